Background: an optimization exercise with open tools, aiming at small area, a short achievable clock period and few clock cycles per item. Do not read the settings as production practice.
Where RTL was checked, it was by simulation tests only, not by an equivalence proof against the original.
The runs stand in the order in which they began. Some may have run side by side, so a run need not build on the results above it, and the first need not be the original design.
The series may have gaps, and a smaller design here may also do less where the tests do not look.
The RTL of runs 1 to 7, 9, 12, 15, 18, 19 and 24 was laid out without a check of its function.

### design/flow/run.sh
#!/bin/bash
# synth_recipe.tcl (not shown) runs the flow's synth.tcl, then flattens the netlist and writes it again
# the make line also repeats each setting of config.mk as NAME=value (left out here)
make -C /OpenROAD-flow-scripts/flow DESIGN_CONFIG=/design/flow/config.mk WORK_HOME=/design/flow/orfs CLKGATE_MAP_FILE= SYNTH_SCRIPT=/design/flow/synth_recipe.tcl finish
### design/flow/config.mk
export PLATFORM = sky130hd
export DESIGN_NAME = tdm_slot_timer_unit
export DESIGN_NICKNAME = tdm_slot_timer_unit
export VERILOG_FILES = /design/flow/design.v
export SDC_FILE = /design/flow/constraint.sdc
export NUM_CORES = 4
export LEC_CHECK = 0
export CAP_MARGIN = 20
export CORE_MARGIN = 2
export CORE_UTILIZATION = 40
export SLEW_MARGIN = 20
### design/flow/constraint.sdc
create_clock -name core_clock -period 10.0 [get_ports {clock}]
set_input_delay 2.0000 -clock core_clock [delete_from_list [all_inputs] [get_ports {clock}]]
set_output_delay 2.0000 -clock core_clock [all_outputs]
set_load 0.01 [all_outputs]
### design/flow/design.v
package tst_pkg;
   localparam int MAX_SLOTS = 4;
   localparam int FRAC_BITS = 16;
   localparam int TIME_W  = 48;                    
   localparam int WHOLE_W = TIME_W - FRAC_BITS;    
   localparam int END_W   = 16;                    
   localparam int CNT_W   = 3;                     
   localparam int OWN_W   = 2;                     
   localparam int SLOT_W  = 2;                     
   localparam int CUR_W   = (MAX_SLOTS > 1) ? $clog2(MAX_SLOTS) : 1;
   localparam int START_W = WHOLE_W + 2;           
   localparam int FULL_W  = START_W + FRAC_BITS;   
   localparam int NEXT_W  = 49;
   localparam int WAIT_W  = 33;
   localparam int CSR_IDX_W = 3;
   localparam int CSR_DAT_W = 16;
   localparam int NUM_END_REGS = 4;
   localparam logic [CSR_IDX_W-1:0] CSR_SLOT_END_0 = 3'd0;
   localparam logic [CSR_IDX_W-1:0] CSR_SLOT_COUNT = 3'd4;
   localparam logic [CSR_IDX_W-1:0] CSR_OWN_SLOT   = 3'd5;
   localparam logic [WAIT_W-1:0] WAIT_MAX = {WAIT_W{1'b1}};
   localparam int CFG_BITS = MAX_SLOTS*END_W + CNT_W + OWN_W + END_W + END_W + 1;
   localparam int DIV_BITS = TIME_W + END_W + WHOLE_W;
   localparam int LOC_BITS = TIME_W + CUR_W + WHOLE_W + 1;
   localparam int RES_BITS = SLOT_W + 1 + NEXT_W + WAIT_W + 1;
   typedef struct packed {
      logic [MAX_SLOTS-1:0][END_W-1:0] slot_end;
      logic [CNT_W-1:0]                count;     
      logic [OWN_W-1:0]                own;
      logic [END_W-1:0]                cyc;       
      logic [END_W-1:0]                own_off;   
      logic                            err;       
   } cfg_type;
   typedef struct packed {
      logic [TIME_W-1:0]  now;
      logic [END_W-1:0]   rem;
      logic [WHOLE_W-1:0] dvd;    
   } div_type;
   typedef struct packed {
      logic [TIME_W-1:0]  now;
      logic [CUR_W-1:0]   cur;
      logic [WHOLE_W-1:0] base;   
      logic               lap;    
   } loc_type;
   typedef struct packed {
      logic [SLOT_W-1:0] cur_slot;
      logic              is_own;
      logic [NEXT_W-1:0] next_own_start;
      logic [WAIT_W-1:0] wait_time;
      logic              error;
   } res_type;
endpackage
import tst_pkg::*;
module tst_div_cell (
   input  logic             clock,
   input  logic             reset,
   input  logic [END_W-1:0] cyc,
   input  logic             in_valid,
   output logic             in_ready,
   input logic [DIV_BITS-1:0] in_data_bits,
   output logic             out_valid,
   input  logic             out_ready,
   output logic [DIV_BITS-1:0] out_data_bits
);
   tst_pkg::div_type in_data;
   assign in_data = in_data_bits;
   logic    valid_ff;
   logic    valid_in;
   tst_pkg::div_type data_ff;
   tst_pkg::div_type data_in;
   logic [END_W:0] trial;
   assign in_ready = !valid_ff || out_ready;
   always_comb begin
      trial = {in_data.rem, in_data.dvd[WHOLE_W-1]};
      data_in.now = in_data.now;
      data_in.dvd = {in_data.dvd[WHOLE_W-2:0], 1'b0};
      if (trial >= {1'b0, cyc}) begin
         data_in.rem = END_W'(trial - {1'b0, cyc});
      end else begin
         data_in.rem = trial[END_W-1:0];
      end
      valid_in = in_ready ? in_valid : valid_ff;
   end
   always_ff @(posedge clock) begin
      if (reset) begin
         valid_ff <= 1'b0;
      end else begin
         valid_ff <= valid_in;
      end
   end
   always_ff @(posedge clock) begin
      if (in_valid && in_ready) begin
         data_ff <= data_in;
      end
   end
   assign out_valid = valid_ff;
   assign out_data_bits = data_ff;
endmodule
import tst_pkg::*;
module tst_locate (
   input  logic    clock,
   input  logic    reset,
   input logic [CFG_BITS-1:0] cfg_bits,
   input  logic    in_valid,
   output logic    in_ready,
   input logic [DIV_BITS-1:0] in_data_bits,
   output logic    out_valid,
   input  logic    out_ready,
   output logic [LOC_BITS-1:0] out_data_bits
);
   tst_pkg::cfg_type cfg;
   assign cfg = cfg_bits;
   tst_pkg::div_type in_data;
   assign in_data = in_data_bits;
   logic    valid_ff;
   logic    valid_in;
   tst_pkg::loc_type data_ff;
   tst_pkg::loc_type data_in;
   logic [TIME_W-1:0]  pos;
   logic [WHOLE_W-1:0] whole;
   logic [CUR_W-1:0]   cur;
   assign in_ready = !valid_ff || out_ready;
   always_comb begin
      whole = in_data.now[TIME_W-1:FRAC_BITS];
      if (cfg.cyc == '0) begin
         pos = in_data.now;
      end else begin
         pos = TIME_W'({in_data.rem, in_data.now[FRAC_BITS-1:0]});
      end
      cur = CUR_W'(cfg.count - CNT_W'(1));
      for (int i = MAX_SLOTS - 1; i >= 0; i--) begin
         if (i < 32'(cfg.count) &&
             {cfg.slot_end[i], {FRAC_BITS{1'b0}}} > (END_W + FRAC_BITS)'(pos)
             && pos[TIME_W-1 -: (TIME_W - END_W - FRAC_BITS)] == '0) begin
            cur = CUR_W'(i);
         end
      end
      data_in.now  = in_data.now;
      data_in.cur  = cur;
      data_in.base = (cfg.cyc == '0) ? '0 : whole - WHOLE_W'(in_data.rem);
      data_in.lap  = 32'(cur) >= 32'(cfg.own);
      valid_in = in_ready ? in_valid : valid_ff;
   end
   always_ff @(posedge clock) begin
      if (reset) begin
         valid_ff <= 1'b0;
      end else begin
         valid_ff <= valid_in;
      end
   end
   always_ff @(posedge clock) begin
      if (in_valid && in_ready) begin
         data_ff <= data_in;
      end
   end
   assign out_valid = valid_ff;
   assign out_data_bits = data_ff;
endmodule
import tst_pkg::*;
module tst_schedule (
   input  logic    clock,
   input  logic    reset,
   input logic [CFG_BITS-1:0] cfg_bits,
   input  logic    in_valid,
   output logic    in_ready,
   input logic [LOC_BITS-1:0] in_data_bits,
   output logic    out_valid,
   input  logic    out_ready,
   output logic [RES_BITS-1:0] out_data_bits
);
   tst_pkg::cfg_type cfg;
   assign cfg = cfg_bits;
   tst_pkg::loc_type in_data;
   assign in_data = in_data_bits;
   logic    valid_ff;
   logic    valid_in;
   tst_pkg::res_type data_ff;
   tst_pkg::res_type data_in;
   logic [START_W-1:0] start_s;
   logic [FULL_W-1:0]  next;
   logic [FULL_W-1:0]  now_x;
   logic [FULL_W-1:0]  diff;
   logic [WAIT_W-1:0]  wait_v;
   assign in_ready = !valid_ff || out_ready;
   always_comb begin
      start_s = START_W'(in_data.base)
              + (in_data.lap ? START_W'(cfg.cyc) : '0)
              + START_W'(cfg.own_off);
      next  = {start_s, {FRAC_BITS{1'b0}}};
      now_x = FULL_W'(in_data.now);
      diff  = next - now_x;
      if (next <= now_x) begin
         wait_v = '0;
      end else if (diff > FULL_W'(WAIT_MAX)) begin
         wait_v = WAIT_MAX;
      end else begin
         wait_v = diff[WAIT_W-1:0];
      end
      data_in.cur_slot = SLOT_W'(in_data.cur);
      if (cfg.err) begin
         data_in.is_own         = 1'b0;
         data_in.next_own_start = '0;
         data_in.wait_time      = '0;
         data_in.error          = 1'b1;
      end else begin
         data_in.is_own         = 32'(in_data.cur) == 32'(cfg.own);
         data_in.next_own_start = next[NEXT_W-1:0];
         data_in.wait_time      = wait_v;
         data_in.error          = 1'b0;
      end
      valid_in = in_ready ? in_valid : valid_ff;
   end
   always_ff @(posedge clock) begin
      if (reset) begin
         valid_ff <= 1'b0;
      end else begin
         valid_ff <= valid_in;
      end
   end
   always_ff @(posedge clock) begin
      if (in_valid && in_ready) begin
         data_ff <= data_in;
      end
   end
   assign out_valid = valid_ff;
   assign out_data_bits = data_ff;
endmodule
import tst_pkg::*;
module tdm_slot_timer_unit (
   input  logic                 clock,
   input  logic                 reset,
   input  logic                 req_valid,
   output logic                 req_ready,
   input  logic [TIME_W-1:0]    req_now_time,
   output logic                 rsp_valid,
   input  logic                 rsp_ready,
   output logic [SLOT_W-1:0]    rsp_current_slot,
   output logic                 rsp_is_own,
   output logic [NEXT_W-1:0]    rsp_next_own_start,
   output logic [WAIT_W-1:0]    rsp_wait_time,
   output logic                 rsp_error,
   input  logic                 csr_we,
   input  logic [CSR_IDX_W-1:0] csr_index,
   input  logic [CSR_DAT_W-1:0] csr_wdata
);
   logic [MAX_SLOTS-1:0][END_W-1:0] slot_end_ff;
   logic [MAX_SLOTS-1:0][END_W-1:0] slot_end_in;
   logic [CNT_W-1:0]                slot_count_ff;
   logic [CNT_W-1:0]                slot_count_in;
   logic [OWN_W-1:0]                own_slot_ff;
   logic [OWN_W-1:0]                own_slot_in;
   tst_pkg::cfg_type cfg;
   always_comb begin
      slot_end_in   = slot_end_ff;
      slot_count_in = slot_count_ff;
      own_slot_in   = own_slot_ff;
      if (csr_we) begin
         for (int i = 0; i < MAX_SLOTS; i++) begin
            if (i < NUM_END_REGS && csr_index == CSR_SLOT_END_0 + CSR_IDX_W'(i)) begin
               slot_end_in[i] = csr_wdata[END_W-1:0];
            end
         end
         if (csr_index == CSR_SLOT_COUNT) begin
            slot_count_in = csr_wdata[CNT_W-1:0];
         end
         if (csr_index == CSR_OWN_SLOT) begin
            own_slot_in = csr_wdata[OWN_W-1:0];
         end
      end
   end
   always_ff @(posedge clock) begin
      if (reset) begin
         for (int i = 0; i < MAX_SLOTS; i++) begin
            slot_end_ff[i] <= END_W'(i + 1);
         end
         slot_count_ff <= CNT_W'(4);
         own_slot_ff   <= '0;
      end else begin
         slot_end_ff   <= slot_end_in;
         slot_count_ff <= slot_count_in;
         own_slot_ff   <= own_slot_in;
      end
   end
   always_comb begin
      cfg.slot_end = slot_end_ff;
      cfg.own      = own_slot_ff;
      if (slot_count_ff == '0) begin
         cfg.count = CNT_W'(1);
      end else if (32'(slot_count_ff) > MAX_SLOTS) begin
         cfg.count = CNT_W'(MAX_SLOTS);
      end else begin
         cfg.count = slot_count_ff;
      end
      cfg.cyc     = '0;
      cfg.own_off = '0;
      for (int i = 0; i < MAX_SLOTS; i++) begin
         if (32'(cfg.count) == i + 1) begin
            cfg.cyc = slot_end_ff[i];
         end
      end
      for (int i = 1; i < MAX_SLOTS; i++) begin
         if (32'(own_slot_ff) == i) begin
            cfg.own_off = slot_end_ff[i-1];
         end
      end
      cfg.err = 32'(own_slot_ff) >= 32'(cfg.count);
   end
   logic [WHOLE_W:0] chain_valid;
   logic [WHOLE_W:0] chain_ready;
   logic [WHOLE_W:0][DIV_BITS-1:0] chain_data;
   tst_pkg::div_type chain_head;
   assign chain_head.now = req_now_time;
   assign chain_head.rem = '0;
   assign chain_head.dvd = req_now_time[TIME_W-1:FRAC_BITS];
   assign chain_valid[0]    = req_valid;
   assign req_ready         = chain_ready[0];
   assign chain_data[0]     = chain_head;
   for (genvar g = 0; g < WHOLE_W; g++) begin : g_div
      tst_div_cell u_cell (
         .clock     (clock),
         .reset     (reset),
         .cyc       (cfg.cyc),
         .in_valid  (chain_valid[g]),
         .in_ready  (chain_ready[g]),
         .in_data_bits   (chain_data[g]),
         .out_valid (chain_valid[g+1]),
         .out_ready (chain_ready[g+1]),
         .out_data_bits  (chain_data[g+1])
      );
   end
   logic    loc_valid;
   logic    loc_ready;
   tst_pkg::loc_type loc_data;
   tst_locate u_locate (
      .clock     (clock),
      .reset     (reset),
      .cfg_bits       (cfg),
      .in_valid  (chain_valid[WHOLE_W]),
      .in_ready  (chain_ready[WHOLE_W]),
      .in_data_bits   (chain_data[WHOLE_W]),
      .out_valid (loc_valid),
      .out_ready (loc_ready),
      .out_data_bits  (loc_data)
   );
   tst_pkg::res_type res;
   tst_schedule u_schedule (
      .clock     (clock),
      .reset     (reset),
      .cfg_bits       (cfg),
      .in_valid  (loc_valid),
      .in_ready  (loc_ready),
      .in_data_bits   (loc_data),
      .out_valid (rsp_valid),
      .out_ready (rsp_ready),
      .out_data_bits  (res)
   );
   assign rsp_current_slot   = res.cur_slot;
   assign rsp_is_own         = res.is_own;
   assign rsp_next_own_start = res.next_own_start;
   assign rsp_wait_time      = res.wait_time;
   assign rsp_error          = res.error;
endmodule
==> results of run 1 <==
cell type report:
type,count,area [sq um]
tap,3402,4260
sequential,2304,68200
fill,22600,140000
clock inverter,161,2050
antenna,3,7.51
timing repair buffer,224,2040
clock buffer,272,6010
multi-input combinational,4867,35600
inverter,379,1420
worst max-delay path by stage:
stage	endpoint	depth (start not counted)	slack [ps]
floorplan	u_schedule.data_ff[23]	36	-3450
global placement	u_schedule.data_ff[22]	28	1430
detailed placement	u_schedule.data_ff[7]	28	1350
CTS	u_schedule.data_ff[7]	28	1370
global route	u_schedule.data_ff[7]	29	880
finish	u_schedule.data_ff[26]	29	1360
registers in the layout, indices dropped and copies added, names as in the netlist, 2 cells and up:
name,flops
g_div.u_cell.data_ff,2048
u_locate.data_ff,83
u_schedule.data_ff,70
g_div.u_cell.valid_ff,32
slot_count_ff,3
own_slot_ff,2
slot_end_ff,64
cells by family after synthesis:
logic type | after synthesis | share of synthesized area [%]
compound gates | 1660 | 10.0
simple gates | 1874 | 8.43
fa+ha+maj | 682 | 8.51
mux | 205 | 2.15
flops | 2304 | 65.2
buf+inv | 542 | 2.07
xor+xnor | 430 | 3.61
other cells | 1 | 0.00359
per-stage QoR:
step                      cells  hold WS (ps)  setup slack (ps)  instance area, sq um
final                     11600           379              1360                120000
after global routing      11600           380               876                120000
after CTS                 11600           372              1370                120000
after detailed placement  11200           405              1350                111000
after global placement    11200           400              1430                111000
after floorplan            7713           400             -3450                106000
routing by layer:
layer / track usage (%) / vias up
met5: 0 / -
met4: 5.56 / 0
met3: 2.37 / 415
met2: 28.4 / 1366
met1: 22.6 / 29400
li1: - / 29800
cell usage in the layout, fill, tap and decap left out, drive strengths merged, types with 35 or more instances in the layout:
| master | synthesis | routed |
|---|---|---|
| a211oi | 53 | 53 |
| a21boi | 38 | 38 |
| a21o | 143 | 143 |
| a21oi | 443 | 443 |
| and2 | 46 | 46 |
| buf | 45 | 82 |
| bufinv | 0 | 35 |
| clkbuf | 118 | 272 |
| clkdlybuf4s50 | 0 | 142 |
| clkinv | 1 | 109 |
| dfxtp | 103 | 103 |
| edfxtp | 2201 | 2201 |
| fa | 49 | 49 |
| ha | 633 | 633 |
| inv | 378 | 386 |
| mux2 | 148 | 148 |
| mux2i | 57 | 57 |
| nand2 | 716 | 716 |
| nand2b | 37 | 37 |
| nand3 | 137 | 137 |
| nand4 | 145 | 145 |
| nor2 | 376 | 376 |
| nor2b | 102 | 102 |
| nor3 | 146 | 146 |
| nor4 | 38 | 38 |
| o21a | 38 | 38 |
| o21ai | 508 | 508 |
| o21bai | 83 | 83 |
| o31ai | 81 | 81 |
| or3 | 47 | 47 |
| xnor2 | 259 | 259 |
| xor2 | 171 | 171 |
==> results.cfg, run 1 <==
[final_layout]
synthToLayoutAreaGrowth_pct = 14.3
fin_util_pct = 46.0
drive_gt1_share_pct = 9.95
fin_nets = 8762

[setup_path]
criticalPathCategory = reg2reg
worstReg2RegEnd = u_schedule.data_ff[26]
slowest_stage = a222oi_1
reg2reg_from = slot_count_ff[2]
cp_max_fo = 27
worst-r2r-cell-count = 29
worst_setup_path_end_kind = register
reg2reg_slack_ps = 1360
cp.arrival_ps = 9210
cp.required_ps = 10570
critical_path.max_stage_delay_ps = 970
crit_path_start_kind = register
path_buf_inv = 2
crit_start = slot_count_ff[2]
path_delay_family = compound AO/OA/AOI/OAI gates

[clocking]
clkTransAtPathRegs_ps = 60
cts_sinks = 2304
cts_setup_buffers = 0
cts_tree = done
holdBufCountCts = 0
clockRootBuffer = clkbuf_16
insertion_delay_ps = 920
cts_max_path_buffers = 3
cts_htree_levels = 4
cts_resized = 0
cts_buffers = 232

[logic_synthesis]
synthTopCellsByArea = edfxtp_1 63%, ha_1 7.6%, nand2_1 2.6%, o21ai_0 2.4%, xnor2_1 2.2%
synthDominantCellAreaShare_pct = 63.2
ys_types = 92
synth_edf_count = 2201
netlist_instances = 7698
ys_async_sr_fraction_pct = 0
synth_most_common_cell = edfxtp_1
ys_seq_elements = 2304
yosysTopAreaCell = edfxtp_1
synth-seq-area-share_pct = 65.2
synth_flop_cell = edfxtp_1
syn_area_per_cell_sq_um = 13.6
synth_common_cells = 2201 x edfxtp_1, 716 x nand2_1, 633 x ha_1, 503 x o21ai_0, 438 x a21oi_1
synth_area_sq_mm = 0.105
synth_warnings = 4

[routing]
drc = 0
wl_per_cell_microns = 19.5
drt-pass1-iter-count = 6
ant_nets = 0
detailroute.wirelength.met2_mm = 109
vias = 61000
drtIter0Drc = 4306
dr.max_layer_used = met4
routed_wirelength_mm = 227
vias_per_cell = 5.25
wl_met1_mm = 101
wl_met3_mm = 9.99

[global_route]
grt-ovfl-total = 0
grt_pass1_vias = 59900
grt_start_max_net_pins = 80
antenna_found_initial = 5
grt_pass1_wl_mm = 350
grt_util_all_layers_pct = 16.9

[timing]
clock_skew_ps = 118
setup_tns_ps = 0
layout_min_cycle_time_ps = 8640
rsz0062_at_grt = no
slew_headroom_pct = 24.3
fmax_mhz = 116
setup_viol = 0
worst_pin_slew_ps = 1140
fin_crit_sh_pct = 86.4
hold_violations = 0
drv_slew = 0

[run_status]
outcome = no timing/DRC/antenna violations

[floorplanning]
core_area_sq_mm = 0.260
die_x_microns = 515
die_area_sq_mm = 0.266
num_rows = 187
start_util_pct = 40.3
die_h_microns = 515
ios = 160

[hold_path]
holdCritPathClass = reg2reg
holdCritStartpoint = g_div[24].u_cell.data_ff[67]
hold_depth = 0
min_to = g_div[25].u_cell.data_ff[67]

[placed_design]
dpl.hpwl_mm = 158
io_buffers = 143
gp_congestion = 0.873

[run]
maxCapViolations = 0
Power of run 1 is not shown: the default activity estimate is doubtful for this run.
==> run 2: changes to the inputs <==
==> design/flow/design.v (replaced) <==
module tdm_slot_timer_unit (
   input  logic        clock,
   input  logic        reset,
   input  logic        req_valid,
   output logic        req_ready,
   input  logic [47:0] req_now_time,
   output logic        rsp_valid,
   input  logic        rsp_ready,
   output logic [1:0]  rsp_current_slot,
   output logic        rsp_is_own,
   output logic [48:0] rsp_next_own_start,
   output logic [32:0] rsp_wait_time,
   output logic        rsp_error,
   input  logic        csr_we,
   input  logic [2:0]  csr_index,
   input  logic [15:0] csr_wdata
);
   logic [15:0] end0, end1, end2, end3;
   logic [1:0]  cm1;
   logic [1:0]  own;
   always_ff @(posedge clock) begin
      if (reset) begin
         end0 <= 16'd1;
         end1 <= 16'd2;
         end2 <= 16'd3;
         end3 <= 16'd4;
         cm1  <= 2'd3;
         own  <= 2'd0;
      end else if (csr_we) begin
         if (csr_index == 3'd0) end0 <= csr_wdata;
         if (csr_index == 3'd1) end1 <= csr_wdata;
         if (csr_index == 3'd2) end2 <= csr_wdata;
         if (csr_index == 3'd3) end3 <= csr_wdata;
         if (csr_index == 3'd4) cm1 <= (csr_wdata[2:0] == 3'd0) ? 2'd0 :
                                       csr_wdata[2] ? 2'd3 : 2'(csr_wdata[1:0] - 2'd1);
         if (csr_index == 3'd5) own <= csr_wdata[1:0];
      end
   end
   logic [15:0] cyc;       
   logic [15:1] hz;        
   logic        cz;        
   logic [15:0] ooff;      
   logic [16:0] c1;        
   logic        err;       
   logic [15:0] cyc_d, ooff_d;
   always_comb begin
      case (cm1)
         2'd0: cyc_d = end0;
         2'd1: cyc_d = end1;
         2'd2: cyc_d = end2;
         default: cyc_d = end3;
      endcase
      case (own)
         2'd0: ooff_d = 16'd0;
         2'd1: ooff_d = end0;
         2'd2: ooff_d = end1;
         default: ooff_d = end2;
      endcase
   end
   always_ff @(posedge clock) begin
      cyc  <= cyc_d;
      for (int k = 1; k < 16; k++) hz[k] <= (cyc_d >> k) == 16'd0;
      cz   <= cyc_d == 16'd0;
      ooff <= ooff_d;
      c1   <= {1'b0, cyc_d} + {1'b0, ooff_d};
      err  <= own > cm1;
   end
   logic        v0;
   logic [3:0]  t0;
   logic [47:0] n0;
   logic        v1;
   logic [3:0]  t1;
   logic [47:0] n1;
   logic [4:0] r1;
   logic        v2;
   logic [3:0]  t2;
   logic [47:0] n2;
   logic [8:0] r2;
   logic        v3;
   logic [3:0]  t3;
   logic [47:0] n3;
   logic [11:0] r3;
   logic        v4;
   logic [3:0]  t4;
   logic [47:0] n4;
   logic [14:0] r4;
   logic        v5;
   logic [3:0]  t5;
   logic [47:0] n5;
   logic [15:0] r5;
   logic        v6;
   logic [3:0]  t6;
   logic [47:0] n6;
   logic [15:0] r6;
   logic        v7;
   logic [3:0]  t7;
   logic [47:0] n7;
   logic [15:0] r7;
   logic        v8;
   logic [3:0]  t8;
   logic [47:0] n8;
   logic [15:0] r8;
   logic        v9;
   logic [3:0]  t9;
   logic [47:0] n9;
   logic [15:0] r9;
   logic        v10;
   logic [3:0]  t10;
   logic [47:0] n10;
   logic [15:0] r10;
   logic        v11;
   logic [3:0]  t11;
   logic [47:0] n11;
   logic [15:0] r11;
   logic        v12;
   logic [3:0]  t12;
   logic [47:0] n12;
   logic [15:0] r12;
   logic         head;      
   logic [3:0]   etag;      
   logic [3:0]   ntag;      
   logic         rdy;
   logic         out_v, skid_v;
   logic         leave, again, take, out_free;
   assign leave    = v12 & head & ~skid_v;
   assign again    = v12 & ~leave;
   assign take     = req_valid & rdy;
   assign out_free = ~out_v | rsp_ready;
   assign req_ready = rdy;
   logic [0:0] tr0;
   logic [1:0] df0;
   logic [0:0] q0;
   assign tr0 = n0[47];
   assign df0 = {1'b0, tr0} - {1'b0, cyc[0:0]};
   assign q0 = (~df0[1] & hz[1]) ? df0[0:0] : tr0;
   logic [1:0] tr1;
   logic [2:0] df1;
   logic [1:0] q1;
   assign tr1 = {q0, n0[46]};
   assign df1 = {1'b0, tr1} - {1'b0, cyc[1:0]};
   assign q1 = (~df1[2] & hz[2]) ? df1[1:0] : tr1;
   logic [2:0] tr2;
   logic [3:0] df2;
   logic [2:0] q2;
   assign tr2 = {q1, n0[45]};
   assign df2 = {1'b0, tr2} - {1'b0, cyc[2:0]};
   assign q2 = (~df2[3] & hz[3]) ? df2[2:0] : tr2;
   logic [3:0] tr3;
   logic [4:0] df3;
   logic [3:0] q3;
   assign tr3 = {q2, n0[44]};
   assign df3 = {1'b0, tr3} - {1'b0, cyc[3:0]};
   assign q3 = (~df3[4] & hz[4]) ? df3[3:0] : tr3;
   logic [4:0] tr4;
   logic [5:0] df4;
   logic [4:0] q4;
   assign tr4 = {q3, n0[43]};
   assign df4 = {1'b0, tr4} - {1'b0, cyc[4:0]};
   assign q4 = (~df4[5] & hz[5]) ? df4[4:0] : tr4;
   wire [4:0] rn1 = q4;
   logic [5:0] tr5;
   logic [6:0] df5;
   logic [5:0] q5;
   assign tr5 = {r1, n1[42]};
   assign df5 = {1'b0, tr5} - {1'b0, cyc[5:0]};
   assign q5 = (~df5[6] & hz[6]) ? df5[5:0] : tr5;
   logic [6:0] tr6;
   logic [7:0] df6;
   logic [6:0] q6;
   assign tr6 = {q5, n1[41]};
   assign df6 = {1'b0, tr6} - {1'b0, cyc[6:0]};
   assign q6 = (~df6[7] & hz[7]) ? df6[6:0] : tr6;
   logic [7:0] tr7;
   logic [8:0] df7;
   logic [7:0] q7;
   assign tr7 = {q6, n1[40]};
   assign df7 = {1'b0, tr7} - {1'b0, cyc[7:0]};
   assign q7 = (~df7[8] & hz[8]) ? df7[7:0] : tr7;
   logic [8:0] tr8;
   logic [9:0] df8;
   logic [8:0] q8;
   assign tr8 = {q7, n1[39]};
   assign df8 = {1'b0, tr8} - {1'b0, cyc[8:0]};
   assign q8 = (~df8[9] & hz[9]) ? df8[8:0] : tr8;
   wire [8:0] rn2 = q8;
   logic [9:0] tr9;
   logic [10:0] df9;
   logic [9:0] q9;
   assign tr9 = {r2, n2[38]};
   assign df9 = {1'b0, tr9} - {1'b0, cyc[9:0]};
   assign q9 = (~df9[10] & hz[10]) ? df9[9:0] : tr9;
   logic [10:0] tr10;
   logic [11:0] df10;
   logic [10:0] q10;
   assign tr10 = {q9, n2[37]};
   assign df10 = {1'b0, tr10} - {1'b0, cyc[10:0]};
   assign q10 = (~df10[11] & hz[11]) ? df10[10:0] : tr10;
   logic [11:0] tr11;
   logic [12:0] df11;
   logic [11:0] q11;
   assign tr11 = {q10, n2[36]};
   assign df11 = {1'b0, tr11} - {1'b0, cyc[11:0]};
   assign q11 = (~df11[12] & hz[12]) ? df11[11:0] : tr11;
   wire [11:0] rn3 = q11;
   logic [12:0] tr12;
   logic [13:0] df12;
   logic [12:0] q12;
   assign tr12 = {r3, n3[35]};
   assign df12 = {1'b0, tr12} - {1'b0, cyc[12:0]};
   assign q12 = (~df12[13] & hz[13]) ? df12[12:0] : tr12;
   logic [13:0] tr13;
   logic [14:0] df13;
   logic [13:0] q13;
   assign tr13 = {q12, n3[34]};
   assign df13 = {1'b0, tr13} - {1'b0, cyc[13:0]};
   assign q13 = (~df13[14] & hz[14]) ? df13[13:0] : tr13;
   logic [14:0] tr14;
   logic [15:0] df14;
   logic [14:0] q14;
   assign tr14 = {q13, n3[33]};
   assign df14 = {1'b0, tr14} - {1'b0, cyc[14:0]};
   assign q14 = (~df14[15] & hz[15]) ? df14[14:0] : tr14;
   wire [14:0] rn4 = q14;
   logic [15:0] tr15;
   logic [16:0] df15;
   logic [15:0] q15;
   assign tr15 = {r4, n4[32]};
   assign df15 = {1'b0, tr15} - {1'b0, cyc[15:0]};
   assign q15 = (~df15[16]) ? df15[15:0] : tr15;
   logic [16:0] tr16;
   logic [17:0] df16;
   logic [15:0] q16;
   assign tr16 = {q15, n4[31]};
   assign df16 = {1'b0, tr16} - {2'b0, cyc};
   assign q16 = ~df16[17] ? df16[15:0] : tr16[15:0];
   logic [16:0] tr17;
   logic [17:0] df17;
   logic [15:0] q17;
   assign tr17 = {q16, n4[30]};
   assign df17 = {1'b0, tr17} - {2'b0, cyc};
   assign q17 = ~df17[17] ? df17[15:0] : tr17[15:0];
   wire [15:0] rn5 = q17;
   logic [16:0] tr18;
   logic [17:0] df18;
   logic [15:0] q18;
   assign tr18 = {r5, n5[29]};
   assign df18 = {1'b0, tr18} - {2'b0, cyc};
   assign q18 = ~df18[17] ? df18[15:0] : tr18[15:0];
   logic [16:0] tr19;
   logic [17:0] df19;
   logic [15:0] q19;
   assign tr19 = {q18, n5[28]};
   assign df19 = {1'b0, tr19} - {2'b0, cyc};
   assign q19 = ~df19[17] ? df19[15:0] : tr19[15:0];
   wire [15:0] rn6 = q19;
   logic [16:0] tr20;
   logic [17:0] df20;
   logic [15:0] q20;
   assign tr20 = {r6, n6[27]};
   assign df20 = {1'b0, tr20} - {2'b0, cyc};
   assign q20 = ~df20[17] ? df20[15:0] : tr20[15:0];
   logic [16:0] tr21;
   logic [17:0] df21;
   logic [15:0] q21;
   assign tr21 = {q20, n6[26]};
   assign df21 = {1'b0, tr21} - {2'b0, cyc};
   assign q21 = ~df21[17] ? df21[15:0] : tr21[15:0];
   wire [15:0] rn7 = q21;
   logic [16:0] tr22;
   logic [17:0] df22;
   logic [15:0] q22;
   assign tr22 = {r7, n7[25]};
   assign df22 = {1'b0, tr22} - {2'b0, cyc};
   assign q22 = ~df22[17] ? df22[15:0] : tr22[15:0];
   logic [16:0] tr23;
   logic [17:0] df23;
   logic [15:0] q23;
   assign tr23 = {q22, n7[24]};
   assign df23 = {1'b0, tr23} - {2'b0, cyc};
   assign q23 = ~df23[17] ? df23[15:0] : tr23[15:0];
   wire [15:0] rn8 = q23;
   logic [16:0] tr24;
   logic [17:0] df24;
   logic [15:0] q24;
   assign tr24 = {r8, n8[23]};
   assign df24 = {1'b0, tr24} - {2'b0, cyc};
   assign q24 = ~df24[17] ? df24[15:0] : tr24[15:0];
   logic [16:0] tr25;
   logic [17:0] df25;
   logic [15:0] q25;
   assign tr25 = {q24, n8[22]};
   assign df25 = {1'b0, tr25} - {2'b0, cyc};
   assign q25 = ~df25[17] ? df25[15:0] : tr25[15:0];
   wire [15:0] rn9 = q25;
   logic [16:0] tr26;
   logic [17:0] df26;
   logic [15:0] q26;
   assign tr26 = {r9, n9[21]};
   assign df26 = {1'b0, tr26} - {2'b0, cyc};
   assign q26 = ~df26[17] ? df26[15:0] : tr26[15:0];
   logic [16:0] tr27;
   logic [17:0] df27;
   logic [15:0] q27;
   assign tr27 = {q26, n9[20]};
   assign df27 = {1'b0, tr27} - {2'b0, cyc};
   assign q27 = ~df27[17] ? df27[15:0] : tr27[15:0];
   wire [15:0] rn10 = q27;
   logic [16:0] tr28;
   logic [17:0] df28;
   logic [15:0] q28;
   assign tr28 = {r10, n10[19]};
   assign df28 = {1'b0, tr28} - {2'b0, cyc};
   assign q28 = ~df28[17] ? df28[15:0] : tr28[15:0];
   logic [16:0] tr29;
   logic [17:0] df29;
   logic [15:0] q29;
   assign tr29 = {q28, n10[18]};
   assign df29 = {1'b0, tr29} - {2'b0, cyc};
   assign q29 = ~df29[17] ? df29[15:0] : tr29[15:0];
   wire [15:0] rn11 = q29;
   logic [16:0] tr30;
   logic [17:0] df30;
   logic [15:0] q30;
   assign tr30 = {r11, n11[17]};
   assign df30 = {1'b0, tr30} - {2'b0, cyc};
   assign q30 = ~df30[17] ? df30[15:0] : tr30[15:0];
   logic [16:0] tr31;
   logic [17:0] df31;
   logic [15:0] q31;
   assign tr31 = {q30, n11[16]};
   assign df31 = {1'b0, tr31} - {2'b0, cyc};
   assign q31 = ~df31[17] ? df31[15:0] : tr31[15:0];
   wire [15:0] rn12 = q31;
   logic [15:0] pr;
   logic        phi;
   logic        g0, g1, g2, g3;
   logic [1:0]  pcur;
   logic        plap, pown;
   logic [17:0] pd;
   assign pr  = cz ? n12[31:16] : r12;
   assign phi = ~cz | (n12[47:32] == 16'd0);
   assign g0 = phi & (end0 > pr);
   assign g1 = phi & (end1 > pr) & (cm1 >= 2'd1);
   assign g2 = phi & (end2 > pr) & (cm1 >= 2'd2);
   assign g3 = phi & (end3 > pr) & (cm1 == 2'd3);
   assign pcur = g0 ? 2'd0 : g1 ? 2'd1 : g2 ? 2'd2 : g3 ? 2'd3 : cm1;
   assign plap = pcur >= own;
   assign pown = (pcur == own) & ~err;
   assign pd   = (plap ? {1'b0, c1} : {2'b0, ooff}) - {2'b0, pr};
   logic [32:0] pstart;
   logic        pdpos;
   logic        fnz;
   logic [32:0] pwait;
   logic [68:0] res;
   assign pstart = cz ? {17'd0, ooff} : {1'b0, n12[47:16]} + {{15{pd[17]}}, pd};
   assign fnz    = n12[15:0] != 16'd0;
   assign pdpos  = phi & ~err & ~pd[17] & (pd[16:0] != 17'd0);
   assign pwait  = pdpos ? {pd[16:0] - {16'd0, fnz}, 16'd0 - n12[15:0]} : 33'd0;
   assign res    = {pcur, pown, err ? 33'd0 : pstart, err ? 33'd0 : pwait};
   logic [68:0] out_q, skid_q;
   always_ff @(posedge clock) begin
      if (reset) begin
         v0 <= 1'b0;
         v1 <= 1'b0;
         v2 <= 1'b0;
         v3 <= 1'b0;
         v4 <= 1'b0;
         v5 <= 1'b0;
         v6 <= 1'b0;
         v7 <= 1'b0;
         v8 <= 1'b0;
         v9 <= 1'b0;
         v10 <= 1'b0;
         v11 <= 1'b0;
         v12 <= 1'b0;
         etag   <= '0;
         ntag   <= '0;
         head   <= 1'b0;
         rdy    <= 1'b1;
         out_v  <= 1'b0;
         skid_v <= 1'b0;
      end else begin
         v0 <= again | take;
         v1 <= v0;
         v2 <= v1;
         v3 <= v2;
         v4 <= v3;
         v5 <= v4;
         v6 <= v5;
         v7 <= v6;
         v8 <= v7;
         v9 <= v8;
         v10 <= v9;
         v11 <= v10;
         v12 <= v11;
         etag <= etag + 4'(leave);
         ntag <= ntag + 4'(take);
         head <= t11 == (etag + 4'(leave));
         rdy  <= ~v11 | ((t11 == (etag + 4'(leave))) & ~(skid_v ? ~out_free : (leave & ~out_free)));
         if (skid_v) begin
            if (out_free) skid_v <= 1'b0;
         end else if (leave & ~out_free) begin
            skid_v <= 1'b1;
         end
         if (out_free) out_v <= skid_v | leave;
      end
   end
   always_ff @(posedge clock) begin
      t0 <= again ? t12 : ntag;
      n0 <= again ? n12 : req_now_time;
      t1 <= t0;
      n1 <= n0;
      r1 <= rn1;
      t2 <= t1;
      n2 <= n1;
      r2 <= rn2;
      t3 <= t2;
      n3 <= n2;
      r3 <= rn3;
      t4 <= t3;
      n4 <= n3;
      r4 <= rn4;
      t5 <= t4;
      n5 <= n4;
      r5 <= rn5;
      t6 <= t5;
      n6 <= n5;
      r6 <= rn6;
      t7 <= t6;
      n7 <= n6;
      r7 <= rn7;
      t8 <= t7;
      n8 <= n7;
      r8 <= rn8;
      t9 <= t8;
      n9 <= n8;
      r9 <= rn9;
      t10 <= t9;
      n10 <= n9;
      r10 <= rn10;
      t11 <= t10;
      n11 <= n10;
      r11 <= rn11;
      t12 <= t11;
      n12 <= n11;
      r12 <= rn12;
   end
   always_ff @(posedge clock) begin
      if (~skid_v & leave & ~out_free) skid_q <= res;
      if (out_free) out_q <= skid_v ? skid_q : res;
   end
   assign rsp_valid          = out_v;
   assign rsp_current_slot   = out_q[68:67];
   assign rsp_is_own         = out_q[66];
   assign rsp_next_own_start = {out_q[65:33], 16'd0};
   assign rsp_wait_time      = out_q[32:0];
   assign rsp_error          = err;
endmodule
==> run 2 against run 1 <==
Effect of this change: via count fell by 37%; sequential cell count fell by 1162; final cell count fell by 36%; worst setup slack got worse by 290 ps; non-clock buffer count fell by 8; largest cell class is now multi-input combinational cells; clock skew fell by 28 ps; cell area fell by 48%; highest routed layer unchanged.
==> results.cfg, run 2 <==
[run_status]
outcome = no timing/DRC/antenna violations

[routing]
drc = 0
drtIter0Drc = 2129
vias_per_cell = 5.21
drt-pass1-iter-count = 5
routed_wirelength_mm = 133
vias = 38500
ant_nets = 0
wl_per_cell_microns = 18.0

[clocking]
cts_buffers = 118
cts_tree = done
cts_setup_buffers = 0
clockRootBuffer = clkbuf_16
cts_max_path_buffers = 3
cts_resized = 0
insertion_delay_ps = 770
holdBufCountCts = 0
cts_sinks = 1142
clkTransAtPathRegs_ps = 70
cts_htree_levels = 3

[placed_design]
gp_congestion = 0.895
io_buffers = 143
dpl.hpwl_mm = 99.3

[final_layout]
synthToLayoutAreaGrowth_pct = 14.9
layout_common_cells = 1000 x dfxtp_1, 515 x ha_1, 423 x nand2_1
final_common_cell = dfxtp_1
largestRegisters = out_q x69, skid_q x69
fin_nets = 6117
drive_gt1_share_pct = 11.8

[hold_path]
hold_depth = 0
holdCritPathClass = reg2reg
holdCritStartpoint = n10[36]

[global_route]
grt_pass1_wl_mm = 205
grt_pass1_vias = 36900
grt_start_max_net_pins = 88
grt-ovfl-total = 0
antenna_found_initial = 6
grt_util_all_layers_pct = 18.9

[timing]
setup_tns_ps = 0
drv_slew = 0
rsz0062_at_grt = no
layout_min_cycle_time_ps = 8930
fin_crit_sh_pct = 89.3
slew_headroom_pct = 31.4
worst_pin_slew_ps = 1030
clock_skew_ps = 89.5
hold_violations = 0
setup_viol = 0
fmax_mhz = 112

[logic_synthesis]
synth_warnings = 1
synth_most_common_cell = dfxtp_1
synth_area_sq_mm = 0.0542
synth_flop_cell = dfxtp_1
netlist_instances = 5274
syn_area_per_cell_sq_um = 10.3
synthTopCellsByArea = dfxtp_1 37%, ha_1 12%, edfxtp_1 7.6%, mux2_2 6.0%, a21oi_1 3.1%
ys_async_sr_fraction_pct = 0
yosysTopAreaCell = dfxtp_1
ys_seq_elements = 1142
synth_common_cells = 1004 x dfxtp_1, 515 x ha_1, 424 x nand2_1, 333 x a21oi_1, 326 x nor2_1
ys_types = 91
synthDominantCellAreaShare_pct = 37.1
synth-seq-area-share_pct = 44.7
synth_edf_count = 138

[floorplanning]
core_area_sq_mm = 0.135
ios = 160
die_h_microns = 372
num_rows = 135
die_area_sq_mm = 0.138
die_x_microns = 372
start_util_pct = 40.2

[setup_path]
cp_max_fo = 33
worst_setup_path_end_kind = register
cp.arrival_ps = 9430
crit_path_start_kind = register
worst_path_most_repeated_cell = ha_1
cp.required_ps = 10500
critical_path.max_stage_delay_ps = 670
crit_start = cz
slowest_stage = dfxtp_2
reg2reg_from = cz
criticalPathCategory = reg2reg
path_delay_family = compound AO/OA/AOI/OAI gates
path_buf_inv = 3
path_depth = 32
worst-r2r-cell-count = 32

[run]
maxCapViolations = 0
[run 2: final timing paths]
check | end | slack, ps
setup / recovery | out_q[65] | 1070
hold / removal | n11[36] | 290
setup reg to reg | out_q[65] | 1070
hold reg to reg | n11[36] | 290
[run 2: logic make-up (layout without fill, tap and decap cells)]
| family | Yosys count | in the layout | synth area share [%] |
|---|---|---|---|
| AOI/OAI and AO/OA | 1216 | 1216 | 14.5 |
| xor gates and xnor gates | 324 | 324 | 5.24 |
| muxes | 389 | 389 | 8.31 |
| adders and majority gates | 549 | 549 | 13.1 |
| other | 1 | 17 | 0.00692 |
| DFF | 1142 | 1142 | 44.7 |
| and+or+nand+nor | 1332 | 1332 | 11.7 |
| buffers and inverters | 321 | 631 | 2.44 |
[run 2: final cells by class]
cell class	instances	area (sq um)
antenna	1	2.50
tap	1781	2230
clock inverter	71	1060
inverter	192	721
fill	12400	72700
clock buffer	152	3300
timing repair buffer	216	1980
sequential	1142	24300
multi-input combinational	3826	28700
[run 2: routing by layer]
metal	vias up	share of wire [%]	track usage, %
li1	19400	-	-
met1	18200	48	26.0
met2	678	45	30.5
met3	194	3.7	2.15
met4	0	3.3	7.03
met5	-	0	0
[run 2: through the flow]
step	utilization [%]	cells	area, sq um	setup WS [ps]	hold slack (ps)
floorplan	-	5289	54300	684	310
global placement	42.9	7156	57900	1210	309
detailed placement	42.9	7157	57900	1080	312
CTS	46.1	7380	62300	1090	286
global route	46.1	7380	62300	388	290
finish	46.2	7381	62300	1070	289
Power of run 2 is left out: the tool's default activity adds up to more than one toggle a clock period on the data nets, which glitch-free logic cannot reach.
==> run 3: changes to the inputs <==
--- a/design/flow/config.mk
+++ b/design/flow/config.mk
@@ -8,4 +8,5 @@
 export CAP_MARGIN = 20
 export CORE_MARGIN = 2
 export CORE_UTILIZATION = 40
+export SETUP_SLACK_MARGIN = 5
 export SLEW_MARGIN = 20
==> run 3 against run 2 <==
Effect of this change: cell area increased by 17%; core utilization increased by 7.6 points; sequential share of layout area down 5.5 points; worst setup slack gained 1500 ps; largest cell class unchanged; still clean on timing, DRC and antenna; non-clock buffer count grew 497; final cell count grew 6.9%; register-to-register slack gained 1500 ps.
==> results.cfg, run 3 <==
[global_route]
grt-ovfl-total = 0
grt_util_all_layers_pct = 21.2
grt_pass1_vias = 40100
grtUsageMet1_pct = 28.1
use_met2_pct = 35.4
use_met3_pct = 2.86
busiest_layer = met2
grt_pass1_wl_mm = 229
grt_start_max_net_pins = 87
antenna_found_initial = 5

[routing]
ant_nets = 0
routed_wirelength_mm = 153
wl_per_cell_microns = 19.4
vias_per_cell = 5.31
vias = 41900
drtIter0Drc = 2420
drc = 0
drt-pass1-iter-count = 6

[logic_synthesis]
ys_types = 91
synthTopCellsByArea = dfxtp_1 37%, ha_1 12%, edfxtp_1 7.6%, mux2_2 6.0%, a21oi_1 3.1%
netlist_instances = 5274
synth_flop_cell = dfxtp_1
synth_common_cells = 1004 x dfxtp_1, 515 x ha_1, 424 x nand2_1, 333 x a21oi_1, 326 x nor2_1
ys_async_sr_fraction_pct = 0
ys_seq_elements = 1142
synth_edf_count = 138
synth_area_sq_mm = 0.0542
synth_most_common_cell = dfxtp_1
yosysTopAreaCell = dfxtp_1
syn_area_per_cell_sq_um = 10.3
synth_warnings = 1
synthDominantCellAreaShare_pct = 37.1
synth-seq-area-share_pct = 44.7

[clocking]
clockRootBuffer = clkbuf_16
cts_tree = done
clkTransAtPathRegs_ps = 60
cts_htree_levels = 3
insertion_delay_ps = 780
cts_sinks = 1142
cts_max_path_buffers = 3
cts_buffers = 118

[setup_path]
slowest_stage = mux2i_2
critical_path.max_stage_delay_ps = 540
cp_max_fo = 13
cp.arrival_ps = 7890
cp.required_ps = 10500
criticalPathCategory = reg2reg
crit_path_start_kind = register
worst_setup_path_end_kind = register
worst_path_most_repeated_cell = ha_4

[timing]
fin_crit_sh_pct = 74.0
layout_min_cycle_time_ps = 7400
clock_skew_ps = 70.7
fmax_mhz = 135
hold_violations = 0
worst_pin_slew_ps = 1250
slew_headroom_pct = 16.5
rsz0062_at_grt = yes
drv_slew = 0
setup_tns_ps = 0
setup_viol = 0

[final_layout]
largestRegisters = out_q x69, skid_q x69
drive_gt1_share_pct = 29.8
synthToLayoutAreaGrowth_pct = 33.9
layout_common_cells = 992 x dfxtp_1, 397 x nand2_1, 389 x ha_1
final_common_cell = dfxtp_1
instances_no_fill = 7887
fillCellCount = 11400
fin_nets = 6623

[placed_design]
gp_congestion = 0.901
io_buffers = 143
place_inst = 7137
dpl.hpwl_mm = 98.6

[floorplanning]
die_x_microns = 372
core_area_sq_mm = 0.135
start_util_pct = 40.2
num_rows = 135
die_h_microns = 372
die_area_sq_mm = 0.138
ios = 160

[run_status]
outcome = no timing/DRC/antenna violations

[run]
maxCapViolations = 0

[hold_path]
holdCritPathClass = reg2reg
run 3: cell types whose count changed in the layout (fill, tap and decap cells not counted), moves of 84 or more:
cell	delta
buf_4	+295
buf_6	+128
o21ai_0	-127
ha_1	-126
ha_4	+114
mux2_4	+91
mux2_2	-90
o21ai_2	+84
run 3: final cells by class:
cell class,count,area [sq um],share of cell area [%]
multi-input combinational,3835,33900,46.7
sequential,1142,24300,33.4
timing repair buffer,713,7160,9.86
clock buffer,154,3310,4.57
tap,1781,2230,3.07
clock inverter,68,955,1.32
inverter,192,749,1.03
antenna,2,5.00,0.00690
run 3: final timing paths:
kind	cells past startpoint	end	slack, ps	startpoint
worst max-delay path	33	out_q[59]	2600	cz
worst min-delay path	0	n6[43]	270	n5[43]
worst max register to register	33	out_q[59]	2600	cz
worst min register to register	0	n6[43]	270	n5[43]
run 3: what timing repair did:
item | 4_1_cts | 5_1_grt
gates cloned | 23 | 1
hold buffers | 0 | 0
gates resized for setup | 664 | 414
pin swaps | 248 | 223
setup endpoints to repair | 301 | 300
setup buffers | 381 | 121
run 3: routing by layer:
metal	wire (microns)	share of wire [%]
met5	0	0
met4	5680	3.7
met3	5900	3.9
met2	72500	47
met1	68800	45
run 3: logic make-up (layout without fill, tap and decap cells):
group / count (synthesis) / in the layout / synth area share (%)
xor+xnor: 324 / 324 / 5.24
simple gates: 1332 / 1336 / 11.7
compound gates: 1216 / 1221 / 14.5
buf+inv: 321 / 1127 / 2.44
mux: 389 / 389 / 8.31
fa+ha+maj: 549 / 549 / 13.1
flops: 1142 / 1142 / 44.7
other cells: 1 / 18 / 0.00692
run 3: critical path, delay by kind of cell (launching register included):
family | cells | cell delay (ps)
AOI/OAI and AO/OA | 12 | 2690
and+or+nand+nor | 8 | 970
muxes | 3 | 1150
buffers and inverters | 5 | 900
xor gates and xnor gates | 1 | 160
DFF | 1 | 360
adders and majority gates | 4 | 880
run 3: per-stage QoR:
step / hold WS (ps) / cell area [sq um] / util, % / worst slack [ps]
floorplan: 310 / 55700 / - / 1950
global placement: 309 / 58900 / 43.6 / 1570
detailed placement: 312 / 58900 / 43.6 / 1450
CTS: 261 / 69600 / 51.6 / 2730
global route: 277 / 72600 / 53.8 / 2330
finish: 274 / 72600 / 53.8 / 2600
Power of run 3 is left out for the same reason.
==> run 4: changes to the inputs <==
--- a/design/flow/design.v
+++ b/design/flow/design.v
@@ -116,14 +116,17 @@
    logic [3:0]  t12;
    logic [47:0] n12;
    logic [15:0] r12;
+   logic        v13;
+   logic [3:0]  t13;
+   logic [47:0] n13;
    logic         head;      
    logic [3:0]   etag;      
    logic [3:0]   ntag;      
    logic         rdy;
    logic         out_v, skid_v;
    logic         leave, again, take, out_free;
-   assign leave    = v12 & head & ~skid_v;
-   assign again    = v12 & ~leave;
+   assign leave    = v13 & head & ~skid_v;
+   assign again    = v13 & ~leave;
    assign take     = req_valid & rdy;
    assign out_free = ~out_v | rsp_ready;
    assign req_ready = rdy;
@@ -335,8 +338,8 @@
    logic        phi;
    logic        g0, g1, g2, g3;
    logic [1:0]  pcur;
-   logic        plap, pown;
-   logic [17:0] pd;
+   logic        plap, pown, pfz;
+   logic [17:0] pda, pdb, pd;
    assign pr  = cz ? n12[31:16] : r12;
    assign phi = ~cz | (n12[47:32] == 16'd0);
    assign g0 = phi & (end0 > pr);
@@ -346,17 +349,22 @@
    assign pcur = g0 ? 2'd0 : g1 ? 2'd1 : g2 ? 2'd2 : g3 ? 2'd3 : cm1;
    assign plap = pcur >= own;
    assign pown = (pcur == own) & ~err;
-   assign pd   = (plap ? {1'b0, c1} : {2'b0, ooff}) - {2'b0, pr};
+   assign pfz  = n12[15:0] == 16'd0;
+   assign pda  = {2'b0, ooff} + {2'b11, ~pr} + {17'd0, pfz};
+   assign pdb  = {1'b0, c1} + {2'b11, ~pr} + {17'd0, pfz};
+   assign pd   = plap ? pdb : pda;
+   logic [1:0]  sc;
+   logic        so, sz, sf;
+   logic [17:0] sd;
    logic [32:0] pstart;
-   logic        pdpos;
-   logic        fnz;
    logic [32:0] pwait;
+   logic [15:0] pnf;
    logic [68:0] res;
-   assign pstart = cz ? {17'd0, ooff} : {1'b0, n12[47:16]} + {{15{pd[17]}}, pd};
-   assign fnz    = n12[15:0] != 16'd0;
-   assign pdpos  = phi & ~err & ~pd[17] & (pd[16:0] != 17'd0);
-   assign pwait  = pdpos ? {pd[16:0] - {16'd0, fnz}, 16'd0 - n12[15:0]} : 33'd0;
-   assign res    = {pcur, pown, err ? 33'd0 : pstart, err ? 33'd0 : pwait};
+   assign pstart = err ? 33'd0 : cz ? {17'd0, ooff} :
+                   {1'b0, n13[47:16]} + {{15{sd[17]}}, sd} + {32'd0, ~sf};
+   assign pnf    = 16'd0 - n13[15:0];
+   assign pwait  = (sz | sd[17]) ? 33'd0 : {sd[16:0], pnf};
+   assign res    = {sc, so, pstart, pwait};
    logic [68:0] out_q, skid_q;
    always_ff @(posedge clock) begin
       if (reset) begin
@@ -373,6 +381,7 @@
          v10 <= 1'b0;
          v11 <= 1'b0;
          v12 <= 1'b0;
+         v13 <= 1'b0;
          etag   <= '0;
          ntag   <= '0;
          head   <= 1'b0;
@@ -393,10 +402,11 @@
          v10 <= v9;
          v11 <= v10;
          v12 <= v11;
+         v13 <= v12;
          etag <= etag + 4'(leave);
          ntag <= ntag + 4'(take);
-         head <= t11 == (etag + 4'(leave));
-         rdy  <= ~v11 | ((t11 == (etag + 4'(leave))) & ~(skid_v ? ~out_free : (leave & ~out_free)));
+         head <= t12 == (etag + 4'(leave));
+         rdy  <= ~v12 | ((t12 == (etag + 4'(leave))) & ~(skid_v ? ~out_free : (leave & ~out_free)));
          if (skid_v) begin
             if (out_free) skid_v <= 1'b0;
          end else if (leave & ~out_free) begin
@@ -406,8 +416,8 @@
       end
    end
    always_ff @(posedge clock) begin
-      t0 <= again ? t12 : ntag;
-      n0 <= again ? n12 : req_now_time;
+      t0 <= again ? t13 : ntag;
+      n0 <= again ? n13 : req_now_time;
       t1 <= t0;
       n1 <= n0;
       r1 <= rn1;
@@ -444,6 +454,13 @@
       t12 <= t11;
       n12 <= n11;
       r12 <= rn12;
+      t13 <= t12;
+      n13 <= n12;
+      sc <= pcur;
+      so <= pown;
+      sz <= ~phi | err;
+      sf <= pfz;
+      sd <= pd;
    end
    always_ff @(posedge clock) begin
       if (~skid_v & leave & ~out_free) skid_q <= res;
==> run 4 against run 3 <==
Effect of this change: sequential cell count increased by 76; final cell count fell by 2.1%; count of clock-buffer cells in the layout up 21; worst hold slack improved by 20 ps; sequential share of layout area grew 3.9 points; synthesized area grew 2.1%; wire length down 5.6%; highest routed layer unchanged; critical endpoint is now r5[9]; via count decreased by 4.4%; global-route usage shrank 1.5 points; cell area decreased by 4.8%; non-clock buffer count down 202.
==> results.cfg, run 4 <==
[timing]
drv_slew = 0
hold_violations = 0
setup_viol = 0
layout_min_cycle_time_ps = 7300
clock_skew_ps = 39.4
worst_pin_slew_ps = 1130
setup_tns_ps = 0
fin_crit_sh_pct = 73.0
rsz0062_at_grt = yes
slew_headroom_pct = 22.7
fmax_mhz = 137

[floorplanning]
die_area_sq_mm = 0.141
num_rows = 136
die_h_microns = 376
core_area_sq_mm = 0.137
ios = 160
start_util_pct = 40.3
die_x_microns = 376

[hold_path]
holdCritPathClass = reg2reg
min_to = n6[30]
holdCritStartpoint = n5[30]
hold_depth = 0

[routing]
ant_nets = 0
drc = 0
vias = 40000
routed_wirelength_mm = 144
drtIter0Drc = 2164
wl_per_cell_microns = 18.7
vias_per_cell = 5.18
drt-pass1-iter-count = 5

[logic_synthesis]
synthDominantCellAreaShare_pct = 39.1
syn_area_per_cell_sq_um = 10.5
synth_flop_cell = dfxtp_1
synth_edf_count = 138
synth_warnings = 1
synthTopCellsByArea = dfxtp_1 39%, ha_1 12%, edfxtp_1 7.5%, mux2_2 6.5%, a21oi_1 3.3%
synth-seq-area-share_pct = 46.6
netlist_instances = 5264
synth_most_common_cell = dfxtp_1
synth_common_cells = 1080 x dfxtp_1, 526 x ha_1, 387 x nand2_1, 369 x a21oi_1, 340 x nor2_1
ys_async_sr_fraction_pct = 0
yosysTopAreaCell = dfxtp_1
ys_types = 91
synth_area_sq_mm = 0.0553
ys_seq_elements = 1218

[setup_path]
cp_max_fo = 6
criticalPathCategory = reg2reg
slowest_stage = fa_2
worst_setup_path_end_kind = register
path_buf_inv = 6
reg2reg_from = cyc[0]
cp.arrival_ps = 7960
reg2reg_slack_ps = 2700
worst-r2r-cell-count = 35
cp.required_ps = 10670
path_delay_family = compound AO/OA/AOI/OAI gates
crit_path_start_kind = register
critical_path.max_stage_delay_ps = 400
worstReg2RegEnd = r5[9]

[placed_design]
io_buffers = 143
place_inst = 7159
dpl.hpwl_mm = 99.5
gp_congestion = 0.898

[clocking]
insertion_delay_ps = 780
cts_sinks = 1218
holdBufCountCts = 0
cts_tree = done
cts_max_path_buffers = 3
cts_buffers = 131
clockRootBuffer = clkbuf_16
cts_htree_levels = 4
clkTransAtPathRegs_ps = 60

[final_layout]
drive_gt1_share_pct = 22.1
synthToLayoutAreaGrowth_pct = 24.9
largestRegisters = out_q x69, skid_q x69
final_common_cell = dfxtp_1
instances_no_fill = 7721
layout_common_cells = 1073 x dfxtp_1, 478 x ha_1, 375 x nand2_1
fin_nets = 6453

[global_route]
antenna_found_initial = 9
grt_util_all_layers_pct = 19.6
grt_start_max_net_pins = 88
grt-ovfl-total = 0
grt_pass1_vias = 38700
grt_pass1_wl_mm = 218

[run_status]
outcome = no timing/DRC/antenna violations

[run]
maxCapViolations = 0
==> run 4: cell types whose count changed in the layout (fill, tap and decap cells not counted), sizes merged, moves of 24 or more <==
cell    before   now
buf        565   364
dfxtp     1004  1080
nand3      108    62
o31ai       92    52
a21oi      333   371
mux2       297   331
nand2      424   390
a21o        77   108
clkbuf     155   179
==> run 4: worst max-delay path by stage <==
stage	startpoint	to	slack, ps	cells after the start
3_5_place_dp	cyc[2]	r5[5]	1500	32
3_3_place_gp	cyc[1]	r2[2]	1630	36
4_1_cts	cyc[1]	r5[9]	2920	34
6_report	cyc[0]	r5[9]	2700	35
2_1_floorplan	cyc[1]	r5[10]	1850	35
5_1_grt	n4[32]	r5[10]	2450	41
==> run 4: cells by family (layout without fill, tap and decap cells) <==
kind of cell	after synthesis	in the layout	share of synthesized area (%)
buffers and inverters	325	963	2.36
flip-flops	1218	1218	46.6
XOR/XNOR	330	330	5.22
adder cells (fa/ha/maj)	564	564	13.3
AO/OA/AOI/OAI	1166	1169	13.3
other	1	18	0.00678
multiplexers	423	423	8.83
AND/OR/NAND/NOR	1237	1242	10.5
==> run 4: layout make-up <==
type	instances	area, sq um
inverters	211	800
clock buffers	175	3740
well taps	1794	2240
multi-input cells	3744	30700
fillers	12100	68200
diodes	2	5.00
flip-flops and latches	1218	25800
clock inverters	66	927
repair buffers	511	4890
==> run 4: repair_timing <==
item,CTS,global route
pin swaps,90,182
resized for setup,229,259
gates cloned,13,11
setup buffers,139,156
endpoints found under the setup margin,188,187
==> run 4: stage by stage <==
stage                     hold WS (ps)  setup slack, ps  utilization [%]  instance area [sq um]
final                              294             2700             50.3                  69100
after detailed placement           312             1500             43.4                  59700
after global routing               307             2450             50.3                  69100
after floorplan                    310             1850                -                  56300
after global placement             310             1630             43.4                  59700
after CTS                          286             2920             48.5                  66600
==> run 4: layer usage <==
metal | global-route usage, % | vias to the layer above | part of all wire [%]
li1 | - | 19900 | -
met1 | 27.0 | 19200 | 48
met2 | 32.1 | 697 | 46
met3 | 2.87 | 220 | 3.7
met4 | 5.51 | 0 | 2.4
met5 | 0 | - | 0
Power of run 4 is left out for the same reason.
==> run 5: changes to the inputs <==
==> design/flow/design.v (replaced) <==
module tdm_slot_timer_unit (
   input  logic        clock,
   input  logic        reset,
   input  logic        req_valid,
   output logic        req_ready,
   input  logic [47:0] req_now_time,
   output logic        rsp_valid,
   input  logic        rsp_ready,
   output logic [1:0]  rsp_current_slot,
   output logic        rsp_is_own,
   output logic [48:0] rsp_next_own_start,
   output logic [32:0] rsp_wait_time,
   output logic        rsp_error,
   input  logic        csr_we,
   input  logic [2:0]  csr_index,
   input  logic [15:0] csr_wdata
);
   logic [15:0] end0, end1, end2, end3;
   logic [1:0]  cm1;
   logic [1:0]  own;
   always_ff @(posedge clock) begin
      if (reset) begin
         end0 <= 16'd1;
         end1 <= 16'd2;
         end2 <= 16'd3;
         end3 <= 16'd4;
         cm1  <= 2'd3;
         own  <= 2'd0;
      end else if (csr_we) begin
         if (csr_index == 3'd0) end0 <= csr_wdata;
         if (csr_index == 3'd1) end1 <= csr_wdata;
         if (csr_index == 3'd2) end2 <= csr_wdata;
         if (csr_index == 3'd3) end3 <= csr_wdata;
         if (csr_index == 3'd4) cm1 <= (csr_wdata[2:0] == 3'd0) ? 2'd0 :
                                       csr_wdata[2] ? 2'd3 : 2'(csr_wdata[1:0] - 2'd1);
         if (csr_index == 3'd5) own <= csr_wdata[1:0];
      end
   end
   logic [15:0] cyc;       
   logic [15:1] hz;        
   logic        cz;        
   logic [15:0] ooff;      
   logic [16:0] c1;        
   logic        err;       
   logic [17:0] c3;        
   logic [17:1] hz3;       
   logic [17:0] c3_d;
   assign c3_d = {2'b0, cyc_d} + {1'b0, cyc_d, 1'b0};
   logic [15:0] cyc_d, ooff_d;
   always_comb begin
      case (cm1)
         2'd0: cyc_d = end0;
         2'd1: cyc_d = end1;
         2'd2: cyc_d = end2;
         default: cyc_d = end3;
      endcase
      case (own)
         2'd0: ooff_d = 16'd0;
         2'd1: ooff_d = end0;
         2'd2: ooff_d = end1;
         default: ooff_d = end2;
      endcase
   end
   always_ff @(posedge clock) begin
      cyc  <= cyc_d;
      for (int k = 1; k < 16; k++) hz[k] <= (cyc_d >> k) == 16'd0;
      cz   <= cyc_d == 16'd0;
      ooff <= ooff_d;
      c1   <= {1'b0, cyc_d} + {1'b0, ooff_d};
      err  <= own > cm1;
      c3   <= c3_d;
      for (int k = 1; k < 18; k++) hz3[k] <= (c3_d >> k) == 18'd0;
   end
   logic        v0;
   logic [4:0]  t0;
   logic [47:0] n0;
   logic        v1;
   logic [4:0]  t1;
   logic [47:0] n1;
   logic [3:0] r1;
   logic        v2;
   logic [4:0]  t2;
   logic [47:0] n2;
   logic [5:0] r2;
   logic        v3;
   logic [4:0]  t3;
   logic [47:0] n3;
   logic [7:0] r3;
   logic        v4;
   logic [4:0]  t4;
   logic [47:0] n4;
   logic [9:0] r4;
   logic        v5;
   logic [4:0]  t5;
   logic [47:0] n5;
   logic [11:0] r5;
   logic        v6;
   logic [4:0]  t6;
   logic [47:0] n6;
   logic [13:0] r6;
   logic        v7;
   logic [4:0]  t7;
   logic [47:0] n7;
   logic [15:0] r7;
   logic        v8;
   logic [4:0]  t8;
   logic [47:0] n8;
   logic [15:0] r8;
   logic        v9;
   logic [4:0]  t9;
   logic [47:0] n9;
   logic [15:0] r9;
   logic        v10;
   logic [4:0]  t10;
   logic [47:0] n10;
   logic [15:0] r10;
   logic        v11;
   logic [4:0]  t11;
   logic [47:0] n11;
   logic [15:0] r11;
   logic        v12;
   logic [4:0]  t12;
   logic [47:0] n12;
   logic [15:0] r12;
   logic        v13;
   logic [4:0]  t13;
   logic [47:0] n13;
   logic [15:0] r13;
   logic        v14;
   logic [4:0]  t14;
   logic [47:0] n14;
   logic [15:0] r14;
   logic        v15;
   logic [4:0]  t15;
   logic [47:0] n15;
   logic [15:0] r15;
   logic        v16;
   logic [4:0]  t16;
   logic [47:0] n16;
   logic         head;      
   logic [4:0]   etag;      
   logic [4:0]   ntag;      
   logic         rdy;
   logic         out_v, skid_v;
   logic         leave, again, take, out_free;
   assign leave    = v16 & head & ~skid_v;
   assign again    = v16 & ~leave;
   assign take     = req_valid & rdy;
   assign out_free = ~out_v | rsp_ready;
   assign req_ready = rdy;
   wire [17:0] m1 = {2'b0, cyc};
   wire [17:0] m2 = {1'b0, cyc, 1'b0};
   wire [17:0] m3 = c3;
   logic [1:0] tr0;
   assign tr0 = {n0[47], n0[46]};
   logic [2:0] d0_1;
   assign d0_1 = {1'b0, tr0} - {1'b0, m1[1:0]};
   wire ge0_1 = ~d0_1[2] & hz[2];
   logic [2:0] d0_2;
   assign d0_2 = {1'b0, tr0} - {1'b0, m2[1:0]};
   wire ge0_2 = ~d0_2[2] & hz[1];
   logic [2:0] d0_3;
   assign d0_3 = {1'b0, tr0} - {1'b0, m3[1:0]};
   wire ge0_3 = ~d0_3[2] & hz3[2];
   logic [1:0] q0;
   assign q0 = ge0_3 ? d0_3[1:0] : ge0_2 ? d0_2[1:0] : ge0_1 ? d0_1[1:0] : tr0[1:0];
   logic [3:0] tr2;
   assign tr2 = {q0, n0[45], n0[44]};
   logic [4:0] d2_1;
   assign d2_1 = {1'b0, tr2} - {1'b0, m1[3:0]};
   wire ge2_1 = ~d2_1[4] & hz[4];
   logic [4:0] d2_2;
   assign d2_2 = {1'b0, tr2} - {1'b0, m2[3:0]};
   wire ge2_2 = ~d2_2[4] & hz[3];
   logic [4:0] d2_3;
   assign d2_3 = {1'b0, tr2} - {1'b0, m3[3:0]};
   wire ge2_3 = ~d2_3[4] & hz3[4];
   logic [3:0] q2;
   assign q2 = ge2_3 ? d2_3[3:0] : ge2_2 ? d2_2[3:0] : ge2_1 ? d2_1[3:0] : tr2[3:0];
   wire [3:0] rn1 = q2;
   logic [5:0] tr4;
   assign tr4 = {r1, n1[43], n1[42]};
   logic [6:0] d4_1;
   assign d4_1 = {1'b0, tr4} - {1'b0, m1[5:0]};
   wire ge4_1 = ~d4_1[6] & hz[6];
   logic [6:0] d4_2;
   assign d4_2 = {1'b0, tr4} - {1'b0, m2[5:0]};
   wire ge4_2 = ~d4_2[6] & hz[5];
   logic [6:0] d4_3;
   assign d4_3 = {1'b0, tr4} - {1'b0, m3[5:0]};
   wire ge4_3 = ~d4_3[6] & hz3[6];
   logic [5:0] q4;
   assign q4 = ge4_3 ? d4_3[5:0] : ge4_2 ? d4_2[5:0] : ge4_1 ? d4_1[5:0] : tr4[5:0];
   wire [5:0] rn2 = q4;
   logic [7:0] tr6;
   assign tr6 = {r2, n2[41], n2[40]};
   logic [8:0] d6_1;
   assign d6_1 = {1'b0, tr6} - {1'b0, m1[7:0]};
   wire ge6_1 = ~d6_1[8] & hz[8];
   logic [8:0] d6_2;
   assign d6_2 = {1'b0, tr6} - {1'b0, m2[7:0]};
   wire ge6_2 = ~d6_2[8] & hz[7];
   logic [8:0] d6_3;
   assign d6_3 = {1'b0, tr6} - {1'b0, m3[7:0]};
   wire ge6_3 = ~d6_3[8] & hz3[8];
   logic [7:0] q6;
   assign q6 = ge6_3 ? d6_3[7:0] : ge6_2 ? d6_2[7:0] : ge6_1 ? d6_1[7:0] : tr6[7:0];
   wire [7:0] rn3 = q6;
   logic [9:0] tr8;
   assign tr8 = {r3, n3[39], n3[38]};
   logic [10:0] d8_1;
   assign d8_1 = {1'b0, tr8} - {1'b0, m1[9:0]};
   wire ge8_1 = ~d8_1[10] & hz[10];
   logic [10:0] d8_2;
   assign d8_2 = {1'b0, tr8} - {1'b0, m2[9:0]};
   wire ge8_2 = ~d8_2[10] & hz[9];
   logic [10:0] d8_3;
   assign d8_3 = {1'b0, tr8} - {1'b0, m3[9:0]};
   wire ge8_3 = ~d8_3[10] & hz3[10];
   logic [9:0] q8;
   assign q8 = ge8_3 ? d8_3[9:0] : ge8_2 ? d8_2[9:0] : ge8_1 ? d8_1[9:0] : tr8[9:0];
   wire [9:0] rn4 = q8;
   logic [11:0] tr10;
   assign tr10 = {r4, n4[37], n4[36]};
   logic [12:0] d10_1;
   assign d10_1 = {1'b0, tr10} - {1'b0, m1[11:0]};
   wire ge10_1 = ~d10_1[12] & hz[12];
   logic [12:0] d10_2;
   assign d10_2 = {1'b0, tr10} - {1'b0, m2[11:0]};
   wire ge10_2 = ~d10_2[12] & hz[11];
   logic [12:0] d10_3;
   assign d10_3 = {1'b0, tr10} - {1'b0, m3[11:0]};
   wire ge10_3 = ~d10_3[12] & hz3[12];
   logic [11:0] q10;
   assign q10 = ge10_3 ? d10_3[11:0] : ge10_2 ? d10_2[11:0] : ge10_1 ? d10_1[11:0] : tr10[11:0];
   wire [11:0] rn5 = q10;
   logic [13:0] tr12;
   assign tr12 = {r5, n5[35], n5[34]};
   logic [14:0] d12_1;
   assign d12_1 = {1'b0, tr12} - {1'b0, m1[13:0]};
   wire ge12_1 = ~d12_1[14] & hz[14];
   logic [14:0] d12_2;
   assign d12_2 = {1'b0, tr12} - {1'b0, m2[13:0]};
   wire ge12_2 = ~d12_2[14] & hz[13];
   logic [14:0] d12_3;
   assign d12_3 = {1'b0, tr12} - {1'b0, m3[13:0]};
   wire ge12_3 = ~d12_3[14] & hz3[14];
   logic [13:0] q12;
   assign q12 = ge12_3 ? d12_3[13:0] : ge12_2 ? d12_2[13:0] : ge12_1 ? d12_1[13:0] : tr12[13:0];
   wire [13:0] rn6 = q12;
   logic [15:0] tr14;
   assign tr14 = {r6, n6[33], n6[32]};
   logic [16:0] d14_1;
   assign d14_1 = {1'b0, tr14} - {1'b0, m1[15:0]};
   wire ge14_1 = ~d14_1[16];
   logic [16:0] d14_2;
   assign d14_2 = {1'b0, tr14} - {1'b0, m2[15:0]};
   wire ge14_2 = ~d14_2[16] & hz[15];
   logic [16:0] d14_3;
   assign d14_3 = {1'b0, tr14} - {1'b0, m3[15:0]};
   wire ge14_3 = ~d14_3[16] & hz3[16];
   logic [15:0] q14;
   assign q14 = ge14_3 ? d14_3[15:0] : ge14_2 ? d14_2[15:0] : ge14_1 ? d14_1[15:0] : tr14[15:0];
   wire [15:0] rn7 = q14;
   logic [17:0] tr16;
   assign tr16 = {r7, n7[31], n7[30]};
   logic [18:0] d16_1;
   assign d16_1 = {1'b0, tr16} - {1'b0, m1[17:0]};
   wire ge16_1 = ~d16_1[18];
   logic [18:0] d16_2;
   assign d16_2 = {1'b0, tr16} - {1'b0, m2[17:0]};
   wire ge16_2 = ~d16_2[18];
   logic [18:0] d16_3;
   assign d16_3 = {1'b0, tr16} - {1'b0, m3[17:0]};
   wire ge16_3 = ~d16_3[18];
   logic [15:0] q16;
   assign q16 = ge16_3 ? d16_3[15:0] : ge16_2 ? d16_2[15:0] : ge16_1 ? d16_1[15:0] : tr16[15:0];
   wire [15:0] rn8 = q16;
   logic [17:0] tr18;
   assign tr18 = {r8, n8[29], n8[28]};
   logic [18:0] d18_1;
   assign d18_1 = {1'b0, tr18} - {1'b0, m1[17:0]};
   wire ge18_1 = ~d18_1[18];
   logic [18:0] d18_2;
   assign d18_2 = {1'b0, tr18} - {1'b0, m2[17:0]};
   wire ge18_2 = ~d18_2[18];
   logic [18:0] d18_3;
   assign d18_3 = {1'b0, tr18} - {1'b0, m3[17:0]};
   wire ge18_3 = ~d18_3[18];
   logic [15:0] q18;
   assign q18 = ge18_3 ? d18_3[15:0] : ge18_2 ? d18_2[15:0] : ge18_1 ? d18_1[15:0] : tr18[15:0];
   wire [15:0] rn9 = q18;
   logic [17:0] tr20;
   assign tr20 = {r9, n9[27], n9[26]};
   logic [18:0] d20_1;
   assign d20_1 = {1'b0, tr20} - {1'b0, m1[17:0]};
   wire ge20_1 = ~d20_1[18];
   logic [18:0] d20_2;
   assign d20_2 = {1'b0, tr20} - {1'b0, m2[17:0]};
   wire ge20_2 = ~d20_2[18];
   logic [18:0] d20_3;
   assign d20_3 = {1'b0, tr20} - {1'b0, m3[17:0]};
   wire ge20_3 = ~d20_3[18];
   logic [15:0] q20;
   assign q20 = ge20_3 ? d20_3[15:0] : ge20_2 ? d20_2[15:0] : ge20_1 ? d20_1[15:0] : tr20[15:0];
   wire [15:0] rn10 = q20;
   logic [17:0] tr22;
   assign tr22 = {r10, n10[25], n10[24]};
   logic [18:0] d22_1;
   assign d22_1 = {1'b0, tr22} - {1'b0, m1[17:0]};
   wire ge22_1 = ~d22_1[18];
   logic [18:0] d22_2;
   assign d22_2 = {1'b0, tr22} - {1'b0, m2[17:0]};
   wire ge22_2 = ~d22_2[18];
   logic [18:0] d22_3;
   assign d22_3 = {1'b0, tr22} - {1'b0, m3[17:0]};
   wire ge22_3 = ~d22_3[18];
   logic [15:0] q22;
   assign q22 = ge22_3 ? d22_3[15:0] : ge22_2 ? d22_2[15:0] : ge22_1 ? d22_1[15:0] : tr22[15:0];
   wire [15:0] rn11 = q22;
   logic [17:0] tr24;
   assign tr24 = {r11, n11[23], n11[22]};
   logic [18:0] d24_1;
   assign d24_1 = {1'b0, tr24} - {1'b0, m1[17:0]};
   wire ge24_1 = ~d24_1[18];
   logic [18:0] d24_2;
   assign d24_2 = {1'b0, tr24} - {1'b0, m2[17:0]};
   wire ge24_2 = ~d24_2[18];
   logic [18:0] d24_3;
   assign d24_3 = {1'b0, tr24} - {1'b0, m3[17:0]};
   wire ge24_3 = ~d24_3[18];
   logic [15:0] q24;
   assign q24 = ge24_3 ? d24_3[15:0] : ge24_2 ? d24_2[15:0] : ge24_1 ? d24_1[15:0] : tr24[15:0];
   wire [15:0] rn12 = q24;
   logic [17:0] tr26;
   assign tr26 = {r12, n12[21], n12[20]};
   logic [18:0] d26_1;
   assign d26_1 = {1'b0, tr26} - {1'b0, m1[17:0]};
   wire ge26_1 = ~d26_1[18];
   logic [18:0] d26_2;
   assign d26_2 = {1'b0, tr26} - {1'b0, m2[17:0]};
   wire ge26_2 = ~d26_2[18];
   logic [18:0] d26_3;
   assign d26_3 = {1'b0, tr26} - {1'b0, m3[17:0]};
   wire ge26_3 = ~d26_3[18];
   logic [15:0] q26;
   assign q26 = ge26_3 ? d26_3[15:0] : ge26_2 ? d26_2[15:0] : ge26_1 ? d26_1[15:0] : tr26[15:0];
   wire [15:0] rn13 = q26;
   logic [17:0] tr28;
   assign tr28 = {r13, n13[19], n13[18]};
   logic [18:0] d28_1;
   assign d28_1 = {1'b0, tr28} - {1'b0, m1[17:0]};
   wire ge28_1 = ~d28_1[18];
   logic [18:0] d28_2;
   assign d28_2 = {1'b0, tr28} - {1'b0, m2[17:0]};
   wire ge28_2 = ~d28_2[18];
   logic [18:0] d28_3;
   assign d28_3 = {1'b0, tr28} - {1'b0, m3[17:0]};
   wire ge28_3 = ~d28_3[18];
   logic [15:0] q28;
   assign q28 = ge28_3 ? d28_3[15:0] : ge28_2 ? d28_2[15:0] : ge28_1 ? d28_1[15:0] : tr28[15:0];
   wire [15:0] rn14 = q28;
   logic [17:0] tr30;
   assign tr30 = {r14, n14[17], n14[16]};
   logic [18:0] d30_1;
   assign d30_1 = {1'b0, tr30} - {1'b0, m1[17:0]};
   wire ge30_1 = ~d30_1[18];
   logic [18:0] d30_2;
   assign d30_2 = {1'b0, tr30} - {1'b0, m2[17:0]};
   wire ge30_2 = ~d30_2[18];
   logic [18:0] d30_3;
   assign d30_3 = {1'b0, tr30} - {1'b0, m3[17:0]};
   wire ge30_3 = ~d30_3[18];
   logic [15:0] q30;
   assign q30 = ge30_3 ? d30_3[15:0] : ge30_2 ? d30_2[15:0] : ge30_1 ? d30_1[15:0] : tr30[15:0];
   wire [15:0] rn15 = q30;
   logic [15:0] pr;
   logic        phi;
   logic        g0, g1, g2, g3;
   logic [1:0]  pcur;
   logic        plap, pown, pfz;
   logic [17:0] pda, pdb, pd;
   assign pr  = cz ? n15[31:16] : r15;
   assign phi = ~cz | (n15[47:32] == 16'd0);
   assign g0 = phi & (end0 > pr);
   assign g1 = phi & (end1 > pr) & (cm1 >= 2'd1);
   assign g2 = phi & (end2 > pr) & (cm1 >= 2'd2);
   assign g3 = phi & (end3 > pr) & (cm1 == 2'd3);
   assign pcur = g0 ? 2'd0 : g1 ? 2'd1 : g2 ? 2'd2 : g3 ? 2'd3 : cm1;
   assign plap = pcur >= own;
   assign pown = (pcur == own) & ~err;
   assign pfz  = n15[15:0] == 16'd0;
   assign pda  = {2'b0, ooff} + {2'b11, ~pr} + {17'd0, pfz};
   assign pdb  = {1'b0, c1} + {2'b11, ~pr} + {17'd0, pfz};
   assign pd   = plap ? pdb : pda;
   logic [1:0]  sc;
   logic        so, sz, sf;
   logic [17:0] sd;
   logic [32:0] pstart;
   logic [32:0] pwait;
   logic [15:0] pnf;
   logic [68:0] res;
   assign pstart = err ? 33'd0 : cz ? {17'd0, ooff} :
                   {1'b0, n16[47:16]} + {{15{sd[17]}}, sd} + {32'd0, ~sf};
   assign pnf    = 16'd0 - n16[15:0];
   assign pwait  = (sz | sd[17]) ? 33'd0 : {sd[16:0], pnf};
   assign res    = {sc, so, pstart, pwait};
   logic [68:0] out_q, skid_q;
   always_ff @(posedge clock) begin
      if (reset) begin
         v0 <= 1'b0;
         v1 <= 1'b0;
         v2 <= 1'b0;
         v3 <= 1'b0;
         v4 <= 1'b0;
         v5 <= 1'b0;
         v6 <= 1'b0;
         v7 <= 1'b0;
         v8 <= 1'b0;
         v9 <= 1'b0;
         v10 <= 1'b0;
         v11 <= 1'b0;
         v12 <= 1'b0;
         v13 <= 1'b0;
         v14 <= 1'b0;
         v15 <= 1'b0;
         v16 <= 1'b0;
         etag   <= '0;
         ntag   <= '0;
         head   <= 1'b0;
         rdy    <= 1'b1;
         out_v  <= 1'b0;
         skid_v <= 1'b0;
      end else begin
         v0 <= again | take;
         v1 <= v0;
         v2 <= v1;
         v3 <= v2;
         v4 <= v3;
         v5 <= v4;
         v6 <= v5;
         v7 <= v6;
         v8 <= v7;
         v9 <= v8;
         v10 <= v9;
         v11 <= v10;
         v12 <= v11;
         v13 <= v12;
         v14 <= v13;
         v15 <= v14;
         v16 <= v15;
         etag <= etag + 5'(leave);
         ntag <= ntag + 5'(take);
         head <= t15 == (etag + 5'(leave));
         rdy  <= ~v15 | ((t15 == (etag + 5'(leave))) & ~(skid_v ? ~out_free : (leave & ~out_free)));
         if (skid_v) begin
            if (out_free) skid_v <= 1'b0;
         end else if (leave & ~out_free) begin
            skid_v <= 1'b1;
         end
         if (out_free) out_v <= skid_v | leave;
      end
   end
   always_ff @(posedge clock) begin
      t0 <= again ? t16 : ntag;
      n0 <= again ? n16 : req_now_time;
      t1 <= t0;
      n1 <= n0;
      r1 <= rn1;
      t2 <= t1;
      n2 <= n1;
      r2 <= rn2;
      t3 <= t2;
      n3 <= n2;
      r3 <= rn3;
      t4 <= t3;
      n4 <= n3;
      r4 <= rn4;
      t5 <= t4;
      n5 <= n4;
      r5 <= rn5;
      t6 <= t5;
      n6 <= n5;
      r6 <= rn6;
      t7 <= t6;
      n7 <= n6;
      r7 <= rn7;
      t8 <= t7;
      n8 <= n7;
      r8 <= rn8;
      t9 <= t8;
      n9 <= n8;
      r9 <= rn9;
      t10 <= t9;
      n10 <= n9;
      r10 <= rn10;
      t11 <= t10;
      n11 <= n10;
      r11 <= rn11;
      t12 <= t11;
      n12 <= n11;
      r12 <= rn12;
      t13 <= t12;
      n13 <= n12;
      r13 <= rn13;
      t14 <= t13;
      n14 <= n13;
      r14 <= rn14;
      t15 <= t14;
      n15 <= n14;
      r15 <= rn15;
      t16 <= t15;
      n16 <= n15;
      sc <= pcur;
      so <= pown;
      sz <= ~phi | err;
      sf <= pfz;
      sd <= pd;
   end
   always_ff @(posedge clock) begin
      if (~skid_v & leave & ~out_free) skid_q <= res;
      if (out_free) out_q <= skid_v ? skid_q : res;
   end
   assign rsp_valid          = out_v;
   assign rsp_current_slot   = out_q[68:67];
   assign rsp_is_own         = out_q[66];
   assign rsp_next_own_start = {out_q[65:33], 16'd0};
   assign rsp_wait_time      = out_q[32:0];
   assign rsp_error          = err;
endmodule
==> run 5 against run 4 <==
Effect of this change: register-to-register slack gained 2700 ps; non-clock buffer count down 294; sequential cell count rose by 232; via count grew 34%; clock skew increased by 5.0 ps; still clean on timing, DRC and antenna; worst setup slack improved by 2700 ps; die area rose by 29%; worst hold slack improved by 11 ps; final cell count grew 27%; core utilization down 4.6 points; first-iteration DRC count rose by 60%; synthesized cell count up 36%.
==> results.cfg, run 5 <==
[run_status]
outcome = no timing/DRC/antenna violations

[setup_path]
worstReg2RegEnd = hz3[1]
cp.arrival_ps = 5320
path_cells = mux4_2, ha_1, fa_1, a21oi_1, o21ai_1, a211oi_2, o21ai_1, a21oi_2, o21ai_2, mux2_4, or4b_1, nor3_2
path_delay_family = compound AO/OA/AOI/OAI gates
critical_path.max_stage_delay_ps = 890
slowest_stage = dfxtp_1
crit_start = cm1[1]
reg2reg_from = cm1[1]
path_buf_inv = 0
worst-r2r-cell-count = 12
worst_path_most_repeated_cell = o21ai_1
worst_setup_path_end_kind = register
reg2reg_slack_ps = 5380
cp.required_ps = 10700
criticalPathCategory = reg2reg
cp_max_fo = 19
crit_path_start_kind = register

[final_layout]
final_common_cell = dfxtp_1
drive_gt1_share_pct = 7.70
largestRegisters = out_q x69, skid_q x69
fin_nets = 8234
synthToLayoutAreaGrowth_pct = 13.2
fillCellCount = 16500
layout_common_cells = 1307 x dfxtp_1, 757 x ha_1, 491 x nand2_1

[timing]
hold_violations = 0
setup_viol = 0
setup_tns_ps = 0
slew_headroom_pct = 17.7
fin_crit_sh_pct = 46.2
drv_slew = 0
clock_skew_ps = 44.4
rsz0062_at_grt = no
worst_pin_slew_ps = 1220
layout_min_cycle_time_ps = 4620
fmax_mhz = 217

[logic_synthesis]
ys_types = 101
synthTopCellsByArea = dfxtp_1 37%, ha_1 13%, edfxtp_1 5.8%, xnor2_1 3.5%, a21oi_1 3.3%
ys_async_sr_fraction_pct = 0
synth_edf_count = 138
synth-seq-area-share_pct = 42.7
synth_area_sq_mm = 0.0713
netlist_instances = 7137
synth_flop_cell = dfxtp_1
ys_seq_elements = 1450
yosysTopAreaCell = dfxtp_1
synth_most_common_cell = dfxtp_1
syn_area_per_cell_sq_um = 9.99
synthDominantCellAreaShare_pct = 36.9
synth_warnings = 1
synth_common_cells = 1312 x dfxtp_1, 757 x ha_1, 492 x nand2_1, 477 x a21oi_1, 460 x nor2_1

[global_route]
grt_pass1_vias = 51200
grt_util_all_layers_pct = 21.8
antenna_found_initial = 16
grt_start_max_net_pins = 93
grt-ovfl-total = 0
grt_pass1_wl_mm = 305

[clocking]
cts_buffers = 146
cts_htree_levels = 4
cts_setup_buffers = 0
cts_tree = done
insertion_delay_ps = 800
clkTransAtPathRegs_ps = 70
cts_max_path_buffers = 3
cts_sinks = 1450
holdBufCountCts = 0
clockRootBuffer = clkbuf_16

[floorplanning]
die_x_microns = 426
die_area_sq_mm = 0.182
core_area_sq_mm = 0.176
num_rows = 154
ios = 160
die_h_microns = 426
start_util_pct = 40.4

[routing]
drt-pass1-iter-count = 5
drc = 0
vias = 53700
vias_per_cell = 5.48
wl_per_cell_microns = 20.6
ant_nets = 0
drtIter0Drc = 3458
routed_wirelength_mm = 202

[hold_path]
holdCritPathClass = reg2reg
hold_depth = 0
holdCritStartpoint = n8[21]
min_to = n9[21]

[run]
maxCapViolations = 0

[placed_design]
io_buffers = 143
dpl.hpwl_mm = 148
gp_congestion = 0.901
-- run 5: cell types whose count changed after synthesis, sizes merged, moves of 107 or more --
cell   before   now
ha        526   757
o21ai     285   392
nor2      340   460
mux2      331   160
dfxtp    1080  1312
a21oi     369   479
-- run 5: area by class of cell --
cell class	count	area, sq um	area share (%)
Antenna cell	5	12.5	0.0155
Clock buffer	199	4150	5.15
Clock inverter	69	881	1.09
Inverter	239	897	1.11
Multi-Input combinational cell	5296	39400	48.8
Sequential cell	1450	30400	37.7
Tap cell	2340	2930	3.63
Timing Repair Buffer	217	1990	2.47
-- run 5: worst max-delay path by stage --
stage	depth (start not counted)	slack, ps	end
6_report	12	5380	hz3[1]
5_1_grt	17	5030	sd[16]
4_1_cts	18	5100	sd[16]
3_5_place_dp	18	5140	sd[16]
3_3_place_gp	18	5190	sd[16]
2_1_floorplan	20	5370	sd[13]
-- run 5: logic make-up after synthesis --
| family | after synthesis | share of synthesized area, % |
|---|---|---|
| compound gates | 1784 | 16.4 |
| flops | 1450 | 42.7 |
| simple gates | 1873 | 12.7 |
| buf+inv | 406 | 2.29 |
| mux | 351 | 5.50 |
| xor+xnor | 460 | 5.65 |
| fa+ha+maj | 812 | 14.8 |
| other cells | 1 | 0.00526 |
-- run 5: layer usage --
layer	global-route usage (%)	wire (microns)
met5	0	11
met3	3.10	9770
met1	30.1	94800
met4	7.88	6770
met2	34.6	90800
-- run 5: through the flow --
stage                     std cells  util [%]  setup slack, ps  hold WS (ps)  instance area, sq um
after floorplan                7152         -             5370           310                 71300
after global placement         9541      42.8             5190           310                 75600
after CTS                      9809      45.7             5100           307                 80600
final                          9815      45.7             5380           305                 80700
after global routing           9814      45.7             5030           308                 80700
after detailed placement       9541      42.8             5140           312                 75600
-- run 5: repair_timing --
item / 4_1_cts / 5_1_grt
endpoints found under the setup margin: 0 / 14
endpoints found under the hold margin: 0 / 0
gates resized for setup: 0 / 6
Power of run 5 is not shown: the default activity estimate is doubtful for this run.
==> run 6: changes to the inputs <==
==> design/flow/design.v (replaced) <==
module tdm_slot_timer_unit (
   input  logic        clock,
   input  logic        reset,
   input  logic        req_valid,
   output logic        req_ready,
   input  logic [47:0] req_now_time,
   output logic        rsp_valid,
   input  logic        rsp_ready,
   output logic [1:0]  rsp_current_slot,
   output logic        rsp_is_own,
   output logic [48:0] rsp_next_own_start,
   output logic [32:0] rsp_wait_time,
   output logic        rsp_error,
   input  logic        csr_we,
   input  logic [2:0]  csr_index,
   input  logic [15:0] csr_wdata
);
   logic [15:0] end0, end1, end2, end3;
   logic [1:0]  cm1;
   logic [1:0]  own;
   always_ff @(posedge clock) begin
      if (reset) begin
         end0 <= 16'd1;
         end1 <= 16'd2;
         end2 <= 16'd3;
         end3 <= 16'd4;
         cm1  <= 2'd3;
         own  <= 2'd0;
      end else if (csr_we) begin
         if (csr_index == 3'd0) end0 <= csr_wdata;
         if (csr_index == 3'd1) end1 <= csr_wdata;
         if (csr_index == 3'd2) end2 <= csr_wdata;
         if (csr_index == 3'd3) end3 <= csr_wdata;
         if (csr_index == 3'd4) cm1 <= (csr_wdata[2:0] == 3'd0) ? 2'd0 :
                                       csr_wdata[2] ? 2'd3 : 2'(csr_wdata[1:0] - 2'd1);
         if (csr_index == 3'd5) own <= csr_wdata[1:0];
      end
   end
   logic [15:0] cyc;       
   logic        cz;        
   logic [15:0] ooff;      
   logic [16:0] c1;        
   logic        err;       
   logic [17:0] c3;        
   logic [15:1] hz;        
   logic [17:1] hz3;       
   logic [15:0] cyc_d, ooff_d;
   logic [17:0] c3_d;
   always_comb begin
      case (cm1)
         2'd0: cyc_d = end0;
         2'd1: cyc_d = end1;
         2'd2: cyc_d = end2;
         default: cyc_d = end3;
      endcase
      case (own)
         2'd0: ooff_d = 16'd0;
         2'd1: ooff_d = end0;
         2'd2: ooff_d = end1;
         default: ooff_d = end2;
      endcase
   end
   assign c3_d = {2'b0, cyc_d} + {1'b0, cyc_d, 1'b0};
   always_ff @(posedge clock) begin
      cyc  <= cyc_d;
      cz   <= cyc_d == 16'd0;
      ooff <= ooff_d;
      c1   <= {1'b0, cyc_d} + {1'b0, ooff_d};
      err  <= own > cm1;
      c3   <= c3_d;
   end
   always_comb begin
      hz[15] = ~cyc[15];
      for (int k = 14; k >= 1; k--) hz[k] = hz[k+1] & ~cyc[k];
      hz3[17] = ~c3[17];
      for (int k = 16; k >= 1; k--) hz3[k] = hz3[k+1] & ~c3[k];
   end
   logic        v0;
   logic [47:0] n0;
   logic        v1;
   logic [47:0] n1;
   logic [0:0] r1;
   logic        v2;
   logic [47:0] n2;
   logic [1:0] r2;
   logic        v3;
   logic [47:0] n3;
   logic [2:0] r3;
   logic        v4;
   logic [47:0] n4;
   logic [3:0] r4;
   logic        v5;
   logic [47:0] n5;
   logic [4:0] r5;
   logic        v6;
   logic [47:0] n6;
   logic [5:0] r6;
   logic        v7;
   logic [47:0] n7;
   logic [6:0] r7;
   logic        v8;
   logic [47:0] n8;
   logic [7:0] r8;
   logic        v9;
   logic [47:0] n9;
   logic [8:0] r9;
   logic        v10;
   logic [47:0] n10;
   logic [9:0] r10;
   logic        v11;
   logic [47:0] n11;
   logic [10:0] r11;
   logic        v12;
   logic [47:0] n12;
   logic [11:0] r12;
   logic        v13;
   logic [47:0] n13;
   logic [12:0] r13;
   logic        v14;
   logic [47:0] n14;
   logic [13:0] r14;
   logic        v15;
   logic [47:0] n15;
   logic [14:0] r15;
   logic        v16;
   logic [47:0] n16;
   logic [15:0] r16;
   logic        v17;
   logic [47:0] n17;
   logic [15:0] r17;
   logic        v18;
   logic [47:0] n18;
   logic [15:0] r18;
   logic        v19;
   logic [47:0] n19;
   logic [15:0] r19;
   logic        v20;
   logic [47:0] n20;
   logic [15:0] r20;
   logic        v21;
   logic [47:0] n21;
   logic [15:0] r21;
   logic        v22;
   logic [47:0] n22;
   logic [15:0] r22;
   logic        v23;
   logic [47:0] n23;
   logic [15:0] r23;
   logic        v24;
   logic [47:0] n24;
   logic [15:0] r24;
   logic        v25;
   logic [47:0] n25;
   logic [15:0] r25;
   logic        v26;
   logic [47:0] n26;
   logic [15:0] r26;
   logic        v27;
   logic [47:0] n27;
   logic [15:0] r27;
   logic        v28;
   logic [47:0] n28;
   logic [15:0] r28;
   logic        v29;
   logic [47:0] n29;
   logic [15:0] r29;
   logic        v30;
   logic [47:0] n30;
   logic [15:0] r30;
   logic        v31;
   logic [47:0] n31;
   logic [15:0] r31;
   logic        v32;
   logic [47:0] n32;
   logic [15:0] r32;
   logic        v33;
   logic [47:0] n33;
   logic         hwait;     
   logic [5:0]   hcnt;      
   logic         rdy;
   logic         out_v, skid_v;
   logic         head, leave, again, take, out_free;
   assign head     = hwait ? (hcnt == 6'd0) : v33;
   assign out_free = ~out_v | rsp_ready;
   assign leave    = head & ~skid_v;
   assign again    = v33 & ~leave;
   assign take     = req_valid & rdy;
   assign req_ready = rdy;
   wire [17:0] m1 = {2'b0, cyc};
   wire [17:0] m2 = {1'b0, cyc, 1'b0};
   wire [17:0] m3 = c3;
   logic [0:0] tr0;
   assign tr0 = {n0[47]};
   logic [1:0] d0_1;
   assign d0_1 = {1'b0, tr0} - {1'b0, m1[0:0]};
   wire ge0_1 = ~d0_1[1] & hz[1];
   logic [0:0] q0;
   assign q0 = ge0_1 ? d0_1[0:0] : tr0[0:0];
   wire [0:0] rn1 = q0;
   logic [1:0] tr1;
   assign tr1 = {r1, n1[46]};
   logic [2:0] d1_1;
   assign d1_1 = {1'b0, tr1} - {1'b0, m1[1:0]};
   wire ge1_1 = ~d1_1[2] & hz[2];
   logic [1:0] q1;
   assign q1 = ge1_1 ? d1_1[1:0] : tr1[1:0];
   wire [1:0] rn2 = q1;
   logic [2:0] tr2;
   assign tr2 = {r2, n2[45]};
   logic [3:0] d2_1;
   assign d2_1 = {1'b0, tr2} - {1'b0, m1[2:0]};
   wire ge2_1 = ~d2_1[3] & hz[3];
   logic [2:0] q2;
   assign q2 = ge2_1 ? d2_1[2:0] : tr2[2:0];
   wire [2:0] rn3 = q2;
   logic [3:0] tr3;
   assign tr3 = {r3, n3[44]};
   logic [4:0] d3_1;
   assign d3_1 = {1'b0, tr3} - {1'b0, m1[3:0]};
   wire ge3_1 = ~d3_1[4] & hz[4];
   logic [3:0] q3;
   assign q3 = ge3_1 ? d3_1[3:0] : tr3[3:0];
   wire [3:0] rn4 = q3;
   logic [4:0] tr4;
   assign tr4 = {r4, n4[43]};
   logic [5:0] d4_1;
   assign d4_1 = {1'b0, tr4} - {1'b0, m1[4:0]};
   wire ge4_1 = ~d4_1[5] & hz[5];
   logic [4:0] q4;
   assign q4 = ge4_1 ? d4_1[4:0] : tr4[4:0];
   wire [4:0] rn5 = q4;
   logic [5:0] tr5;
   assign tr5 = {r5, n5[42]};
   logic [6:0] d5_1;
   assign d5_1 = {1'b0, tr5} - {1'b0, m1[5:0]};
   wire ge5_1 = ~d5_1[6] & hz[6];
   logic [5:0] q5;
   assign q5 = ge5_1 ? d5_1[5:0] : tr5[5:0];
   wire [5:0] rn6 = q5;
   logic [6:0] tr6;
   assign tr6 = {r6, n6[41]};
   logic [7:0] d6_1;
   assign d6_1 = {1'b0, tr6} - {1'b0, m1[6:0]};
   wire ge6_1 = ~d6_1[7] & hz[7];
   logic [6:0] q6;
   assign q6 = ge6_1 ? d6_1[6:0] : tr6[6:0];
   wire [6:0] rn7 = q6;
   logic [7:0] tr7;
   assign tr7 = {r7, n7[40]};
   logic [8:0] d7_1;
   assign d7_1 = {1'b0, tr7} - {1'b0, m1[7:0]};
   wire ge7_1 = ~d7_1[8] & hz[8];
   logic [7:0] q7;
   assign q7 = ge7_1 ? d7_1[7:0] : tr7[7:0];
   wire [7:0] rn8 = q7;
   logic [8:0] tr8;
   assign tr8 = {r8, n8[39]};
   logic [9:0] d8_1;
   assign d8_1 = {1'b0, tr8} - {1'b0, m1[8:0]};
   wire ge8_1 = ~d8_1[9] & hz[9];
   logic [8:0] q8;
   assign q8 = ge8_1 ? d8_1[8:0] : tr8[8:0];
   wire [8:0] rn9 = q8;
   logic [9:0] tr9;
   assign tr9 = {r9, n9[38]};
   logic [10:0] d9_1;
   assign d9_1 = {1'b0, tr9} - {1'b0, m1[9:0]};
   wire ge9_1 = ~d9_1[10] & hz[10];
   logic [9:0] q9;
   assign q9 = ge9_1 ? d9_1[9:0] : tr9[9:0];
   wire [9:0] rn10 = q9;
   logic [10:0] tr10;
   assign tr10 = {r10, n10[37]};
   logic [11:0] d10_1;
   assign d10_1 = {1'b0, tr10} - {1'b0, m1[10:0]};
   wire ge10_1 = ~d10_1[11] & hz[11];
   logic [10:0] q10;
   assign q10 = ge10_1 ? d10_1[10:0] : tr10[10:0];
   wire [10:0] rn11 = q10;
   logic [11:0] tr11;
   assign tr11 = {r11, n11[36]};
   logic [12:0] d11_1;
   assign d11_1 = {1'b0, tr11} - {1'b0, m1[11:0]};
   wire ge11_1 = ~d11_1[12] & hz[12];
   logic [11:0] q11;
   assign q11 = ge11_1 ? d11_1[11:0] : tr11[11:0];
   wire [11:0] rn12 = q11;
   logic [12:0] tr12;
   assign tr12 = {r12, n12[35]};
   logic [13:0] d12_1;
   assign d12_1 = {1'b0, tr12} - {1'b0, m1[12:0]};
   wire ge12_1 = ~d12_1[13] & hz[13];
   logic [12:0] q12;
   assign q12 = ge12_1 ? d12_1[12:0] : tr12[12:0];
   wire [12:0] rn13 = q12;
   logic [13:0] tr13;
   assign tr13 = {r13, n13[34]};
   logic [14:0] d13_1;
   assign d13_1 = {1'b0, tr13} - {1'b0, m1[13:0]};
   wire ge13_1 = ~d13_1[14] & hz[14];
   logic [13:0] q13;
   assign q13 = ge13_1 ? d13_1[13:0] : tr13[13:0];
   wire [13:0] rn14 = q13;
   logic [14:0] tr14;
   assign tr14 = {r14, n14[33]};
   logic [15:0] d14_1;
   assign d14_1 = {1'b0, tr14} - {1'b0, m1[14:0]};
   wire ge14_1 = ~d14_1[15] & hz[15];
   logic [14:0] q14;
   assign q14 = ge14_1 ? d14_1[14:0] : tr14[14:0];
   wire [14:0] rn15 = q14;
   logic [15:0] tr15;
   assign tr15 = {r15, n15[32]};
   logic [16:0] d15_1;
   assign d15_1 = {1'b0, tr15} - {1'b0, m1[15:0]};
   wire ge15_1 = ~d15_1[16];
   logic [15:0] q15;
   assign q15 = ge15_1 ? d15_1[15:0] : tr15[15:0];
   wire [15:0] rn16 = q15;
   logic [16:0] tr16;
   assign tr16 = {r16, n16[31]};
   logic [17:0] d16_1;
   assign d16_1 = {1'b0, tr16} - {1'b0, m1[16:0]};
   wire ge16_1 = ~d16_1[17];
   logic [15:0] q16;
   assign q16 = ge16_1 ? d16_1[15:0] : tr16[15:0];
   wire [15:0] rn17 = q16;
   logic [16:0] tr17;
   assign tr17 = {r17, n17[30]};
   logic [17:0] d17_1;
   assign d17_1 = {1'b0, tr17} - {1'b0, m1[16:0]};
   wire ge17_1 = ~d17_1[17];
   logic [15:0] q17;
   assign q17 = ge17_1 ? d17_1[15:0] : tr17[15:0];
   wire [15:0] rn18 = q17;
   logic [16:0] tr18;
   assign tr18 = {r18, n18[29]};
   logic [17:0] d18_1;
   assign d18_1 = {1'b0, tr18} - {1'b0, m1[16:0]};
   wire ge18_1 = ~d18_1[17];
   logic [15:0] q18;
   assign q18 = ge18_1 ? d18_1[15:0] : tr18[15:0];
   wire [15:0] rn19 = q18;
   logic [16:0] tr19;
   assign tr19 = {r19, n19[28]};
   logic [17:0] d19_1;
   assign d19_1 = {1'b0, tr19} - {1'b0, m1[16:0]};
   wire ge19_1 = ~d19_1[17];
   logic [15:0] q19;
   assign q19 = ge19_1 ? d19_1[15:0] : tr19[15:0];
   wire [15:0] rn20 = q19;
   logic [16:0] tr20;
   assign tr20 = {r20, n20[27]};
   logic [17:0] d20_1;
   assign d20_1 = {1'b0, tr20} - {1'b0, m1[16:0]};
   wire ge20_1 = ~d20_1[17];
   logic [15:0] q20;
   assign q20 = ge20_1 ? d20_1[15:0] : tr20[15:0];
   wire [15:0] rn21 = q20;
   logic [16:0] tr21;
   assign tr21 = {r21, n21[26]};
   logic [17:0] d21_1;
   assign d21_1 = {1'b0, tr21} - {1'b0, m1[16:0]};
   wire ge21_1 = ~d21_1[17];
   logic [15:0] q21;
   assign q21 = ge21_1 ? d21_1[15:0] : tr21[15:0];
   wire [15:0] rn22 = q21;
   logic [16:0] tr22;
   assign tr22 = {r22, n22[25]};
   logic [17:0] d22_1;
   assign d22_1 = {1'b0, tr22} - {1'b0, m1[16:0]};
   wire ge22_1 = ~d22_1[17];
   logic [15:0] q22;
   assign q22 = ge22_1 ? d22_1[15:0] : tr22[15:0];
   wire [15:0] rn23 = q22;
   logic [16:0] tr23;
   assign tr23 = {r23, n23[24]};
   logic [17:0] d23_1;
   assign d23_1 = {1'b0, tr23} - {1'b0, m1[16:0]};
   wire ge23_1 = ~d23_1[17];
   logic [15:0] q23;
   assign q23 = ge23_1 ? d23_1[15:0] : tr23[15:0];
   wire [15:0] rn24 = q23;
   logic [16:0] tr24;
   assign tr24 = {r24, n24[23]};
   logic [17:0] d24_1;
   assign d24_1 = {1'b0, tr24} - {1'b0, m1[16:0]};
   wire ge24_1 = ~d24_1[17];
   logic [15:0] q24;
   assign q24 = ge24_1 ? d24_1[15:0] : tr24[15:0];
   wire [15:0] rn25 = q24;
   logic [16:0] tr25;
   assign tr25 = {r25, n25[22]};
   logic [17:0] d25_1;
   assign d25_1 = {1'b0, tr25} - {1'b0, m1[16:0]};
   wire ge25_1 = ~d25_1[17];
   logic [15:0] q25;
   assign q25 = ge25_1 ? d25_1[15:0] : tr25[15:0];
   wire [15:0] rn26 = q25;
   logic [16:0] tr26;
   assign tr26 = {r26, n26[21]};
   logic [17:0] d26_1;
   assign d26_1 = {1'b0, tr26} - {1'b0, m1[16:0]};
   wire ge26_1 = ~d26_1[17];
   logic [15:0] q26;
   assign q26 = ge26_1 ? d26_1[15:0] : tr26[15:0];
   wire [15:0] rn27 = q26;
   logic [16:0] tr27;
   assign tr27 = {r27, n27[20]};
   logic [17:0] d27_1;
   assign d27_1 = {1'b0, tr27} - {1'b0, m1[16:0]};
   wire ge27_1 = ~d27_1[17];
   logic [15:0] q27;
   assign q27 = ge27_1 ? d27_1[15:0] : tr27[15:0];
   wire [15:0] rn28 = q27;
   logic [16:0] tr28;
   assign tr28 = {r28, n28[19]};
   logic [17:0] d28_1;
   assign d28_1 = {1'b0, tr28} - {1'b0, m1[16:0]};
   wire ge28_1 = ~d28_1[17];
   logic [15:0] q28;
   assign q28 = ge28_1 ? d28_1[15:0] : tr28[15:0];
   wire [15:0] rn29 = q28;
   logic [16:0] tr29;
   assign tr29 = {r29, n29[18]};
   logic [17:0] d29_1;
   assign d29_1 = {1'b0, tr29} - {1'b0, m1[16:0]};
   wire ge29_1 = ~d29_1[17];
   logic [15:0] q29;
   assign q29 = ge29_1 ? d29_1[15:0] : tr29[15:0];
   wire [15:0] rn30 = q29;
   logic [16:0] tr30;
   assign tr30 = {r30, n30[17]};
   logic [17:0] d30_1;
   assign d30_1 = {1'b0, tr30} - {1'b0, m1[16:0]};
   wire ge30_1 = ~d30_1[17];
   logic [15:0] q30;
   assign q30 = ge30_1 ? d30_1[15:0] : tr30[15:0];
   wire [15:0] rn31 = q30;
   logic [16:0] tr31;
   assign tr31 = {r31, n31[16]};
   logic [17:0] d31_1;
   assign d31_1 = {1'b0, tr31} - {1'b0, m1[16:0]};
   wire ge31_1 = ~d31_1[17];
   logic [15:0] q31;
   assign q31 = ge31_1 ? d31_1[15:0] : tr31[15:0];
   wire [15:0] rn32 = q31;
   logic [15:0] pr;
   logic        phi;
   logic        g0, g1, g2, g3;
   logic [1:0]  pcur;
   logic        plap, pown, pfz;
   logic [17:0] pda, pdb, pd;
   assign pr  = cz ? n32[31:16] : r32;
   assign phi = ~cz | (n32[47:32] == 16'd0);
   assign g0 = phi & (end0 > pr);
   assign g1 = phi & (end1 > pr) & (cm1 >= 2'd1);
   assign g2 = phi & (end2 > pr) & (cm1 >= 2'd2);
   assign g3 = phi & (end3 > pr) & (cm1 == 2'd3);
   assign pcur = g0 ? 2'd0 : g1 ? 2'd1 : g2 ? 2'd2 : g3 ? 2'd3 : cm1;
   assign plap = pcur >= own;
   assign pown = (pcur == own) & ~err;
   assign pfz  = n32[15:0] == 16'd0;
   assign pda  = {2'b0, ooff} + {2'b11, ~pr} + {17'd0, pfz};
   assign pdb  = {1'b0, c1} + {2'b11, ~pr} + {17'd0, pfz};
   assign pd   = plap ? pdb : pda;
   logic [1:0]  sc;
   logic        so, sz, sf;
   logic [17:0] sd;
   logic [32:0] pstart;
   logic [32:0] pwait;
   logic [15:0] pnf;
   logic [68:0] res;
   assign pstart = err ? 33'd0 : cz ? {17'd0, ooff} :
                   {1'b0, n33[47:16]} + {{15{sd[17]}}, sd} + {32'd0, ~sf};
   assign pnf    = 16'd0 - n33[15:0];
   assign pwait  = (sz | sd[17]) ? 33'd0 : {sd[16:0], pnf};
   assign res    = {sc, so, pstart, pwait};
   logic         hwait_n;
   logic [5:0]   hcnt_n;
   logic         skid_n;
   always_comb begin
      hwait_n = hwait;
      hcnt_n  = hcnt - 6'd1;
      if (head) begin
         hwait_n = ~leave;
         hcnt_n  = 6'd33;
      end
      skid_n = skid_v ? ~out_free : (leave & ~out_free);
   end
   logic [68:0] out_q;
   logic [68:0] skid_q;
   always_ff @(posedge clock) begin
      if (reset) begin
         v0 <= 1'b0;
         v1 <= 1'b0;
         v2 <= 1'b0;
         v3 <= 1'b0;
         v4 <= 1'b0;
         v5 <= 1'b0;
         v6 <= 1'b0;
         v7 <= 1'b0;
         v8 <= 1'b0;
         v9 <= 1'b0;
         v10 <= 1'b0;
         v11 <= 1'b0;
         v12 <= 1'b0;
         v13 <= 1'b0;
         v14 <= 1'b0;
         v15 <= 1'b0;
         v16 <= 1'b0;
         v17 <= 1'b0;
         v18 <= 1'b0;
         v19 <= 1'b0;
         v20 <= 1'b0;
         v21 <= 1'b0;
         v22 <= 1'b0;
         v23 <= 1'b0;
         v24 <= 1'b0;
         v25 <= 1'b0;
         v26 <= 1'b0;
         v27 <= 1'b0;
         v28 <= 1'b0;
         v29 <= 1'b0;
         v30 <= 1'b0;
         v31 <= 1'b0;
         v32 <= 1'b0;
         v33 <= 1'b0;
         hwait  <= 1'b0;
         hcnt   <= '0;
         out_v  <= 1'b0;
         rdy    <= 1'b1;
         skid_v <= 1'b0;
      end else begin
         v0 <= again | take;
         v1 <= v0;
         v2 <= v1;
         v3 <= v2;
         v4 <= v3;
         v5 <= v4;
         v6 <= v5;
         v7 <= v6;
         v8 <= v7;
         v9 <= v8;
         v10 <= v9;
         v11 <= v10;
         v12 <= v11;
         v13 <= v12;
         v14 <= v13;
         v15 <= v14;
         v16 <= v15;
         v17 <= v16;
         v18 <= v17;
         v19 <= v18;
         v20 <= v19;
         v21 <= v20;
         v22 <= v21;
         v23 <= v22;
         v24 <= v23;
         v25 <= v24;
         v26 <= v25;
         v27 <= v26;
         v28 <= v27;
         v29 <= v28;
         v30 <= v29;
         v31 <= v30;
         v32 <= v31;
         v33 <= v32;
         hwait <= hwait_n;
         hcnt  <= hcnt_n;
         rdy    <= ~hwait_n & ~(v32 & skid_n);
         skid_v <= skid_n;
         if (out_free) out_v <= skid_v | leave;
      end
   end
   always_ff @(posedge clock) begin
      n0 <= again ? n33 : req_now_time;
      n1 <= n0;
      r1 <= rn1;
      n2 <= n1;
      r2 <= rn2;
      n3 <= n2;
      r3 <= rn3;
      n4 <= n3;
      r4 <= rn4;
      n5 <= n4;
      r5 <= rn5;
      n6 <= n5;
      r6 <= rn6;
      n7 <= n6;
      r7 <= rn7;
      n8 <= n7;
      r8 <= rn8;
      n9 <= n8;
      r9 <= rn9;
      n10 <= n9;
      r10 <= rn10;
      n11 <= n10;
      r11 <= rn11;
      n12 <= n11;
      r12 <= rn12;
      n13 <= n12;
      r13 <= rn13;
      n14 <= n13;
      r14 <= rn14;
      n15 <= n14;
      r15 <= rn15;
      n16 <= n15;
      r16 <= rn16;
      n17 <= n16;
      r17 <= rn17;
      n18 <= n17;
      r18 <= rn18;
      n19 <= n18;
      r19 <= rn19;
      n20 <= n19;
      r20 <= rn20;
      n21 <= n20;
      r21 <= rn21;
      n22 <= n21;
      r22 <= rn22;
      n23 <= n22;
      r23 <= rn23;
      n24 <= n23;
      r24 <= rn24;
      n25 <= n24;
      r25 <= rn25;
      n26 <= n25;
      r26 <= rn26;
      n27 <= n26;
      r27 <= rn27;
      n28 <= n27;
      r28 <= rn28;
      n29 <= n28;
      r29 <= rn29;
      n30 <= n29;
      r30 <= rn30;
      n31 <= n30;
      r31 <= rn31;
      n32 <= n31;
      r32 <= rn32;
      n33 <= n32;
      sc <= pcur;
      so <= pown;
      sz <= ~phi | err;
      sf <= pfz;
      sd <= pd;
   end
   always_ff @(posedge clock) begin
      if (~skid_v & leave & ~out_free) skid_q <= res;
      if (out_free) out_q <= skid_v ? skid_q : res;
   end
   assign rsp_valid          = out_v;
   assign rsp_current_slot   = out_q[68:67];
   assign rsp_is_own         = out_q[66];
   assign rsp_next_own_start = {out_q[65:33], 16'd0};
   assign rsp_wait_time      = out_q[32:0];
   assign rsp_error          = err;
endmodule
==> design/flow/flow/run.sh (new file) <==
#!/bin/bash
# Standard layout, with the repair steps aiming at a larger setup margin.
set -euo pipefail
bash standard.sh SETUP_SLACK_MARGIN=6.5 finish > standard.log 2>&1
==> design/flow/standard.sh (new file) <==
#!/bin/bash
# synth_recipe.tcl (not shown) runs the flow's synth.tcl, then flattens the netlist and writes it again
# the make line also repeats each setting of config.mk as NAME=value (left out here)
make -C /OpenROAD-flow-scripts/flow DESIGN_CONFIG=/design/flow/config.mk WORK_HOME=/design/flow/orfs CLKGATE_MAP_FILE= SYNTH_SCRIPT=/design/flow/synth_recipe.tcl "${@:-finish}"
--- a/design/flow/config.mk
+++ b/design/flow/config.mk
@@ -8,5 +8,4 @@
 export CAP_MARGIN = 20
 export CORE_MARGIN = 2
 export CORE_UTILIZATION = 40
-export SETUP_SLACK_MARGIN = 5
 export SLEW_MARGIN = 20
removed: design/flow/run.sh
==> run 6 against run 5 <==
Effect of this change: still clean; worst hold slack lost 39 ps; wire length shrank 18%; sequential share of layout area grew 14 points; critical path depth grew 5; clock skew grew 26 ps; synthesized area grew 9.3%; core utilization grew 2.9 points; register-to-register slack gained 940 ps; final cell count shrank 3.9%; maximum frequency grew 26%.
==> results.cfg, run 6 <==
[global_route]
grt-ovfl-total = 0
grt_start_max_net_pins = 102
grt_util_all_layers_pct = 16.5
antenna_found_initial = 10
grt_pass1_wl_mm = 256
grt_pass1_vias = 45600

[timing]
rsz0062_at_grt = yes
slew_headroom_pct = 29.0
clock_skew_ps = 70.7
hold_violations = 0
layout_min_cycle_time_ps = 3680
fin_crit_sh_pct = 36.8
worst_pin_slew_ps = 1060
setup_tns_ps = 0
drv_slew = 0
setup_viol = 0
fmax_mhz = 272

[final_layout]
synthToLayoutAreaGrowth_pct = 20.3
drive_gt1_share_pct = 17.6
layout_common_cells = 2202 x dfxtp_1, 492 x ha_1, 338 x nand2_1
fillCellCount = 16800
fin_nets = 7331
final_common_cell = dfxtp_1
largestRegisters = out_q x69, skid_q x69

[routing]
wl_per_cell_microns = 17.5
routed_wirelength_mm = 165
drtIter0Drc = 2541
vias_per_cell = 4.87
ant_nets = 0
drt-pass1-iter-count = 5
drc = 0
vias = 45900

[floorplanning]
ios = 160
die_area_sq_mm = 0.198
die_x_microns = 445
core_area_sq_mm = 0.193
start_util_pct = 40.4
num_rows = 161
die_h_microns = 445

[logic_synthesis]
synthDominantCellAreaShare_pct = 56.8
synth_most_common_cell = dfxtp_1
synth_flop_cell = dfxtp_1
synth_common_cells = 2210 x dfxtp_1, 523 x ha_1, 382 x mux2_2, 345 x nand2_1, 335 x a21oi_1
ys_types = 76
synth_area_sq_mm = 0.0779
synth-seq-area-share_pct = 62.1
synth_edf_count = 138
ys_seq_elements = 2348
ys_async_sr_fraction_pct = 0
netlist_instances = 6287
synth_warnings = 1
syn_area_per_cell_sq_um = 12.4
synthTopCellsByArea = dfxtp_1 57%, ha_1 8.4%, mux2_2 5.5%, edfxtp_1 5.3%, a21oi_1 2.2%
yosysTopAreaCell = dfxtp_1

[placed_design]
io_buffers = 143
dpl.hpwl_mm = 114
gp_congestion = 0.891

[clocking]
cts_tree = done
cts_buffers = 229
cts_sinks = 2348
holdBufCountCts = 0
cts_max_path_buffers = 3
insertion_delay_ps = 870
clockRootBuffer = clkbuf_16
cts_htree_levels = 4
clkTransAtPathRegs_ps = 60

[setup_path]
cp.required_ps = 10700
reg2reg_slack_ps = 6320
worst_setup_path_end_kind = register
reg2reg_from = cz
worst-r2r-cell-count = 17
slowest_stage = dfxtp_4
crit_path_start_kind = register
worst_path_most_repeated_cell = a21o_1
criticalPathCategory = reg2reg
crit_end = sd[8]
path_cells = buf_12, mux2i_4, ha_4, a21o_1, a21o_1, a21oi_1, o21ai_1, a21o_1, a21oi_2, a2111oi_4, o21ai_1, ha_1, nand2b_4, a21oi_4, buf_12, buf_6, mux2_4
critical_path.max_stage_delay_ps = 440
crit_start = cz
worstReg2RegEnd = sd[8]
cp.arrival_ps = 4380
cp_max_fo = 8

[run]
maxCapViolations = 0

[hold_path]
holdCritPathClass = reg2reg

[run_status]
outcome = no timing/DRC/antenna violations
==> run 6: changes by cell type after synthesis, sizes merged, moves of 112 or more <==
| cell | before | now |
|---|---|---|
| nor3 | 190 | 78 |
| mux2 | 160 | 382 |
| nor2 | 460 | 301 |
| a21oi | 479 | 335 |
| nand2 | 492 | 345 |
| ha | 757 | 523 |
| dfxtp | 1312 | 2210 |
==> run 6: per-layer routing <==
metal | track usage, % | wire [microns]
met1 | 22.0 | 77800
met2 | 26.2 | 74400
met3 | 3.35 | 7380
met4 | 6.32 | 5830
met5 | 0 | 40
==> run 6: logic make-up (layout without fill, tap and decap cells) <==
| family | count (synthesis) | after routing | synth area share (%) |
|---|---|---|---|
| flip-flops | 2348 | 2348 | 62.1 |
| AO/OA/AOI/OAI | 1162 | 1164 | 9.48 |
| AND/OR/NAND/NOR | 1113 | 1113 | 6.80 |
| adder cells (fa/ha/maj) | 561 | 561 | 9.37 |
| multiplexers | 491 | 491 | 7.18 |
| XOR/XNOR | 306 | 306 | 3.44 |
| buffers and inverters | 305 | 905 | 1.63 |
| other | 1 | 18 | 0.00481 |
==> run 6: worst min-delay path by stage <==
| stage | start | to | cells past startpoint |
|---|---|---|---|
| floorplan | n9[0] | n10[0] | 0 |
| global placement | n12[21] | n13[21] | 0 |
| detailed placement | n0[41] | n1[41] | 0 |
| global route | n1[1] | n2[1] | 0 |
| CTS | n1[1] | n2[1] | 0 |
| finish | n1[1] | n2[1] | 0 |
==> run 6: stage by stage <==
step           hold WS (ps)  cells  setup WS, ps  area (sq um)  utilization [%]
2_1_floorplan           310   6302          5250         79900                -
3_3_place_gp            310   8897          5160         84100             43.6
3_5_place_dp            312   8897          5180         84100             43.6
4_1_cts                 258   9413          6300         93300             48.3
5_1_grt                 262   9431          6190         93700             48.6
6_report                266   9432          6320         93700             48.6
==> run 6: cell type report <==
| cell class | count | area, sq um | share of cell area, % |
|---|---|---|---|
| flip-flops and latches | 2348 | 48400 | 51.7 |
| multi-input cells | 3651 | 30700 | 32.8 |
| clock buffers | 321 | 6660 | 7.10 |
| well taps | 2526 | 3160 | 3.37 |
| repair buffers | 272 | 2520 | 2.69 |
| clock inverters | 116 | 1520 | 1.62 |
| inverters | 196 | 753 | 0.804 |
| diodes | 2 | 5.00 | 0.00534 |
==> run 6: worst max-delay path: cells and delay by family, from the launching register on <==
family	cells	cell delay, ps
flops	1	440
buf+inv	3	450
compound gates	9	1320
simple gates	1	160
fa+ha+maj	2	510
mux	2	660
==> run 6: repair_timing <==
item,CTS,global route
resized for setup,366,62
setup buffers,73,17
gates cloned,6,0
pin swaps,52,13
setup endpoints to repair,466,265
Power of run 6 is not shown: the default activity estimate is doubtful for this run.
==> run 7: changes to the inputs <==
==> design/flow/design.v (replaced) <==
module tdm_slot_timer_unit (
   input  logic        clock,
   input  logic        reset,
   input  logic        req_valid,
   output logic        req_ready,
   input  logic [47:0] req_now_time,
   output logic        rsp_valid,
   input  logic        rsp_ready,
   output logic [1:0]  rsp_current_slot,
   output logic        rsp_is_own,
   output logic [48:0] rsp_next_own_start,
   output logic [32:0] rsp_wait_time,
   output logic        rsp_error,
   input  logic        csr_we,
   input  logic [2:0]  csr_index,
   input  logic [15:0] csr_wdata
);
   logic [15:0] end0, end1, end2, end3;
   logic [1:0]  cm1;
   logic [1:0]  own;
   always_ff @(posedge clock) begin
      if (reset) begin
         end0 <= 16'd1;
         end1 <= 16'd2;
         end2 <= 16'd3;
         end3 <= 16'd4;
         cm1  <= 2'd3;
         own  <= 2'd0;
      end else if (csr_we) begin
         if (csr_index == 3'd0) end0 <= csr_wdata;
         if (csr_index == 3'd1) end1 <= csr_wdata;
         if (csr_index == 3'd2) end2 <= csr_wdata;
         if (csr_index == 3'd3) end3 <= csr_wdata;
         if (csr_index == 3'd4) cm1 <= (csr_wdata[2:0] == 3'd0) ? 2'd0 :
                                       csr_wdata[2] ? 2'd3 : 2'(csr_wdata[1:0] - 2'd1);
         if (csr_index == 3'd5) own <= csr_wdata[1:0];
      end
   end
   logic [15:0] cyc;       
   logic        cz;        
   logic [15:0] ooff;      
   logic [16:0] c1;        
   logic        err;       
   logic [17:0] c3;        
   logic [15:1] hz;        
   logic [17:1] hz3;       
   logic [15:0] cyc_d, ooff_d;
   logic [17:0] c3_d;
   always_comb begin
      case (cm1)
         2'd0: cyc_d = end0;
         2'd1: cyc_d = end1;
         2'd2: cyc_d = end2;
         default: cyc_d = end3;
      endcase
      case (own)
         2'd0: ooff_d = 16'd0;
         2'd1: ooff_d = end0;
         2'd2: ooff_d = end1;
         default: ooff_d = end2;
      endcase
   end
   assign c3_d = {2'b0, cyc_d} + {1'b0, cyc_d, 1'b0};
   always_ff @(posedge clock) begin
      cyc  <= cyc_d;
      cz   <= cyc_d == 16'd0;
      ooff <= ooff_d;
      c1   <= {1'b0, cyc_d} + {1'b0, ooff_d};
      err  <= own > cm1;
      c3   <= c3_d;
   end
   always_comb begin
      hz[15] = ~cyc[15];
      for (int k = 14; k >= 1; k--) hz[k] = hz[k+1] & ~cyc[k];
      hz3[17] = ~c3[17];
      for (int k = 16; k >= 1; k--) hz3[k] = hz3[k+1] & ~c3[k];
   end
   logic        v0;
   logic [47:0] n0;
   logic [1:0] r0;
   logic        v1;
   logic [47:0] n1;
   logic [5:0] r1;
   logic        v2;
   logic [47:0] n2;
   logic [7:0] r2;
   logic        v3;
   logic [47:0] n3;
   logic [9:0] r3;
   logic        v4;
   logic [47:0] n4;
   logic [11:0] r4;
   logic        v5;
   logic [47:0] n5;
   logic [13:0] r5;
   logic        v6;
   logic [47:0] n6;
   logic [15:0] r6;
   logic        v7;
   logic [47:0] n7;
   logic [15:0] r7;
   logic        v8;
   logic [47:0] n8;
   logic [15:0] r8;
   logic        v9;
   logic [47:0] n9;
   logic [15:0] r9;
   logic        v10;
   logic [47:0] n10;
   logic [15:0] r10;
   logic        v11;
   logic [47:0] n11;
   logic [15:0] r11;
   logic        v12;
   logic [47:0] n12;
   logic [15:0] r12;
   logic        v13;
   logic [47:0] n13;
   logic [15:0] r13;
   logic        v14;
   logic [47:0] n14;
   logic [15:0] r14;
   logic        v15;
   logic [47:0] n15;
   logic         hwait;     
   logic [3:0]   hcnt;      
   logic         rdy;
   logic         out_v, skid_v;
   logic         head, leave, again, take, out_free;
   assign head     = hwait ? (hcnt == 4'd0) : v15;
   assign out_free = ~out_v | rsp_ready;
   assign leave    = head & ~skid_v;
   assign again    = v15 & ~leave;
   assign take     = req_valid & rdy;
   assign req_ready = rdy;
   wire [17:0] m1 = {2'b0, cyc};
   wire [17:0] m2 = {1'b0, cyc, 1'b0};
   wire [17:0] m3 = c3;
   wire [47:0] nin = again ? n15 : req_now_time;
   logic [1:0] tr0;
   assign tr0 = {nin[47], nin[46]};
   logic [2:0] d0_1;
   assign d0_1 = {1'b0, tr0} - {1'b0, m1[1:0]};
   wire ge0_1 = ~d0_1[2] & hz[2];
   logic [2:0] d0_2;
   assign d0_2 = {1'b0, tr0} - {1'b0, m2[1:0]};
   wire ge0_2 = ~d0_2[2] & hz[1];
   logic [2:0] d0_3;
   assign d0_3 = {1'b0, tr0} - {1'b0, m3[1:0]};
   wire ge0_3 = ~d0_3[2] & hz3[2];
   logic [1:0] q0;
   assign q0 = ge0_3 ? d0_3[1:0] : ge0_2 ? d0_2[1:0] : ge0_1 ? d0_1[1:0] : tr0[1:0];
   wire [1:0] rn0 = q0;
   logic [3:0] tr2;
   assign tr2 = {r0, n0[45], n0[44]};
   logic [4:0] d2_1;
   assign d2_1 = {1'b0, tr2} - {1'b0, m1[3:0]};
   wire ge2_1 = ~d2_1[4] & hz[4];
   logic [4:0] d2_2;
   assign d2_2 = {1'b0, tr2} - {1'b0, m2[3:0]};
   wire ge2_2 = ~d2_2[4] & hz[3];
   logic [4:0] d2_3;
   assign d2_3 = {1'b0, tr2} - {1'b0, m3[3:0]};
   wire ge2_3 = ~d2_3[4] & hz3[4];
   logic [3:0] q2;
   assign q2 = ge2_3 ? d2_3[3:0] : ge2_2 ? d2_2[3:0] : ge2_1 ? d2_1[3:0] : tr2[3:0];
   logic [5:0] tr4;
   assign tr4 = {q2, n0[43], n0[42]};
   logic [6:0] d4_1;
   assign d4_1 = {1'b0, tr4} - {1'b0, m1[5:0]};
   wire ge4_1 = ~d4_1[6] & hz[6];
   logic [6:0] d4_2;
   assign d4_2 = {1'b0, tr4} - {1'b0, m2[5:0]};
   wire ge4_2 = ~d4_2[6] & hz[5];
   logic [6:0] d4_3;
   assign d4_3 = {1'b0, tr4} - {1'b0, m3[5:0]};
   wire ge4_3 = ~d4_3[6] & hz3[6];
   logic [5:0] q4;
   assign q4 = ge4_3 ? d4_3[5:0] : ge4_2 ? d4_2[5:0] : ge4_1 ? d4_1[5:0] : tr4[5:0];
   wire [5:0] rn1 = q4;
   logic [7:0] tr6;
   assign tr6 = {r1, n1[41], n1[40]};
   logic [8:0] d6_1;
   assign d6_1 = {1'b0, tr6} - {1'b0, m1[7:0]};
   wire ge6_1 = ~d6_1[8] & hz[8];
   logic [8:0] d6_2;
   assign d6_2 = {1'b0, tr6} - {1'b0, m2[7:0]};
   wire ge6_2 = ~d6_2[8] & hz[7];
   logic [8:0] d6_3;
   assign d6_3 = {1'b0, tr6} - {1'b0, m3[7:0]};
   wire ge6_3 = ~d6_3[8] & hz3[8];
   logic [7:0] q6;
   assign q6 = ge6_3 ? d6_3[7:0] : ge6_2 ? d6_2[7:0] : ge6_1 ? d6_1[7:0] : tr6[7:0];
   wire [7:0] rn2 = q6;
   logic [9:0] tr8;
   assign tr8 = {r2, n2[39], n2[38]};
   logic [10:0] d8_1;
   assign d8_1 = {1'b0, tr8} - {1'b0, m1[9:0]};
   wire ge8_1 = ~d8_1[10] & hz[10];
   logic [10:0] d8_2;
   assign d8_2 = {1'b0, tr8} - {1'b0, m2[9:0]};
   wire ge8_2 = ~d8_2[10] & hz[9];
   logic [10:0] d8_3;
   assign d8_3 = {1'b0, tr8} - {1'b0, m3[9:0]};
   wire ge8_3 = ~d8_3[10] & hz3[10];
   logic [9:0] q8;
   assign q8 = ge8_3 ? d8_3[9:0] : ge8_2 ? d8_2[9:0] : ge8_1 ? d8_1[9:0] : tr8[9:0];
   wire [9:0] rn3 = q8;
   logic [11:0] tr10;
   assign tr10 = {r3, n3[37], n3[36]};
   logic [12:0] d10_1;
   assign d10_1 = {1'b0, tr10} - {1'b0, m1[11:0]};
   wire ge10_1 = ~d10_1[12] & hz[12];
   logic [12:0] d10_2;
   assign d10_2 = {1'b0, tr10} - {1'b0, m2[11:0]};
   wire ge10_2 = ~d10_2[12] & hz[11];
   logic [12:0] d10_3;
   assign d10_3 = {1'b0, tr10} - {1'b0, m3[11:0]};
   wire ge10_3 = ~d10_3[12] & hz3[12];
   logic [11:0] q10;
   assign q10 = ge10_3 ? d10_3[11:0] : ge10_2 ? d10_2[11:0] : ge10_1 ? d10_1[11:0] : tr10[11:0];
   wire [11:0] rn4 = q10;
   logic [13:0] tr12;
   assign tr12 = {r4, n4[35], n4[34]};
   logic [14:0] d12_1;
   assign d12_1 = {1'b0, tr12} - {1'b0, m1[13:0]};
   wire ge12_1 = ~d12_1[14] & hz[14];
   logic [14:0] d12_2;
   assign d12_2 = {1'b0, tr12} - {1'b0, m2[13:0]};
   wire ge12_2 = ~d12_2[14] & hz[13];
   logic [14:0] d12_3;
   assign d12_3 = {1'b0, tr12} - {1'b0, m3[13:0]};
   wire ge12_3 = ~d12_3[14] & hz3[14];
   logic [13:0] q12;
   assign q12 = ge12_3 ? d12_3[13:0] : ge12_2 ? d12_2[13:0] : ge12_1 ? d12_1[13:0] : tr12[13:0];
   wire [13:0] rn5 = q12;
   logic [15:0] tr14;
   assign tr14 = {r5, n5[33], n5[32]};
   logic [16:0] d14_1;
   assign d14_1 = {1'b0, tr14} - {1'b0, m1[15:0]};
   wire ge14_1 = ~d14_1[16];
   logic [16:0] d14_2;
   assign d14_2 = {1'b0, tr14} - {1'b0, m2[15:0]};
   wire ge14_2 = ~d14_2[16] & hz[15];
   logic [16:0] d14_3;
   assign d14_3 = {1'b0, tr14} - {1'b0, m3[15:0]};
   wire ge14_3 = ~d14_3[16] & hz3[16];
   logic [15:0] q14;
   assign q14 = ge14_3 ? d14_3[15:0] : ge14_2 ? d14_2[15:0] : ge14_1 ? d14_1[15:0] : tr14[15:0];
   wire [15:0] rn6 = q14;
   logic [17:0] tr16;
   assign tr16 = {r6, n6[31], n6[30]};
   logic [18:0] d16_1;
   assign d16_1 = {1'b0, tr16} - {1'b0, m1[17:0]};
   wire ge16_1 = ~d16_1[18];
   logic [18:0] d16_2;
   assign d16_2 = {1'b0, tr16} - {1'b0, m2[17:0]};
   wire ge16_2 = ~d16_2[18];
   logic [18:0] d16_3;
   assign d16_3 = {1'b0, tr16} - {1'b0, m3[17:0]};
   wire ge16_3 = ~d16_3[18];
   logic [15:0] q16;
   assign q16 = ge16_3 ? d16_3[15:0] : ge16_2 ? d16_2[15:0] : ge16_1 ? d16_1[15:0] : tr16[15:0];
   wire [15:0] rn7 = q16;
   logic [17:0] tr18;
   assign tr18 = {r7, n7[29], n7[28]};
   logic [18:0] d18_1;
   assign d18_1 = {1'b0, tr18} - {1'b0, m1[17:0]};
   wire ge18_1 = ~d18_1[18];
   logic [18:0] d18_2;
   assign d18_2 = {1'b0, tr18} - {1'b0, m2[17:0]};
   wire ge18_2 = ~d18_2[18];
   logic [18:0] d18_3;
   assign d18_3 = {1'b0, tr18} - {1'b0, m3[17:0]};
   wire ge18_3 = ~d18_3[18];
   logic [15:0] q18;
   assign q18 = ge18_3 ? d18_3[15:0] : ge18_2 ? d18_2[15:0] : ge18_1 ? d18_1[15:0] : tr18[15:0];
   wire [15:0] rn8 = q18;
   logic [17:0] tr20;
   assign tr20 = {r8, n8[27], n8[26]};
   logic [18:0] d20_1;
   assign d20_1 = {1'b0, tr20} - {1'b0, m1[17:0]};
   wire ge20_1 = ~d20_1[18];
   logic [18:0] d20_2;
   assign d20_2 = {1'b0, tr20} - {1'b0, m2[17:0]};
   wire ge20_2 = ~d20_2[18];
   logic [18:0] d20_3;
   assign d20_3 = {1'b0, tr20} - {1'b0, m3[17:0]};
   wire ge20_3 = ~d20_3[18];
   logic [15:0] q20;
   assign q20 = ge20_3 ? d20_3[15:0] : ge20_2 ? d20_2[15:0] : ge20_1 ? d20_1[15:0] : tr20[15:0];
   wire [15:0] rn9 = q20;
   logic [17:0] tr22;
   assign tr22 = {r9, n9[25], n9[24]};
   logic [18:0] d22_1;
   assign d22_1 = {1'b0, tr22} - {1'b0, m1[17:0]};
   wire ge22_1 = ~d22_1[18];
   logic [18:0] d22_2;
   assign d22_2 = {1'b0, tr22} - {1'b0, m2[17:0]};
   wire ge22_2 = ~d22_2[18];
   logic [18:0] d22_3;
   assign d22_3 = {1'b0, tr22} - {1'b0, m3[17:0]};
   wire ge22_3 = ~d22_3[18];
   logic [15:0] q22;
   assign q22 = ge22_3 ? d22_3[15:0] : ge22_2 ? d22_2[15:0] : ge22_1 ? d22_1[15:0] : tr22[15:0];
   wire [15:0] rn10 = q22;
   logic [17:0] tr24;
   assign tr24 = {r10, n10[23], n10[22]};
   logic [18:0] d24_1;
   assign d24_1 = {1'b0, tr24} - {1'b0, m1[17:0]};
   wire ge24_1 = ~d24_1[18];
   logic [18:0] d24_2;
   assign d24_2 = {1'b0, tr24} - {1'b0, m2[17:0]};
   wire ge24_2 = ~d24_2[18];
   logic [18:0] d24_3;
   assign d24_3 = {1'b0, tr24} - {1'b0, m3[17:0]};
   wire ge24_3 = ~d24_3[18];
   logic [15:0] q24;
   assign q24 = ge24_3 ? d24_3[15:0] : ge24_2 ? d24_2[15:0] : ge24_1 ? d24_1[15:0] : tr24[15:0];
   wire [15:0] rn11 = q24;
   logic [17:0] tr26;
   assign tr26 = {r11, n11[21], n11[20]};
   logic [18:0] d26_1;
   assign d26_1 = {1'b0, tr26} - {1'b0, m1[17:0]};
   wire ge26_1 = ~d26_1[18];
   logic [18:0] d26_2;
   assign d26_2 = {1'b0, tr26} - {1'b0, m2[17:0]};
   wire ge26_2 = ~d26_2[18];
   logic [18:0] d26_3;
   assign d26_3 = {1'b0, tr26} - {1'b0, m3[17:0]};
   wire ge26_3 = ~d26_3[18];
   logic [15:0] q26;
   assign q26 = ge26_3 ? d26_3[15:0] : ge26_2 ? d26_2[15:0] : ge26_1 ? d26_1[15:0] : tr26[15:0];
   wire [15:0] rn12 = q26;
   logic [17:0] tr28;
   assign tr28 = {r12, n12[19], n12[18]};
   logic [18:0] d28_1;
   assign d28_1 = {1'b0, tr28} - {1'b0, m1[17:0]};
   wire ge28_1 = ~d28_1[18];
   logic [18:0] d28_2;
   assign d28_2 = {1'b0, tr28} - {1'b0, m2[17:0]};
   wire ge28_2 = ~d28_2[18];
   logic [18:0] d28_3;
   assign d28_3 = {1'b0, tr28} - {1'b0, m3[17:0]};
   wire ge28_3 = ~d28_3[18];
   logic [15:0] q28;
   assign q28 = ge28_3 ? d28_3[15:0] : ge28_2 ? d28_2[15:0] : ge28_1 ? d28_1[15:0] : tr28[15:0];
   wire [15:0] rn13 = q28;
   logic [17:0] tr30;
   assign tr30 = {r13, n13[17], n13[16]};
   logic [18:0] d30_1;
   assign d30_1 = {1'b0, tr30} - {1'b0, m1[17:0]};
   wire ge30_1 = ~d30_1[18];
   logic [18:0] d30_2;
   assign d30_2 = {1'b0, tr30} - {1'b0, m2[17:0]};
   wire ge30_2 = ~d30_2[18];
   logic [18:0] d30_3;
   assign d30_3 = {1'b0, tr30} - {1'b0, m3[17:0]};
   wire ge30_3 = ~d30_3[18];
   logic [15:0] q30;
   assign q30 = ge30_3 ? d30_3[15:0] : ge30_2 ? d30_2[15:0] : ge30_1 ? d30_1[15:0] : tr30[15:0];
   wire [15:0] rn14 = q30;
   logic [15:0] pr;
   logic        phi;
   logic        g0, g1, g2, g3;
   logic [1:0]  pcur;
   logic        plap, pown, pfz;
   logic [17:0] pda, pdb, pd;
   assign pr  = cz ? n14[31:16] : r14;
   assign phi = ~cz | (n14[47:32] == 16'd0);
   assign g0 = phi & (end0 > pr);
   assign g1 = phi & (end1 > pr) & (cm1 >= 2'd1);
   assign g2 = phi & (end2 > pr) & (cm1 >= 2'd2);
   assign g3 = phi & (end3 > pr) & (cm1 == 2'd3);
   assign pcur = g0 ? 2'd0 : g1 ? 2'd1 : g2 ? 2'd2 : g3 ? 2'd3 : cm1;
   assign plap = pcur >= own;
   assign pown = (pcur == own) & ~err;
   assign pfz  = n14[15:0] == 16'd0;
   assign pda  = {2'b0, ooff} + {2'b11, ~pr} + {17'd0, pfz};
   assign pdb  = {1'b0, c1} + {2'b11, ~pr} + {17'd0, pfz};
   assign pd   = plap ? pdb : pda;
   logic [1:0]  sc;
   logic        so, sz, sf;
   logic [17:0] sd;
   logic [32:0] pstart;
   logic [32:0] pwait;
   logic [15:0] pnf;
   logic [68:0] res;
   assign pstart = err ? 33'd0 : cz ? {17'd0, ooff} :
                   {1'b0, n15[47:16]} + {{15{sd[17]}}, sd} + {32'd0, ~sf};
   assign pnf    = 16'd0 - n15[15:0];
   assign pwait  = (sz | sd[17]) ? 33'd0 : {sd[16:0], pnf};
   assign res    = {sc, so, pstart, pwait};
   logic         hwait_n;
   logic [3:0]   hcnt_n;
   logic         skid_n;
   always_comb begin
      hwait_n = hwait;
      hcnt_n  = hcnt - 4'd1;
      if (head) begin
         hwait_n = ~leave;
         hcnt_n  = 4'd15;
      end
      skid_n = skid_v ? ~out_free : (leave & ~out_free);
   end
   logic [68:0] out_q;
   logic [68:0] skid_q;
   always_ff @(posedge clock) begin
      if (reset) begin
         v0 <= 1'b0;
         v1 <= 1'b0;
         v2 <= 1'b0;
         v3 <= 1'b0;
         v4 <= 1'b0;
         v5 <= 1'b0;
         v6 <= 1'b0;
         v7 <= 1'b0;
         v8 <= 1'b0;
         v9 <= 1'b0;
         v10 <= 1'b0;
         v11 <= 1'b0;
         v12 <= 1'b0;
         v13 <= 1'b0;
         v14 <= 1'b0;
         v15 <= 1'b0;
         hwait  <= 1'b0;
         hcnt   <= '0;
         out_v  <= 1'b0;
         rdy    <= 1'b1;
         skid_v <= 1'b0;
      end else begin
         v0 <= again | take;
         v1 <= v0;
         v2 <= v1;
         v3 <= v2;
         v4 <= v3;
         v5 <= v4;
         v6 <= v5;
         v7 <= v6;
         v8 <= v7;
         v9 <= v8;
         v10 <= v9;
         v11 <= v10;
         v12 <= v11;
         v13 <= v12;
         v14 <= v13;
         v15 <= v14;
         hwait <= hwait_n;
         hcnt  <= hcnt_n;
         rdy    <= ~hwait_n & ~(v14 & skid_n);
         skid_v <= skid_n;
         if (out_free) out_v <= skid_v | leave;
      end
   end
   always_ff @(posedge clock) begin
      n0 <= nin;
      r0 <= rn0;
      n1 <= n0;
      r1 <= rn1;
      n2 <= n1;
      r2 <= rn2;
      n3 <= n2;
      r3 <= rn3;
      n4 <= n3;
      r4 <= rn4;
      n5 <= n4;
      r5 <= rn5;
      n6 <= n5;
      r6 <= rn6;
      n7 <= n6;
      r7 <= rn7;
      n8 <= n7;
      r8 <= rn8;
      n9 <= n8;
      r9 <= rn9;
      n10 <= n9;
      r10 <= rn10;
      n11 <= n10;
      r11 <= rn11;
      n12 <= n11;
      r12 <= rn12;
      n13 <= n12;
      r13 <= rn13;
      n14 <= n13;
      r14 <= rn14;
      n15 <= n14;
      sc <= pcur;
      so <= pown;
      sz <= ~phi | err;
      sf <= pfz;
      sd <= pd;
   end
   always_ff @(posedge clock) begin
      if (~skid_v & leave & ~out_free) skid_q <= res;
      if (out_free) out_q <= skid_v ? skid_q : res;
   end
   assign rsp_valid          = out_v;
   assign rsp_current_slot   = out_q[68:67];
   assign rsp_is_own         = out_q[66];
   assign rsp_next_own_start = {out_q[65:33], 16'd0};
   assign rsp_wait_time      = out_q[32:0];
   assign rsp_error          = err;
endmodule
==> run 7 against run 6 <==
Effect of this change: critical path depth grew 1; register-to-register slack lost 250 ps; sequential cell count shrank 1063; wire length grew 20%; final cell count grew 2.8%; die area shrank 13%; highest routed layer is now met4.
==> results.cfg, run 7 <==
[run_status]
outcome = no timing/DRC/antenna violations

[floorplanning]
die_x_microns = 415
die_area_sq_mm = 0.173
start_util_pct = 40.4
die_h_microns = 415
core_area_sq_mm = 0.168
num_rows = 150
ios = 160

[clocking]
clockRootBuffer = clkbuf_16
cts_sinks = 1285
cts_tree = done
clkTransAtPathRegs_ps = 60
cts_htree_levels = 4
cts_max_path_buffers = 3
insertion_delay_ps = 810
holdBufCountCts = 0
cts_buffers = 136

[final_layout]
instances_no_fill = 9692
final_common_cell = dfxtp_1
synthToLayoutAreaGrowth_pct = 20.4
drive_gt1_share_pct = 14.8
largestRegisters = out_q x69, skid_q x69
fillCellCount = 15100
regArea_sq_mm = 0.0271
layout_common_cells = 1129 x dfxtp_1, 715 x ha_1, 505 x nand2_1
fin_nets = 8250
multi_input_area_sq_mm = 0.0414

[placed_design]
place_ws_ps = 5260
dpl.hpwl_mm = 139
place_inst = 9221
io_buffers = 143
gp_congestion = 0.910

[timing]
setup_viol = 0
rsz0062_at_grt = yes
fmax_mhz = 255
hold_violations = 0
holdWs_ps = 284
clock_skew_ps = 70.3
setup_tns_ps = 0
worst_slack_ps = 6080
drv_slew = 0
layout_min_cycle_time_ps = 3920
worst_pin_slew_ps = 1190
slew_headroom_pct = 20.3
fin_crit_sh_pct = 39.2

[hold_path]
hold_depth = 0
holdCritPathClass = reg2reg

[logic_synthesis]
synth_flop_cell = dfxtp_1
synthDominantCellAreaShare_pct = 33.9
synthTopCellsByArea = dfxtp_1 34%, ha_1 14%, edfxtp_1 6.1%, a21oi_1 3.8%, xnor2_1 3.7%
synth_common_cells = 1147 x dfxtp_1, 747 x ha_1, 517 x a21oi_1, 517 x nand2_1, 455 x nor2_1
synth-seq-area-share_pct = 40.1
ys_seq_elements = 1285
yosysTopAreaCell = dfxtp_1
synth_warnings = 1
ys_async_sr_fraction_pct = 0
synth_most_common_cell = dfxtp_1
ys_types = 104
syn_area_per_cell_sq_um = 9.73
netlist_instances = 6955
synth_area_sq_mm = 0.0677
synth_edf_count = 138

[setup_path]
crit_path_start_kind = register
reg2reg_slack_ps = 6080
cp.required_ps = 10720
path_buf_inv = 1
cp.arrival_ps = 4640
path_depth = 18
criticalPathCategory = reg2reg
critical_path.max_stage_delay_ps = 600
worst_setup_path_end_kind = register
worst-r2r-cell-count = 18
path_delay_family = simple AND/OR/NAND/NOR gates
cp_max_fo = 7
slowest_stage = or4_4
path_cells = or3_4, nor4_4, nand2_2, or4_4, nand2b_4, a21oi_2, a31o_4, ha_4, nor2b_4, o21ai_2, nand2b_1, a21o_1, nand2_2, a2111oi_4, buf_6, nor2b_4, a22o_1, a21oi_2

[routing]
wl_per_cell_microns = 20.5
routed_wirelength_mm = 199
vias = 53500
drt-pass1-iter-count = 6
ant_nets = 0
vias_per_cell = 5.52
drc = 0
drtIter0Drc = 3431

[global_route]
antenna_found_initial = 8
grt_pass1_wl_mm = 296
grt_util_all_layers_pct = 21.9
grt_start_max_net_pins = 97
grt_pass1_vias = 50800
grt-ovfl-total = 0

[run]
maxCapViolations = 0
## run 7: cell count changes in the layout (fill, tap and decap cells not counted), moves of 106 or more
cell / delta
nor2_1: +152
ha_1: +223
a21oi_1: +147
dfxtp_1: -1073
nand2_1: +167
mux2_4: -229
xnor2_1: +106
## run 7: final timing paths
path	to	startpoint
hold reg to reg	n7[28]	n6[28]
setup reg to reg	r1[3]	cyc[14]
setup / recovery	r1[3]	cyc[14]
hold / removal	n7[28]	n6[28]
## run 7: per-stage QoR
step                area, sq um  util [%]
floorplan                 68600         -
global placement          72500      43.2
detailed placement        72500      43.2
CTS                       79600      47.5
global route              81500      48.6
finish                    81500      48.6
## run 7: what timing repair did
item / CTS / global route
setup buffers: 99 / 89
endpoints found under the setup margin: 303 / 216
cloned: 22 / 11
resized for setup: 428 / 234
pin swaps: 63 / 124
## run 7: cell families (layout without fill, tap and decap cells)
family                   after synthesis  after routing  synth area share [%]
AO/OA/AOI/OAI                       1913           1923                  18.3
multiplexers                         316            316                  5.23
buffers and inverters                408            913                  2.46
other                                  1             17               0.00554
adder cells (fa/ha/maj)              802            802                  15.4
AND/OR/NAND/NOR                     1785           1787                  12.7
XOR/XNOR                             445            445                  5.76
flip-flops                          1285           1285                  40.1
## run 7: layer usage
metal / vias to the layer above / wire length, microns / GRT usage [%]
met3: 342 / 9570 / 2.73
met5: - / 0 / 0
li1: 26200 / - / -
met2: 1340 / 90800 / 35.7
met1: 25600 / 91300 / 29.8
met4: 0 / 6870 / 7.79
## run 7: final cells by class
cell class	count	share of cell area [%]
well taps	2204	3.39
repair buffers	423	5.39
flip-flops and latches	1285	33.3
clock inverters	63	1.24
diodes	1	0.00307
inverters	241	1.16
multi-input cells	5289	50.8
clock buffers	186	4.66
## run 7: worst register-to-register path: stages (launching register included)
cell and delay (ps):
dfxtp_2 330, or3_4 430, nor4_4 290, nand2_2 110, or4_4 600, nand2b_4 110, a21oi_2 60, a31o_4 250
ha_4 280, nor2b_4 130, o21ai_2 50, nand2b_1 100, a21o_1 130, nand2_2 60, a2111oi_4 320, buf_6 200
nor2b_4 60, a22o_1 240, a21oi_2 100
Power of run 7 is not shown: the default activity estimate is doubtful for this run.
==> run 8: changes to the inputs <==
--- a/design/flow/design.v
+++ b/design/flow/design.v
@@ -77,25 +77,24 @@
    end
    logic        v0;
    logic [47:0] n0;
-   logic [1:0] r0;
    logic        v1;
    logic [47:0] n1;
-   logic [5:0] r1;
+   logic [3:0] r1;
    logic        v2;
    logic [47:0] n2;
-   logic [7:0] r2;
+   logic [5:0] r2;
    logic        v3;
    logic [47:0] n3;
-   logic [9:0] r3;
+   logic [7:0] r3;
    logic        v4;
    logic [47:0] n4;
-   logic [11:0] r4;
+   logic [9:0] r4;
    logic        v5;
    logic [47:0] n5;
-   logic [13:0] r5;
+   logic [11:0] r5;
    logic        v6;
    logic [47:0] n6;
-   logic [15:0] r6;
+   logic [13:0] r6;
    logic        v7;
    logic [47:0] n7;
    logic [15:0] r7;
@@ -122,23 +121,25 @@
    logic [15:0] r14;
    logic        v15;
    logic [47:0] n15;
+   logic [15:0] r15;
+   logic        v16;
+   logic [47:0] n16;
    logic         hwait;     
-   logic [3:0]   hcnt;      
+   logic [4:0]   hcnt;      
    logic         rdy;
    logic         out_v, skid_v;
    logic         head, leave, again, take, out_free;
-   assign head     = hwait ? (hcnt == 4'd0) : v15;
+   assign head     = hwait ? (hcnt == 5'd0) : v16;
    assign out_free = ~out_v | rsp_ready;
    assign leave    = head & ~skid_v;
-   assign again    = v15 & ~leave;
+   assign again    = v16 & ~leave;
    assign take     = req_valid & rdy;
    assign req_ready = rdy;
    wire [17:0] m1 = {2'b0, cyc};
    wire [17:0] m2 = {1'b0, cyc, 1'b0};
    wire [17:0] m3 = c3;
-   wire [47:0] nin = again ? n15 : req_now_time;
    logic [1:0] tr0;
-   assign tr0 = {nin[47], nin[46]};
+   assign tr0 = {n0[47], n0[46]};
    logic [2:0] d0_1;
    assign d0_1 = {1'b0, tr0} - {1'b0, m1[1:0]};
    wire ge0_1 = ~d0_1[2] & hz[2];
@@ -150,9 +151,8 @@
    wire ge0_3 = ~d0_3[2] & hz3[2];
    logic [1:0] q0;
    assign q0 = ge0_3 ? d0_3[1:0] : ge0_2 ? d0_2[1:0] : ge0_1 ? d0_1[1:0] : tr0[1:0];
-   wire [1:0] rn0 = q0;
    logic [3:0] tr2;
-   assign tr2 = {r0, n0[45], n0[44]};
+   assign tr2 = {q0, n0[45], n0[44]};
    logic [4:0] d2_1;
    assign d2_1 = {1'b0, tr2} - {1'b0, m1[3:0]};
    wire ge2_1 = ~d2_1[4] & hz[4];
@@ -164,8 +164,9 @@
    wire ge2_3 = ~d2_3[4] & hz3[4];
    logic [3:0] q2;
    assign q2 = ge2_3 ? d2_3[3:0] : ge2_2 ? d2_2[3:0] : ge2_1 ? d2_1[3:0] : tr2[3:0];
+   wire [3:0] rn1 = q2;
    logic [5:0] tr4;
-   assign tr4 = {q2, n0[43], n0[42]};
+   assign tr4 = {r1, n1[43], n1[42]};
    logic [6:0] d4_1;
    assign d4_1 = {1'b0, tr4} - {1'b0, m1[5:0]};
    wire ge4_1 = ~d4_1[6] & hz[6];
@@ -177,9 +178,9 @@
    wire ge4_3 = ~d4_3[6] & hz3[6];
    logic [5:0] q4;
    assign q4 = ge4_3 ? d4_3[5:0] : ge4_2 ? d4_2[5:0] : ge4_1 ? d4_1[5:0] : tr4[5:0];
-   wire [5:0] rn1 = q4;
+   wire [5:0] rn2 = q4;
    logic [7:0] tr6;
-   assign tr6 = {r1, n1[41], n1[40]};
+   assign tr6 = {r2, n2[41], n2[40]};
    logic [8:0] d6_1;
    assign d6_1 = {1'b0, tr6} - {1'b0, m1[7:0]};
    wire ge6_1 = ~d6_1[8] & hz[8];
@@ -191,9 +192,9 @@
    wire ge6_3 = ~d6_3[8] & hz3[8];
    logic [7:0] q6;
    assign q6 = ge6_3 ? d6_3[7:0] : ge6_2 ? d6_2[7:0] : ge6_1 ? d6_1[7:0] : tr6[7:0];
-   wire [7:0] rn2 = q6;
+   wire [7:0] rn3 = q6;
    logic [9:0] tr8;
-   assign tr8 = {r2, n2[39], n2[38]};
+   assign tr8 = {r3, n3[39], n3[38]};
    logic [10:0] d8_1;
    assign d8_1 = {1'b0, tr8} - {1'b0, m1[9:0]};
    wire ge8_1 = ~d8_1[10] & hz[10];
@@ -205,9 +206,9 @@
    wire ge8_3 = ~d8_3[10] & hz3[10];
    logic [9:0] q8;
    assign q8 = ge8_3 ? d8_3[9:0] : ge8_2 ? d8_2[9:0] : ge8_1 ? d8_1[9:0] : tr8[9:0];
-   wire [9:0] rn3 = q8;
+   wire [9:0] rn4 = q8;
    logic [11:0] tr10;
-   assign tr10 = {r3, n3[37], n3[36]};
+   assign tr10 = {r4, n4[37], n4[36]};
    logic [12:0] d10_1;
    assign d10_1 = {1'b0, tr10} - {1'b0, m1[11:0]};
    wire ge10_1 = ~d10_1[12] & hz[12];
@@ -219,9 +220,9 @@
    wire ge10_3 = ~d10_3[12] & hz3[12];
    logic [11:0] q10;
    assign q10 = ge10_3 ? d10_3[11:0] : ge10_2 ? d10_2[11:0] : ge10_1 ? d10_1[11:0] : tr10[11:0];
-   wire [11:0] rn4 = q10;
+   wire [11:0] rn5 = q10;
    logic [13:0] tr12;
-   assign tr12 = {r4, n4[35], n4[34]};
+   assign tr12 = {r5, n5[35], n5[34]};
    logic [14:0] d12_1;
    assign d12_1 = {1'b0, tr12} - {1'b0, m1[13:0]};
    wire ge12_1 = ~d12_1[14] & hz[14];
@@ -233,9 +234,9 @@
    wire ge12_3 = ~d12_3[14] & hz3[14];
    logic [13:0] q12;
    assign q12 = ge12_3 ? d12_3[13:0] : ge12_2 ? d12_2[13:0] : ge12_1 ? d12_1[13:0] : tr12[13:0];
-   wire [13:0] rn5 = q12;
+   wire [13:0] rn6 = q12;
    logic [15:0] tr14;
-   assign tr14 = {r5, n5[33], n5[32]};
+   assign tr14 = {r6, n6[33], n6[32]};
    logic [16:0] d14_1;
    assign d14_1 = {1'b0, tr14} - {1'b0, m1[15:0]};
    wire ge14_1 = ~d14_1[16];
@@ -247,9 +248,9 @@
    wire ge14_3 = ~d14_3[16] & hz3[16];
    logic [15:0] q14;
    assign q14 = ge14_3 ? d14_3[15:0] : ge14_2 ? d14_2[15:0] : ge14_1 ? d14_1[15:0] : tr14[15:0];
-   wire [15:0] rn6 = q14;
+   wire [15:0] rn7 = q14;
    logic [17:0] tr16;
-   assign tr16 = {r6, n6[31], n6[30]};
+   assign tr16 = {r7, n7[31], n7[30]};
    logic [18:0] d16_1;
    assign d16_1 = {1'b0, tr16} - {1'b0, m1[17:0]};
    wire ge16_1 = ~d16_1[18];
@@ -261,9 +262,9 @@
    wire ge16_3 = ~d16_3[18];
    logic [15:0] q16;
    assign q16 = ge16_3 ? d16_3[15:0] : ge16_2 ? d16_2[15:0] : ge16_1 ? d16_1[15:0] : tr16[15:0];
-   wire [15:0] rn7 = q16;
+   wire [15:0] rn8 = q16;
    logic [17:0] tr18;
-   assign tr18 = {r7, n7[29], n7[28]};
+   assign tr18 = {r8, n8[29], n8[28]};
    logic [18:0] d18_1;
    assign d18_1 = {1'b0, tr18} - {1'b0, m1[17:0]};
    wire ge18_1 = ~d18_1[18];
@@ -275,9 +276,9 @@
    wire ge18_3 = ~d18_3[18];
    logic [15:0] q18;
    assign q18 = ge18_3 ? d18_3[15:0] : ge18_2 ? d18_2[15:0] : ge18_1 ? d18_1[15:0] : tr18[15:0];
-   wire [15:0] rn8 = q18;
+   wire [15:0] rn9 = q18;
    logic [17:0] tr20;
-   assign tr20 = {r8, n8[27], n8[26]};
+   assign tr20 = {r9, n9[27], n9[26]};
    logic [18:0] d20_1;
    assign d20_1 = {1'b0, tr20} - {1'b0, m1[17:0]};
    wire ge20_1 = ~d20_1[18];
@@ -289,9 +290,9 @@
    wire ge20_3 = ~d20_3[18];
    logic [15:0] q20;
    assign q20 = ge20_3 ? d20_3[15:0] : ge20_2 ? d20_2[15:0] : ge20_1 ? d20_1[15:0] : tr20[15:0];
-   wire [15:0] rn9 = q20;
+   wire [15:0] rn10 = q20;
    logic [17:0] tr22;
-   assign tr22 = {r9, n9[25], n9[24]};
+   assign tr22 = {r10, n10[25], n10[24]};
    logic [18:0] d22_1;
    assign d22_1 = {1'b0, tr22} - {1'b0, m1[17:0]};
    wire ge22_1 = ~d22_1[18];
@@ -303,9 +304,9 @@
    wire ge22_3 = ~d22_3[18];
    logic [15:0] q22;
    assign q22 = ge22_3 ? d22_3[15:0] : ge22_2 ? d22_2[15:0] : ge22_1 ? d22_1[15:0] : tr22[15:0];
-   wire [15:0] rn10 = q22;
+   wire [15:0] rn11 = q22;
    logic [17:0] tr24;
-   assign tr24 = {r10, n10[23], n10[22]};
+   assign tr24 = {r11, n11[23], n11[22]};
    logic [18:0] d24_1;
    assign d24_1 = {1'b0, tr24} - {1'b0, m1[17:0]};
    wire ge24_1 = ~d24_1[18];
@@ -317,9 +318,9 @@
    wire ge24_3 = ~d24_3[18];
    logic [15:0] q24;
    assign q24 = ge24_3 ? d24_3[15:0] : ge24_2 ? d24_2[15:0] : ge24_1 ? d24_1[15:0] : tr24[15:0];
-   wire [15:0] rn11 = q24;
+   wire [15:0] rn12 = q24;
    logic [17:0] tr26;
-   assign tr26 = {r11, n11[21], n11[20]};
+   assign tr26 = {r12, n12[21], n12[20]};
    logic [18:0] d26_1;
    assign d26_1 = {1'b0, tr26} - {1'b0, m1[17:0]};
    wire ge26_1 = ~d26_1[18];
@@ -331,9 +332,9 @@
    wire ge26_3 = ~d26_3[18];
    logic [15:0] q26;
    assign q26 = ge26_3 ? d26_3[15:0] : ge26_2 ? d26_2[15:0] : ge26_1 ? d26_1[15:0] : tr26[15:0];
-   wire [15:0] rn12 = q26;
+   wire [15:0] rn13 = q26;
    logic [17:0] tr28;
-   assign tr28 = {r12, n12[19], n12[18]};
+   assign tr28 = {r13, n13[19], n13[18]};
    logic [18:0] d28_1;
    assign d28_1 = {1'b0, tr28} - {1'b0, m1[17:0]};
    wire ge28_1 = ~d28_1[18];
@@ -345,9 +346,9 @@
    wire ge28_3 = ~d28_3[18];
    logic [15:0] q28;
    assign q28 = ge28_3 ? d28_3[15:0] : ge28_2 ? d28_2[15:0] : ge28_1 ? d28_1[15:0] : tr28[15:0];
-   wire [15:0] rn13 = q28;
+   wire [15:0] rn14 = q28;
    logic [17:0] tr30;
-   assign tr30 = {r13, n13[17], n13[16]};
+   assign tr30 = {r14, n14[17], n14[16]};
    logic [18:0] d30_1;
    assign d30_1 = {1'b0, tr30} - {1'b0, m1[17:0]};
    wire ge30_1 = ~d30_1[18];
@@ -359,15 +360,15 @@
    wire ge30_3 = ~d30_3[18];
    logic [15:0] q30;
    assign q30 = ge30_3 ? d30_3[15:0] : ge30_2 ? d30_2[15:0] : ge30_1 ? d30_1[15:0] : tr30[15:0];
-   wire [15:0] rn14 = q30;
+   wire [15:0] rn15 = q30;
    logic [15:0] pr;
    logic        phi;
    logic        g0, g1, g2, g3;
    logic [1:0]  pcur;
    logic        plap, pown, pfz;
    logic [17:0] pda, pdb, pd;
-   assign pr  = cz ? n14[31:16] : r14;
-   assign phi = ~cz | (n14[47:32] == 16'd0);
+   assign pr  = cz ? n15[31:16] : r15;
+   assign phi = ~cz | (n15[47:32] == 16'd0);
    assign g0 = phi & (end0 > pr);
    assign g1 = phi & (end1 > pr) & (cm1 >= 2'd1);
    assign g2 = phi & (end2 > pr) & (cm1 >= 2'd2);
@@ -375,7 +376,7 @@
    assign pcur = g0 ? 2'd0 : g1 ? 2'd1 : g2 ? 2'd2 : g3 ? 2'd3 : cm1;
    assign plap = pcur >= own;
    assign pown = (pcur == own) & ~err;
-   assign pfz  = n14[15:0] == 16'd0;
+   assign pfz  = n15[15:0] == 16'd0;
    assign pda  = {2'b0, ooff} + {2'b11, ~pr} + {17'd0, pfz};
    assign pdb  = {1'b0, c1} + {2'b11, ~pr} + {17'd0, pfz};
    assign pd   = plap ? pdb : pda;
@@ -387,19 +388,19 @@
    logic [15:0] pnf;
    logic [68:0] res;
    assign pstart = err ? 33'd0 : cz ? {17'd0, ooff} :
-                   {1'b0, n15[47:16]} + {{15{sd[17]}}, sd} + {32'd0, ~sf};
-   assign pnf    = 16'd0 - n15[15:0];
+                   {1'b0, n16[47:16]} + {{15{sd[17]}}, sd} + {32'd0, ~sf};
+   assign pnf    = 16'd0 - n16[15:0];
    assign pwait  = (sz | sd[17]) ? 33'd0 : {sd[16:0], pnf};
    assign res    = {sc, so, pstart, pwait};
    logic         hwait_n;
-   logic [3:0]   hcnt_n;
+   logic [4:0]   hcnt_n;
    logic         skid_n;
    always_comb begin
       hwait_n = hwait;
-      hcnt_n  = hcnt - 4'd1;
+      hcnt_n  = hcnt - 5'd1;
       if (head) begin
          hwait_n = ~leave;
-         hcnt_n  = 4'd15;
+         hcnt_n  = 5'd16;
       end
       skid_n = skid_v ? ~out_free : (leave & ~out_free);
    end
@@ -423,6 +424,7 @@
          v13 <= 1'b0;
          v14 <= 1'b0;
          v15 <= 1'b0;
+         v16 <= 1'b0;
          hwait  <= 1'b0;
          hcnt   <= '0;
          out_v  <= 1'b0;
@@ -445,16 +447,16 @@
          v13 <= v12;
          v14 <= v13;
          v15 <= v14;
+         v16 <= v15;
          hwait <= hwait_n;
          hcnt  <= hcnt_n;
-         rdy    <= ~hwait_n & ~(v14 & skid_n);
+         rdy    <= ~hwait_n & ~(v15 & skid_n);
          skid_v <= skid_n;
          if (out_free) out_v <= skid_v | leave;
       end
    end
    always_ff @(posedge clock) begin
-      n0 <= nin;
-      r0 <= rn0;
+      n0 <= again ? n16 : req_now_time;
       n1 <= n0;
       r1 <= rn1;
       n2 <= n1;
@@ -484,6 +486,8 @@
       n14 <= n13;
       r14 <= rn14;
       n15 <= n14;
+      r15 <= rn15;
+      n16 <= n15;
       sc <= pcur;
       so <= pown;
       sz <= ~phi | err;
==> run 8 against run 7 <==
Effect of this change: via count is 0.86% lower; count of clock-buffer cells in the layout grew 12; global-route usage is 0.80 points lower; worst hold slack better by 4.6 ps; synthesized area shrank 0.57%; critical path type unchanged; critical endpoint is now r1[2]; highest routed layer is now met5.
==> results.cfg, run 8 <==
[timing]
rsz0062_at_grt = yes
setup_tns_ps = 0
slew_headroom_pct = 22.8
drv_slew = 0
hold_violations = 0
clock_skew_ps = 63.7
setup_viol = 0
layout_min_cycle_time_ps = 3730
fin_crit_sh_pct = 37.3
worst_pin_slew_ps = 1160
fmax_mhz = 268
holdWs_ps = 288

[routing]
ant_nets = 0
routed_wirelength_mm = 196
drt-pass1-iter-count = 5
drtIter0Drc = 3683
vias = 53000
drc = 0
vias_per_cell = 5.42
wl_per_cell_microns = 20.0

[setup_path]
cp.arrival_ps = 4390
path_cells = or4_4, nor4_4, nand2_2, nor3_4, nand2_2, or4_4, o21ai_2, nor2_1, a21oi_4, ha_1, nor2b_4, o21a_1, o21ai_4, nor3_1, a31oi_1, o21ai_1
cp.required_ps = 10660
criticalPathCategory = reg2reg
slowest_stage = or4_4
crit_path_start_kind = register
cp_max_fo = 8
critical_path.max_stage_delay_ps = 570
worst_setup_path_end_kind = register

[global_route]
grt-ovfl-total = 0
antenna_found_initial = 14
use_met3_pct = 2.89
grtUsageMet1_pct = 27.5
grt_start_max_net_pins = 84
grt_util_all_layers_pct = 21.1
use_met2_pct = 35.6
grt_pass1_vias = 50000
grt_pass1_wl_mm = 286
busiest_layer = met2

[final_layout]
synthToLayoutAreaGrowth_pct = 24.0
final_common_cell = dfxtp_1
drive_gt1_share_pct = 18.6
fillCellCount = 15000
instances_no_fill = 9787
layout_common_cells = 1163 x dfxtp_1, 716 x ha_1, 568 x nand2_1
multi_input_area_sq_mm = 0.0410
fin_nets = 8344
regArea_sq_mm = 0.0282
largestRegisters = out_q x69, skid_q x69

[clocking]
cts_tree = done
clockRootBuffer = clkbuf_16
cts_sinks = 1337
clkTransAtPathRegs_ps = 60
insertion_delay_ps = 790
cts_max_path_buffers = 3
cts_buffers = 141
cts_htree_levels = 4

[placed_design]
dpl.hpwl_mm = 133
io_buffers = 143
place_inst = 9208
gp_congestion = 0.898

[hold_path]
holdCritPathClass = reg2reg

[logic_synthesis]
ys_seq_elements = 1337
synth_common_cells = 1199 x dfxtp_1, 748 x ha_1, 581 x nand2_1, 519 x nor2_1, 484 x a21oi_1
syn_area_per_cell_sq_um = 9.71
synth.area.mux_share_pct = 4.27
synth_simple_gate_area_share_pct = 12.9
synth_flop_cell = dfxtp_1
ys_async_sr_fraction_pct = 0
synth_area_sq_mm = 0.0673
synth-seq-area-share_pct = 41.8
synth_warnings = 1
synth_compound_area_share_pct = 16.9
synth_edf_count = 138
synth_fa_ha_area_share_pct = 15.5
synth_xor_area_share_pct = 5.96
synth_most_common_cell = dfxtp_1
synthTopCellsByArea = dfxtp_1 36%, ha_1 14%, edfxtp_1 6.2%, xnor2_1 3.7%, a21oi_1 3.6%
netlist_instances = 6928
synthDominantCellAreaShare_pct = 35.7
yosysTopAreaCell = dfxtp_1
ys_types = 98
synth_comb_area_leader = compound AO/OA/AOI/OAI gates

[floorplanning]
die_area_sq_mm = 0.172
num_rows = 150
ios = 160
start_util_pct = 40.3
die_h_microns = 414
core_area_sq_mm = 0.167
die_x_microns = 414

[run_status]
outcome = no timing/DRC/antenna violations

[run]
maxCapViolations = 0
[run 8: cell families after synthesis]
family / Yosys count
compound gates: 1781
xor+xnor: 458
fa+ha+maj: 803
buf+inv: 435
flops: 1337
mux: 252
other cells: 1
simple gates: 1861
[run 8: path summary, 6_finish.rpt]
check,startpoint,endpoint,slack (ps),cells past startpoint
worst max-delay path,cyc[14],r1[2],6270,16
worst min-delay path,n4[31],n5[31],290,0
worst max register to register,cyc[14],r1[2],6270,16
worst min register to register,n4[31],n5[31],290,0
[run 8: timing repair]
item / CTS / global route
endpoints found under the setup margin: 327 / 245
hold buffers: 0 / 0
pin swaps: 94 / 246
cloned: 19 / 29
resized for setup: 405 / 541
setup buffers: 134 / 140
[run 8: metrics by stage]
step / cell area (sq um) / utilization, % / setup slack, ps
3_5_place_dp: 72200 / 43.2 / 5080
3_3_place_gp: 72200 / 43.2 / 5120
6_report: 83400 / 49.9 / 6270
2_1_floorplan: 68400 / - / 5910
5_1_grt: 83400 / 49.9 / 6050
4_1_cts: 79600 / 47.7 / 6120
[run 8: critical path: cells and delay by family (launching register included)]
kind,cells,cell delay (ps)
AND/OR/NAND/NOR,9,1900
AO/OA/AOI/OAI,6,1070
adder cells (fa/ha/maj),1,290
flip-flops,1,340
[run 8: routing by layer]
layer,part of all wire (%),routed length [microns],vias up
li1,-,-,26000
met1,44,86800,25400
met2,47,91900,1309
met3,5.0,9760,337
met4,3.7,7280,10
met5,0.029,57,-
[run 8: layout make-up]
cell class	instances	share of cell area [%]
inverters	274	1.30
flip-flops and latches	1337	33.8
well taps	2204	3.31
clock inverters	58	1.05
diodes	1	0.00300
repair buffers	524	6.52
multi-input cells	5191	49.1
clock buffers	198	4.86
Testbench counts for the RTL of run 8, summed over its fixed seeds: cycles 8,144, items 8,000.
Power of run 8 is not shown: the default activity estimate is doubtful for this run.
==> run 9: changes to the inputs <==
--- a/design/flow/design.v
+++ b/design/flow/design.v
@@ -77,24 +77,25 @@
    end
    logic        v0;
    logic [47:0] n0;
+   logic [1:0] r0;
    logic        v1;
    logic [47:0] n1;
-   logic [3:0] r1;
+   logic [5:0] r1;
    logic        v2;
    logic [47:0] n2;
-   logic [5:0] r2;
+   logic [7:0] r2;
    logic        v3;
    logic [47:0] n3;
-   logic [7:0] r3;
+   logic [9:0] r3;
    logic        v4;
    logic [47:0] n4;
-   logic [9:0] r4;
+   logic [11:0] r4;
    logic        v5;
    logic [47:0] n5;
-   logic [11:0] r5;
+   logic [13:0] r5;
    logic        v6;
    logic [47:0] n6;
-   logic [13:0] r6;
+   logic [15:0] r6;
    logic        v7;
    logic [47:0] n7;
    logic [15:0] r7;
@@ -121,25 +122,23 @@
    logic [15:0] r14;
    logic        v15;
    logic [47:0] n15;
-   logic [15:0] r15;
-   logic        v16;
-   logic [47:0] n16;
    logic         hwait;     
-   logic [4:0]   hcnt;      
+   logic [3:0]   hcnt;      
    logic         rdy;
    logic         out_v, skid_v;
    logic         head, leave, again, take, out_free;
-   assign head     = hwait ? (hcnt == 5'd0) : v16;
+   assign head     = hwait ? (hcnt == 4'd0) : v15;
    assign out_free = ~out_v | rsp_ready;
    assign leave    = head & ~skid_v;
-   assign again    = v16 & ~leave;
+   assign again    = v15 & ~leave;
    assign take     = req_valid & rdy;
    assign req_ready = rdy;
    wire [17:0] m1 = {2'b0, cyc};
    wire [17:0] m2 = {1'b0, cyc, 1'b0};
    wire [17:0] m3 = c3;
+   wire [47:0] nin = again ? n15 : req_now_time;
    logic [1:0] tr0;
-   assign tr0 = {n0[47], n0[46]};
+   assign tr0 = {nin[47], nin[46]};
    logic [2:0] d0_1;
    assign d0_1 = {1'b0, tr0} - {1'b0, m1[1:0]};
    wire ge0_1 = ~d0_1[2] & hz[2];
@@ -151,8 +150,9 @@
    wire ge0_3 = ~d0_3[2] & hz3[2];
    logic [1:0] q0;
    assign q0 = ge0_3 ? d0_3[1:0] : ge0_2 ? d0_2[1:0] : ge0_1 ? d0_1[1:0] : tr0[1:0];
+   wire [1:0] rn0 = q0;
    logic [3:0] tr2;
-   assign tr2 = {q0, n0[45], n0[44]};
+   assign tr2 = {r0, n0[45], n0[44]};
    logic [4:0] d2_1;
    assign d2_1 = {1'b0, tr2} - {1'b0, m1[3:0]};
    wire ge2_1 = ~d2_1[4] & hz[4];
@@ -164,9 +164,8 @@
    wire ge2_3 = ~d2_3[4] & hz3[4];
    logic [3:0] q2;
    assign q2 = ge2_3 ? d2_3[3:0] : ge2_2 ? d2_2[3:0] : ge2_1 ? d2_1[3:0] : tr2[3:0];
-   wire [3:0] rn1 = q2;
    logic [5:0] tr4;
-   assign tr4 = {r1, n1[43], n1[42]};
+   assign tr4 = {q2, n0[43], n0[42]};
    logic [6:0] d4_1;
    assign d4_1 = {1'b0, tr4} - {1'b0, m1[5:0]};
    wire ge4_1 = ~d4_1[6] & hz[6];
@@ -178,9 +177,9 @@
    wire ge4_3 = ~d4_3[6] & hz3[6];
    logic [5:0] q4;
    assign q4 = ge4_3 ? d4_3[5:0] : ge4_2 ? d4_2[5:0] : ge4_1 ? d4_1[5:0] : tr4[5:0];
-   wire [5:0] rn2 = q4;
+   wire [5:0] rn1 = q4;
    logic [7:0] tr6;
-   assign tr6 = {r2, n2[41], n2[40]};
+   assign tr6 = {r1, n1[41], n1[40]};
    logic [8:0] d6_1;
    assign d6_1 = {1'b0, tr6} - {1'b0, m1[7:0]};
    wire ge6_1 = ~d6_1[8] & hz[8];
@@ -192,9 +191,9 @@
    wire ge6_3 = ~d6_3[8] & hz3[8];
    logic [7:0] q6;
    assign q6 = ge6_3 ? d6_3[7:0] : ge6_2 ? d6_2[7:0] : ge6_1 ? d6_1[7:0] : tr6[7:0];
-   wire [7:0] rn3 = q6;
+   wire [7:0] rn2 = q6;
    logic [9:0] tr8;
-   assign tr8 = {r3, n3[39], n3[38]};
+   assign tr8 = {r2, n2[39], n2[38]};
    logic [10:0] d8_1;
    assign d8_1 = {1'b0, tr8} - {1'b0, m1[9:0]};
    wire ge8_1 = ~d8_1[10] & hz[10];
@@ -206,9 +205,9 @@
    wire ge8_3 = ~d8_3[10] & hz3[10];
    logic [9:0] q8;
    assign q8 = ge8_3 ? d8_3[9:0] : ge8_2 ? d8_2[9:0] : ge8_1 ? d8_1[9:0] : tr8[9:0];
-   wire [9:0] rn4 = q8;
+   wire [9:0] rn3 = q8;
    logic [11:0] tr10;
-   assign tr10 = {r4, n4[37], n4[36]};
+   assign tr10 = {r3, n3[37], n3[36]};
    logic [12:0] d10_1;
    assign d10_1 = {1'b0, tr10} - {1'b0, m1[11:0]};
    wire ge10_1 = ~d10_1[12] & hz[12];
@@ -220,9 +219,9 @@
    wire ge10_3 = ~d10_3[12] & hz3[12];
    logic [11:0] q10;
    assign q10 = ge10_3 ? d10_3[11:0] : ge10_2 ? d10_2[11:0] : ge10_1 ? d10_1[11:0] : tr10[11:0];
-   wire [11:0] rn5 = q10;
+   wire [11:0] rn4 = q10;
    logic [13:0] tr12;
-   assign tr12 = {r5, n5[35], n5[34]};
+   assign tr12 = {r4, n4[35], n4[34]};
    logic [14:0] d12_1;
    assign d12_1 = {1'b0, tr12} - {1'b0, m1[13:0]};
    wire ge12_1 = ~d12_1[14] & hz[14];
@@ -234,9 +233,9 @@
    wire ge12_3 = ~d12_3[14] & hz3[14];
    logic [13:0] q12;
    assign q12 = ge12_3 ? d12_3[13:0] : ge12_2 ? d12_2[13:0] : ge12_1 ? d12_1[13:0] : tr12[13:0];
-   wire [13:0] rn6 = q12;
+   wire [13:0] rn5 = q12;
    logic [15:0] tr14;
-   assign tr14 = {r6, n6[33], n6[32]};
+   assign tr14 = {r5, n5[33], n5[32]};
    logic [16:0] d14_1;
    assign d14_1 = {1'b0, tr14} - {1'b0, m1[15:0]};
    wire ge14_1 = ~d14_1[16];
@@ -248,9 +247,9 @@
    wire ge14_3 = ~d14_3[16] & hz3[16];
    logic [15:0] q14;
    assign q14 = ge14_3 ? d14_3[15:0] : ge14_2 ? d14_2[15:0] : ge14_1 ? d14_1[15:0] : tr14[15:0];
-   wire [15:0] rn7 = q14;
+   wire [15:0] rn6 = q14;
    logic [17:0] tr16;
-   assign tr16 = {r7, n7[31], n7[30]};
+   assign tr16 = {r6, n6[31], n6[30]};
    logic [18:0] d16_1;
    assign d16_1 = {1'b0, tr16} - {1'b0, m1[17:0]};
    wire ge16_1 = ~d16_1[18];
@@ -262,9 +261,9 @@
    wire ge16_3 = ~d16_3[18];
    logic [15:0] q16;
    assign q16 = ge16_3 ? d16_3[15:0] : ge16_2 ? d16_2[15:0] : ge16_1 ? d16_1[15:0] : tr16[15:0];
-   wire [15:0] rn8 = q16;
+   wire [15:0] rn7 = q16;
    logic [17:0] tr18;
-   assign tr18 = {r8, n8[29], n8[28]};
+   assign tr18 = {r7, n7[29], n7[28]};
    logic [18:0] d18_1;
    assign d18_1 = {1'b0, tr18} - {1'b0, m1[17:0]};
    wire ge18_1 = ~d18_1[18];
@@ -276,9 +275,9 @@
    wire ge18_3 = ~d18_3[18];
    logic [15:0] q18;
    assign q18 = ge18_3 ? d18_3[15:0] : ge18_2 ? d18_2[15:0] : ge18_1 ? d18_1[15:0] : tr18[15:0];
-   wire [15:0] rn9 = q18;
+   wire [15:0] rn8 = q18;
    logic [17:0] tr20;
-   assign tr20 = {r9, n9[27], n9[26]};
+   assign tr20 = {r8, n8[27], n8[26]};
    logic [18:0] d20_1;
    assign d20_1 = {1'b0, tr20} - {1'b0, m1[17:0]};
    wire ge20_1 = ~d20_1[18];
@@ -290,9 +289,9 @@
    wire ge20_3 = ~d20_3[18];
    logic [15:0] q20;
    assign q20 = ge20_3 ? d20_3[15:0] : ge20_2 ? d20_2[15:0] : ge20_1 ? d20_1[15:0] : tr20[15:0];
-   wire [15:0] rn10 = q20;
+   wire [15:0] rn9 = q20;
    logic [17:0] tr22;
-   assign tr22 = {r10, n10[25], n10[24]};
+   assign tr22 = {r9, n9[25], n9[24]};
    logic [18:0] d22_1;
    assign d22_1 = {1'b0, tr22} - {1'b0, m1[17:0]};
    wire ge22_1 = ~d22_1[18];
@@ -304,9 +303,9 @@
    wire ge22_3 = ~d22_3[18];
    logic [15:0] q22;
    assign q22 = ge22_3 ? d22_3[15:0] : ge22_2 ? d22_2[15:0] : ge22_1 ? d22_1[15:0] : tr22[15:0];
-   wire [15:0] rn11 = q22;
+   wire [15:0] rn10 = q22;
    logic [17:0] tr24;
-   assign tr24 = {r11, n11[23], n11[22]};
+   assign tr24 = {r10, n10[23], n10[22]};
    logic [18:0] d24_1;
    assign d24_1 = {1'b0, tr24} - {1'b0, m1[17:0]};
    wire ge24_1 = ~d24_1[18];
@@ -318,9 +317,9 @@
    wire ge24_3 = ~d24_3[18];
    logic [15:0] q24;
    assign q24 = ge24_3 ? d24_3[15:0] : ge24_2 ? d24_2[15:0] : ge24_1 ? d24_1[15:0] : tr24[15:0];
-   wire [15:0] rn12 = q24;
+   wire [15:0] rn11 = q24;
    logic [17:0] tr26;
-   assign tr26 = {r12, n12[21], n12[20]};
+   assign tr26 = {r11, n11[21], n11[20]};
    logic [18:0] d26_1;
    assign d26_1 = {1'b0, tr26} - {1'b0, m1[17:0]};
    wire ge26_1 = ~d26_1[18];
@@ -332,9 +331,9 @@
    wire ge26_3 = ~d26_3[18];
    logic [15:0] q26;
    assign q26 = ge26_3 ? d26_3[15:0] : ge26_2 ? d26_2[15:0] : ge26_1 ? d26_1[15:0] : tr26[15:0];
-   wire [15:0] rn13 = q26;
+   wire [15:0] rn12 = q26;
    logic [17:0] tr28;
-   assign tr28 = {r13, n13[19], n13[18]};
+   assign tr28 = {r12, n12[19], n12[18]};
    logic [18:0] d28_1;
    assign d28_1 = {1'b0, tr28} - {1'b0, m1[17:0]};
    wire ge28_1 = ~d28_1[18];
@@ -346,9 +345,9 @@
    wire ge28_3 = ~d28_3[18];
    logic [15:0] q28;
    assign q28 = ge28_3 ? d28_3[15:0] : ge28_2 ? d28_2[15:0] : ge28_1 ? d28_1[15:0] : tr28[15:0];
-   wire [15:0] rn14 = q28;
+   wire [15:0] rn13 = q28;
    logic [17:0] tr30;
-   assign tr30 = {r14, n14[17], n14[16]};
+   assign tr30 = {r13, n13[17], n13[16]};
    logic [18:0] d30_1;
    assign d30_1 = {1'b0, tr30} - {1'b0, m1[17:0]};
    wire ge30_1 = ~d30_1[18];
@@ -360,15 +359,15 @@
    wire ge30_3 = ~d30_3[18];
    logic [15:0] q30;
    assign q30 = ge30_3 ? d30_3[15:0] : ge30_2 ? d30_2[15:0] : ge30_1 ? d30_1[15:0] : tr30[15:0];
-   wire [15:0] rn15 = q30;
+   wire [15:0] rn14 = q30;
    logic [15:0] pr;
    logic        phi;
    logic        g0, g1, g2, g3;
    logic [1:0]  pcur;
    logic        plap, pown, pfz;
    logic [17:0] pda, pdb, pd;
-   assign pr  = cz ? n15[31:16] : r15;
-   assign phi = ~cz | (n15[47:32] == 16'd0);
+   assign pr  = r14;
+   assign phi = ~cz | (n14[47:32] == 16'd0);
    assign g0 = phi & (end0 > pr);
    assign g1 = phi & (end1 > pr) & (cm1 >= 2'd1);
    assign g2 = phi & (end2 > pr) & (cm1 >= 2'd2);
@@ -376,7 +375,7 @@
    assign pcur = g0 ? 2'd0 : g1 ? 2'd1 : g2 ? 2'd2 : g3 ? 2'd3 : cm1;
    assign plap = pcur >= own;
    assign pown = (pcur == own) & ~err;
-   assign pfz  = n15[15:0] == 16'd0;
+   assign pfz  = n14[15:0] == 16'd0;
    assign pda  = {2'b0, ooff} + {2'b11, ~pr} + {17'd0, pfz};
    assign pdb  = {1'b0, c1} + {2'b11, ~pr} + {17'd0, pfz};
    assign pd   = plap ? pdb : pda;
@@ -388,19 +387,19 @@
    logic [15:0] pnf;
    logic [68:0] res;
    assign pstart = err ? 33'd0 : cz ? {17'd0, ooff} :
-                   {1'b0, n16[47:16]} + {{15{sd[17]}}, sd} + {32'd0, ~sf};
-   assign pnf    = 16'd0 - n16[15:0];
+                   {1'b0, n15[47:16]} + {{15{sd[17]}}, sd} + {32'd0, ~sf};
+   assign pnf    = 16'd0 - n15[15:0];
    assign pwait  = (sz | sd[17]) ? 33'd0 : {sd[16:0], pnf};
    assign res    = {sc, so, pstart, pwait};
    logic         hwait_n;
-   logic [4:0]   hcnt_n;
+   logic [3:0]   hcnt_n;
    logic         skid_n;
    always_comb begin
       hwait_n = hwait;
-      hcnt_n  = hcnt - 5'd1;
+      hcnt_n  = hcnt - 4'd1;
       if (head) begin
          hwait_n = ~leave;
-         hcnt_n  = 5'd16;
+         hcnt_n  = 4'd15;
       end
       skid_n = skid_v ? ~out_free : (leave & ~out_free);
    end
@@ -424,7 +423,6 @@
          v13 <= 1'b0;
          v14 <= 1'b0;
          v15 <= 1'b0;
-         v16 <= 1'b0;
          hwait  <= 1'b0;
          hcnt   <= '0;
          out_v  <= 1'b0;
@@ -447,16 +445,16 @@
          v13 <= v12;
          v14 <= v13;
          v15 <= v14;
-         v16 <= v15;
          hwait <= hwait_n;
          hcnt  <= hcnt_n;
-         rdy    <= ~hwait_n & ~(v15 & skid_n);
+         rdy    <= ~hwait_n & ~(v14 & skid_n);
          skid_v <= skid_n;
          if (out_free) out_v <= skid_v | leave;
       end
    end
    always_ff @(posedge clock) begin
-      n0 <= again ? n16 : req_now_time;
+      n0 <= nin;
+      r0 <= rn0;
       n1 <= n0;
       r1 <= rn1;
       n2 <= n1;
@@ -486,8 +484,6 @@
       n14 <= n13;
       r14 <= rn14;
       n15 <= n14;
-      r15 <= rn15;
-      n16 <= n15;
       sc <= pcur;
       so <= pown;
       sz <= ~phi | err;
==> design/flow/flow/run.sh (replaced) <==
#!/bin/bash
# Standard layout, with the repair steps aiming at a larger setup margin.
set -euo pipefail
bash standard.sh SETUP_SLACK_MARGIN=6.5 TNS_END_PERCENT=10 finish > standard.log 2>&1
==> run 9 against run 8 <==
Effect of this change: wire length down 1.4%; clock skew about the same; critical path depth up 1; global-route usage up 0.43 points; highest routed layer is now met4; still clean; synthesized area down 0.57%; via count down 1.5%.
==> results.cfg, run 9 <==
[placed_design]
gp_congestion = 0.884
dpl.hpwl_mm = 135
io_buffers = 143

[setup_path]
worst_setup_path_end_kind = register
criticalPathCategory = reg2reg
crit_end = r1[5]
critical_path.max_stage_delay_ps = 560
crit_start = cyc[12]
crit_path_start_kind = register
slowest_stage = or4_4
cp.arrival_ps = 4500
reg2reg_slack_ps = 6140
worst-r2r-cell-count = 17
reg2reg_from = cyc[12]
worst_path_most_repeated_cell = a21o_1
worstReg2RegEnd = r1[5]
path_cells = or4_4, nor4_4, nand4_1, o21bai_4, a21oi_2, nor2_2, mux2i_4, buf_12, ha_4, nor2b_4, o21ai_2, nand2b_1, a21o_1, a21oi_2, or3_4, a21o_1, a21o_1
cp_max_fo = 5
cp.required_ps = 10640

[logic_synthesis]
ys_seq_elements = 1285
netlist_instances = 6874
yosysTopAreaCell = dfxtp_1
synth_common_cells = 1147 x dfxtp_1, 747 x ha_1, 575 x nand2_1, 450 x a21oi_1, 434 x nor2_1
syn_area_per_cell_sq_um = 9.73
synth_flop_cell = dfxtp_1
synth_warnings = 1
synthTopCellsByArea = dfxtp_1 34%, ha_1 14%, edfxtp_1 6.2%, xnor2_1 4.2%, a21oi_1 3.4%
ys_types = 103
synth-seq-area-share_pct = 40.5
synth_edf_count = 138
synth_most_common_cell = dfxtp_1
synthDominantCellAreaShare_pct = 34.3
synth_area_sq_mm = 0.0669
ys_async_sr_fraction_pct = 0

[floorplanning]
die_area_sq_mm = 0.171
start_util_pct = 40.1
ios = 160
die_h_microns = 413
core_area_sq_mm = 0.167
num_rows = 150
die_x_microns = 413

[clocking]
cts_max_path_buffers = 3
cts_tree = done
cts_sinks = 1285
clockRootBuffer = clkbuf_16
clkTransAtPathRegs_ps = 60
insertion_delay_ps = 810
cts_buffers = 138
cts_htree_levels = 4

[routing]
routed_wirelength_mm = 193
drtIter0Drc = 3793
wl_per_cell_microns = 20.2
drc = 0
drt-pass1-iter-count = 8
vias = 52300
vias_per_cell = 5.45
ant_nets = 0

[timing]
slew_headroom_pct = 25.8
fmax_mhz = 259
clock_skew_ps = 63.5
layout_min_cycle_time_ps = 3860
drv_slew = 0
setup_viol = 0
worst_pin_slew_ps = 1110
setup_tns_ps = 0
fin_crit_sh_pct = 38.6
rsz0062_at_grt = yes
hold_violations = 0

[final_layout]
synthToLayoutAreaGrowth_pct = 18.4
layout_common_cells = 1123 x dfxtp_1, 728 x ha_1, 571 x nand2_1
fillCellCount = 15500
drive_gt1_share_pct = 12.9
fin_nets = 8137
largestRegisters = out_q x69, skid_q x69
final_common_cell = dfxtp_1

[global_route]
busiest_layer = met2
antenna_found_initial = 6
use_met2_pct = 34.7
grt_util_all_layers_pct = 21.5
grt_start_max_net_pins = 97
grt_pass1_wl_mm = 286
grtUsageMet1_pct = 30.0
grt-ovfl-total = 0
use_met3_pct = 2.79
grt_pass1_vias = 49300

[hold_path]
holdCritPathClass = reg2reg
hold_depth = 0

[run]
maxCapViolations = 0

[run_status]
outcome = no timing/DRC/antenna violations
run 9: cell types whose count changed after synthesis, moves of 30 or more:
cell / delta
a21oi_1: -34
mux2i_1: +41
a211oi_1: -45
xnor2_1: +41
dfxtp_1: -52
nor2_1: -85
o21ai_1: -30
run 9: kinds of logic (layout without fill, tap and decap cells):
logic type	Yosys count	in the layout	share of synthesized area [%]
and+or+nand+nor	1812	1813	12.9
AOI/OAI and AO/OA	1728	1740	16.8
DFF	1285	1285	40.5
adders and majority gates	802	802	15.6
xor gates and xnor gates	473	473	6.19
buffers and inverters	460	928	2.78
muxes	313	313	5.25
other	1	21	0.00561
run 9: final cells by class:
class	instances	area, sq um	share of cell area, %
clock buffer	184	3910	4.94
tap	2204	2760	3.48
clock inverter	63	877	1.11
timing repair inverter	1	5.00	0.00632
timing repair buffer	376	3770	4.76
sequential	1285	27200	34.3
inverter	304	1220	1.54
antenna	5	12.5	0.0158
multi-input combinational	5157	39500	49.9
run 9: layer usage:
metal	wire length [microns]	part of all wire, %
met3	9350	4.8
met5	0	0
met2	87400	45
met4	5670	2.9
met1	90700	47
run 9: repair_timing:
item	4_1_cts	5_1_grt
hold buffers	0	0
pin swaps	46	99
endpoints found under the hold margin	0	0
gates resized for setup	175	256
cloned	8	16
setup buffers	65	87
endpoints found under the setup margin	385	402
run 9: worst min path at each step:
stage	startpoint	endpoint	slack, ps
2_1_floorplan	n9[0]	n10[0]	310
3_3_place_gp	n8[41]	n9[41]	310
3_5_place_dp	n9[12]	n10[12]	310
4_1_cts	n11[44]	n12[44]	280
5_1_grt	n12[45]	n13[45]	300
6_report	n11[44]	n12[44]	290
run 9: through the flow:
stage | std cells | worst slack [ps] | area (sq um) | hold WS [ps] | util [%]
finish | 9579 | 6140 | 79200 | 288 | 47.5
global route | 9574 | 6000 | 79200 | 298 | 47.5
CTS | 9471 | 6060 | 77300 | 285 | 46.4
detailed placement | 9151 | 4500 | 71000 | 312 | 42.6
global placement | 9149 | 4580 | 71000 | 310 | 42.6
floorplan | 6889 | 5250 | 67000 | 310 | -
run 9: critical path: cells and delay by family, from the launching register on:
kind                       cells  cell delay, ps
muxes                          1             200
buffers and inverters          1             140
AOI/OAI and AO/OA              7            1040
adders and majority gates      1             260
DFF                            1             320
and+or+nand+nor                7            1780
Power of run 9 is not shown: the default activity estimate is doubtful for this run.
==> run 10: changes to the inputs <==
--- a/design/flow/design.v
+++ b/design/flow/design.v
@@ -18,24 +18,40 @@
    logic [15:0] end0, end1, end2, end3;
    logic [1:0]  cm1;
    logic [1:0]  own;
-   always_ff @(posedge clock) begin
+   logic [15:0] end0_n, end1_n, end2_n, end3_n;
+   logic [1:0]  cm1_n, own_n;
+   always_comb begin
+      end0_n = end0;
+      end1_n = end1;
+      end2_n = end2;
+      end3_n = end3;
+      cm1_n  = cm1;
+      own_n  = own;
       if (reset) begin
-         end0 <= 16'd1;
-         end1 <= 16'd2;
-         end2 <= 16'd3;
-         end3 <= 16'd4;
-         cm1  <= 2'd3;
-         own  <= 2'd0;
+         end0_n = 16'd1;
+         end1_n = 16'd2;
+         end2_n = 16'd3;
+         end3_n = 16'd4;
+         cm1_n  = 2'd3;
+         own_n  = 2'd0;
       end else if (csr_we) begin
-         if (csr_index == 3'd0) end0 <= csr_wdata;
-         if (csr_index == 3'd1) end1 <= csr_wdata;
-         if (csr_index == 3'd2) end2 <= csr_wdata;
-         if (csr_index == 3'd3) end3 <= csr_wdata;
-         if (csr_index == 3'd4) cm1 <= (csr_wdata[2:0] == 3'd0) ? 2'd0 :
-                                       csr_wdata[2] ? 2'd3 : 2'(csr_wdata[1:0] - 2'd1);
-         if (csr_index == 3'd5) own <= csr_wdata[1:0];
+         if (csr_index == 3'd0) end0_n = csr_wdata;
+         if (csr_index == 3'd1) end1_n = csr_wdata;
+         if (csr_index == 3'd2) end2_n = csr_wdata;
+         if (csr_index == 3'd3) end3_n = csr_wdata;
+         if (csr_index == 3'd4) cm1_n = (csr_wdata[2:0] == 3'd0) ? 2'd0 :
+                                        csr_wdata[2] ? 2'd3 : 2'(csr_wdata[1:0] - 2'd1);
+         if (csr_index == 3'd5) own_n = csr_wdata[1:0];
       end
    end
+   always_ff @(posedge clock) begin
+      end0 <= end0_n;
+      end1 <= end1_n;
+      end2 <= end2_n;
+      end3 <= end3_n;
+      cm1  <= cm1_n;
+      own  <= own_n;
+   end
    logic [15:0] cyc;       
    logic        cz;        
    logic [15:0] ooff;      
@@ -80,22 +96,22 @@
    logic [1:0] r0;
    logic        v1;
    logic [47:0] n1;
-   logic [5:0] r1;
+   logic [3:0] r1;
    logic        v2;
    logic [47:0] n2;
-   logic [7:0] r2;
+   logic [5:0] r2;
    logic        v3;
    logic [47:0] n3;
-   logic [9:0] r3;
+   logic [7:0] r3;
    logic        v4;
    logic [47:0] n4;
-   logic [11:0] r4;
+   logic [9:0] r4;
    logic        v5;
    logic [47:0] n5;
-   logic [13:0] r5;
+   logic [11:0] r5;
    logic        v6;
    logic [47:0] n6;
-   logic [15:0] r6;
+   logic [13:0] r6;
    logic        v7;
    logic [47:0] n7;
    logic [15:0] r7;
@@ -122,32 +138,46 @@
    logic [15:0] r14;
    logic        v15;
    logic [47:0] n15;
+   logic [15:0] r15;
+   logic        v16;
+   logic [47:0] n16;
    logic         hwait;     
-   logic [3:0]   hcnt;      
+   logic [4:0]   hcnt;      
    logic         rdy;
    logic         out_v, skid_v;
    logic         head, leave, again, take, out_free;
-   assign head     = hwait ? (hcnt == 4'd0) : v15;
+   assign head     = hwait ? (hcnt == 5'd0) : v16;
    assign out_free = ~out_v | rsp_ready;
    assign leave    = head & ~skid_v;
-   assign again    = v15 & ~leave;
+   assign again    = v16 & ~leave;
    assign take     = req_valid & rdy;
    assign req_ready = rdy;
    wire [17:0] m1 = {2'b0, cyc};
    wire [17:0] m2 = {1'b0, cyc, 1'b0};
    wire [17:0] m3 = c3;
-   wire [47:0] nin = again ? n15 : req_now_time;
+   wire [47:0] nin = again ? n16 : req_now_time;
+   wire [17:0] m1p = {2'b0, cyc_d};
+   wire [17:0] m2p = {1'b0, cyc_d, 1'b0};
+   wire [17:0] m3p = c3_d;
+   logic [15:1] hzp;
+   logic [17:1] hz3p;
+   always_comb begin
+      hzp[15] = ~cyc_d[15];
+      for (int k = 14; k >= 1; k--) hzp[k] = hzp[k+1] & ~cyc_d[k];
+      hz3p[17] = ~c3_d[17];
+      for (int k = 16; k >= 1; k--) hz3p[k] = hz3p[k+1] & ~c3_d[k];
+   end
    logic [1:0] tr0;
    assign tr0 = {nin[47], nin[46]};
    logic [2:0] d0_1;
-   assign d0_1 = {1'b0, tr0} - {1'b0, m1[1:0]};
-   wire ge0_1 = ~d0_1[2] & hz[2];
+   assign d0_1 = {1'b0, tr0} - {1'b0, m1p[1:0]};
+   wire ge0_1 = ~d0_1[2] & hzp[2];
    logic [2:0] d0_2;
-   assign d0_2 = {1'b0, tr0} - {1'b0, m2[1:0]};
-   wire ge0_2 = ~d0_2[2] & hz[1];
+   assign d0_2 = {1'b0, tr0} - {1'b0, m2p[1:0]};
+   wire ge0_2 = ~d0_2[2] & hzp[1];
    logic [2:0] d0_3;
-   assign d0_3 = {1'b0, tr0} - {1'b0, m3[1:0]};
-   wire ge0_3 = ~d0_3[2] & hz3[2];
+   assign d0_3 = {1'b0, tr0} - {1'b0, m3p[1:0]};
+   wire ge0_3 = ~d0_3[2] & hz3p[2];
    logic [1:0] q0;
    assign q0 = ge0_3 ? d0_3[1:0] : ge0_2 ? d0_2[1:0] : ge0_1 ? d0_1[1:0] : tr0[1:0];
    wire [1:0] rn0 = q0;
@@ -164,8 +194,9 @@
    wire ge2_3 = ~d2_3[4] & hz3[4];
    logic [3:0] q2;
    assign q2 = ge2_3 ? d2_3[3:0] : ge2_2 ? d2_2[3:0] : ge2_1 ? d2_1[3:0] : tr2[3:0];
+   wire [3:0] rn1 = q2;
    logic [5:0] tr4;
-   assign tr4 = {q2, n0[43], n0[42]};
+   assign tr4 = {r1, n1[43], n1[42]};
    logic [6:0] d4_1;
    assign d4_1 = {1'b0, tr4} - {1'b0, m1[5:0]};
    wire ge4_1 = ~d4_1[6] & hz[6];
@@ -177,9 +208,9 @@
    wire ge4_3 = ~d4_3[6] & hz3[6];
    logic [5:0] q4;
    assign q4 = ge4_3 ? d4_3[5:0] : ge4_2 ? d4_2[5:0] : ge4_1 ? d4_1[5:0] : tr4[5:0];
-   wire [5:0] rn1 = q4;
+   wire [5:0] rn2 = q4;
    logic [7:0] tr6;
-   assign tr6 = {r1, n1[41], n1[40]};
+   assign tr6 = {r2, n2[41], n2[40]};
    logic [8:0] d6_1;
    assign d6_1 = {1'b0, tr6} - {1'b0, m1[7:0]};
    wire ge6_1 = ~d6_1[8] & hz[8];
@@ -191,9 +222,9 @@
    wire ge6_3 = ~d6_3[8] & hz3[8];
    logic [7:0] q6;
    assign q6 = ge6_3 ? d6_3[7:0] : ge6_2 ? d6_2[7:0] : ge6_1 ? d6_1[7:0] : tr6[7:0];
-   wire [7:0] rn2 = q6;
+   wire [7:0] rn3 = q6;
    logic [9:0] tr8;
-   assign tr8 = {r2, n2[39], n2[38]};
+   assign tr8 = {r3, n3[39], n3[38]};
    logic [10:0] d8_1;
    assign d8_1 = {1'b0, tr8} - {1'b0, m1[9:0]};
    wire ge8_1 = ~d8_1[10] & hz[10];
@@ -205,9 +236,9 @@
    wire ge8_3 = ~d8_3[10] & hz3[10];
    logic [9:0] q8;
    assign q8 = ge8_3 ? d8_3[9:0] : ge8_2 ? d8_2[9:0] : ge8_1 ? d8_1[9:0] : tr8[9:0];
-   wire [9:0] rn3 = q8;
+   wire [9:0] rn4 = q8;
    logic [11:0] tr10;
-   assign tr10 = {r3, n3[37], n3[36]};
+   assign tr10 = {r4, n4[37], n4[36]};
    logic [12:0] d10_1;
    assign d10_1 = {1'b0, tr10} - {1'b0, m1[11:0]};
    wire ge10_1 = ~d10_1[12] & hz[12];
@@ -219,9 +250,9 @@
    wire ge10_3 = ~d10_3[12] & hz3[12];
    logic [11:0] q10;
    assign q10 = ge10_3 ? d10_3[11:0] : ge10_2 ? d10_2[11:0] : ge10_1 ? d10_1[11:0] : tr10[11:0];
-   wire [11:0] rn4 = q10;
+   wire [11:0] rn5 = q10;
    logic [13:0] tr12;
-   assign tr12 = {r4, n4[35], n4[34]};
+   assign tr12 = {r5, n5[35], n5[34]};
    logic [14:0] d12_1;
    assign d12_1 = {1'b0, tr12} - {1'b0, m1[13:0]};
    wire ge12_1 = ~d12_1[14] & hz[14];
@@ -233,9 +264,9 @@
    wire ge12_3 = ~d12_3[14] & hz3[14];
    logic [13:0] q12;
    assign q12 = ge12_3 ? d12_3[13:0] : ge12_2 ? d12_2[13:0] : ge12_1 ? d12_1[13:0] : tr12[13:0];
-   wire [13:0] rn5 = q12;
+   wire [13:0] rn6 = q12;
    logic [15:0] tr14;
-   assign tr14 = {r5, n5[33], n5[32]};
+   assign tr14 = {r6, n6[33], n6[32]};
    logic [16:0] d14_1;
    assign d14_1 = {1'b0, tr14} - {1'b0, m1[15:0]};
    wire ge14_1 = ~d14_1[16];
@@ -247,9 +278,9 @@
    wire ge14_3 = ~d14_3[16] & hz3[16];
    logic [15:0] q14;
    assign q14 = ge14_3 ? d14_3[15:0] : ge14_2 ? d14_2[15:0] : ge14_1 ? d14_1[15:0] : tr14[15:0];
-   wire [15:0] rn6 = q14;
+   wire [15:0] rn7 = q14;
    logic [17:0] tr16;
-   assign tr16 = {r6, n6[31], n6[30]};
+   assign tr16 = {r7, n7[31], n7[30]};
    logic [18:0] d16_1;
    assign d16_1 = {1'b0, tr16} - {1'b0, m1[17:0]};
    wire ge16_1 = ~d16_1[18];
@@ -261,9 +292,9 @@
    wire ge16_3 = ~d16_3[18];
    logic [15:0] q16;
    assign q16 = ge16_3 ? d16_3[15:0] : ge16_2 ? d16_2[15:0] : ge16_1 ? d16_1[15:0] : tr16[15:0];
-   wire [15:0] rn7 = q16;
+   wire [15:0] rn8 = q16;
    logic [17:0] tr18;
-   assign tr18 = {r7, n7[29], n7[28]};
+   assign tr18 = {r8, n8[29], n8[28]};
    logic [18:0] d18_1;
    assign d18_1 = {1'b0, tr18} - {1'b0, m1[17:0]};
    wire ge18_1 = ~d18_1[18];
@@ -275,9 +306,9 @@
    wire ge18_3 = ~d18_3[18];
    logic [15:0] q18;
    assign q18 = ge18_3 ? d18_3[15:0] : ge18_2 ? d18_2[15:0] : ge18_1 ? d18_1[15:0] : tr18[15:0];
-   wire [15:0] rn8 = q18;
+   wire [15:0] rn9 = q18;
    logic [17:0] tr20;
-   assign tr20 = {r8, n8[27], n8[26]};
+   assign tr20 = {r9, n9[27], n9[26]};
    logic [18:0] d20_1;
    assign d20_1 = {1'b0, tr20} - {1'b0, m1[17:0]};
    wire ge20_1 = ~d20_1[18];
@@ -289,9 +320,9 @@
    wire ge20_3 = ~d20_3[18];
    logic [15:0] q20;
    assign q20 = ge20_3 ? d20_3[15:0] : ge20_2 ? d20_2[15:0] : ge20_1 ? d20_1[15:0] : tr20[15:0];
-   wire [15:0] rn9 = q20;
+   wire [15:0] rn10 = q20;
    logic [17:0] tr22;
-   assign tr22 = {r9, n9[25], n9[24]};
+   assign tr22 = {r10, n10[25], n10[24]};
    logic [18:0] d22_1;
    assign d22_1 = {1'b0, tr22} - {1'b0, m1[17:0]};
    wire ge22_1 = ~d22_1[18];
@@ -303,9 +334,9 @@
    wire ge22_3 = ~d22_3[18];
    logic [15:0] q22;
    assign q22 = ge22_3 ? d22_3[15:0] : ge22_2 ? d22_2[15:0] : ge22_1 ? d22_1[15:0] : tr22[15:0];
-   wire [15:0] rn10 = q22;
+   wire [15:0] rn11 = q22;
    logic [17:0] tr24;
-   assign tr24 = {r10, n10[23], n10[22]};
+   assign tr24 = {r11, n11[23], n11[22]};
    logic [18:0] d24_1;
    assign d24_1 = {1'b0, tr24} - {1'b0, m1[17:0]};
    wire ge24_1 = ~d24_1[18];
@@ -317,9 +348,9 @@
    wire ge24_3 = ~d24_3[18];
    logic [15:0] q24;
    assign q24 = ge24_3 ? d24_3[15:0] : ge24_2 ? d24_2[15:0] : ge24_1 ? d24_1[15:0] : tr24[15:0];
-   wire [15:0] rn11 = q24;
+   wire [15:0] rn12 = q24;
    logic [17:0] tr26;
-   assign tr26 = {r11, n11[21], n11[20]};
+   assign tr26 = {r12, n12[21], n12[20]};
    logic [18:0] d26_1;
    assign d26_1 = {1'b0, tr26} - {1'b0, m1[17:0]};
    wire ge26_1 = ~d26_1[18];
@@ -331,9 +362,9 @@
    wire ge26_3 = ~d26_3[18];
    logic [15:0] q26;
    assign q26 = ge26_3 ? d26_3[15:0] : ge26_2 ? d26_2[15:0] : ge26_1 ? d26_1[15:0] : tr26[15:0];
-   wire [15:0] rn12 = q26;
+   wire [15:0] rn13 = q26;
    logic [17:0] tr28;
-   assign tr28 = {r12, n12[19], n12[18]};
+   assign tr28 = {r13, n13[19], n13[18]};
    logic [18:0] d28_1;
    assign d28_1 = {1'b0, tr28} - {1'b0, m1[17:0]};
    wire ge28_1 = ~d28_1[18];
@@ -345,9 +376,9 @@
    wire ge28_3 = ~d28_3[18];
    logic [15:0] q28;
    assign q28 = ge28_3 ? d28_3[15:0] : ge28_2 ? d28_2[15:0] : ge28_1 ? d28_1[15:0] : tr28[15:0];
-   wire [15:0] rn13 = q28;
+   wire [15:0] rn14 = q28;
    logic [17:0] tr30;
-   assign tr30 = {r13, n13[17], n13[16]};
+   assign tr30 = {r14, n14[17], n14[16]};
    logic [18:0] d30_1;
    assign d30_1 = {1'b0, tr30} - {1'b0, m1[17:0]};
    wire ge30_1 = ~d30_1[18];
@@ -359,15 +390,15 @@
    wire ge30_3 = ~d30_3[18];
    logic [15:0] q30;
    assign q30 = ge30_3 ? d30_3[15:0] : ge30_2 ? d30_2[15:0] : ge30_1 ? d30_1[15:0] : tr30[15:0];
-   wire [15:0] rn14 = q30;
+   wire [15:0] rn15 = q30;
    logic [15:0] pr;
    logic        phi;
    logic        g0, g1, g2, g3;
    logic [1:0]  pcur;
    logic        plap, pown, pfz;
    logic [17:0] pda, pdb, pd;
-   assign pr  = r14;
-   assign phi = ~cz | (n14[47:32] == 16'd0);
+   assign pr  = r15;
+   assign phi = ~cz | (n15[47:32] == 16'd0);
    assign g0 = phi & (end0 > pr);
    assign g1 = phi & (end1 > pr) & (cm1 >= 2'd1);
    assign g2 = phi & (end2 > pr) & (cm1 >= 2'd2);
@@ -375,7 +406,7 @@
    assign pcur = g0 ? 2'd0 : g1 ? 2'd1 : g2 ? 2'd2 : g3 ? 2'd3 : cm1;
    assign plap = pcur >= own;
    assign pown = (pcur == own) & ~err;
-   assign pfz  = n14[15:0] == 16'd0;
+   assign pfz  = n15[15:0] == 16'd0;
    assign pda  = {2'b0, ooff} + {2'b11, ~pr} + {17'd0, pfz};
    assign pdb  = {1'b0, c1} + {2'b11, ~pr} + {17'd0, pfz};
    assign pd   = plap ? pdb : pda;
@@ -387,19 +418,19 @@
    logic [15:0] pnf;
    logic [68:0] res;
    assign pstart = err ? 33'd0 : cz ? {17'd0, ooff} :
-                   {1'b0, n15[47:16]} + {{15{sd[17]}}, sd} + {32'd0, ~sf};
-   assign pnf    = 16'd0 - n15[15:0];
+                   {1'b0, n16[47:16]} + {{15{sd[17]}}, sd} + {32'd0, ~sf};
+   assign pnf    = 16'd0 - n16[15:0];
    assign pwait  = (sz | sd[17]) ? 33'd0 : {sd[16:0], pnf};
    assign res    = {sc, so, pstart, pwait};
    logic         hwait_n;
-   logic [3:0]   hcnt_n;
+   logic [4:0]   hcnt_n;
    logic         skid_n;
    always_comb begin
       hwait_n = hwait;
-      hcnt_n  = hcnt - 4'd1;
+      hcnt_n  = hcnt - 5'd1;
       if (head) begin
          hwait_n = ~leave;
-         hcnt_n  = 4'd15;
+         hcnt_n  = 5'd16;
       end
       skid_n = skid_v ? ~out_free : (leave & ~out_free);
    end
@@ -423,6 +454,7 @@
          v13 <= 1'b0;
          v14 <= 1'b0;
          v15 <= 1'b0;
+         v16 <= 1'b0;
          hwait  <= 1'b0;
          hcnt   <= '0;
          out_v  <= 1'b0;
@@ -445,9 +477,10 @@
          v13 <= v12;
          v14 <= v13;
          v15 <= v14;
+         v16 <= v15;
          hwait <= hwait_n;
          hcnt  <= hcnt_n;
-         rdy    <= ~hwait_n & ~(v14 & skid_n);
+         rdy    <= ~hwait_n & ~(v15 & skid_n);
          skid_v <= skid_n;
          if (out_free) out_v <= skid_v | leave;
       end
@@ -484,6 +517,8 @@
       n14 <= n13;
       r14 <= rn14;
       n15 <= n14;
+      r15 <= rn15;
+      n16 <= n15;
       sc <= pcur;
       so <= pown;
       sz <= ~phi | err;
==> design/flow/flow/run.sh (replaced) <==
#!/bin/bash
# Standard layout; the repair steps aim at a larger setup margin but work on
# the worst endpoints only.
set -euo pipefail
bash standard.sh SETUP_SLACK_MARGIN=6.5 TNS_END_PERCENT=5 finish > standard.log 2>&1
==> run 10 against run 9 <==
Effect of this change: clock skew increased by 5.0 ps; critical path type is now reg2out; cell area increased by 0.71%; sequential share of layout area increased by 1.1 points; non-clock buffer count decreased by 36.
==> results.cfg, run 10 <==
[routing]
ant_nets = 0
detailroute.wirelength.met2_mm = 86.4
routed_wirelength_mm = 188
drt-pass1-iter-count = 5
wl_met1_mm = 87.6
dr.max_layer_used = met5
drc = 0
vias_per_cell = 5.40
drtIter0Drc = 3549
vias = 52100
wl_met3_mm = 7.96
wl_per_cell_microns = 19.5

[logic_synthesis]
synth_most_common_cell = dfxtp_1
synth_warnings = 1
synth_flop_cell = dfxtp_1
yosysTopAreaCell = dfxtp_1
synth_edf_count = 138
synth_common_cells = 1201 x dfxtp_1, 741 x ha_1, 569 x nand2_1, 491 x a21oi_1, 481 x nor2_1
synth-seq-area-share_pct = 41.5
synthDominantCellAreaShare_pct = 35.4
synthTopCellsByArea = dfxtp_1 35%, ha_1 14%, edfxtp_1 6.1%, xnor2_1 3.7%, a21oi_1 3.6%
ys_async_sr_fraction_pct = 0
ys_types = 90
synth_area_sq_mm = 0.0679
ys_seq_elements = 1339
syn_area_per_cell_sq_um = 9.73
netlist_instances = 6979

[clocking]
insertion_delay_ps = 800
cts_buffers = 139
cts_htree_levels = 4
clkTransAtPathRegs_ps = 60
cts_sinks = 1339
holdBufCountCts = 0
cts_tree = done
cts_max_path_buffers = 3
clockRootBuffer = clkbuf_16

[final_layout]
fin_area_sq_mm = 0.0798
drive_gt1_share_pct = 12.2
fin_util_pct = 47.2
final_common_cell = dfxtp_1
fillCellCount = 15800
largestRegisters = out_q x69, skid_q x69
fin_nets = 8187
synthToLayoutAreaGrowth_pct = 17.5
layout_common_cells = 1175 x dfxtp_1, 724 x ha_1, 564 x nand2_1

[timing]
slew_headroom_pct = 29.2
setup_tns_ps = 0
clock_skew_ps = 68.5
fmax_mhz = 270
drv_slew = 0
layout_min_cycle_time_ps = 3710
worst_pin_slew_ps = 1060
fin_crit_sh_pct = 37.1
rsz0062_at_grt = yes
setup_viol = 0
hold_violations = 0

[global_route]
grt-ovfl-total = 0
antenna_found_initial = 9
grt_pass1_wl_mm = 286
grt_start_max_net_pins = 89
grt_pass1_vias = 50300
grt_util_all_layers_pct = 21.0

[run_status]
outcome = no timing/DRC/antenna violations

[setup_path]
reg2reg_from = n16[16]
path_delay_family = buffers and inverters
criticalPathCategory = reg2out
worstReg2RegEnd = out_q[50]
worst_setup_path_end_kind = output port
worst-r2r-cell-count = 12
cp_max_fo = 1
cp.required_ps = 8000
reg2reg_slack_ps = 6360
critical_path.max_stage_delay_ps = 570
slowest_stage = clkdlybuf4s50_1
crit_path_start_kind = register
cp.arrival_ps = 1710
path_cells = clkdlybuf4s50_1
path_buf_inv = 1

[floorplanning]
ios = 160
die_x_microns = 416
die_h_microns = 416
num_rows = 151
die_area_sq_mm = 0.173
start_util_pct = 40.2
core_area_sq_mm = 0.169

[placed_design]
io_buffers = 143
gp_congestion = 0.885
placed_cell_area_sq_mm = 0.0721
dpl.hpwl_mm = 130

[run]
maxCapViolations = 0

[hold_path]
min_to = n4[35]
holdCritPathClass = reg2reg
hold_depth = 0
holdCritStartpoint = n3[35]
[run 10: worst max-delay path by stage]
stage / slack, ps / start / depth (start not counted) / end
final: 6290 / out_q[30] / 1 / rsp_wait_time[30]
after global routing: 6240 / hcnt[0] / 19 / r0[0]
after CTS: 6240 / n16[18] / 11 / out_q[64]
after detailed placement: 5230 / cyc[1] / 14 / r12[15]
after global placement: 5220 / cyc[1] / 14 / r12[15]
after floorplan: 5910 / rsp_ready / 2 / skid_q[0]
[run 10: what timing repair did]
| action | in CTS | in global routing |
|---|---|---|
| resized for setup | 208 | 246 |
| endpoints found under the setup margin | 333 | 330 |
| cloned | 11 | 7 |
| setup buffers | 65 | 47 |
| pin swaps | 35 | 84 |
[run 10: stage by stage]
step / hold WS [ps] / setup WS (ps) / std cells
after CTS: 297 / 6240 / 9595
after floorplan: 310 / 5910 / 6994
after detailed placement: 312 / 5230 / 9268
after global placement: 309 / 5220 / 9268
final: 305 / 6290 / 9650
after global routing: 309 / 6240 / 9649
[run 10: cell type report]
cell class	instances	area (sq um)	share of cell area, %
antenna	1	2.50	0.00314
clock buffer	198	4100	5.14
clock inverter	53	759	0.952
inverter	316	1230	1.54
multi-input combinational	5185	39300	49.3
sequential	1339	28200	35.4
tap	2218	2780	3.48
timing repair buffer	340	3340	4.18
[run 10: kinds of logic after synthesis]
family | after synthesis | share of synthesized area (%)
other | 1 | 0.00552
flip-flops | 1339 | 41.5
multiplexers | 326 | 5.43
buffers and inverters | 478 | 2.77
adder cells (fa/ha/maj) | 795 | 15.2
AO/OA/AOI/OAI | 1735 | 16.2
AND/OR/NAND/NOR | 1829 | 12.7
XOR/XNOR | 476 | 6.14
[run 10: metal layers]
layer / vias to the layer above / GRT usage, %
met4: 6 / 7.03
met2: 1145 / 34.5
met3: 326 / 2.55
met1: 25000 / 28.5
li1: 25700 / -
met5: - / 0
Testbench counts for the RTL of run 10, summed over its fixed seeds: cycles 8,144, items 8,000.
Power of run 10 is not shown: the default activity estimate is doubtful for this run.
==> run 11: changes to the inputs <==
==> design/flow/flow/run.sh (replaced) <==
#!/bin/bash
# Standard layout, with these changes to how it is made:
#  - ports are buffered with buf_4 cells;
#  - the repair steps aim at a larger setup margin but work on the worst
#    endpoints only;
#  - clock tree sinks are clustered in larger groups.
set -euo pipefail
bash standard.sh SETUP_SLACK_MARGIN=7.0 TNS_END_PERCENT=5 \
  CTS_CLUSTER_SIZE=25 CTS_CLUSTER_DIAMETER=100 \
  BUFFER_PORTS_ARGS="-buffer_cell sky130_fd_sc_hd__buf_4" finish > standard.log 2>&1
==> run 11 against run 10 <==
Effect of this change: still clean on timing, DRC and antenna; synthesized area unchanged; worst setup slack worse by 50 ps; synthesized cell count unchanged; non-clock buffer count up 64; clock skew down 28 ps; core utilization down 1.3 points; cell area down 2.7%; wire length up 0.18%; final cell count down 0.68%; global-route usage down 0.36 points; critical endpoint is now r14[13].
==> results.cfg, run 11 <==
[setup_path]
worst_setup_path_end_kind = register
path_cells = buf_12, buf_12, buf_12, ha_2, fa_1, nor2b_1, o21ai_0, a21bo_2, a211o_1, a21oi_2, o2111a_1, nor2_1, buf_4, a2111oi_1, a211oi_1, o32ai_1
criticalPathCategory = reg2reg
crit_path_start_kind = register
slowest_stage = fa_1
cp.arrival_ps = 4350
path_buf_inv = 4
path_delay_family = compound AO/OA/AOI/OAI gates
cp.required_ps = 10600
cp_max_fo = 20
worst_path_most_repeated_cell = buf_12
critical_path.max_stage_delay_ps = 410

[floorplanning]
die_x_microns = 416
core_area_sq_mm = 0.169
die_area_sq_mm = 0.173
die_h_microns = 416
ios = 160
num_rows = 151
start_util_pct = 40.2

[logic_synthesis]
synth_area_sq_mm = 0.0679
synth_xor_area_share_pct = 6.14
synth_flop_cell = dfxtp_1
synth_fa_ha_area_share_pct = 15.2
ys_seq_elements = 1339
ys_types = 90
netlist_instances = 6979
ys_async_sr_fraction_pct = 0
synth_compound_area_share_pct = 16.2
synth_edf_count = 138
synth_common_cells = 1201 x dfxtp_1, 741 x ha_1, 569 x nand2_1, 491 x a21oi_1, 481 x nor2_1
synth_warnings = 1
synth.area.mux_share_pct = 5.43
synth_simple_gate_area_share_pct = 12.7
syn_area_per_cell_sq_um = 9.73
synth_most_common_cell = dfxtp_1
yosysTopAreaCell = dfxtp_1
synth-seq-area-share_pct = 41.5
synthTopCellsByArea = dfxtp_1 35%, ha_1 14%, edfxtp_1 6.1%, xnor2_1 3.7%, a21oi_1 3.6%
synthDominantCellAreaShare_pct = 35.4
synth_comb_area_leader = compound AO/OA/AOI/OAI gates

[timing]
drv_slew = 0
setup_tns_ps = 0
layout_min_cycle_time_ps = 3760
fmax_mhz = 266
clock_skew_ps = 41.0
fin_crit_sh_pct = 37.6
hold_violations = 0
worst_pin_slew_ps = 1010
rsz0062_at_grt = yes
slew_headroom_pct = 32.8
setup_viol = 0

[final_layout]
final_common_cell = dfxtp_1
fin_nets = 8190
largestRegisters = out_q x69, skid_q x69
fillCellCount = 15900
drive_gt1_share_pct = 13.6
layout_common_cells = 1178 x dfxtp_1, 720 x ha_1, 564 x nand2_1
synthToLayoutAreaGrowth_pct = 14.4

[clocking]
insertion_delay_ps = 720
clockRootBuffer = clkbuf_16
holdBufCountCts = 0
cts_sinks = 1339
cts_buffers = 73
clkTransAtPathRegs_ps = 90
cts_max_path_buffers = 3
cts_htree_levels = 3
cts_tree = done

[hold_path]
holdCritPathClass = reg2reg

[run]
maxCapViolations = 0

[global_route]
grt_start_max_net_pins = 82
antenna_found_initial = 11
grt_util_all_layers_pct = 20.6
grt-ovfl-total = 0
grt_pass1_vias = 49600
grt_pass1_wl_mm = 281

[routing]
drtIter0Drc = 3452
drc = 0
vias = 51900
drt-pass1-iter-count = 6
vias_per_cell = 5.42
ant_nets = 0
routed_wirelength_mm = 189
wl_per_cell_microns = 19.7

[placed_design]
dpl.hpwl_mm = 130
gp_congestion = 0.909
io_buffers = 143

[run_status]
outcome = no timing/DRC/antenna violations
[run 11: cell families after synthesis]
group / after synthesis
other: 1
DFF: 1339
adders and majority gates: 795
AOI/OAI and AO/OA: 1735
xor gates and xnor gates: 476
and+or+nand+nor: 1829
buffers and inverters: 478
muxes: 326
[run 11: routing by layer]
layer	track usage, %	vias up	routed length (microns)
li1	-	25600	-
met1	28.1	25000	88600
met2	33.5	972	85400
met3	2.54	287	7310
met4	7.47	8	7170
met5	0	-	49
[run 11: timing repair]
action | in CTS | in global routing
resized for setup | 234 | 238
pin swaps | 46 | 82
setup endpoints to repair | 404 | 362
cloned | 9 | 16
setup buffers | 84 | 89
[run 11: cell type report]
cell class | instances | area [sq um] | area share (%)
Tap cell | 2218 | 2780 | 3.57
Antenna cell | 4 | 10.0 | 0.0129
Multi-Input combinational cell | 5190 | 39500 | 50.9
Clock inverter | 25 | 423 | 0.545
Inverter | 316 | 1230 | 1.58
Clock buffer | 88 | 1900 | 2.45
Timing Repair Buffer | 404 | 3560 | 4.59
Sequential cell | 1339 | 28200 | 36.4
[run 11: worst register-to-register path: stages, from the launching register on]
cell       delay, ps
dfxtp_4          380
buf_12           140
buf_12           140
buf_12           140
ha_2             220
fa_1             410
nor2b_1          160
o21ai_0          140
a21bo_2          270
a211o_1          290
a21oi_2          180
o2111a_1         190
nor2_1            50
buf_4            220
a2111oi_1        360
a211oi_1         110
o32ai_1          270
[run 11: metrics by stage]
stage	cells	setup WS (ps)	hold WS, ps	utilization [%]	cell area, sq um
final	9584	6240	306	46.0	77600
after floorplan	6994	5910	310	-	68000
after detailed placement	9269	5330	312	42.5	71700
after global routing	9581	6140	313	46.0	77600
after CTS	9475	6310	303	44.9	75800
after global placement	9269	5360	310	42.5	71700
[run 11: path summary, 6_finish.rpt]
kind | from | endpoint | slack [ps] | cells past startpoint
max | c3[0] | r14[13] | 6240 | 16
max reg2reg | c3[0] | r14[13] | 6240 | 16
min reg2reg | n11[20] | n12[20] | 310 | 0
min | n11[20] | n12[20] | 310 | 0
Power of run 11 is not shown: the default activity estimate is doubtful for this run.
==> run 12: changes to the inputs <==
==> design/flow/design.v (replaced) <==
module tdm_slot_timer_unit (
   input  logic        clock,
   input  logic        reset,
   input  logic        req_valid,
   output logic        req_ready,
   input  logic [47:0] req_now_time,
   output logic        rsp_valid,
   input  logic        rsp_ready,
   output logic [1:0]  rsp_current_slot,
   output logic        rsp_is_own,
   output logic [48:0] rsp_next_own_start,
   output logic [32:0] rsp_wait_time,
   output logic        rsp_error,
   input  logic        csr_we,
   input  logic [2:0]  csr_index,
   input  logic [15:0] csr_wdata
);
   logic [15:0] end0, end1, end2, end3;
   logic [1:0]  cm1;
   logic [1:0]  own;
   logic [15:0] end0_n, end1_n, end2_n, end3_n;
   logic [1:0]  cm1_n, own_n;
   always_comb begin
      end0_n = end0;
      end1_n = end1;
      end2_n = end2;
      end3_n = end3;
      cm1_n  = cm1;
      own_n  = own;
      if (reset) begin
         end0_n = 16'd1;
         end1_n = 16'd2;
         end2_n = 16'd3;
         end3_n = 16'd4;
         cm1_n  = 2'd3;
         own_n  = 2'd0;
      end else if (csr_we) begin
         if (csr_index == 3'd0) end0_n = csr_wdata;
         if (csr_index == 3'd1) end1_n = csr_wdata;
         if (csr_index == 3'd2) end2_n = csr_wdata;
         if (csr_index == 3'd3) end3_n = csr_wdata;
         if (csr_index == 3'd4) cm1_n = (csr_wdata[2:0] == 3'd0) ? 2'd0 :
                                        csr_wdata[2] ? 2'd3 : 2'(csr_wdata[1:0] - 2'd1);
         if (csr_index == 3'd5) own_n = csr_wdata[1:0];
      end
   end
   always_ff @(posedge clock) begin
      end0 <= end0_n;
      end1 <= end1_n;
      end2 <= end2_n;
      end3 <= end3_n;
      cm1  <= cm1_n;
      own  <= own_n;
   end
   logic [15:0] cyc;       
   logic        cz;        
   logic [15:0] ooff;      
   logic [16:0] c1;        
   logic        err;       
   logic [17:0] c3;        
   logic [15:1] hz;        
   logic [17:1] hz3;       
   logic [15:0] cyc_d, ooff_d;
   logic [17:0] c3_d;
   always_comb begin
      case (cm1)
         2'd0: cyc_d = end0;
         2'd1: cyc_d = end1;
         2'd2: cyc_d = end2;
         default: cyc_d = end3;
      endcase
      case (own)
         2'd0: ooff_d = 16'd0;
         2'd1: ooff_d = end0;
         2'd2: ooff_d = end1;
         default: ooff_d = end2;
      endcase
   end
   assign c3_d = {2'b0, cyc_d} + {1'b0, cyc_d, 1'b0};
   always_ff @(posedge clock) begin
      cyc  <= cyc_d;
      cz   <= cyc_d == 16'd0;
      ooff <= ooff_d;
      c1   <= {1'b0, cyc_d} + {1'b0, ooff_d};
      err  <= own > cm1;
      c3   <= c3_d;
   end
   always_comb begin
      hz[15] = ~cyc[15];
      for (int k = 14; k >= 1; k--) hz[k] = hz[k+1] & ~cyc[k];
      hz3[17] = ~c3[17];
      for (int k = 16; k >= 1; k--) hz3[k] = hz3[k+1] & ~c3[k];
   end
   logic        v0;
   logic [47:0] n0;
   logic [1:0] r0;
   logic        v1;
   logic [47:0] n1;
   logic [3:0] r1;
   logic        v2;
   logic [47:0] n2;
   logic [5:0] r2;
   logic        v3;
   logic [47:0] n3;
   logic [7:0] r3;
   logic        v4;
   logic [47:0] n4;
   logic [9:0] r4;
   logic        v5;
   logic [47:0] n5;
   logic [11:0] r5;
   logic        v6;
   logic [47:0] n6;
   logic [13:0] r6;
   logic        v7;
   logic [47:0] n7;
   logic [15:0] r7;
   logic        v8;
   logic [47:0] n8;
   logic [15:0] r8;
   logic        v9;
   logic [47:0] n9;
   logic [15:0] r9;
   logic        v10;
   logic [47:0] n10;
   logic [15:0] r10;
   logic        v11;
   logic [47:0] n11;
   logic [15:0] r11;
   logic        v12;
   logic [47:0] n12;
   logic [15:0] r12;
   logic        v13;
   logic [47:0] n13;
   logic [15:0] r13;
   logic        v14;
   logic [47:0] n14;
   logic [15:0] r14;
   logic        v15;
   logic [47:0] n15;
   logic [15:0] r15;
   logic        v16;
   logic [47:0] n16;
   logic         hwait;     
   logic [4:0]   hcnt;      
   logic         rdy;
   logic         out_v, skid_v;
   logic         head, leave, again, take, out_free;
   assign head     = hwait ? (hcnt == 5'd0) : v16;
   assign out_free = ~out_v | rsp_ready;
   assign leave    = head & ~skid_v;
   assign again    = v16 & ~leave;
   assign take     = req_valid & rdy;
   assign req_ready = rdy;
   wire [17:0] m1 = {2'b0, cyc};
   wire [17:0] m2 = {1'b0, cyc, 1'b0};
   wire [17:0] m3 = c3;
   wire [47:0] nin = again ? n16 : req_now_time;
   wire [17:0] m1p = {2'b0, cyc_d};
   wire [17:0] m2p = {1'b0, cyc_d, 1'b0};
   wire [17:0] m3p = c3_d;
   logic [15:1] hzp;
   logic [17:1] hz3p;
   always_comb begin
      hzp[15] = ~cyc_d[15];
      for (int k = 14; k >= 1; k--) hzp[k] = hzp[k+1] & ~cyc_d[k];
      hz3p[17] = ~c3_d[17];
      for (int k = 16; k >= 1; k--) hz3p[k] = hz3p[k+1] & ~c3_d[k];
   end
   logic [0:0] tr0;
   assign tr0 = {nin[47]};
   logic [1:0] d0_1;
   assign d0_1 = {1'b0, tr0} - {1'b0, m1p[0:0]};
   wire ge0_1 = ~d0_1[1] & hzp[1];
   logic [0:0] q0;
   assign q0 = ge0_1 ? d0_1[0:0] : tr0[0:0];
   logic [1:0] tr1;
   assign tr1 = {q0, nin[46]};
   logic [2:0] d1_1;
   assign d1_1 = {1'b0, tr1} - {1'b0, m1p[1:0]};
   wire ge1_1 = ~d1_1[2] & hzp[2];
   logic [1:0] q1;
   assign q1 = ge1_1 ? d1_1[1:0] : tr1[1:0];
   wire [1:0] rn0 = q1;
   logic [2:0] tr2;
   assign tr2 = {r0, n0[45]};
   logic [3:0] d2_1;
   assign d2_1 = {1'b0, tr2} - {1'b0, m1[2:0]};
   wire ge2_1 = ~d2_1[3] & hz[3];
   logic [2:0] q2;
   assign q2 = ge2_1 ? d2_1[2:0] : tr2[2:0];
   logic [3:0] tr3;
   assign tr3 = {q2, n0[44]};
   logic [4:0] d3_1;
   assign d3_1 = {1'b0, tr3} - {1'b0, m1[3:0]};
   wire ge3_1 = ~d3_1[4] & hz[4];
   logic [3:0] q3;
   assign q3 = ge3_1 ? d3_1[3:0] : tr3[3:0];
   wire [3:0] rn1 = q3;
   logic [4:0] tr4;
   assign tr4 = {r1, n1[43]};
   logic [5:0] d4_1;
   assign d4_1 = {1'b0, tr4} - {1'b0, m1[4:0]};
   wire ge4_1 = ~d4_1[5] & hz[5];
   logic [4:0] q4;
   assign q4 = ge4_1 ? d4_1[4:0] : tr4[4:0];
   logic [5:0] tr5;
   assign tr5 = {q4, n1[42]};
   logic [6:0] d5_1;
   assign d5_1 = {1'b0, tr5} - {1'b0, m1[5:0]};
   wire ge5_1 = ~d5_1[6] & hz[6];
   logic [5:0] q5;
   assign q5 = ge5_1 ? d5_1[5:0] : tr5[5:0];
   wire [5:0] rn2 = q5;
   logic [6:0] tr6;
   assign tr6 = {r2, n2[41]};
   logic [7:0] d6_1;
   assign d6_1 = {1'b0, tr6} - {1'b0, m1[6:0]};
   wire ge6_1 = ~d6_1[7] & hz[7];
   logic [6:0] q6;
   assign q6 = ge6_1 ? d6_1[6:0] : tr6[6:0];
   logic [7:0] tr7;
   assign tr7 = {q6, n2[40]};
   logic [8:0] d7_1;
   assign d7_1 = {1'b0, tr7} - {1'b0, m1[7:0]};
   wire ge7_1 = ~d7_1[8] & hz[8];
   logic [7:0] q7;
   assign q7 = ge7_1 ? d7_1[7:0] : tr7[7:0];
   wire [7:0] rn3 = q7;
   logic [8:0] tr8;
   assign tr8 = {r3, n3[39]};
   logic [9:0] d8_1;
   assign d8_1 = {1'b0, tr8} - {1'b0, m1[8:0]};
   wire ge8_1 = ~d8_1[9] & hz[9];
   logic [8:0] q8;
   assign q8 = ge8_1 ? d8_1[8:0] : tr8[8:0];
   logic [9:0] tr9;
   assign tr9 = {q8, n3[38]};
   logic [10:0] d9_1;
   assign d9_1 = {1'b0, tr9} - {1'b0, m1[9:0]};
   wire ge9_1 = ~d9_1[10] & hz[10];
   logic [9:0] q9;
   assign q9 = ge9_1 ? d9_1[9:0] : tr9[9:0];
   wire [9:0] rn4 = q9;
   logic [10:0] tr10;
   assign tr10 = {r4, n4[37]};
   logic [11:0] d10_1;
   assign d10_1 = {1'b0, tr10} - {1'b0, m1[10:0]};
   wire ge10_1 = ~d10_1[11] & hz[11];
   logic [10:0] q10;
   assign q10 = ge10_1 ? d10_1[10:0] : tr10[10:0];
   logic [11:0] tr11;
   assign tr11 = {q10, n4[36]};
   logic [12:0] d11_1;
   assign d11_1 = {1'b0, tr11} - {1'b0, m1[11:0]};
   wire ge11_1 = ~d11_1[12] & hz[12];
   logic [11:0] q11;
   assign q11 = ge11_1 ? d11_1[11:0] : tr11[11:0];
   wire [11:0] rn5 = q11;
   logic [12:0] tr12;
   assign tr12 = {r5, n5[35]};
   logic [13:0] d12_1;
   assign d12_1 = {1'b0, tr12} - {1'b0, m1[12:0]};
   wire ge12_1 = ~d12_1[13] & hz[13];
   logic [12:0] q12;
   assign q12 = ge12_1 ? d12_1[12:0] : tr12[12:0];
   logic [13:0] tr13;
   assign tr13 = {q12, n5[34]};
   logic [14:0] d13_1;
   assign d13_1 = {1'b0, tr13} - {1'b0, m1[13:0]};
   wire ge13_1 = ~d13_1[14] & hz[14];
   logic [13:0] q13;
   assign q13 = ge13_1 ? d13_1[13:0] : tr13[13:0];
   wire [13:0] rn6 = q13;
   logic [14:0] tr14;
   assign tr14 = {r6, n6[33]};
   logic [15:0] d14_1;
   assign d14_1 = {1'b0, tr14} - {1'b0, m1[14:0]};
   wire ge14_1 = ~d14_1[15] & hz[15];
   logic [14:0] q14;
   assign q14 = ge14_1 ? d14_1[14:0] : tr14[14:0];
   logic [15:0] tr15;
   assign tr15 = {q14, n6[32]};
   logic [16:0] d15_1;
   assign d15_1 = {1'b0, tr15} - {1'b0, m1[15:0]};
   wire ge15_1 = ~d15_1[16];
   logic [15:0] q15;
   assign q15 = ge15_1 ? d15_1[15:0] : tr15[15:0];
   wire [15:0] rn7 = q15;
   logic [16:0] tr16;
   assign tr16 = {r7, n7[31]};
   logic [17:0] d16_1;
   assign d16_1 = {1'b0, tr16} - {1'b0, m1[16:0]};
   wire ge16_1 = ~d16_1[17];
   logic [15:0] q16;
   assign q16 = ge16_1 ? d16_1[15:0] : tr16[15:0];
   logic [16:0] tr17;
   assign tr17 = {q16, n7[30]};
   logic [17:0] d17_1;
   assign d17_1 = {1'b0, tr17} - {1'b0, m1[16:0]};
   wire ge17_1 = ~d17_1[17];
   logic [15:0] q17;
   assign q17 = ge17_1 ? d17_1[15:0] : tr17[15:0];
   wire [15:0] rn8 = q17;
   logic [16:0] tr18;
   assign tr18 = {r8, n8[29]};
   logic [17:0] d18_1;
   assign d18_1 = {1'b0, tr18} - {1'b0, m1[16:0]};
   wire ge18_1 = ~d18_1[17];
   logic [15:0] q18;
   assign q18 = ge18_1 ? d18_1[15:0] : tr18[15:0];
   logic [16:0] tr19;
   assign tr19 = {q18, n8[28]};
   logic [17:0] d19_1;
   assign d19_1 = {1'b0, tr19} - {1'b0, m1[16:0]};
   wire ge19_1 = ~d19_1[17];
   logic [15:0] q19;
   assign q19 = ge19_1 ? d19_1[15:0] : tr19[15:0];
   wire [15:0] rn9 = q19;
   logic [16:0] tr20;
   assign tr20 = {r9, n9[27]};
   logic [17:0] d20_1;
   assign d20_1 = {1'b0, tr20} - {1'b0, m1[16:0]};
   wire ge20_1 = ~d20_1[17];
   logic [15:0] q20;
   assign q20 = ge20_1 ? d20_1[15:0] : tr20[15:0];
   logic [16:0] tr21;
   assign tr21 = {q20, n9[26]};
   logic [17:0] d21_1;
   assign d21_1 = {1'b0, tr21} - {1'b0, m1[16:0]};
   wire ge21_1 = ~d21_1[17];
   logic [15:0] q21;
   assign q21 = ge21_1 ? d21_1[15:0] : tr21[15:0];
   wire [15:0] rn10 = q21;
   logic [16:0] tr22;
   assign tr22 = {r10, n10[25]};
   logic [17:0] d22_1;
   assign d22_1 = {1'b0, tr22} - {1'b0, m1[16:0]};
   wire ge22_1 = ~d22_1[17];
   logic [15:0] q22;
   assign q22 = ge22_1 ? d22_1[15:0] : tr22[15:0];
   logic [16:0] tr23;
   assign tr23 = {q22, n10[24]};
   logic [17:0] d23_1;
   assign d23_1 = {1'b0, tr23} - {1'b0, m1[16:0]};
   wire ge23_1 = ~d23_1[17];
   logic [15:0] q23;
   assign q23 = ge23_1 ? d23_1[15:0] : tr23[15:0];
   wire [15:0] rn11 = q23;
   logic [16:0] tr24;
   assign tr24 = {r11, n11[23]};
   logic [17:0] d24_1;
   assign d24_1 = {1'b0, tr24} - {1'b0, m1[16:0]};
   wire ge24_1 = ~d24_1[17];
   logic [15:0] q24;
   assign q24 = ge24_1 ? d24_1[15:0] : tr24[15:0];
   logic [16:0] tr25;
   assign tr25 = {q24, n11[22]};
   logic [17:0] d25_1;
   assign d25_1 = {1'b0, tr25} - {1'b0, m1[16:0]};
   wire ge25_1 = ~d25_1[17];
   logic [15:0] q25;
   assign q25 = ge25_1 ? d25_1[15:0] : tr25[15:0];
   wire [15:0] rn12 = q25;
   logic [16:0] tr26;
   assign tr26 = {r12, n12[21]};
   logic [17:0] d26_1;
   assign d26_1 = {1'b0, tr26} - {1'b0, m1[16:0]};
   wire ge26_1 = ~d26_1[17];
   logic [15:0] q26;
   assign q26 = ge26_1 ? d26_1[15:0] : tr26[15:0];
   logic [16:0] tr27;
   assign tr27 = {q26, n12[20]};
   logic [17:0] d27_1;
   assign d27_1 = {1'b0, tr27} - {1'b0, m1[16:0]};
   wire ge27_1 = ~d27_1[17];
   logic [15:0] q27;
   assign q27 = ge27_1 ? d27_1[15:0] : tr27[15:0];
   wire [15:0] rn13 = q27;
   logic [16:0] tr28;
   assign tr28 = {r13, n13[19]};
   logic [17:0] d28_1;
   assign d28_1 = {1'b0, tr28} - {1'b0, m1[16:0]};
   wire ge28_1 = ~d28_1[17];
   logic [15:0] q28;
   assign q28 = ge28_1 ? d28_1[15:0] : tr28[15:0];
   logic [16:0] tr29;
   assign tr29 = {q28, n13[18]};
   logic [17:0] d29_1;
   assign d29_1 = {1'b0, tr29} - {1'b0, m1[16:0]};
   wire ge29_1 = ~d29_1[17];
   logic [15:0] q29;
   assign q29 = ge29_1 ? d29_1[15:0] : tr29[15:0];
   wire [15:0] rn14 = q29;
   logic [16:0] tr30;
   assign tr30 = {r14, n14[17]};
   logic [17:0] d30_1;
   assign d30_1 = {1'b0, tr30} - {1'b0, m1[16:0]};
   wire ge30_1 = ~d30_1[17];
   logic [15:0] q30;
   assign q30 = ge30_1 ? d30_1[15:0] : tr30[15:0];
   logic [16:0] tr31;
   assign tr31 = {q30, n14[16]};
   logic [17:0] d31_1;
   assign d31_1 = {1'b0, tr31} - {1'b0, m1[16:0]};
   wire ge31_1 = ~d31_1[17];
   logic [15:0] q31;
   assign q31 = ge31_1 ? d31_1[15:0] : tr31[15:0];
   wire [15:0] rn15 = q31;
   logic [15:0] pr;
   logic        phi;
   logic        g0, g1, g2, g3;
   logic [1:0]  pcur;
   logic        plap, pown, pfz;
   logic [17:0] pda, pdb, pd;
   assign pr  = r15;
   assign phi = ~cz | (n15[47:32] == 16'd0);
   assign g0 = phi & (end0 > pr);
   assign g1 = phi & (end1 > pr) & (cm1 >= 2'd1);
   assign g2 = phi & (end2 > pr) & (cm1 >= 2'd2);
   assign g3 = phi & (end3 > pr) & (cm1 == 2'd3);
   assign pcur = g0 ? 2'd0 : g1 ? 2'd1 : g2 ? 2'd2 : g3 ? 2'd3 : cm1;
   assign plap = pcur >= own;
   assign pown = (pcur == own) & ~err;
   assign pfz  = n15[15:0] == 16'd0;
   assign pda  = {2'b0, ooff} + {2'b11, ~pr} + {17'd0, pfz};
   assign pdb  = {1'b0, c1} + {2'b11, ~pr} + {17'd0, pfz};
   assign pd   = plap ? pdb : pda;
   logic [1:0]  sc;
   logic        so, sz, sf;
   logic [17:0] sd;
   logic [32:0] pstart;
   logic [32:0] pwait;
   logic [15:0] pnf;
   logic [68:0] res;
   assign pstart = err ? 33'd0 : cz ? {17'd0, ooff} :
                   {1'b0, n16[47:16]} + {{15{sd[17]}}, sd} + {32'd0, ~sf};
   assign pnf    = 16'd0 - n16[15:0];
   assign pwait  = (sz | sd[17]) ? 33'd0 : {sd[16:0], pnf};
   assign res    = {sc, so, pstart, pwait};
   logic         hwait_n;
   logic [4:0]   hcnt_n;
   logic         skid_n;
   always_comb begin
      hwait_n = hwait;
      hcnt_n  = hcnt - 5'd1;
      if (head) begin
         hwait_n = ~leave;
         hcnt_n  = 5'd16;
      end
      skid_n = skid_v ? ~out_free : (leave & ~out_free);
   end
   logic [68:0] out_q;
   logic [68:0] skid_q;
   always_ff @(posedge clock) begin
      if (reset) begin
         v0 <= 1'b0;
         v1 <= 1'b0;
         v2 <= 1'b0;
         v3 <= 1'b0;
         v4 <= 1'b0;
         v5 <= 1'b0;
         v6 <= 1'b0;
         v7 <= 1'b0;
         v8 <= 1'b0;
         v9 <= 1'b0;
         v10 <= 1'b0;
         v11 <= 1'b0;
         v12 <= 1'b0;
         v13 <= 1'b0;
         v14 <= 1'b0;
         v15 <= 1'b0;
         v16 <= 1'b0;
         hwait  <= 1'b0;
         hcnt   <= '0;
         out_v  <= 1'b0;
         rdy    <= 1'b1;
         skid_v <= 1'b0;
      end else begin
         v0 <= again | take;
         v1 <= v0;
         v2 <= v1;
         v3 <= v2;
         v4 <= v3;
         v5 <= v4;
         v6 <= v5;
         v7 <= v6;
         v8 <= v7;
         v9 <= v8;
         v10 <= v9;
         v11 <= v10;
         v12 <= v11;
         v13 <= v12;
         v14 <= v13;
         v15 <= v14;
         v16 <= v15;
         hwait <= hwait_n;
         hcnt  <= hcnt_n;
         rdy    <= ~hwait_n & ~(v15 & skid_n);
         skid_v <= skid_n;
         if (out_free) out_v <= skid_v | leave;
      end
   end
   always_ff @(posedge clock) begin
      n0 <= nin;
      r0 <= rn0;
      n1 <= n0;
      r1 <= rn1;
      n2 <= n1;
      r2 <= rn2;
      n3 <= n2;
      r3 <= rn3;
      n4 <= n3;
      r4 <= rn4;
      n5 <= n4;
      r5 <= rn5;
      n6 <= n5;
      r6 <= rn6;
      n7 <= n6;
      r7 <= rn7;
      n8 <= n7;
      r8 <= rn8;
      n9 <= n8;
      r9 <= rn9;
      n10 <= n9;
      r10 <= rn10;
      n11 <= n10;
      r11 <= rn11;
      n12 <= n11;
      r12 <= rn12;
      n13 <= n12;
      r13 <= rn13;
      n14 <= n13;
      r14 <= rn14;
      n15 <= n14;
      r15 <= rn15;
      n16 <= n15;
      sc <= pcur;
      so <= pown;
      sz <= ~phi | err;
      sf <= pfz;
      sd <= pd;
   end
   always_ff @(posedge clock) begin
      if (~skid_v & leave & ~out_free) skid_q <= res;
      if (out_free) out_q <= skid_v ? skid_q : res;
   end
   assign rsp_valid          = out_v;
   assign rsp_current_slot   = out_q[68:67];
   assign rsp_is_own         = out_q[66];
   assign rsp_next_own_start = {out_q[65:33], 16'd0};
   assign rsp_wait_time      = out_q[32:0];
   assign rsp_error          = err;
endmodule
==> run 12 against run 11 <==
Effect of this change: still clean; worst hold slack improved by 5.5 ps; core utilization grew 0.70 points; maximum frequency decreased by 30%; worst setup slack worse by 1600 ps.
==> results.cfg, run 12 <==
[floorplanning]
num_rows = 139
ios = 160
die_x_microns = 384
die_area_sq_mm = 0.147
core_area_sq_mm = 0.143
die_h_microns = 384
start_util_pct = 40.2

[timing]
holdWs_ps = 311
rsz0062_at_grt = yes
layout_min_cycle_time_ps = 5350
worst_pin_slew_ps = 1150
worst_slack_ps = 4650
drv_slew = 0
setup_viol = 0
slew_headroom_pct = 23.0
fmax_mhz = 187
setup_tns_ps = 0
clock_skew_ps = 42.2
hold_violations = 0
fin_crit_sh_pct = 53.5

[logic_synthesis]
ys_seq_elements = 1322
synthDominantCellAreaShare_pct = 41.1
synth-seq-area-share_pct = 48.3
synth_flop_cell = dfxtp_1
syn_area_per_cell_sq_um = 10.7
netlist_instances = 5360
synth_area_sq_mm = 0.0576
synthTopCellsByArea = dfxtp_1 41%, ha_1 11%, edfxtp_1 7.2%, mux2_2 4.9%, xnor2_1 3.3%
ys_types = 91
synth_edf_count = 138
synth_warnings = 1
synth_most_common_cell = dfxtp_1
ys_async_sr_fraction_pct = 0
yosysTopAreaCell = dfxtp_1
synth_common_cells = 1184 x dfxtp_1, 523 x ha_1, 414 x nand2_1, 361 x a21oi_1, 306 x nor2_1

[placed_design]
io_buffers = 143
place_ws_ps = 2650
dpl.hpwl_mm = 101
gp_congestion = 0.867

[run]
maxCapViolations = 0

[hold_path]
holdCritStartpoint = n2[6]
hold_depth = 0
min_to = n3[6]
holdCritPathClass = reg2reg

[setup_path]
critical_path.max_stage_delay_ps = 390
reg2reg_slack_ps = 4650
slowest_stage = dfxtp_4
worstReg2RegEnd = r9[15]
criticalPathCategory = reg2reg
cp_max_fo = 8
worst_setup_path_end_kind = register
cp.required_ps = 10570
reg2reg_from = cyc[1]
crit_path_start_kind = register
worst-r2r-cell-count = 25
cp.arrival_ps = 5920
worst_path_most_repeated_cell = buf_4

[global_route]
antenna_found_initial = 5
grt_pass1_wl_mm = 219
grt_pass1_vias = 38200
grt_util_all_layers_pct = 18.9
grt_start_max_net_pins = 84
grt-ovfl-total = 0

[run_status]
outcome = no timing/DRC/antenna violations

[routing]
drt-pass1-iter-count = 6
vias_per_cell = 5.17
drc = 0
drtIter0Drc = 2347
ant_nets = 0
routed_wirelength_mm = 145
wl_per_cell_microns = 18.9
vias = 39700

[clocking]
insertion_delay_ps = 710
clkTransAtPathRegs_ps = 100
cts_sinks = 1322
cts_htree_levels = 3
holdBufCountCts = 0
cts_tree = done
cts_max_path_buffers = 3
cts_buffers = 68
clockRootBuffer = clkbuf_16

[final_layout]
layout_common_cells = 1176 x dfxtp_1, 488 x ha_1, 412 x nand2_1
synthToLayoutAreaGrowth_pct = 16.1
largestRegisters = out_q x69, skid_q x69
final_common_cell = dfxtp_1
drive_gt1_share_pct = 17.9
fin_nets = 6363
[run 12: cells by family after synthesis]
| kind of cell | Yosys count | synth area share (%) |
|---|---|---|
| other cells | 1 | 0.00651 |
| compound gates | 1201 | 13.5 |
| flops | 1322 | 48.3 |
| mux | 402 | 8.22 |
| simple gates | 1204 | 9.69 |
| fa+ha+maj | 561 | 12.7 |
| xor+xnor | 342 | 5.20 |
| buf+inv | 327 | 2.36 |
[run 12: how the worst max path moves through the flow]
stage | end | startpoint | slack [ps] | cells after the start
final | r9[15] | cyc[1] | 4650 | 25
after global routing | r9[15] | cyc[4] | 4490 | 24
after CTS | r10[14] | cyc[1] | 4660 | 23
after detailed placement | r9[3] | cyc[1] | 2650 | 20
after global placement | r9[4] | cyc[1] | 2770 | 19
after floorplan | r15[8] | cyc[1] | 3820 | 20
[run 12: timing repair]
item / in CTS / in global routing
endpoints found under the hold margin: 0 / 0
gates resized for setup: 174 / 140
setup buffers: 102 / 84
pin swaps: 66 / 87
endpoints found under the setup margin: 399 / 413
gates cloned: 14 / 9
[run 12: metal layers]
layer / wire [microns] / vias to the layer above / GRT usage, %
met5: 0 / - / 0
met4: 3940 / 0 / 5.80
met3: 5100 / 174 / 1.97
met2: 65100 / 708 / 30.4
met1: 70700 / 19000 / 26.8
li1: - / 19800 / -
[run 12: cell type report]
| cell class | instances | area [sq um] |
|---|---|---|
| fillers | 13100 | 76400 |
| multi-input cells | 3735 | 30100 |
| clock inverters | 22 | 398 |
| repair inverters | 1 | 7.51 |
| inverters | 214 | 826 |
| repair buffers | 388 | 3500 |
| well taps | 1903 | 2380 |
| diodes | 1 | 2.50 |
| flip-flops and latches | 1322 | 27900 |
| clock buffers | 88 | 1790 |
[run 12: through the flow]
stage / cell area, sq um / std cells / util (%)
CTS: 65400 / 7580 / 45.6
finish: 66900 / 7674 / 46.7
global route: 66900 / 7673 / 46.7
floorplan: 58000 / 5375 / -
global placement: 61200 / 7354 / 42.7
detailed placement: 61200 / 7354 / 42.7
[run 12: worst max-delay path: cells and delay by family (launching register included)]
family	cells	cell delay, ps
adders and majority gates	2	450
DFF	1	390
AOI/OAI and AO/OA	8	1890
and+or+nand+nor	5	760
buffers and inverters	8	1060
muxes	2	680
Power of run 12 is not shown: the default activity estimate is doubtful for this run.
==> run 13: changes to the inputs <==
==> design/flow/design.v: back to that of run 10 <==
==> design/flow/flow/run.sh (replaced) <==
#!/bin/bash
# Standard layout; the repair steps aim at a larger setup margin but work on
# the worst endpoints only; clock tree sinks are clustered in larger groups.
set -euo pipefail
bash standard.sh SETUP_SLACK_MARGIN=6.5 TNS_END_PERCENT=5 CTS_CLUSTER_SIZE=25 CTS_CLUSTER_DIAMETER=100 finish > standard.log 2>&1
==> run 13 against run 12 <==
Effect of this change: maximum frequency is 46% higher; core utilization down 0.80 points; sequential cell count is 17 higher; worst hold slack worse by 13 ps; non-clock buffer count is 27 lower; register-to-register slack gained 1700 ps; synthesized area grew 18%; global-route usage increased by 1.8 points; largest cell class unchanged.
==> results.cfg, run 13 <==
[clocking]
cts_buffers = 72
clockRootBuffer = clkbuf_16
cts_htree_levels = 3
cts_tree = done
insertion_delay_ps = 720
cts_max_path_buffers = 3
clkTransAtPathRegs_ps = 100
cts_sinks = 1339

[routing]
routed_wirelength_mm = 188
vias = 51600
ant_nets = 0
drt-pass1-iter-count = 6
wl_per_cell_microns = 19.7
drc = 0
vias_per_cell = 5.42
drtIter0Drc = 3645

[timing]
setup_tns_ps = 0
setup_viol = 0
rsz0062_at_grt = yes
worst_slack_ps = 6340
holdWs_ps = 298
hold_violations = 0
clock_skew_ps = 40.3
fin_crit_sh_pct = 36.6
worst_pin_slew_ps = 1060
layout_min_cycle_time_ps = 3660
drv_slew = 0
slew_headroom_pct = 29.0
fmax_mhz = 273

[floorplanning]
ios = 160
die_x_microns = 416
start_util_pct = 40.2
core_area_sq_mm = 0.169
die_area_sq_mm = 0.173
num_rows = 151
die_h_microns = 416

[logic_synthesis]
synth_simple_gate_area_share_pct = 12.7
synth-seq-area-share_pct = 41.5
ys_seq_elements = 1339
synth_area_sq_mm = 0.0679
synth_compound_area_share_pct = 16.2
synthDominantCellAreaShare_pct = 35.4
ys_async_sr_fraction_pct = 0
synth_flop_cell = dfxtp_1
synth_most_common_cell = dfxtp_1
netlist_instances = 6979
synth_edf_count = 138
yosysTopAreaCell = dfxtp_1
synth_fa_ha_area_share_pct = 15.2
syn_area_per_cell_sq_um = 9.73
synth_xor_area_share_pct = 6.14
synthTopCellsByArea = dfxtp_1 35%, ha_1 14%, edfxtp_1 6.1%, xnor2_1 3.7%, a21oi_1 3.6%
synth_comb_area_leader = compound AO/OA/AOI/OAI gates
ys_types = 90
synth.area.mux_share_pct = 5.43
synth_warnings = 1
synth_common_cells = 1201 x dfxtp_1, 741 x ha_1, 569 x nand2_1, 491 x a21oi_1, 481 x nor2_1

[final_layout]
synthToLayoutAreaGrowth_pct = 14.1
fin_nets = 8141
drive_gt1_share_pct = 10.8
multi_input_area_sq_mm = 0.0394
regArea_sq_mm = 0.0282
layout_common_cells = 1172 x dfxtp_1, 722 x ha_1, 564 x nand2_1
fillCellCount = 16000
final_common_cell = dfxtp_1
largestRegisters = out_q x69, skid_q x69
fin_area_sq_mm = 0.0775

[setup_path]
crit_path_start_kind = register
criticalPathCategory = reg2out
cp_max_fo = 33
reg2reg_slack_ps = 6340
cp.required_ps = 8000
worst_setup_path_end_kind = output port
crit_start = err
reg2reg_from = cm1[0]
cp.arrival_ps = 1660
worst-r2r-cell-count = 14

[placed_design]
placed_cell_area_sq_mm = 0.0721
gp_congestion = 0.885
io_buffers = 143
place_ws_ps = 5230
dpl.hpwl_mm = 130

[global_route]
grt_pass1_vias = 49700
grt_pass1_wl_mm = 284
grt-ovfl-total = 0
antenna_found_initial = 5
grt_util_all_layers_pct = 20.8
grt_start_max_net_pins = 89

[hold_path]
hold_depth = 0
holdCritStartpoint = n9[19]
holdCritPathClass = reg2reg

[run_status]
outcome = no timing/DRC/antenna violations

[run]
maxCapViolations = 0
run 13: cell count changes in the layout (fill, tap and decap cells not counted), moves of 107 or more:
cell	change
nor2_1	+177
buf_4	-170
clkdlybuf4s50_1	+126
mux2i_1	+112
a21oi_1	+129
o21ai_0	+168
nand2_1	+152
mux2_2	-107
ha_1	+234
run 13: final timing paths:
check / end
worst max-delay path: rsp_error
worst max register to register: r0[0]
worst min register to register: n10[19]
worst min-delay path: n10[19]
run 13: cell type report:
type                       instances  share of cell area (%)
multi-input combinational       5185                    50.8
inverter                         316                    1.59
clock buffer                      87                    2.45
timing repair buffer             361                    4.66
tap                             2218                    3.58
antenna                            1                 0.00323
sequential                      1339                    36.4
clock inverter                    24                   0.451
run 13: cell families after synthesis:
logic type	count (synthesis)
flops	1339
other cells	1
compound gates	1735
simple gates	1829
fa+ha+maj	795
xor+xnor	476
mux	326
buf+inv	478
run 13: layer usage:
| layer | wire length [microns] | up-vias | track usage [%] |
|---|---|---|---|
| met5 | 0 | - | 0 |
| met4 | 5590 | 0 | 6.00 |
| met2 | 86900 | 1035 | 34.4 |
| met3 | 7380 | 275 | 2.37 |
| li1 | - | 25500 | - |
| met1 | 88300 | 24800 | 28.4 |
run 13: worst max-delay path, stage by stage, from the launching register on:
cell and delay [ps]:
dfxtp_1 360, buf_8 230, dlygate4sd2_1 340
run 13: stage by stage:
step                util, %  instances
floorplan                 -       6994
global placement       42.7       9268
detailed placement     42.7       9268
CTS                    45.0       9467
global route           45.9       9530
finish                 45.9       9531
run 13: repair_timing:
item / CTS / global route
setup endpoints to repair: 333 / 322
hold buffers: 0 / 0
cloned: 13 / 9
setup buffers: 75 / 54
gates resized for setup: 237 / 231
pin swaps: 46 / 79
Testbench counts for the RTL of run 13, summed over its fixed seeds: cycles 8,144, items 8,000.
Power of run 13 is not shown: the default activity estimate is doubtful for this run.
==> run 14: changes to the inputs <==
==> design/flow/flow/run.sh (replaced) <==
#!/bin/bash
# Standard layout, with these changes to how it is made:
#  - ports are buffered with buf_4 cells;
#  - the repair steps aim at a larger setup margin but work on the worst
#    endpoints only;
#  - clock tree sinks are clustered in larger groups;
#  - cells are placed more densely.
set -euo pipefail
bash standard.sh SETUP_SLACK_MARGIN=6.5 TNS_END_PERCENT=5 \
  CTS_CLUSTER_SIZE=30 CTS_CLUSTER_DIAMETER=100 PLACE_DENSITY=0.75 \
  BUFFER_PORTS_ARGS="-buffer_cell sky130_fd_sc_hd__buf_4" finish > standard.log 2>&1
==> run 14 against run 13 <==
Effect of this change: cell area down 1.3%; critical path depth up 10; count of clock-buffer cells in the layout down 14; sequential share of layout area up 0.50 points; wire length down 0.97%; still clean on timing, DRC and antenna; register-to-register slack worse by 30 ps; non-clock buffer count down 20; global-route usage down 0.65 points; first-iteration DRC count up 24%; via count up 2.9%.
==> results.cfg, run 14 <==
[clocking]
cts_buffers = 60
insertion_delay_ps = 740
clockRootBuffer = clkbuf_16
cts_htree_levels = 2
cts_sinks = 1339
cts_tree = done
cts_max_path_buffers = 3
holdBufCountCts = 0
clkTransAtPathRegs_ps = 110

[timing]
setup_tns_ps = 0
drv_slew = 0
setup_viol = 0
worst_pin_slew_ps = 1250
rsz0062_at_grt = yes
slew_headroom_pct = 16.8
fin_crit_sh_pct = 36.8
hold_violations = 0
clock_skew_ps = 67.3
layout_min_cycle_time_ps = 3680
fmax_mhz = 271

[floorplanning]
core_area_sq_mm = 0.169
die_h_microns = 416
die_area_sq_mm = 0.173
num_rows = 151
ios = 160
die_x_microns = 416
start_util_pct = 40.2

[global_route]
busiest_layer = met2
grt_pass1_vias = 50800
grt_start_max_net_pins = 82
grt-ovfl-total = 0
grt_pass1_wl_mm = 279
use_met3_pct = 2.67
antenna_found_initial = 14
use_met2_pct = 32.6
grt_util_all_layers_pct = 20.1
grtUsageMet1_pct = 26.8

[hold_path]
hold_depth = 0
holdCritPathClass = reg2reg
min_to = n12[25]
holdCritStartpoint = n11[25]

[placed_design]
gp_congestion = 0.920
io_buffers = 143
dpl.hpwl_mm = 128

[setup_path]
cp_max_fo = 6
worst_setup_path_end_kind = register
cp.required_ps = 10570
criticalPathCategory = reg2reg
slowest_stage = mux4_2
crit_path_start_kind = register
reg2reg_from = cm1[0]
path_cells = mux4_2, buf_12, ha_1, ha_2, a211oi_2, o211ai_1, a31oi_1, xnor2_1, or4_4, nor3_4, a31oi_1, mux2i_1
reg2reg_slack_ps = 6320
path_depth = 12
worstReg2RegEnd = r0[0]
critical_path.max_stage_delay_ps = 590
worst-r2r-cell-count = 12
cp.arrival_ps = 4260
path_delay_family = compound AO/OA/AOI/OAI gates
worst_path_most_repeated_cell = a31oi_1
path_buf_inv = 1

[final_layout]
drive_gt1_share_pct = 12.2
fin_nets = 8112
final_common_cell = dfxtp_1
layout_common_cells = 1174 x dfxtp_1, 723 x ha_1, 564 x nand2_1
largestRegisters = out_q x69, skid_q x69
synthToLayoutAreaGrowth_pct = 12.6

[run]
maxCapViolations = 0

[logic_synthesis]
synth_area_sq_mm = 0.0679
ys_types = 90
netlist_instances = 6979
yosysTopAreaCell = dfxtp_1
ys_async_sr_fraction_pct = 0
synth-seq-area-share_pct = 41.5
synth_edf_count = 138
synth_common_cells = 1201 x dfxtp_1, 741 x ha_1, 569 x nand2_1, 491 x a21oi_1, 481 x nor2_1
synth_warnings = 1
synthDominantCellAreaShare_pct = 35.4
syn_area_per_cell_sq_um = 9.73
ys_seq_elements = 1339
synth_flop_cell = dfxtp_1
synth_most_common_cell = dfxtp_1
synthTopCellsByArea = dfxtp_1 35%, ha_1 14%, edfxtp_1 6.1%, xnor2_1 3.7%, a21oi_1 3.6%

[run_status]
outcome = no timing/DRC/antenna violations

[routing]
vias = 53100
ant_nets = 0
vias_per_cell = 5.59
drtIter0Drc = 4507
drc = 0
routed_wirelength_mm = 186
wl_per_cell_microns = 19.6
drt-pass1-iter-count = 7
run 14: area by class of cell:
type                    count  area (sq um)
fillers                 15500         92500
flip-flops and latches   1339         28200
clock buffers              73          1550
diodes                      3          7.51
multi-input cells        5188         39300
repair buffers            341          3030
well taps                2218          2780
clock inverters            21           332
inverters                 316          1220
run 14: stage by stage:
stage | instance area [sq um] | util (%) | instances | hold slack, ps | setup slack [ps]
2_1_floorplan | 68000 | - | 6994 | 310 | 5910
6_report | 76400 | 45.3 | 9499 | 290 | 6320
4_1_cts | 75000 | 44.4 | 9433 | 302 | 6300
5_1_grt | 76400 | 45.3 | 9496 | 306 | 6230
3_5_place_dp | 71700 | 42.4 | 9261 | 312 | 5160
3_3_place_gp | 71700 | 42.4 | 9261 | 310 | 5300
run 14: what timing repair did:
item / in CTS / in global routing
setup endpoints to repair: 263 / 246
pin swaps: 26 / 89
gates cloned: 10 / 12
setup buffers: 68 / 50
gates resized for setup: 193 / 236
run 14: worst max-delay path by stage:
| stage | startpoint | to |
|---|---|---|
| final | cm1[0] | r0[0] |
| after global routing | cm1[0] | r0[0] |
| after global placement | cyc[1] | r8[1] |
| after detailed placement | cyc[1] | r9[15] |
| after floorplan | rsp_ready | skid_q[0] |
| after CTS | c3[0] | r14[15] |
run 14: cells by family (layout without fill, tap and decap cells):
kind of cell    count (synthesis)  in the layout  share of synthesized area, %
compound gates               1735           1745                          16.2
xor+xnor                      476            476                          6.14
fa+ha+maj                     795            795                          15.2
buf+inv                       478            751                          2.77
flops                        1339           1339                          41.5
mux                           326            326                          5.43
other cells                     1             19                       0.00552
simple gates                 1829           1830                          12.7
run 14: per-layer routing:
| metal | part of all wire [%] | wire length [microns] |
|---|---|---|
| met3 | 6.8 | 12600 |
| met1 | 44 | 81100 |
| met5 | 0.052 | 97 |
| met4 | 4.6 | 8620 |
| met2 | 45 | 83900 |
Power of run 14 is not shown: the default activity estimate is doubtful for this run.
==> run 15: too many edits to list; what changed since run 14 <==
design/flow/design.v: 538 -> 3079 lines; modules unchanged: 0
  tdm_slot_timer_unit: edited, 538 -> 3079 lines, shown in part
==> module tdm_slot_timer_unit, changes in run 15, first 49 of 2945 lines <==
@@ -169,225 +169,2233 @@
    end
    logic [1:0] tr0;
    assign tr0 = {nin[47], nin[46]};
-   logic [2:0] d0_1;
-   assign d0_1 = {1'b0, tr0} - {1'b0, m1p[1:0]};
-   wire ge0_1 = ~d0_1[2] & hzp[2];
-   logic [2:0] d0_2;
-   assign d0_2 = {1'b0, tr0} - {1'b0, m2p[1:0]};
-   wire ge0_2 = ~d0_2[2] & hzp[1];
-   logic [2:0] d0_3;
-   assign d0_3 = {1'b0, tr0} - {1'b0, m3p[1:0]};
-   wire ge0_3 = ~d0_3[2] & hz3p[2];
+   logic [1:0] d0_1;
+   wire [1:0] s0_1_x = tr0;
+   wire [1:0] s0_1_y = ~m1p[1:0];
+   wire [1:0] s0_1_g = s0_1_x & s0_1_y;
+   wire [1:0] s0_1_p = s0_1_x ^ s0_1_y;
+   wire s0_1_G1 = s0_1_g[1] | (s0_1_p[1] & (s0_1_g[0] | s0_1_p[0]));
+   wire [1:0] s0_1_s = s0_1_p ^ {(s0_1_g[0] | s0_1_p[0]), 1'b1};
+   wire s0_1_co = s0_1_G1;
+   assign d0_1 = s0_1_s;
+   wire ge0_1 = s0_1_co & hzp[2];
+   logic [1:0] d0_2;
+   wire [0:0] s0_2_x = tr0[1:1];
+   wire [0:0] s0_2_y = ~m1p[0:0];
+   wire [0:0] s0_2_g = s0_2_x & s0_2_y;
+   wire [0:0] s0_2_p = s0_2_x ^ s0_2_y;
+   wire [0:0] s0_2_s = s0_2_p ^ {1'b1};
+   wire s0_2_co = (s0_2_g[0] | s0_2_p[0]);
+   assign d0_2 = {s0_2_s, tr0[0]};
+   wire ge0_2 = s0_2_co & hzp[1];
+   logic [1:0] d0_3;
+   wire [1:0] s0_3_x = tr0;
+   wire [1:0] s0_3_y = ~m3p[1:0];
+   wire [1:0] s0_3_g = s0_3_x & s0_3_y;
+   wire [1:0] s0_3_p = s0_3_x ^ s0_3_y;
+   wire s0_3_G2 = s0_3_g[1] | (s0_3_p[1] & (s0_3_g[0] | s0_3_p[0]));
+   wire [1:0] s0_3_s = s0_3_p ^ {(s0_3_g[0] | s0_3_p[0]), 1'b1};
+   wire s0_3_co = s0_3_G2;
+   assign d0_3 = s0_3_s;
+   wire ge0_3 = s0_3_co & hz3p[2];
    logic [1:0] q0;
    assign q0 = ge0_3 ? d0_3[1:0] : ge0_2 ? d0_2[1:0] : ge0_1 ? d0_1[1:0] : tr0[1:0];
    wire [1:0] rn0 = q0;
    logic [3:0] tr2;
    assign tr2 = {r0, n0[45], n0[44]};
-   logic [4:0] d2_1;
-   assign d2_1 = {1'b0, tr2} - {1'b0, m1[3:0]};
==> design/flow/flow/run.sh (replaced) <==
#!/bin/bash
# Standard layout, with these changes to how it is made:
#  - ports are buffered with buf_4 cells;
#  - the repair steps aim at a larger setup margin but work on the worst
#    endpoints only;
#  - clock tree sinks are clustered in larger groups.
set -euo pipefail
bash standard.sh SETUP_SLACK_MARGIN=6.5 TNS_END_PERCENT=5 \
  CTS_CLUSTER_SIZE=25 CTS_CLUSTER_DIAMETER=100 \
  BUFFER_PORTS_ARGS="-buffer_cell sky130_fd_sc_hd__buf_4" finish > standard.log 2>&1
==> run 15 against run 14 <==
Effect of this change: register-to-register slack got worse by 270 ps; worst setup slack got worse by 270 ps; synthesized cell count fell by 13%; sequential cell count did not move; first-iteration DRC count fell by 37%; count of clock-buffer cells in the layout rose by 13; global-route usage barely moved; still clean; synthesized area fell by 5.4%; clock skew fell by 3.7 ps; via count fell by 15%; die area fell by 5.3%.
==> results.cfg, run 15 <==
[run_status]
outcome = no timing/DRC/antenna violations

[timing]
drv_slew = 0
setup_viol = 0
clock_skew_ps = 63.6
fmax_mhz = 253
worst_pin_slew_ps = 1050
layout_min_cycle_time_ps = 3950
setup_tns_ps = 0
slew_headroom_pct = 29.8
holdWs_ps = 309
hold_violations = 0
rsz0062_at_grt = yes
fin_crit_sh_pct = 39.5

[global_route]
busiest_layer = met2
grt_pass1_vias = 43600
grt_pass1_wl_mm = 256
use_met3_pct = 2.29
antenna_found_initial = 3
use_met2_pct = 32.6
grt_start_max_net_pins = 91
grt_util_all_layers_pct = 20.1
grtUsageMet1_pct = 28.2
grt-ovfl-total = 0

[placed_design]
gp_congestion = 0.879
dpl.hpwl_mm = 119
io_buffers = 143
placed_cell_area_sq_mm = 0.0681

[floorplanning]
die_h_microns = 405
die_x_microns = 405
ios = 160
num_rows = 147
core_area_sq_mm = 0.160
die_area_sq_mm = 0.164
start_util_pct = 40.1

[final_layout]
final_common_cell = dfxtp_1
fillCellCount = 15000
layout_common_cells = 1186 x dfxtp_1, 684 x ha_1, 427 x nand2_1
fin_area_sq_mm = 0.0722
regArea_sq_mm = 0.0282
fin_nets = 7262
drive_gt1_share_pct = 12.0
largestRegisters = out_q x69, skid_q x69
multi_input_area_sq_mm = 0.0353
synthToLayoutAreaGrowth_pct = 12.3

[routing]
drtIter0Drc = 2859
drc = 0
vias_per_cell = 5.34
routed_wirelength_mm = 170
vias = 45100
ant_nets = 0
drt-pass1-iter-count = 8
wl_per_cell_microns = 20.2

[logic_synthesis]
synth_flop_cell = dfxtp_1
synthTopCellsByArea = dfxtp_1 37%, ha_1 13%, edfxtp_1 6.5%, fa_1 5.9%, a21oi_1 2.9%
ys_seq_elements = 1339
synth_common_cells = 1201 x dfxtp_1, 691 x ha_1, 428 x nand2_1, 377 x a21oi_1, 369 x nor2_1
ys_async_sr_fraction_pct = 0
synth_edf_count = 138
synth-seq-area-share_pct = 43.9
syn_area_per_cell_sq_um = 10.6
yosysTopAreaCell = dfxtp_1
synth_warnings = 1
synthDominantCellAreaShare_pct = 37.4
synth_most_common_cell = dfxtp_1
synth_area_sq_mm = 0.0642
netlist_instances = 6046
ys_types = 97

[clocking]
cts_buffers = 70
cts_sinks = 1339
cts_max_path_buffers = 3
clockRootBuffer = clkbuf_16
cts_htree_levels = 3
clkTransAtPathRegs_ps = 100
insertion_delay_ps = 720
cts_tree = done

[setup_path]
criticalPathCategory = reg2reg
cp_max_fo = 5
crit_path_start_kind = register
cp.required_ps = 10590
cp.arrival_ps = 4540
worst_setup_path_end_kind = register

[hold_path]
holdCritPathClass = reg2reg

[run]
maxCapViolations = 0
## run 15: cell types whose count changed in the layout (fill, tap and decap cells not counted), moves of 39 or more
cell and change:
a21boi_0 -40, a21o_1 -73, a21oi_1 -96, fa_1 +137
ha_1 -39, nand2_1 -137, nor2_1 -113, nor2b_1 -84
o21a_1 +58, o21ai_0 -137, xnor2_1 -91
## run 15: metrics by stage
stage	instances	utilization (%)	worst slack (ps)
floorplan	6061	-	5860
global placement	8215	42.5	4800
detailed placement	8215	42.5	4750
CTS	8383	44.5	5960
global route	8434	45.1	5910
finish	8437	45.1	6050
## run 15: metal layers
layer | part of all wire [%] | routed length [microns] | up-vias
met5 | 0 | 0 | -
met3 | 4.7 | 7960 | 228
met1 | 47 | 79400 | 21900
met2 | 45 | 77300 | 1005
li1 | - | - | 22000
met4 | 3.2 | 5490 | 0
## run 15: path summary, 6_finish.rpt
check         start     end  slack (ps)  cells past startpoint
max          cm1[0]   r0[0]        6050                     14
min          n0[21]  n1[21]         310                      0
max reg2reg  cm1[0]   r0[0]        6050                     14
min reg2reg  n0[21]  n1[21]         310                      0
## run 15: cells by family (layout without fill, tap and decap cells)
kind of cell    after synthesis  after routing  synth area share [%]
other cells                   1             19               0.00584
mux                         303            303                  5.30
flops                      1339           1339                  43.9
xor+xnor                    364            364                  4.98
compound gates             1324           1330                  13.5
simple gates               1415           1415                  10.5
buf+inv                     421            702                  2.58
fa+ha+maj                   879            879                  19.3
## run 15: cell type report
cell class	instances	area share, %
inverter	274	1.47
sequential	1339	39.1
multi-input combinational	4307	48.9
antenna	3	0.0104
clock inverter	23	0.583
tap	2086	3.62
timing repair buffer	319	3.76
clock buffer	86	2.52
## run 15: timing repair
item,CTS,global route
resized for setup,82,114
setup buffers,55,45
hold buffers,0,0
endpoints found under the setup margin,251,263
gates cloned,4,6
pin swaps,21,47
## run 15: worst max-delay path, stage by stage (launching register included)
cell and delay, ps:
dfxtp_4 390, buf_12 150, mux4_2 520, clkinvlp_4 240
fa_2 400, nor2b_2 130, o21ai_2 70, a211o_4 380
a41oi_4 270, o21ai_2 80, a211o_1 300, or4_4 430
nor4_4 260, nor2_2 60, mux2i_1 120
Power of run 15 is not shown: the default activity estimate is doubtful for this run.
==> run 16: changes to the inputs <==
--- a/design/flow/design.v
+++ b/design/flow/design.v
@@ -197,7 +197,7 @@
    wire [1:0] s0_3_s = s0_3_p ^ {(s0_3_g[0] | s0_3_p[0]), 1'b1};
    wire s0_3_co = s0_3_G2;
    assign d0_3 = s0_3_s;
-   wire ge0_3 = s0_3_co & hz3p[2];
+   wire ge0_3 = s0_3_co & hzp[1];
    logic [1:0] q0;
    assign q0 = ge0_3 ? d0_3[1:0] : ge0_2 ? d0_2[1:0] : ge0_1 ? d0_1[1:0] : tr0[1:0];
    wire [1:0] rn0 = q0;
--- a/design/flow/flow/run.sh
+++ b/design/flow/flow/run.sh
@@ -5,6 +5,6 @@
 #    endpoints only;
 #  - clock tree sinks are clustered in larger groups.
 set -euo pipefail
-bash standard.sh SETUP_SLACK_MARGIN=6.5 TNS_END_PERCENT=5 \
+bash standard.sh SETUP_SLACK_MARGIN=6.5 TNS_END_PERCENT=20 \
   CTS_CLUSTER_SIZE=25 CTS_CLUSTER_DIAMETER=100 \
   BUFFER_PORTS_ARGS="-buffer_cell sky130_fd_sc_hd__buf_4" finish > standard.log 2>&1
==> run 16 against run 15 <==
Effect of this change: register-to-register slack gained 250 ps; cell area grew 1.3%; critical endpoint is now r12[12]; final cell count shrank 0.66%; highest routed layer is now met5; global-route usage shrank 0.30 points; core utilization grew 1.0 points; critical path depth is the same; still clean on timing, DRC and antenna; worst hold slack gained 1.3 ps; via count shrank 1.2%; wire length shrank 1.5%; clock skew shrank 23 ps.
==> results.cfg, run 16 <==
[setup_path]
path_delay_family = compound AO/OA/AOI/OAI gates
slowest_stage = dfxtp_4
cp.arrival_ps = 4290
criticalPathCategory = reg2reg
worst_path_most_repeated_cell = a211oi_1
path_cells = clkbuf_16, ha_1, fa_1, nor2b_1, o31a_1, o41a_1, o22a_1, a41o_1, a31oi_4, buf_12, nor2_1, a211oi_1, a211oi_1, a21o_1
cp_max_fo = 15
path_depth = 14
crit_path_start_kind = register
path_buf_inv = 2
worst_setup_path_end_kind = register
worst-r2r-cell-count = 14
critical_path.max_stage_delay_ps = 450
cp.required_ps = 10590

[run_status]
outcome = no timing/DRC/antenna violations

[routing]
vias = 44500
ant_nets = 0
routed_wirelength_mm = 168
drc = 0
vias_per_cell = 5.31
drt-pass1-iter-count = 7
drtIter0Drc = 2846
wl_per_cell_microns = 20.0

[logic_synthesis]
synthDominantCellAreaShare_pct = 37.6
synthTopCellsByArea = dfxtp_1 38%, ha_1 14%, edfxtp_1 6.5%, fa_1 5.9%, xnor2_1 3.2%
ys_types = 104
synth_edf_count = 138
synth_flop_cell = dfxtp_1
synth_most_common_cell = dfxtp_1
syn_area_per_cell_sq_um = 10.8
synth_common_cells = 1201 x dfxtp_1, 695 x ha_1, 417 x nand2_1, 355 x a21oi_1, 332 x nor2_1
ys_seq_elements = 1339
synth-seq-area-share_pct = 44.1
netlist_instances = 5942
yosysTopAreaCell = dfxtp_1
synth_area_sq_mm = 0.0639
ys_async_sr_fraction_pct = 0
synth_warnings = 1

[global_route]
grt-ovfl-total = 0
grt_start_max_net_pins = 91
grt_util_all_layers_pct = 19.8
grt_pass1_vias = 43300
antenna_found_initial = 9
grt_pass1_wl_mm = 252

[hold_path]
holdCritPathClass = reg2reg
hold_depth = 0

[final_layout]
synthToLayoutAreaGrowth_pct = 14.4
fillCellCount = 14700
layout_common_cells = 1175 x dfxtp_1, 678 x ha_1, 414 x nand2_1
fin_util_pct = 46.1
drive_gt1_share_pct = 14.5
largestRegisters = out_q x69, skid_q x69
final_common_cell = dfxtp_1
fin_nets = 7227

[clocking]
cts_max_path_buffers = 3
insertion_delay_ps = 720
clockRootBuffer = clkbuf_16
cts_tree = done
cts_buffers = 71
holdBufCountCts = 0
cts_htree_levels = 3
clkTransAtPathRegs_ps = 100
cts_sinks = 1339

[timing]
clock_skew_ps = 41.0
hold_violations = 0
fin_crit_sh_pct = 37.0
rsz0062_at_grt = yes
drv_slew = 0
worst_pin_slew_ps = 1340
slew_headroom_pct = 9.87
setup_viol = 0
fmax_mhz = 270
layout_min_cycle_time_ps = 3700
setup_tns_ps = 0

[run]
maxCapViolations = 0

[floorplanning]
die_area_sq_mm = 0.163
start_util_pct = 40.3
core_area_sq_mm = 0.159
die_x_microns = 404
die_h_microns = 404
num_rows = 146
ios = 160

[placed_design]
dpl.hpwl_mm = 115
gp_congestion = 0.884
io_buffers = 143
==> run 16: cell types whose count changed after synthesis, moves of 19 or more <==
cell / previous run / this run
nor2_1: 369 / 332
o21ai_1: 21 / 55
nor3_1: 122 / 89
xnor2_1: 200 / 232
o211ai_1: 68 / 38
inv_1: 274 / 301
or3_1: 62 / 35
mux2i_1: 161 / 136
a21oi_1: 377 / 355
nand3_1: 68 / 48
and3_1: 40 / 21
buf_2: 6 / 25
clkbuf_1: 114 / 95
==> run 16: cell families after synthesis <==
| logic type | after synthesis | share of synthesized area [%] |
|---|---|---|
| buf+inv | 450 | 2.83 |
| simple gates | 1271 | 9.41 |
| fa+ha+maj | 883 | 19.5 |
| other cells | 1 | 0.00587 |
| xor+xnor | 378 | 5.18 |
| flops | 1339 | 44.1 |
| mux | 286 | 5.06 |
| compound gates | 1334 | 13.9 |
==> run 16: timing repair <==
action	4_1_cts	5_1_grt
endpoints found under the setup margin	257	247
setup buffers	60	91
pin swaps	31	83
gates resized for setup	116	242
cloned	10	13
==> run 16: stage by stage <==
stage               worst slack (ps)  area [sq um]  cells  hold slack [ps]
floorplan                       5910         64000   5957              310
global placement                5150         67600   8097              310
detailed placement              5070         67600   8097              312
CTS                             6320         71000   8276              312
global route                    6160         73100   8381              310
finish                          6300         73100   8381              310
==> run 16: cell type report <==
cell class / count / area [sq um] / area share, %
Antenna cell: 1 / 2.50 / 0.00342
Clock buffer: 86 / 1830 / 2.51
Clock inverter: 23 / 392 / 0.536
Inverter: 301 / 1160 / 1.59
Multi-Input combinational cell: 4178 / 35400 / 48.4
Sequential cell: 1339 / 28200 / 38.6
Tap cell: 2072 / 2590 / 3.55
Timing Repair Buffer: 381 / 3500 / 4.79
==> run 16: worst paths after layout <==
check / start / to / slack, ps
hold reg to reg: n6[17] / n7[17] / 310
hold / removal: n6[17] / n7[17] / 310
setup reg to reg: c3[0] / r12[12] / 6300
setup / recovery: c3[0] / r12[12] / 6300
==> run 16: layer usage <==
metal | vias up | track usage [%] | share of wire (%)
met5 | - | 0 | 0.024
met4 | 6 | 6.40 | 3.1
met3 | 248 | 2.18 | 4.1
met2 | 880 | 33.1 | 47
met1 | 21700 | 26.8 | 45
li1 | 21700 | - | -
==> run 16: worst reg2reg max path, stage by stage, from the launching register on <==
cell	delay [ps]
dfxtp_4	450
clkbuf_16	250
ha_1	250
fa_1	260
nor2b_1	80
o31a_1	270
o41a_1	370
o22a_1	280
a41o_1	410
a31oi_4	250
buf_12	170
nor2_1	50
a211oi_1	220
a211oi_1	100
a21o_1	180
Testbench counts for the RTL of run 16, summed over its fixed seeds: cycles 8,144, items 8,000.
Power of run 16 is not shown: the default activity estimate is doubtful for this run.
==> run 17: changes to the inputs <==
--- a/design/flow/flow/run.sh
+++ b/design/flow/flow/run.sh
@@ -5,6 +5,6 @@
 #    endpoints only;
 #  - clock tree sinks are clustered in larger groups.
 set -euo pipefail
-bash standard.sh SETUP_SLACK_MARGIN=6.5 TNS_END_PERCENT=20 \
+bash standard.sh SETUP_SLACK_MARGIN=6.5 TNS_END_PERCENT=5 \
   CTS_CLUSTER_SIZE=25 CTS_CLUSTER_DIAMETER=100 \
   BUFFER_PORTS_ARGS="-buffer_cell sky130_fd_sc_hd__buf_4" finish > standard.log 2>&1
==> run 17 against run 16 <==
Effect of this change: via count shrank 0.80%; still clean on timing, DRC and antenna; register-to-register slack got worse by 50 ps; first-iteration DRC count is 5.1% lower; core utilization shrank 0.93 points; synthesized area unchanged; global-route usage is 0.19 points lower; critical endpoint is now sd[15]; maximum frequency fell by 1.2%; die area unchanged; count of clock-buffer cells in the layout rose by 6; sequential cell count did not move; synthesized cell count did not move; critical path type unchanged.
==> results.cfg, run 17 <==
[setup_path]
cp.required_ps = 10610
crit_start = r15[1]
cp_max_fo = 5
cp.arrival_ps = 4350
reg2reg_from = r15[1]
criticalPathCategory = reg2reg
worst_setup_path_end_kind = register
crit_path_start_kind = register

[routing]
routed_wirelength_mm = 164
drtIter0Drc = 2702
wl_per_cell_microns = 19.8
drt-pass1-iter-count = 6
vias_per_cell = 5.32
ant_nets = 0
vias = 44200
drc = 0

[logic_synthesis]
synth_edf_count = 138
synth_warnings = 1
ys_async_sr_fraction_pct = 0
synth-seq-area-share_pct = 44.1
netlist_instances = 5942
yosysTopAreaCell = dfxtp_1
syn_area_per_cell_sq_um = 10.8
synthDominantCellAreaShare_pct = 37.6
ys_seq_elements = 1339
synth_common_cells = 1201 x dfxtp_1, 695 x ha_1, 417 x nand2_1, 355 x a21oi_1, 332 x nor2_1
ys_types = 104
synth_flop_cell = dfxtp_1
synthTopCellsByArea = dfxtp_1 38%, ha_1 14%, edfxtp_1 6.5%, fa_1 5.9%, xnor2_1 3.2%
synth_most_common_cell = dfxtp_1
synth_area_sq_mm = 0.0639

[clocking]
cts_tree = done
holdBufCountCts = 0
clkTransAtPathRegs_ps = 100
cts_sinks = 1339
insertion_delay_ps = 740
cts_max_path_buffers = 3
cts_htree_levels = 3
clockRootBuffer = clkbuf_16
cts_buffers = 72

[final_layout]
largestRegisters = out_q x69, skid_q x69
final_common_cell = dfxtp_1
regArea_sq_mm = 0.0282
fin_nets = 7139
fin_util_pct = 45.2
multi_input_area_sq_mm = 0.0348
layout_common_cells = 1183 x dfxtp_1, 691 x ha_1, 414 x nand2_1
synthToLayoutAreaGrowth_pct = 12.1
fillCellCount = 14700
drive_gt1_share_pct = 12.0

[floorplanning]
die_h_microns = 404
ios = 160
num_rows = 146
die_area_sq_mm = 0.163
die_x_microns = 404
core_area_sq_mm = 0.159
start_util_pct = 40.3

[timing]
rsz0062_at_grt = yes
hold_violations = 0
worst_pin_slew_ps = 1250
clock_skew_ps = 46.4
setup_tns_ps = 0
drv_slew = 0
slew_headroom_pct = 16.0
layout_min_cycle_time_ps = 3750
fmax_mhz = 267
fin_crit_sh_pct = 37.5
setup_viol = 0

[global_route]
antenna_found_initial = 8
grt_pass1_vias = 42900
grt-ovfl-total = 0
grt_pass1_wl_mm = 250
grt_start_max_net_pins = 91
grt_util_all_layers_pct = 19.6

[run_status]
outcome = no timing/DRC/antenna violations

[placed_design]
dpl.hpwl_mm = 115
gp_congestion = 0.864
io_buffers = 143

[hold_path]
holdCritStartpoint = n7[26]
holdCritPathClass = reg2reg

[run]
maxCapViolations = 0
run 17: per-layer routing:
layer | share of wire (%) | vias up | track usage, % | routed length, microns
li1 | - | 21500 | - | -
met2 | 46 | 928 | 32.1 | 75600
met3 | 4.3 | 249 | 2.56 | 7030
met5 | 0 | - | 0 | 0
met4 | 3.4 | 0 | 6.33 | 5530
met1 | 46 | 21500 | 26.9 | 76000
run 17: area by class of cell:
class,count,share of cell area [%]
inverters,301,1.61
diodes,4,0.0140
well taps,2072,3.62
flip-flops and latches,1339,39.4
repair buffers,295,3.62
clock buffers,92,2.65
clock inverters,23,0.519
multi-input cells,4175,48.6
run 17: worst max-delay path, stage by stage (launching register included):
cell	delay [ps]
dfxtp_4	410
inv_4	60
ha_4	200
and3b_1	150
o21a_1	180
o21a_1	210
o2111ai_2	220
a21oi_2	80
o2111ai_1	200
a21oi_1	100
a211oi_2	220
buf_4	170
nand2_2	60
o211a_1	250
ha_4	250
nand2b_4	140
a21oi_4	250
buf_12	160
mux2_4	290
run 17: path summary, 6_finish.rpt:
kind             to  slack (ps)  depth (start not counted)
min          n8[26]         300                          0
min reg2reg  n8[26]         300                          0
max          sd[15]        6250                         18
max reg2reg  sd[15]        6250                         18
run 17: through the flow:
step | setup slack (ps) | hold WS (ps) | cell area (sq um) | std cells
2_1_floorplan | 5910 | 310 | 64000 | 5957
3_3_place_gp | 4560 | 310 | 67600 | 8095
3_5_place_dp | 4560 | 312 | 67600 | 8095
4_1_cts | 6250 | 306 | 70800 | 8260
5_1_grt | 6130 | 314 | 71600 | 8299
6_report | 6250 | 304 | 71600 | 8301
run 17: kinds of logic after synthesis:
family	count (synthesis)	synth area share (%)
and+or+nand+nor	1271	9.41
AOI/OAI and AO/OA	1334	13.9
muxes	286	5.06
xor gates and xnor gates	378	5.18
DFF	1339	44.1
buffers and inverters	450	2.83
adders and majority gates	883	19.5
other	1	0.00587
run 17: what timing repair did:
| action | in CTS | in global routing |
|---|---|---|
| resized for setup | 91 | 123 |
| pin swaps | 21 | 38 |
| gates cloned | 8 | 4 |
| setup buffers | 42 | 33 |
| setup endpoints to repair | 258 | 251 |
Power of run 17 is not shown: the default activity estimate is doubtful for this run.
==> run 18: changes to the inputs <==
--- a/design/flow/design.v
+++ b/design/flow/design.v
@@ -60,6 +60,10 @@
    logic [17:0] c3;        
    logic [15:1] hz;        
    logic [17:1] hz3;       
+   logic [15:0] cycn;
+   logic [17:0] c3n;
+   logic [15:1] hzn;
+   logic [17:1] hz3n;
    logic [15:0] cyc_d, ooff_d;
    logic [17:0] c3_d;
    always_comb begin
@@ -84,12 +88,18 @@
       c1   <= {1'b0, cyc_d} + {1'b0, ooff_d};
       err  <= own > cm1;
       c3   <= c3_d;
+      cycn <= ~cyc_d;
+      c3n  <= ~c3_d;
    end
    always_comb begin
       hz[15] = ~cyc[15];
       for (int k = 14; k >= 1; k--) hz[k] = hz[k+1] & ~cyc[k];
       hz3[17] = ~c3[17];
       for (int k = 16; k >= 1; k--) hz3[k] = hz3[k+1] & ~c3[k];
+      hzn[15] = cycn[15];
+      for (int k = 14; k >= 1; k--) hzn[k] = hzn[k+1] & cycn[k];
+      hz3n[17] = c3n[17];
+      for (int k = 16; k >= 1; k--) hz3n[k] = hz3n[k+1] & c3n[k];
    end
    logic        v0;
    logic [47:0] n0;
@@ -155,17 +165,15 @@
    wire [17:0] m1 = {2'b0, cyc};
    wire [17:0] m2 = {1'b0, cyc, 1'b0};
    wire [17:0] m3 = c3;
+   wire [17:0] nm1 = {2'b11, cycn};
    wire [47:0] nin = again ? n16 : req_now_time;
    wire [17:0] m1p = {2'b0, cyc_d};
    wire [17:0] m2p = {1'b0, cyc_d, 1'b0};
-   wire [17:0] m3p = c3_d;
+   wire [17:0] m3p = {16'd0, c3_d[1:0]};
    logic [15:1] hzp;
-   logic [17:1] hz3p;
    always_comb begin
       hzp[15] = ~cyc_d[15];
       for (int k = 14; k >= 1; k--) hzp[k] = hzp[k+1] & ~cyc_d[k];
-      hz3p[17] = ~c3_d[17];
-      for (int k = 16; k >= 1; k--) hz3p[k] = hz3p[k+1] & ~c3_d[k];
    end
    logic [1:0] tr0;
    assign tr0 = {nin[47], nin[46]};
@@ -249,7 +257,7 @@
    assign tr4 = {r1, n1[43], n1[42]};
    logic [5:0] d4_1;
    wire [5:0] s4_1_x = tr4;
-   wire [5:0] s4_1_y = ~m1[5:0];
+   wire [5:0] s4_1_y = nm1[5:0];
    wire [5:0] s4_1_g = s4_1_x & s4_1_y;
    wire [5:0] s4_1_p = s4_1_x ^ s4_1_y;
    wire s4_1_G13 = s4_1_g[1] | (s4_1_p[1] & (s4_1_g[0] | s4_1_p[0]));
@@ -264,10 +272,10 @@
    wire [5:0] s4_1_s = s4_1_p ^ {s4_1_G18, s4_1_G17, s4_1_G16, s4_1_G13, (s4_1_g[0] | s4_1_p[0]), 1'b1};
    wire s4_1_co = s4_1_G19;
    assign d4_1 = s4_1_s;
-   wire ge4_1 = s4_1_co & hz[6];
+   wire ge4_1 = s4_1_co & hzn[6];
    logic [5:0] d4_2;
    wire [4:0] s4_2_x = tr4[5:1];
-   wire [4:0] s4_2_y = ~m1[4:0];
+   wire [4:0] s4_2_y = nm1[4:0];
    wire [4:0] s4_2_g = s4_2_x & s4_2_y;
    wire [4:0] s4_2_p = s4_2_x ^ s4_2_y;
    wire s4_2_G20 = s4_2_g[1] | (s4_2_p[1] & (s4_2_g[0] | s4_2_p[0]));
@@ -279,10 +287,10 @@
    wire [4:0] s4_2_s = s4_2_p ^ {s4_2_G23, s4_2_G22, s4_2_G20, (s4_2_g[0] | s4_2_p[0]), 1'b1};
    wire s4_2_co = s4_2_G24;
    assign d4_2 = {s4_2_s, tr4[0]};
-   wire ge4_2 = s4_2_co & hz[5];
+   wire ge4_2 = s4_2_co & hzn[5];
    logic [5:0] d4_3;
    wire [5:0] s4_3_x = tr4;
-   wire [5:0] s4_3_y = ~m3[5:0];
+   wire [5:0] s4_3_y = c3n[5:0];
    wire [5:0] s4_3_g = s4_3_x & s4_3_y;
    wire [5:0] s4_3_p = s4_3_x ^ s4_3_y;
    wire s4_3_G25 = s4_3_g[1] | (s4_3_p[1] & (s4_3_g[0] | s4_3_p[0]));
@@ -297,7 +305,7 @@
    wire [5:0] s4_3_s = s4_3_p ^ {s4_3_G30, s4_3_G29, s4_3_G28, s4_3_G25, (s4_3_g[0] | s4_3_p[0]), 1'b1};
    wire s4_3_co = s4_3_G31;
    assign d4_3 = s4_3_s;
-   wire ge4_3 = s4_3_co & hz3[6];
+   wire ge4_3 = s4_3_co & hz3n[6];
    logic [5:0] q4;
    assign q4 = ge4_3 ? d4_3[5:0] : ge4_2 ? d4_2[5:0] : ge4_1 ? d4_1[5:0] : tr4[5:0];
    wire [5:0] rn2 = q4;
@@ -383,7 +391,7 @@
    assign tr8 = {r3, n3[39], n3[38]};
    logic [9:0] d8_1;
    wire [9:0] s8_1_x = tr8;
-   wire [9:0] s8_1_y = ~m1[9:0];
+   wire [9:0] s8_1_y = nm1[9:0];
    wire [9:0] s8_1_g = s8_1_x & s8_1_y;
    wire [9:0] s8_1_p = s8_1_x ^ s8_1_y;
    wire s8_1_G65 = s8_1_g[1] | (s8_1_p[1] & (s8_1_g[0] | s8_1_p[0]));
@@ -410,10 +418,10 @@
    wire [9:0] s8_1_s = s8_1_p ^ {s8_1_G78, s8_1_G77, s8_1_G76, s8_1_G75, s8_1_G74, s8_1_G71, s8_1_G70, s8_1_G65, (s8_1_g[0] | s8_1_p[0]), 1'b1};
    wire s8_1_co = s8_1_G79;
    assign d8_1 = s8_1_s;
-   wire ge8_1 = s8_1_co & hz[10];
+   wire ge8_1 = s8_1_co & hzn[10];
    logic [9:0] d8_2;
    wire [8:0] s8_2_x = tr8[9:1];
-   wire [8:0] s8_2_y = ~m1[8:0];
+   wire [8:0] s8_2_y = nm1[8:0];
    wire [8:0] s8_2_g = s8_2_x & s8_2_y;
    wire [8:0] s8_2_p = s8_2_x ^ s8_2_y;
    wire s8_2_G80 = s8_2_g[1] | (s8_2_p[1] & (s8_2_g[0] | s8_2_p[0]));
@@ -437,10 +445,10 @@
    wire [8:0] s8_2_s = s8_2_p ^ {s8_2_G91, s8_2_G90, s8_2_G89, s8_2_G88, s8_2_G85, s8_2_G84, s8_2_G80, (s8_2_g[0] | s8_2_p[0]), 1'b1};
    wire s8_2_co = s8_2_G92;
    assign d8_2 = {s8_2_s, tr8[0]};
-   wire ge8_2 = s8_2_co & hz[9];
+   wire ge8_2 = s8_2_co & hzn[9];
    logic [9:0] d8_3;
    wire [9:0] s8_3_x = tr8;
-   wire [9:0] s8_3_y = ~m3[9:0];
+   wire [9:0] s8_3_y = c3n[9:0];
    wire [9:0] s8_3_g = s8_3_x & s8_3_y;
    wire [9:0] s8_3_p = s8_3_x ^ s8_3_y;
    wire s8_3_G93 = s8_3_g[1] | (s8_3_p[1] & (s8_3_g[0] | s8_3_p[0]));
@@ -467,7 +475,7 @@
    wire [9:0] s8_3_s = s8_3_p ^ {s8_3_G106, s8_3_G105, s8_3_G104, s8_3_G103, s8_3_G102, s8_3_G99, s8_3_G98, s8_3_G93, (s8_3_g[0] | s8_3_p[0]), 1'b1};
    wire s8_3_co = s8_3_G107;
    assign d8_3 = s8_3_s;
-   wire ge8_3 = s8_3_co & hz3[10];
+   wire ge8_3 = s8_3_co & hz3n[10];
    logic [9:0] q8;
    assign q8 = ge8_3 ? d8_3[9:0] : ge8_2 ? d8_2[9:0] : ge8_1 ? d8_1[9:0] : tr8[9:0];
    wire [9:0] rn4 = q8;
@@ -589,7 +597,7 @@
    assign tr12 = {r5, n5[35], n5[34]};
    logic [13:0] d12_1;
    wire [13:0] s12_1_x = tr12;
-   wire [13:0] s12_1_y = ~m1[13:0];
+   wire [13:0] s12_1_y = nm1[13:0];
    wire [13:0] s12_1_g = s12_1_x & s12_1_y;
    wire [13:0] s12_1_p = s12_1_x ^ s12_1_y;
    wire s12_1_G165 = s12_1_g[1] | (s12_1_p[1] & (s12_1_g[0] | s12_1_p[0]));
@@ -632,10 +640,10 @@
    wire [13:0] s12_1_s = s12_1_p ^ {s12_1_G188, s12_1_G187, s12_1_G186, s12_1_G185, s12_1_G184, s12_1_G181, s12_1_G180, s12_1_G179, s12_1_G178, s12_1_G173, s12_1_G172, s12_1_G165, (s12_1_g[0] | s12_1_p[0]), 1'b1};
    wire s12_1_co = s12_1_G189;
    assign d12_1 = s12_1_s;
-   wire ge12_1 = s12_1_co & hz[14];
+   wire ge12_1 = s12_1_co & hzn[14];
    logic [13:0] d12_2;
    wire [12:0] s12_2_x = tr12[13:1];
-   wire [12:0] s12_2_y = ~m1[12:0];
+   wire [12:0] s12_2_y = nm1[12:0];
    wire [12:0] s12_2_g = s12_2_x & s12_2_y;
    wire [12:0] s12_2_p = s12_2_x ^ s12_2_y;
    wire s12_2_G190 = s12_2_g[1] | (s12_2_p[1] & (s12_2_g[0] | s12_2_p[0]));
@@ -673,10 +681,10 @@
    wire [12:0] s12_2_s = s12_2_p ^ {s12_2_G210, s12_2_G209, s12_2_G208, s12_2_G207, s12_2_G205, s12_2_G204, s12_2_G203, s12_2_G202, s12_2_G197, s12_2_G196, s12_2_G190, (s12_2_g[0] | s12_2_p[0]), 1'b1};
    wire s12_2_co = s12_2_G211;
    assign d12_2 = {s12_2_s, tr12[0]};
-   wire ge12_2 = s12_2_co & hz[13];
+   wire ge12_2 = s12_2_co & hzn[13];
    logic [13:0] d12_3;
    wire [13:0] s12_3_x = tr12;
-   wire [13:0] s12_3_y = ~m3[13:0];
+   wire [13:0] s12_3_y = c3n[13:0];
    wire [13:0] s12_3_g = s12_3_x & s12_3_y;
    wire [13:0] s12_3_p = s12_3_x ^ s12_3_y;
    wire s12_3_G212 = s12_3_g[1] | (s12_3_p[1] & (s12_3_g[0] | s12_3_p[0]));
@@ -719,7 +727,7 @@
    wire [13:0] s12_3_s = s12_3_p ^ {s12_3_G235, s12_3_G234, s12_3_G233, s12_3_G232, s12_3_G231, s12_3_G228, s12_3_G227, s12_3_G226, s12_3_G225, s12_3_G220, s12_3_G219, s12_3_G212, (s12_3_g[0] | s12_3_p[0]), 1'b1};
    wire s12_3_co = s12_3_G236;
    assign d12_3 = s12_3_s;
-   wire ge12_3 = s12_3_co & hz3[14];
+   wire ge12_3 = s12_3_co & hz3n[14];
    logic [13:0] q12;
    assign q12 = ge12_3 ? d12_3[13:0] : ge12_2 ? d12_2[13:0] : ge12_1 ? d12_1[13:0] : tr12[13:0];
    wire [13:0] rn6 = q12;
@@ -899,7 +907,7 @@
    assign tr16 = {r7, n7[31], n7[30]};
    logic [17:0] d16_1;
    wire [17:0] s16_1_x = tr16;
-   wire [17:0] s16_1_y = ~m1[17:0];
+   wire [17:0] s16_1_y = nm1[17:0];
    wire [17:0] s16_1_g = s16_1_x & s16_1_y;
    wire [17:0] s16_1_p = s16_1_x ^ s16_1_y;
    wire s16_1_G329 = s16_1_g[1] | (s16_1_p[1] & (s16_1_g[0] | s16_1_p[0]));
@@ -961,7 +969,7 @@
    wire ge16_1 = s16_1_co;
    logic [17:0] d16_2;
    wire [16:0] s16_2_x = tr16[17:1];
-   wire [16:0] s16_2_y = ~m1[16:0];
+   wire [16:0] s16_2_y = nm1[16:0];
    wire [16:0] s16_2_g = s16_2_x & s16_2_y;
    wire [16:0] s16_2_p = s16_2_x ^ s16_2_y;
    wire s16_2_G364 = s16_2_g[1] | (s16_2_p[1] & (s16_2_g[0] | s16_2_p[0]));
@@ -1020,7 +1028,7 @@
    wire ge16_2 = s16_2_co;
    logic [17:0] d16_3;
    wire [17:0] s16_3_x = tr16;
-   wire [17:0] s16_3_y = ~m3[17:0];
+   wire [17:0] s16_3_y = c3n[17:0];
    wire [17:0] s16_3_g = s16_3_x & s16_3_y;
    wire [17:0] s16_3_p = s16_3_x ^ s16_3_y;
    wire s16_3_G397 = s16_3_g[1] | (s16_3_p[1] & (s16_3_g[0] | s16_3_p[0]));
@@ -1275,7 +1283,7 @@
    assign tr20 = {r9, n9[27], n9[26]};
    logic [17:0] d20_1;
    wire [17:0] s20_1_x = tr20;
-   wire [17:0] s20_1_y = ~m1[17:0];
+   wire [17:0] s20_1_y = nm1[17:0];
    wire [17:0] s20_1_g = s20_1_x & s20_1_y;
    wire [17:0] s20_1_p = s20_1_x ^ s20_1_y;
    wire s20_1_G535 = s20_1_g[1] | (s20_1_p[1] & (s20_1_g[0] | s20_1_p[0]));
@@ -1337,7 +1345,7 @@
    wire ge20_1 = s20_1_co;
    logic [17:0] d20_2;
    wire [16:0] s20_2_x = tr20[17:1];
-   wire [16:0] s20_2_y = ~m1[16:0];
+   wire [16:0] s20_2_y = nm1[16:0];
    wire [16:0] s20_2_g = s20_2_x & s20_2_y;
    wire [16:0] s20_2_p = s20_2_x ^ s20_2_y;
    wire s20_2_G570 = s20_2_g[1] | (s20_2_p[1] & (s20_2_g[0] | s20_2_p[0]));
@@ -1396,7 +1404,7 @@
    wire ge20_2 = s20_2_co;
    logic [17:0] d20_3;
    wire [17:0] s20_3_x = tr20;
-   wire [17:0] s20_3_y = ~m3[17:0];
+   wire [17:0] s20_3_y = c3n[17:0];
    wire [17:0] s20_3_g = s20_3_x & s20_3_y;
    wire [17:0] s20_3_p = s20_3_x ^ s20_3_y;
    wire s20_3_G603 = s20_3_g[1] | (s20_3_p[1] & (s20_3_g[0] | s20_3_p[0]));
@@ -1651,7 +1659,7 @@
    assign tr24 = {r11, n11[23], n11[22]};
    logic [17:0] d24_1;
    wire [17:0] s24_1_x = tr24;
-   wire [17:0] s24_1_y = ~m1[17:0];
+   wire [17:0] s24_1_y = nm1[17:0];
    wire [17:0] s24_1_g = s24_1_x & s24_1_y;
    wire [17:0] s24_1_p = s24_1_x ^ s24_1_y;
    wire s24_1_G741 = s24_1_g[1] | (s24_1_p[1] & (s24_1_g[0] | s24_1_p[0]));
@@ -1713,7 +1721,7 @@
    wire ge24_1 = s24_1_co;
    logic [17:0] d24_2;
    wire [16:0] s24_2_x = tr24[17:1];
-   wire [16:0] s24_2_y = ~m1[16:0];
+   wire [16:0] s24_2_y = nm1[16:0];
    wire [16:0] s24_2_g = s24_2_x & s24_2_y;
    wire [16:0] s24_2_p = s24_2_x ^ s24_2_y;
    wire s24_2_G776 = s24_2_g[1] | (s24_2_p[1] & (s24_2_g[0] | s24_2_p[0]));
@@ -1772,7 +1780,7 @@
    wire ge24_2 = s24_2_co;
    logic [17:0] d24_3;
    wire [17:0] s24_3_x = tr24;
-   wire [17:0] s24_3_y = ~m3[17:0];
+   wire [17:0] s24_3_y = c3n[17:0];
    wire [17:0] s24_3_g = s24_3_x & s24_3_y;
    wire [17:0] s24_3_p = s24_3_x ^ s24_3_y;
    wire s24_3_G809 = s24_3_g[1] | (s24_3_p[1] & (s24_3_g[0] | s24_3_p[0]));
@@ -2027,7 +2035,7 @@
    assign tr28 = {r13, n13[19], n13[18]};
    logic [17:0] d28_1;
    wire [17:0] s28_1_x = tr28;
-   wire [17:0] s28_1_y = ~m1[17:0];
+   wire [17:0] s28_1_y = nm1[17:0];
    wire [17:0] s28_1_g = s28_1_x & s28_1_y;
    wire [17:0] s28_1_p = s28_1_x ^ s28_1_y;
    wire s28_1_G947 = s28_1_g[1] | (s28_1_p[1] & (s28_1_g[0] | s28_1_p[0]));
@@ -2089,7 +2097,7 @@
    wire ge28_1 = s28_1_co;
    logic [17:0] d28_2;
    wire [16:0] s28_2_x = tr28[17:1];
-   wire [16:0] s28_2_y = ~m1[16:0];
+   wire [16:0] s28_2_y = nm1[16:0];
    wire [16:0] s28_2_g = s28_2_x & s28_2_y;
    wire [16:0] s28_2_p = s28_2_x ^ s28_2_y;
    wire s28_2_G982 = s28_2_g[1] | (s28_2_p[1] & (s28_2_g[0] | s28_2_p[0]));
@@ -2148,7 +2156,7 @@
    wire ge28_2 = s28_2_co;
    logic [17:0] d28_3;
    wire [17:0] s28_3_x = tr28;
-   wire [17:0] s28_3_y = ~m3[17:0];
+   wire [17:0] s28_3_y = c3n[17:0];
    wire [17:0] s28_3_g = s28_3_x & s28_3_y;
    wire [17:0] s28_3_p = s28_3_x ^ s28_3_y;
    wire s28_3_G1015 = s28_3_g[1] | (s28_3_p[1] & (s28_3_g[0] | s28_3_p[0]));
@@ -2823,11 +2831,11 @@
    logic [32:0] pwait;
    logic [15:0] pnf;
    logic [68:0] res;
-   wire [32:0] ads_x = {1'b0, n16[47:16]};
-   wire [32:0] ads_y = {{15{sd[17]}}, sd};
+   wire [32:0] ads_x = (cz | err) ? 33'd0 : {1'b0, n16[47:16]};
+   wire [32:0] ads_y = err ? 33'd0 : cz ? {17'd0, ooff} : {{15{sd[17]}}, sd};
    wire [32:0] ads_g = ads_x & ads_y;
    wire [32:0] ads_p = ads_x ^ ads_y;
-   wire ads_G1351 = ads_g[1] | (ads_p[1] & (ads_g[0] | (ads_p[0] & ~sf)));
+   wire ads_G1351 = ads_g[1] | (ads_p[1] & (ads_g[0] | (ads_p[0] & (~(cz | err) & ~sf))));
    wire ads_G1352 = ads_g[3] | (ads_p[3] & ads_g[2]);
    wire ads_P1352 = ads_p[3] & ads_p[2];
    wire ads_G1353 = ads_g[5] | (ads_p[5] & ads_g[4]);
@@ -2957,9 +2965,9 @@
    wire ads_G1429 = ads_G1413 | (ads_P1413 & ads_G1406);
    wire ads_G1430 = ads_G1414 | (ads_P1414 & ads_G1406);
    wire ads_G1431 = ads_g[32] | (ads_p[32] & ads_G1430);
-   wire [32:0] ads_s = ads_p ^ {ads_G1430, ads_G1429, ads_G1428, ads_G1427, ads_G1426, ads_G1425, ads_G1424, ads_G1423, ads_G1422, ads_G1421, ads_G1420, ads_G1419, ads_G1418, ads_G1417, ads_G1416, ads_G1415, ads_G1406, ads_G1405, ads_G1404, ads_G1403, ads_G1402, ads_G1401, ads_G1400, ads_G1399, ads_G1386, ads_G1385, ads_G1384, ads_G1383, ads_G1368, ads_G1367, ads_G1351, (ads_g[0] | (ads_p[0] & ~sf)), ~sf};
+   wire [32:0] ads_s = ads_p ^ {ads_G1430, ads_G1429, ads_G1428, ads_G1427, ads_G1426, ads_G1425, ads_G1424, ads_G1423, ads_G1422, ads_G1421, ads_G1420, ads_G1419, ads_G1418, ads_G1417, ads_G1416, ads_G1415, ads_G1406, ads_G1405, ads_G1404, ads_G1403, ads_G1402, ads_G1401, ads_G1400, ads_G1399, ads_G1386, ads_G1385, ads_G1384, ads_G1383, ads_G1368, ads_G1367, ads_G1351, (ads_g[0] | (ads_p[0] & (~(cz | err) & ~sf))), (~(cz | err) & ~sf)};
    wire ads_co = ads_G1431;
-   assign pstart = err ? 33'd0 : cz ? {17'd0, ooff} : ads_s;
+   assign pstart = ads_s;
    assign pnf    = 16'd0 - n16[15:0];
    assign pwait  = (sz | sd[17]) ? 33'd0 : {sd[16:0], pnf};
    assign res    = {sc, so, pstart, pwait};
==> run 18 against run 17 <==
Effect of this change: synthesized area increased by 2.9%; core utilization grew 0.40 points; count of clock-buffer cells in the layout rose by 2; cell area increased by 3.7%; global-route usage increased by 2.5 points; worst setup slack gained 13 ps; clock skew up 3.4 ps; critical path type unchanged; largest cell class unchanged.
==> results.cfg, run 18 <==
[clocking]
clockRootBuffer = clkbuf_16
cts_max_path_buffers = 3
cts_sinks = 1372
cts_buffers = 70
cts_htree_levels = 3
holdBufCountCts = 0
insertion_delay_ps = 730
clkTransAtPathRegs_ps = 100
cts_tree = done

[logic_synthesis]
synth_common_cells = 1234 x dfxtp_1, 695 x ha_1, 377 x nand2_1, 368 x a21oi_1, 318 x nor2_1
ys_seq_elements = 1372
synthTopCellsByArea = dfxtp_1 38%, ha_1 13%, edfxtp_1 6.3%, fa_1 5.7%, xnor2_1 3.0%
synth_comb_area_leader = adder cells
synth_compound_area_share_pct = 13.1
netlist_instances = 6102
synth_most_common_cell = dfxtp_1
synth_warnings = 1
synth_edf_count = 138
yosysTopAreaCell = dfxtp_1
synth_xor_area_share_pct = 5.13
synth_simple_gate_area_share_pct = 9.78
ys_types = 88
synth_fa_ha_area_share_pct = 19.0
synth_flop_cell = dfxtp_1
synth.area.mux_share_pct = 6.36
synth_area_sq_mm = 0.0657
synthDominantCellAreaShare_pct = 37.6
ys_async_sr_fraction_pct = 0
synth-seq-area-share_pct = 43.9
syn_area_per_cell_sq_um = 10.8

[final_layout]
final_common_cell = dfxtp_1
drive_gt1_share_pct = 13.8
synthToLayoutAreaGrowth_pct = 13.0
layout_common_cells = 1201 x dfxtp_1, 690 x ha_1, 375 x nand2_1
fin_nets = 7351
fillCellCount = 15100
largestRegisters = out_q x69, skid_q x69

[setup_path]
reg2reg_from = cycn[9]
criticalPathCategory = reg2reg
cp_max_fo = 11
worst_setup_path_end_kind = register
cp.arrival_ps = 4310
crit_start = cycn[9]
crit_path_start_kind = register
cp.required_ps = 10570

[global_route]
grt-ovfl-total = 0
grt_pass1_wl_mm = 282
grt_start_max_net_pins = 91
grt_util_all_layers_pct = 22.1
antenna_found_initial = 13
grt_pass1_vias = 44900

[routing]
drtIter0Drc = 3566
vias = 46400
wl_per_cell_microns = 22.0
vias_per_cell = 5.39
ant_nets = 0
drt-pass1-iter-count = 5
routed_wirelength_mm = 190
drc = 0

[placed_design]
io_buffers = 143
dpl.hpwl_mm = 136
gp_congestion = 0.918

[run_status]
outcome = no timing/DRC/antenna violations

[floorplanning]
num_rows = 148
die_area_sq_mm = 0.168
ios = 160
core_area_sq_mm = 0.163
die_h_microns = 409
die_x_microns = 409
start_util_pct = 40.3

[timing]
slew_headroom_pct = 15.4
setup_tns_ps = 0
setup_viol = 0
drv_slew = 0
clock_skew_ps = 49.9
rsz0062_at_grt = yes
fin_crit_sh_pct = 37.3
holdWs_ps = 313
hold_violations = 0
layout_min_cycle_time_ps = 3730
fmax_mhz = 268
worst_pin_slew_ps = 1260

[hold_path]
holdCritPathClass = reg2reg
holdCritStartpoint = n15[21]

[run]
maxCapViolations = 0
==> run 18: cell types whose count changed in the layout (fill, tap and decap cells not counted), sizes merged, moves of 29 or more <==
cell / change
mux2i: +46
buf: +45
mux2: +43
nand3: +43
o21ai: -40
nand2: -39
o21a: -35
a21o: +33
dfxtp: +33
and2: +29
==> run 18: cells by family after synthesis <==
group           after synthesis
fa+ha+maj                   883
compound gates             1303
mux                         375
buf+inv                     455
simple gates               1328
other cells                   1
xor+xnor                    385
flops                      1372
==> run 18: timing repair <==
action	CTS	global route
setup buffers	68	37
cloned	12	6
gates resized for setup	215	90
pin swaps	61	49
setup endpoints to repair	288	244
==> run 18: layout make-up <==
class	instances	area, sq um	area share [%]
clock inverter	18	292	0.393
antenna	7	17.5	0.0236
multi-input combinational	4302	36200	48.8
inverter	309	1190	1.60
tap	2175	2720	3.66
sequential	1372	28900	39.0
timing repair buffer	341	2950	3.98
clock buffer	94	1930	2.59
==> run 18: worst paths after layout <==
check                               end  slack (ps)  depth (start not counted)
worst min-delay path            n16[21]         310                          0
worst min register to register  n16[21]         310                          0
worst max register to register    r8[5]        6270                         13
worst max-delay path              r8[5]        6270                         13
==> run 18: through the flow <==
stage	worst slack (ps)	utilization, %	instances	instance area, sq um
final	6270	45.6	8618	74300
after global routing	6190	45.6	8612	74200
after CTS	6290	45.1	8568	73500
after detailed placement	4970	42.7	8376	69700
after global placement	5110	42.7	8376	69700
after floorplan	5910	-	6117	65800
==> run 18: critical path, cell delays in order, from the launching register on <==
cell and delay [ps]:
dfxtp_2 610, buf_4 380, ha_1 330, nand3_1 100, a21oi_1 40, a221o_1 420, a2111oi_4 450, o21bai_4 140
a31oi_4 270, buf_12 150, buf_16 120, mux2_2 320, mux2i_1 150, o21ai_1 80
==> run 18: routing by layer <==
layer | track usage [%] | part of all wire, % | vias to the layer above
met4 | 7.73 | 3.6 | 4
li1 | - | - | 22200
met5 | 0 | 0.011 | -
met3 | 3.20 | 5.7 | 264
met1 | 31.4 | 47 | 22700
met2 | 34.2 | 44 | 1241
Power of run 18 is not shown: the default activity estimate is doubtful for this run.
==> run 19: changes to the inputs <==
--- a/design/flow/design.v
+++ b/design/flow/design.v
@@ -106,22 +106,22 @@
    logic [1:0] r0;
    logic        v1;
    logic [47:0] n1;
-   logic [3:0] r1;
+   logic [5:0] r1;
    logic        v2;
    logic [47:0] n2;
-   logic [5:0] r2;
+   logic [7:0] r2;
    logic        v3;
    logic [47:0] n3;
-   logic [7:0] r3;
+   logic [9:0] r3;
    logic        v4;
    logic [47:0] n4;
-   logic [9:0] r4;
+   logic [11:0] r4;
    logic        v5;
    logic [47:0] n5;
-   logic [11:0] r5;
+   logic [13:0] r5;
    logic        v6;
    logic [47:0] n6;
-   logic [13:0] r6;
+   logic [15:0] r6;
    logic        v7;
    logic [47:0] n7;
    logic [15:0] r7;
@@ -148,25 +148,22 @@
    logic [15:0] r14;
    logic        v15;
    logic [47:0] n15;
-   logic [15:0] r15;
-   logic        v16;
-   logic [47:0] n16;
    logic         hwait;     
-   logic [4:0]   hcnt;      
+   logic [3:0]   hcnt;      
    logic         rdy;
    logic         out_v, skid_v;
    logic         head, leave, again, take, out_free;
-   assign head     = hwait ? (hcnt == 5'd0) : v16;
+   assign head     = hwait ? (hcnt == 4'd0) : v15;
    assign out_free = ~out_v | rsp_ready;
    assign leave    = head & ~skid_v;
-   assign again    = v16 & ~leave;
+   assign again    = v15 & ~leave;
    assign take     = req_valid & rdy;
    assign req_ready = rdy;
    wire [17:0] m1 = {2'b0, cyc};
    wire [17:0] m2 = {1'b0, cyc, 1'b0};
    wire [17:0] m3 = c3;
    wire [17:0] nm1 = {2'b11, cycn};
-   wire [47:0] nin = again ? n16 : req_now_time;
+   wire [47:0] nin = again ? n15 : req_now_time;
    wire [17:0] m1p = {2'b0, cyc_d};
    wire [17:0] m2p = {1'b0, cyc_d, 1'b0};
    wire [17:0] m3p = {16'd0, c3_d[1:0]};
@@ -252,12 +249,11 @@
    wire ge2_3 = s2_3_co & hz3[4];
    logic [3:0] q2;
    assign q2 = ge2_3 ? d2_3[3:0] : ge2_2 ? d2_2[3:0] : ge2_1 ? d2_1[3:0] : tr2[3:0];
-   wire [3:0] rn1 = q2;
    logic [5:0] tr4;
-   assign tr4 = {r1, n1[43], n1[42]};
+   assign tr4 = {q2, n0[43], n0[42]};
    logic [5:0] d4_1;
    wire [5:0] s4_1_x = tr4;
-   wire [5:0] s4_1_y = nm1[5:0];
+   wire [5:0] s4_1_y = ~m1[5:0];
    wire [5:0] s4_1_g = s4_1_x & s4_1_y;
    wire [5:0] s4_1_p = s4_1_x ^ s4_1_y;
    wire s4_1_G13 = s4_1_g[1] | (s4_1_p[1] & (s4_1_g[0] | s4_1_p[0]));
@@ -272,10 +268,10 @@
    wire [5:0] s4_1_s = s4_1_p ^ {s4_1_G18, s4_1_G17, s4_1_G16, s4_1_G13, (s4_1_g[0] | s4_1_p[0]), 1'b1};
    wire s4_1_co = s4_1_G19;
    assign d4_1 = s4_1_s;
-   wire ge4_1 = s4_1_co & hzn[6];
+   wire ge4_1 = s4_1_co & hz[6];
    logic [5:0] d4_2;
    wire [4:0] s4_2_x = tr4[5:1];
-   wire [4:0] s4_2_y = nm1[4:0];
+   wire [4:0] s4_2_y = ~m1[4:0];
    wire [4:0] s4_2_g = s4_2_x & s4_2_y;
    wire [4:0] s4_2_p = s4_2_x ^ s4_2_y;
    wire s4_2_G20 = s4_2_g[1] | (s4_2_p[1] & (s4_2_g[0] | s4_2_p[0]));
@@ -287,10 +283,10 @@
    wire [4:0] s4_2_s = s4_2_p ^ {s4_2_G23, s4_2_G22, s4_2_G20, (s4_2_g[0] | s4_2_p[0]), 1'b1};
    wire s4_2_co = s4_2_G24;
    assign d4_2 = {s4_2_s, tr4[0]};
-   wire ge4_2 = s4_2_co & hzn[5];
+   wire ge4_2 = s4_2_co & hz[5];
    logic [5:0] d4_3;
    wire [5:0] s4_3_x = tr4;
-   wire [5:0] s4_3_y = c3n[5:0];
+   wire [5:0] s4_3_y = ~m3[5:0];
    wire [5:0] s4_3_g = s4_3_x & s4_3_y;
    wire [5:0] s4_3_p = s4_3_x ^ s4_3_y;
    wire s4_3_G25 = s4_3_g[1] | (s4_3_p[1] & (s4_3_g[0] | s4_3_p[0]));
@@ -305,15 +301,15 @@
    wire [5:0] s4_3_s = s4_3_p ^ {s4_3_G30, s4_3_G29, s4_3_G28, s4_3_G25, (s4_3_g[0] | s4_3_p[0]), 1'b1};
    wire s4_3_co = s4_3_G31;
    assign d4_3 = s4_3_s;
-   wire ge4_3 = s4_3_co & hz3n[6];
+   wire ge4_3 = s4_3_co & hz3[6];
    logic [5:0] q4;
    assign q4 = ge4_3 ? d4_3[5:0] : ge4_2 ? d4_2[5:0] : ge4_1 ? d4_1[5:0] : tr4[5:0];
-   wire [5:0] rn2 = q4;
+   wire [5:0] rn1 = q4;
    logic [7:0] tr6;
-   assign tr6 = {r2, n2[41], n2[40]};
+   assign tr6 = {r1, n1[41], n1[40]};
    logic [7:0] d6_1;
    wire [7:0] s6_1_x = tr6;
-   wire [7:0] s6_1_y = ~m1[7:0];
+   wire [7:0] s6_1_y = nm1[7:0];
    wire [7:0] s6_1_g = s6_1_x & s6_1_y;
    wire [7:0] s6_1_p = s6_1_x ^ s6_1_y;
    wire s6_1_G32 = s6_1_g[1] | (s6_1_p[1] & (s6_1_g[0] | s6_1_p[0]));
@@ -336,10 +332,10 @@
    wire [7:0] s6_1_s = s6_1_p ^ {s6_1_G42, s6_1_G41, s6_1_G40, s6_1_G37, s6_1_G36, s6_1_G32, (s6_1_g[0] | s6_1_p[0]), 1'b1};
    wire s6_1_co = s6_1_G43;
    assign d6_1 = s6_1_s;
-   wire ge6_1 = s6_1_co & hz[8];
+   wire ge6_1 = s6_1_co & hzn[8];
    logic [7:0] d6_2;
    wire [6:0] s6_2_x = tr6[7:1];
-   wire [6:0] s6_2_y = ~m1[6:0];
+   wire [6:0] s6_2_y = nm1[6:0];
    wire [6:0] s6_2_g = s6_2_x & s6_2_y;
    wire [6:0] s6_2_p = s6_2_x ^ s6_2_y;
    wire s6_2_G44 = s6_2_g[1] | (s6_2_p[1] & (s6_2_g[0] | s6_2_p[0]));
@@ -357,10 +353,10 @@
    wire [6:0] s6_2_s = s6_2_p ^ {s6_2_G51, s6_2_G50, s6_2_G48, s6_2_G47, s6_2_G44, (s6_2_g[0] | s6_2_p[0]), 1'b1};
    wire s6_2_co = s6_2_G52;
    assign d6_2 = {s6_2_s, tr6[0]};
-   wire ge6_2 = s6_2_co & hz[7];
+   wire ge6_2 = s6_2_co & hzn[7];
    logic [7:0] d6_3;
    wire [7:0] s6_3_x = tr6;
-   wire [7:0] s6_3_y = ~m3[7:0];
+   wire [7:0] s6_3_y = c3n[7:0];
    wire [7:0] s6_3_g = s6_3_x & s6_3_y;
    wire [7:0] s6_3_p = s6_3_x ^ s6_3_y;
    wire s6_3_G53 = s6_3_g[1] | (s6_3_p[1] & (s6_3_g[0] | s6_3_p[0]));
@@ -383,15 +379,15 @@
    wire [7:0] s6_3_s = s6_3_p ^ {s6_3_G63, s6_3_G62, s6_3_G61, s6_3_G58, s6_3_G57, s6_3_G53, (s6_3_g[0] | s6_3_p[0]), 1'b1};
    wire s6_3_co = s6_3_G64;
    assign d6_3 = s6_3_s;
-   wire ge6_3 = s6_3_co & hz3[8];
+   wire ge6_3 = s6_3_co & hz3n[8];
    logic [7:0] q6;
    assign q6 = ge6_3 ? d6_3[7:0] : ge6_2 ? d6_2[7:0] : ge6_1 ? d6_1[7:0] : tr6[7:0];
-   wire [7:0] rn3 = q6;
+   wire [7:0] rn2 = q6;
    logic [9:0] tr8;
-   assign tr8 = {r3, n3[39], n3[38]};
+   assign tr8 = {r2, n2[39], n2[38]};
    logic [9:0] d8_1;
    wire [9:0] s8_1_x = tr8;
-   wire [9:0] s8_1_y = nm1[9:0];
+   wire [9:0] s8_1_y = ~m1[9:0];
    wire [9:0] s8_1_g = s8_1_x & s8_1_y;
    wire [9:0] s8_1_p = s8_1_x ^ s8_1_y;
    wire s8_1_G65 = s8_1_g[1] | (s8_1_p[1] & (s8_1_g[0] | s8_1_p[0]));
@@ -418,10 +414,10 @@
    wire [9:0] s8_1_s = s8_1_p ^ {s8_1_G78, s8_1_G77, s8_1_G76, s8_1_G75, s8_1_G74, s8_1_G71, s8_1_G70, s8_1_G65, (s8_1_g[0] | s8_1_p[0]), 1'b1};
    wire s8_1_co = s8_1_G79;
    assign d8_1 = s8_1_s;
-   wire ge8_1 = s8_1_co & hzn[10];
+   wire ge8_1 = s8_1_co & hz[10];
    logic [9:0] d8_2;
    wire [8:0] s8_2_x = tr8[9:1];
-   wire [8:0] s8_2_y = nm1[8:0];
+   wire [8:0] s8_2_y = ~m1[8:0];
    wire [8:0] s8_2_g = s8_2_x & s8_2_y;
    wire [8:0] s8_2_p = s8_2_x ^ s8_2_y;
    wire s8_2_G80 = s8_2_g[1] | (s8_2_p[1] & (s8_2_g[0] | s8_2_p[0]));
@@ -445,10 +441,10 @@
    wire [8:0] s8_2_s = s8_2_p ^ {s8_2_G91, s8_2_G90, s8_2_G89, s8_2_G88, s8_2_G85, s8_2_G84, s8_2_G80, (s8_2_g[0] | s8_2_p[0]), 1'b1};
    wire s8_2_co = s8_2_G92;
    assign d8_2 = {s8_2_s, tr8[0]};
-   wire ge8_2 = s8_2_co & hzn[9];
+   wire ge8_2 = s8_2_co & hz[9];
    logic [9:0] d8_3;
    wire [9:0] s8_3_x = tr8;
-   wire [9:0] s8_3_y = c3n[9:0];
+   wire [9:0] s8_3_y = ~m3[9:0];
    wire [9:0] s8_3_g = s8_3_x & s8_3_y;
    wire [9:0] s8_3_p = s8_3_x ^ s8_3_y;
    wire s8_3_G93 = s8_3_g[1] | (s8_3_p[1] & (s8_3_g[0] | s8_3_p[0]));
@@ -475,15 +471,15 @@
    wire [9:0] s8_3_s = s8_3_p ^ {s8_3_G106, s8_3_G105, s8_3_G104, s8_3_G103, s8_3_G102, s8_3_G99, s8_3_G98, s8_3_G93, (s8_3_g[0] | s8_3_p[0]), 1'b1};
    wire s8_3_co = s8_3_G107;
    assign d8_3 = s8_3_s;
-   wire ge8_3 = s8_3_co & hz3n[10];
+   wire ge8_3 = s8_3_co & hz3[10];
    logic [9:0] q8;
    assign q8 = ge8_3 ? d8_3[9:0] : ge8_2 ? d8_2[9:0] : ge8_1 ? d8_1[9:0] : tr8[9:0];
-   wire [9:0] rn4 = q8;
+   wire [9:0] rn3 = q8;
    logic [11:0] tr10;
-   assign tr10 = {r4, n4[37], n4[36]};
+   assign tr10 = {r3, n3[37], n3[36]};
    logic [11:0] d10_1;
    wire [11:0] s10_1_x = tr10;
-   wire [11:0] s10_1_y = ~m1[11:0];
+   wire [11:0] s10_1_y = nm1[11:0];
    wire [11:0] s10_1_g = s10_1_x & s10_1_y;
    wire [11:0] s10_1_p = s10_1_x ^ s10_1_y;
    wire s10_1_G108 = s10_1_g[1] | (s10_1_p[1] & (s10_1_g[0] | s10_1_p[0]));
@@ -518,10 +514,10 @@
    wire [11:0] s10_1_s = s10_1_p ^ {s10_1_G126, s10_1_G125, s10_1_G124, s10_1_G123, s10_1_G122, s10_1_G121, s10_1_G120, s10_1_G115, s10_1_G114, s10_1_G108, (s10_1_g[0] | s10_1_p[0]), 1'b1};
    wire s10_1_co = s10_1_G127;
    assign d10_1 = s10_1_s;
-   wire ge10_1 = s10_1_co & hz[12];
+   wire ge10_1 = s10_1_co & hzn[12];
    logic [11:0] d10_2;
    wire [10:0] s10_2_x = tr10[11:1];
-   wire [10:0] s10_2_y = ~m1[10:0];
+   wire [10:0] s10_2_y = nm1[10:0];
    wire [10:0] s10_2_g = s10_2_x & s10_2_y;
    wire [10:0] s10_2_p = s10_2_x ^ s10_2_y;
    wire s10_2_G128 = s10_2_g[1] | (s10_2_p[1] & (s10_2_g[0] | s10_2_p[0]));
@@ -551,10 +547,10 @@
    wire [10:0] s10_2_s = s10_2_p ^ {s10_2_G143, s10_2_G142, s10_2_G141, s10_2_G140, s10_2_G139, s10_2_G138, s10_2_G134, s10_2_G133, s10_2_G128, (s10_2_g[0] | s10_2_p[0]), 1'b1};
    wire s10_2_co = s10_2_G144;
    assign d10_2 = {s10_2_s, tr10[0]};
-   wire ge10_2 = s10_2_co & hz[11];
+   wire ge10_2 = s10_2_co & hzn[11];
    logic [11:0] d10_3;
    wire [11:0] s10_3_x = tr10;
-   wire [11:0] s10_3_y = ~m3[11:0];
+   wire [11:0] s10_3_y = c3n[11:0];
    wire [11:0] s10_3_g = s10_3_x & s10_3_y;
    wire [11:0] s10_3_p = s10_3_x ^ s10_3_y;
    wire s10_3_G145 = s10_3_g[1] | (s10_3_p[1] & (s10_3_g[0] | s10_3_p[0]));
@@ -589,15 +585,15 @@
    wire [11:0] s10_3_s = s10_3_p ^ {s10_3_G163, s10_3_G162, s10_3_G161, s10_3_G160, s10_3_G159, s10_3_G158, s10_3_G157, s10_3_G152, s10_3_G151, s10_3_G145, (s10_3_g[0] | s10_3_p[0]), 1'b1};
    wire s10_3_co = s10_3_G164;
    assign d10_3 = s10_3_s;
-   wire ge10_3 = s10_3_co & hz3[12];
+   wire ge10_3 = s10_3_co & hz3n[12];
    logic [11:0] q10;
    assign q10 = ge10_3 ? d10_3[11:0] : ge10_2 ? d10_2[11:0] : ge10_1 ? d10_1[11:0] : tr10[11:0];
-   wire [11:0] rn5 = q10;
+   wire [11:0] rn4 = q10;
    logic [13:0] tr12;
-   assign tr12 = {r5, n5[35], n5[34]};
+   assign tr12 = {r4, n4[35], n4[34]};
    logic [13:0] d12_1;
    wire [13:0] s12_1_x = tr12;
-   wire [13:0] s12_1_y = nm1[13:0];
+   wire [13:0] s12_1_y = ~m1[13:0];
    wire [13:0] s12_1_g = s12_1_x & s12_1_y;
    wire [13:0] s12_1_p = s12_1_x ^ s12_1_y;
    wire s12_1_G165 = s12_1_g[1] | (s12_1_p[1] & (s12_1_g[0] | s12_1_p[0]));
@@ -640,10 +636,10 @@
    wire [13:0] s12_1_s = s12_1_p ^ {s12_1_G188, s12_1_G187, s12_1_G186, s12_1_G185, s12_1_G184, s12_1_G181, s12_1_G180, s12_1_G179, s12_1_G178, s12_1_G173, s12_1_G172, s12_1_G165, (s12_1_g[0] | s12_1_p[0]), 1'b1};
    wire s12_1_co = s12_1_G189;
    assign d12_1 = s12_1_s;
-   wire ge12_1 = s12_1_co & hzn[14];
+   wire ge12_1 = s12_1_co & hz[14];
    logic [13:0] d12_2;
    wire [12:0] s12_2_x = tr12[13:1];
-   wire [12:0] s12_2_y = nm1[12:0];
+   wire [12:0] s12_2_y = ~m1[12:0];
    wire [12:0] s12_2_g = s12_2_x & s12_2_y;
    wire [12:0] s12_2_p = s12_2_x ^ s12_2_y;
    wire s12_2_G190 = s12_2_g[1] | (s12_2_p[1] & (s12_2_g[0] | s12_2_p[0]));
@@ -681,10 +677,10 @@
    wire [12:0] s12_2_s = s12_2_p ^ {s12_2_G210, s12_2_G209, s12_2_G208, s12_2_G207, s12_2_G205, s12_2_G204, s12_2_G203, s12_2_G202, s12_2_G197, s12_2_G196, s12_2_G190, (s12_2_g[0] | s12_2_p[0]), 1'b1};
    wire s12_2_co = s12_2_G211;
    assign d12_2 = {s12_2_s, tr12[0]};
-   wire ge12_2 = s12_2_co & hzn[13];
+   wire ge12_2 = s12_2_co & hz[13];
    logic [13:0] d12_3;
    wire [13:0] s12_3_x = tr12;
-   wire [13:0] s12_3_y = c3n[13:0];
+   wire [13:0] s12_3_y = ~m3[13:0];
    wire [13:0] s12_3_g = s12_3_x & s12_3_y;
    wire [13:0] s12_3_p = s12_3_x ^ s12_3_y;
    wire s12_3_G212 = s12_3_g[1] | (s12_3_p[1] & (s12_3_g[0] | s12_3_p[0]));
@@ -727,15 +723,15 @@
    wire [13:0] s12_3_s = s12_3_p ^ {s12_3_G235, s12_3_G234, s12_3_G233, s12_3_G232, s12_3_G231, s12_3_G228, s12_3_G227, s12_3_G226, s12_3_G225, s12_3_G220, s12_3_G219, s12_3_G212, (s12_3_g[0] | s12_3_p[0]), 1'b1};
    wire s12_3_co = s12_3_G236;
    assign d12_3 = s12_3_s;
-   wire ge12_3 = s12_3_co & hz3n[14];
+   wire ge12_3 = s12_3_co & hz3[14];
    logic [13:0] q12;
    assign q12 = ge12_3 ? d12_3[13:0] : ge12_2 ? d12_2[13:0] : ge12_1 ? d12_1[13:0] : tr12[13:0];
-   wire [13:0] rn6 = q12;
+   wire [13:0] rn5 = q12;
    logic [15:0] tr14;
-   assign tr14 = {r6, n6[33], n6[32]};
+   assign tr14 = {r5, n5[33], n5[32]};
    logic [15:0] d14_1;
    wire [15:0] s14_1_x = tr14;
-   wire [15:0] s14_1_y = ~m1[15:0];
+   wire [15:0] s14_1_y = nm1[15:0];
    wire [15:0] s14_1_g = s14_1_x & s14_1_y;
    wire [15:0] s14_1_p = s14_1_x ^ s14_1_y;
    wire s14_1_G237 = s14_1_g[1] | (s14_1_p[1] & (s14_1_g[0] | s14_1_p[0]));
@@ -793,7 +789,7 @@
    wire ge14_1 = s14_1_co;
    logic [15:0] d14_2;
    wire [14:0] s14_2_x = tr14[15:1];
-   wire [14:0] s14_2_y = ~m1[14:0];
+   wire [14:0] s14_2_y = nm1[14:0];
    wire [14:0] s14_2_g = s14_2_x & s14_2_y;
    wire [14:0] s14_2_p = s14_2_x ^ s14_2_y;
    wire s14_2_G269 = s14_2_g[1] | (s14_2_p[1] & (s14_2_g[0] | s14_2_p[0]));
@@ -841,10 +837,10 @@
    wire [14:0] s14_2_s = s14_2_p ^ {s14_2_G295, s14_2_G294, s14_2_G293, s14_2_G292, s14_2_G291, s14_2_G290, s14_2_G286, s14_2_G285, s14_2_G284, s14_2_G283, s14_2_G277, s14_2_G276, s14_2_G269, (s14_2_g[0] | s14_2_p[0]), 1'b1};
    wire s14_2_co = s14_2_G296;
    assign d14_2 = {s14_2_s, tr14[0]};
-   wire ge14_2 = s14_2_co & hz[15];
+   wire ge14_2 = s14_2_co & hzn[15];
    logic [15:0] d14_3;
    wire [15:0] s14_3_x = tr14;
-   wire [15:0] s14_3_y = ~m3[15:0];
+   wire [15:0] s14_3_y = c3n[15:0];
    wire [15:0] s14_3_g = s14_3_x & s14_3_y;
    wire [15:0] s14_3_p = s14_3_x ^ s14_3_y;
    wire s14_3_G297 = s14_3_g[1] | (s14_3_p[1] & (s14_3_g[0] | s14_3_p[0]));
@@ -899,15 +895,15 @@
    wire [15:0] s14_3_s = s14_3_p ^ {s14_3_G327, s14_3_G326, s14_3_G325, s14_3_G324, s14_3_G323, s14_3_G322, s14_3_G321, s14_3_G316, s14_3_G315, s14_3_G314, s14_3_G313, s14_3_G306, s14_3_G305, s14_3_G297, (s14_3_g[0] | s14_3_p[0]), 1'b1};
    wire s14_3_co = s14_3_G328;
    assign d14_3 = s14_3_s;
-   wire ge14_3 = s14_3_co & hz3[16];
+   wire ge14_3 = s14_3_co & hz3n[16];
    logic [15:0] q14;
    assign q14 = ge14_3 ? d14_3[15:0] : ge14_2 ? d14_2[15:0] : ge14_1 ? d14_1[15:0] : tr14[15:0];
-   wire [15:0] rn7 = q14;
+   wire [15:0] rn6 = q14;
    logic [17:0] tr16;
-   assign tr16 = {r7, n7[31], n7[30]};
+   assign tr16 = {r6, n6[31], n6[30]};
    logic [17:0] d16_1;
    wire [17:0] s16_1_x = tr16;
-   wire [17:0] s16_1_y = nm1[17:0];
+   wire [17:0] s16_1_y = ~m1[17:0];
    wire [17:0] s16_1_g = s16_1_x & s16_1_y;
    wire [17:0] s16_1_p = s16_1_x ^ s16_1_y;
    wire s16_1_G329 = s16_1_g[1] | (s16_1_p[1] & (s16_1_g[0] | s16_1_p[0]));
@@ -969,7 +965,7 @@
    wire ge16_1 = s16_1_co;
    logic [17:0] d16_2;
    wire [16:0] s16_2_x = tr16[17:1];
-   wire [16:0] s16_2_y = nm1[16:0];
+   wire [16:0] s16_2_y = ~m1[16:0];
    wire [16:0] s16_2_g = s16_2_x & s16_2_y;
    wire [16:0] s16_2_p = s16_2_x ^ s16_2_y;
    wire s16_2_G364 = s16_2_g[1] | (s16_2_p[1] & (s16_2_g[0] | s16_2_p[0]));
@@ -1028,7 +1024,7 @@
    wire ge16_2 = s16_2_co;
    logic [17:0] d16_3;
    wire [17:0] s16_3_x = tr16;
-   wire [17:0] s16_3_y = c3n[17:0];
+   wire [17:0] s16_3_y = ~m3[17:0];
    wire [17:0] s16_3_g = s16_3_x & s16_3_y;
    wire [17:0] s16_3_p = s16_3_x ^ s16_3_y;
    wire s16_3_G397 = s16_3_g[1] | (s16_3_p[1] & (s16_3_g[0] | s16_3_p[0]));
@@ -1090,12 +1086,12 @@
    wire ge16_3 = s16_3_co;
    logic [15:0] q16;
    assign q16 = ge16_3 ? d16_3[15:0] : ge16_2 ? d16_2[15:0] : ge16_1 ? d16_1[15:0] : tr16[15:0];
-   wire [15:0] rn8 = q16;
+   wire [15:0] rn7 = q16;
    logic [17:0] tr18;
-   assign tr18 = {r8, n8[29], n8[28]};
+   assign tr18 = {r7, n7[29], n7[28]};
    logic [17:0] d18_1;
    wire [17:0] s18_1_x = tr18;
-   wire [17:0] s18_1_y = ~m1[17:0];
+   wire [17:0] s18_1_y = nm1[17:0];
    wire [17:0] s18_1_g = s18_1_x & s18_1_y;
    wire [17:0] s18_1_p = s18_1_x ^ s18_1_y;
    wire s18_1_G432 = s18_1_g[1] | (s18_1_p[1] & (s18_1_g[0] | s18_1_p[0]));
@@ -1157,7 +1153,7 @@
    wire ge18_1 = s18_1_co;
    logic [17:0] d18_2;
    wire [16:0] s18_2_x = tr18[17:1];
-   wire [16:0] s18_2_y = ~m1[16:0];
+   wire [16:0] s18_2_y = nm1[16:0];
    wire [16:0] s18_2_g = s18_2_x & s18_2_y;
    wire [16:0] s18_2_p = s18_2_x ^ s18_2_y;
    wire s18_2_G467 = s18_2_g[1] | (s18_2_p[1] & (s18_2_g[0] | s18_2_p[0]));
@@ -1216,7 +1212,7 @@
    wire ge18_2 = s18_2_co;
    logic [17:0] d18_3;
    wire [17:0] s18_3_x = tr18;
-   wire [17:0] s18_3_y = ~m3[17:0];
+   wire [17:0] s18_3_y = c3n[17:0];
    wire [17:0] s18_3_g = s18_3_x & s18_3_y;
    wire [17:0] s18_3_p = s18_3_x ^ s18_3_y;
    wire s18_3_G500 = s18_3_g[1] | (s18_3_p[1] & (s18_3_g[0] | s18_3_p[0]));
@@ -1278,12 +1274,12 @@
    wire ge18_3 = s18_3_co;
    logic [15:0] q18;
    assign q18 = ge18_3 ? d18_3[15:0] : ge18_2 ? d18_2[15:0] : ge18_1 ? d18_1[15:0] : tr18[15:0];
-   wire [15:0] rn9 = q18;
+   wire [15:0] rn8 = q18;
    logic [17:0] tr20;
-   assign tr20 = {r9, n9[27], n9[26]};
+   assign tr20 = {r8, n8[27], n8[26]};
    logic [17:0] d20_1;
    wire [17:0] s20_1_x = tr20;
-   wire [17:0] s20_1_y = nm1[17:0];
+   wire [17:0] s20_1_y = ~m1[17:0];
    wire [17:0] s20_1_g = s20_1_x & s20_1_y;
    wire [17:0] s20_1_p = s20_1_x ^ s20_1_y;
    wire s20_1_G535 = s20_1_g[1] | (s20_1_p[1] & (s20_1_g[0] | s20_1_p[0]));
@@ -1345,7 +1341,7 @@
    wire ge20_1 = s20_1_co;
    logic [17:0] d20_2;
    wire [16:0] s20_2_x = tr20[17:1];
-   wire [16:0] s20_2_y = nm1[16:0];
+   wire [16:0] s20_2_y = ~m1[16:0];
    wire [16:0] s20_2_g = s20_2_x & s20_2_y;
    wire [16:0] s20_2_p = s20_2_x ^ s20_2_y;
    wire s20_2_G570 = s20_2_g[1] | (s20_2_p[1] & (s20_2_g[0] | s20_2_p[0]));
@@ -1404,7 +1400,7 @@
    wire ge20_2 = s20_2_co;
    logic [17:0] d20_3;
    wire [17:0] s20_3_x = tr20;
-   wire [17:0] s20_3_y = c3n[17:0];
+   wire [17:0] s20_3_y = ~m3[17:0];
    wire [17:0] s20_3_g = s20_3_x & s20_3_y;
    wire [17:0] s20_3_p = s20_3_x ^ s20_3_y;
    wire s20_3_G603 = s20_3_g[1] | (s20_3_p[1] & (s20_3_g[0] | s20_3_p[0]));
@@ -1466,12 +1462,12 @@
    wire ge20_3 = s20_3_co;
    logic [15:0] q20;
    assign q20 = ge20_3 ? d20_3[15:0] : ge20_2 ? d20_2[15:0] : ge20_1 ? d20_1[15:0] : tr20[15:0];
-   wire [15:0] rn10 = q20;
+   wire [15:0] rn9 = q20;
    logic [17:0] tr22;
-   assign tr22 = {r10, n10[25], n10[24]};
+   assign tr22 = {r9, n9[25], n9[24]};
    logic [17:0] d22_1;
    wire [17:0] s22_1_x = tr22;
-   wire [17:0] s22_1_y = ~m1[17:0];
+   wire [17:0] s22_1_y = nm1[17:0];
    wire [17:0] s22_1_g = s22_1_x & s22_1_y;
    wire [17:0] s22_1_p = s22_1_x ^ s22_1_y;
    wire s22_1_G638 = s22_1_g[1] | (s22_1_p[1] & (s22_1_g[0] | s22_1_p[0]));
@@ -1533,7 +1529,7 @@
    wire ge22_1 = s22_1_co;
    logic [17:0] d22_2;
    wire [16:0] s22_2_x = tr22[17:1];
-   wire [16:0] s22_2_y = ~m1[16:0];
+   wire [16:0] s22_2_y = nm1[16:0];
    wire [16:0] s22_2_g = s22_2_x & s22_2_y;
    wire [16:0] s22_2_p = s22_2_x ^ s22_2_y;
    wire s22_2_G673 = s22_2_g[1] | (s22_2_p[1] & (s22_2_g[0] | s22_2_p[0]));
@@ -1592,7 +1588,7 @@
    wire ge22_2 = s22_2_co;
    logic [17:0] d22_3;
    wire [17:0] s22_3_x = tr22;
-   wire [17:0] s22_3_y = ~m3[17:0];
+   wire [17:0] s22_3_y = c3n[17:0];
    wire [17:0] s22_3_g = s22_3_x & s22_3_y;
    wire [17:0] s22_3_p = s22_3_x ^ s22_3_y;
    wire s22_3_G706 = s22_3_g[1] | (s22_3_p[1] & (s22_3_g[0] | s22_3_p[0]));
@@ -1654,12 +1650,12 @@
    wire ge22_3 = s22_3_co;
    logic [15:0] q22;
    assign q22 = ge22_3 ? d22_3[15:0] : ge22_2 ? d22_2[15:0] : ge22_1 ? d22_1[15:0] : tr22[15:0];
-   wire [15:0] rn11 = q22;
+   wire [15:0] rn10 = q22;
    logic [17:0] tr24;
-   assign tr24 = {r11, n11[23], n11[22]};
+   assign tr24 = {r10, n10[23], n10[22]};
    logic [17:0] d24_1;
    wire [17:0] s24_1_x = tr24;
-   wire [17:0] s24_1_y = nm1[17:0];
+   wire [17:0] s24_1_y = ~m1[17:0];
    wire [17:0] s24_1_g = s24_1_x & s24_1_y;
    wire [17:0] s24_1_p = s24_1_x ^ s24_1_y;
    wire s24_1_G741 = s24_1_g[1] | (s24_1_p[1] & (s24_1_g[0] | s24_1_p[0]));
@@ -1721,7 +1717,7 @@
    wire ge24_1 = s24_1_co;
    logic [17:0] d24_2;
    wire [16:0] s24_2_x = tr24[17:1];
-   wire [16:0] s24_2_y = nm1[16:0];
+   wire [16:0] s24_2_y = ~m1[16:0];
    wire [16:0] s24_2_g = s24_2_x & s24_2_y;
    wire [16:0] s24_2_p = s24_2_x ^ s24_2_y;
    wire s24_2_G776 = s24_2_g[1] | (s24_2_p[1] & (s24_2_g[0] | s24_2_p[0]));
@@ -1780,7 +1776,7 @@
    wire ge24_2 = s24_2_co;
    logic [17:0] d24_3;
    wire [17:0] s24_3_x = tr24;
-   wire [17:0] s24_3_y = c3n[17:0];
+   wire [17:0] s24_3_y = ~m3[17:0];
    wire [17:0] s24_3_g = s24_3_x & s24_3_y;
    wire [17:0] s24_3_p = s24_3_x ^ s24_3_y;
    wire s24_3_G809 = s24_3_g[1] | (s24_3_p[1] & (s24_3_g[0] | s24_3_p[0]));
@@ -1842,12 +1838,12 @@
    wire ge24_3 = s24_3_co;
    logic [15:0] q24;
    assign q24 = ge24_3 ? d24_3[15:0] : ge24_2 ? d24_2[15:0] : ge24_1 ? d24_1[15:0] : tr24[15:0];
-   wire [15:0] rn12 = q24;
+   wire [15:0] rn11 = q24;
    logic [17:0] tr26;
-   assign tr26 = {r12, n12[21], n12[20]};
+   assign tr26 = {r11, n11[21], n11[20]};
    logic [17:0] d26_1;
    wire [17:0] s26_1_x = tr26;
-   wire [17:0] s26_1_y = ~m1[17:0];
+   wire [17:0] s26_1_y = nm1[17:0];
    wire [17:0] s26_1_g = s26_1_x & s26_1_y;
    wire [17:0] s26_1_p = s26_1_x ^ s26_1_y;
    wire s26_1_G844 = s26_1_g[1] | (s26_1_p[1] & (s26_1_g[0] | s26_1_p[0]));
@@ -1909,7 +1905,7 @@
    wire ge26_1 = s26_1_co;
    logic [17:0] d26_2;
    wire [16:0] s26_2_x = tr26[17:1];
-   wire [16:0] s26_2_y = ~m1[16:0];
+   wire [16:0] s26_2_y = nm1[16:0];
    wire [16:0] s26_2_g = s26_2_x & s26_2_y;
    wire [16:0] s26_2_p = s26_2_x ^ s26_2_y;
    wire s26_2_G879 = s26_2_g[1] | (s26_2_p[1] & (s26_2_g[0] | s26_2_p[0]));
@@ -1968,7 +1964,7 @@
    wire ge26_2 = s26_2_co;
    logic [17:0] d26_3;
    wire [17:0] s26_3_x = tr26;
-   wire [17:0] s26_3_y = ~m3[17:0];
+   wire [17:0] s26_3_y = c3n[17:0];
    wire [17:0] s26_3_g = s26_3_x & s26_3_y;
    wire [17:0] s26_3_p = s26_3_x ^ s26_3_y;
    wire s26_3_G912 = s26_3_g[1] | (s26_3_p[1] & (s26_3_g[0] | s26_3_p[0]));
@@ -2030,12 +2026,12 @@
    wire ge26_3 = s26_3_co;
    logic [15:0] q26;
    assign q26 = ge26_3 ? d26_3[15:0] : ge26_2 ? d26_2[15:0] : ge26_1 ? d26_1[15:0] : tr26[15:0];
-   wire [15:0] rn13 = q26;
+   wire [15:0] rn12 = q26;
    logic [17:0] tr28;
-   assign tr28 = {r13, n13[19], n13[18]};
+   assign tr28 = {r12, n12[19], n12[18]};
    logic [17:0] d28_1;
    wire [17:0] s28_1_x = tr28;
-   wire [17:0] s28_1_y = nm1[17:0];
+   wire [17:0] s28_1_y = ~m1[17:0];
    wire [17:0] s28_1_g = s28_1_x & s28_1_y;
    wire [17:0] s28_1_p = s28_1_x ^ s28_1_y;
    wire s28_1_G947 = s28_1_g[1] | (s28_1_p[1] & (s28_1_g[0] | s28_1_p[0]));
@@ -2097,7 +2093,7 @@
    wire ge28_1 = s28_1_co;
    logic [17:0] d28_2;
    wire [16:0] s28_2_x = tr28[17:1];
-   wire [16:0] s28_2_y = nm1[16:0];
+   wire [16:0] s28_2_y = ~m1[16:0];
    wire [16:0] s28_2_g = s28_2_x & s28_2_y;
    wire [16:0] s28_2_p = s28_2_x ^ s28_2_y;
    wire s28_2_G982 = s28_2_g[1] | (s28_2_p[1] & (s28_2_g[0] | s28_2_p[0]));
@@ -2156,7 +2152,7 @@
    wire ge28_2 = s28_2_co;
    logic [17:0] d28_3;
    wire [17:0] s28_3_x = tr28;
-   wire [17:0] s28_3_y = c3n[17:0];
+   wire [17:0] s28_3_y = ~m3[17:0];
    wire [17:0] s28_3_g = s28_3_x & s28_3_y;
    wire [17:0] s28_3_p = s28_3_x ^ s28_3_y;
    wire s28_3_G1015 = s28_3_g[1] | (s28_3_p[1] & (s28_3_g[0] | s28_3_p[0]));
@@ -2218,12 +2214,12 @@
    wire ge28_3 = s28_3_co;
    logic [15:0] q28;
    assign q28 = ge28_3 ? d28_3[15:0] : ge28_2 ? d28_2[15:0] : ge28_1 ? d28_1[15:0] : tr28[15:0];
-   wire [15:0] rn14 = q28;
+   wire [15:0] rn13 = q28;
    logic [17:0] tr30;
-   assign tr30 = {r14, n14[17], n14[16]};
+   assign tr30 = {r13, n13[17], n13[16]};
    logic [17:0] d30_1;
    wire [17:0] s30_1_x = tr30;
-   wire [17:0] s30_1_y = ~m1[17:0];
+   wire [17:0] s30_1_y = nm1[17:0];
    wire [17:0] s30_1_g = s30_1_x & s30_1_y;
    wire [17:0] s30_1_p = s30_1_x ^ s30_1_y;
    wire s30_1_G1050 = s30_1_g[1] | (s30_1_p[1] & (s30_1_g[0] | s30_1_p[0]));
@@ -2285,7 +2281,7 @@
    wire ge30_1 = s30_1_co;
    logic [17:0] d30_2;
    wire [16:0] s30_2_x = tr30[17:1];
-   wire [16:0] s30_2_y = ~m1[16:0];
+   wire [16:0] s30_2_y = nm1[16:0];
    wire [16:0] s30_2_g = s30_2_x & s30_2_y;
    wire [16:0] s30_2_p = s30_2_x ^ s30_2_y;
    wire s30_2_G1085 = s30_2_g[1] | (s30_2_p[1] & (s30_2_g[0] | s30_2_p[0]));
@@ -2344,7 +2340,7 @@
    wire ge30_2 = s30_2_co;
    logic [17:0] d30_3;
    wire [17:0] s30_3_x = tr30;
-   wire [17:0] s30_3_y = ~m3[17:0];
+   wire [17:0] s30_3_y = c3n[17:0];
    wire [17:0] s30_3_g = s30_3_x & s30_3_y;
    wire [17:0] s30_3_p = s30_3_x ^ s30_3_y;
    wire s30_3_G1118 = s30_3_g[1] | (s30_3_p[1] & (s30_3_g[0] | s30_3_p[0]));
@@ -2406,15 +2402,15 @@
    wire ge30_3 = s30_3_co;
    logic [15:0] q30;
    assign q30 = ge30_3 ? d30_3[15:0] : ge30_2 ? d30_2[15:0] : ge30_1 ? d30_1[15:0] : tr30[15:0];
-   wire [15:0] rn15 = q30;
+   wire [15:0] rn14 = q30;
    logic [15:0] pr;
    logic        phi;
    logic        g0, g1, g2, g3;
    logic [1:0]  pcur;
    logic        plap, pown, pfz;
    logic [17:0] pda, pdb, pd;
-   assign pr  = r15;
-   assign phi = ~cz | (n15[47:32] == 16'd0);
+   assign pr  = r14;
+   assign phi = ~cz | (n14[47:32] == 16'd0);
    wire [15:0] cmp0_x = end0;
    wire [15:0] cmp0_y = ~pr;
    wire [15:0] cmp0_g = cmp0_x & cmp0_y;
@@ -2702,7 +2698,7 @@
    assign pcur = g0 ? 2'd0 : g1 ? 2'd1 : g2 ? 2'd2 : g3 ? 2'd3 : cm1;
    assign plap = pcur >= own;
    assign pown = (pcur == own) & ~err;
-   assign pfz  = n15[15:0] == 16'd0;
+   assign pfz  = n14[15:0] == 16'd0;
    wire [17:0] ada_x = {2'b0, ooff};
    wire [17:0] ada_y = {2'b11, ~pr};
    wire [17:0] ada_g = ada_x & ada_y;
@@ -2831,7 +2827,7 @@
    logic [32:0] pwait;
    logic [15:0] pnf;
    logic [68:0] res;
-   wire [32:0] ads_x = (cz | err) ? 33'd0 : {1'b0, n16[47:16]};
+   wire [32:0] ads_x = (cz | err) ? 33'd0 : {1'b0, n15[47:16]};
    wire [32:0] ads_y = err ? 33'd0 : cz ? {17'd0, ooff} : {{15{sd[17]}}, sd};
    wire [32:0] ads_g = ads_x & ads_y;
    wire [32:0] ads_p = ads_x ^ ads_y;
@@ -2968,18 +2964,18 @@
    wire [32:0] ads_s = ads_p ^ {ads_G1430, ads_G1429, ads_G1428, ads_G1427, ads_G1426, ads_G1425, ads_G1424, ads_G1423, ads_G1422, ads_G1421, ads_G1420, ads_G1419, ads_G1418, ads_G1417, ads_G1416, ads_G1415, ads_G1406, ads_G1405, ads_G1404, ads_G1403, ads_G1402, ads_G1401, ads_G1400, ads_G1399, ads_G1386, ads_G1385, ads_G1384, ads_G1383, ads_G1368, ads_G1367, ads_G1351, (ads_g[0] | (ads_p[0] & (~(cz | err) & ~sf))), (~(cz | err) & ~sf)};
    wire ads_co = ads_G1431;
    assign pstart = ads_s;
-   assign pnf    = 16'd0 - n16[15:0];
+   assign pnf    = 16'd0 - n15[15:0];
    assign pwait  = (sz | sd[17]) ? 33'd0 : {sd[16:0], pnf};
    assign res    = {sc, so, pstart, pwait};
    logic         hwait_n;
-   logic [4:0]   hcnt_n;
+   logic [3:0]   hcnt_n;
    logic         skid_n;
    always_comb begin
       hwait_n = hwait;
-      hcnt_n  = hcnt - 5'd1;
+      hcnt_n  = hcnt - 4'd1;
       if (head) begin
          hwait_n = ~leave;
-         hcnt_n  = 5'd16;
+         hcnt_n  = 4'd15;
       end
       skid_n = skid_v ? ~out_free : (leave & ~out_free);
    end
@@ -3003,7 +2999,6 @@
          v13 <= 1'b0;
          v14 <= 1'b0;
          v15 <= 1'b0;
-         v16 <= 1'b0;
          hwait  <= 1'b0;
          hcnt   <= '0;
          out_v  <= 1'b0;
@@ -3026,10 +3021,9 @@
          v13 <= v12;
          v14 <= v13;
          v15 <= v14;
-         v16 <= v15;
          hwait <= hwait_n;
          hcnt  <= hcnt_n;
-         rdy    <= ~hwait_n & ~(v15 & skid_n);
+         rdy    <= ~hwait_n & ~(v14 & skid_n);
          skid_v <= skid_n;
          if (out_free) out_v <= skid_v | leave;
       end
@@ -3066,8 +3060,6 @@
       n14 <= n13;
       r14 <= rn14;
       n15 <= n14;
-      r15 <= rn15;
-      n16 <= n15;
       sc <= pcur;
       so <= pown;
       sz <= ~phi | err;
==> run 19 against run 18 <==
Effect of this change: still clean; largest cell class unchanged; worst hold slack lost 13 ps; worst setup slack gained 4.8 ps; cell area shrank 2.1%; highest routed layer is now met4.
==> results.cfg, run 19 <==
[logic_synthesis]
synth_common_cells = 1180 x dfxtp_1, 694 x ha_1, 406 x nand2_1, 342 x a21oi_1, 333 x nor2_1
synth_most_common_cell = dfxtp_1
synth_area_sq_mm = 0.0642
ys_seq_elements = 1318
netlist_instances = 5974
synth_flop_cell = dfxtp_1
ys_types = 93
yosysTopAreaCell = dfxtp_1
ys_async_sr_fraction_pct = 0
synth_edf_count = 138
synthTopCellsByArea = dfxtp_1 37%, ha_1 14%, edfxtp_1 6.5%, fa_1 5.9%, mux2_2 3.3%
synth-seq-area-share_pct = 43.2
syn_area_per_cell_sq_um = 10.8
synthDominantCellAreaShare_pct = 36.8
synth_warnings = 1

[clocking]
holdBufCountCts = 0
clockRootBuffer = clkbuf_16
cts_sinks = 1318
clkTransAtPathRegs_ps = 100
cts_htree_levels = 3
cts_tree = done
insertion_delay_ps = 720
cts_buffers = 69
cts_max_path_buffers = 3

[routing]
drt-pass1-iter-count = 6
wl_per_cell_microns = 21.2
vias_per_cell = 5.33
routed_wirelength_mm = 178
ant_nets = 0
drc = 0
vias = 44700
drtIter0Drc = 3313

[timing]
rsz0062_at_grt = yes
fmax_mhz = 268
setup_viol = 0
fin_crit_sh_pct = 37.3
worst_slack_ps = 6270
layout_min_cycle_time_ps = 3730
holdWs_ps = 300
slew_headroom_pct = 19.6
setup_tns_ps = 0
drv_slew = 0
worst_pin_slew_ps = 1200
clock_skew_ps = 78.2
hold_violations = 0

[setup_path]
reg2reg_from = n0[45]
crit_start = n0[45]
cp.arrival_ps = 4300
worstReg2RegEnd = r1[4]
reg2reg_slack_ps = 6270
worst-r2r-cell-count = 18
crit_path_start_kind = register
criticalPathCategory = reg2reg
worst_setup_path_end_kind = register
cp.required_ps = 10580
crit_end = r1[4]
cp_max_fo = 4

[final_layout]
n_antenna_cell = 0
layout_common_cells = 1146 x dfxtp_1, 687 x ha_1, 403 x nand2_1
final_common_cell = dfxtp_1
largestRegisters = out_q x69, skid_q x69
drive_gt1_share_pct = 14.6
synthToLayoutAreaGrowth_pct = 13.1
fin_nets = 7215

[hold_path]
holdCritPathClass = reg2reg

[floorplanning]
num_rows = 147
die_h_microns = 405
die_area_sq_mm = 0.164
start_util_pct = 40.1
core_area_sq_mm = 0.160
ios = 160
die_x_microns = 405

[run_status]
outcome = no timing/DRC/antenna violations

[global_route]
grt_start_max_net_pins = 92
grt_pass1_vias = 43700
grt_pass1_wl_mm = 266
antenna_found_initial = 1
grt-ovfl-total = 0
grt_util_all_layers_pct = 21.3

[placed_design]
gp_congestion = 0.876
io_buffers = 143
dpl.hpwl_mm = 127
place_ws_ps = 5030

[run]
maxCapViolations = 0
## run 19: changes by cell type after synthesis, sizes merged, moves of 13 or more
| cell | before | now |
|---|---|---|
| a21oi | 368 | 345 |
| dfxtp | 1234 | 1180 |
| inv | 309 | 275 |
| mux2i | 182 | 204 |
| nand2 | 378 | 406 |
| nand3 | 89 | 51 |
| nor2 | 318 | 333 |
| o21a | 92 | 105 |
| o41ai | 6 | 20 |
## run 19: how the worst min path moves through the flow
stage | startpoint | to | cells past startpoint
global route | n14[20] | n15[20] | 0
finish | n14[20] | n15[20] | 0
global placement | n13[20] | n14[20] | 0
detailed placement | n9[19] | n10[19] | 0
CTS | n14[20] | n15[20] | 0
floorplan | n9[0] | n10[0] | 0
## run 19: critical path, stage by stage (launching register included)
cell and delay (ps):
dfxtp_2 370, inv_2 60, buf_4 130, fa_2 370
inv_2 60, a21o_1 120, a21oi_2 60, nor4_4 260
buf_4 190, mux2i_1 210, mux2i_1 110, mux2i_2 240
ha_1 300, o21ai_1 90, nand2b_1 130, fa_2 410
nor3b_4 190, a211oi_2 200, o22ai_1 80
## run 19: stage by stage
stage / area (sq um) / instances / util (%)
CTS: 72000 / 8355 / 45.0
global placement: 68000 / 8143 / 42.5
floorplan: 64300 / 5989 / -
detailed placement: 68000 / 8143 / 42.5
global route: 72700 / 8390 / 45.4
finish: 72700 / 8390 / 45.4
## run 19: layer usage
layer	share of wire (%)	up-vias	GRT usage, %	wire (microns)
li1	-	21800	-	-
met1	46	21700	29.1	82200
met2	45	1034	34.3	79800
met3	4.4	276	2.49	7830
met4	4.4	0	8.76	7820
met5	0	-	0	0
## run 19: cell families after synthesis
kind of cell	count (synthesis)	synth area share [%]
flops	1318	43.2
simple gates	1314	9.82
compound gates	1254	12.8
fa+ha+maj	882	19.4
buf+inv	418	2.62
mux	407	7.02
xor+xnor	380	5.18
other cells	1	0.00584
## run 19: timing repair
action,in CTS,in global routing
gates resized for setup,251,94
setup buffers,89,33
setup endpoints to repair,289,248
pin swaps,65,57
gates cloned,9,2
## run 19: final cells by class
| class | count | area [sq um] |
|---|---|---|
| multi-input combinational | 4259 | 36100 |
| tap | 2086 | 2610 |
| clock buffer | 96 | 1860 |
| clock inverter | 18 | 307 |
| sequential | 1318 | 27800 |
| timing repair buffer | 338 | 2900 |
| fill | 14900 | 87300 |
| inverter | 275 | 1080 |
Power of run 19 is not shown: the default activity estimate is doubtful for this run.
==> run 20: changes to the inputs <==
--- a/design/flow/design.v
+++ b/design/flow/design.v
@@ -106,22 +106,22 @@
    logic [1:0] r0;
    logic        v1;
    logic [47:0] n1;
-   logic [5:0] r1;
+   logic [3:0] r1;
    logic        v2;
    logic [47:0] n2;
-   logic [7:0] r2;
+   logic [5:0] r2;
    logic        v3;
    logic [47:0] n3;
-   logic [9:0] r3;
+   logic [7:0] r3;
    logic        v4;
    logic [47:0] n4;
-   logic [11:0] r4;
+   logic [9:0] r4;
    logic        v5;
    logic [47:0] n5;
-   logic [13:0] r5;
+   logic [11:0] r5;
    logic        v6;
    logic [47:0] n6;
-   logic [15:0] r6;
+   logic [13:0] r6;
    logic        v7;
    logic [47:0] n7;
    logic [15:0] r7;
@@ -148,22 +148,25 @@
    logic [15:0] r14;
    logic        v15;
    logic [47:0] n15;
+   logic [15:0] r15;
+   logic        v16;
+   logic [47:0] n16;
    logic         hwait;     
-   logic [3:0]   hcnt;      
+   logic [4:0]   hcnt;      
    logic         rdy;
    logic         out_v, skid_v;
    logic         head, leave, again, take, out_free;
-   assign head     = hwait ? (hcnt == 4'd0) : v15;
+   assign head     = hwait ? (hcnt == 5'd0) : v16;
    assign out_free = ~out_v | rsp_ready;
    assign leave    = head & ~skid_v;
-   assign again    = v15 & ~leave;
+   assign again    = v16 & ~leave;
    assign take     = req_valid & rdy;
    assign req_ready = rdy;
    wire [17:0] m1 = {2'b0, cyc};
    wire [17:0] m2 = {1'b0, cyc, 1'b0};
    wire [17:0] m3 = c3;
    wire [17:0] nm1 = {2'b11, cycn};
-   wire [47:0] nin = again ? n15 : req_now_time;
+   wire [47:0] nin = again ? n16 : req_now_time;
    wire [17:0] m1p = {2'b0, cyc_d};
    wire [17:0] m2p = {1'b0, cyc_d, 1'b0};
    wire [17:0] m3p = {16'd0, c3_d[1:0]};
@@ -249,11 +252,12 @@
    wire ge2_3 = s2_3_co & hz3[4];
    logic [3:0] q2;
    assign q2 = ge2_3 ? d2_3[3:0] : ge2_2 ? d2_2[3:0] : ge2_1 ? d2_1[3:0] : tr2[3:0];
+   wire [3:0] rn1 = q2;
    logic [5:0] tr4;
-   assign tr4 = {q2, n0[43], n0[42]};
+   assign tr4 = {r1, n1[43], n1[42]};
    logic [5:0] d4_1;
    wire [5:0] s4_1_x = tr4;
-   wire [5:0] s4_1_y = ~m1[5:0];
+   wire [5:0] s4_1_y = nm1[5:0];
    wire [5:0] s4_1_g = s4_1_x & s4_1_y;
    wire [5:0] s4_1_p = s4_1_x ^ s4_1_y;
    wire s4_1_G13 = s4_1_g[1] | (s4_1_p[1] & (s4_1_g[0] | s4_1_p[0]));
@@ -268,10 +272,10 @@
    wire [5:0] s4_1_s = s4_1_p ^ {s4_1_G18, s4_1_G17, s4_1_G16, s4_1_G13, (s4_1_g[0] | s4_1_p[0]), 1'b1};
    wire s4_1_co = s4_1_G19;
    assign d4_1 = s4_1_s;
-   wire ge4_1 = s4_1_co & hz[6];
+   wire ge4_1 = s4_1_co & hzn[6];
    logic [5:0] d4_2;
    wire [4:0] s4_2_x = tr4[5:1];
-   wire [4:0] s4_2_y = ~m1[4:0];
+   wire [4:0] s4_2_y = nm1[4:0];
    wire [4:0] s4_2_g = s4_2_x & s4_2_y;
    wire [4:0] s4_2_p = s4_2_x ^ s4_2_y;
    wire s4_2_G20 = s4_2_g[1] | (s4_2_p[1] & (s4_2_g[0] | s4_2_p[0]));
@@ -283,10 +287,10 @@
    wire [4:0] s4_2_s = s4_2_p ^ {s4_2_G23, s4_2_G22, s4_2_G20, (s4_2_g[0] | s4_2_p[0]), 1'b1};
    wire s4_2_co = s4_2_G24;
    assign d4_2 = {s4_2_s, tr4[0]};
-   wire ge4_2 = s4_2_co & hz[5];
+   wire ge4_2 = s4_2_co & hzn[5];
    logic [5:0] d4_3;
    wire [5:0] s4_3_x = tr4;
-   wire [5:0] s4_3_y = ~m3[5:0];
+   wire [5:0] s4_3_y = c3n[5:0];
    wire [5:0] s4_3_g = s4_3_x & s4_3_y;
    wire [5:0] s4_3_p = s4_3_x ^ s4_3_y;
    wire s4_3_G25 = s4_3_g[1] | (s4_3_p[1] & (s4_3_g[0] | s4_3_p[0]));
@@ -301,15 +305,15 @@
    wire [5:0] s4_3_s = s4_3_p ^ {s4_3_G30, s4_3_G29, s4_3_G28, s4_3_G25, (s4_3_g[0] | s4_3_p[0]), 1'b1};
    wire s4_3_co = s4_3_G31;
    assign d4_3 = s4_3_s;
-   wire ge4_3 = s4_3_co & hz3[6];
+   wire ge4_3 = s4_3_co & hz3n[6];
    logic [5:0] q4;
    assign q4 = ge4_3 ? d4_3[5:0] : ge4_2 ? d4_2[5:0] : ge4_1 ? d4_1[5:0] : tr4[5:0];
-   wire [5:0] rn1 = q4;
+   wire [5:0] rn2 = q4;
    logic [7:0] tr6;
-   assign tr6 = {r1, n1[41], n1[40]};
+   assign tr6 = {r2, n2[41], n2[40]};
    logic [7:0] d6_1;
    wire [7:0] s6_1_x = tr6;
-   wire [7:0] s6_1_y = nm1[7:0];
+   wire [7:0] s6_1_y = ~m1[7:0];
    wire [7:0] s6_1_g = s6_1_x & s6_1_y;
    wire [7:0] s6_1_p = s6_1_x ^ s6_1_y;
    wire s6_1_G32 = s6_1_g[1] | (s6_1_p[1] & (s6_1_g[0] | s6_1_p[0]));
@@ -332,10 +336,10 @@
    wire [7:0] s6_1_s = s6_1_p ^ {s6_1_G42, s6_1_G41, s6_1_G40, s6_1_G37, s6_1_G36, s6_1_G32, (s6_1_g[0] | s6_1_p[0]), 1'b1};
    wire s6_1_co = s6_1_G43;
    assign d6_1 = s6_1_s;
-   wire ge6_1 = s6_1_co & hzn[8];
+   wire ge6_1 = s6_1_co & hz[8];
    logic [7:0] d6_2;
    wire [6:0] s6_2_x = tr6[7:1];
-   wire [6:0] s6_2_y = nm1[6:0];
+   wire [6:0] s6_2_y = ~m1[6:0];
    wire [6:0] s6_2_g = s6_2_x & s6_2_y;
    wire [6:0] s6_2_p = s6_2_x ^ s6_2_y;
    wire s6_2_G44 = s6_2_g[1] | (s6_2_p[1] & (s6_2_g[0] | s6_2_p[0]));
@@ -353,10 +357,10 @@
    wire [6:0] s6_2_s = s6_2_p ^ {s6_2_G51, s6_2_G50, s6_2_G48, s6_2_G47, s6_2_G44, (s6_2_g[0] | s6_2_p[0]), 1'b1};
    wire s6_2_co = s6_2_G52;
    assign d6_2 = {s6_2_s, tr6[0]};
-   wire ge6_2 = s6_2_co & hzn[7];
+   wire ge6_2 = s6_2_co & hz[7];
    logic [7:0] d6_3;
    wire [7:0] s6_3_x = tr6;
-   wire [7:0] s6_3_y = c3n[7:0];
+   wire [7:0] s6_3_y = ~m3[7:0];
    wire [7:0] s6_3_g = s6_3_x & s6_3_y;
    wire [7:0] s6_3_p = s6_3_x ^ s6_3_y;
    wire s6_3_G53 = s6_3_g[1] | (s6_3_p[1] & (s6_3_g[0] | s6_3_p[0]));
@@ -379,15 +383,15 @@
    wire [7:0] s6_3_s = s6_3_p ^ {s6_3_G63, s6_3_G62, s6_3_G61, s6_3_G58, s6_3_G57, s6_3_G53, (s6_3_g[0] | s6_3_p[0]), 1'b1};
    wire s6_3_co = s6_3_G64;
    assign d6_3 = s6_3_s;
-   wire ge6_3 = s6_3_co & hz3n[8];
+   wire ge6_3 = s6_3_co & hz3[8];
    logic [7:0] q6;
    assign q6 = ge6_3 ? d6_3[7:0] : ge6_2 ? d6_2[7:0] : ge6_1 ? d6_1[7:0] : tr6[7:0];
-   wire [7:0] rn2 = q6;
+   wire [7:0] rn3 = q6;
    logic [9:0] tr8;
-   assign tr8 = {r2, n2[39], n2[38]};
+   assign tr8 = {r3, n3[39], n3[38]};
    logic [9:0] d8_1;
    wire [9:0] s8_1_x = tr8;
-   wire [9:0] s8_1_y = ~m1[9:0];
+   wire [9:0] s8_1_y = nm1[9:0];
    wire [9:0] s8_1_g = s8_1_x & s8_1_y;
    wire [9:0] s8_1_p = s8_1_x ^ s8_1_y;
    wire s8_1_G65 = s8_1_g[1] | (s8_1_p[1] & (s8_1_g[0] | s8_1_p[0]));
@@ -414,10 +418,10 @@
    wire [9:0] s8_1_s = s8_1_p ^ {s8_1_G78, s8_1_G77, s8_1_G76, s8_1_G75, s8_1_G74, s8_1_G71, s8_1_G70, s8_1_G65, (s8_1_g[0] | s8_1_p[0]), 1'b1};
    wire s8_1_co = s8_1_G79;
    assign d8_1 = s8_1_s;
-   wire ge8_1 = s8_1_co & hz[10];
+   wire ge8_1 = s8_1_co & hzn[10];
    logic [9:0] d8_2;
    wire [8:0] s8_2_x = tr8[9:1];
-   wire [8:0] s8_2_y = ~m1[8:0];
+   wire [8:0] s8_2_y = nm1[8:0];
    wire [8:0] s8_2_g = s8_2_x & s8_2_y;
    wire [8:0] s8_2_p = s8_2_x ^ s8_2_y;
    wire s8_2_G80 = s8_2_g[1] | (s8_2_p[1] & (s8_2_g[0] | s8_2_p[0]));
@@ -441,10 +445,10 @@
    wire [8:0] s8_2_s = s8_2_p ^ {s8_2_G91, s8_2_G90, s8_2_G89, s8_2_G88, s8_2_G85, s8_2_G84, s8_2_G80, (s8_2_g[0] | s8_2_p[0]), 1'b1};
    wire s8_2_co = s8_2_G92;
    assign d8_2 = {s8_2_s, tr8[0]};
-   wire ge8_2 = s8_2_co & hz[9];
+   wire ge8_2 = s8_2_co & hzn[9];
    logic [9:0] d8_3;
    wire [9:0] s8_3_x = tr8;
-   wire [9:0] s8_3_y = ~m3[9:0];
+   wire [9:0] s8_3_y = c3n[9:0];
    wire [9:0] s8_3_g = s8_3_x & s8_3_y;
    wire [9:0] s8_3_p = s8_3_x ^ s8_3_y;
    wire s8_3_G93 = s8_3_g[1] | (s8_3_p[1] & (s8_3_g[0] | s8_3_p[0]));
@@ -471,15 +475,15 @@
    wire [9:0] s8_3_s = s8_3_p ^ {s8_3_G106, s8_3_G105, s8_3_G104, s8_3_G103, s8_3_G102, s8_3_G99, s8_3_G98, s8_3_G93, (s8_3_g[0] | s8_3_p[0]), 1'b1};
    wire s8_3_co = s8_3_G107;
    assign d8_3 = s8_3_s;
-   wire ge8_3 = s8_3_co & hz3[10];
+   wire ge8_3 = s8_3_co & hz3n[10];
    logic [9:0] q8;
    assign q8 = ge8_3 ? d8_3[9:0] : ge8_2 ? d8_2[9:0] : ge8_1 ? d8_1[9:0] : tr8[9:0];
-   wire [9:0] rn3 = q8;
+   wire [9:0] rn4 = q8;
    logic [11:0] tr10;
-   assign tr10 = {r3, n3[37], n3[36]};
+   assign tr10 = {r4, n4[37], n4[36]};
    logic [11:0] d10_1;
    wire [11:0] s10_1_x = tr10;
-   wire [11:0] s10_1_y = nm1[11:0];
+   wire [11:0] s10_1_y = ~m1[11:0];
    wire [11:0] s10_1_g = s10_1_x & s10_1_y;
    wire [11:0] s10_1_p = s10_1_x ^ s10_1_y;
    wire s10_1_G108 = s10_1_g[1] | (s10_1_p[1] & (s10_1_g[0] | s10_1_p[0]));
@@ -514,10 +518,10 @@
    wire [11:0] s10_1_s = s10_1_p ^ {s10_1_G126, s10_1_G125, s10_1_G124, s10_1_G123, s10_1_G122, s10_1_G121, s10_1_G120, s10_1_G115, s10_1_G114, s10_1_G108, (s10_1_g[0] | s10_1_p[0]), 1'b1};
    wire s10_1_co = s10_1_G127;
    assign d10_1 = s10_1_s;
-   wire ge10_1 = s10_1_co & hzn[12];
+   wire ge10_1 = s10_1_co & hz[12];
    logic [11:0] d10_2;
    wire [10:0] s10_2_x = tr10[11:1];
-   wire [10:0] s10_2_y = nm1[10:0];
+   wire [10:0] s10_2_y = ~m1[10:0];
    wire [10:0] s10_2_g = s10_2_x & s10_2_y;
    wire [10:0] s10_2_p = s10_2_x ^ s10_2_y;
    wire s10_2_G128 = s10_2_g[1] | (s10_2_p[1] & (s10_2_g[0] | s10_2_p[0]));
@@ -547,10 +551,10 @@
    wire [10:0] s10_2_s = s10_2_p ^ {s10_2_G143, s10_2_G142, s10_2_G141, s10_2_G140, s10_2_G139, s10_2_G138, s10_2_G134, s10_2_G133, s10_2_G128, (s10_2_g[0] | s10_2_p[0]), 1'b1};
    wire s10_2_co = s10_2_G144;
    assign d10_2 = {s10_2_s, tr10[0]};
-   wire ge10_2 = s10_2_co & hzn[11];
+   wire ge10_2 = s10_2_co & hz[11];
    logic [11:0] d10_3;
    wire [11:0] s10_3_x = tr10;
-   wire [11:0] s10_3_y = c3n[11:0];
+   wire [11:0] s10_3_y = ~m3[11:0];
    wire [11:0] s10_3_g = s10_3_x & s10_3_y;
    wire [11:0] s10_3_p = s10_3_x ^ s10_3_y;
    wire s10_3_G145 = s10_3_g[1] | (s10_3_p[1] & (s10_3_g[0] | s10_3_p[0]));
@@ -585,15 +589,15 @@
    wire [11:0] s10_3_s = s10_3_p ^ {s10_3_G163, s10_3_G162, s10_3_G161, s10_3_G160, s10_3_G159, s10_3_G158, s10_3_G157, s10_3_G152, s10_3_G151, s10_3_G145, (s10_3_g[0] | s10_3_p[0]), 1'b1};
    wire s10_3_co = s10_3_G164;
    assign d10_3 = s10_3_s;
-   wire ge10_3 = s10_3_co & hz3n[12];
+   wire ge10_3 = s10_3_co & hz3[12];
    logic [11:0] q10;
    assign q10 = ge10_3 ? d10_3[11:0] : ge10_2 ? d10_2[11:0] : ge10_1 ? d10_1[11:0] : tr10[11:0];
-   wire [11:0] rn4 = q10;
+   wire [11:0] rn5 = q10;
    logic [13:0] tr12;
-   assign tr12 = {r4, n4[35], n4[34]};
+   assign tr12 = {r5, n5[35], n5[34]};
    logic [13:0] d12_1;
    wire [13:0] s12_1_x = tr12;
-   wire [13:0] s12_1_y = ~m1[13:0];
+   wire [13:0] s12_1_y = nm1[13:0];
    wire [13:0] s12_1_g = s12_1_x & s12_1_y;
    wire [13:0] s12_1_p = s12_1_x ^ s12_1_y;
    wire s12_1_G165 = s12_1_g[1] | (s12_1_p[1] & (s12_1_g[0] | s12_1_p[0]));
@@ -636,10 +640,10 @@
    wire [13:0] s12_1_s = s12_1_p ^ {s12_1_G188, s12_1_G187, s12_1_G186, s12_1_G185, s12_1_G184, s12_1_G181, s12_1_G180, s12_1_G179, s12_1_G178, s12_1_G173, s12_1_G172, s12_1_G165, (s12_1_g[0] | s12_1_p[0]), 1'b1};
    wire s12_1_co = s12_1_G189;
    assign d12_1 = s12_1_s;
-   wire ge12_1 = s12_1_co & hz[14];
+   wire ge12_1 = s12_1_co & hzn[14];
    logic [13:0] d12_2;
    wire [12:0] s12_2_x = tr12[13:1];
-   wire [12:0] s12_2_y = ~m1[12:0];
+   wire [12:0] s12_2_y = nm1[12:0];
    wire [12:0] s12_2_g = s12_2_x & s12_2_y;
    wire [12:0] s12_2_p = s12_2_x ^ s12_2_y;
    wire s12_2_G190 = s12_2_g[1] | (s12_2_p[1] & (s12_2_g[0] | s12_2_p[0]));
@@ -677,10 +681,10 @@
    wire [12:0] s12_2_s = s12_2_p ^ {s12_2_G210, s12_2_G209, s12_2_G208, s12_2_G207, s12_2_G205, s12_2_G204, s12_2_G203, s12_2_G202, s12_2_G197, s12_2_G196, s12_2_G190, (s12_2_g[0] | s12_2_p[0]), 1'b1};
    wire s12_2_co = s12_2_G211;
    assign d12_2 = {s12_2_s, tr12[0]};
-   wire ge12_2 = s12_2_co & hz[13];
+   wire ge12_2 = s12_2_co & hzn[13];
    logic [13:0] d12_3;
    wire [13:0] s12_3_x = tr12;
-   wire [13:0] s12_3_y = ~m3[13:0];
+   wire [13:0] s12_3_y = c3n[13:0];
    wire [13:0] s12_3_g = s12_3_x & s12_3_y;
    wire [13:0] s12_3_p = s12_3_x ^ s12_3_y;
    wire s12_3_G212 = s12_3_g[1] | (s12_3_p[1] & (s12_3_g[0] | s12_3_p[0]));
@@ -723,15 +727,15 @@
    wire [13:0] s12_3_s = s12_3_p ^ {s12_3_G235, s12_3_G234, s12_3_G233, s12_3_G232, s12_3_G231, s12_3_G228, s12_3_G227, s12_3_G226, s12_3_G225, s12_3_G220, s12_3_G219, s12_3_G212, (s12_3_g[0] | s12_3_p[0]), 1'b1};
    wire s12_3_co = s12_3_G236;
    assign d12_3 = s12_3_s;
-   wire ge12_3 = s12_3_co & hz3[14];
+   wire ge12_3 = s12_3_co & hz3n[14];
    logic [13:0] q12;
    assign q12 = ge12_3 ? d12_3[13:0] : ge12_2 ? d12_2[13:0] : ge12_1 ? d12_1[13:0] : tr12[13:0];
-   wire [13:0] rn5 = q12;
+   wire [13:0] rn6 = q12;
    logic [15:0] tr14;
-   assign tr14 = {r5, n5[33], n5[32]};
+   assign tr14 = {r6, n6[33], n6[32]};
    logic [15:0] d14_1;
    wire [15:0] s14_1_x = tr14;
-   wire [15:0] s14_1_y = nm1[15:0];
+   wire [15:0] s14_1_y = ~m1[15:0];
    wire [15:0] s14_1_g = s14_1_x & s14_1_y;
    wire [15:0] s14_1_p = s14_1_x ^ s14_1_y;
    wire s14_1_G237 = s14_1_g[1] | (s14_1_p[1] & (s14_1_g[0] | s14_1_p[0]));
@@ -789,7 +793,7 @@
    wire ge14_1 = s14_1_co;
    logic [15:0] d14_2;
    wire [14:0] s14_2_x = tr14[15:1];
-   wire [14:0] s14_2_y = nm1[14:0];
+   wire [14:0] s14_2_y = ~m1[14:0];
    wire [14:0] s14_2_g = s14_2_x & s14_2_y;
    wire [14:0] s14_2_p = s14_2_x ^ s14_2_y;
    wire s14_2_G269 = s14_2_g[1] | (s14_2_p[1] & (s14_2_g[0] | s14_2_p[0]));
@@ -837,10 +841,10 @@
    wire [14:0] s14_2_s = s14_2_p ^ {s14_2_G295, s14_2_G294, s14_2_G293, s14_2_G292, s14_2_G291, s14_2_G290, s14_2_G286, s14_2_G285, s14_2_G284, s14_2_G283, s14_2_G277, s14_2_G276, s14_2_G269, (s14_2_g[0] | s14_2_p[0]), 1'b1};
    wire s14_2_co = s14_2_G296;
    assign d14_2 = {s14_2_s, tr14[0]};
-   wire ge14_2 = s14_2_co & hzn[15];
+   wire ge14_2 = s14_2_co & hz[15];
    logic [15:0] d14_3;
    wire [15:0] s14_3_x = tr14;
-   wire [15:0] s14_3_y = c3n[15:0];
+   wire [15:0] s14_3_y = ~m3[15:0];
    wire [15:0] s14_3_g = s14_3_x & s14_3_y;
    wire [15:0] s14_3_p = s14_3_x ^ s14_3_y;
    wire s14_3_G297 = s14_3_g[1] | (s14_3_p[1] & (s14_3_g[0] | s14_3_p[0]));
@@ -895,15 +899,15 @@
    wire [15:0] s14_3_s = s14_3_p ^ {s14_3_G327, s14_3_G326, s14_3_G325, s14_3_G324, s14_3_G323, s14_3_G322, s14_3_G321, s14_3_G316, s14_3_G315, s14_3_G314, s14_3_G313, s14_3_G306, s14_3_G305, s14_3_G297, (s14_3_g[0] | s14_3_p[0]), 1'b1};
    wire s14_3_co = s14_3_G328;
    assign d14_3 = s14_3_s;
-   wire ge14_3 = s14_3_co & hz3n[16];
+   wire ge14_3 = s14_3_co & hz3[16];
    logic [15:0] q14;
    assign q14 = ge14_3 ? d14_3[15:0] : ge14_2 ? d14_2[15:0] : ge14_1 ? d14_1[15:0] : tr14[15:0];
-   wire [15:0] rn6 = q14;
+   wire [15:0] rn7 = q14;
    logic [17:0] tr16;
-   assign tr16 = {r6, n6[31], n6[30]};
+   assign tr16 = {r7, n7[31], n7[30]};
    logic [17:0] d16_1;
    wire [17:0] s16_1_x = tr16;
-   wire [17:0] s16_1_y = ~m1[17:0];
+   wire [17:0] s16_1_y = nm1[17:0];
    wire [17:0] s16_1_g = s16_1_x & s16_1_y;
    wire [17:0] s16_1_p = s16_1_x ^ s16_1_y;
    wire s16_1_G329 = s16_1_g[1] | (s16_1_p[1] & (s16_1_g[0] | s16_1_p[0]));
@@ -965,7 +969,7 @@
    wire ge16_1 = s16_1_co;
    logic [17:0] d16_2;
    wire [16:0] s16_2_x = tr16[17:1];
-   wire [16:0] s16_2_y = ~m1[16:0];
+   wire [16:0] s16_2_y = nm1[16:0];
    wire [16:0] s16_2_g = s16_2_x & s16_2_y;
    wire [16:0] s16_2_p = s16_2_x ^ s16_2_y;
    wire s16_2_G364 = s16_2_g[1] | (s16_2_p[1] & (s16_2_g[0] | s16_2_p[0]));
@@ -1024,7 +1028,7 @@
    wire ge16_2 = s16_2_co;
    logic [17:0] d16_3;
    wire [17:0] s16_3_x = tr16;
-   wire [17:0] s16_3_y = ~m3[17:0];
+   wire [17:0] s16_3_y = c3n[17:0];
    wire [17:0] s16_3_g = s16_3_x & s16_3_y;
    wire [17:0] s16_3_p = s16_3_x ^ s16_3_y;
    wire s16_3_G397 = s16_3_g[1] | (s16_3_p[1] & (s16_3_g[0] | s16_3_p[0]));
@@ -1086,12 +1090,12 @@
    wire ge16_3 = s16_3_co;
    logic [15:0] q16;
    assign q16 = ge16_3 ? d16_3[15:0] : ge16_2 ? d16_2[15:0] : ge16_1 ? d16_1[15:0] : tr16[15:0];
-   wire [15:0] rn7 = q16;
+   wire [15:0] rn8 = q16;
    logic [17:0] tr18;
-   assign tr18 = {r7, n7[29], n7[28]};
+   assign tr18 = {r8, n8[29], n8[28]};
    logic [17:0] d18_1;
    wire [17:0] s18_1_x = tr18;
-   wire [17:0] s18_1_y = nm1[17:0];
+   wire [17:0] s18_1_y = ~m1[17:0];
    wire [17:0] s18_1_g = s18_1_x & s18_1_y;
    wire [17:0] s18_1_p = s18_1_x ^ s18_1_y;
    wire s18_1_G432 = s18_1_g[1] | (s18_1_p[1] & (s18_1_g[0] | s18_1_p[0]));
@@ -1153,7 +1157,7 @@
    wire ge18_1 = s18_1_co;
    logic [17:0] d18_2;
    wire [16:0] s18_2_x = tr18[17:1];
-   wire [16:0] s18_2_y = nm1[16:0];
+   wire [16:0] s18_2_y = ~m1[16:0];
    wire [16:0] s18_2_g = s18_2_x & s18_2_y;
    wire [16:0] s18_2_p = s18_2_x ^ s18_2_y;
    wire s18_2_G467 = s18_2_g[1] | (s18_2_p[1] & (s18_2_g[0] | s18_2_p[0]));
@@ -1212,7 +1216,7 @@
    wire ge18_2 = s18_2_co;
    logic [17:0] d18_3;
    wire [17:0] s18_3_x = tr18;
-   wire [17:0] s18_3_y = c3n[17:0];
+   wire [17:0] s18_3_y = ~m3[17:0];
    wire [17:0] s18_3_g = s18_3_x & s18_3_y;
    wire [17:0] s18_3_p = s18_3_x ^ s18_3_y;
    wire s18_3_G500 = s18_3_g[1] | (s18_3_p[1] & (s18_3_g[0] | s18_3_p[0]));
@@ -1274,12 +1278,12 @@
    wire ge18_3 = s18_3_co;
    logic [15:0] q18;
    assign q18 = ge18_3 ? d18_3[15:0] : ge18_2 ? d18_2[15:0] : ge18_1 ? d18_1[15:0] : tr18[15:0];
-   wire [15:0] rn8 = q18;
+   wire [15:0] rn9 = q18;
    logic [17:0] tr20;
-   assign tr20 = {r8, n8[27], n8[26]};
+   assign tr20 = {r9, n9[27], n9[26]};
    logic [17:0] d20_1;
    wire [17:0] s20_1_x = tr20;
-   wire [17:0] s20_1_y = ~m1[17:0];
+   wire [17:0] s20_1_y = nm1[17:0];
    wire [17:0] s20_1_g = s20_1_x & s20_1_y;
    wire [17:0] s20_1_p = s20_1_x ^ s20_1_y;
    wire s20_1_G535 = s20_1_g[1] | (s20_1_p[1] & (s20_1_g[0] | s20_1_p[0]));
@@ -1341,7 +1345,7 @@
    wire ge20_1 = s20_1_co;
    logic [17:0] d20_2;
    wire [16:0] s20_2_x = tr20[17:1];
-   wire [16:0] s20_2_y = ~m1[16:0];
+   wire [16:0] s20_2_y = nm1[16:0];
    wire [16:0] s20_2_g = s20_2_x & s20_2_y;
    wire [16:0] s20_2_p = s20_2_x ^ s20_2_y;
    wire s20_2_G570 = s20_2_g[1] | (s20_2_p[1] & (s20_2_g[0] | s20_2_p[0]));
@@ -1400,7 +1404,7 @@
    wire ge20_2 = s20_2_co;
    logic [17:0] d20_3;
    wire [17:0] s20_3_x = tr20;
-   wire [17:0] s20_3_y = ~m3[17:0];
+   wire [17:0] s20_3_y = c3n[17:0];
    wire [17:0] s20_3_g = s20_3_x & s20_3_y;
    wire [17:0] s20_3_p = s20_3_x ^ s20_3_y;
    wire s20_3_G603 = s20_3_g[1] | (s20_3_p[1] & (s20_3_g[0] | s20_3_p[0]));
@@ -1462,12 +1466,12 @@
    wire ge20_3 = s20_3_co;
    logic [15:0] q20;
    assign q20 = ge20_3 ? d20_3[15:0] : ge20_2 ? d20_2[15:0] : ge20_1 ? d20_1[15:0] : tr20[15:0];
-   wire [15:0] rn9 = q20;
+   wire [15:0] rn10 = q20;
    logic [17:0] tr22;
-   assign tr22 = {r9, n9[25], n9[24]};
+   assign tr22 = {r10, n10[25], n10[24]};
    logic [17:0] d22_1;
    wire [17:0] s22_1_x = tr22;
-   wire [17:0] s22_1_y = nm1[17:0];
+   wire [17:0] s22_1_y = ~m1[17:0];
    wire [17:0] s22_1_g = s22_1_x & s22_1_y;
    wire [17:0] s22_1_p = s22_1_x ^ s22_1_y;
    wire s22_1_G638 = s22_1_g[1] | (s22_1_p[1] & (s22_1_g[0] | s22_1_p[0]));
@@ -1529,7 +1533,7 @@
    wire ge22_1 = s22_1_co;
    logic [17:0] d22_2;
    wire [16:0] s22_2_x = tr22[17:1];
-   wire [16:0] s22_2_y = nm1[16:0];
+   wire [16:0] s22_2_y = ~m1[16:0];
    wire [16:0] s22_2_g = s22_2_x & s22_2_y;
    wire [16:0] s22_2_p = s22_2_x ^ s22_2_y;
    wire s22_2_G673 = s22_2_g[1] | (s22_2_p[1] & (s22_2_g[0] | s22_2_p[0]));
@@ -1588,7 +1592,7 @@
    wire ge22_2 = s22_2_co;
    logic [17:0] d22_3;
    wire [17:0] s22_3_x = tr22;
-   wire [17:0] s22_3_y = c3n[17:0];
+   wire [17:0] s22_3_y = ~m3[17:0];
    wire [17:0] s22_3_g = s22_3_x & s22_3_y;
    wire [17:0] s22_3_p = s22_3_x ^ s22_3_y;
    wire s22_3_G706 = s22_3_g[1] | (s22_3_p[1] & (s22_3_g[0] | s22_3_p[0]));
@@ -1650,12 +1654,12 @@
    wire ge22_3 = s22_3_co;
    logic [15:0] q22;
    assign q22 = ge22_3 ? d22_3[15:0] : ge22_2 ? d22_2[15:0] : ge22_1 ? d22_1[15:0] : tr22[15:0];
-   wire [15:0] rn10 = q22;
+   wire [15:0] rn11 = q22;
    logic [17:0] tr24;
-   assign tr24 = {r10, n10[23], n10[22]};
+   assign tr24 = {r11, n11[23], n11[22]};
    logic [17:0] d24_1;
    wire [17:0] s24_1_x = tr24;
-   wire [17:0] s24_1_y = ~m1[17:0];
+   wire [17:0] s24_1_y = nm1[17:0];
    wire [17:0] s24_1_g = s24_1_x & s24_1_y;
    wire [17:0] s24_1_p = s24_1_x ^ s24_1_y;
    wire s24_1_G741 = s24_1_g[1] | (s24_1_p[1] & (s24_1_g[0] | s24_1_p[0]));
@@ -1717,7 +1721,7 @@
    wire ge24_1 = s24_1_co;
    logic [17:0] d24_2;
    wire [16:0] s24_2_x = tr24[17:1];
-   wire [16:0] s24_2_y = ~m1[16:0];
+   wire [16:0] s24_2_y = nm1[16:0];
    wire [16:0] s24_2_g = s24_2_x & s24_2_y;
    wire [16:0] s24_2_p = s24_2_x ^ s24_2_y;
    wire s24_2_G776 = s24_2_g[1] | (s24_2_p[1] & (s24_2_g[0] | s24_2_p[0]));
@@ -1776,7 +1780,7 @@
    wire ge24_2 = s24_2_co;
    logic [17:0] d24_3;
    wire [17:0] s24_3_x = tr24;
-   wire [17:0] s24_3_y = ~m3[17:0];
+   wire [17:0] s24_3_y = c3n[17:0];
    wire [17:0] s24_3_g = s24_3_x & s24_3_y;
    wire [17:0] s24_3_p = s24_3_x ^ s24_3_y;
    wire s24_3_G809 = s24_3_g[1] | (s24_3_p[1] & (s24_3_g[0] | s24_3_p[0]));
@@ -1838,12 +1842,12 @@
    wire ge24_3 = s24_3_co;
    logic [15:0] q24;
    assign q24 = ge24_3 ? d24_3[15:0] : ge24_2 ? d24_2[15:0] : ge24_1 ? d24_1[15:0] : tr24[15:0];
-   wire [15:0] rn11 = q24;
+   wire [15:0] rn12 = q24;
    logic [17:0] tr26;
-   assign tr26 = {r11, n11[21], n11[20]};
+   assign tr26 = {r12, n12[21], n12[20]};
    logic [17:0] d26_1;
    wire [17:0] s26_1_x = tr26;
-   wire [17:0] s26_1_y = nm1[17:0];
+   wire [17:0] s26_1_y = ~m1[17:0];
    wire [17:0] s26_1_g = s26_1_x & s26_1_y;
    wire [17:0] s26_1_p = s26_1_x ^ s26_1_y;
    wire s26_1_G844 = s26_1_g[1] | (s26_1_p[1] & (s26_1_g[0] | s26_1_p[0]));
@@ -1905,7 +1909,7 @@
    wire ge26_1 = s26_1_co;
    logic [17:0] d26_2;
    wire [16:0] s26_2_x = tr26[17:1];
-   wire [16:0] s26_2_y = nm1[16:0];
+   wire [16:0] s26_2_y = ~m1[16:0];
    wire [16:0] s26_2_g = s26_2_x & s26_2_y;
    wire [16:0] s26_2_p = s26_2_x ^ s26_2_y;
    wire s26_2_G879 = s26_2_g[1] | (s26_2_p[1] & (s26_2_g[0] | s26_2_p[0]));
@@ -1964,7 +1968,7 @@
    wire ge26_2 = s26_2_co;
    logic [17:0] d26_3;
    wire [17:0] s26_3_x = tr26;
-   wire [17:0] s26_3_y = c3n[17:0];
+   wire [17:0] s26_3_y = ~m3[17:0];
    wire [17:0] s26_3_g = s26_3_x & s26_3_y;
    wire [17:0] s26_3_p = s26_3_x ^ s26_3_y;
    wire s26_3_G912 = s26_3_g[1] | (s26_3_p[1] & (s26_3_g[0] | s26_3_p[0]));
@@ -2026,12 +2030,12 @@
    wire ge26_3 = s26_3_co;
    logic [15:0] q26;
    assign q26 = ge26_3 ? d26_3[15:0] : ge26_2 ? d26_2[15:0] : ge26_1 ? d26_1[15:0] : tr26[15:0];
-   wire [15:0] rn12 = q26;
+   wire [15:0] rn13 = q26;
    logic [17:0] tr28;
-   assign tr28 = {r12, n12[19], n12[18]};
+   assign tr28 = {r13, n13[19], n13[18]};
    logic [17:0] d28_1;
    wire [17:0] s28_1_x = tr28;
-   wire [17:0] s28_1_y = ~m1[17:0];
+   wire [17:0] s28_1_y = nm1[17:0];
    wire [17:0] s28_1_g = s28_1_x & s28_1_y;
    wire [17:0] s28_1_p = s28_1_x ^ s28_1_y;
    wire s28_1_G947 = s28_1_g[1] | (s28_1_p[1] & (s28_1_g[0] | s28_1_p[0]));
@@ -2093,7 +2097,7 @@
    wire ge28_1 = s28_1_co;
    logic [17:0] d28_2;
    wire [16:0] s28_2_x = tr28[17:1];
-   wire [16:0] s28_2_y = ~m1[16:0];
+   wire [16:0] s28_2_y = nm1[16:0];
    wire [16:0] s28_2_g = s28_2_x & s28_2_y;
    wire [16:0] s28_2_p = s28_2_x ^ s28_2_y;
    wire s28_2_G982 = s28_2_g[1] | (s28_2_p[1] & (s28_2_g[0] | s28_2_p[0]));
@@ -2152,7 +2156,7 @@
    wire ge28_2 = s28_2_co;
    logic [17:0] d28_3;
    wire [17:0] s28_3_x = tr28;
-   wire [17:0] s28_3_y = ~m3[17:0];
+   wire [17:0] s28_3_y = c3n[17:0];
    wire [17:0] s28_3_g = s28_3_x & s28_3_y;
    wire [17:0] s28_3_p = s28_3_x ^ s28_3_y;
    wire s28_3_G1015 = s28_3_g[1] | (s28_3_p[1] & (s28_3_g[0] | s28_3_p[0]));
@@ -2214,12 +2218,12 @@
    wire ge28_3 = s28_3_co;
    logic [15:0] q28;
    assign q28 = ge28_3 ? d28_3[15:0] : ge28_2 ? d28_2[15:0] : ge28_1 ? d28_1[15:0] : tr28[15:0];
-   wire [15:0] rn13 = q28;
+   wire [15:0] rn14 = q28;
    logic [17:0] tr30;
-   assign tr30 = {r13, n13[17], n13[16]};
+   assign tr30 = {r14, n14[17], n14[16]};
    logic [17:0] d30_1;
    wire [17:0] s30_1_x = tr30;
-   wire [17:0] s30_1_y = nm1[17:0];
+   wire [17:0] s30_1_y = ~m1[17:0];
    wire [17:0] s30_1_g = s30_1_x & s30_1_y;
    wire [17:0] s30_1_p = s30_1_x ^ s30_1_y;
    wire s30_1_G1050 = s30_1_g[1] | (s30_1_p[1] & (s30_1_g[0] | s30_1_p[0]));
@@ -2281,7 +2285,7 @@
    wire ge30_1 = s30_1_co;
    logic [17:0] d30_2;
    wire [16:0] s30_2_x = tr30[17:1];
-   wire [16:0] s30_2_y = nm1[16:0];
+   wire [16:0] s30_2_y = ~m1[16:0];
    wire [16:0] s30_2_g = s30_2_x & s30_2_y;
    wire [16:0] s30_2_p = s30_2_x ^ s30_2_y;
    wire s30_2_G1085 = s30_2_g[1] | (s30_2_p[1] & (s30_2_g[0] | s30_2_p[0]));
@@ -2340,7 +2344,7 @@
    wire ge30_2 = s30_2_co;
    logic [17:0] d30_3;
    wire [17:0] s30_3_x = tr30;
-   wire [17:0] s30_3_y = c3n[17:0];
+   wire [17:0] s30_3_y = ~m3[17:0];
    wire [17:0] s30_3_g = s30_3_x & s30_3_y;
    wire [17:0] s30_3_p = s30_3_x ^ s30_3_y;
    wire s30_3_G1118 = s30_3_g[1] | (s30_3_p[1] & (s30_3_g[0] | s30_3_p[0]));
@@ -2402,15 +2406,15 @@
    wire ge30_3 = s30_3_co;
    logic [15:0] q30;
    assign q30 = ge30_3 ? d30_3[15:0] : ge30_2 ? d30_2[15:0] : ge30_1 ? d30_1[15:0] : tr30[15:0];
-   wire [15:0] rn14 = q30;
+   wire [15:0] rn15 = q30;
    logic [15:0] pr;
    logic        phi;
    logic        g0, g1, g2, g3;
    logic [1:0]  pcur;
    logic        plap, pown, pfz;
    logic [17:0] pda, pdb, pd;
-   assign pr  = r14;
-   assign phi = ~cz | (n14[47:32] == 16'd0);
+   assign pr  = r15;
+   assign phi = ~cz | (n15[47:32] == 16'd0);
    wire [15:0] cmp0_x = end0;
    wire [15:0] cmp0_y = ~pr;
    wire [15:0] cmp0_g = cmp0_x & cmp0_y;
@@ -2698,7 +2702,7 @@
    assign pcur = g0 ? 2'd0 : g1 ? 2'd1 : g2 ? 2'd2 : g3 ? 2'd3 : cm1;
    assign plap = pcur >= own;
    assign pown = (pcur == own) & ~err;
-   assign pfz  = n14[15:0] == 16'd0;
+   assign pfz  = n15[15:0] == 16'd0;
    wire [17:0] ada_x = {2'b0, ooff};
    wire [17:0] ada_y = {2'b11, ~pr};
    wire [17:0] ada_g = ada_x & ada_y;
@@ -2827,11 +2831,11 @@
    logic [32:0] pwait;
    logic [15:0] pnf;
    logic [68:0] res;
-   wire [32:0] ads_x = (cz | err) ? 33'd0 : {1'b0, n15[47:16]};
-   wire [32:0] ads_y = err ? 33'd0 : cz ? {17'd0, ooff} : {{15{sd[17]}}, sd};
+   wire [32:0] ads_x = {1'b0, n16[47:16]};
+   wire [32:0] ads_y = {{15{sd[17]}}, sd};
    wire [32:0] ads_g = ads_x & ads_y;
    wire [32:0] ads_p = ads_x ^ ads_y;
-   wire ads_G1351 = ads_g[1] | (ads_p[1] & (ads_g[0] | (ads_p[0] & (~(cz | err) & ~sf))));
+   wire ads_G1351 = ads_g[1] | (ads_p[1] & (ads_g[0] | (ads_p[0] & ~sf)));
    wire ads_G1352 = ads_g[3] | (ads_p[3] & ads_g[2]);
    wire ads_P1352 = ads_p[3] & ads_p[2];
    wire ads_G1353 = ads_g[5] | (ads_p[5] & ads_g[4]);
@@ -2961,21 +2965,21 @@
    wire ads_G1429 = ads_G1413 | (ads_P1413 & ads_G1406);
    wire ads_G1430 = ads_G1414 | (ads_P1414 & ads_G1406);
    wire ads_G1431 = ads_g[32] | (ads_p[32] & ads_G1430);
-   wire [32:0] ads_s = ads_p ^ {ads_G1430, ads_G1429, ads_G1428, ads_G1427, ads_G1426, ads_G1425, ads_G1424, ads_G1423, ads_G1422, ads_G1421, ads_G1420, ads_G1419, ads_G1418, ads_G1417, ads_G1416, ads_G1415, ads_G1406, ads_G1405, ads_G1404, ads_G1403, ads_G1402, ads_G1401, ads_G1400, ads_G1399, ads_G1386, ads_G1385, ads_G1384, ads_G1383, ads_G1368, ads_G1367, ads_G1351, (ads_g[0] | (ads_p[0] & (~(cz | err) & ~sf))), (~(cz | err) & ~sf)};
+   wire [32:0] ads_s = ads_p ^ {ads_G1430, ads_G1429, ads_G1428, ads_G1427, ads_G1426, ads_G1425, ads_G1424, ads_G1423, ads_G1422, ads_G1421, ads_G1420, ads_G1419, ads_G1418, ads_G1417, ads_G1416, ads_G1415, ads_G1406, ads_G1405, ads_G1404, ads_G1403, ads_G1402, ads_G1401, ads_G1400, ads_G1399, ads_G1386, ads_G1385, ads_G1384, ads_G1383, ads_G1368, ads_G1367, ads_G1351, (ads_g[0] | (ads_p[0] & ~sf)), ~sf};
    wire ads_co = ads_G1431;
-   assign pstart = ads_s;
-   assign pnf    = 16'd0 - n15[15:0];
+   assign pstart = err ? 33'd0 : cz ? {17'd0, ooff} : ads_s;
+   assign pnf    = 16'd0 - n16[15:0];
    assign pwait  = (sz | sd[17]) ? 33'd0 : {sd[16:0], pnf};
    assign res    = {sc, so, pstart, pwait};
    logic         hwait_n;
-   logic [3:0]   hcnt_n;
+   logic [4:0]   hcnt_n;
    logic         skid_n;
    always_comb begin
       hwait_n = hwait;
-      hcnt_n  = hcnt - 4'd1;
+      hcnt_n  = hcnt - 5'd1;
       if (head) begin
          hwait_n = ~leave;
-         hcnt_n  = 4'd15;
+         hcnt_n  = 5'd16;
       end
       skid_n = skid_v ? ~out_free : (leave & ~out_free);
    end
@@ -2999,6 +3003,7 @@
          v13 <= 1'b0;
          v14 <= 1'b0;
          v15 <= 1'b0;
+         v16 <= 1'b0;
          hwait  <= 1'b0;
          hcnt   <= '0;
          out_v  <= 1'b0;
@@ -3021,9 +3026,10 @@
          v13 <= v12;
          v14 <= v13;
          v15 <= v14;
+         v16 <= v15;
          hwait <= hwait_n;
          hcnt  <= hcnt_n;
-         rdy    <= ~hwait_n & ~(v14 & skid_n);
+         rdy    <= ~hwait_n & ~(v15 & skid_n);
          skid_v <= skid_n;
          if (out_free) out_v <= skid_v | leave;
       end
@@ -3060,6 +3066,8 @@
       n14 <= n13;
       r14 <= rn14;
       n15 <= n14;
+      r15 <= rn15;
+      n16 <= n15;
       sc <= pcur;
       so <= pown;
       sz <= ~phi | err;
==> run 20 against run 19 <==
Effect of this change: critical endpoint is now r14[9]; core utilization is 0.30 points higher; maximum frequency rose by 3.8%; critical path type unchanged; non-clock buffer count up 35; wire length rose by 5.2%.
==> results.cfg, run 20 <==
[global_route]
grt_start_max_net_pins = 91
grt_pass1_wl_mm = 275
grt_util_all_layers_pct = 21.5
grt_pass1_vias = 45100
grt-ovfl-total = 0
antenna_found_initial = 10

[clocking]
clockRootBuffer = clkbuf_16
cts_tree = done
clkTransAtPathRegs_ps = 110
cts_htree_levels = 3
cts_sinks = 1372
insertion_delay_ps = 710
cts_max_path_buffers = 3
cts_buffers = 71

[hold_path]
holdCritPathClass = reg2reg

[routing]
dr.max_layer_used = met5
drtIter0Drc = 3524
wl_met3_mm = 12.1
detailroute.wirelength.met2_mm = 82.4
vias_per_cell = 5.40
vias = 46600
drt-pass1-iter-count = 5
wl_met1_mm = 84.4
drc = 0
routed_wirelength_mm = 187
wl_per_cell_microns = 21.7
ant_nets = 0

[floorplanning]
ios = 160
die_x_microns = 408
die_h_microns = 408
die_area_sq_mm = 0.166
num_rows = 148
core_area_sq_mm = 0.162
start_util_pct = 40.2

[final_layout]
final_common_cell = dfxtp_1
layout_common_cells = 1195 x dfxtp_1, 688 x ha_1, 410 x nand2_1
fillCellCount = 15100
largestRegisters = out_q x69, skid_q x69
fin_area_sq_mm = 0.0743
fin_nets = 7367
drive_gt1_share_pct = 14.5
n_antenna_cell = 0
synthToLayoutAreaGrowth_pct = 13.8

[timing]
setup_tns_ps = 0
clock_skew_ps = 38.6
rsz0062_at_grt = yes
hold_violations = 0
setup_viol = 0
worst_pin_slew_ps = 1330
slew_headroom_pct = 10.5
fmax_mhz = 278
drv_slew = 0
fin_crit_sh_pct = 35.9
layout_min_cycle_time_ps = 3590

[logic_synthesis]
netlist_instances = 6085
synth_common_cells = 1234 x dfxtp_1, 695 x ha_1, 416 x nand2_1, 412 x nor2_1, 384 x a21oi_1
synth_area_sq_mm = 0.0652
syn_area_per_cell_sq_um = 10.7
synthTopCellsByArea = dfxtp_1 38%, ha_1 13%, edfxtp_1 6.4%, fa_1 5.8%, a21oi_1 2.9%
ys_async_sr_fraction_pct = 0
ys_seq_elements = 1372
synthDominantCellAreaShare_pct = 37.9
synth-seq-area-share_pct = 44.2
yosysTopAreaCell = dfxtp_1
synth_most_common_cell = dfxtp_1
ys_types = 93
synth_warnings = 1
synth_edf_count = 138
synth_flop_cell = dfxtp_1

[setup_path]
worst_setup_path_end_kind = register
criticalPathCategory = reg2reg
cp.required_ps = 10650
path_cells = clkinv_4, bufbuf_16, ha_2, inv_2, fa_2, a21o_1, a41oi_2, a31oi_4, a211oi_4, o31ai_4, a31o_2, buf_4, mux2i_1, mux2_2, a21oi_1
slowest_stage = fa_2
cp.arrival_ps = 4240
critical_path.max_stage_delay_ps = 380
cp_max_fo = 6
crit_path_start_kind = register

[placed_design]
placed_cell_area_sq_mm = 0.0690
dpl.hpwl_mm = 132
gp_congestion = 0.934
io_buffers = 143

[run]
maxCapViolations = 0

[run_status]
outcome = no timing/DRC/antenna violations
run 20: cell types whose count changed in the layout (fill, tap and decap cells not counted), moves of 25 or more:
cell,previous run,this run
nand2b_1,76,49
xnor2_1,224,195
a21oi_1,309,361
mux2i_1,199,163
mux2_2,185,150
dfxtp_1,1146,1195
nand3_1,50,78
nor2_1,324,403
buf_4,300,325
and2_1,77,46
o21ai_0,217,182
run 20: logic make-up (layout without fill, tap and decap cells):
group | after synthesis | in the layout | synth area share (%)
AOI/OAI and AO/OA | 1310 | 1320 | 13.5
xor gates and xnor gates | 369 | 369 | 4.95
adders and majority gates | 883 | 883 | 19.1
buffers and inverters | 432 | 763 | 2.65
DFF | 1372 | 1372 | 44.2
muxes | 334 | 334 | 5.73
other | 1 | 16 | 0.00575
and+or+nand+nor | 1384 | 1390 | 9.88
run 20: final timing paths:
check / depth (start not counted) / slack (ps) / to / from
max reg2reg: 15 / 6410 / r14[9] / c3n[0]
min: 0 / 310 / n8[36] / n7[36]
max: 15 / 6410 / r14[9] / c3n[0]
min reg2reg: 0 / 310 / n8[36] / n7[36]
run 20: area by class of cell:
cell class	instances	area, sq um	area share (%)
Multi-Input combinational cell	4312	36200	48.7
Clock inverter	19	285	0.384
Tap cell	2175	2720	3.66
Clock buffer	89	1890	2.54
Timing Repair Buffer	373	3180	4.28
Sequential cell	1372	28900	38.9
Inverter	282	1100	1.48
run 20: worst max-delay path, delay by kind of cell, from the launching register on:
kind / cells / cell delay [ps]
adder cells (fa/ha/maj): 2 / 570
buffers and inverters: 4 / 600
AO/OA/AOI/OAI: 7 / 1640
flip-flops: 1 / 340
multiplexers: 2 / 390
run 20: what timing repair did:
item | in CTS | in global routing
gates cloned | 11 | 14
setup buffers | 66 | 82
pin swaps | 36 | 109
gates resized for setup | 161 | 205
setup endpoints to repair | 243 | 250
hold buffers | 0 | 0
run 20: through the flow:
step           utilization, %  hold slack (ps)  instances  worst slack [ps]
2_1_floorplan               -              310       6100              5910
3_3_place_gp             42.5              310       8341              5170
3_5_place_dp             42.5              312       8341              5300
4_1_cts                  44.7              312       8526              6290
5_1_grt                  45.7              321       8622              6260
6_report                 45.7              313       8622              6410
run 20: metal layers:
metal	global-route usage, %	up-vias
li1	-	22300
met1	29.4	22700
met2	33.6	1287
met3	3.89	297
met4	8.68	10
met5	0	-
Testbench counts for the RTL of run 20, summed over its fixed seeds: cycles 8,144, items 8,000.
Power of run 20 is not shown: the default activity estimate is doubtful for this run.
==> run 21: changes to the inputs <==
--- a/design/flow/design.v
+++ b/design/flow/design.v
@@ -92,14 +92,10 @@
       c3n  <= ~c3_d;
    end
    always_comb begin
-      hz[15] = ~cyc[15];
-      for (int k = 14; k >= 1; k--) hz[k] = hz[k+1] & ~cyc[k];
-      hz3[17] = ~c3[17];
-      for (int k = 16; k >= 1; k--) hz3[k] = hz3[k+1] & ~c3[k];
-      hzn[15] = cycn[15];
-      for (int k = 14; k >= 1; k--) hzn[k] = hzn[k+1] & cycn[k];
-      hz3n[17] = c3n[17];
-      for (int k = 16; k >= 1; k--) hz3n[k] = hz3n[k+1] & c3n[k];
+      for (int k = 1; k < 16; k++) hz[k] = (cyc >> k) == 16'd0;
+      for (int k = 1; k < 18; k++) hz3[k] = (c3 >> k) == 18'd0;
+      for (int k = 1; k < 16; k++) hzn[k] = &(cycn | ~(16'hffff << k));
+      for (int k = 1; k < 18; k++) hz3n[k] = &(c3n | ~(18'h3ffff << k));
    end
    logic        v0;
    logic [47:0] n0;
@@ -154,26 +150,28 @@
    logic         hwait;     
    logic [4:0]   hcnt;      
    logic         rdy;
-   logic         out_v, skid_v;
+   logic         out_v;
    logic         head, leave, again, take, out_free;
    assign head     = hwait ? (hcnt == 5'd0) : v16;
    assign out_free = ~out_v | rsp_ready;
-   assign leave    = head & ~skid_v;
+   assign leave    = head & out_free;
    assign again    = v16 & ~leave;
+   logic         ih_v, ih_in;
+   logic [47:0]  ih_n;
+   assign ih_in    = ih_v & ~again & ~hwait;
    assign take     = req_valid & rdy;
    assign req_ready = rdy;
    wire [17:0] m1 = {2'b0, cyc};
    wire [17:0] m2 = {1'b0, cyc, 1'b0};
    wire [17:0] m3 = c3;
    wire [17:0] nm1 = {2'b11, cycn};
-   wire [47:0] nin = again ? n16 : req_now_time;
+   wire [47:0] nin = again ? n16 : ih_v ? ih_n : req_now_time;
    wire [17:0] m1p = {2'b0, cyc_d};
    wire [17:0] m2p = {1'b0, cyc_d, 1'b0};
    wire [17:0] m3p = {16'd0, c3_d[1:0]};
    logic [15:1] hzp;
    always_comb begin
-      hzp[15] = ~cyc_d[15];
-      for (int k = 14; k >= 1; k--) hzp[k] = hzp[k+1] & ~cyc_d[k];
+      for (int k = 1; k < 16; k++) hzp[k] = (cyc_d >> k) == 16'd0;
    end
    logic [1:0] tr0;
    assign tr0 = {nin[47], nin[46]};
@@ -2973,7 +2971,6 @@
    assign res    = {sc, so, pstart, pwait};
    logic         hwait_n;
    logic [4:0]   hcnt_n;
-   logic         skid_n;
    always_comb begin
       hwait_n = hwait;
       hcnt_n  = hcnt - 5'd1;
@@ -2981,10 +2978,8 @@
          hwait_n = ~leave;
          hcnt_n  = 5'd16;
       end
-      skid_n = skid_v ? ~out_free : (leave & ~out_free);
    end
    logic [68:0] out_q;
-   logic [68:0] skid_q;
    always_ff @(posedge clock) begin
       if (reset) begin
          v0 <= 1'b0;
@@ -3008,9 +3003,9 @@
          hcnt   <= '0;
          out_v  <= 1'b0;
          rdy    <= 1'b1;
-         skid_v <= 1'b0;
+         ih_v   <= 1'b0;
       end else begin
-         v0 <= again | take;
+         v0 <= again | ih_in | take;
          v1 <= v0;
          v2 <= v1;
          v3 <= v2;
@@ -3029,9 +3024,9 @@
          v16 <= v15;
          hwait <= hwait_n;
          hcnt  <= hcnt_n;
-         rdy    <= ~hwait_n & ~(v15 & skid_n);
-         skid_v <= skid_n;
-         if (out_free) out_v <= skid_v | leave;
+         ih_v  <= (take & again) | (ih_v & ~ih_in);
+         rdy   <= ~hwait_n & ~((take & again) | (ih_v & ~ih_in));
+         if (out_free) out_v <= leave;
       end
    end
    always_ff @(posedge clock) begin
@@ -3075,8 +3070,8 @@
       sd <= pd;
    end
    always_ff @(posedge clock) begin
-      if (~skid_v & leave & ~out_free) skid_q <= res;
-      if (out_free) out_q <= skid_v ? skid_q : res;
+      if (out_free) out_q <= res;
+      if (take & again) ih_n <= req_now_time;
    end
    assign rsp_valid          = out_v;
    assign rsp_current_slot   = out_q[68:67];
==> run 21 against run 20 <==
Effect of this change: still clean; synthesized cell count fell by 0.59%; maximum frequency increased by 0.28%; final cell count decreased by 0.95%; global-route usage barely moved; core utilization shrank 0.54 points; die area shrank 1.1%; non-clock buffer count down 36; first-iteration DRC count shrank 5.7%; worst setup slack improved by 10 ps; critical endpoint is now sd[15]; highest routed layer is now met4.
==> results.cfg, run 21 <==
[final_layout]
final_common_cell = dfxtp_1
drive_gt1_share_pct = 11.8
regArea_sq_mm = 0.0283
fillCellCount = 15100
regMostFlops = out_q
multi_input_area_sq_mm = 0.0353
n_antenna_cell = 0
largest_register_ffs = 69
fin_nets = 7299
synthToLayoutAreaGrowth_pct = 12.4
layout_common_cells = 1209 x dfxtp_1, 700 x ha_1, 408 x nor2_1

[timing]
worst_slack_ps = 6420
fmax_mhz = 279
slew_headroom_pct = 17.1
drv_slew = 0
clock_skew_ps = 47.0
layout_min_cycle_time_ps = 3580
hold_violations = 0
rsz0062_at_grt = yes
fin_crit_sh_pct = 35.8
setup_tns_ps = 0
worst_pin_slew_ps = 1240
setup_viol = 0

[placed_design]
io_buffers = 143
gp_congestion = 0.902
dpl.hpwl_mm = 131
place_ws_ps = 4950

[logic_synthesis]
ys_types = 103
synth_edf_count = 117
yosysTopAreaCell = dfxtp_1
synth_warnings = 1
netlist_instances = 6049
synth_area_sq_mm = 0.0645
synth_flop_cell = dfxtp_1
synthTopCellsByArea = dfxtp_1 38%, ha_1 14%, fa_1 5.8%, edfxtp_1 5.4%, mux2i_1 3.5%
synth_common_cells = 1234 x dfxtp_1, 702 x ha_1, 420 x a21oi_1, 415 x nor2_1, 362 x nand2_1
synth_most_common_cell = dfxtp_1
synthDominantCellAreaShare_pct = 38.3
ys_seq_elements = 1351
syn_area_per_cell_sq_um = 10.7
synth-seq-area-share_pct = 43.8
ys_async_sr_fraction_pct = 0

[setup_path]
worst_setup_path_end_kind = register
cp.required_ps = 10620
critical_path.max_stage_delay_ps = 460
path_cells = nor4_4, and4_4, fa_2, inv_2, fa_2, nor2b_1, o21a_1, o21a_1, o41a_1, a41o_1, o41a_1, a311oi_2, xnor2_1, mux2i_1
cp.arrival_ps = 4200
slowest_stage = o41a_1
criticalPathCategory = reg2reg
crit_path_start_kind = register
path_buf_inv = 1
cp_max_fo = 4
path_delay_family = compound AO/OA/AOI/OAI gates

[floorplanning]
die_x_microns = 406
die_h_microns = 406
core_area_sq_mm = 0.160
start_util_pct = 40.2
die_area_sq_mm = 0.164
ios = 160
num_rows = 147

[routing]
drtIter0Drc = 3323
vias = 45600
wl_per_cell_microns = 21.2
drt-pass1-iter-count = 6
routed_wirelength_mm = 181
vias_per_cell = 5.33
drc = 0
ant_nets = 0

[clocking]
cts_max_path_buffers = 3
insertion_delay_ps = 730
cts_sinks = 1351
cts_buffers = 69
clkTransAtPathRegs_ps = 110
cts_htree_levels = 3
cts_tree = done
clockRootBuffer = clkbuf_16

[global_route]
grt_start_max_net_pins = 91
grt-ovfl-total = 0
antenna_found_initial = 3
grt_pass1_wl_mm = 269
grt_pass1_vias = 44200
grt_util_all_layers_pct = 21.5

[run_status]
outcome = no timing/DRC/antenna violations

[hold_path]
holdCritPathClass = reg2reg

[run]
maxCapViolations = 0
==> run 21: metal layers <==
metal | part of all wire (%) | global-route usage, % | vias to the layer above
met5 | 0 | 0 | -
met4 | 3.8 | 7.85 | 0
met3 | 5.7 | 3.35 | 252
met2 | 45 | 33.9 | 1187
met1 | 46 | 29.8 | 22200
li1 | - | - | 21900
==> run 21: per-stage QoR <==
step	cell area (sq um)	utilization (%)	std cells	hold slack (ps)
after detailed placement	68300	42.6	8300	312
after global routing	72500	45.2	8540	317
after CTS	71100	44.3	8452	307
after floorplan	64600	-	6064	310
after global placement	68300	42.6	8300	310
final	72500	45.2	8540	304
==> run 21: logic make-up after synthesis <==
kind of cell | after synthesis | synth area share, %
XOR/XNOR | 367 | 4.98
adder cells (fa/ha/maj) | 890 | 19.5
flip-flops | 1351 | 43.8
AND/OR/NAND/NOR | 1365 | 10.0
multiplexers | 315 | 5.35
buffers and inverters | 452 | 2.87
AO/OA/AOI/OAI | 1308 | 13.5
other | 1 | 0.00582
==> run 21: cell type report <==
class | count | share of cell area, %
flip-flops and latches | 1351 | 39.0
repair buffers | 337 | 3.94
clock inverters | 21 | 0.454
inverters | 309 | 1.66
clock buffers | 93 | 2.51
well taps | 2160 | 3.73
multi-input cells | 4269 | 48.7
==> run 21: final timing paths <==
check,startpoint,endpoint,slack (ps),depth (start not counted)
max,n15[5],sd[15],6420,14
min,n14[40],n15[40],300,0
max reg2reg,n15[5],sd[15],6420,14
min reg2reg,n14[40],n15[40],300,0
==> run 21: what timing repair did <==
action / 4_1_cts / 5_1_grt
setup buffers: 34 / 81
cloned: 4 / 7
pin swaps: 11 / 59
setup endpoints to repair: 247 / 250
gates resized for setup: 69 / 150
hold buffers: 0 / 0
==> run 21: worst register-to-register path: cells and delay by family (launching register included) <==
family          cells  cell delay, ps
mux                 1              90
compound gates      6            1890
simple gates        3             350
flops               1             370
xor+xnor            1             160
fa+ha+maj           2             560
buf+inv             1              70
Testbench counts for the RTL of run 21, summed over its fixed seeds: cycles 8,144, items 8,000.
Power of run 21 is not shown: the default activity estimate is doubtful for this run.
==> run 22: changes to the inputs <==
--- a/design/flow/flow/run.sh
+++ b/design/flow/flow/run.sh
@@ -5,6 +5,6 @@
 #    endpoints only;
 #  - clock tree sinks are clustered in larger groups.
 set -euo pipefail
-bash standard.sh SETUP_SLACK_MARGIN=6.5 TNS_END_PERCENT=5 \
+bash standard.sh SETUP_SLACK_MARGIN=6.8 TNS_END_PERCENT=10 \
   CTS_CLUSTER_SIZE=25 CTS_CLUSTER_DIAMETER=100 \
   BUFFER_PORTS_ARGS="-buffer_cell sky130_fd_sc_hd__buf_4" finish > standard.log 2>&1
==> run 22 against run 21 <==
Effect of this change: register-to-register slack barely moved; wire length rose by 3.7%; global-route usage rose by 0.67 points; sequential cell count did not move; via count rose by 2.2%; die area did not move; highest routed layer is now met5; non-clock buffer count rose by 81; count of clock-buffer cells in the layout rose by 4; sequential share of layout area fell by 1.1 points.
==> results.cfg, run 22 <==
[final_layout]
drive_gt1_share_pct = 15.4
final_common_cell = dfxtp_1
synthToLayoutAreaGrowth_pct = 15.6
largest_register_ffs = 69
fin_nets = 7390
layout_common_cells = 1196 x dfxtp_1, 683 x ha_1, 405 x nor2_1
regMostFlops = out_q

[hold_path]
min_to = n9[33]
hold_depth = 0
holdCritPathClass = reg2reg
holdCritStartpoint = n8[33]

[routing]
dr.max_layer_used = met5
drtIter0Drc = 3251
wl_per_cell_microns = 21.7
vias = 46500
drt-pass1-iter-count = 7
drc = 0
wl_met1_mm = 83.2
ant_nets = 0
routed_wirelength_mm = 187
wl_met3_mm = 11.3
detailroute.wirelength.met2_mm = 83.9
vias_per_cell = 5.39

[logic_synthesis]
synthDominantCellAreaShare_pct = 38.3
ys_types = 103
synth_common_cells = 1234 x dfxtp_1, 702 x ha_1, 420 x a21oi_1, 415 x nor2_1, 362 x nand2_1
synth_flop_cell = dfxtp_1
synth_area_sq_mm = 0.0645
synth_edf_count = 117
syn_area_per_cell_sq_um = 10.7
synth-seq-area-share_pct = 43.8
yosysTopAreaCell = dfxtp_1
ys_seq_elements = 1351
synth_warnings = 1
synth_most_common_cell = dfxtp_1
synthTopCellsByArea = dfxtp_1 38%, ha_1 14%, fa_1 5.8%, edfxtp_1 5.4%, mux2i_1 3.5%
ys_async_sr_fraction_pct = 0
netlist_instances = 6049

[clocking]
cts_htree_levels = 3
clockRootBuffer = clkbuf_16
cts_max_path_buffers = 3
cts_tree = done
cts_sinks = 1351
clkTransAtPathRegs_ps = 100
cts_buffers = 70
insertion_delay_ps = 730

[floorplanning]
die_area_sq_mm = 0.164
ios = 160
die_h_microns = 406
core_area_sq_mm = 0.160
die_x_microns = 406
start_util_pct = 40.2
num_rows = 147

[placed_design]
place_ws_ps = 5110
gp_congestion = 0.907
io_buffers = 143
dpl.hpwl_mm = 130

[setup_path]
slowest_stage = dfxtp_4
worst_path_most_repeated_cell = o21a_1
reg2reg_from = r15[1]
crit_path_start_kind = register
criticalPathCategory = reg2reg
path_delay_family = compound AO/OA/AOI/OAI gates
path_buf_inv = 3
path_cells = inv_4, buf_4, ha_4, and3b_1, o21a_1, o21a_1, o21a_1, o21a_1, o21ai_2, a2111oi_4, o21a_1, a31o_4, ha_4, nand2b_4, a21oi_4, buf_12, mux2_4
critical_path.max_stage_delay_ps = 390
cp.arrival_ps = 4170
cp_max_fo = 6
cp.required_ps = 10590
worst-r2r-cell-count = 17
worst_setup_path_end_kind = register
reg2reg_slack_ps = 6420
worstReg2RegEnd = sd[0]

[timing]
worst_pin_slew_ps = 1260
drv_slew = 0
slew_headroom_pct = 14.9
hold_violations = 0
clock_skew_ps = 57.0
fmax_mhz = 279
setup_tns_ps = 0
fin_crit_sh_pct = 35.8
worst_slack_ps = 6420
holdWs_ps = 304
layout_min_cycle_time_ps = 3580
rsz0062_at_grt = yes
setup_viol = 0

[global_route]
antenna_found_initial = 8
grt_util_all_layers_pct = 22.2
grt_start_max_net_pins = 91
grt-ovfl-total = 0
grt_pass1_wl_mm = 277
grt_pass1_vias = 45100

[run_status]
outcome = no timing/DRC/antenna violations

[run]
maxCapViolations = 0
-- run 22: cell counts after synthesis --
No cell type changed its count.
-- run 22: how the worst max path moves through the flow --
stage / slack [ps] / start / to / cells after the start
finish: 6420 / r15[1] / sd[0] / 17
global route: 6340 / end1[1] / sd[0] / 15
CTS: 6440 / r15[1] / sd[16] / 19
detailed placement: 5110 / cyc[2] / r9[5] / 12
global placement: 5160 / cyc[2] / r9[3] / 12
floorplan: 6350 / rsp_ready / r0[1] / 11
-- run 22: area by class of cell --
type | count | area, sq um
antenna | 2 | 5.00
clock buffer | 97 | 1870
clock inverter | 20 | 307
fill | 14900 | 85800
inverter | 309 | 1220
multi-input combinational | 4278 | 36300
sequential | 1351 | 28300
tap | 2160 | 2700
timing repair buffer | 418 | 3840
-- run 22: per-stage QoR --
step	util (%)	cells	cell area, sq um
2_1_floorplan	-	6064	64600
3_3_place_gp	42.6	8298	68300
3_5_place_dp	42.6	8300	68300
4_1_cts	45.5	8555	73000
5_1_grt	46.5	8633	74600
6_report	46.5	8635	74600
-- run 22: per-layer routing --
layer,track usage [%],vias up
li1,-,22200
met1,30.2,22600
met2,35.1,1363
met3,3.23,347
met4,9.50,2
met5,0,-
-- run 22: kinds of logic (layout without fill, tap and decap cells) --
family | count (synthesis) | in the layout | share of synthesized area [%]
AOI/OAI and AO/OA | 1308 | 1322 | 13.5
xor gates and xnor gates | 367 | 367 | 4.98
adders and majority gates | 890 | 890 | 19.5
buffers and inverters | 452 | 844 | 2.87
DFF | 1351 | 1351 | 43.8
muxes | 315 | 315 | 5.35
other | 1 | 18 | 0.00582
and+or+nand+nor | 1365 | 1368 | 10.0
-- run 22: what timing repair did --
action | 4_1_cts | 5_1_grt
setup endpoints to repair | 335 | 333
setup buffers | 120 | 66
resized for setup | 281 | 197
pin swaps | 87 | 102
gates cloned | 18 | 12
hold buffers | 0 | 0
endpoints found under the hold margin | 0 | 0
Power of run 22 is not shown: the default activity estimate is doubtful for this run.
==> run 23: changes to the inputs <==
--- a/design/flow/design.v
+++ b/design/flow/design.v
@@ -2698,7 +2698,7 @@
    assign g2 = phi & cmp2_co & (cm1 >= 2'd2);
    assign g3 = phi & cmp3_co & (cm1 == 2'd3);
    assign pcur = g0 ? 2'd0 : g1 ? 2'd1 : g2 ? 2'd2 : g3 ? 2'd3 : cm1;
-   assign plap = pcur >= own;
+   assign plap = ~((g0 & (own >= 2'd1)) | (g1 & (own >= 2'd2)) | (g2 & (own == 2'd3)));
    assign pown = (pcur == own) & ~err;
    assign pfz  = n15[15:0] == 16'd0;
    wire [17:0] ada_x = {2'b0, ooff};
--- a/design/flow/flow/run.sh
+++ b/design/flow/flow/run.sh
@@ -5,6 +5,6 @@
 #    endpoints only;
 #  - clock tree sinks are clustered in larger groups.
 set -euo pipefail
-bash standard.sh SETUP_SLACK_MARGIN=6.8 TNS_END_PERCENT=10 \
+bash standard.sh SETUP_SLACK_MARGIN=6.5 TNS_END_PERCENT=5 \
   CTS_CLUSTER_SIZE=25 CTS_CLUSTER_DIAMETER=100 \
   BUFFER_PORTS_ARGS="-buffer_cell sky130_fd_sc_hd__buf_4" finish > standard.log 2>&1
==> run 23 against run 22 <==
Effect of this change: first-iteration DRC count down 7.8%; still clean on timing, DRC and antenna; worst hold slack better by 12 ps; global-route usage down 0.44 points; core utilization down 1.2 points; largest cell class unchanged; maximum frequency up 0.99%; critical path type is now reg2out.
==> results.cfg, run 23 <==
[final_layout]
synthToLayoutAreaGrowth_pct = 12.3
regMostFlops = out_q
instances_no_fill = 8451
largest_register_ffs = 69
drive_gt1_share_pct = 11.1
fin_nets = 7293
final_common_cell = dfxtp_1
layout_common_cells = 1197 x dfxtp_1, 698 x ha_1, 400 x a21oi_1

[placed_design]
io_buffers = 143
place_inst = 8248
dpl.hpwl_mm = 134
gp_congestion = 0.936

[timing]
hold_violations = 0
setup_viol = 0
fmax_mhz = 282
rsz0062_at_grt = yes
setup_tns_ps = 0
clock_skew_ps = 47.5
drv_slew = 0
fin_crit_sh_pct = 35.5
slew_headroom_pct = 14.1
worst_pin_slew_ps = 1290
layout_min_cycle_time_ps = 3550

[logic_synthesis]
ys_async_sr_fraction_pct = 0
synth_common_cells = 1234 x dfxtp_1, 700 x ha_1, 423 x a21oi_1, 391 x nand2_1, 390 x nor2_1
synth_edf_count = 117
synth_most_common_cell = dfxtp_1
synth_simple_gate_area_share_pct = 9.91
synth_warnings = 1
syn_area_per_cell_sq_um = 10.5
ys_seq_elements = 1351
synth_xor_area_share_pct = 5.14
synthTopCellsByArea = dfxtp_1 39%, ha_1 14%, fa_1 5.9%, edfxtp_1 5.5%, a21oi_1 3.3%
synth_area_sq_mm = 0.0641
netlist_instances = 6093
yosysTopAreaCell = dfxtp_1
synth_flop_cell = dfxtp_1
ys_types = 90
synth_fa_ha_area_share_pct = 19.5
synth_comb_area_leader = adder cells
synth_compound_area_share_pct = 14.6
synth.area.mux_share_pct = 3.87
synth-seq-area-share_pct = 44.0
synthDominantCellAreaShare_pct = 38.6

[routing]
drc = 0
ant_nets = 0
drtIter0Drc = 2998
vias = 46000
routed_wirelength_mm = 183
drt-pass1-iter-count = 6
vias_per_cell = 5.45
wl_per_cell_microns = 21.6

[floorplanning]
start_util_pct = 40.4
die_h_microns = 404
ios = 160
core_area_sq_mm = 0.159
die_area_sq_mm = 0.163
num_rows = 146
die_x_microns = 404

[hold_path]
holdCritPathClass = reg2reg

[clocking]
cts_htree_levels = 3
insertion_delay_ps = 710
cts_buffers = 72
cts_max_path_buffers = 3
cts_tree = done
clkTransAtPathRegs_ps = 100
cts_sinks = 1351
clockRootBuffer = clkbuf_16

[setup_path]
reg2reg_slack_ps = 6480
worst_path_most_repeated_cell = buf_4
cp.required_ps = 8000
slowest_stage = dfxtp_1
path_cells = buf_4, buf_4
critical_path.max_stage_delay_ps = 320
cp_max_fo = 20
cp.arrival_ps = 1550
criticalPathCategory = reg2out
worst_setup_path_end_kind = output port
crit_path_start_kind = register

[global_route]
grt_start_max_net_pins = 91
grt_util_all_layers_pct = 21.7
antenna_found_initial = 9
grt_pass1_vias = 44700
grt_pass1_wl_mm = 270
grt-ovfl-total = 0

[run_status]
outcome = no timing/DRC/antenna violations

[run]
maxCapViolations = 0
==> run 23: final cells by class <==
type	count	area, sq um
Sequential cell	1351	28300
Timing Repair Buffer	303	2430
Clock inverter	23	394
Clock buffer	96	1890
Multi-Input combinational cell	4300	35200
Antenna cell	1	2.50
Inverter	305	1180
Fill cell	14700	86800
Tap cell	2072	2590
==> run 23: worst paths after layout <==
check | end | depth (start not counted) | from
hold reg to reg | n15[29] | 0 | n14[29]
setup / recovery | rsp_error | 2 | err
setup reg to reg | so | 10 | n15[42]
hold / removal | n15[29] | 0 | n14[29]
==> run 23: logic make-up (layout without fill, tap and decap cells) <==
| kind of cell | Yosys count | count (layout) |
|---|---|---|
| AO/OA/AOI/OAI | 1439 | 1445 |
| AND/OR/NAND/NOR | 1352 | 1352 |
| flip-flops | 1351 | 1351 |
| adder cells (fa/ha/maj) | 888 | 888 |
| buffers and inverters | 463 | 727 |
| XOR/XNOR | 376 | 376 |
| multiplexers | 223 | 223 |
| other | 1 | 17 |
==> run 23: critical path: cells and delay by family (launching register included) <==
kind                   cells  cell delay [ps]
buffers and inverters      2              510
DFF                        1              320
==> run 23: stage by stage <==
step	setup WS (ps)	hold slack [ps]	utilization [%]	cell area [sq um]
after detailed placement	5240	312	42.7	67900
after floorplan	6400	310	-	64200
after global routing	6390	323	45.3	71900
after global placement	5110	310	42.7	67900
final	6450	316	45.3	71900
after CTS	6310	317	44.6	70800
==> run 23: timing repair <==
item | 4_1_cts | 5_1_grt
setup buffers | 25 | 50
setup endpoints to repair | 240 | 248
cloned | 4 | 4
pin swaps | 9 | 37
hold buffers | 0 | 0
resized for setup | 96 | 179
==> run 23: layer usage <==
metal | track usage (%) | routed length (microns)
met5 | 0 | 65
met4 | 8.99 | 8190
met3 | 3.66 | 11200
met2 | 34.1 | 81300
met1 | 29.6 | 82000
Testbench counts for the RTL of run 23, summed over its fixed seeds: cycles 8,144, items 8,000.
Power of run 23 is not shown: the default activity estimate is doubtful for this run.
==> run 24: changes to the inputs <==
--- a/design/flow/design.v
+++ b/design/flow/design.v
@@ -2699,7 +2699,8 @@
    assign g3 = phi & cmp3_co & (cm1 == 2'd3);
    assign pcur = g0 ? 2'd0 : g1 ? 2'd1 : g2 ? 2'd2 : g3 ? 2'd3 : cm1;
    assign plap = ~((g0 & (own >= 2'd1)) | (g1 & (own >= 2'd2)) | (g2 & (own == 2'd3)));
-   assign pown = (pcur == own) & ~err;
+   wire gown = (own == 2'd0) ? g0 : (own == 2'd1) ? g1 : (own == 2'd2) ? g2 : g3;
+   assign pown = plap & (gown | (~(g0 | g1 | g2 | g3) & (cm1 == own))) & ~err;
    assign pfz  = n15[15:0] == 16'd0;
    wire [17:0] ada_x = {2'b0, ooff};
    wire [17:0] ada_y = {2'b11, ~pr};
@@ -2980,6 +2981,7 @@
       end
    end
    logic [68:0] out_q;
+   logic        out_e;     
    always_ff @(posedge clock) begin
       if (reset) begin
          v0 <= 1'b0;
@@ -3071,6 +3073,7 @@
    end
    always_ff @(posedge clock) begin
       if (out_free) out_q <= res;
+      if (out_free) out_e <= err;
       if (take & again) ih_n <= req_now_time;
    end
    assign rsp_valid          = out_v;
@@ -3078,5 +3081,5 @@
    assign rsp_is_own         = out_q[66];
    assign rsp_next_own_start = {out_q[65:33], 16'd0};
    assign rsp_wait_time      = out_q[32:0];
-   assign rsp_error          = err;
+   assign rsp_error          = out_e;
 endmodule
==> run 24 against run 23 <==
Effect of this change: synthesized cell count increased by 1.2%; critical path depth up 11; worst hold slack lost 8.7 ps; sequential share of layout area down 0.40 points.
==> results.cfg, run 24 <==
[setup_path]
criticalPathCategory = reg2reg
cp.arrival_ps = 4150
cp.required_ps = 10580
worst_setup_path_end_kind = register
cp_max_fo = 25
crit_path_start_kind = register

[timing]
hold_violations = 0
setup_viol = 0
layout_min_cycle_time_ps = 3580
worst_pin_slew_ps = 1190
drv_slew = 0
rsz0062_at_grt = yes
fmax_mhz = 280
setup_tns_ps = 0
clock_skew_ps = 43.1
fin_crit_sh_pct = 35.8
slew_headroom_pct = 20.7

[logic_synthesis]
ys_async_sr_fraction_pct = 0
synthDominantCellAreaShare_pct = 38.2
synth_flop_cell = dfxtp_1
syn_area_per_cell_sq_um = 10.5
synth-seq-area-share_pct = 43.6
yosysTopAreaCell = dfxtp_1
ys_types = 94
synth_edf_count = 118
ys_seq_elements = 1352
synth_area_sq_mm = 0.0647
synth_warnings = 1
synth_most_common_cell = dfxtp_1
synthTopCellsByArea = dfxtp_1 38%, ha_1 14%, fa_1 5.8%, edfxtp_1 5.5%, a21oi_1 3.3%
synth_common_cells = 1234 x dfxtp_1, 715 x ha_1, 445 x nand2_1, 438 x nor2_1, 428 x a21oi_1
netlist_instances = 6164

[floorplanning]
num_rows = 147
die_h_microns = 406
core_area_sq_mm = 0.161
start_util_pct = 40.3
die_x_microns = 406
ios = 160
die_area_sq_mm = 0.165

[final_layout]
final_common_cell = dfxtp_1
largest_register_ffs = 69
layout_common_cells = 1213 x dfxtp_1, 713 x ha_1, 444 x nand2_1
fin_nets = 7403
synthToLayoutAreaGrowth_pct = 12.3
drive_gt1_share_pct = 10.6
regMostFlops = out_q

[global_route]
grt_util_all_layers_pct = 21.3
antenna_found_initial = 8
busiest_layer = met2
grt_start_max_net_pins = 91
use_met3_pct = 3.11
grt_pass1_vias = 45000
use_met2_pct = 33.9
grt_pass1_wl_mm = 269
grt-ovfl-total = 0
grtUsageMet1_pct = 29.6

[clocking]
cts_buffers = 70
cts_max_path_buffers = 3
insertion_delay_ps = 710
clockRootBuffer = clkbuf_16
cts_tree = done
cts_sinks = 1352
cts_htree_levels = 3
holdBufCountCts = 0
clkTransAtPathRegs_ps = 110

[hold_path]
holdCritPathClass = reg2reg

[routing]
routed_wirelength_mm = 180
ant_nets = 0
drtIter0Drc = 3083
wl_per_cell_microns = 20.9
drc = 0
vias_per_cell = 5.34
vias = 46100
drt-pass1-iter-count = 5

[run_status]
outcome = no timing/DRC/antenna violations

[placed_design]
gp_congestion = 0.899
dpl.hpwl_mm = 129
io_buffers = 143

[run]
maxCapViolations = 0
-- run 24: cell types whose count changed in the layout (fill, tap and decap cells not counted), moves of 34 or more --
cell     delta
nor2_1     +46
o21ai_1    +40
mux2i_1    +46
o21ai_0    -52
nand2_1    +53
o21a_1     -34
-- run 24: repair_timing --
item	CTS	global route
gates cloned	9	4
pin swaps	25	33
setup buffers	50	46
resized for setup	87	96
endpoints found under the setup margin	242	216
-- run 24: worst paths after layout --
check / to / depth (start not counted) / slack [ps] / startpoint
worst max-delay path: r15[8] / 13 / 6420 / c3[2]
worst min-delay path: n2[32] / 0 / 310 / n1[32]
worst max register to register: r15[8] / 13 / 6420 / c3[2]
worst min register to register: n2[32] / 0 / 310 / n1[32]
-- run 24: logic make-up after synthesis --
kind of cell | synth area share, %
AO/OA/AOI/OAI | 13.5
XOR/XNOR | 5.14
adder cells (fa/ha/maj) | 19.6
buffers and inverters | 2.67
flip-flops | 43.6
multiplexers | 4.72
other | 0.00579
AND/OR/NAND/NOR | 10.7
-- run 24: cell type report --
cell class | instances | area, sq um
fill | 14900 | 87900
multi-input combinational | 4410 | 35800
sequential | 1352 | 28300
tap | 2160 | 2700
timing repair buffer | 316 | 2640
clock buffer | 97 | 1930
inverter | 278 | 1080
clock inverter | 14 | 233
antenna | 2 | 5.00
-- run 24: layer usage --
layer / share of wire, % / up-vias
met5: 0.0083 / -
met2: 45 / 1007
met4: 3.5 / 2
met3: 5.5 / 233
met1: 46 / 22500
li1: - / 22300
-- run 24: per-stage QoR --
stage	worst slack [ps]	hold WS [ps]	instance area (sq um)	cells	utilization [%]
6_report	6420	308	72700	8629	45.3
5_1_grt	6290	313	72700	8627	45.3
4_1_cts	6380	302	71900	8577	44.8
3_5_place_dp	5240	312	68700	8407	42.8
3_3_place_gp	5290	310	68600	8407	42.7
2_1_floorplan	6330	310	64800	6179	-
-- run 24: worst max-delay path, cell delays in order (launching register included) --
cell	delay [ps]
dfxtp_1	360
buf_8	210
clkinvlp_4	220
buf_12	180
ha_1	270
nor2b_1	140
o31a_1	260
o41a_1	430
o211ai_1	200
buf_4	160
a31oi_1	170
a41oi_2	250
buf_12	210
mux2_2	350
Power of run 24 is not shown: the default activity estimate is doubtful for this run.
==> run 25: changes to the inputs <==
--- a/design/flow/design.v
+++ b/design/flow/design.v
@@ -2699,8 +2699,7 @@
    assign g3 = phi & cmp3_co & (cm1 == 2'd3);
    assign pcur = g0 ? 2'd0 : g1 ? 2'd1 : g2 ? 2'd2 : g3 ? 2'd3 : cm1;
    assign plap = ~((g0 & (own >= 2'd1)) | (g1 & (own >= 2'd2)) | (g2 & (own == 2'd3)));
-   wire gown = (own == 2'd0) ? g0 : (own == 2'd1) ? g1 : (own == 2'd2) ? g2 : g3;
-   assign pown = plap & (gown | (~(g0 | g1 | g2 | g3) & (cm1 == own))) & ~err;
+   assign pown = (pcur == own) & ~err;
    assign pfz  = n15[15:0] == 16'd0;
    wire [17:0] ada_x = {2'b0, ooff};
    wire [17:0] ada_y = {2'b11, ~pr};
@@ -2981,7 +2980,6 @@
       end
    end
    logic [68:0] out_q;
-   logic        out_e;     
    always_ff @(posedge clock) begin
       if (reset) begin
          v0 <= 1'b0;
@@ -3073,7 +3071,6 @@
    end
    always_ff @(posedge clock) begin
       if (out_free) out_q <= res;
-      if (out_free) out_e <= err;
       if (take & again) ih_n <= req_now_time;
    end
    assign rsp_valid          = out_v;
@@ -3081,5 +3078,5 @@
    assign rsp_is_own         = out_q[66];
    assign rsp_next_own_start = {out_q[65:33], 16'd0};
    assign rsp_wait_time      = out_q[32:0];
-   assign rsp_error          = out_e;
+   assign rsp_error          = err;
 endmodule
--- a/design/flow/flow/run.sh
+++ b/design/flow/flow/run.sh
@@ -6,5 +6,5 @@
 #  - clock tree sinks are clustered in larger groups.
 set -euo pipefail
 bash standard.sh SETUP_SLACK_MARGIN=6.5 TNS_END_PERCENT=5 \
-  CTS_CLUSTER_SIZE=25 CTS_CLUSTER_DIAMETER=100 \
+  CTS_CLUSTER_SIZE=30 CTS_CLUSTER_DIAMETER=100 \
   BUFFER_PORTS_ARGS="-buffer_cell sky130_fd_sc_hd__buf_4" finish > standard.log 2>&1
==> run 25 against run 24 <==
Effect of this change: sequential share of layout area is 0.50 points higher; still clean on timing, DRC and antenna; critical path depth unchanged; register-to-register slack improved by 20 ps; critical endpoint is now r5[4].
==> results.cfg, run 25 <==
[final_layout]
largest_register_ffs = 69
fin_util_pct = 45.2
fillCellCount = 14700
fin_nets = 7295
layout_common_cells = 1191 x dfxtp_1, 699 x ha_1, 401 x a21oi_1
synthToLayoutAreaGrowth_pct = 12.0
drive_gt1_share_pct = 11.3
regMostFlops = out_q
final_common_cell = dfxtp_1

[hold_path]
holdCritPathClass = reg2reg
holdCritStartpoint = n8[47]
min_to = n9[47]
hold_depth = 0

[routing]
vias = 46000
drc = 0
ant_nets = 0
wl_per_cell_microns = 21.7
drtIter0Drc = 3070
vias_per_cell = 5.45
routed_wirelength_mm = 183
drt-pass1-iter-count = 5

[timing]
setup_viol = 0
hold_violations = 0
fin_crit_sh_pct = 35.6
layout_min_cycle_time_ps = 3560
fmax_mhz = 281
setup_tns_ps = 0
worst_pin_slew_ps = 1270
clock_skew_ps = 64.9
drv_slew = 0
rsz0062_at_grt = yes
slew_headroom_pct = 15.0

[setup_path]
crit_path_start_kind = register
reg2reg_from = cyc[4]
cp.arrival_ps = 4170
worst_setup_path_end_kind = register
cp.required_ps = 10620
criticalPathCategory = reg2reg
worstReg2RegEnd = r5[4]
cp_max_fo = 11
reg2reg_slack_ps = 6440
worst-r2r-cell-count = 13

[placed_design]
io_buffers = 143
gp_congestion = 0.936
dpl.hpwl_mm = 134

[logic_synthesis]
ys_seq_elements = 1351
synth_warnings = 1
synth-seq-area-share_pct = 44.0
syn_area_per_cell_sq_um = 10.5
ys_types = 90
ys_async_sr_fraction_pct = 0
synth_common_cells = 1234 x dfxtp_1, 700 x ha_1, 423 x a21oi_1, 391 x nand2_1, 390 x nor2_1
netlist_instances = 6093
synth_flop_cell = dfxtp_1
synth_most_common_cell = dfxtp_1
synth_edf_count = 117
synthDominantCellAreaShare_pct = 38.6
synth_area_sq_mm = 0.0641
synthTopCellsByArea = dfxtp_1 39%, ha_1 14%, fa_1 5.9%, edfxtp_1 5.5%, a21oi_1 3.3%
yosysTopAreaCell = dfxtp_1

[clocking]
cts_htree_levels = 2
cts_buffers = 60
cts_tree = done
clkTransAtPathRegs_ps = 120
clockRootBuffer = clkbuf_16
insertion_delay_ps = 760
holdBufCountCts = 0
cts_max_path_buffers = 3
cts_sinks = 1351

[run_status]
outcome = no timing/DRC/antenna violations

[global_route]
grt_start_max_net_pins = 91
antenna_found_initial = 9
grt-ovfl-total = 0
grt_util_all_layers_pct = 21.6
grt_pass1_vias = 44400
grt_pass1_wl_mm = 270

[floorplanning]
die_h_microns = 404
die_area_sq_mm = 0.163
die_x_microns = 404
ios = 160
core_area_sq_mm = 0.159
num_rows = 146
start_util_pct = 40.4

[run]
maxCapViolations = 0
-- run 25: changes by cell type in the layout (fill, tap and decap cells not counted), moves of 27 or more --
cell     before  now
a22oi_1       6   33
o21ai_1      61   18
o21a_1       67  101
nor2_1      433  386
nand2_1     444  391
o21ai_0     182  235
mux2i_1     214  168
-- run 25: critical path, cell delays in order, from the launching register on --
cell	delay, ps
dfxtp_4	380
clkinvlp_4	60
buf_4	170
buf_4	150
ha_1	300
a21oi_1	150
nor2b_1	80
a211oi_2	400
a21oi_1	230
and4_1	290
o31a_1	300
o21a_2	330
mux2_2	320
a221oi_1	260
-- run 25: cell type report --
class | count | area, sq um | share of cell area, %
clock buffers | 80 | 1590 | 2.21
clock inverters | 21 | 369 | 0.514
well taps | 2072 | 2590 | 3.61
repair buffers | 311 | 2500 | 3.49
flip-flops and latches | 1351 | 28300 | 39.4
diodes | 3 | 7.51 | 0.0105
multi-input cells | 4306 | 35300 | 49.1
inverters | 305 | 1180 | 1.64
-- run 25: cell families (layout without fill, tap and decap cells) --
group | count (synthesis) | in the layout | share of synthesized area [%]
AO/OA/AOI/OAI | 1439 | 1448 | 14.6
XOR/XNOR | 376 | 376 | 5.14
adder cells (fa/ha/maj) | 888 | 888 | 19.5
buffers and inverters | 463 | 717 | 2.86
flip-flops | 1351 | 1351 | 44.0
multiplexers | 223 | 223 | 3.87
other | 1 | 19 | 0.00585
AND/OR/NAND/NOR | 1352 | 1355 | 9.91
-- run 25: metal layers --
layer  up-vias  GRT usage [%]  part of all wire [%]
met5         -          0.654                 0.083
li1      22100              -                     -
met1     22500           29.6                    45
met4         2           8.13                   4.1
met3       280           3.21                   6.0
met2      1154           34.3                    45
-- run 25: timing repair --
action,in CTS,in global routing
gates resized for setup,101,191
hold endpoints to repair,0,0
setup buffers,26,56
pin swaps,10,47
cloned,5,10
endpoints found under the setup margin,244,247
-- run 25: stage by stage --
step / hold WS [ps] / instances / cell area, sq um / setup WS [ps]
finish: 289 / 8449 / 71800 / 6440
global route: 292 / 8446 / 71800 / 6280
CTS: 290 / 8380 / 70500 / 6300
detailed placement: 312 / 8248 / 67900 / 5240
global placement: 310 / 8248 / 67900 / 5110
floorplan: 310 / 6108 / 64200 / 6400
-- run 25: how the worst max path moves through the flow --
| stage | end | startpoint | depth (start not counted) |
|---|---|---|---|
| after floorplan | r0[1] | rsp_ready | 10 |
| after global placement | r15[7] | cyc[4] | 11 |
| after detailed placement | r15[7] | cyc[4] | 11 |
| after CTS | r9[4] | c3[0] | 13 |
| after global routing | r7[7] | c3[2] | 15 |
| final | r5[4] | cyc[4] | 13 |
Testbench counts for the RTL of run 25, summed over its fixed seeds: cycles 8,144, items 8,000.
Power of run 25 is not shown: the default activity estimate is doubtful for this run.

-- port drivers added, routing unchanged --
How much do the figures lean on ideal ports? The routed layouts below were timed once more, with nothing changed but the port constraints.
Step 1 assumes that a clkbuf_16 drives the clock port and a buf_2 every other input.
Step 2 moves the port delays by t, midway between the first and last clock arrival at a register: inputs arrive t later, outputs are due t later. That takes back most of the time a late clock gives input paths.
Slacks: ideal ports / drivers / drivers and shift; pairs: ideal ports / drivers.
| run | t (ns) | setup WS [ns] | worst setup path after step 2 | clock arrival spread, ns | worst data-port slew with drivers (ns) |
|---|---|---|---|---|---|
| run 1 | 0.943 | 1.364 / 1.364 / 1.364 | register to register | 0.127 / 0.128 | 0.06 |
| run 2 | 0.797 | 1.075 / 1.075 / 1.075 | register to register | 0.095 / 0.095 | 0.11 |
| run 3 | 0.817 | 2.605 / 2.605 / 2.605 | register to register | 0.074 / 0.074 | 0.12 |
| run 4 | 0.838 | 2.703 / 2.703 / 2.703 | register to register | 0.040 / 0.040 | 0.12 |
| run 5 | 0.869 | 5.383 / 5.383 / 5.383 | register to register | 0.046 / 0.046 | 0.13 |
| run 6 | 0.909 | 6.322 / 6.322 / 5.938 | input to register | 0.078 / 0.078 | 0.11 |
| run 7 | 0.857 | 6.075 / 6.075 / 5.937 | input to register | 0.073 / 0.073 | 0.13 |
| run 8 | 0.838 | 6.272 / 6.272 / 6.002 | input to register | 0.065 / 0.066 | 0.10 |
| run 9 | 0.849 | 6.140 / 6.140 / 5.495 | input to register | 0.075 / 0.074 | 0.09 |
| run 10 | 0.851 | 6.294 / 6.211 / 5.643 | input to register | 0.074 / 0.074 | 0.09 |
| run 11 | 0.782 | 6.244 / 6.244 / 5.801 | input to register | 0.045 / 0.045 | 0.11 |
| run 12 | 0.768 | 4.647 / 4.647 / 4.647 | register to register | 0.051 / 0.051 | 0.08 |
| run 13 | 0.786 | 6.341 / 6.260 / 5.728 | input to register | 0.041 / 0.041 | 0.08 |
| run 14 | 0.781 | 6.316 / 6.316 / 5.894 | input to register | 0.067 / 0.067 | 0.14 |
| run 15 | 0.776 | 6.048 / 6.048 / 5.416 | input to register | 0.068 / 0.069 | 0.12 |
| run 16 | 0.781 | 6.300 / 6.300 / 6.002 | input to register | 0.052 / 0.052 | 0.08 |
| run 17 | 0.787 | 6.253 / 6.253 / 5.933 | input to register | 0.063 / 0.063 | 0.09 |
| run 18 | 0.779 | 6.266 / 6.266 / 5.956 | input to register | 0.056 / 0.056 | 0.11 |
| run 19 | 0.777 | 6.271 / 6.271 / 5.935 | input to register | 0.079 / 0.078 | 0.08 |
| run 20 | 0.776 | 6.406 / 6.356 / 6.147 | input to register | 0.045 / 0.045 | 0.09 |
| run 21 | 0.782 | 6.417 / 6.417 / 5.802 | input to register | 0.050 / 0.050 | 0.08 |
| run 22 | 0.772 | 6.418 / 6.418 / 5.735 | input to register | 0.059 / 0.059 | 0.09 |
| run 23 | 0.780 | 6.453 / 6.366 / 5.892 | input to register | 0.054 / 0.054 | 0.05 |
| run 24 | 0.767 | 6.423 / 6.423 / 5.715 | input to register | 0.044 / 0.044 | 0.07 |
| run 25 | 0.800 | 6.443 / 6.412 / 5.912 | input to register | 0.081 / 0.080 | 0.05 |
After both steps every run listed still meets setup and hold. For run 24, which loses most, drivers alone change the setup slack by 0.000 ns; drivers and shift together by -0.708 ns.
